This is an optimization exercise on Yosys and OpenROAD, whose aim is small area, not a production implementation.
At most, simulation tests tie the RTL to the original design; equivalence was not proved.
The runs stand in the order in which they began. Some may have run side by side, so a run need not build on the results above it, and the first need not be the original design.
The series may have gaps, and a smaller design here may also do less where the tests do not look.
Function not checked in runs 1, 3 to 7, 9, 12, 20, 21, 24 and 26 to 28: the RTL went through the layout flow alone.
Power and IR drop assume default switching activity.

$ cat flow/design.v
package valu_op_pkg;
  typedef enum logic [2:0] {
    VOP_MUL    = 3'b000,
    VOP_MULA   = 3'b001,
    VOP_MULTAC = 3'b010,
    VOP_ADD    = 3'b011,
    VOP_SUB    = 3'b100,
    VOP_ADDAC  = 3'b101,
    VOP_MTAC   = 3'b110
  } vop_e;
  localparam logic [2:0] VOP_ILLEGAL_CODE = 3'b111;
endpackage
package valu_ctrl_pkg;
  typedef enum logic {
    MODE_FULL = 1'b0,
    MODE_HALF = 1'b1
  } elem_mode_e;
  typedef enum logic [1:0] {
    ADDEND_ZERO  = 2'd0,
    ADDEND_B     = 2'd1,
    ADDEND_ACCUM = 2'd2
  } addend_sel_e;
  typedef struct packed {
    elem_mode_e  mode;
    addend_sel_e addend_sel;
    logic        negate_b;
  } add_ctrl_t;
  typedef struct packed {
    elem_mode_e mode;
    logic       saturate;
    logic       save_to_accum;
  } round_ctrl_t;
endpackage
import valu_op_pkg::*;
module valu_decode (
  input  logic [2:0] in_op,
  output logic       is_mul,
  output logic       add_b,
  output logic       neg_b,
  output logic       use_acc,
  output logic       save
);
  assign is_mul  = (in_op == VOP_MUL) || (in_op == VOP_MULA) || (in_op == VOP_MULTAC);
  assign add_b   = (in_op == VOP_ADD) || (in_op == VOP_SUB);
  assign neg_b   = (in_op == VOP_SUB);
  assign use_acc = (in_op == VOP_MULA) || (in_op == VOP_ADDAC);
  assign save    = (in_op == VOP_MULTAC) || (in_op == VOP_MTAC);
endmodule
module valu_mult (
  input  logic [15:0] a,
  input  logic [15:0] b,
  input  logic        half,
  input  logic        mul,
  input  logic        add_b,
  input  logic        neg_b,
  output logic [31:0] p
);
  wire n1 = b[7] & ~half;
  wire n2 = a[0] & ~half;
  wire n3 = a[1] & ~half;
  wire n4 = a[2] & ~half;
  wire n5 = a[3] & ~half;
  wire n6 = a[4] & ~half;
  wire n7 = a[5] & ~half;
  wire n8 = a[6] & ~half;
  wire n9 = a[7] & ~half;
  wire n10 = a[8] & ~half;
  wire n11 = a[9] & ~half;
  wire n12 = a[10] & ~half;
  wire n13 = a[11] & ~half;
  wire n14 = a[12] & ~half;
  wire n15 = a[13] & ~half;
  wire n16 = a[14] & ~half;
  wire n17 = a[15] & ~half;
  wire n18 = half ? a[7] : a[8];
  wire n19 = ~half;
  wire n20 = mul ? (b[0] ^ 1'b0) : 1'b1;
  wire n21 = mul & ((b[1] & ~b[0] & ~1'b0) | (~b[1] & b[0] & 1'b0));
  wire n22 = mul & b[1];
  wire n23 = n22 ^ half;
  wire n24 = n22 & ~half;
  wire n25 = ((a[0] & n20) | (1'b0 & n21)) ^ n22;
  wire n26 = ((a[1] & n20) | (a[0] & n21)) ^ n22;
  wire n27 = ((a[2] & n20) | (a[1] & n21)) ^ n22;
  wire n28 = ((a[3] & n20) | (a[2] & n21)) ^ n22;
  wire n29 = ((a[4] & n20) | (a[3] & n21)) ^ n22;
  wire n30 = ((a[5] & n20) | (a[4] & n21)) ^ n22;
  wire n31 = ((a[6] & n20) | (a[5] & n21)) ^ n22;
  wire n32 = ((a[7] & n20) | (a[6] & n21)) ^ n22;
  wire n33 = ((n18 & n20) | (a[7] & n21)) ^ n23;
  wire n34 = ((n11 & n20) | (n10 & n21)) ^ n24;
  wire n35 = ((n12 & n20) | (n11 & n21)) ^ n24;
  wire n36 = ((n13 & n20) | (n12 & n21)) ^ n24;
  wire n37 = ((n14 & n20) | (n13 & n21)) ^ n24;
  wire n38 = ((n15 & n20) | (n14 & n21)) ^ n24;
  wire n39 = ((n16 & n20) | (n15 & n21)) ^ n24;
  wire n40 = ((n17 & n20) | (n16 & n21)) ^ n24;
  wire n41 = ~(((n17 & n20) | (n17 & n21)) ^ n24);
  wire n42 = mul & (b[2] ^ b[1]);
  wire n43 = mul & ((b[3] & ~b[2] & ~b[1]) | (~b[3] & b[2] & b[1]));
  wire n44 = mul & b[3];
  wire n45 = n44 ^ half;
  wire n46 = n44 & ~half;
  wire n47 = ((a[0] & n42) | (1'b0 & n43)) ^ n44;
  wire n48 = ((a[1] & n42) | (a[0] & n43)) ^ n44;
  wire n49 = ((a[2] & n42) | (a[1] & n43)) ^ n44;
  wire n50 = ((a[3] & n42) | (a[2] & n43)) ^ n44;
  wire n51 = ((a[4] & n42) | (a[3] & n43)) ^ n44;
  wire n52 = ((a[5] & n42) | (a[4] & n43)) ^ n44;
  wire n53 = ((a[6] & n42) | (a[5] & n43)) ^ n44;
  wire n54 = ((a[7] & n42) | (a[6] & n43)) ^ n44;
  wire n55 = ((n18 & n42) | (a[7] & n43)) ^ n45;
  wire n56 = ((n11 & n42) | (n10 & n43)) ^ n46;
  wire n57 = ((n12 & n42) | (n11 & n43)) ^ n46;
  wire n58 = ((n13 & n42) | (n12 & n43)) ^ n46;
  wire n59 = ((n14 & n42) | (n13 & n43)) ^ n46;
  wire n60 = ((n15 & n42) | (n14 & n43)) ^ n46;
  wire n61 = ((n16 & n42) | (n15 & n43)) ^ n46;
  wire n62 = ((n17 & n42) | (n16 & n43)) ^ n46;
  wire n63 = ~(((n17 & n42) | (n17 & n43)) ^ n46);
  wire n64 = mul & (b[4] ^ b[3]);
  wire n65 = mul & ((b[5] & ~b[4] & ~b[3]) | (~b[5] & b[4] & b[3]));
  wire n66 = mul & b[5];
  wire n67 = n66 ^ half;
  wire n68 = n66 & ~half;
  wire n69 = ((a[0] & n64) | (1'b0 & n65)) ^ n66;
  wire n70 = ((a[1] & n64) | (a[0] & n65)) ^ n66;
  wire n71 = ((a[2] & n64) | (a[1] & n65)) ^ n66;
  wire n72 = ((a[3] & n64) | (a[2] & n65)) ^ n66;
  wire n73 = ((a[4] & n64) | (a[3] & n65)) ^ n66;
  wire n74 = ((a[5] & n64) | (a[4] & n65)) ^ n66;
  wire n75 = ((a[6] & n64) | (a[5] & n65)) ^ n66;
  wire n76 = ((a[7] & n64) | (a[6] & n65)) ^ n66;
  wire n77 = ((n18 & n64) | (a[7] & n65)) ^ n67;
  wire n78 = ((n11 & n64) | (n10 & n65)) ^ n68;
  wire n79 = ((n12 & n64) | (n11 & n65)) ^ n68;
  wire n80 = ((n13 & n64) | (n12 & n65)) ^ n68;
  wire n81 = ((n14 & n64) | (n13 & n65)) ^ n68;
  wire n82 = ((n15 & n64) | (n14 & n65)) ^ n68;
  wire n83 = ((n16 & n64) | (n15 & n65)) ^ n68;
  wire n84 = ((n17 & n64) | (n16 & n65)) ^ n68;
  wire n85 = ~(((n17 & n64) | (n17 & n65)) ^ n68);
  wire n86 = mul & (b[6] ^ b[5]);
  wire n87 = mul & ((b[7] & ~b[6] & ~b[5]) | (~b[7] & b[6] & b[5]));
  wire n88 = mul & b[7];
  wire n89 = n88 ^ half;
  wire n90 = n88 & ~half;
  wire n91 = ((a[0] & n86) | (1'b0 & n87)) ^ n88;
  wire n92 = ((a[1] & n86) | (a[0] & n87)) ^ n88;
  wire n93 = ((a[2] & n86) | (a[1] & n87)) ^ n88;
  wire n94 = ((a[3] & n86) | (a[2] & n87)) ^ n88;
  wire n95 = ((a[4] & n86) | (a[3] & n87)) ^ n88;
  wire n96 = ((a[5] & n86) | (a[4] & n87)) ^ n88;
  wire n97 = ((a[6] & n86) | (a[5] & n87)) ^ n88;
  wire n98 = ((a[7] & n86) | (a[6] & n87)) ^ n88;
  wire n99 = ((n18 & n86) | (a[7] & n87)) ^ n89;
  wire n100 = ((n11 & n86) | (n10 & n87)) ^ n90;
  wire n101 = ((n12 & n86) | (n11 & n87)) ^ n90;
  wire n102 = ((n13 & n86) | (n12 & n87)) ^ n90;
  wire n103 = ((n14 & n86) | (n13 & n87)) ^ n90;
  wire n104 = ((n15 & n86) | (n14 & n87)) ^ n90;
  wire n105 = ((n16 & n86) | (n15 & n87)) ^ n90;
  wire n106 = ((n17 & n86) | (n16 & n87)) ^ n90;
  wire n107 = ~(((n17 & n86) | (n17 & n87)) ^ n90);
  wire n108 = mul ? (b[8] ^ n1) : half;
  wire n109 = mul & ((b[9] & ~b[8] & ~n1) | (~b[9] & b[8] & n1));
  wire n110 = mul & b[9];
  wire n111 = n110 & ~half;
  wire n112 = n110 & half;
  wire n113 = ((n2 & n108) | (1'b0 & n109)) ^ n111;
  wire n114 = ((n3 & n108) | (n2 & n109)) ^ n111;
  wire n115 = ((n4 & n108) | (n3 & n109)) ^ n111;
  wire n116 = ((n5 & n108) | (n4 & n109)) ^ n111;
  wire n117 = ((n6 & n108) | (n5 & n109)) ^ n111;
  wire n118 = ((n7 & n108) | (n6 & n109)) ^ n111;
  wire n119 = ((n8 & n108) | (n7 & n109)) ^ n111;
  wire n120 = ((n9 & n108) | (n8 & n109)) ^ n111;
  wire n121 = ((a[8] & n108) | (n9 & n109)) ^ n110;
  wire n122 = ((a[9] & n108) | (a[8] & n109)) ^ n110;
  wire n123 = ((a[10] & n108) | (a[9] & n109)) ^ n110;
  wire n124 = ((a[11] & n108) | (a[10] & n109)) ^ n110;
  wire n125 = ((a[12] & n108) | (a[11] & n109)) ^ n110;
  wire n126 = ((a[13] & n108) | (a[12] & n109)) ^ n110;
  wire n127 = ((a[14] & n108) | (a[13] & n109)) ^ n110;
  wire n128 = ((a[15] & n108) | (a[14] & n109)) ^ n110;
  wire n129 = ~(((a[15] & n108) | (a[15] & n109)) ^ n110);
  wire n130 = mul & (b[10] ^ b[9]);
  wire n131 = mul & ((b[11] & ~b[10] & ~b[9]) | (~b[11] & b[10] & b[9]));
  wire n132 = mul & b[11];
  wire n133 = n132 & ~half;
  wire n134 = n132 & half;
  wire n135 = ((n2 & n130) | (1'b0 & n131)) ^ n133;
  wire n136 = ((n3 & n130) | (n2 & n131)) ^ n133;
  wire n137 = ((n4 & n130) | (n3 & n131)) ^ n133;
  wire n138 = ((n5 & n130) | (n4 & n131)) ^ n133;
  wire n139 = ((n6 & n130) | (n5 & n131)) ^ n133;
  wire n140 = ((n7 & n130) | (n6 & n131)) ^ n133;
  wire n141 = ((n8 & n130) | (n7 & n131)) ^ n133;
  wire n142 = ((n9 & n130) | (n8 & n131)) ^ n133;
  wire n143 = ((a[8] & n130) | (n9 & n131)) ^ n132;
  wire n144 = ((a[9] & n130) | (a[8] & n131)) ^ n132;
  wire n145 = ((a[10] & n130) | (a[9] & n131)) ^ n132;
  wire n146 = ((a[11] & n130) | (a[10] & n131)) ^ n132;
  wire n147 = ((a[12] & n130) | (a[11] & n131)) ^ n132;
  wire n148 = ((a[13] & n130) | (a[12] & n131)) ^ n132;
  wire n149 = ((a[14] & n130) | (a[13] & n131)) ^ n132;
  wire n150 = ((a[15] & n130) | (a[14] & n131)) ^ n132;
  wire n151 = ~(((a[15] & n130) | (a[15] & n131)) ^ n132);
  wire n152 = mul & (b[12] ^ b[11]);
  wire n153 = mul & ((b[13] & ~b[12] & ~b[11]) | (~b[13] & b[12] & b[11]));
  wire n154 = mul & b[13];
  wire n155 = n154 & ~half;
  wire n156 = n154 & half;
  wire n157 = ((n2 & n152) | (1'b0 & n153)) ^ n155;
  wire n158 = ((n3 & n152) | (n2 & n153)) ^ n155;
  wire n159 = ((n4 & n152) | (n3 & n153)) ^ n155;
  wire n160 = ((n5 & n152) | (n4 & n153)) ^ n155;
  wire n161 = ((n6 & n152) | (n5 & n153)) ^ n155;
  wire n162 = ((n7 & n152) | (n6 & n153)) ^ n155;
  wire n163 = ((n8 & n152) | (n7 & n153)) ^ n155;
  wire n164 = ((n9 & n152) | (n8 & n153)) ^ n155;
  wire n165 = ((a[8] & n152) | (n9 & n153)) ^ n154;
  wire n166 = ((a[9] & n152) | (a[8] & n153)) ^ n154;
  wire n167 = ((a[10] & n152) | (a[9] & n153)) ^ n154;
  wire n168 = ((a[11] & n152) | (a[10] & n153)) ^ n154;
  wire n169 = ((a[12] & n152) | (a[11] & n153)) ^ n154;
  wire n170 = ((a[13] & n152) | (a[12] & n153)) ^ n154;
  wire n171 = ((a[14] & n152) | (a[13] & n153)) ^ n154;
  wire n172 = ((a[15] & n152) | (a[14] & n153)) ^ n154;
  wire n173 = ~(((a[15] & n152) | (a[15] & n153)) ^ n154);
  wire n174 = mul & (b[14] ^ b[13]);
  wire n175 = mul & ((b[15] & ~b[14] & ~b[13]) | (~b[15] & b[14] & b[13]));
  wire n176 = mul & b[15];
  wire n177 = n176 & ~half;
  wire n178 = n176 & half;
  wire n179 = ((n2 & n174) | (1'b0 & n175)) ^ n177;
  wire n180 = ((n3 & n174) | (n2 & n175)) ^ n177;
  wire n181 = ((n4 & n174) | (n3 & n175)) ^ n177;
  wire n182 = ((n5 & n174) | (n4 & n175)) ^ n177;
  wire n183 = ((n6 & n174) | (n5 & n175)) ^ n177;
  wire n184 = ((n7 & n174) | (n6 & n175)) ^ n177;
  wire n185 = ((n8 & n174) | (n7 & n175)) ^ n177;
  wire n186 = ((n9 & n174) | (n8 & n175)) ^ n177;
  wire n187 = ((a[8] & n174) | (n9 & n175)) ^ n176;
  wire n188 = ((a[9] & n174) | (a[8] & n175)) ^ n176;
  wire n189 = ((a[10] & n174) | (a[9] & n175)) ^ n176;
  wire n190 = ((a[11] & n174) | (a[10] & n175)) ^ n176;
  wire n191 = ((a[12] & n174) | (a[11] & n175)) ^ n176;
  wire n192 = ((a[13] & n174) | (a[12] & n175)) ^ n176;
  wire n193 = ((a[14] & n174) | (a[13] & n175)) ^ n176;
  wire n194 = ((a[15] & n174) | (a[14] & n175)) ^ n176;
  wire n195 = ~(((a[15] & n174) | (a[15] & n175)) ^ n176);
  wire n196 = add_b & (b[0] ^ neg_b);
  wire n197 = add_b & (b[1] ^ neg_b);
  wire n198 = add_b & (b[2] ^ neg_b);
  wire n199 = add_b & (b[3] ^ neg_b);
  wire n200 = add_b & (b[4] ^ neg_b);
  wire n201 = add_b & (b[5] ^ neg_b);
  wire n202 = add_b & (b[6] ^ neg_b);
  wire n203 = add_b & (b[7] ^ neg_b);
  wire n204 = add_b & ((half ? b[7] : b[8]) ^ neg_b);
  wire n205 = add_b & (b[9] ^ neg_b);
  wire n206 = add_b & (b[10] ^ neg_b);
  wire n207 = add_b & (b[11] ^ neg_b);
  wire n208 = add_b & (b[12] ^ neg_b);
  wire n209 = add_b & (b[13] ^ neg_b);
  wire n210 = add_b & (b[14] ^ neg_b);
  wire n211 = add_b & (b[15] ^ neg_b);
  wire n212 = add_b & ((half ? b[8] : b[15]) ^ neg_b);
  wire n213 = add_b & (b[9] ^ neg_b);
  wire n214 = add_b & (b[10] ^ neg_b);
  wire n215 = add_b & (b[11] ^ neg_b);
  wire n216 = add_b & (b[12] ^ neg_b);
  wire n217 = add_b & (b[13] ^ neg_b);
  wire n218 = add_b & (b[14] ^ neg_b);
  wire n219 = add_b & (b[15] ^ neg_b);
  wire n220 = add_b & (b[15] ^ neg_b);
  wire n221 = neg_b & half;
  wire n222, n223;
  valu_fa fa_n222 (.x(neg_b), .y(n22), .z(n196), .s(n222), .c(n223));
  wire n224, n225;
  valu_fa fa_n224 (.x(n197), .y(n26), .z(n223), .s(n224), .c(n225));
  wire n226, n227;
  valu_fa fa_n226 (.x(n44), .y(n198), .z(n27), .s(n226), .c(n227));
  wire n228, n229;
  valu_fa fa_n228 (.x(n47), .y(n226), .z(n225), .s(n228), .c(n229));
  wire n230, n231;
  valu_fa fa_n230 (.x(n199), .y(n28), .z(n48), .s(n230), .c(n231));
  wire n232, n233;
  valu_fa fa_n232 (.x(n227), .y(n230), .z(n229), .s(n232), .c(n233));
  wire n234, n235;
  valu_fa fa_n234 (.x(n66), .y(n200), .z(n29), .s(n234), .c(n235));
  wire n236, n237;
  valu_fa fa_n236 (.x(n49), .y(n69), .z(n231), .s(n236), .c(n237));
  wire n238, n239;
  valu_fa fa_n238 (.x(n234), .y(n236), .z(n233), .s(n238), .c(n239));
  wire n240, n241;
  valu_fa fa_n240 (.x(n201), .y(n30), .z(n50), .s(n240), .c(n241));
  wire n242, n243;
  valu_fa fa_n242 (.x(n70), .y(n235), .z(n240), .s(n242), .c(n243));
  wire n244, n245;
  valu_fa fa_n244 (.x(n237), .y(n242), .z(n239), .s(n244), .c(n245));
  wire n246, n247;
  valu_fa fa_n246 (.x(n88), .y(n202), .z(n31), .s(n246), .c(n247));
  wire n248, n249;
  valu_fa fa_n248 (.x(n51), .y(n71), .z(n91), .s(n248), .c(n249));
  wire n250, n251;
  valu_fa fa_n250 (.x(n241), .y(n246), .z(n248), .s(n250), .c(n251));
  wire n252, n253;
  valu_fa fa_n252 (.x(n243), .y(n250), .z(n245), .s(n252), .c(n253));
  wire n254, n255;
  valu_fa fa_n254 (.x(n203), .y(n32), .z(n52), .s(n254), .c(n255));
  wire n256, n257;
  valu_fa fa_n256 (.x(n72), .y(n92), .z(n247), .s(n256), .c(n257));
  wire n258, n259;
  valu_fa fa_n258 (.x(n249), .y(n254), .z(n251), .s(n258), .c(n259));
  wire n260, n261;
  valu_fa fa_n260 (.x(n256), .y(n258), .z(n253), .s(n260), .c(n261));
  wire n262, n263;
  valu_fa fa_n262 (.x(half), .y(n111), .z(n204), .s(n262), .c(n263));
  wire n264, n265;
  valu_fa fa_n264 (.x(n53), .y(n73), .z(n93), .s(n264), .c(n265));
  wire n266, n267;
  valu_fa fa_n266 (.x(n33), .y(n113), .z(n262), .s(n266), .c(n267));
  wire n268, n269;
  valu_fa fa_n268 (.x(n255), .y(n264), .z(n266), .s(n268), .c(n269));
  wire n270, n271;
  valu_fa fa_n270 (.x(n257), .y(n268), .z(n259), .s(n270), .c(n271));
  wire n272, n273;
  valu_fa fa_n272 (.x(half), .y(n205), .z(n54), .s(n272), .c(n273));
  wire n274, n275;
  valu_fa fa_n274 (.x(n74), .y(n94), .z(n34), .s(n274), .c(n275));
  wire n276, n277;
  valu_fa fa_n276 (.x(n114), .y(n263), .z(n265), .s(n276), .c(n277));
  wire n278, n279;
  valu_fa fa_n278 (.x(n272), .y(n274), .z(n267), .s(n278), .c(n279));
  wire n280, n281;
  valu_fa fa_n280 (.x(n276), .y(n269), .z(n278), .s(n280), .c(n281));
  wire n282, n283;
  valu_fa fa_n282 (.x(n133), .y(n206), .z(n75), .s(n282), .c(n283));
  wire n284, n285;
  valu_fa fa_n284 (.x(n95), .y(n35), .z(n55), .s(n284), .c(n285));
  wire n286, n287;
  valu_fa fa_n286 (.x(n115), .y(n135), .z(n273), .s(n286), .c(n287));
  wire n288, n289;
  valu_fa fa_n288 (.x(n275), .y(n282), .z(n284), .s(n288), .c(n289));
  wire n290, n291;
  valu_fa fa_n290 (.x(n277), .y(n286), .z(n279), .s(n290), .c(n291));
  wire n292, n293;
  valu_fa fa_n292 (.x(n288), .y(n290), .z(n281), .s(n292), .c(n293));
  wire n294, n295;
  valu_fa fa_n294 (.x(half), .y(n207), .z(n76), .s(n294), .c(n295));
  wire n296, n297;
  valu_fa fa_n296 (.x(n96), .y(n36), .z(n56), .s(n296), .c(n297));
  wire n298, n299;
  valu_fa fa_n298 (.x(n116), .y(n136), .z(n283), .s(n298), .c(n299));
  wire n300, n301;
  valu_fa fa_n300 (.x(n285), .y(n294), .z(n296), .s(n300), .c(n301));
  wire n302, n303;
  valu_fa fa_n302 (.x(n287), .y(n298), .z(n289), .s(n302), .c(n303));
  wire n304, n305;
  valu_fa fa_n304 (.x(n300), .y(n291), .z(n302), .s(n304), .c(n305));
  wire n306, n307;
  valu_fa fa_n306 (.x(n155), .y(n208), .z(n97), .s(n306), .c(n307));
  wire n308, n309;
  valu_fa fa_n308 (.x(n37), .y(n57), .z(n77), .s(n308), .c(n309));
  wire n310, n311;
  valu_fa fa_n310 (.x(n117), .y(n137), .z(n157), .s(n310), .c(n311));
  wire n312, n313;
  valu_fa fa_n312 (.x(n295), .y(n297), .z(n306), .s(n312), .c(n313));
  wire n314, n315;
  valu_fa fa_n314 (.x(n308), .y(n310), .z(n299), .s(n314), .c(n315));
  wire n316, n317;
  valu_fa fa_n316 (.x(n301), .y(n312), .z(n314), .s(n316), .c(n317));
  wire n318, n319;
  valu_fa fa_n318 (.x(n303), .y(n316), .z(n305), .s(n318), .c(n319));
  wire n320, n321;
  valu_fa fa_n320 (.x(half), .y(n209), .z(n98), .s(n320), .c(n321));
  wire n322, n323;
  valu_fa fa_n322 (.x(n38), .y(n58), .z(n78), .s(n322), .c(n323));
  wire n324, n325;
  valu_fa fa_n324 (.x(n118), .y(n138), .z(n158), .s(n324), .c(n325));
  wire n326, n327;
  valu_fa fa_n326 (.x(n307), .y(n309), .z(n311), .s(n326), .c(n327));
  wire n328, n329;
  valu_fa fa_n328 (.x(n320), .y(n322), .z(n324), .s(n328), .c(n329));
  wire n330, n331;
  valu_fa fa_n330 (.x(n313), .y(n326), .z(n328), .s(n330), .c(n331));
  wire n332, n333;
  valu_fa fa_n332 (.x(n315), .y(n330), .z(n317), .s(n332), .c(n333));
  wire n334, n335;
  valu_fa fa_n334 (.x(n177), .y(n210), .z(n39), .s(n334), .c(n335));
  wire n336, n337;
  valu_fa fa_n336 (.x(n59), .y(n79), .z(n99), .s(n336), .c(n337));
  wire n338, n339;
  valu_fa fa_n338 (.x(n119), .y(n139), .z(n159), .s(n338), .c(n339));
  wire n340, n341;
  valu_fa fa_n340 (.x(n179), .y(n321), .z(n323), .s(n340), .c(n341));
  wire n342, n343;
  valu_fa fa_n342 (.x(n325), .y(n334), .z(n336), .s(n342), .c(n343));
  wire n344, n345;
  valu_fa fa_n344 (.x(n338), .y(n327), .z(n329), .s(n344), .c(n345));
  wire n346, n347;
  valu_fa fa_n346 (.x(n340), .y(n342), .z(n331), .s(n346), .c(n347));
  wire n348, n349;
  valu_fa fa_n348 (.x(n344), .y(n346), .z(n333), .s(n348), .c(n349));
  wire n350, n351;
  valu_fa fa_n350 (.x(half), .y(n211), .z(n40), .s(n350), .c(n351));
  wire n352 = n351 & ~half;
  wire n353, n354;
  valu_fa fa_n353 (.x(n60), .y(n80), .z(n100), .s(n353), .c(n354));
  wire n355 = n354 & ~half;
  wire n356, n357;
  valu_fa fa_n356 (.x(n120), .y(n140), .z(n160), .s(n356), .c(n357));
  wire n358 = n357 & ~half;
  wire n359, n360;
  valu_fa fa_n359 (.x(n180), .y(n335), .z(n337), .s(n359), .c(n360));
  wire n361 = n360 & ~half;
  wire n362, n363;
  valu_fa fa_n362 (.x(n339), .y(n350), .z(n353), .s(n362), .c(n363));
  wire n364 = n363 & ~half;
  wire n365, n366;
  valu_fa fa_n365 (.x(n356), .y(n341), .z(n343), .s(n365), .c(n366));
  wire n367 = n366 & ~half;
  wire n368, n369;
  valu_fa fa_n368 (.x(n359), .y(n362), .z(n345), .s(n368), .c(n369));
  wire n370 = n369 & ~half;
  wire n371, n372;
  valu_fa fa_n371 (.x(n365), .y(n347), .z(n368), .s(n371), .c(n372));
  wire n373 = n372 & ~half;
  wire n374, n375;
  valu_fa fa_n374 (.x(1'b1), .y(n221), .z(n112), .s(n374), .c(n375));
  wire n376, n377;
  valu_fa fa_n376 (.x(n212), .y(n41), .z(n61), .s(n376), .c(n377));
  wire n378, n379;
  valu_fa fa_n378 (.x(n81), .y(n101), .z(n121), .s(n378), .c(n379));
  wire n380, n381;
  valu_fa fa_n380 (.x(n141), .y(n161), .z(n181), .s(n380), .c(n381));
  wire n382, n383;
  valu_fa fa_n382 (.x(n374), .y(n376), .z(n378), .s(n382), .c(n383));
  wire n384, n385;
  valu_fa fa_n384 (.x(n380), .y(n352), .z(n355), .s(n384), .c(n385));
  wire n386, n387;
  valu_fa fa_n386 (.x(n358), .y(n382), .z(n361), .s(n386), .c(n387));
  wire n388, n389;
  valu_fa fa_n388 (.x(n364), .y(n384), .z(n386), .s(n388), .c(n389));
  wire n390, n391;
  valu_fa fa_n390 (.x(n367), .y(n370), .z(n388), .s(n390), .c(n391));
  wire n392, n393;
  valu_fa fa_n392 (.x(1'b1), .y(n213), .z(n122), .s(n392), .c(n393));
  wire n394, n395;
  valu_fa fa_n394 (.x(n375), .y(n62), .z(n82), .s(n394), .c(n395));
  wire n396, n397;
  valu_fa fa_n396 (.x(n102), .y(n142), .z(n162), .s(n396), .c(n397));
  wire n398, n399;
  valu_fa fa_n398 (.x(n182), .y(n377), .z(n379), .s(n398), .c(n399));
  wire n400, n401;
  valu_fa fa_n400 (.x(n381), .y(n392), .z(n394), .s(n400), .c(n401));
  wire n402, n403;
  valu_fa fa_n402 (.x(n396), .y(n383), .z(n398), .s(n402), .c(n403));
  wire n404, n405;
  valu_fa fa_n404 (.x(n400), .y(n385), .z(n402), .s(n404), .c(n405));
  wire n406, n407;
  valu_fa fa_n406 (.x(n387), .y(n404), .z(n389), .s(n406), .c(n407));
  wire n408, n409;
  valu_fa fa_n408 (.x(n134), .y(n214), .z(n123), .s(n408), .c(n409));
  wire n410, n411;
  valu_fa fa_n410 (.x(n63), .y(n83), .z(n103), .s(n410), .c(n411));
  wire n412, n413;
  valu_fa fa_n412 (.x(n143), .y(n163), .z(n183), .s(n412), .c(n413));
  wire n414, n415;
  valu_fa fa_n414 (.x(n393), .y(n395), .z(n397), .s(n414), .c(n415));
  wire n416, n417;
  valu_fa fa_n416 (.x(n408), .y(n410), .z(n412), .s(n416), .c(n417));
  wire n418, n419;
  valu_fa fa_n418 (.x(n399), .y(n401), .z(n414), .s(n418), .c(n419));
  wire n420, n421;
  valu_fa fa_n420 (.x(n416), .y(n403), .z(n418), .s(n420), .c(n421));
  wire n422, n423;
  valu_fa fa_n422 (.x(n405), .y(n420), .z(n407), .s(n422), .c(n423));
  wire n424, n425;
  valu_fa fa_n424 (.x(1'b1), .y(n215), .z(n124), .s(n424), .c(n425));
  wire n426, n427;
  valu_fa fa_n426 (.x(n144), .y(n84), .z(n104), .s(n426), .c(n427));
  wire n428, n429;
  valu_fa fa_n428 (.x(n164), .y(n184), .z(n409), .s(n428), .c(n429));
  wire n430, n431;
  valu_fa fa_n430 (.x(n411), .y(n413), .z(n424), .s(n430), .c(n431));
  wire n432, n433;
  valu_fa fa_n432 (.x(n426), .y(n415), .z(n428), .s(n432), .c(n433));
  wire n434, n435;
  valu_fa fa_n434 (.x(n417), .y(n430), .z(n419), .s(n434), .c(n435));
  wire n436, n437;
  valu_fa fa_n436 (.x(n432), .y(n421), .z(n434), .s(n436), .c(n437));
  wire n438, n439;
  valu_fa fa_n438 (.x(n156), .y(n216), .z(n125), .s(n438), .c(n439));
  wire n440, n441;
  valu_fa fa_n440 (.x(n145), .y(n85), .z(n105), .s(n440), .c(n441));
  wire n442, n443;
  valu_fa fa_n442 (.x(n165), .y(n185), .z(n425), .s(n442), .c(n443));
  wire n444, n445;
  valu_fa fa_n444 (.x(n427), .y(n438), .z(n440), .s(n444), .c(n445));
  wire n446, n447;
  valu_fa fa_n446 (.x(n429), .y(n431), .z(n442), .s(n446), .c(n447));
  wire n448, n449;
  valu_fa fa_n448 (.x(n444), .y(n433), .z(n446), .s(n448), .c(n449));
  wire n450, n451;
  valu_fa fa_n450 (.x(n435), .y(n448), .z(n437), .s(n450), .c(n451));
  wire n452, n453;
  valu_fa fa_n452 (.x(1'b1), .y(n217), .z(n126), .s(n452), .c(n453));
  wire n454, n455;
  valu_fa fa_n454 (.x(n146), .y(n166), .z(n106), .s(n454), .c(n455));
  wire n456, n457;
  valu_fa fa_n456 (.x(n186), .y(n439), .z(n441), .s(n456), .c(n457));
  wire n458, n459;
  valu_fa fa_n458 (.x(n452), .y(n454), .z(n443), .s(n458), .c(n459));
  wire n460, n461;
  valu_fa fa_n460 (.x(n445), .y(n456), .z(n447), .s(n460), .c(n461));
  wire n462, n463;
  valu_fa fa_n462 (.x(n458), .y(n460), .z(n449), .s(n462), .c(n463));
  wire n464, n465;
  valu_fa fa_n464 (.x(n178), .y(n218), .z(n127), .s(n464), .c(n465));
  wire n466, n467;
  valu_fa fa_n466 (.x(n147), .y(n167), .z(n107), .s(n466), .c(n467));
  wire n468, n469;
  valu_fa fa_n468 (.x(n187), .y(n453), .z(n455), .s(n468), .c(n469));
  wire n470, n471;
  valu_fa fa_n470 (.x(n464), .y(n466), .z(n457), .s(n470), .c(n471));
  wire n472, n473;
  valu_fa fa_n472 (.x(n468), .y(n459), .z(n470), .s(n472), .c(n473));
  wire n474, n475;
  valu_fa fa_n474 (.x(n461), .y(n472), .z(n463), .s(n474), .c(n475));
  wire n476, n477;
  valu_fa fa_n476 (.x(1'b1), .y(n219), .z(n128), .s(n476), .c(n477));
  wire n478, n479;
  valu_fa fa_n478 (.x(n148), .y(n168), .z(n188), .s(n478), .c(n479));
  wire n480, n481;
  valu_fa fa_n480 (.x(n465), .y(n467), .z(n476), .s(n480), .c(n481));
  wire n482, n483;
  valu_fa fa_n482 (.x(n478), .y(n469), .z(n480), .s(n482), .c(n483));
  wire n484, n485;
  valu_fa fa_n484 (.x(n471), .y(n482), .z(n473), .s(n484), .c(n485));
  wire n486, n487;
  valu_fa fa_n486 (.x(n220), .y(n129), .z(n149), .s(n486), .c(n487));
  wire n488, n489;
  valu_fa fa_n488 (.x(n169), .y(n189), .z(n477), .s(n488), .c(n489));
  wire n490, n491;
  valu_fa fa_n490 (.x(n479), .y(n486), .z(n481), .s(n490), .c(n491));
  wire n492, n493;
  valu_fa fa_n492 (.x(n488), .y(n483), .z(n490), .s(n492), .c(n493));
  wire n494, n495;
  valu_fa fa_n494 (.x(1'b1), .y(n150), .z(n170), .s(n494), .c(n495));
  wire n496, n497;
  valu_fa fa_n496 (.x(n190), .y(n487), .z(n494), .s(n496), .c(n497));
  wire n498, n499;
  valu_fa fa_n498 (.x(n489), .y(n496), .z(n491), .s(n498), .c(n499));
  wire n500, n501;
  valu_fa fa_n500 (.x(n151), .y(n171), .z(n191), .s(n500), .c(n501));
  wire n502, n503;
  valu_fa fa_n502 (.x(n495), .y(n500), .z(n497), .s(n502), .c(n503));
  wire n504, n505;
  valu_fa fa_n504 (.x(1'b1), .y(n172), .z(n192), .s(n504), .c(n505));
  wire n506, n507;
  valu_fa fa_n506 (.x(n501), .y(n504), .z(n503), .s(n506), .c(n507));
  wire n508, n509;
  valu_fa fa_n508 (.x(n173), .y(n193), .z(n505), .s(n508), .c(n509));
  wire n510, n511;
  valu_fa fa_n510 (.x(1'b1), .y(n194), .z(n509), .s(n510), .c(n511));
  wire n512 = n25 ^ n222;
  wire n513 = n25 & n222;
  wire n514 = n224 ^ n513;
  wire n515 = n224 & n513;
  wire n516 = n228 ^ n515;
  wire n517 = n228 & n515;
  wire n518 = n232 ^ n517;
  wire n519 = n232 & n517;
  wire n520 = n238 ^ n519;
  wire n521 = n238 & n519;
  wire n522 = n244 ^ n521;
  wire n523 = n244 & n521;
  wire n524 = n252 & 1'b0;
  wire n525 = n252 ^ 1'b0;
  wire n526 = n260 & 1'b0;
  wire n527 = n260 ^ 1'b0;
  wire n528 = n261 & n270;
  wire n529 = n261 ^ n270;
  wire n530 = n271 & n280;
  wire n531 = n271 ^ n280;
  wire n532 = n292 & 1'b0;
  wire n533 = n292 ^ 1'b0;
  wire n534 = n293 & n304;
  wire n535 = n293 ^ n304;
  wire n536 = n318 & 1'b0;
  wire n537 = n318 ^ 1'b0;
  wire n538 = n319 & n332;
  wire n539 = n319 ^ n332;
  wire n540 = n348 & 1'b0;
  wire n541 = n348 ^ 1'b0;
  wire n542 = n349 & n371;
  wire n543 = n349 ^ n371;
  wire n544 = n542 & ~half;
  wire n545 = n543 & ~half;
  wire n546 = n373 & n390;
  wire n547 = n373 ^ n390;
  wire n548 = n391 & n406;
  wire n549 = n391 ^ n406;
  wire n550 = n422 & 1'b0;
  wire n551 = n422 ^ 1'b0;
  wire n552 = n423 & n436;
  wire n553 = n423 ^ n436;
  wire n554 = n450 & 1'b0;
  wire n555 = n450 ^ 1'b0;
  wire n556 = n451 & n462;
  wire n557 = n451 ^ n462;
  wire n558 = n474 & 1'b0;
  wire n559 = n474 ^ 1'b0;
  wire n560 = n475 & n484;
  wire n561 = n475 ^ n484;
  wire n562 = n485 & n492;
  wire n563 = n485 ^ n492;
  wire n564 = n493 & n498;
  wire n565 = n493 ^ n498;
  wire n566 = n499 & n502;
  wire n567 = n499 ^ n502;
  wire n568 = n506 & 1'b0;
  wire n569 = n506 ^ 1'b0;
  wire n570 = n507 & n508;
  wire n571 = n507 ^ n508;
  wire n572 = n510 & 1'b0;
  wire n573 = n510 ^ 1'b0;
  wire n574 = n195 & n511;
  wire n575 = n195 ^ n511;
  wire n576 = 1'b1 & 1'b0;
  wire n577 = 1'b1 ^ 1'b0;
  wire n578 = n524 | (n525 & n523);
  wire n579 = n526 | (n527 & n578);
  wire n580 = n527 & n525;
  wire n581 = n530 | (n531 & n528);
  wire n582 = n531 & n529;
  wire n583 = n534 | (n535 & n532);
  wire n584 = n535 & n533;
  wire n585 = n538 | (n539 & n536);
  wire n586 = n539 & n537;
  wire n587 = n544 | (n545 & n540);
  wire n588 = n545 & n541;
  wire n589 = n548 | (n549 & n546);
  wire n590 = n549 & n547;
  wire n591 = n552 | (n553 & n550);
  wire n592 = n553 & n551;
  wire n593 = n556 | (n557 & n554);
  wire n594 = n557 & n555;
  wire n595 = n560 | (n561 & n558);
  wire n596 = n561 & n559;
  wire n597 = n564 | (n565 & n562);
  wire n598 = n565 & n563;
  wire n599 = n568 | (n569 & n566);
  wire n600 = n569 & n567;
  wire n601 = n572 | (n573 & n570);
  wire n602 = n573 & n571;
  wire n603 = n576 | (n577 & n574);
  wire n604 = n577 & n575;
  wire n605 = n528 | (n529 & n579);
  wire n606 = n529 & n580;
  wire n607 = n581 | (n582 & n579);
  wire n608 = n582 & n580;
  wire n609 = n536 | (n537 & n583);
  wire n610 = n537 & n584;
  wire n611 = n585 | (n586 & n583);
  wire n612 = n586 & n584;
  wire n613 = n546 | (n547 & n587);
  wire n614 = n547 & n588;
  wire n615 = n589 | (n590 & n587);
  wire n616 = n590 & n588;
  wire n617 = n554 | (n555 & n591);
  wire n618 = n555 & n592;
  wire n619 = n593 | (n594 & n591);
  wire n620 = n594 & n592;
  wire n621 = n562 | (n563 & n595);
  wire n622 = n563 & n596;
  wire n623 = n597 | (n598 & n595);
  wire n624 = n598 & n596;
  wire n625 = n570 | (n571 & n599);
  wire n626 = n571 & n600;
  wire n627 = n601 | (n602 & n599);
  wire n628 = n602 & n600;
  wire n629 = n532 | (n533 & n607);
  wire n630 = n533 & n608;
  wire n631 = n583 | (n584 & n607);
  wire n632 = n584 & n608;
  wire n633 = n609 | (n610 & n607);
  wire n634 = n610 & n608;
  wire n635 = n611 | (n612 & n607);
  wire n636 = n612 & n608;
  wire n637 = n550 | (n551 & n615);
  wire n638 = n551 & n616;
  wire n639 = n591 | (n592 & n615);
  wire n640 = n592 & n616;
  wire n641 = n617 | (n618 & n615);
  wire n642 = n618 & n616;
  wire n643 = n619 | (n620 & n615);
  wire n644 = n620 & n616;
  wire n645 = n566 | (n567 & n623);
  wire n646 = n567 & n624;
  wire n647 = n599 | (n600 & n623);
  wire n648 = n600 & n624;
  wire n649 = n625 | (n626 & n623);
  wire n650 = n626 & n624;
  wire n651 = n627 | (n628 & n623);
  wire n652 = n628 & n624;
  wire n653 = n540 | (n541 & n635);
  wire n654 = n541 & n636;
  wire n655 = n587 | (n588 & n635);
  wire n656 = n588 & n636;
  wire n657 = n613 | (n614 & n635);
  wire n658 = n614 & n636;
  wire n659 = n615 | (n616 & n635);
  wire n660 = n616 & n636;
  wire n661 = n637 | (n638 & n635);
  wire n662 = n638 & n636;
  wire n663 = n639 | (n640 & n635);
  wire n664 = n640 & n636;
  wire n665 = n641 | (n642 & n635);
  wire n666 = n642 & n636;
  wire n667 = n643 | (n644 & n635);
  wire n668 = n644 & n636;
  wire n669 = n574 | (n575 & n651);
  wire n670 = n575 & n652;
  wire n671 = n603 | (n604 & n651);
  wire n672 = n604 & n652;
  wire n673 = n558 | (n559 & n667);
  wire n674 = n559 & n668;
  wire n675 = n595 | (n596 & n667);
  wire n676 = n596 & n668;
  wire n677 = n621 | (n622 & n667);
  wire n678 = n622 & n668;
  wire n679 = n623 | (n624 & n667);
  wire n680 = n624 & n668;
  wire n681 = n645 | (n646 & n667);
  wire n682 = n646 & n668;
  wire n683 = n647 | (n648 & n667);
  wire n684 = n648 & n668;
  wire n685 = n649 | (n650 & n667);
  wire n686 = n650 & n668;
  wire n687 = n651 | (n652 & n667);
  wire n688 = n652 & n668;
  wire n689 = n669 | (n670 & n667);
  wire n690 = n670 & n668;
  wire n691 = n671 | (n672 & n667);
  wire n692 = n672 & n668;
  wire n693 = n525 ^ n523;
  wire n694 = n527 ^ n578;
  wire n695 = n529 ^ n579;
  wire n696 = n531 ^ n605;
  wire n697 = n533 ^ n607;
  wire n698 = n535 ^ n629;
  wire n699 = n537 ^ n631;
  wire n700 = n539 ^ n633;
  wire n701 = n541 ^ n635;
  wire n702 = n543 ^ n653;
  wire n703 = n547 ^ n655;
  wire n704 = n549 ^ n657;
  wire n705 = n551 ^ n659;
  wire n706 = n553 ^ n661;
  wire n707 = n555 ^ n663;
  wire n708 = n557 ^ n665;
  wire n709 = n559 ^ n667;
  wire n710 = n561 ^ n673;
  wire n711 = n563 ^ n675;
  wire n712 = n565 ^ n677;
  wire n713 = n567 ^ n679;
  wire n714 = n569 ^ n681;
  wire n715 = n571 ^ n683;
  wire n716 = n573 ^ n685;
  wire n717 = n575 ^ n687;
  wire n718 = n577 ^ n689;
  assign p = {n718, n717, n716, n715, n714, n713, n712, n711, n710, n709, n708, n707, n706, n705, n704, n703, n702, n701, n700, n699, n698, n697, n696, n695, n694, n693, n522, n520, n518, n516, n514, n512};
endmodule
module valu_fa (input logic x, input logic y, input logic z, output logic s, output logic c);
  assign s = x ^ y ^ z;
  assign c = (x & y) | (x & z) | (y & z);
endmodule
module valu_add (
  input  logic [15:0] a,
  input  logic [15:0] b,
  input  logic        half,
  input  logic        frac,
  input  logic        is_mul,
  input  logic        add_b,
  input  logic        neg_b,
  output logic [17:0] q
);
  logic [31:0] p;
  valu_mult valu_mult_i (.a, .b, .half, .mul(is_mul), .add_b, .neg_b, .p);
  logic shift;
  assign shift = is_mul && frac;
  always_comb begin
    for (int k = 0; k < 8; k++) begin
      if (shift) q[k] = half ? p[7+k] : p[15+k];
      else       q[k] = p[k];
      if (shift)     q[9+k] = p[23+k];
      else if (half) q[9+k] = p[16+k];
      else           q[9+k] = p[8+k];
    end
    if (!half)      q[8] = 1'b1;
    else if (shift) q[8] = p[15];
    else            q[8] = p[8];
    if (is_mul)     q[17] = p[31];
    else if (half)  q[17] = p[24];
    else            q[17] = p[16];
  end
endmodule
module valu_round (
  input  logic [17:0] q,
  input  logic [15:0] acc,
  input  logic        use_acc,
  input  logic        half,
  input  logic        frac,
  output logic [15:0] r
);
  logic [17:0] d;
  logic [9:0]  s_lo;
  logic [8:0]  s_hi;
  logic [17:0] s;
  logic        sat_hi, sat_lo;
  assign d    = {acc[15], acc[15:8], half & acc[7], acc[7:0]} & {18{use_acc}};
  assign s_lo = {1'b0, q[8:0]} + {1'b0, d[8:0]};
  assign s_hi = q[17:9] + d[17:9] + {8'd0, s_lo[9] & ~half};
  assign s    = {s_hi, s_lo[8:0]};
  assign sat_hi = frac && (s[17] != s[16]);
  assign sat_lo = frac && (s[8] != s[7]);
  always_comb begin
    r[15:8] = sat_hi ? {s[17], {7{~s[17]}}} : s[16:9];
    if (half) r[7:0] = sat_lo ? {s[8], {7{~s[8]}}} : s[7:0];
    else      r[7:0] = sat_hi ? {8{~s[17]}} : s[7:0];
  end
endmodule
import valu_op_pkg::*;
module valu_top (
  input  logic                   clk,
  input  logic                   reset,
  input  logic                   in_valid,
  input  valu_op_pkg::vop_e      in_op,
  input  logic                   in_frac,
  input  logic                   in_half,
  input  logic [(4 * 16)-1:0] in_a,
  input  logic [(4 * 16)-1:0] in_b,
  output logic                   result_valid,
  output logic [(4 * 16)-1:0] result
);
  logic [63:0]     a0, b0;
  logic [2:0]      op0;
  logic            frac0, half0;
  logic            is_mul, add_b, neg_b, use_acc, save;
  logic [4*18-1:0] q_next, q1;
  logic [63:0]     r_next, r2;
  logic [63:0]     acc;
  logic            v0, v1, v2;
  logic            frac1, half1, acc1, save1;
  valu_decode valu_decode_i (.in_op(op0), .is_mul, .add_b, .neg_b, .use_acc, .save);
  for (genvar l = 0; l < 4; l++) begin : g_lane
    valu_add valu_add_i (
      .a(a0[16*l +: 16]), .b(b0[16*l +: 16]), .half(half0), .frac(frac0),
      .is_mul, .add_b, .neg_b, .q(q_next[18*l +: 18])
    );
    valu_round valu_round_i (
      .q(q1[18*l +: 18]), .acc(acc[16*l +: 16]), .use_acc(acc1), .half(half1), .frac(frac1),
      .r(r_next[16*l +: 16])
    );
  end
  always_ff @(posedge clk or posedge reset) begin
    if (reset) begin
      v0           <= 1'b0;
      v1           <= 1'b0;
      v2           <= 1'b0;
      result_valid <= 1'b0;
      acc          <= '0;
    end else begin
      v0           <= in_valid;
      v1           <= v0;
      v2           <= v1;
      result_valid <= v2;
      if (v1 && save1) acc <= r_next;
    end
  end
  always_ff @(posedge clk) begin
    a0     <= in_a;
    b0     <= in_b;
    op0    <= in_op;
    frac0  <= in_frac;
    half0  <= in_half;
    q1     <= q_next;
    frac1  <= frac0;
    half1  <= half0;
    acc1   <= use_acc;
    save1  <= save;
    r2     <= r_next;
    result <= r2;
  end
endmodule
$ cat flow/run.sh
#!/bin/bash
# synth_recipe.tcl (not shown) runs the flow's synth.tcl, then flattens the netlist and writes it again
# the make line also repeats each setting of config.mk as NAME=value (left out here)
make -C /OpenROAD-flow-scripts/flow DESIGN_CONFIG=/design/flow/config.mk WORK_HOME=/design/flow/orfs CLKGATE_MAP_FILE= SYNTH_SCRIPT=/design/flow/synth_recipe.tcl finish
$ cat flow/config.mk
export PLATFORM = sky130hd
export DESIGN_NAME = valu_top
export DESIGN_NICKNAME = valu_top
export VERILOG_FILES = /design/flow/design.v
export SDC_FILE = /design/flow/constraint.sdc
export NUM_CORES = 4
export LEC_CHECK = 0
export ABC_AREA = 1
export CAP_MARGIN = 20
export CORE_MARGIN = 2
export CORE_UTILIZATION = 40
export SLEW_MARGIN = 20
export SYNTH_HIERARCHICAL = 1
$ cat flow/constraint.sdc
create_clock -name core_clock -period 7.0 [get_ports {clk}]
set_input_delay 1.4000 -clock core_clock [delete_from_list [all_inputs] [get_ports {clk}]]
set_output_delay 1.4000 -clock core_clock [all_outputs]
set_load 0.01 [all_outputs]
==> notes.md, run 1 <==
outcome timing/DRC/antenna clean; Worst Max-Slew Pin Slew 0.926 ns; area of the core ~110000 um2; die area approximately 120000 um2; hpwl dp ~110000 um; TritonCTS clock tree done; worst setup path startpoint op0[0]$_DFF_P_; RSZ-0062 raised after global routing no; kind of critical path flop to flop; Largest delay share family, worst path adder cells; XOR/XNOR Fraction of Synth Area 0.117; Die Y 343 um; clock latency on the worst-skew pair 0.65 ns; hold_ws about 0.32 ns; cell count after synthesis 5574; max-cap violation count 0; Yosys top cell area share 0.253; ys async rst share 0.168; mux cell area share after synthesis 0; Final Max Slew Viols 0; class of the worst hold path flop to flop; Top FF cell, synth dfxtp_1; GRT Util Overall 0.224; DP Worst Slack between 0.3 and 0.4 ns; post-synthesis adder-cell area fraction 0.303; Final Cycle Share 0.937; Max IR drop VDD between 0.2 and 0.3 mV; CP endpoint kind flop; final core occ 0.442; Starting Density 0.403; Fillers ~11000; clk root buf clkbuf_16; number of global-route vias before repair approximately 37000; Routed WL roughly 130000 um; antenna cells 0; first-pass GRT wire length approximately 210000 um; Vias/cell just over 5; Boundary Pins about 200; final setup violation count 0; hold_sp r2[43]$_DFF_P_; 1st-iter DRT viols 3277; Mapped Avg Cell Area about 8.2 um2; nets@finish 6578; clock transition at the registers of the reported paths around 0.070 ns; Most common cell on crit path nand2_1; Yosys warnings 9; Longest Clk Path Bufs 3; CP Buf/Inv Count 3; Placed Area roughly 50000 um2; slowest cell delay on critical path a little under 0.6 ns; Congestion Overflow GR 0; Storage cell area between 8000 and 9000 um2; Die X 343 um; count leader, synth nand2_1; register area share after synthesis 0.184; r2r setup slk around 0.44 ns; htree depth 2; Unique masters post-synth 46; worst reg2reg path depth 26; Commonest cells post-synth 1442 x nand2_1, 580 x fa_1, 560 x xor2_1; Reg2Reg Launch Point op0[0]$_DFF_P_; Post-synth EDFFs 0; ANT nets after route 0; final worst setup slack roughly 0.44 ns; min Tclk post-route between 6 and 7 ns; Setup Skew between 0.05 and 0.06 ns; Non-Filler Instances approximately 7200; hold_buf cts 0; largest net degree at the start of global routing between 60 and 70; initial antenna violation count 7; area grow syn2layout 9.79%; DRC violations left 0; area fraction in compound gates after synthesis 0.0967; Setup TNS Final 0 ns; CP Max Fanout 15; mapped cell area roughly 46000 um2; CP max stage cell fa_1; Power Density 432 nW/um2; multi-input combinational cell area ~33000 um2; drt wl/cell approximately 18 um; largest family of logic cells by synthesized area adder cells; Critical Path AT a little over 7 ns; Leakage about 26 nW; Site Rows between 100 and 150; Finished Cell Area 50400 um2; RR Endpoint q1[34]$_DFF_P_; vias post-DR around 37000; Hold Violations, Final 0; Data required, critical path 7.61 ns; Max Clk Rate around 0.15 GHz; WHS Path Cells 0; routability cong. 0.976; simple-gate share of the synthesized area 0.201; area leader, netlist fa_1; port bufs 200; startpoint types flop; top cells by area, synth fa_1 25%, dfxtp_1 15%, nand2_1 12%; CTS Buf Count 48; dpl cells a little over 7000; drt pass-1 iters 6; share of cells above drive strength 1 0.0834; Worst Hold End result[43]$_DFF_P_; FF+latch count, synth around 410; total power about 22 mW; Slew Limit Headroom 0.383; clk sinks 405
[area by class of cell]
class,instances,share of cell area
inverter,589,0.0441
sequential,405,0.168
clock buffer,64,0.0273
clock inverter,26,0.00702
multi-input combinational,4304,0.656
timing repair buffer,330,0.0608
tap,1512,0.0375
[state kept, by name, indices dropped and copies added (netlist names), 3 cells and up]
register  count
acc          64
a0           64
result       64
op0           3
q1           72
b0           64
r2           64
[cells in the final DEF (no fill, tap or decap), types with 12 or more instances in the layout]
| cell | Yosys | final |
|---|---|---|
| nor2_2 | 52 | 52 |
| nand3_1 | 190 | 190 |
| buf_4 | 144 | 122 |
| clkbuf_16 | 0 | 52 |
| xnor2_1 | 44 | 44 |
| dfxtp_1 | 337 | 334 |
| nor2_1 | 287 | 287 |
| o21bai_1 | 12 | 12 |
| nand2_4 | 12 | 12 |
| nand2_1 | 1442 | 1441 |
| or2_1 | 20 | 20 |
| fa_1 | 580 | 579 |
| xor2_1 | 560 | 560 |
| a21oi_2 | 16 | 16 |
| clkinv_1 | 32 | 32 |
| nand2_2 | 41 | 42 |
| dfrtp_1 | 68 | 67 |
| o22ai_1 | 400 | 400 |
| a21oi_1 | 161 | 160 |
| clkdlybuf4s50_1 | 0 | 200 |
| nand4_1 | 12 | 12 |
| ha_1 | 184 | 184 |
| nor3_1 | 36 | 36 |
| conb_1 | 4 | 32 |
| a31oi_1 | 12 | 12 |
| inv_1 | 513 | 511 |
| or2_2 | 32 | 32 |
| inv_2 | 40 | 40 |
| nand3_2 | 23 | 23 |
| o21ai_0 | 100 | 100 |
[cells by family (layout without fill, tap and decap cells)]
family	count (synthesis)	in the layout
AND/OR/NAND/NOR	2171	2171
buffers and inverters	893	1009
adder cells (fa/ha/maj)	764	764
AO/OA/AOI/OAI	729	729
XOR/XNOR	608	608
flip-flops	405	405
other	4	32
[per-module statistics from Yosys (local to each module, per instance)]
| module | copies in the design | cells |
|---|---|---|
| valu_add | 4 | 119 |
| valu_round | 4 | 254 |
| valu_mult | 4 | 722 |
| valu_fa | 564 | 1 |
| valu_top | 1 | 619 |
| valu_decode | 1 | 11 |
[worst max path at each step]
stage	to	slack (ns)	depth (start not counted)
2_1_floorplan	q1[16]$_DFF_P_	0.15	29
4_1_cts	q1[71]$_DFF_P_	0.31	27
6_report	q1[34]$_DFF_P_	0.44	26
3_3_place_gp	q1[34]$_DFF_P_	0.49	27
3_5_place_dp	q1[34]$_DFF_P_	0.37	27
5_1_grt	q1[52]$_DFF_P_	0.007	26
[worst reg2reg max path, cell delays in order (launching register included)]
cell     delay, ns
dfxtp_1       0.37
a21oi_4       0.24
buf_12        0.21
buf_4         0.23
nand2_1       0.08
inv_2         0.23
ha_1          0.52
xor2_1        0.22
fa_1          0.47
fa_1          0.45
fa_1          0.59
fa_1          0.46
fa_1          0.45
fa_1          0.40
ha_1          0.33
nand2_1       0.10
nor2_1        0.10
nand2_1       0.07
nor2_1        0.12
nand2_1       0.07
nand2_2       0.17
ha_1          0.19
xor2_1        0.20
nand2_1       0.07
nand2_1       0.08
nand2_1       0.05
nand2_1       0.06
[timing repair]
item	CTS	global route
endpoints found under the setup margin	0	4
gates resized for setup	0	2
setup buffers	0	1
[power breakdown]
group / internal, mW / total, mW / switching, mW / leakage, nW
Sequential: 3.21 / 3.64 / 0.436 / 3.69
Combinational: 6.15 / 15.4 / 9.28 / 21.9
Clock: 1.62 / 2.72 / 1.10 / 0.830
[per-layer routing]
layer  up-vias  wire, um  global-route usage
met1     17700     60400               0.319
met3       218     10200              0.0411
met2      1322     57100               0.346
met4         2      3820              0.0636
met5         -        13                   0
li1      17800         -                   -
==> inputs of run 2 (changes only) <==
--- a/flow/design.v
+++ b/flow/design.v
@@ -277,294 +277,294 @@
   wire n220 = add_b & (b[15] ^ neg_b);
   wire n221 = neg_b & half;
-  wire n222, n223;
-  valu_fa fa_n222 (.x(neg_b), .y(n22), .z(n196), .s(n222), .c(n223));
-  wire n224, n225;
-  valu_fa fa_n224 (.x(n197), .y(n26), .z(n223), .s(n224), .c(n225));
-  wire n226, n227;
-  valu_fa fa_n226 (.x(n44), .y(n198), .z(n27), .s(n226), .c(n227));
-  wire n228, n229;
-  valu_fa fa_n228 (.x(n47), .y(n226), .z(n225), .s(n228), .c(n229));
-  wire n230, n231;
-  valu_fa fa_n230 (.x(n199), .y(n28), .z(n48), .s(n230), .c(n231));
-  wire n232, n233;
-  valu_fa fa_n232 (.x(n227), .y(n230), .z(n229), .s(n232), .c(n233));
-  wire n234, n235;
-  valu_fa fa_n234 (.x(n66), .y(n200), .z(n29), .s(n234), .c(n235));
-  wire n236, n237;
-  valu_fa fa_n236 (.x(n49), .y(n69), .z(n231), .s(n236), .c(n237));
-  wire n238, n239;
-  valu_fa fa_n238 (.x(n234), .y(n236), .z(n233), .s(n238), .c(n239));
-  wire n240, n241;
-  valu_fa fa_n240 (.x(n201), .y(n30), .z(n50), .s(n240), .c(n241));
-  wire n242, n243;
-  valu_fa fa_n242 (.x(n70), .y(n235), .z(n240), .s(n242), .c(n243));
-  wire n244, n245;
-  valu_fa fa_n244 (.x(n237), .y(n242), .z(n239), .s(n244), .c(n245));
-  wire n246, n247;
-  valu_fa fa_n246 (.x(n88), .y(n202), .z(n31), .s(n246), .c(n247));
-  wire n248, n249;
-  valu_fa fa_n248 (.x(n51), .y(n71), .z(n91), .s(n248), .c(n249));
-  wire n250, n251;
-  valu_fa fa_n250 (.x(n241), .y(n246), .z(n248), .s(n250), .c(n251));
-  wire n252, n253;
-  valu_fa fa_n252 (.x(n243), .y(n250), .z(n245), .s(n252), .c(n253));
-  wire n254, n255;
-  valu_fa fa_n254 (.x(n203), .y(n32), .z(n52), .s(n254), .c(n255));
-  wire n256, n257;
-  valu_fa fa_n256 (.x(n72), .y(n92), .z(n247), .s(n256), .c(n257));
-  wire n258, n259;
-  valu_fa fa_n258 (.x(n249), .y(n254), .z(n251), .s(n258), .c(n259));
-  wire n260, n261;
-  valu_fa fa_n260 (.x(n256), .y(n258), .z(n253), .s(n260), .c(n261));
-  wire n262, n263;
-  valu_fa fa_n262 (.x(half), .y(n111), .z(n204), .s(n262), .c(n263));
-  wire n264, n265;
-  valu_fa fa_n264 (.x(n53), .y(n73), .z(n93), .s(n264), .c(n265));
-  wire n266, n267;
-  valu_fa fa_n266 (.x(n33), .y(n113), .z(n262), .s(n266), .c(n267));
-  wire n268, n269;
-  valu_fa fa_n268 (.x(n255), .y(n264), .z(n266), .s(n268), .c(n269));
-  wire n270, n271;
-  valu_fa fa_n270 (.x(n257), .y(n268), .z(n259), .s(n270), .c(n271));
-  wire n272, n273;
-  valu_fa fa_n272 (.x(half), .y(n205), .z(n54), .s(n272), .c(n273));
-  wire n274, n275;
-  valu_fa fa_n274 (.x(n74), .y(n94), .z(n34), .s(n274), .c(n275));
-  wire n276, n277;
-  valu_fa fa_n276 (.x(n114), .y(n263), .z(n265), .s(n276), .c(n277));
-  wire n278, n279;
-  valu_fa fa_n278 (.x(n272), .y(n274), .z(n267), .s(n278), .c(n279));
-  wire n280, n281;
-  valu_fa fa_n280 (.x(n276), .y(n269), .z(n278), .s(n280), .c(n281));
-  wire n282, n283;
-  valu_fa fa_n282 (.x(n133), .y(n206), .z(n75), .s(n282), .c(n283));
-  wire n284, n285;
-  valu_fa fa_n284 (.x(n95), .y(n35), .z(n55), .s(n284), .c(n285));
-  wire n286, n287;
-  valu_fa fa_n286 (.x(n115), .y(n135), .z(n273), .s(n286), .c(n287));
-  wire n288, n289;
-  valu_fa fa_n288 (.x(n275), .y(n282), .z(n284), .s(n288), .c(n289));
-  wire n290, n291;
-  valu_fa fa_n290 (.x(n277), .y(n286), .z(n279), .s(n290), .c(n291));
-  wire n292, n293;
-  valu_fa fa_n292 (.x(n288), .y(n290), .z(n281), .s(n292), .c(n293));
-  wire n294, n295;
-  valu_fa fa_n294 (.x(half), .y(n207), .z(n76), .s(n294), .c(n295));
-  wire n296, n297;
-  valu_fa fa_n296 (.x(n96), .y(n36), .z(n56), .s(n296), .c(n297));
-  wire n298, n299;
-  valu_fa fa_n298 (.x(n116), .y(n136), .z(n283), .s(n298), .c(n299));
-  wire n300, n301;
-  valu_fa fa_n300 (.x(n285), .y(n294), .z(n296), .s(n300), .c(n301));
-  wire n302, n303;
-  valu_fa fa_n302 (.x(n287), .y(n298), .z(n289), .s(n302), .c(n303));
-  wire n304, n305;
-  valu_fa fa_n304 (.x(n300), .y(n291), .z(n302), .s(n304), .c(n305));
-  wire n306, n307;
-  valu_fa fa_n306 (.x(n155), .y(n208), .z(n97), .s(n306), .c(n307));
-  wire n308, n309;
-  valu_fa fa_n308 (.x(n37), .y(n57), .z(n77), .s(n308), .c(n309));
-  wire n310, n311;
-  valu_fa fa_n310 (.x(n117), .y(n137), .z(n157), .s(n310), .c(n311));
-  wire n312, n313;
-  valu_fa fa_n312 (.x(n295), .y(n297), .z(n306), .s(n312), .c(n313));
-  wire n314, n315;
-  valu_fa fa_n314 (.x(n308), .y(n310), .z(n299), .s(n314), .c(n315));
-  wire n316, n317;
-  valu_fa fa_n316 (.x(n301), .y(n312), .z(n314), .s(n316), .c(n317));
-  wire n318, n319;
-  valu_fa fa_n318 (.x(n303), .y(n316), .z(n305), .s(n318), .c(n319));
-  wire n320, n321;
-  valu_fa fa_n320 (.x(half), .y(n209), .z(n98), .s(n320), .c(n321));
-  wire n322, n323;
-  valu_fa fa_n322 (.x(n38), .y(n58), .z(n78), .s(n322), .c(n323));
-  wire n324, n325;
-  valu_fa fa_n324 (.x(n118), .y(n138), .z(n158), .s(n324), .c(n325));
-  wire n326, n327;
-  valu_fa fa_n326 (.x(n307), .y(n309), .z(n311), .s(n326), .c(n327));
-  wire n328, n329;
-  valu_fa fa_n328 (.x(n320), .y(n322), .z(n324), .s(n328), .c(n329));
-  wire n330, n331;
-  valu_fa fa_n330 (.x(n313), .y(n326), .z(n328), .s(n330), .c(n331));
-  wire n332, n333;
-  valu_fa fa_n332 (.x(n315), .y(n330), .z(n317), .s(n332), .c(n333));
-  wire n334, n335;
-  valu_fa fa_n334 (.x(n177), .y(n210), .z(n39), .s(n334), .c(n335));
-  wire n336, n337;
-  valu_fa fa_n336 (.x(n59), .y(n79), .z(n99), .s(n336), .c(n337));
-  wire n338, n339;
-  valu_fa fa_n338 (.x(n119), .y(n139), .z(n159), .s(n338), .c(n339));
-  wire n340, n341;
-  valu_fa fa_n340 (.x(n179), .y(n321), .z(n323), .s(n340), .c(n341));
-  wire n342, n343;
-  valu_fa fa_n342 (.x(n325), .y(n334), .z(n336), .s(n342), .c(n343));
-  wire n344, n345;
-  valu_fa fa_n344 (.x(n338), .y(n327), .z(n329), .s(n344), .c(n345));
-  wire n346, n347;
-  valu_fa fa_n346 (.x(n340), .y(n342), .z(n331), .s(n346), .c(n347));
-  wire n348, n349;
-  valu_fa fa_n348 (.x(n344), .y(n346), .z(n333), .s(n348), .c(n349));
-  wire n350, n351;
-  valu_fa fa_n350 (.x(half), .y(n211), .z(n40), .s(n350), .c(n351));
+  wire n222 = neg_b ^ n22 ^ n196;
+  wire n223 = (neg_b & n22) | (neg_b & n196) | (n22 & n196);
+  wire n224 = n197 ^ n26 ^ n223;
+  wire n225 = (n197 & n26) | (n197 & n223) | (n26 & n223);
+  wire n226 = n44 ^ n198 ^ n27;
+  wire n227 = (n44 & n198) | (n44 & n27) | (n198 & n27);
+  wire n228 = n47 ^ n226 ^ n225;
+  wire n229 = (n47 & n226) | (n47 & n225) | (n226 & n225);
+  wire n230 = n199 ^ n28 ^ n48;
+  wire n231 = (n199 & n28) | (n199 & n48) | (n28 & n48);
+  wire n232 = n227 ^ n230 ^ n229;
+  wire n233 = (n227 & n230) | (n227 & n229) | (n230 & n229);
+  wire n234 = n66 ^ n200 ^ n29;
+  wire n235 = (n66 & n200) | (n66 & n29) | (n200 & n29);
+  wire n236 = n49 ^ n69 ^ n231;
+  wire n237 = (n49 & n69) | (n49 & n231) | (n69 & n231);
+  wire n238 = n234 ^ n236 ^ n233;
+  wire n239 = (n234 & n236) | (n234 & n233) | (n236 & n233);
+  wire n240 = n201 ^ n30 ^ n50;
+  wire n241 = (n201 & n30) | (n201 & n50) | (n30 & n50);
+  wire n242 = n70 ^ n235 ^ n240;
+  wire n243 = (n70 & n235) | (n70 & n240) | (n235 & n240);
+  wire n244 = n237 ^ n242 ^ n239;
+  wire n245 = (n237 & n242) | (n237 & n239) | (n242 & n239);
+  wire n246 = n88 ^ n202 ^ n31;
+  wire n247 = (n88 & n202) | (n88 & n31) | (n202 & n31);
+  wire n248 = n51 ^ n71 ^ n91;
+  wire n249 = (n51 & n71) | (n51 & n91) | (n71 & n91);
+  wire n250 = n241 ^ n246 ^ n248;
+  wire n251 = (n241 & n246) | (n241 & n248) | (n246 & n248);
+  wire n252 = n243 ^ n250 ^ n245;
+  wire n253 = (n243 & n250) | (n243 & n245) | (n250 & n245);
+  wire n254 = n203 ^ n32 ^ n52;
+  wire n255 = (n203 & n32) | (n203 & n52) | (n32 & n52);
+  wire n256 = n72 ^ n92 ^ n247;
+  wire n257 = (n72 & n92) | (n72 & n247) | (n92 & n247);
+  wire n258 = n249 ^ n254 ^ n251;
+  wire n259 = (n249 & n254) | (n249 & n251) | (n254 & n251);
+  wire n260 = n256 ^ n258 ^ n253;
+  wire n261 = (n256 & n258) | (n256 & n253) | (n258 & n253);
+  wire n262 = half ^ n111 ^ n204;
+  wire n263 = (half & n111) | (half & n204) | (n111 & n204);
+  wire n264 = n53 ^ n73 ^ n93;
+  wire n265 = (n53 & n73) | (n53 & n93) | (n73 & n93);
+  wire n266 = n33 ^ n113 ^ n262;
+  wire n267 = (n33 & n113) | (n33 & n262) | (n113 & n262);
+  wire n268 = n255 ^ n264 ^ n266;
+  wire n269 = (n255 & n264) | (n255 & n266) | (n264 & n266);
+  wire n270 = n257 ^ n268 ^ n259;
+  wire n271 = (n257 & n268) | (n257 & n259) | (n268 & n259);
+  wire n272 = half ^ n205 ^ n54;
+  wire n273 = (half & n205) | (half & n54) | (n205 & n54);
+  wire n274 = n74 ^ n94 ^ n34;
+  wire n275 = (n74 & n94) | (n74 & n34) | (n94 & n34);
+  wire n276 = n114 ^ n263 ^ n265;
+  wire n277 = (n114 & n263) | (n114 & n265) | (n263 & n265);
+  wire n278 = n272 ^ n274 ^ n267;
+  wire n279 = (n272 & n274) | (n272 & n267) | (n274 & n267);
+  wire n280 = n276 ^ n269 ^ n278;
+  wire n281 = (n276 & n269) | (n276 & n278) | (n269 & n278);
+  wire n282 = n133 ^ n206 ^ n75;
+  wire n283 = (n133 & n206) | (n133 & n75) | (n206 & n75);
+  wire n284 = n95 ^ n35 ^ n55;
+  wire n285 = (n95 & n35) | (n95 & n55) | (n35 & n55);
+  wire n286 = n115 ^ n135 ^ n273;
+  wire n287 = (n115 & n135) | (n115 & n273) | (n135 & n273);
+  wire n288 = n275 ^ n282 ^ n284;
+  wire n289 = (n275 & n282) | (n275 & n284) | (n282 & n284);
+  wire n290 = n277 ^ n286 ^ n279;
+  wire n291 = (n277 & n286) | (n277 & n279) | (n286 & n279);
+  wire n292 = n288 ^ n290 ^ n281;
+  wire n293 = (n288 & n290) | (n288 & n281) | (n290 & n281);
+  wire n294 = half ^ n207 ^ n76;
+  wire n295 = (half & n207) | (half & n76) | (n207 & n76);
+  wire n296 = n96 ^ n36 ^ n56;
+  wire n297 = (n96 & n36) | (n96 & n56) | (n36 & n56);
+  wire n298 = n116 ^ n136 ^ n283;
+  wire n299 = (n116 & n136) | (n116 & n283) | (n136 & n283);
+  wire n300 = n285 ^ n294 ^ n296;
+  wire n301 = (n285 & n294) | (n285 & n296) | (n294 & n296);
+  wire n302 = n287 ^ n298 ^ n289;
+  wire n303 = (n287 & n298) | (n287 & n289) | (n298 & n289);
+  wire n304 = n300 ^ n291 ^ n302;
+  wire n305 = (n300 & n291) | (n300 & n302) | (n291 & n302);
+  wire n306 = n155 ^ n208 ^ n97;
+  wire n307 = (n155 & n208) | (n155 & n97) | (n208 & n97);
+  wire n308 = n37 ^ n57 ^ n77;
+  wire n309 = (n37 & n57) | (n37 & n77) | (n57 & n77);
+  wire n310 = n117 ^ n137 ^ n157;
+  wire n311 = (n117 & n137) | (n117 & n157) | (n137 & n157);
+  wire n312 = n295 ^ n297 ^ n306;
+  wire n313 = (n295 & n297) | (n295 & n306) | (n297 & n306);
+  wire n314 = n308 ^ n310 ^ n299;
+  wire n315 = (n308 & n310) | (n308 & n299) | (n310 & n299);
+  wire n316 = n301 ^ n312 ^ n314;
+  wire n317 = (n301 & n312) | (n301 & n314) | (n312 & n314);
+  wire n318 = n303 ^ n316 ^ n305;
+  wire n319 = (n303 & n316) | (n303 & n305) | (n316 & n305);
+  wire n320 = half ^ n209 ^ n98;
+  wire n321 = (half & n209) | (half & n98) | (n209 & n98);
+  wire n322 = n38 ^ n58 ^ n78;
+  wire n323 = (n38 & n58) | (n38 & n78) | (n58 & n78);
+  wire n324 = n118 ^ n138 ^ n158;
+  wire n325 = (n118 & n138) | (n118 & n158) | (n138 & n158);
+  wire n326 = n307 ^ n309 ^ n311;
+  wire n327 = (n307 & n309) | (n307 & n311) | (n309 & n311);
+  wire n328 = n320 ^ n322 ^ n324;
+  wire n329 = (n320 & n322) | (n320 & n324) | (n322 & n324);
+  wire n330 = n313 ^ n326 ^ n328;
+  wire n331 = (n313 & n326) | (n313 & n328) | (n326 & n328);
+  wire n332 = n315 ^ n330 ^ n317;
+  wire n333 = (n315 & n330) | (n315 & n317) | (n330 & n317);
+  wire n334 = n177 ^ n210 ^ n39;
+  wire n335 = (n177 & n210) | (n177 & n39) | (n210 & n39);
+  wire n336 = n59 ^ n79 ^ n99;
+  wire n337 = (n59 & n79) | (n59 & n99) | (n79 & n99);
+  wire n338 = n119 ^ n139 ^ n159;
+  wire n339 = (n119 & n139) | (n119 & n159) | (n139 & n159);
+  wire n340 = n179 ^ n321 ^ n323;
+  wire n341 = (n179 & n321) | (n179 & n323) | (n321 & n323);
+  wire n342 = n325 ^ n334 ^ n336;
+  wire n343 = (n325 & n334) | (n325 & n336) | (n334 & n336);
+  wire n344 = n338 ^ n327 ^ n329;
+  wire n345 = (n338 & n327) | (n338 & n329) | (n327 & n329);
+  wire n346 = n340 ^ n342 ^ n331;
+  wire n347 = (n340 & n342) | (n340 & n331) | (n342 & n331);
+  wire n348 = n344 ^ n346 ^ n333;
+  wire n349 = (n344 & n346) | (n344 & n333) | (n346 & n333);
+  wire n350 = half ^ n211 ^ n40;
+  wire n351 = (half & n211) | (half & n40) | (n211 & n40);
   wire n352 = n351 & ~half;
-  wire n353, n354;
-  valu_fa fa_n353 (.x(n60), .y(n80), .z(n100), .s(n353), .c(n354));
+  wire n353 = n60 ^ n80 ^ n100;
+  wire n354 = (n60 & n80) | (n60 & n100) | (n80 & n100);
   wire n355 = n354 & ~half;
-  wire n356, n357;
-  valu_fa fa_n356 (.x(n120), .y(n140), .z(n160), .s(n356), .c(n357));
+  wire n356 = n120 ^ n140 ^ n160;
+  wire n357 = (n120 & n140) | (n120 & n160) | (n140 & n160);
   wire n358 = n357 & ~half;
-  wire n359, n360;
-  valu_fa fa_n359 (.x(n180), .y(n335), .z(n337), .s(n359), .c(n360));
+  wire n359 = n180 ^ n335 ^ n337;
+  wire n360 = (n180 & n335) | (n180 & n337) | (n335 & n337);
   wire n361 = n360 & ~half;
-  wire n362, n363;
-  valu_fa fa_n362 (.x(n339), .y(n350), .z(n353), .s(n362), .c(n363));
+  wire n362 = n339 ^ n350 ^ n353;
+  wire n363 = (n339 & n350) | (n339 & n353) | (n350 & n353);
   wire n364 = n363 & ~half;
-  wire n365, n366;
-  valu_fa fa_n365 (.x(n356), .y(n341), .z(n343), .s(n365), .c(n366));
+  wire n365 = n356 ^ n341 ^ n343;
+  wire n366 = (n356 & n341) | (n356 & n343) | (n341 & n343);
   wire n367 = n366 & ~half;
-  wire n368, n369;
-  valu_fa fa_n368 (.x(n359), .y(n362), .z(n345), .s(n368), .c(n369));
+  wire n368 = n359 ^ n362 ^ n345;
+  wire n369 = (n359 & n362) | (n359 & n345) | (n362 & n345);
   wire n370 = n369 & ~half;
-  wire n371, n372;
-  valu_fa fa_n371 (.x(n365), .y(n347), .z(n368), .s(n371), .c(n372));
+  wire n371 = n365 ^ n347 ^ n368;
+  wire n372 = (n365 & n347) | (n365 & n368) | (n347 & n368);
   wire n373 = n372 & ~half;
-  wire n374, n375;
-  valu_fa fa_n374 (.x(1'b1), .y(n221), .z(n112), .s(n374), .c(n375));
-  wire n376, n377;
-  valu_fa fa_n376 (.x(n212), .y(n41), .z(n61), .s(n376), .c(n377));
-  wire n378, n379;
-  valu_fa fa_n378 (.x(n81), .y(n101), .z(n121), .s(n378), .c(n379));
-  wire n380, n381;
-  valu_fa fa_n380 (.x(n141), .y(n161), .z(n181), .s(n380), .c(n381));
-  wire n382, n383;
-  valu_fa fa_n382 (.x(n374), .y(n376), .z(n378), .s(n382), .c(n383));
-  wire n384, n385;
-  valu_fa fa_n384 (.x(n380), .y(n352), .z(n355), .s(n384), .c(n385));
-  wire n386, n387;
-  valu_fa fa_n386 (.x(n358), .y(n382), .z(n361), .s(n386), .c(n387));
-  wire n388, n389;
-  valu_fa fa_n388 (.x(n364), .y(n384), .z(n386), .s(n388), .c(n389));
-  wire n390, n391;
-  valu_fa fa_n390 (.x(n367), .y(n370), .z(n388), .s(n390), .c(n391));
-  wire n392, n393;
-  valu_fa fa_n392 (.x(1'b1), .y(n213), .z(n122), .s(n392), .c(n393));
-  wire n394, n395;
-  valu_fa fa_n394 (.x(n375), .y(n62), .z(n82), .s(n394), .c(n395));
-  wire n396, n397;
-  valu_fa fa_n396 (.x(n102), .y(n142), .z(n162), .s(n396), .c(n397));
-  wire n398, n399;
-  valu_fa fa_n398 (.x(n182), .y(n377), .z(n379), .s(n398), .c(n399));
-  wire n400, n401;
-  valu_fa fa_n400 (.x(n381), .y(n392), .z(n394), .s(n400), .c(n401));
-  wire n402, n403;
-  valu_fa fa_n402 (.x(n396), .y(n383), .z(n398), .s(n402), .c(n403));
-  wire n404, n405;
-  valu_fa fa_n404 (.x(n400), .y(n385), .z(n402), .s(n404), .c(n405));
-  wire n406, n407;
-  valu_fa fa_n406 (.x(n387), .y(n404), .z(n389), .s(n406), .c(n407));
-  wire n408, n409;
-  valu_fa fa_n408 (.x(n134), .y(n214), .z(n123), .s(n408), .c(n409));
-  wire n410, n411;
-  valu_fa fa_n410 (.x(n63), .y(n83), .z(n103), .s(n410), .c(n411));
-  wire n412, n413;
-  valu_fa fa_n412 (.x(n143), .y(n163), .z(n183), .s(n412), .c(n413));
-  wire n414, n415;
-  valu_fa fa_n414 (.x(n393), .y(n395), .z(n397), .s(n414), .c(n415));
-  wire n416, n417;
-  valu_fa fa_n416 (.x(n408), .y(n410), .z(n412), .s(n416), .c(n417));
-  wire n418, n419;
-  valu_fa fa_n418 (.x(n399), .y(n401), .z(n414), .s(n418), .c(n419));
-  wire n420, n421;
-  valu_fa fa_n420 (.x(n416), .y(n403), .z(n418), .s(n420), .c(n421));
-  wire n422, n423;
-  valu_fa fa_n422 (.x(n405), .y(n420), .z(n407), .s(n422), .c(n423));
-  wire n424, n425;
-  valu_fa fa_n424 (.x(1'b1), .y(n215), .z(n124), .s(n424), .c(n425));
-  wire n426, n427;
-  valu_fa fa_n426 (.x(n144), .y(n84), .z(n104), .s(n426), .c(n427));
-  wire n428, n429;
-  valu_fa fa_n428 (.x(n164), .y(n184), .z(n409), .s(n428), .c(n429));
-  wire n430, n431;
-  valu_fa fa_n430 (.x(n411), .y(n413), .z(n424), .s(n430), .c(n431));
-  wire n432, n433;
-  valu_fa fa_n432 (.x(n426), .y(n415), .z(n428), .s(n432), .c(n433));
-  wire n434, n435;
-  valu_fa fa_n434 (.x(n417), .y(n430), .z(n419), .s(n434), .c(n435));
-  wire n436, n437;
-  valu_fa fa_n436 (.x(n432), .y(n421), .z(n434), .s(n436), .c(n437));
-  wire n438, n439;
-  valu_fa fa_n438 (.x(n156), .y(n216), .z(n125), .s(n438), .c(n439));
-  wire n440, n441;
-  valu_fa fa_n440 (.x(n145), .y(n85), .z(n105), .s(n440), .c(n441));
-  wire n442, n443;
-  valu_fa fa_n442 (.x(n165), .y(n185), .z(n425), .s(n442), .c(n443));
-  wire n444, n445;
-  valu_fa fa_n444 (.x(n427), .y(n438), .z(n440), .s(n444), .c(n445));
-  wire n446, n447;
-  valu_fa fa_n446 (.x(n429), .y(n431), .z(n442), .s(n446), .c(n447));
-  wire n448, n449;
-  valu_fa fa_n448 (.x(n444), .y(n433), .z(n446), .s(n448), .c(n449));
-  wire n450, n451;
-  valu_fa fa_n450 (.x(n435), .y(n448), .z(n437), .s(n450), .c(n451));
-  wire n452, n453;
-  valu_fa fa_n452 (.x(1'b1), .y(n217), .z(n126), .s(n452), .c(n453));
-  wire n454, n455;
-  valu_fa fa_n454 (.x(n146), .y(n166), .z(n106), .s(n454), .c(n455));
-  wire n456, n457;
-  valu_fa fa_n456 (.x(n186), .y(n439), .z(n441), .s(n456), .c(n457));
-  wire n458, n459;
-  valu_fa fa_n458 (.x(n452), .y(n454), .z(n443), .s(n458), .c(n459));
-  wire n460, n461;
-  valu_fa fa_n460 (.x(n445), .y(n456), .z(n447), .s(n460), .c(n461));
-  wire n462, n463;
-  valu_fa fa_n462 (.x(n458), .y(n460), .z(n449), .s(n462), .c(n463));
-  wire n464, n465;
-  valu_fa fa_n464 (.x(n178), .y(n218), .z(n127), .s(n464), .c(n465));
-  wire n466, n467;
-  valu_fa fa_n466 (.x(n147), .y(n167), .z(n107), .s(n466), .c(n467));
-  wire n468, n469;
-  valu_fa fa_n468 (.x(n187), .y(n453), .z(n455), .s(n468), .c(n469));
-  wire n470, n471;
-  valu_fa fa_n470 (.x(n464), .y(n466), .z(n457), .s(n470), .c(n471));
-  wire n472, n473;
-  valu_fa fa_n472 (.x(n468), .y(n459), .z(n470), .s(n472), .c(n473));
-  wire n474, n475;
-  valu_fa fa_n474 (.x(n461), .y(n472), .z(n463), .s(n474), .c(n475));
-  wire n476, n477;
-  valu_fa fa_n476 (.x(1'b1), .y(n219), .z(n128), .s(n476), .c(n477));
-  wire n478, n479;
-  valu_fa fa_n478 (.x(n148), .y(n168), .z(n188), .s(n478), .c(n479));
-  wire n480, n481;
-  valu_fa fa_n480 (.x(n465), .y(n467), .z(n476), .s(n480), .c(n481));
-  wire n482, n483;
-  valu_fa fa_n482 (.x(n478), .y(n469), .z(n480), .s(n482), .c(n483));
-  wire n484, n485;
-  valu_fa fa_n484 (.x(n471), .y(n482), .z(n473), .s(n484), .c(n485));
-  wire n486, n487;
-  valu_fa fa_n486 (.x(n220), .y(n129), .z(n149), .s(n486), .c(n487));
-  wire n488, n489;
-  valu_fa fa_n488 (.x(n169), .y(n189), .z(n477), .s(n488), .c(n489));
-  wire n490, n491;
-  valu_fa fa_n490 (.x(n479), .y(n486), .z(n481), .s(n490), .c(n491));
-  wire n492, n493;
-  valu_fa fa_n492 (.x(n488), .y(n483), .z(n490), .s(n492), .c(n493));
-  wire n494, n495;
-  valu_fa fa_n494 (.x(1'b1), .y(n150), .z(n170), .s(n494), .c(n495));
-  wire n496, n497;
-  valu_fa fa_n496 (.x(n190), .y(n487), .z(n494), .s(n496), .c(n497));
-  wire n498, n499;
-  valu_fa fa_n498 (.x(n489), .y(n496), .z(n491), .s(n498), .c(n499));
-  wire n500, n501;
-  valu_fa fa_n500 (.x(n151), .y(n171), .z(n191), .s(n500), .c(n501));
-  wire n502, n503;
-  valu_fa fa_n502 (.x(n495), .y(n500), .z(n497), .s(n502), .c(n503));
-  wire n504, n505;
-  valu_fa fa_n504 (.x(1'b1), .y(n172), .z(n192), .s(n504), .c(n505));
-  wire n506, n507;
-  valu_fa fa_n506 (.x(n501), .y(n504), .z(n503), .s(n506), .c(n507));
-  wire n508, n509;
-  valu_fa fa_n508 (.x(n173), .y(n193), .z(n505), .s(n508), .c(n509));
-  wire n510, n511;
-  valu_fa fa_n510 (.x(1'b1), .y(n194), .z(n509), .s(n510), .c(n511));
+  wire n374 = 1'b1 ^ n221 ^ n112;
+  wire n375 = (1'b1 & n221) | (1'b1 & n112) | (n221 & n112);
+  wire n376 = n212 ^ n41 ^ n61;
+  wire n377 = (n212 & n41) | (n212 & n61) | (n41 & n61);
+  wire n378 = n81 ^ n101 ^ n121;
+  wire n379 = (n81 & n101) | (n81 & n121) | (n101 & n121);
+  wire n380 = n141 ^ n161 ^ n181;
+  wire n381 = (n141 & n161) | (n141 & n181) | (n161 & n181);
+  wire n382 = n374 ^ n376 ^ n378;
+  wire n383 = (n374 & n376) | (n374 & n378) | (n376 & n378);
+  wire n384 = n380 ^ n352 ^ n355;
+  wire n385 = (n380 & n352) | (n380 & n355) | (n352 & n355);
+  wire n386 = n358 ^ n382 ^ n361;
+  wire n387 = (n358 & n382) | (n358 & n361) | (n382 & n361);
+  wire n388 = n364 ^ n384 ^ n386;
+  wire n389 = (n364 & n384) | (n364 & n386) | (n384 & n386);
+  wire n390 = n367 ^ n370 ^ n388;
+  wire n391 = (n367 & n370) | (n367 & n388) | (n370 & n388);
+  wire n392 = 1'b1 ^ n213 ^ n122;
+  wire n393 = (1'b1 & n213) | (1'b1 & n122) | (n213 & n122);
+  wire n394 = n375 ^ n62 ^ n82;
+  wire n395 = (n375 & n62) | (n375 & n82) | (n62 & n82);
+  wire n396 = n102 ^ n142 ^ n162;
+  wire n397 = (n102 & n142) | (n102 & n162) | (n142 & n162);
+  wire n398 = n182 ^ n377 ^ n379;
+  wire n399 = (n182 & n377) | (n182 & n379) | (n377 & n379);
+  wire n400 = n381 ^ n392 ^ n394;
+  wire n401 = (n381 & n392) | (n381 & n394) | (n392 & n394);
+  wire n402 = n396 ^ n383 ^ n398;
+  wire n403 = (n396 & n383) | (n396 & n398) | (n383 & n398);
+  wire n404 = n400 ^ n385 ^ n402;
+  wire n405 = (n400 & n385) | (n400 & n402) | (n385 & n402);
+  wire n406 = n387 ^ n404 ^ n389;
+  wire n407 = (n387 & n404) | (n387 & n389) | (n404 & n389);
+  wire n408 = n134 ^ n214 ^ n123;
+  wire n409 = (n134 & n214) | (n134 & n123) | (n214 & n123);
+  wire n410 = n63 ^ n83 ^ n103;
+  wire n411 = (n63 & n83) | (n63 & n103) | (n83 & n103);
+  wire n412 = n143 ^ n163 ^ n183;
+  wire n413 = (n143 & n163) | (n143 & n183) | (n163 & n183);
+  wire n414 = n393 ^ n395 ^ n397;
+  wire n415 = (n393 & n395) | (n393 & n397) | (n395 & n397);
+  wire n416 = n408 ^ n410 ^ n412;
+  wire n417 = (n408 & n410) | (n408 & n412) | (n410 & n412);
+  wire n418 = n399 ^ n401 ^ n414;
+  wire n419 = (n399 & n401) | (n399 & n414) | (n401 & n414);
+  wire n420 = n416 ^ n403 ^ n418;
+  wire n421 = (n416 & n403) | (n416 & n418) | (n403 & n418);
+  wire n422 = n405 ^ n420 ^ n407;
+  wire n423 = (n405 & n420) | (n405 & n407) | (n420 & n407);
+  wire n424 = 1'b1 ^ n215 ^ n124;
+  wire n425 = (1'b1 & n215) | (1'b1 & n124) | (n215 & n124);
+  wire n426 = n144 ^ n84 ^ n104;
+  wire n427 = (n144 & n84) | (n144 & n104) | (n84 & n104);
+  wire n428 = n164 ^ n184 ^ n409;
+  wire n429 = (n164 & n184) | (n164 & n409) | (n184 & n409);
+  wire n430 = n411 ^ n413 ^ n424;
+  wire n431 = (n411 & n413) | (n411 & n424) | (n413 & n424);
+  wire n432 = n426 ^ n415 ^ n428;
+  wire n433 = (n426 & n415) | (n426 & n428) | (n415 & n428);
+  wire n434 = n417 ^ n430 ^ n419;
+  wire n435 = (n417 & n430) | (n417 & n419) | (n430 & n419);
+  wire n436 = n432 ^ n421 ^ n434;
+  wire n437 = (n432 & n421) | (n432 & n434) | (n421 & n434);
+  wire n438 = n156 ^ n216 ^ n125;
+  wire n439 = (n156 & n216) | (n156 & n125) | (n216 & n125);
+  wire n440 = n145 ^ n85 ^ n105;
+  wire n441 = (n145 & n85) | (n145 & n105) | (n85 & n105);
+  wire n442 = n165 ^ n185 ^ n425;
+  wire n443 = (n165 & n185) | (n165 & n425) | (n185 & n425);
+  wire n444 = n427 ^ n438 ^ n440;
+  wire n445 = (n427 & n438) | (n427 & n440) | (n438 & n440);
+  wire n446 = n429 ^ n431 ^ n442;
+  wire n447 = (n429 & n431) | (n429 & n442) | (n431 & n442);
+  wire n448 = n444 ^ n433 ^ n446;
+  wire n449 = (n444 & n433) | (n444 & n446) | (n433 & n446);
+  wire n450 = n435 ^ n448 ^ n437;
+  wire n451 = (n435 & n448) | (n435 & n437) | (n448 & n437);
+  wire n452 = 1'b1 ^ n217 ^ n126;
+  wire n453 = (1'b1 & n217) | (1'b1 & n126) | (n217 & n126);
+  wire n454 = n146 ^ n166 ^ n106;
+  wire n455 = (n146 & n166) | (n146 & n106) | (n166 & n106);
+  wire n456 = n186 ^ n439 ^ n441;
+  wire n457 = (n186 & n439) | (n186 & n441) | (n439 & n441);
+  wire n458 = n452 ^ n454 ^ n443;
+  wire n459 = (n452 & n454) | (n452 & n443) | (n454 & n443);
+  wire n460 = n445 ^ n456 ^ n447;
+  wire n461 = (n445 & n456) | (n445 & n447) | (n456 & n447);
+  wire n462 = n458 ^ n460 ^ n449;
+  wire n463 = (n458 & n460) | (n458 & n449) | (n460 & n449);
+  wire n464 = n178 ^ n218 ^ n127;
+  wire n465 = (n178 & n218) | (n178 & n127) | (n218 & n127);
+  wire n466 = n147 ^ n167 ^ n107;
+  wire n467 = (n147 & n167) | (n147 & n107) | (n167 & n107);
+  wire n468 = n187 ^ n453 ^ n455;
+  wire n469 = (n187 & n453) | (n187 & n455) | (n453 & n455);
+  wire n470 = n464 ^ n466 ^ n457;
+  wire n471 = (n464 & n466) | (n464 & n457) | (n466 & n457);
+  wire n472 = n468 ^ n459 ^ n470;
+  wire n473 = (n468 & n459) | (n468 & n470) | (n459 & n470);
+  wire n474 = n461 ^ n472 ^ n463;
+  wire n475 = (n461 & n472) | (n461 & n463) | (n472 & n463);
+  wire n476 = 1'b1 ^ n219 ^ n128;
+  wire n477 = (1'b1 & n219) | (1'b1 & n128) | (n219 & n128);
+  wire n478 = n148 ^ n168 ^ n188;
+  wire n479 = (n148 & n168) | (n148 & n188) | (n168 & n188);
+  wire n480 = n465 ^ n467 ^ n476;
+  wire n481 = (n465 & n467) | (n465 & n476) | (n467 & n476);
+  wire n482 = n478 ^ n469 ^ n480;
+  wire n483 = (n478 & n469) | (n478 & n480) | (n469 & n480);
+  wire n484 = n471 ^ n482 ^ n473;
+  wire n485 = (n471 & n482) | (n471 & n473) | (n482 & n473);
+  wire n486 = n220 ^ n129 ^ n149;
+  wire n487 = (n220 & n129) | (n220 & n149) | (n129 & n149);
+  wire n488 = n169 ^ n189 ^ n477;
+  wire n489 = (n169 & n189) | (n169 & n477) | (n189 & n477);
+  wire n490 = n479 ^ n486 ^ n481;
+  wire n491 = (n479 & n486) | (n479 & n481) | (n486 & n481);
+  wire n492 = n488 ^ n483 ^ n490;
+  wire n493 = (n488 & n483) | (n488 & n490) | (n483 & n490);
+  wire n494 = 1'b1 ^ n150 ^ n170;
+  wire n495 = (1'b1 & n150) | (1'b1 & n170) | (n150 & n170);
+  wire n496 = n190 ^ n487 ^ n494;
+  wire n497 = (n190 & n487) | (n190 & n494) | (n487 & n494);
+  wire n498 = n489 ^ n496 ^ n491;
+  wire n499 = (n489 & n496) | (n489 & n491) | (n496 & n491);
+  wire n500 = n151 ^ n171 ^ n191;
+  wire n501 = (n151 & n171) | (n151 & n191) | (n171 & n191);
+  wire n502 = n495 ^ n500 ^ n497;
+  wire n503 = (n495 & n500) | (n495 & n497) | (n500 & n497);
+  wire n504 = 1'b1 ^ n172 ^ n192;
+  wire n505 = (1'b1 & n172) | (1'b1 & n192) | (n172 & n192);
+  wire n506 = n501 ^ n504 ^ n503;
+  wire n507 = (n501 & n504) | (n501 & n503) | (n504 & n503);
+  wire n508 = n173 ^ n193 ^ n505;
+  wire n509 = (n173 & n193) | (n173 & n505) | (n193 & n505);
+  wire n510 = 1'b1 ^ n194 ^ n509;
+  wire n511 = (1'b1 & n194) | (1'b1 & n509) | (n194 & n509);
   wire n512 = n25 ^ n222;
   wire n513 = n25 & n222;
@@ -776,8 +776,4 @@
   assign p = {n718, n717, n716, n715, n714, n713, n712, n711, n710, n709, n708, n707, n706, n705, n704, n703, n702, n701, n700, n699, n698, n697, n696, n695, n694, n693, n522, n520, n518, n516, n514, n512};
 endmodule
-module valu_fa (input logic x, input logic y, input logic z, output logic s, output logic c);
-  assign s = x ^ y ^ z;
-  assign c = (x & y) | (x & z) | (y & z);
-endmodule
 module valu_add (
   input  logic [15:0] a,
--- a/flow/config.mk
+++ b/flow/config.mk
@@ -11,3 +11,2 @@
 export CORE_UTILIZATION = 40
 export SLEW_MARGIN = 20
-export SYNTH_HIERARCHICAL = 1
==> run 2 against run 1 <==
  * Still clean
  * Critical path depth increased by 3
  * Synthesized cell count decreased by 2.3%
  * Hold slack improved by 0.00061 ns
  * Area after synthesis decreased by 4.5%
  * Wire length increased by 3.3%
  * Clock skew decreased by 0.020 ns
  * Critical path type unchanged
  * Worst setup slack got worse by 0.020 ns
  * Register-to-register slack got worse by 0.02 ns
  * Sequential power about the same
==> notes.md, run 2 <==
largest net degree at the start of global routing 89 (+29%); final core occ 0.454 (+0.0122); share of cells above drive strength 1 0.0565 (-0.0269); Storage cell area 8450 um2 (about the same); clk sinks 405 (unchanged); CP max stage cell fa_1; min Tclk post-route 6.58 ns (+0.0200 ns); Yosys top cell area share 0.246 (-0.00642); 1st-iter DRT viols 3207 (-2.1%); Boundary Pins 201 (unchanged); Power Density 443 nW/um2 (+2.6%); Yosys warnings 3 (-6); count leader, synth inv_1; Site Rows 121 (-2.4%); routability cong. 0.973 (-0.34%); Max IR drop VDD 0.251 mV (-15%); cell count after synthesis 5445 (-2.3%); drt wl/cell 19.2 um (+5.5%); Max Clk Rate 0.152 GHz (-0.30%); htree depth 2 (unchanged); clock transition at the registers of the reported paths 0.06 ns (about the same); class of the worst hold path flop to flop; area grow syn2layout 12.7%; die area 112000 um2 (-4.4%); Setup TNS Final 0 ns (unchanged); Data required, critical path 7.45 ns (-0.16 ns); commonest non-fill, non-tap cell in the layout inv_1; Final Max Slew Viols 0 (unchanged); hpwl dp 110000 um (+4.6%); kind of critical path flop to flop; Post-synth EDFFs 0 (unchanged); hold_buf cts 0 (unchanged); Die X 335 um (-2.2%); first-pass GRT wire length 211000 um (+1.8%); CP Max Fanout 16 (+1); RSZ-0062 raised after global routing no; most frequent cells in the layout 973 x inv_1, 963 x nand2_1, 540 x fa_1, 517 x xor2_1, 485 x o22ai_1; CTS-repair resized insts 0 (unchanged); port bufs 200 (unchanged); Final Cycle Share 0.940 (+0.00286); GRT Max-Usage Layer met2; Fillers 10700 (-6.4%); area leader, netlist fa_1; Routed WL 136000 um (+3.3%); Vias/cell 5.21 (+1.8%); Top FF cell, synth dfxtp_1; mapped cell area 43900 um2 (-4.5%); total power 21.9 mW (+0.63%); Congestion Overflow GR 0 (unchanged); slowest cell delay on critical path 0.49 ns (-0.10 ns); Commonest cells post-synth 979 x inv_1, 968 x nand2_1, 540 x fa_1; number of global-route vias before repair 36500 (-0.20%); Largest delay share family, worst path adder cells; multi-input combinational cell area 30900 um2 (-6.7%); Die Y 335 um (-2.2%); top cells by area, synth fa_1 25%, dfxtp_1 15%, xor2_1 10%; Worst Max-Slew Pin Slew 0.942 ns (+0.0164 ns); GR Util met2 0.369 (+0.0232); Unique masters post-synth 43 (-6.5%); Mapped Avg Cell Area 8.06 um2 (-2.2%); max reg flops 72 (unchanged); final setup violation count 0 (unchanged); DRC violations left 0 (unchanged); Post-CTS Setup Bufs 0 (unchanged); Longest Clk Path Bufs 3 (unchanged); outcome timing/DRC/antenna clean; Critical Path AT 7.03 ns (-0.14 ns); ys async rst share 0.168 (unchanged); ANT nets after route 0 (unchanged); register name with the most flops q1; CP Buf/Inv Count 7 (+4); initial antenna violation count 3 (-4); GR Layer Usage met1 0.341 (+0.0227); nets@finish 6511 (-1.0%); Starting Density 0.403 (about the same); area of the core 109000 um2 (-4.5%); clock latency on the worst-skew pair 0.64 ns (about the same); grt met3 use 0.0423 (+0.00122); Leakage 24.1 nW (-8.6%); Setup Skew 0.0309 ns (-0.0196 ns); startpoint types flop; CP endpoint kind flop; TritonCTS clock tree done; vias post-DR 36900 (-0.31%); max-cap violation count 0 (unchanged); register area share after synthesis 0.193 (+0.00861); CTS Buf Count 48 (unchanged); Hold Violations, Final 0 (unchanged); drt pass-1 iters 6 (unchanged); FF+latch count, synth 405 (unchanged); clk root buf clkbuf_16; GRT Util Overall 0.241 (+0.0171); Slew Limit Headroom 0.366 (-0.0166)
## run 2: cells by family (layout without fill, tap and decap cells)
logic type / after synthesis / after routing / share of synthesized area
XOR/XNOR: 617 / 617 / 0.123
multiplexers: 1 / 1 / 0.000228
AND/OR/NAND/NOR: 1484 / 1484 / 0.142
flip-flops: 405 / 405 / 0.193
buffers and inverters: 1207 / 1425 / 0.105
AO/OA/AOI/OAI: 979 / 979 / 0.130
adder cells (fa/ha/maj): 752 / 752 / 0.307
other: 0 / 1 / 0
## run 2: cell type report
| type | instances | share of cell area |
|---|---|---|
| multi-input cells | 3833 | 0.624 |
| flip-flops and latches | 405 | 0.171 |
| inverters | 1040 | 0.0791 |
| repair buffers | 295 | 0.0566 |
| well taps | 1414 | 0.0358 |
| clock buffers | 64 | 0.0282 |
| clock inverters | 26 | 0.00551 |
| diodes | 1 | 0.0000506 |
## run 2: path summary, 6_finish.rpt
path	startpoint	to	slack (ns)	cells past startpoint
min	r2[18]$_DFF_P_	result[18]$_DFF_P_	0.32	0
max in group asynchronous	reset	acc[6]$_DFFE_PP0P_	5.23	4
max	op0[1]$_DFF_P_	q1[13]$_DFF_P_	0.42	29
min in group asynchronous	reset	acc[55]$_DFFE_PP0P_	1.17	3
min reg2reg	r2[18]$_DFF_P_	result[18]$_DFF_P_	0.32	0
max reg2reg	op0[1]$_DFF_P_	q1[13]$_DFF_P_	0.42	29
## run 2: routing by layer
| metal | wire length [um] | vias to the layer above |
|---|---|---|
| li1 | - | 17600 |
| met1 | 61700 | 17700 |
| met2 | 58400 | 1427 |
| met3 | 10900 | 224 |
| met4 | 4740 | 2 |
| met5 | 12 | - |
## run 2: through the flow
stage	hold WS [ns]	std cells	instance area [um2]	setup WS, ns
after floorplan	0.310	5445	43900	0.132
after detailed placement	0.312	6986	47700	0.340
final	0.324	7078	49500	0.421
after global routing	0.333	7077	49500	0.00308
after CTS	0.325	7076	49400	0.306
after global placement	0.312	6986	47700	0.406
## run 2: worst reg2reg max path: cells and delay by family, from the launching register on
| kind | cells | cell delay, ns |
|---|---|---|
| flops | 1 | 0.34 |
| xor+xnor | 1 | 0.22 |
| simple gates | 13 | 2.26 |
| compound gates | 2 | 0.38 |
| fa+ha+maj | 6 | 2.58 |
| buf+inv | 7 | 0.63 |
## run 2: report_power, final
part	total, mW	internal (mW)	switching (mW)
logic	15.7	6.13	9.56
clock network	2.61	1.50	1.11
registers	3.64	3.23	0.414
total	21.9	10.9	11.1
==> inputs of run 3 (changes only) <==
--- a/flow/design.v
+++ b/flow/design.v
@@ -815,12 +815,27 @@
 );
   logic [17:0] d;
-  logic [9:0]  s_lo;
-  logic [8:0]  s_hi;
   logic [17:0] s;
+  logic [18:0] c;
   logic        sat_hi, sat_lo;
-  assign d    = {acc[15], acc[15:8], half & acc[7], acc[7:0]} & {18{use_acc}};
-  assign s_lo = {1'b0, q[8:0]} + {1'b0, d[8:0]};
-  assign s_hi = q[17:9] + d[17:9] + {8'd0, s_lo[9] & ~half};
-  assign s    = {s_hi, s_lo[8:0]};
+  assign d = {acc[15], acc[15:8], half & acc[7], acc[7:0]} & {18{use_acc}};
+  assign c[0] = 1'b0;
+  for (genvar i = 0; i < 18; i++) begin : g_bit
+    assign s[i] = q[i] ^ d[i] ^ c[i];
+    if (i != 8) begin : g_c
+      assign c[i+1] = (q[i] & d[i]) | (q[i] & c[i]) | (d[i] & c[i]);
+    end
+  end
+  logic [7:0] gg, pp;
+  logic [3:0] g2, p2;
+  logic [1:0] g4;
+  assign gg = q[7:0] & d[7:0];
+  assign pp = q[7:0] | d[7:0];
+  for (genvar k = 0; k < 4; k++) begin : g_la2
+    assign g2[k] = gg[2*k+1] | (pp[2*k+1] & gg[2*k]);
+    assign p2[k] = pp[2*k+1] & pp[2*k];
+  end
+  assign g4[0] = g2[1] | (p2[1] & g2[0]);
+  assign g4[1] = g2[3] | (p2[3] & g2[2]);
+  assign c[9]  = ~half & (g4[1] | (p2[3] & p2[2] & g4[0]));
   assign sat_hi = frac && (s[17] != s[16]);
   assign sat_lo = frac && (s[8] != s[7]);
==> run 3 against run 2 <==
  * Critical path depth grew 1
  * Area after synthesis shrank 0.38%
  * Total power is essentially flat
  * Cell count shrank 2.8%
  * Clock-buffer cell count shrank 1
  * Fmax shrank 0.64%
  * Synthesized cell count shrank 4.2%
  * Core utilization grew 0.090 points
  * Global-route usage shrank 0.15 points
  * First-iteration DRC count shrank 2.0%
  * Non-clock buffer count grew 41
  * Sequential power grew 4%
  * Critical path type unchanged
  * Critical endpoint is now q1[16]$_DFF_P_
  * Largest cell class unchanged
  * Highest routed layer is now met4
==> notes.md, run 3 <==
outcome timing/DRC/antenna clean; Yosys warnings 3 (unchanged); Starting Density 0.403 (about the same); antenna cells 0 (-1); cell count after synthesis 5215 (-4.2%); Setup Skew 0.0495 ns (+0.0186 ns); port bufs 200 (unchanged); Worst Max-Slew Pin Slew 1.01 ns (+0.0721 ns); DP Worst Slack 0.285 ns (-0.0555 ns); post-synthesis adder-cell area fraction 0.327 (+0.0197); simple-gate share of the synthesized area 0.129 (-0.0137); grt met3 use 0.0439 (+0.00162); CP max stage cell fa_1; DRC violations left 0 (unchanged); htree depth 2 (unchanged); Post-synth EDFFs 0 (unchanged); largest family of logic cells by synthesized area adder cells; largest net degree at the start of global routing 81 (-9.0%); area of the core 109000 um2 (-0.28%); Critical Path AT 7.10 ns (+0.07 ns); multi-input combinational cell area 30500 um2 (-1.2%); Routed WL 134000 um (-1.0%); max-cap violation count 0 (unchanged); vias post-DR 35700 (-3.4%); Die Y 335 um (-0.19%); Storage cell area 8450 um2 (unchanged); drt wl/cell 19.5 um (+1.8%); Max Clk Rate 0.151 GHz (-0.64%); Top FF cell, synth dfxtp_1; drt pass-1 iters 6 (unchanged); register name with the most flops q1; area fraction in compound gates after synthesis 0.124 (-0.00584); class of the worst hold path flop to flop; die area 112000 um2 (-0.37%); commonest non-fill, non-tap cell in the layout inv_1; Yosys top cell area share 0.269 (+0.0229); Setup TNS Final 0 ns (unchanged); number of global-route vias before repair 35700 (-2.1%); mux cell area share after synthesis 0 (-0.000228); max reg flops 72 (unchanged); register area share after synthesis 0.193 (+0.000728); final worst setup slack 0.379 ns (-0.0422 ns); CP Buf/Inv Count 8 (+1); Site Rows 121 (unchanged); RSZ-0062 raised after global routing no; final core occ 0.455 (+0.000899); most frequent cells in the layout 996 x inv_1, 789 x nand2_1, 588 x fa_1, 487 x xor2_1, 482 x o22ai_1; Congestion Overflow GR 0 (unchanged); Die X 335 um (-0.19%); clk sinks 405 (unchanged); initial antenna violation count 5 (+2); Boundary Pins 201 (unchanged); Final Max Slew Viols 0 (unchanged); Power Density 444 nW/um2 (about the same); GR Util met2 0.368 (-0.000941); TritonCTS clock tree done; first-pass GRT wire length 209000 um (-0.88%); Data required, critical path 7.48 ns (+0.03 ns); CP endpoint kind flop; Hold Violations, Final 0 (unchanged); FF+latch count, synth 405 (unchanged); startpoint types flop; Post-CTS Setup Bufs 0 (unchanged); kind of critical path flop to flop; ANT nets after route 0 (unchanged); Leakage 24.1 nW (about the same); Mapped Avg Cell Area 8.38 um2 (+4.0%); GRT Max-Usage Layer met2; count leader, synth inv_1; CP Max Fanout 31 (+15); clock latency on the worst-skew pair 0.66 ns (+0.02 ns); Vias/cell 5.18 (-0.61%); hpwl dp 109000 um (-0.78%); GRT Util Overall 0.239 (-0.00154); Unique masters post-synth 46 (+7.0%); clock transition at the registers of the reported paths 0.06 ns (about the same); GR Layer Usage met1 0.340 (-0.000982); Longest Clk Path Bufs 3 (unchanged); Final Cycle Share 0.946 (+0.00603); clk root buf clkbuf_16; ys async rst share 0.168 (unchanged); 1st-iter DRT viols 3144 (-2.0%); share of cells above drive strength 1 0.0627 (+0.00622); area grow syn2layout 13.1%; final setup violation count 0 (unchanged); Largest delay share family, worst path adder cells; CTS-repair resized insts 0 (unchanged); mapped cell area 43700 um2 (-0.38%); Commonest cells post-synth 1000 x inv_1, 796 x nand2_1, 588 x fa_1; min Tclk post-route 6.62 ns (+0.0422 ns); routability cong. 0.991 (+1.9%); XOR/XNOR Fraction of Synth Area 0.118 (-0.00555); Most common cell on crit path fa_1; Max IR drop VDD 0.287 mV (+14%); hold_buf cts 0 (unchanged); Slew Limit Headroom 0.316 (-0.0496); slowest cell delay on critical path 0.53 ns (+0.04 ns); area leader, netlist fa_1; CTS Buf Count 48 (unchanged); Fillers 10800 (+0.81%); top cells by area, synth fa_1 27%, dfxtp_1 15%, xor2_1 9.8%; nets@finish 6352 (-2.4%)
-- run 3: worst paths after layout --
kind / start / to / slack [ns] / cells after the start
worst max-delay path: op0[0]$_DFF_P_ / q1[16]$_DFF_P_ / 0.38 / 30
worst min-delay path: r2[46]$_DFF_P_ / result[46]$_DFF_P_ / 0.32 / 0
worst max register to register: op0[0]$_DFF_P_ / q1[16]$_DFF_P_ / 0.38 / 30
worst min register to register: r2[46]$_DFF_P_ / result[46]$_DFF_P_ / 0.32 / 0
max in group asynchronous: reset / acc[26]$_DFFE_PP0P_ / 4.85 / 3
min in group asynchronous: reset / acc[44]$_DFFE_PP0P_ / 0.98 / 2
-- run 3: logic make-up after synthesis --
group                    Yosys count
AND/OR/NAND/NOR                 1281
XOR/XNOR                         587
flip-flops                       405
buffers and inverters           1234
adder cells (fa/ha/maj)          788
AO/OA/AOI/OAI                    920
-- run 3: area by class of cell --
class / count / share of cell area
well taps: 1414 / 0.0358
flip-flops and latches: 405 / 0.171
clock inverters: 27 / 0.00504
multi-input cells: 3576 / 0.617
clock buffers: 63 / 0.0275
repair buffers: 336 / 0.0628
inverters: 1061 / 0.0811
-- run 3: layer usage --
metal	wire, um	vias to the layer above	share of wire
met5	0	-	0
met4	4190	0	0.031
li1	-	16800	-
met3	11200	213	0.084
met1	60500	17100	0.45
met2	58500	1506	0.43
-- run 3: where the power goes --
group | total (mW) | internal [mW] | switching [mW]
sequential | 3.79 | 3.23 | 0.560
combinational | 15.6 | 6.09 | 9.50
clock | 2.54 | 1.43 | 1.11
total | 21.9 | 10.8 | 11.2
-- run 3: metrics by stage --
step                std cells  power, mW  hold slack [ns]  cell area (um2)
floorplan                5215       14.8            0.310            43700
global placement         6792       19.1            0.312            47800
detailed placement       6792       19.4            0.312            47800
CTS                      6882       22.0            0.325            49400
global route             6882       24.4            0.331            49400
finish                   6882       21.9            0.325            49400
-- run 3: worst register-to-register path, delay by kind of cell, from the launching register on --
kind,cells,cell delay (ns)
AND/OR/NAND/NOR,9,1.05
XOR/XNOR,2,0.40
adder cells (fa/ha/maj),9,3.48
flip-flops,1,0.33
AO/OA/AOI/OAI,2,0.17
buffers and inverters,8,1.00
==> inputs of run 4 (changes only) <==
--- a/flow/design.v
+++ b/flow/design.v
@@ -860,7 +860,7 @@
 );
   logic [63:0]     a0, b0;
-  logic [2:0]      op0;
   logic            frac0, half0;
   logic            is_mul, add_b, neg_b, use_acc, save;
+  logic            mul0, add_b0, neg_b0, use_acc0, save0;
   logic [4*18-1:0] q_next, q1;
   logic [63:0]     r_next, r2;
@@ -868,9 +868,9 @@
   logic            v0, v1, v2;
   logic            frac1, half1, acc1, save1;
-  valu_decode valu_decode_i (.in_op(op0), .is_mul, .add_b, .neg_b, .use_acc, .save);
+  valu_decode valu_decode_i (.in_op, .is_mul, .add_b, .neg_b, .use_acc, .save);
   for (genvar l = 0; l < 4; l++) begin : g_lane
     valu_add valu_add_i (
       .a(a0[16*l +: 16]), .b(b0[16*l +: 16]), .half(half0), .frac(frac0),
-      .is_mul, .add_b, .neg_b, .q(q_next[18*l +: 18])
+      .is_mul(mul0), .add_b(add_b0), .neg_b(neg_b0), .q(q_next[18*l +: 18])
     );
     valu_round valu_round_i (
@@ -897,5 +897,9 @@
     a0     <= in_a;
     b0     <= in_b;
-    op0    <= in_op;
+    mul0     <= is_mul;
+    add_b0   <= add_b;
+    neg_b0   <= neg_b;
+    use_acc0 <= use_acc;
+    save0    <= save;
     frac0  <= in_frac;
     half0  <= in_half;
@@ -903,6 +907,6 @@
     frac1  <= frac0;
     half1  <= half0;
-    acc1   <= use_acc;
-    save1  <= save;
+    acc1   <= use_acc0;
+    save1  <= save0;
     r2     <= r_next;
     result <= r2;
--- a/flow/config.mk
+++ b/flow/config.mk
@@ -10,3 +10,4 @@
 export CORE_MARGIN = 2
 export CORE_UTILIZATION = 40
+export CTS_BUF_LIST = sky130_fd_sc_hd__clkbuf_4 sky130_fd_sc_hd__clkbuf_8
 export SLEW_MARGIN = 20
==> run 4 against run 3 <==
  * Critical endpoint is now q1[34]$_DFF_P_
  * Sequential cell count rose by 2
  * Sequential share of layout area hardly changed
  * Cell area up 0.55%
  * Largest cell class unchanged
  * Die area grew 0.54%
  * Still clean on timing, DRC and antenna
  * Combinational power decreased by 6%
  * Clock skew increased by 0.0012 ns
  * Fmax grew 0.40%
  * Critical path type unchanged
==> notes.md, run 4 <==
Final Cycle Share 0.942 (-0.00376); kind of critical path flop to flop; Slew Limit Headroom 0.243 (-0.0738); most frequent cells in the layout 1030 x inv_1, 789 x nand2_1, 592 x fa_1, 532 x xor2_1, 466 x o22ai_1; CP endpoint kind flop; Setup Skew 0.0507 ns (+0.00121 ns); max reg flops 72 (unchanged); Yosys warnings 3 (unchanged); Max IR drop VDD 0.245 mV (-15%); Seq pwr share 0.181 (+0.008); hpwl dp 115000 um (+5.0%); Final Max Slew Viols 0 (unchanged); commonest non-fill, non-tap cell in the layout inv_1; Critical Path AT 7.19 ns (+0.09 ns); ANT nets after route 0 (unchanged); largest net degree at the start of global routing 69 (-15%); outcome timing/DRC/antenna clean; count leader, synth inv_1; CTS Buf Count 75 (+56%); initial antenna violation count 6 (+1); share of cells above drive strength 1 0.0718 (+0.00906); startpoint types flop; ys async rst share 0.167 (-0.000825); Hold Violations, Final 0 (unchanged); Congestion Overflow GR 0 (unchanged); clock latency on the worst-skew pair 0.73 ns (+0.07 ns); register area share after synthesis 0.193 (about the same); die area 113000 um2 (+0.54%); mapped cell area 43900 um2 (+0.55%); Worst Max-Slew Pin Slew 1.12 ns (+0.110 ns); Post-CTS Setup Bufs 0 (unchanged); Leakage 24.4 nW (+0.98%); area leader, netlist fa_1; htree depth 3 (+1); Power Density 423 nW/um2 (-4.6%); Data required, critical path 7.60 ns (+0.12 ns); first-pass GRT wire length 217000 um (+3.9%); drt wl/cell 20.2 um (+3.6%); register name with the most flops q1; Die X 335 um (+0.27%); Die Y 335 um (+0.27%); Unique masters post-synth 45 (-2.2%); hold_buf cts 0 (unchanged); Commonest cells post-synth 1032 x inv_1, 792 x nand2_1, 592 x fa_1; Setup TNS Final 0 ns (unchanged); hold_ws 0.326 ns (+0.00102 ns); Boundary Pins 201 (unchanged); drt pass-1 iters 5 (-1); nets@finish 6459 (+1.7%); FF+latch count, synth 407 (+0.49%); CP Max Fanout 15 (-52%); TritonCTS clock tree done; routability cong. 0.963 (-2.8%); Yosys top cell area share 0.270 (+0.000358); Starting Density 0.404 (+0.00108); cell count after synthesis 5306 (+1.7%); Routed WL 142000 um (+5.4%); max-cap violation count 0 (unchanged); RSZ-0062 raised after global routing no; Logic pwr share 0.698 (-0.013); clk sinks 407 (+0.49%); class of the worst hold path flop to flop; number of global-route vias before repair 36300 (+1.5%); GRT Util Overall 0.251 (+0.0118); Top FF cell, synth dfxtp_1; clk root buf clkbuf_8; Post-synth EDFFs 0 (unchanged); Longest Clk Path Bufs 3 (unchanged); cell-internal power 10.4 mW (-3.5%); P_sw 10.6 mW (-4.7%); CTS-repair resized insts 0 (unchanged); Mapped Avg Cell Area 8.28 um2 (-1.2%); area of the core 109000 um2 (+0.28%); 1st-iter DRT viols 3234 (+2.9%); clock transition at the registers of the reported paths 0.06 ns (about the same); port bufs 200 (unchanged); Sw Share 0.507 (-0.00299); Vias/cell 5.22 (+0.81%); final setup violation count 0 (unchanged); Site Rows 121 (unchanged); Max Clk Rate 0.152 GHz (+0.40%); Clock power frac 0.122 (+0.006); top cells by area, synth fa_1 27%, dfxtp_1 15%, xor2_1 11%; vias post-DR 36600 (+2.6%); area grow syn2layout 13.1% (about the same); DRC violations left 0 (unchanged); min Tclk post-route 6.60 ns (-0.0263 ns)
-- run 4: critical path, stage by stage, from the launching register on --
cell     delay, ns
dfxtp_4       0.55
inv_4         0.20
nor3_1        0.63
inv_1         0.51
o22ai_1       0.32
xor2_1        0.11
fa_1          0.43
fa_1          0.55
fa_1          0.45
fa_1          0.42
fa_1          0.41
inv_1         0.08
fa_1          0.45
inv_1         0.12
nand2_1       0.08
nor2_1        0.12
inv_1         0.06
nor2_1        0.10
nand2_1       0.06
nand2_1       0.20
ha_1          0.20
xor2_1        0.18
nand2_1       0.07
nand2_1       0.06
nand2_1       0.04
o21ai_0       0.10
-- run 4: layer usage --
| metal | share of wire | track usage |
|---|---|---|
| met5 | 0 | 0 |
| met4 | 0.033 | 0.0811 |
| met3 | 0.075 | 0.0371 |
| met2 | 0.45 | 0.394 |
| met1 | 0.44 | 0.354 |
-- run 4: through the flow --
step	cells	power (mW)	setup slack [ns]	utilization	instance area [um2]
2_1_floorplan	5306	13.9	0.224	-	43900
3_3_place_gp	6863	18.2	0.412	0.441	48000
3_5_place_dp	6863	18.4	0.342	0.441	48000
4_1_cts	6999	21.1	0.324	0.456	49700
5_1_grt	7002	23.3	0.00564	0.457	49700
6_report	7003	21.0	0.405	0.457	49700
-- run 4: worst paths after layout --
kind	start	to	slack [ns]	cells past startpoint
min in group asynchronous	reset	acc[46]$_DFFE_PP0P_	1.11	3
min reg2reg	r2[60]$_DFF_P_	result[60]$_DFF_P_	0.33	0
min	r2[60]$_DFF_P_	result[60]$_DFF_P_	0.33	0
max	mul0$_DFF_P_	q1[34]$_DFF_P_	0.40	25
max reg2reg	mul0$_DFF_P_	q1[34]$_DFF_P_	0.40	25
max in group asynchronous	reset	acc[12]$_DFFE_PP0P_	5.28	4
-- run 4: power groups by stage --
stage / registers (mW) / clock network (mW) / logic [mW]
finish: 3.80 / 2.56 / 14.7
global route: 3.88 / 2.77 / 16.7
CTS: 3.80 / 2.67 / 14.6
detailed placement: 3.84 / 0 / 14.5
global placement: 3.84 / 0 / 14.3
floorplan: 3.66 / 0 / 10.2
-- run 4: area by class of cell --
class / instances / area (um2)
Multi-Input combinational cell: 3631 / 30600
Clock buffer: 108 / 1400
Clock inverter: 28 / 305
Sequential cell: 407 / 8500
Timing Repair Buffer: 329 / 3070
Fill cell: 10800 / 59200
Antenna cell: 3 / 7.51
Tap cell: 1414 / 1770
Inverter: 1083 / 4070
-- run 4: kinds of logic (layout without fill, tap and decap cells) --
family | Yosys count | after routing | synth area share
fa+ha+maj | 796 | 796 | 0.328
xor+xnor | 591 | 591 | 0.118
simple gates | 1306 | 1306 | 0.125
flops | 407 | 407 | 0.193
other cells | 0 | 3 | 0
compound gates | 938 | 938 | 0.125
buf+inv | 1268 | 1548 | 0.111
==> inputs of run 5 (changes only) <==
--- a/flow/design.v
+++ b/flow/design.v
@@ -859,18 +859,15 @@
   output logic [(4 * 16)-1:0] result
 );
-  logic [63:0]     a0, b0;
-  logic            frac0, half0;
   logic            is_mul, add_b, neg_b, use_acc, save;
-  logic            mul0, add_b0, neg_b0, use_acc0, save0;
   logic [4*18-1:0] q_next, q1;
-  logic [63:0]     r_next, r2;
+  logic [63:0]     r_next, r2, r3;
   logic [63:0]     acc;
-  logic            v0, v1, v2;
+  logic            v1, v2, v3;
   logic            frac1, half1, acc1, save1;
   valu_decode valu_decode_i (.in_op, .is_mul, .add_b, .neg_b, .use_acc, .save);
   for (genvar l = 0; l < 4; l++) begin : g_lane
     valu_add valu_add_i (
-      .a(a0[16*l +: 16]), .b(b0[16*l +: 16]), .half(half0), .frac(frac0),
-      .is_mul(mul0), .add_b(add_b0), .neg_b(neg_b0), .q(q_next[18*l +: 18])
+      .a(in_a[16*l +: 16]), .b(in_b[16*l +: 16]), .half(in_half), .frac(in_frac),
+      .is_mul, .add_b, .neg_b, .q(q_next[18*l +: 18])
     );
     valu_round valu_round_i (
@@ -881,34 +878,26 @@
   always_ff @(posedge clk or posedge reset) begin
     if (reset) begin
-      v0           <= 1'b0;
       v1           <= 1'b0;
       v2           <= 1'b0;
+      v3           <= 1'b0;
       result_valid <= 1'b0;
       acc          <= '0;
     end else begin
-      v0           <= in_valid;
-      v1           <= v0;
+      v1           <= in_valid;
       v2           <= v1;
-      result_valid <= v2;
+      v3           <= v2;
+      result_valid <= v3;
       if (v1 && save1) acc <= r_next;
     end
   end
   always_ff @(posedge clk) begin
-    a0     <= in_a;
-    b0     <= in_b;
-    mul0     <= is_mul;
-    add_b0   <= add_b;
-    neg_b0   <= neg_b;
-    use_acc0 <= use_acc;
-    save0    <= save;
-    frac0  <= in_frac;
-    half0  <= in_half;
     q1     <= q_next;
-    frac1  <= frac0;
-    half1  <= half0;
-    acc1   <= use_acc0;
-    save1  <= save0;
+    frac1  <= in_frac;
+    half1  <= in_half;
+    acc1   <= use_acc;
+    save1  <= save;
     r2     <= r_next;
-    result <= r2;
+    r3     <= r2;
+    result <= r3;
   end
 endmodule
==> run 5 against run 4 <==
  * Via count increased by 2.0%
  * Worst setup slack got worse by 0.12 ns
  * Clock-buffer cell count fell by 26
  * Cell count increased by 6.1%
  * Sequential cell count down 71
  * Sequential power shrank 7.6%
  * Total power increased by 17%
  * Critical path type is now primary input to flop
  * Largest cell class unchanged
==> notes.md, run 5 <==
slowest cell delay on critical path 0.46 ns (-0.17 ns); clk sinks 336 (-17%); CP Max Fanout 8 (-7); initial antenna violation count 5 (-1); GRT Util Overall 0.253 (+0.00237); final core occ 0.505 (+0.0489); Final Max Slew Viols 0 (unchanged); Max IR drop VDD 0.324 mV (+32%); ys async rst share 0.202 (+0.0353); most frequent cells in the layout 980 x inv_1, 790 x nand2_1, 736 x buf_4, 570 x fa_1, 481 x xor2_1; Most common cell on crit path fa_1; count leader, synth inv_1; Finished Cell Area 53100 um2 (+6.8%); min Tclk post-route 6.71 ns (+0.117 ns); CP endpoint kind flop; area fraction in compound gates after synthesis 0.126 (+0.00154); Longest Clk Path Bufs 3 (unchanged); Non-Filler Instances 7427 (+6.1%); kind of critical path primary input to flop; register name with the most flops q1; routability cong. 0.978 (+1.5%); simple-gate share of the synthesized area 0.135 (+0.00944); share of cells above drive strength 1 0.182 (+0.110); mapped cell area 42300 um2 (-3.9%); Final Cycle Share 0.959 (+0.0167); Yosys top cell area share 0.279 (+0.00892); XOR/XNOR Fraction of Synth Area 0.121 (+0.00369); Starting Density 0.403 (-0.00121); nets@finish 6913 (+7.0%); CTS Buf Count 53 (-29%); Die X 329 um (-1.9%); clock latency on the worst-skew pair 0.62 ns (-0.11 ns); Congestion Overflow GR 0 (unchanged); Hold Violations, Final 0 (unchanged); final setup violation count 0 (unchanged); mux cell area share after synthesis 0 (unchanged); first-pass GRT wire length 214000 um (-1.5%); total power 24.5 mW (+17%); Worst Max-Slew Pin Slew 0.896 ns (-0.228 ns); Leakage 26.5 nW (+8.7%); vias post-DR 37300 (+2.0%); area leader, netlist fa_1; Unique masters post-synth 42 (-6.7%); Placed Area 51300 um2 (+7.1%); drt pass-1 iters 5 (unchanged); Power Density 462 nW/um2 (+9.3%); register area share after synthesis 0.167 (-0.0259); class of the worst hold path flop to flop; clock transition at the registers of the reported paths 0.06 ns (about the same); ANT nets after route 0 (unchanged); Yosys warnings 3 (unchanged); Site Rows 119 (-1.7%); 1st-iter DRT viols 2996 (-7.4%); Commonest cells post-synth 987 x inv_1, 802 x nand2_1, 588 x fa_1; cell count after synthesis 5150 (-2.9%); Routed WL 138000 um (-2.8%); hold_buf cts 0 (unchanged); FF+latch count, synth 336 (-17%); Boundary Pins 201 (unchanged); top cells by area, synth fa_1 28%, dfxtp_1 13%, xor2_1 10%; Vias/cell 5.02 (-3.8%); Mapped Avg Cell Area 8.20 um2 (-0.95%); Die Y 329 um (-1.9%); Slew Limit Headroom 0.402 (+0.160); TritonCTS clock tree done; number of global-route vias before repair 37500 (+3.4%); max reg flops 72 (unchanged); largest net degree at the start of global routing 81 (+17%); Post-synth EDFFs 0 (unchanged); largest family of logic cells by synthesized area adder cells; Top FF cell, synth dfxtp_1; clk root buf clkbuf_8; hold_ws 0.311 ns (-0.0145 ns); dpl cells 7315 (+6.6%); outcome timing/DRC/antenna clean; CP max stage cell fa_1; DRC violations left 0 (unchanged); htree depth 2 (-1); Max Clk Rate 0.149 GHz (-1.7%); Data required, critical path 7.48 ns (-0.12 ns); Fillers 10100 (-6.1%); startpoint types primary input; drt wl/cell 18.5 um (-8.4%); area of the core 105000 um2 (-3.6%); commonest non-fill, non-tap cell in the layout inv_1; die area 108000 um2 (-3.8%); max-cap violation count 0 (unchanged); area grow syn2layout 25.6%; Critical Path AT 7.19 ns (about the same); hpwl dp 116000 um (+1.7%); post-synthesis adder-cell area fraction 0.338 (+0.0101); port bufs 200 (unchanged); Setup Skew 0.0319 ns (-0.0189 ns)
## run 5: repair_timing
action / CTS / global route
resized for setup: 8 / 58
gates cloned: 0 / 2
setup buffers: 0 / 7
setup endpoints to repair: 16 / 76
pin swaps: 2 / 30
## run 5: final cells by class
type,count,area [um2],share of cell area
clock inverter,18,272,0.00512
tap,1391,1740,0.0328
multi-input combinational,3581,30900,0.583
timing repair inverter,1,8.76,0.000165
inverter,1055,4000,0.0754
antenna,2,5.00,0.0000943
sequential,336,7070,0.133
clock buffer,82,1040,0.0196
timing repair buffer,961,8010,0.151
## run 5: final timing paths
| kind | depth (start not counted) | slack [ns] | end | from |
|---|---|---|---|---|
| worst max-delay path | 32 | 0.29 | q1[39]$_DFF_P_ | in_op[0] |
| worst min-delay path | 0 | 0.31 | r3[35]$_DFF_P_ | r2[35]$_DFF_P_ |
| worst max register to register | 22 | 0.40 | acc[7]$_DFFE_PP0P_ | acc1$_DFF_P_ |
| worst min register to register | 0 | 0.31 | r3[35]$_DFF_P_ | r2[35]$_DFF_P_ |
| max in group asynchronous | 3 | 4.84 | acc[33]$_DFFE_PP0P_ | reset |
| min in group asynchronous | 2 | 0.99 | result_valid$_DFF_PP0_ | reset |
## run 5: layer usage
metal  part of all wire  track usage  wire length [um]
met4              0.025       0.0597              3450
met2               0.46        0.415             63500
met1               0.45        0.357             61700
met3              0.066       0.0302              9050
met5           0.000094            0                13
## run 5: kinds of logic (layout without fill, tap and decap cells)
kind of cell,Yosys count,count (layout)
AOI/OAI and AO/OA,907,907
xor gates and xnor gates,586,586
adders and majority gates,788,788
buffers and inverters,1233,2117
DFF,336,336
other,0,2
and+or+nand+nor,1300,1300
## run 5: power breakdown
part / switching (mW) / leakage, nW / internal, mW
sequential: 0.514 / 3.06 / 2.99
clock: 0.792 / 0.690 / 1.18
combinational: 10.2 / 22.7 / 8.80
total: 11.5 / 26.5 / 13.0
## run 5: critical path: cells and delay by family
family	cells	cell delay, ns
and+or+nand+nor	11	1.08
buffers and inverters	9	0.97
xor gates and xnor gates	2	0.49
adders and majority gates	8	2.77
AOI/OAI and AO/OA	2	0.47
## run 5: through the flow
step,setup TNS [ns],setup slack (ns)
6_report,0,0.288
2_1_floorplan,0,0.000325
3_3_place_gp,-36.07,-0.724
5_1_grt,-0.0469,-0.0453
4_1_cts,-0.00159,-0.00159
3_5_place_dp,-39.51,-0.723
==> inputs of run 6 (changes only) <==
--- a/flow/design.v
+++ b/flow/design.v
@@ -859,14 +859,17 @@
   output logic [(4 * 16)-1:0] result
 );
+  logic [63:0]     a0, b0;
+  logic [2:0]      op0;
+  logic            frac0, half0;
   logic            is_mul, add_b, neg_b, use_acc, save;
   logic [4*18-1:0] q_next, q1;
-  logic [63:0]     r_next, r2, r3;
+  logic [63:0]     r_next, r2;
   logic [63:0]     acc;
-  logic            v1, v2, v3;
+  logic            v0, v1, v2;
   logic            frac1, half1, acc1, save1;
-  valu_decode valu_decode_i (.in_op, .is_mul, .add_b, .neg_b, .use_acc, .save);
+  valu_decode valu_decode_i (.in_op(op0), .is_mul, .add_b, .neg_b, .use_acc, .save);
   for (genvar l = 0; l < 4; l++) begin : g_lane
     valu_add valu_add_i (
-      .a(in_a[16*l +: 16]), .b(in_b[16*l +: 16]), .half(in_half), .frac(in_frac),
+      .a(a0[16*l +: 16]), .b(b0[16*l +: 16]), .half(half0), .frac(frac0),
       .is_mul, .add_b, .neg_b, .q(q_next[18*l +: 18])
     );
@@ -878,26 +881,30 @@
   always_ff @(posedge clk or posedge reset) begin
     if (reset) begin
+      v0           <= 1'b0;
       v1           <= 1'b0;
       v2           <= 1'b0;
-      v3           <= 1'b0;
       result_valid <= 1'b0;
       acc          <= '0;
     end else begin
-      v1           <= in_valid;
+      v0           <= in_valid;
+      v1           <= v0;
       v2           <= v1;
-      v3           <= v2;
-      result_valid <= v3;
+      result_valid <= v2;
       if (v1 && save1) acc <= r_next;
     end
   end
   always_ff @(posedge clk) begin
+    a0     <= in_a;
+    b0     <= in_b;
+    op0    <= in_op;
+    frac0  <= in_frac;
+    half0  <= in_half;
     q1     <= q_next;
-    frac1  <= in_frac;
-    half1  <= in_half;
+    frac1  <= frac0;
+    half1  <= half0;
     acc1   <= use_acc;
     save1  <= save;
     r2     <= r_next;
-    r3     <= r2;
-    result <= r3;
+    result <= r2;
   end
 endmodule
==> flow/flow/run.sh (new file) <==
#!/bin/bash
# The standard layout (standard synthesis unchanged), with plain buf_1 cells as the port
# buffers instead of the delay-buffer cell that buffer_ports picks by default
set -euo pipefail
bash standard.sh BUFFER_PORTS_ARGS="-buffer_cell sky130_fd_sc_hd__buf_1" finish > standard.log 2>&1
==> flow/standard.sh (new file) <==
#!/bin/bash
# synth_recipe.tcl (not shown) runs the flow's synth.tcl, then flattens the netlist and writes it again
# the make line also repeats each setting of config.mk as NAME=value (left out here)
make -C /OpenROAD-flow-scripts/flow DESIGN_CONFIG=/design/flow/config.mk WORK_HOME=/design/flow/orfs CLKGATE_MAP_FILE= SYNTH_SCRIPT=/design/flow/synth_recipe.tcl "${@:-finish}"
--- a/flow/config.mk
+++ b/flow/config.mk
@@ -10,4 +10,3 @@
 export CORE_MARGIN = 2
 export CORE_UTILIZATION = 40
-export CTS_BUF_LIST = sky130_fd_sc_hd__clkbuf_4 sky130_fd_sc_hd__clkbuf_8
 export SLEW_MARGIN = 20
removed: flow/run.sh
==> run 6 against run 5 <==
  * Still clean on timing, DRC and antenna
  * Sequential power is 7.7% higher
  * Area after synthesis is 3.4% higher
  * Sequential share of layout area is 4.2 points higher
  * Clock-buffer cell count is 21 lower
  * Via count is 3.5% lower
  * Sequential cell count is 69 higher
  * Critical path type is now flop to flop
  * Critical endpoint is now q1[52]$_DFF_P_
==> notes.md, run 6 <==
CTS-repair resized insts 0 (-8); hold_sp r2[44]$_DFF_P_; clk root buf clkbuf_16; ANT nets after route 0 (unchanged); Most common cell on crit path fa_1; final core occ 0.446 (-0.0599); commonest non-fill, non-tap cell in the layout inv_1; initial antenna violation count 4 (-1); Max Clk Rate 0.151 GHz (+1.4%); Hold Violations, Final 0 (unchanged); Fillers 10800 (+7.3%); htree depth 2 (unchanged); Die X 335 um (+1.7%); Final Cycle Share 0.946 (-0.0132); Setup TNS Final 0 ns (unchanged); DP Worst Slack 0.254 ns (+0.977 ns); clock latency on the worst-skew pair 0.66 ns (+0.04 ns); Critical Path AT 7.17 ns (-0.02 ns); Post-CTS Setup Bufs 0 (unchanged); Boundary Pins 201 (unchanged); Site Rows 121 (+1.7%); Routed WL 135000 um (-1.9%); Slew Limit Headroom 0.379 (-0.0230); area leader, netlist fa_1; RSZ-0062 raised after global routing no; startpoint types flop; Worst Hold End result[44]$_DFF_P_; die area 112000 um2 (+3.4%); most frequent cells in the layout 995 x inv_1, 791 x nand2_1, 588 x fa_1, 487 x xor2_1, 482 x o22ai_1; Reg2Reg Launch Point op0[0]$_DFF_P_; register area share after synthesis 0.193 (+0.0260); WHS Path Cells 0 (unchanged); count leader, synth inv_1; Storage cell area 8450 um2 (+20%); clock transition at the registers of the reported paths 0.06 ns (about the same); FF+latch count, synth 405 (+21%); Leakage 23.7 nW (-11%); register name with the most flops q1; outcome timing/DRC/antenna clean; worst reg2reg path depth 30 (+36%); Unique masters post-synth 46 (+9.5%); hpwl dp 110000 um (-5.7%); 1st-iter DRT viols 3230 (+7.8%); clk sinks 405 (+21%); Final Max Slew Viols 0 (unchanged); drt wl/cell 19.6 um (+5.7%); slowest cell delay on critical path 0.50 ns (+0.04 ns); number of global-route vias before repair 35800 (-4.6%); GRT Util Overall 0.240 (-0.0128); vias post-DR 36000 (-3.5%); cell count after synthesis 5215 (+1.3%); Max IR drop VDD 0.290 mV (-10%); area grow syn2layout 10.6%; r2r setup slk 0.38 ns (-0.02 ns); share of cells above drive strength 1 0.0645 (-0.118); Power Density 454 nW/um2 (-1.8%); hold_buf cts 0 (unchanged); largest net degree at the start of global routing 84 (+3.7%); nets@finish 6357 (-8.0%); Vias/cell 5.22 (+4.0%); Congestion Overflow GR 0 (unchanged); Die Y 335 um (+1.7%); Setup Skew 0.0463 ns (+0.0145 ns); Top FF cell, synth dfxtp_1; Mapped Avg Cell Area 8.38 um2 (+2.2%); final worst setup slack 0.381 ns (+0.0926 ns); class of the worst hold path flop to flop; CP endpoint kind flop; CTS Buf Count 50 (-5.7%); max-cap violation count 0 (unchanged); CP max stage cell fa_1; final setup violation count 0 (unchanged); routability cong. 0.972 (-0.64%); ys async rst share 0.168 (-0.0345); top cells by area, synth fa_1 27%, dfxtp_1 15%, xor2_1 9.8%; area of the core 109000 um2 (+3.4%); Data required, critical path 7.55 ns (+0.07 ns); CP Max Fanout 23 (+15); first-pass GRT wire length 210000 um (-1.7%); multi-input combinational cell area 30500 um2 (-1.3%); drt pass-1 iters 8 (+3); Longest Clk Path Bufs 3 (unchanged); Starting Density 0.403 (about the same); Yosys top cell area share 0.269 (-0.00928); max reg flops 72 (unchanged); mapped cell area 43700 um2 (+3.4%); TritonCTS clock tree done; kind of critical path flop to flop; port bufs 200 (unchanged); min Tclk post-route 6.62 ns (-0.0926 ns); DRC violations left 0 (unchanged); Commonest cells post-synth 1000 x inv_1, 796 x nand2_1, 588 x fa_1; Yosys warnings 3 (unchanged); Post-synth EDFFs 0 (unchanged); Worst Max-Slew Pin Slew 0.931 ns (+0.0345 ns); RR Endpoint q1[52]$_DFF_P_
[run 6: power breakdown]
group / total, mW / switching (mW) / internal, mW
clock: 2.77 / 1.15 / 1.62
combinational: 15.4 / 9.61 / 5.80
sequential: 3.78 / 0.547 / 3.23
total: 21.9 / 11.3 / 10.6
[run 6: cell type report]
cell class,instances,area share
tap,1414,0.0366
inverter,1061,0.0827
clock inverter,33,0.00843
multi-input combinational,3576,0.631
sequential,405,0.175
timing repair buffer,339,0.0384
antenna,2,0.000103
clock buffer,61,0.0285
[run 6: worst max-delay path by stage]
stage | from | end | slack, ns
2_1_floorplan | half0$_DFF_P_ | q1[34]$_DFF_P_ | 0.15
3_3_place_gp | acc1$_DFF_P_ | acc[39]$_DFFE_PP0P_ | 0.31
3_5_place_dp | acc1$_DFF_P_ | acc[39]$_DFFE_PP0P_ | 0.25
4_1_cts | acc1$_DFF_P_ | acc[39]$_DFFE_PP0P_ | 0.21
5_1_grt | op0[0]$_DFF_P_ | q1[52]$_DFF_P_ | 0.002
6_report | op0[0]$_DFF_P_ | q1[52]$_DFF_P_ | 0.38
[run 6: cells by family (layout without fill, tap and decap cells)]
family	after synthesis	after routing	share of synthesized area
XOR/XNOR	587	587	0.118
adder cells (fa/ha/maj)	788	788	0.327
buffers and inverters	1234	1494	0.110
flip-flops	405	405	0.193
AND/OR/NAND/NOR	1281	1281	0.129
other	0	2	0
AO/OA/AOI/OAI	920	920	0.124
[run 6: metrics by stage]
step	area (um2)	total power, mW	instances	hold slack, ns
final	48400	21.9	6891	0.324
after global routing	48400	24.5	6889	0.324
after CTS	48300	22.1	6889	0.324
after floorplan	43700	14.8	5215	0.310
after global placement	46500	18.9	6795	0.313
after detailed placement	46500	19.2	6795	0.312
[run 6: worst max-delay path, delay by kind of cell, from the launching register on]
family,cells,cell delay (ns)
compound gates,3,0.41
flops,1,0.40
buf+inv,8,1.01
xor+xnor,2,0.36
simple gates,9,1.11
fa+ha+maj,8,3.18
[run 6: per-layer routing]
metal  global-route usage  vias up  wire (um)
met4               0.0753        2       4350
li1                     -    16900          -
met5                    0        -         13
met1                0.339    17200      59800
met2                0.369     1641      58300
met3               0.0500      237      12600
==> inputs of run 7 (changes only) <==
==> flow/run.sh (new file) <==
#!/bin/bash
# synth_recipe.tcl (not shown) runs the flow's synth.tcl, then flattens the netlist and writes it again
# the make line also repeats each setting of config.mk as NAME=value (left out here)
make -C /OpenROAD-flow-scripts/flow DESIGN_CONFIG=/design/flow/config.mk WORK_HOME=/design/flow/orfs CLKGATE_MAP_FILE= SYNTH_SCRIPT=/design/flow/synth_recipe.tcl finish
--- a/flow/config.mk
+++ b/flow/config.mk
@@ -10,3 +10,5 @@
 export CORE_MARGIN = 2
 export CORE_UTILIZATION = 40
+export CTS_CLUSTER_DIAMETER = 70
+export CTS_CLUSTER_SIZE = 30
 export SLEW_MARGIN = 20
removed: flow/flow/run.sh
removed: flow/standard.sh
==> run 7 against run 6 <==
  * Via count is 1.5% lower
  * Still clean
  * Largest cell class unchanged
  * Total power is 0.43% lower
  * Sequential cell count unchanged
  * Cell area grew 2.2%
  * Critical path depth grew 1
  * Register-to-register slack is essentially flat
  * Area after synthesis is the same
  * Cell count fell by 0.41%
  * Critical endpoint is now q1[34]$_DFF_P_
==> notes.md, run 7 <==
Vias/cell 5.17 (-1.1%); kind of critical path flop to flop; mapped cell area 43700 um2 (unchanged); worst reg2reg path depth 31 (+3.3%); outcome timing/DRC/antenna clean; min Tclk post-route 6.61 ns (-0.00783 ns); startpoint types flop; Slew Limit Headroom 0.299 (-0.0808); CTS Buf Count 39 (-22%); Setup Skew 0.0290 ns (-0.0173 ns); port bufs 200 (unchanged); Max Clk Rate 0.151 GHz (+0.12%); Starting Density 0.403 (unchanged); Placed Area 47800 um2 (+2.7%); GRT Util Overall 0.239 (-0.00155); area of the core 109000 um2 (unchanged); register area share after synthesis 0.193 (unchanged); Yosys warnings 3 (unchanged); clk root buf clkbuf_16; Worst path depth 31 (+3.3%); first-pass GRT wire length 209000 um (-0.66%); Longest Clk Path Bufs 3 (unchanged); Power Density 442 nW/um2 (-2.5%); DRC violations left 0 (unchanged); htree depth 2 (unchanged); register name with the most flops q1; initial antenna violation count 3 (-1); most frequent cells in the layout 996 x inv_1, 790 x nand2_1, 588 x fa_1, 487 x xor2_1, 482 x o22ai_1; cell count after synthesis 5215 (unchanged); max-cap violation count 0 (unchanged); Critical Path AT 7.17 ns (about the same); CP endpoint kind flop; Unique masters post-synth 46 (unchanged); Hold Violations, Final 0 (unchanged); area leader, netlist fa_1; Worst Max-Slew Pin Slew 1.04 ns (+0.110 ns); area grow syn2layout 13.0%; Die X 335 um (unchanged); nets@finish 6343 (-0.22%); clock transition at the registers of the reported paths 0.10 ns (+0.04 ns); hold_ws 0.326 ns (+0.00153 ns); Final Max Slew Viols 0 (unchanged); Leakage 24.1 nW (+1.8%); Final Cycle Share 0.944 (-0.00112); drt pass-1 iters 7 (-1); Max IR drop VDD 0.293 mV (+1.1%); share of cells above drive strength 1 0.0602 (-0.00428); ANT nets after route 0 (unchanged); RR Endpoint q1[34]$_DFF_P_; drt wl/cell 19.5 um (-0.53%); FF+latch count, synth 405 (unchanged); end of the critical path q1[34]$_DFF_P_; Finished Cell Area 49400 um2 (+2.2%); worst setup path startpoint op0[0]$_DFF_P_; clk sinks 405 (unchanged); commonest non-fill, non-tap cell in the layout inv_1; largest net degree at the start of global routing 81 (-3.6%); die area 112000 um2 (unchanged); routability cong. 0.991 (+2.0%); number of global-route vias before repair 35700 (-0.29%); Die Y 335 um (unchanged); antenna cells 0 (-2); Data required, critical path 7.56 ns (about the same); max reg flops 72 (unchanged); CP Buf/Inv Count 9 (+1); CP Max Fanout 31 (+35%); Mapped Avg Cell Area 8.38 um2 (unchanged); Site Rows 121 (unchanged); 1st-iter DRT viols 3254 (+0.74%); Post-CTS Setup Bufs 0 (unchanged); top cells by area, synth fa_1 27%, dfxtp_1 15%, xor2_1 9.8%; count leader, synth inv_1; Congestion Overflow GR 0 (unchanged); r2r setup slk 0.39 ns (about the same); clock latency on the worst-skew pair 0.63 ns (-0.03 ns); Reg2Reg Launch Point op0[0]$_DFF_P_; slowest cell delay on critical path 0.52 ns (+0.02 ns); class of the worst hold path flop to flop; hpwl dp 109000 um (-0.60%); Post-synth EDFFs 0 (unchanged); CP max stage cell fa_1; Boundary Pins 201 (unchanged); Setup TNS Final 0 ns (unchanged); Commonest cells post-synth 1000 x inv_1, 796 x nand2_1, 588 x fa_1; vias post-DR 35500 (-1.5%); RSZ-0062 raised after global routing no; TritonCTS clock tree done; final setup violation count 0 (unchanged); Routed WL 134000 um (-0.94%); Largest delay share family, worst path adder cells; Most common cell on crit path fa_1; Yosys top cell area share 0.269 (unchanged); Top FF cell, synth dfxtp_1; ys async rst share 0.168 (unchanged)
[run 7: cell counts after synthesis]
Identical to the previous run, type by type.
[run 7: power breakdown]
part / internal, mW / total, mW / leakage, nW / switching [mW]
clock: 1.20 / 2.51 / 0.747 / 1.31
combinational: 6.08 / 15.6 / 19.7 / 9.48
sequential: 3.23 / 3.78 / 3.65 / 0.554
[run 7: kinds of logic (layout without fill, tap and decap cells)]
family / after synthesis / after routing / synth area share
simple gates: 1281 / 1281 / 0.129
buf+inv: 1234 / 1468 / 0.110
compound gates: 920 / 920 / 0.124
fa+ha+maj: 788 / 788 / 0.327
xor+xnor: 587 / 587 / 0.118
flops: 405 / 405 / 0.193
[run 7: layout make-up]
class	instances	area (um2)
fill	10800	59100
multi-input combinational	3576	30500
sequential	405	8450
inverter	1061	4010
timing repair buffer	336	3100
tap	1414	1770
clock buffer	39	976
clock inverter	32	629
[run 7: stage by stage]
step / cells / power [mW] / util / setup WS (ns)
2_1_floorplan: 5215 / 14.8 / - / 0.155
3_3_place_gp: 6792 / 19.1 / 0.440 / 0.294
3_5_place_dp: 6792 / 19.4 / 0.440 / 0.285
4_1_cts: 6863 / 22.0 / 0.455 / 0.269
5_1_grt: 6863 / 24.4 / 0.455 / 0.00427
6_report: 6863 / 21.9 / 0.455 / 0.389
[run 7: layer usage]
metal  routed length (um)  vias to the layer above  global-route usage
met2                58200                     1519               0.368
met1                59900                    16900               0.341
met4                 4190                        0              0.0719
met5                    0                        -                   0
met3                11500                      206              0.0429
li1                     -                    16800                   -
[run 7: worst reg2reg max path: cells and delay by family (launching register included)]
family,cells,cell delay (ns)
and+or+nand+nor,9,1.02
DFF,1,0.35
AOI/OAI and AO/OA,2,0.20
adders and majority gates,9,3.51
buffers and inverters,9,1.08
xor gates and xnor gates,2,0.38
[run 7: repair_timing]
item / CTS / global route
gates resized for setup: 0 / 10
endpoints found under the setup margin: 0 / 14
hold buffers: 0 / 0
[run 7: worst min path at each step]
stage,from,end,slack [ns],cells past startpoint
3_3_place_gp,r2[46]$_DFF_P_,result[46]$_DFF_P_,0.31,0
4_1_cts,r2[29]$_DFF_P_,result[29]$_DFF_P_,0.33,0
6_report,r2[30]$_DFF_P_,result[30]$_DFF_P_,0.33,0
3_5_place_dp,r2[1]$_DFF_P_,result[1]$_DFF_P_,0.31,0
2_1_floorplan,r2[0]$_DFF_P_,result[0]$_DFF_P_,0.31,0
5_1_grt,r2[17]$_DFF_P_,result[17]$_DFF_P_,0.33,0
==> inputs of run 8 (changes only) <==
--- a/flow/design.v
+++ b/flow/design.v
@@ -47,13 +47,26 @@
   assign save    = (in_op == VOP_MULTAC) || (in_op == VOP_MTAC);
 endmodule
-module valu_mult (
+module valu_fa (
+  input  logic x,
+  input  logic y,
+  input  logic z,
+  output logic s,
+  output logic c
+);
+  assign s = x ^ y ^ z;
+  assign c = (x & y) | (x & z) | (y & z);
+endmodule
+module valu_add (
   input  logic [15:0] a,
   input  logic [15:0] b,
   input  logic        half,
-  input  logic        mul,
+  input  logic        frac,
+  input  logic        is_mul,
   input  logic        add_b,
   input  logic        neg_b,
-  output logic [31:0] p
+  output logic [17:0] q
 );
+  logic mul;
+  assign mul = is_mul;
   wire n1 = b[7] & ~half;
   wire n2 = a[0] & ~half;
@@ -277,294 +290,294 @@
   wire n220 = add_b & (b[15] ^ neg_b);
   wire n221 = neg_b & half;
-  wire n222 = neg_b ^ n22 ^ n196;
-  wire n223 = (neg_b & n22) | (neg_b & n196) | (n22 & n196);
-  wire n224 = n197 ^ n26 ^ n223;
-  wire n225 = (n197 & n26) | (n197 & n223) | (n26 & n223);
-  wire n226 = n44 ^ n198 ^ n27;
-  wire n227 = (n44 & n198) | (n44 & n27) | (n198 & n27);
-  wire n228 = n47 ^ n226 ^ n225;
-  wire n229 = (n47 & n226) | (n47 & n225) | (n226 & n225);
-  wire n230 = n199 ^ n28 ^ n48;
-  wire n231 = (n199 & n28) | (n199 & n48) | (n28 & n48);
-  wire n232 = n227 ^ n230 ^ n229;
-  wire n233 = (n227 & n230) | (n227 & n229) | (n230 & n229);
-  wire n234 = n66 ^ n200 ^ n29;
-  wire n235 = (n66 & n200) | (n66 & n29) | (n200 & n29);
-  wire n236 = n49 ^ n69 ^ n231;
-  wire n237 = (n49 & n69) | (n49 & n231) | (n69 & n231);
-  wire n238 = n234 ^ n236 ^ n233;
-  wire n239 = (n234 & n236) | (n234 & n233) | (n236 & n233);
-  wire n240 = n201 ^ n30 ^ n50;
-  wire n241 = (n201 & n30) | (n201 & n50) | (n30 & n50);
-  wire n242 = n70 ^ n235 ^ n240;
-  wire n243 = (n70 & n235) | (n70 & n240) | (n235 & n240);
-  wire n244 = n237 ^ n242 ^ n239;
-  wire n245 = (n237 & n242) | (n237 & n239) | (n242 & n239);
-  wire n246 = n88 ^ n202 ^ n31;
-  wire n247 = (n88 & n202) | (n88 & n31) | (n202 & n31);
-  wire n248 = n51 ^ n71 ^ n91;
-  wire n249 = (n51 & n71) | (n51 & n91) | (n71 & n91);
-  wire n250 = n241 ^ n246 ^ n248;
-  wire n251 = (n241 & n246) | (n241 & n248) | (n246 & n248);
-  wire n252 = n243 ^ n250 ^ n245;
-  wire n253 = (n243 & n250) | (n243 & n245) | (n250 & n245);
-  wire n254 = n203 ^ n32 ^ n52;
-  wire n255 = (n203 & n32) | (n203 & n52) | (n32 & n52);
-  wire n256 = n72 ^ n92 ^ n247;
-  wire n257 = (n72 & n92) | (n72 & n247) | (n92 & n247);
-  wire n258 = n249 ^ n254 ^ n251;
-  wire n259 = (n249 & n254) | (n249 & n251) | (n254 & n251);
-  wire n260 = n256 ^ n258 ^ n253;
-  wire n261 = (n256 & n258) | (n256 & n253) | (n258 & n253);
-  wire n262 = half ^ n111 ^ n204;
-  wire n263 = (half & n111) | (half & n204) | (n111 & n204);
-  wire n264 = n53 ^ n73 ^ n93;
-  wire n265 = (n53 & n73) | (n53 & n93) | (n73 & n93);
-  wire n266 = n33 ^ n113 ^ n262;
-  wire n267 = (n33 & n113) | (n33 & n262) | (n113 & n262);
-  wire n268 = n255 ^ n264 ^ n266;
-  wire n269 = (n255 & n264) | (n255 & n266) | (n264 & n266);
-  wire n270 = n257 ^ n268 ^ n259;
-  wire n271 = (n257 & n268) | (n257 & n259) | (n268 & n259);
-  wire n272 = half ^ n205 ^ n54;
-  wire n273 = (half & n205) | (half & n54) | (n205 & n54);
-  wire n274 = n74 ^ n94 ^ n34;
-  wire n275 = (n74 & n94) | (n74 & n34) | (n94 & n34);
-  wire n276 = n114 ^ n263 ^ n265;
-  wire n277 = (n114 & n263) | (n114 & n265) | (n263 & n265);
-  wire n278 = n272 ^ n274 ^ n267;
-  wire n279 = (n272 & n274) | (n272 & n267) | (n274 & n267);
-  wire n280 = n276 ^ n269 ^ n278;
-  wire n281 = (n276 & n269) | (n276 & n278) | (n269 & n278);
-  wire n282 = n133 ^ n206 ^ n75;
-  wire n283 = (n133 & n206) | (n133 & n75) | (n206 & n75);
-  wire n284 = n95 ^ n35 ^ n55;
-  wire n285 = (n95 & n35) | (n95 & n55) | (n35 & n55);
-  wire n286 = n115 ^ n135 ^ n273;
-  wire n287 = (n115 & n135) | (n115 & n273) | (n135 & n273);
-  wire n288 = n275 ^ n282 ^ n284;
-  wire n289 = (n275 & n282) | (n275 & n284) | (n282 & n284);
-  wire n290 = n277 ^ n286 ^ n279;
-  wire n291 = (n277 & n286) | (n277 & n279) | (n286 & n279);
-  wire n292 = n288 ^ n290 ^ n281;
-  wire n293 = (n288 & n290) | (n288 & n281) | (n290 & n281);
-  wire n294 = half ^ n207 ^ n76;
-  wire n295 = (half & n207) | (half & n76) | (n207 & n76);
-  wire n296 = n96 ^ n36 ^ n56;
-  wire n297 = (n96 & n36) | (n96 & n56) | (n36 & n56);
-  wire n298 = n116 ^ n136 ^ n283;
-  wire n299 = (n116 & n136) | (n116 & n283) | (n136 & n283);
-  wire n300 = n285 ^ n294 ^ n296;
-  wire n301 = (n285 & n294) | (n285 & n296) | (n294 & n296);
-  wire n302 = n287 ^ n298 ^ n289;
-  wire n303 = (n287 & n298) | (n287 & n289) | (n298 & n289);
-  wire n304 = n300 ^ n291 ^ n302;
-  wire n305 = (n300 & n291) | (n300 & n302) | (n291 & n302);
-  wire n306 = n155 ^ n208 ^ n97;
-  wire n307 = (n155 & n208) | (n155 & n97) | (n208 & n97);
-  wire n308 = n37 ^ n57 ^ n77;
-  wire n309 = (n37 & n57) | (n37 & n77) | (n57 & n77);
-  wire n310 = n117 ^ n137 ^ n157;
-  wire n311 = (n117 & n137) | (n117 & n157) | (n137 & n157);
-  wire n312 = n295 ^ n297 ^ n306;
-  wire n313 = (n295 & n297) | (n295 & n306) | (n297 & n306);
-  wire n314 = n308 ^ n310 ^ n299;
-  wire n315 = (n308 & n310) | (n308 & n299) | (n310 & n299);
-  wire n316 = n301 ^ n312 ^ n314;
-  wire n317 = (n301 & n312) | (n301 & n314) | (n312 & n314);
-  wire n318 = n303 ^ n316 ^ n305;
-  wire n319 = (n303 & n316) | (n303 & n305) | (n316 & n305);
-  wire n320 = half ^ n209 ^ n98;
-  wire n321 = (half & n209) | (half & n98) | (n209 & n98);
-  wire n322 = n38 ^ n58 ^ n78;
-  wire n323 = (n38 & n58) | (n38 & n78) | (n58 & n78);
-  wire n324 = n118 ^ n138 ^ n158;
-  wire n325 = (n118 & n138) | (n118 & n158) | (n138 & n158);
-  wire n326 = n307 ^ n309 ^ n311;
-  wire n327 = (n307 & n309) | (n307 & n311) | (n309 & n311);
-  wire n328 = n320 ^ n322 ^ n324;
-  wire n329 = (n320 & n322) | (n320 & n324) | (n322 & n324);
-  wire n330 = n313 ^ n326 ^ n328;
-  wire n331 = (n313 & n326) | (n313 & n328) | (n326 & n328);
-  wire n332 = n315 ^ n330 ^ n317;
-  wire n333 = (n315 & n330) | (n315 & n317) | (n330 & n317);
-  wire n334 = n177 ^ n210 ^ n39;
-  wire n335 = (n177 & n210) | (n177 & n39) | (n210 & n39);
-  wire n336 = n59 ^ n79 ^ n99;
-  wire n337 = (n59 & n79) | (n59 & n99) | (n79 & n99);
-  wire n338 = n119 ^ n139 ^ n159;
-  wire n339 = (n119 & n139) | (n119 & n159) | (n139 & n159);
-  wire n340 = n179 ^ n321 ^ n323;
-  wire n341 = (n179 & n321) | (n179 & n323) | (n321 & n323);
-  wire n342 = n325 ^ n334 ^ n336;
-  wire n343 = (n325 & n334) | (n325 & n336) | (n334 & n336);
-  wire n344 = n338 ^ n327 ^ n329;
-  wire n345 = (n338 & n327) | (n338 & n329) | (n327 & n329);
-  wire n346 = n340 ^ n342 ^ n331;
-  wire n347 = (n340 & n342) | (n340 & n331) | (n342 & n331);
-  wire n348 = n344 ^ n346 ^ n333;
-  wire n349 = (n344 & n346) | (n344 & n333) | (n346 & n333);
-  wire n350 = half ^ n211 ^ n40;
-  wire n351 = (half & n211) | (half & n40) | (n211 & n40);
+  wire n222, n223;
+  valu_fa fa_n222 (.x(neg_b), .y(n22), .z(n196), .s(n222), .c(n223));
+  wire n224, n225;
+  valu_fa fa_n224 (.x(n197), .y(n26), .z(n223), .s(n224), .c(n225));
+  wire n226, n227;
+  valu_fa fa_n226 (.x(n44), .y(n198), .z(n27), .s(n226), .c(n227));
+  wire n228, n229;
+  valu_fa fa_n228 (.x(n47), .y(n226), .z(n225), .s(n228), .c(n229));
+  wire n230, n231;
+  valu_fa fa_n230 (.x(n199), .y(n28), .z(n48), .s(n230), .c(n231));
+  wire n232, n233;
+  valu_fa fa_n232 (.x(n227), .y(n230), .z(n229), .s(n232), .c(n233));
+  wire n234, n235;
+  valu_fa fa_n234 (.x(n66), .y(n200), .z(n29), .s(n234), .c(n235));
+  wire n236, n237;
+  valu_fa fa_n236 (.x(n49), .y(n69), .z(n231), .s(n236), .c(n237));
+  wire n238, n239;
+  valu_fa fa_n238 (.x(n234), .y(n236), .z(n233), .s(n238), .c(n239));
+  wire n240, n241;
+  valu_fa fa_n240 (.x(n201), .y(n30), .z(n50), .s(n240), .c(n241));
+  wire n242, n243;
+  valu_fa fa_n242 (.x(n70), .y(n235), .z(n240), .s(n242), .c(n243));
+  wire n244, n245;
+  valu_fa fa_n244 (.x(n237), .y(n242), .z(n239), .s(n244), .c(n245));
+  wire n246, n247;
+  valu_fa fa_n246 (.x(n88), .y(n202), .z(n31), .s(n246), .c(n247));
+  wire n248, n249;
+  valu_fa fa_n248 (.x(n51), .y(n71), .z(n91), .s(n248), .c(n249));
+  wire n250, n251;
+  valu_fa fa_n250 (.x(n241), .y(n246), .z(n248), .s(n250), .c(n251));
+  wire n252, n253;
+  valu_fa fa_n252 (.x(n243), .y(n250), .z(n245), .s(n252), .c(n253));
+  wire n254, n255;
+  valu_fa fa_n254 (.x(n203), .y(n32), .z(n52), .s(n254), .c(n255));
+  wire n256, n257;
+  valu_fa fa_n256 (.x(n72), .y(n92), .z(n247), .s(n256), .c(n257));
+  wire n258, n259;
+  valu_fa fa_n258 (.x(n249), .y(n254), .z(n251), .s(n258), .c(n259));
+  wire n260, n261;
+  valu_fa fa_n260 (.x(n256), .y(n258), .z(n253), .s(n260), .c(n261));
+  wire n262, n263;
+  valu_fa fa_n262 (.x(half), .y(n111), .z(n204), .s(n262), .c(n263));
+  wire n264, n265;
+  valu_fa fa_n264 (.x(n53), .y(n73), .z(n93), .s(n264), .c(n265));
+  wire n266, n267;
+  valu_fa fa_n266 (.x(n33), .y(n113), .z(n262), .s(n266), .c(n267));
+  wire n268, n269;
+  valu_fa fa_n268 (.x(n255), .y(n264), .z(n266), .s(n268), .c(n269));
+  wire n270, n271;
+  valu_fa fa_n270 (.x(n257), .y(n268), .z(n259), .s(n270), .c(n271));
+  wire n272, n273;
+  valu_fa fa_n272 (.x(half), .y(n205), .z(n54), .s(n272), .c(n273));
+  wire n274, n275;
+  valu_fa fa_n274 (.x(n74), .y(n94), .z(n34), .s(n274), .c(n275));
+  wire n276, n277;
+  valu_fa fa_n276 (.x(n114), .y(n263), .z(n265), .s(n276), .c(n277));
+  wire n278, n279;
+  valu_fa fa_n278 (.x(n272), .y(n274), .z(n267), .s(n278), .c(n279));
+  wire n280, n281;
+  valu_fa fa_n280 (.x(n276), .y(n269), .z(n278), .s(n280), .c(n281));
+  wire n282, n283;
+  valu_fa fa_n282 (.x(n133), .y(n206), .z(n75), .s(n282), .c(n283));
+  wire n284, n285;
+  valu_fa fa_n284 (.x(n95), .y(n35), .z(n55), .s(n284), .c(n285));
+  wire n286, n287;
+  valu_fa fa_n286 (.x(n115), .y(n135), .z(n273), .s(n286), .c(n287));
+  wire n288, n289;
+  valu_fa fa_n288 (.x(n275), .y(n282), .z(n284), .s(n288), .c(n289));
+  wire n290, n291;
+  valu_fa fa_n290 (.x(n277), .y(n286), .z(n279), .s(n290), .c(n291));
+  wire n292, n293;
+  valu_fa fa_n292 (.x(n288), .y(n290), .z(n281), .s(n292), .c(n293));
+  wire n294, n295;
+  valu_fa fa_n294 (.x(half), .y(n207), .z(n76), .s(n294), .c(n295));
+  wire n296, n297;
+  valu_fa fa_n296 (.x(n96), .y(n36), .z(n56), .s(n296), .c(n297));
+  wire n298, n299;
+  valu_fa fa_n298 (.x(n116), .y(n136), .z(n283), .s(n298), .c(n299));
+  wire n300, n301;
+  valu_fa fa_n300 (.x(n285), .y(n294), .z(n296), .s(n300), .c(n301));
+  wire n302, n303;
+  valu_fa fa_n302 (.x(n287), .y(n298), .z(n289), .s(n302), .c(n303));
+  wire n304, n305;
+  valu_fa fa_n304 (.x(n300), .y(n291), .z(n302), .s(n304), .c(n305));
+  wire n306, n307;
+  valu_fa fa_n306 (.x(n155), .y(n208), .z(n97), .s(n306), .c(n307));
+  wire n308, n309;
+  valu_fa fa_n308 (.x(n37), .y(n57), .z(n77), .s(n308), .c(n309));
+  wire n310, n311;
+  valu_fa fa_n310 (.x(n117), .y(n137), .z(n157), .s(n310), .c(n311));
+  wire n312, n313;
+  valu_fa fa_n312 (.x(n295), .y(n297), .z(n306), .s(n312), .c(n313));
+  wire n314, n315;
+  valu_fa fa_n314 (.x(n308), .y(n310), .z(n299), .s(n314), .c(n315));
+  wire n316, n317;
+  valu_fa fa_n316 (.x(n301), .y(n312), .z(n314), .s(n316), .c(n317));
+  wire n318, n319;
+  valu_fa fa_n318 (.x(n303), .y(n316), .z(n305), .s(n318), .c(n319));
+  wire n320, n321;
+  valu_fa fa_n320 (.x(half), .y(n209), .z(n98), .s(n320), .c(n321));
+  wire n322, n323;
+  valu_fa fa_n322 (.x(n38), .y(n58), .z(n78), .s(n322), .c(n323));
+  wire n324, n325;
+  valu_fa fa_n324 (.x(n118), .y(n138), .z(n158), .s(n324), .c(n325));
+  wire n326, n327;
+  valu_fa fa_n326 (.x(n307), .y(n309), .z(n311), .s(n326), .c(n327));
+  wire n328, n329;
+  valu_fa fa_n328 (.x(n320), .y(n322), .z(n324), .s(n328), .c(n329));
+  wire n330, n331;
+  valu_fa fa_n330 (.x(n313), .y(n326), .z(n328), .s(n330), .c(n331));
+  wire n332, n333;
+  valu_fa fa_n332 (.x(n315), .y(n330), .z(n317), .s(n332), .c(n333));
+  wire n334, n335;
+  valu_fa fa_n334 (.x(n177), .y(n210), .z(n39), .s(n334), .c(n335));
+  wire n336, n337;
+  valu_fa fa_n336 (.x(n59), .y(n79), .z(n99), .s(n336), .c(n337));
+  wire n338, n339;
+  valu_fa fa_n338 (.x(n119), .y(n139), .z(n159), .s(n338), .c(n339));
+  wire n340, n341;
+  valu_fa fa_n340 (.x(n179), .y(n321), .z(n323), .s(n340), .c(n341));
+  wire n342, n343;
+  valu_fa fa_n342 (.x(n325), .y(n334), .z(n336), .s(n342), .c(n343));
+  wire n344, n345;
+  valu_fa fa_n344 (.x(n338), .y(n327), .z(n329), .s(n344), .c(n345));
+  wire n346, n347;
+  valu_fa fa_n346 (.x(n340), .y(n342), .z(n331), .s(n346), .c(n347));
+  wire n348, n349;
+  valu_fa fa_n348 (.x(n344), .y(n346), .z(n333), .s(n348), .c(n349));
+  wire n350, n351;
+  valu_fa fa_n350 (.x(half), .y(n211), .z(n40), .s(n350), .c(n351));
   wire n352 = n351 & ~half;
-  wire n353 = n60 ^ n80 ^ n100;
-  wire n354 = (n60 & n80) | (n60 & n100) | (n80 & n100);
+  wire n353, n354;
+  valu_fa fa_n353 (.x(n60), .y(n80), .z(n100), .s(n353), .c(n354));
   wire n355 = n354 & ~half;
-  wire n356 = n120 ^ n140 ^ n160;
-  wire n357 = (n120 & n140) | (n120 & n160) | (n140 & n160);
+  wire n356, n357;
+  valu_fa fa_n356 (.x(n120), .y(n140), .z(n160), .s(n356), .c(n357));
   wire n358 = n357 & ~half;
-  wire n359 = n180 ^ n335 ^ n337;
-  wire n360 = (n180 & n335) | (n180 & n337) | (n335 & n337);
+  wire n359, n360;
+  valu_fa fa_n359 (.x(n180), .y(n335), .z(n337), .s(n359), .c(n360));
   wire n361 = n360 & ~half;
-  wire n362 = n339 ^ n350 ^ n353;
-  wire n363 = (n339 & n350) | (n339 & n353) | (n350 & n353);
+  wire n362, n363;
+  valu_fa fa_n362 (.x(n339), .y(n350), .z(n353), .s(n362), .c(n363));
   wire n364 = n363 & ~half;
-  wire n365 = n356 ^ n341 ^ n343;
-  wire n366 = (n356 & n341) | (n356 & n343) | (n341 & n343);
+  wire n365, n366;
+  valu_fa fa_n365 (.x(n356), .y(n341), .z(n343), .s(n365), .c(n366));
   wire n367 = n366 & ~half;
-  wire n368 = n359 ^ n362 ^ n345;
-  wire n369 = (n359 & n362) | (n359 & n345) | (n362 & n345);
+  wire n368, n369;
+  valu_fa fa_n368 (.x(n359), .y(n362), .z(n345), .s(n368), .c(n369));
   wire n370 = n369 & ~half;
-  wire n371 = n365 ^ n347 ^ n368;
-  wire n372 = (n365 & n347) | (n365 & n368) | (n347 & n368);
+  wire n371, n372;
+  valu_fa fa_n371 (.x(n365), .y(n347), .z(n368), .s(n371), .c(n372));
   wire n373 = n372 & ~half;
-  wire n374 = 1'b1 ^ n221 ^ n112;
-  wire n375 = (1'b1 & n221) | (1'b1 & n112) | (n221 & n112);
-  wire n376 = n212 ^ n41 ^ n61;
-  wire n377 = (n212 & n41) | (n212 & n61) | (n41 & n61);
-  wire n378 = n81 ^ n101 ^ n121;
-  wire n379 = (n81 & n101) | (n81 & n121) | (n101 & n121);
-  wire n380 = n141 ^ n161 ^ n181;
-  wire n381 = (n141 & n161) | (n141 & n181) | (n161 & n181);
-  wire n382 = n374 ^ n376 ^ n378;
-  wire n383 = (n374 & n376) | (n374 & n378) | (n376 & n378);
-  wire n384 = n380 ^ n352 ^ n355;
-  wire n385 = (n380 & n352) | (n380 & n355) | (n352 & n355);
-  wire n386 = n358 ^ n382 ^ n361;
-  wire n387 = (n358 & n382) | (n358 & n361) | (n382 & n361);
-  wire n388 = n364 ^ n384 ^ n386;
-  wire n389 = (n364 & n384) | (n364 & n386) | (n384 & n386);
-  wire n390 = n367 ^ n370 ^ n388;
-  wire n391 = (n367 & n370) | (n367 & n388) | (n370 & n388);
-  wire n392 = 1'b1 ^ n213 ^ n122;
-  wire n393 = (1'b1 & n213) | (1'b1 & n122) | (n213 & n122);
-  wire n394 = n375 ^ n62 ^ n82;
-  wire n395 = (n375 & n62) | (n375 & n82) | (n62 & n82);
-  wire n396 = n102 ^ n142 ^ n162;
-  wire n397 = (n102 & n142) | (n102 & n162) | (n142 & n162);
-  wire n398 = n182 ^ n377 ^ n379;
-  wire n399 = (n182 & n377) | (n182 & n379) | (n377 & n379);
-  wire n400 = n381 ^ n392 ^ n394;
-  wire n401 = (n381 & n392) | (n381 & n394) | (n392 & n394);
-  wire n402 = n396 ^ n383 ^ n398;
-  wire n403 = (n396 & n383) | (n396 & n398) | (n383 & n398);
-  wire n404 = n400 ^ n385 ^ n402;
-  wire n405 = (n400 & n385) | (n400 & n402) | (n385 & n402);
-  wire n406 = n387 ^ n404 ^ n389;
-  wire n407 = (n387 & n404) | (n387 & n389) | (n404 & n389);
-  wire n408 = n134 ^ n214 ^ n123;
-  wire n409 = (n134 & n214) | (n134 & n123) | (n214 & n123);
-  wire n410 = n63 ^ n83 ^ n103;
-  wire n411 = (n63 & n83) | (n63 & n103) | (n83 & n103);
-  wire n412 = n143 ^ n163 ^ n183;
-  wire n413 = (n143 & n163) | (n143 & n183) | (n163 & n183);
-  wire n414 = n393 ^ n395 ^ n397;
-  wire n415 = (n393 & n395) | (n393 & n397) | (n395 & n397);
-  wire n416 = n408 ^ n410 ^ n412;
-  wire n417 = (n408 & n410) | (n408 & n412) | (n410 & n412);
-  wire n418 = n399 ^ n401 ^ n414;
-  wire n419 = (n399 & n401) | (n399 & n414) | (n401 & n414);
-  wire n420 = n416 ^ n403 ^ n418;
-  wire n421 = (n416 & n403) | (n416 & n418) | (n403 & n418);
-  wire n422 = n405 ^ n420 ^ n407;
-  wire n423 = (n405 & n420) | (n405 & n407) | (n420 & n407);
-  wire n424 = 1'b1 ^ n215 ^ n124;
-  wire n425 = (1'b1 & n215) | (1'b1 & n124) | (n215 & n124);
-  wire n426 = n144 ^ n84 ^ n104;
-  wire n427 = (n144 & n84) | (n144 & n104) | (n84 & n104);
-  wire n428 = n164 ^ n184 ^ n409;
-  wire n429 = (n164 & n184) | (n164 & n409) | (n184 & n409);
-  wire n430 = n411 ^ n413 ^ n424;
-  wire n431 = (n411 & n413) | (n411 & n424) | (n413 & n424);
-  wire n432 = n426 ^ n415 ^ n428;
-  wire n433 = (n426 & n415) | (n426 & n428) | (n415 & n428);
-  wire n434 = n417 ^ n430 ^ n419;
-  wire n435 = (n417 & n430) | (n417 & n419) | (n430 & n419);
-  wire n436 = n432 ^ n421 ^ n434;
-  wire n437 = (n432 & n421) | (n432 & n434) | (n421 & n434);
-  wire n438 = n156 ^ n216 ^ n125;
-  wire n439 = (n156 & n216) | (n156 & n125) | (n216 & n125);
-  wire n440 = n145 ^ n85 ^ n105;
-  wire n441 = (n145 & n85) | (n145 & n105) | (n85 & n105);
-  wire n442 = n165 ^ n185 ^ n425;
-  wire n443 = (n165 & n185) | (n165 & n425) | (n185 & n425);
-  wire n444 = n427 ^ n438 ^ n440;
-  wire n445 = (n427 & n438) | (n427 & n440) | (n438 & n440);
-  wire n446 = n429 ^ n431 ^ n442;
-  wire n447 = (n429 & n431) | (n429 & n442) | (n431 & n442);
-  wire n448 = n444 ^ n433 ^ n446;
-  wire n449 = (n444 & n433) | (n444 & n446) | (n433 & n446);
-  wire n450 = n435 ^ n448 ^ n437;
-  wire n451 = (n435 & n448) | (n435 & n437) | (n448 & n437);
-  wire n452 = 1'b1 ^ n217 ^ n126;
-  wire n453 = (1'b1 & n217) | (1'b1 & n126) | (n217 & n126);
-  wire n454 = n146 ^ n166 ^ n106;
-  wire n455 = (n146 & n166) | (n146 & n106) | (n166 & n106);
-  wire n456 = n186 ^ n439 ^ n441;
-  wire n457 = (n186 & n439) | (n186 & n441) | (n439 & n441);
-  wire n458 = n452 ^ n454 ^ n443;
-  wire n459 = (n452 & n454) | (n452 & n443) | (n454 & n443);
-  wire n460 = n445 ^ n456 ^ n447;
-  wire n461 = (n445 & n456) | (n445 & n447) | (n456 & n447);
-  wire n462 = n458 ^ n460 ^ n449;
-  wire n463 = (n458 & n460) | (n458 & n449) | (n460 & n449);
-  wire n464 = n178 ^ n218 ^ n127;
-  wire n465 = (n178 & n218) | (n178 & n127) | (n218 & n127);
-  wire n466 = n147 ^ n167 ^ n107;
-  wire n467 = (n147 & n167) | (n147 & n107) | (n167 & n107);
-  wire n468 = n187 ^ n453 ^ n455;
-  wire n469 = (n187 & n453) | (n187 & n455) | (n453 & n455);
-  wire n470 = n464 ^ n466 ^ n457;
-  wire n471 = (n464 & n466) | (n464 & n457) | (n466 & n457);
-  wire n472 = n468 ^ n459 ^ n470;
-  wire n473 = (n468 & n459) | (n468 & n470) | (n459 & n470);
-  wire n474 = n461 ^ n472 ^ n463;
-  wire n475 = (n461 & n472) | (n461 & n463) | (n472 & n463);
-  wire n476 = 1'b1 ^ n219 ^ n128;
-  wire n477 = (1'b1 & n219) | (1'b1 & n128) | (n219 & n128);
-  wire n478 = n148 ^ n168 ^ n188;
-  wire n479 = (n148 & n168) | (n148 & n188) | (n168 & n188);
-  wire n480 = n465 ^ n467 ^ n476;
-  wire n481 = (n465 & n467) | (n465 & n476) | (n467 & n476);
-  wire n482 = n478 ^ n469 ^ n480;
-  wire n483 = (n478 & n469) | (n478 & n480) | (n469 & n480);
-  wire n484 = n471 ^ n482 ^ n473;
-  wire n485 = (n471 & n482) | (n471 & n473) | (n482 & n473);
-  wire n486 = n220 ^ n129 ^ n149;
-  wire n487 = (n220 & n129) | (n220 & n149) | (n129 & n149);
-  wire n488 = n169 ^ n189 ^ n477;
-  wire n489 = (n169 & n189) | (n169 & n477) | (n189 & n477);
-  wire n490 = n479 ^ n486 ^ n481;
-  wire n491 = (n479 & n486) | (n479 & n481) | (n486 & n481);
-  wire n492 = n488 ^ n483 ^ n490;
-  wire n493 = (n488 & n483) | (n488 & n490) | (n483 & n490);
-  wire n494 = 1'b1 ^ n150 ^ n170;
-  wire n495 = (1'b1 & n150) | (1'b1 & n170) | (n150 & n170);
-  wire n496 = n190 ^ n487 ^ n494;
-  wire n497 = (n190 & n487) | (n190 & n494) | (n487 & n494);
-  wire n498 = n489 ^ n496 ^ n491;
-  wire n499 = (n489 & n496) | (n489 & n491) | (n496 & n491);
-  wire n500 = n151 ^ n171 ^ n191;
-  wire n501 = (n151 & n171) | (n151 & n191) | (n171 & n191);
-  wire n502 = n495 ^ n500 ^ n497;
-  wire n503 = (n495 & n500) | (n495 & n497) | (n500 & n497);
-  wire n504 = 1'b1 ^ n172 ^ n192;
-  wire n505 = (1'b1 & n172) | (1'b1 & n192) | (n172 & n192);
-  wire n506 = n501 ^ n504 ^ n503;
-  wire n507 = (n501 & n504) | (n501 & n503) | (n504 & n503);
-  wire n508 = n173 ^ n193 ^ n505;
-  wire n509 = (n173 & n193) | (n173 & n505) | (n193 & n505);
-  wire n510 = 1'b1 ^ n194 ^ n509;
-  wire n511 = (1'b1 & n194) | (1'b1 & n509) | (n194 & n509);
+  wire n374 = ~(n221 ^ n112);
+  wire n375 = n221 | n112;
+  wire n376, n377;
+  valu_fa fa_n376 (.x(n212), .y(n41), .z(n61), .s(n376), .c(n377));
+  wire n378, n379;
+  valu_fa fa_n378 (.x(n81), .y(n101), .z(n121), .s(n378), .c(n379));
+  wire n380, n381;
+  valu_fa fa_n380 (.x(n141), .y(n161), .z(n181), .s(n380), .c(n381));
+  wire n382, n383;
+  valu_fa fa_n382 (.x(n374), .y(n376), .z(n378), .s(n382), .c(n383));
+  wire n384, n385;
+  valu_fa fa_n384 (.x(n380), .y(n352), .z(n355), .s(n384), .c(n385));
+  wire n386, n387;
+  valu_fa fa_n386 (.x(n358), .y(n382), .z(n361), .s(n386), .c(n387));
+  wire n388, n389;
+  valu_fa fa_n388 (.x(n364), .y(n384), .z(n386), .s(n388), .c(n389));
+  wire n390, n391;
+  valu_fa fa_n390 (.x(n367), .y(n370), .z(n388), .s(n390), .c(n391));
+  wire n392 = ~(n213 ^ n122);
+  wire n393 = n213 | n122;
+  wire n394, n395;
+  valu_fa fa_n394 (.x(n375), .y(n62), .z(n82), .s(n394), .c(n395));
+  wire n396, n397;
+  valu_fa fa_n396 (.x(n102), .y(n142), .z(n162), .s(n396), .c(n397));
+  wire n398, n399;
+  valu_fa fa_n398 (.x(n182), .y(n377), .z(n379), .s(n398), .c(n399));
+  wire n400, n401;
+  valu_fa fa_n400 (.x(n381), .y(n392), .z(n394), .s(n400), .c(n401));
+  wire n402, n403;
+  valu_fa fa_n402 (.x(n396), .y(n383), .z(n398), .s(n402), .c(n403));
+  wire n404, n405;
+  valu_fa fa_n404 (.x(n400), .y(n385), .z(n402), .s(n404), .c(n405));
+  wire n406, n407;
+  valu_fa fa_n406 (.x(n387), .y(n404), .z(n389), .s(n406), .c(n407));
+  wire n408, n409;
+  valu_fa fa_n408 (.x(n134), .y(n214), .z(n123), .s(n408), .c(n409));
+  wire n410, n411;
+  valu_fa fa_n410 (.x(n63), .y(n83), .z(n103), .s(n410), .c(n411));
+  wire n412, n413;
+  valu_fa fa_n412 (.x(n143), .y(n163), .z(n183), .s(n412), .c(n413));
+  wire n414, n415;
+  valu_fa fa_n414 (.x(n393), .y(n395), .z(n397), .s(n414), .c(n415));
+  wire n416, n417;
+  valu_fa fa_n416 (.x(n408), .y(n410), .z(n412), .s(n416), .c(n417));
+  wire n418, n419;
+  valu_fa fa_n418 (.x(n399), .y(n401), .z(n414), .s(n418), .c(n419));
+  wire n420, n421;
+  valu_fa fa_n420 (.x(n416), .y(n403), .z(n418), .s(n420), .c(n421));
+  wire n422, n423;
+  valu_fa fa_n422 (.x(n405), .y(n420), .z(n407), .s(n422), .c(n423));
+  wire n424 = ~(n215 ^ n124);
+  wire n425 = n215 | n124;
+  wire n426, n427;
+  valu_fa fa_n426 (.x(n144), .y(n84), .z(n104), .s(n426), .c(n427));
+  wire n428, n429;
+  valu_fa fa_n428 (.x(n164), .y(n184), .z(n409), .s(n428), .c(n429));
+  wire n430, n431;
+  valu_fa fa_n430 (.x(n411), .y(n413), .z(n424), .s(n430), .c(n431));
+  wire n432, n433;
+  valu_fa fa_n432 (.x(n426), .y(n415), .z(n428), .s(n432), .c(n433));
+  wire n434, n435;
+  valu_fa fa_n434 (.x(n417), .y(n430), .z(n419), .s(n434), .c(n435));
+  wire n436, n437;
+  valu_fa fa_n436 (.x(n432), .y(n421), .z(n434), .s(n436), .c(n437));
+  wire n438, n439;
+  valu_fa fa_n438 (.x(n156), .y(n216), .z(n125), .s(n438), .c(n439));
+  wire n440, n441;
+  valu_fa fa_n440 (.x(n145), .y(n85), .z(n105), .s(n440), .c(n441));
+  wire n442, n443;
+  valu_fa fa_n442 (.x(n165), .y(n185), .z(n425), .s(n442), .c(n443));
+  wire n444, n445;
+  valu_fa fa_n444 (.x(n427), .y(n438), .z(n440), .s(n444), .c(n445));
+  wire n446, n447;
+  valu_fa fa_n446 (.x(n429), .y(n431), .z(n442), .s(n446), .c(n447));
+  wire n448, n449;
+  valu_fa fa_n448 (.x(n444), .y(n433), .z(n446), .s(n448), .c(n449));
+  wire n450, n451;
+  valu_fa fa_n450 (.x(n435), .y(n448), .z(n437), .s(n450), .c(n451));
+  wire n452 = ~(n217 ^ n126);
+  wire n453 = n217 | n126;
+  wire n454, n455;
+  valu_fa fa_n454 (.x(n146), .y(n166), .z(n106), .s(n454), .c(n455));
+  wire n456, n457;
+  valu_fa fa_n456 (.x(n186), .y(n439), .z(n441), .s(n456), .c(n457));
+  wire n458, n459;
+  valu_fa fa_n458 (.x(n452), .y(n454), .z(n443), .s(n458), .c(n459));
+  wire n460, n461;
+  valu_fa fa_n460 (.x(n445), .y(n456), .z(n447), .s(n460), .c(n461));
+  wire n462, n463;
+  valu_fa fa_n462 (.x(n458), .y(n460), .z(n449), .s(n462), .c(n463));
+  wire n464, n465;
+  valu_fa fa_n464 (.x(n178), .y(n218), .z(n127), .s(n464), .c(n465));
+  wire n466, n467;
+  valu_fa fa_n466 (.x(n147), .y(n167), .z(n107), .s(n466), .c(n467));
+  wire n468, n469;
+  valu_fa fa_n468 (.x(n187), .y(n453), .z(n455), .s(n468), .c(n469));
+  wire n470, n471;
+  valu_fa fa_n470 (.x(n464), .y(n466), .z(n457), .s(n470), .c(n471));
+  wire n472, n473;
+  valu_fa fa_n472 (.x(n468), .y(n459), .z(n470), .s(n472), .c(n473));
+  wire n474, n475;
+  valu_fa fa_n474 (.x(n461), .y(n472), .z(n463), .s(n474), .c(n475));
+  wire n476 = ~(n219 ^ n128);
+  wire n477 = n219 | n128;
+  wire n478, n479;
+  valu_fa fa_n478 (.x(n148), .y(n168), .z(n188), .s(n478), .c(n479));
+  wire n480, n481;
+  valu_fa fa_n480 (.x(n465), .y(n467), .z(n476), .s(n480), .c(n481));
+  wire n482, n483;
+  valu_fa fa_n482 (.x(n478), .y(n469), .z(n480), .s(n482), .c(n483));
+  wire n484, n485;
+  valu_fa fa_n484 (.x(n471), .y(n482), .z(n473), .s(n484), .c(n485));
+  wire n486, n487;
+  valu_fa fa_n486 (.x(n220), .y(n129), .z(n149), .s(n486), .c(n487));
+  wire n488, n489;
+  valu_fa fa_n488 (.x(n169), .y(n189), .z(n477), .s(n488), .c(n489));
+  wire n490, n491;
+  valu_fa fa_n490 (.x(n479), .y(n486), .z(n481), .s(n490), .c(n491));
+  wire n492, n493;
+  valu_fa fa_n492 (.x(n488), .y(n483), .z(n490), .s(n492), .c(n493));
+  wire n494 = ~(n150 ^ n170);
+  wire n495 = n150 | n170;
+  wire n496, n497;
+  valu_fa fa_n496 (.x(n190), .y(n487), .z(n494), .s(n496), .c(n497));
+  wire n498, n499;
+  valu_fa fa_n498 (.x(n489), .y(n496), .z(n491), .s(n498), .c(n499));
+  wire n500, n501;
+  valu_fa fa_n500 (.x(n151), .y(n171), .z(n191), .s(n500), .c(n501));
+  wire n502, n503;
+  valu_fa fa_n502 (.x(n495), .y(n500), .z(n497), .s(n502), .c(n503));
+  wire n504 = ~(n172 ^ n192);
+  wire n505 = n172 | n192;
+  wire n506, n507;
+  valu_fa fa_n506 (.x(n501), .y(n504), .z(n503), .s(n506), .c(n507));
+  wire n508, n509;
+  valu_fa fa_n508 (.x(n173), .y(n193), .z(n505), .s(n508), .c(n509));
+  wire n510 = ~(n194 ^ n509);
+  wire n511 = n194 | n509;
   wire n512 = n25 ^ n222;
   wire n513 = n25 & n222;
@@ -774,18 +787,6 @@
   wire n717 = n575 ^ n687;
   wire n718 = n577 ^ n689;
-  assign p = {n718, n717, n716, n715, n714, n713, n712, n711, n710, n709, n708, n707, n706, n705, n704, n703, n702, n701, n700, n699, n698, n697, n696, n695, n694, n693, n522, n520, n518, n516, n514, n512};
-endmodule
-module valu_add (
-  input  logic [15:0] a,
-  input  logic [15:0] b,
-  input  logic        half,
-  input  logic        frac,
-  input  logic        is_mul,
-  input  logic        add_b,
-  input  logic        neg_b,
-  output logic [17:0] q
-);
   logic [31:0] p;
-  valu_mult valu_mult_i (.a, .b, .half, .mul(is_mul), .add_b, .neg_b, .p);
+  assign p = {n718, n717, n716, n715, n714, n713, n712, n711, n710, n709, n708, n707, n706, n705, n704, n703, n702, n701, n700, n699, n698, n697, n696, n695, n694, n693, n522, n520, n518, n516, n514, n512};
   logic shift;
   assign shift = is_mul && frac;
@@ -820,8 +821,11 @@
   assign d = {acc[15], acc[15:8], half & acc[7], acc[7:0]} & {18{use_acc}};
   assign c[0] = 1'b0;
-  for (genvar i = 0; i < 18; i++) begin : g_bit
-    assign s[i] = q[i] ^ d[i] ^ c[i];
-    if (i != 8) begin : g_c
-      assign c[i+1] = (q[i] & d[i]) | (q[i] & c[i]) | (d[i] & c[i]);
+  assign s[0] = q[0] ^ d[0];
+  assign c[1] = q[0] & d[0];
+  for (genvar i = 1; i < 18; i++) begin : g_bit
+    if (i == 8) begin : g_top
+      assign s[i] = q[i] ^ d[i] ^ c[i];
+    end else begin : g_fa
+      valu_fa valu_fa_i (.x(q[i]), .y(d[i]), .z(c[i]), .s(s[i]), .c(c[i+1]));
     end
   end
@@ -860,7 +864,7 @@
 );
   logic [63:0]     a0, b0;
-  logic [2:0]      op0;
   logic            frac0, half0;
   logic            is_mul, add_b, neg_b, use_acc, save;
+  logic            mul0, add_b0, neg_b0, use_acc0, save0;
   logic [4*18-1:0] q_next, q1;
   logic [63:0]     r_next, r2;
@@ -868,9 +872,9 @@
   logic            v0, v1, v2;
   logic            frac1, half1, acc1, save1;
-  valu_decode valu_decode_i (.in_op(op0), .is_mul, .add_b, .neg_b, .use_acc, .save);
+  valu_decode valu_decode_i (.in_op, .is_mul, .add_b, .neg_b, .use_acc, .save);
   for (genvar l = 0; l < 4; l++) begin : g_lane
     valu_add valu_add_i (
       .a(a0[16*l +: 16]), .b(b0[16*l +: 16]), .half(half0), .frac(frac0),
-      .is_mul, .add_b, .neg_b, .q(q_next[18*l +: 18])
+      .is_mul(mul0), .add_b(add_b0), .neg_b(neg_b0), .q(q_next[18*l +: 18])
     );
     valu_round valu_round_i (
@@ -897,5 +901,9 @@
     a0     <= in_a;
     b0     <= in_b;
-    op0    <= in_op;
+    mul0     <= is_mul;
+    add_b0   <= add_b;
+    neg_b0   <= neg_b;
+    use_acc0 <= use_acc;
+    save0    <= save;
     frac0  <= in_frac;
     half0  <= in_half;
@@ -903,6 +911,6 @@
     frac1  <= frac0;
     half1  <= half0;
-    acc1   <= use_acc;
-    save1  <= save;
+    acc1   <= use_acc0;
+    save1  <= save0;
     r2     <= r_next;
     result <= r2;
--- a/flow/config.mk
+++ b/flow/config.mk
@@ -10,5 +10,4 @@
 export CORE_MARGIN = 2
 export CORE_UTILIZATION = 40
-export CTS_CLUSTER_DIAMETER = 70
-export CTS_CLUSTER_SIZE = 30
 export SLEW_MARGIN = 20
+export SYNTH_HIERARCHICAL = 1
==> run 8 against run 7 <==
  * Clock skew decreased by 0.0069 ns
  * Combinational power down about 10%
  * Hold slack worse by 0.014 ns
  * First-iteration DRC count grew 4.1%
  * Sequential power hardly changed
  * Via count is 1.0% lower
  * Total power is 5.7% lower
  * Wire length shrank 1.4%
  * Still clean on timing, DRC and antenna
  * Register-to-register slack better by 0.08 ns
  * Cell area is 2.2% lower
  * Critical path type unchanged
==> notes.md, run 8 <==
outcome timing/DRC/antenna clean; Setup TNS Final 0 ns (unchanged); register name with the most flops q1; Final Cycle Share 0.933 (-0.0119); area of the core 107000 um2 (-1.7%); max reg flops 72 (unchanged); clk root buf clkbuf_16; Hold Violations, Final 0 (unchanged); worst reg2reg path depth 24 (-23%); Slew Limit Headroom 0.291 (-0.00799); mapped cell area 42900 um2 (-1.9%); Site Rows 120 (-0.83%); count leader, synth nand2_1; nets@finish 6040 (-4.8%); Yosys top cell area share 0.280 (+0.0107); DRC violations left 0 (unchanged); Routed WL 132000 um (-1.4%); startpoint types flop; slowest cell delay on critical path 0.51 ns (about the same); Post-synth EDFFs 0 (unchanged); 1st-iter DRT viols 3388 (+4.1%); clock transition at the registers of the reported paths 0.08 ns (-0.02 ns); commonest non-fill, non-tap cell in the layout nand2_1; Critical Path AT 7.10 ns (-0.07 ns); cell count after synthesis 4924 (-5.6%); Longest Clk Path Bufs 3 (unchanged); Max IR drop VDD 0.365 mV (+24%); most frequent cells in the layout 886 x nand2_1, 600 x fa_1, 544 x xor2_1, 508 x inv_1, 464 x o22ai_1; min Tclk post-route 6.53 ns (-0.0833 ns); hold_buf cts 0 (unchanged); drt wl/cell 20.0 um (+2.6%); Max Clk Rate 0.153 GHz (+1.3%); Boundary Pins 201 (unchanged); top cells by area, synth fa_1 28%, dfxtp_1 16%, xor2_1 11%; Die X 331 um (-0.93%); first-pass GRT wire length 206000 um (-1.2%); area leader, netlist fa_1; Non-Filler Instances 6593 (-3.9%); class of the worst hold path flop to flop; met3 wire length 9420 um (-18%); Mapped Avg Cell Area 8.71 um2 (+3.9%); max-cap violation count 0 (unchanged); CP Cell Sequence inv_1, buf_4, nand2_1, o21ai_0, xor2_1, fa_1, fa_1, fa_1, fa_1, fa_1, fa_1, ha_1, nand2_1, nor2_1, inv_1, nor2_1, nand2_1, nand2_2, ha_1, xor2_1, nand2_1, nand2_1, nand2_1, o21ai_1; Vias/cell 5.32 (+3.0%); CTS Buf Count 52 (+33%); RSZ-0062 raised after global routing no; hpwl dp 105000 um (-4.1%); Starting Density 0.402 (-0.000895); initial antenna violation count 2 (-1); clk sinks 407 (+0.49%); Data required, critical path 7.57 ns (about the same); largest net degree at the start of global routing 67 (-17%); final setup violation count 0 (unchanged); Setup Skew 0.0222 ns (-0.00687 ns); dpl cells 6493 (-4.4%); Congestion Overflow GR 0 (unchanged); Largest delay share family, worst path adder cells; ys async rst share 0.167 (-0.000825); CP max stage cell fa_1; FF+latch count, synth 407 (+0.49%); die area 110000 um2 (-1.9%); Fillers 10500 (-2.6%); Met1 Wirelength 58000 um (-3.1%); Commonest cells post-synth 886 x nand2_1, 600 x fa_1, 544 x xor2_1; number of global-route vias before repair 34800 (-2.6%); routability cong. 0.983 (-0.83%); clock latency on the worst-skew pair 0.65 ns (+0.02 ns); htree depth 2 (unchanged); top layer in use met5; CP Max Fanout 14 (-55%); Yosys warnings 9 (+6); Power Density 426 nW/um2 (-3.6%); Top FF cell, synth dfxtp_1; met2 wire length 59700 um (+2.6%); drt pass-1 iters 6 (-1); area grow syn2layout 12.7%; WHS Path Cells 0 (unchanged); register area share after synthesis 0.198 (+0.00463); port bufs 200 (unchanged); Final Max Slew Viols 0 (unchanged); Unique masters post-synth 41 (-11%); share of cells above drive strength 1 0.0960 (+0.0358); Die Y 331 um (-0.93%); Leakage 24.3 nW (+0.99%); kind of critical path flop to flop; vias post-DR 35100 (-1.0%); TritonCTS clock tree done; GRT Util Overall 0.240 (+0.000726); ANT nets after route 0 (unchanged); CP endpoint kind flop; Worst Max-Slew Pin Slew 1.06 ns (+0.0230 ns); Worst path depth 24 (-23%); CP Buf/Inv Count 3 (-6)
## run 8: cell count changes after synthesis, sizes merged, moves of 16 or more
cell,before,now
inv,1028,629
a31oi,37,20
nor2,238,263
xor2,487,544
o21ai,208,192
xnor2,100,36
buf,100,136
clkinv,33,8
nand3,152,229
o22ai,482,464
nand2,806,927
ha,200,156
a21oi,136,173
clkbuf,73,52
## run 8: power by group
part	internal [mW]	switching, mW
combinational	5.68	8.34
sequential	3.24	0.536
clock	1.67	1.16
total	10.6	10.0
## run 8: worst register-to-register path, stage by stage, from the launching register on
cell,delay [ns]
dfxtp_4,0.44
inv_1,0.41
buf_4,0.30
nand2_1,0.23
o21ai_0,0.27
xor2_1,0.35
fa_1,0.49
fa_1,0.43
fa_1,0.51
fa_1,0.45
fa_1,0.49
fa_1,0.48
ha_1,0.36
nand2_1,0.08
nor2_1,0.14
inv_1,0.05
nor2_1,0.09
nand2_1,0.07
nand2_2,0.13
ha_1,0.19
xor2_1,0.19
nand2_1,0.09
nand2_1,0.07
nand2_1,0.05
o21ai_1,0.09
## run 8: cell type report
class / instances / area [um2] / share of cell area
Clock buffer: 66 / 1430 / 0.0295
Timing Repair Buffer: 358 / 3230 / 0.0668
Sequential cell: 407 / 8510 / 0.176
Clock inverter: 29 / 348 / 0.00720
Tap cell: 1403 / 1760 / 0.0363
Antenna cell: 1 / 2.50 / 0.0000518
Multi-Input combinational cell: 3692 / 30600 / 0.634
Inverter: 637 / 2400 / 0.0497
## run 8: through the flow
stage	hold slack, ns	area [um2]	utilization	worst slack (ns)	total power [mW]
finish	0.312	48300	0.453	0.472	20.6
global route	0.330	48300	0.453	0.0511	22.8
CTS	0.324	48300	0.452	0.359	20.8
detailed placement	0.312	46500	0.436	0.389	17.8
global placement	0.310	46500	0.436	0.407	17.6
floorplan	0.310	42900	-	0.364	13.8
## run 8: cells by family (layout without fill, tap and decap cells)
kind of cell | Yosys count | after routing | synth area share
adder cells (fa/ha/maj) | 756 | 756 | 0.326
buffers and inverters | 825 | 1090 | 0.0875
other | 0 | 1 | 0
AO/OA/AOI/OAI | 877 | 877 | 0.120
XOR/XNOR | 580 | 580 | 0.118
flip-flops | 407 | 407 | 0.198
AND/OR/NAND/NOR | 1479 | 1479 | 0.150
## run 8: modules after synthesis (local to each module, per instance)
module	times used	area, um2	cells inside	flip-flops and latches
valu_decode	1	43.8	11	0
valu_fa	596	20.0	1	0
valu_round	4	653	151	0
valu_add	4	4690	773	0
valu_top	1	9560	621	407
## run 8: per-layer routing
metal	global-route usage	vias up
li1	-	16400
met1	0.335	17000
met2	0.379	1408
met3	0.0371	252
met4	0.0793	4
met5	0	-
## run 8: repair_timing
action / in CTS / in global routing
endpoints found under the setup margin: 0 / 3
gates resized for setup: 0 / 1
endpoints found under the hold margin: 0 / 0
setup buffers: 0 / 4
## run 8: path summary, 6_finish.rpt
kind                           startpoint                   to  slack, ns
max in group asynchronous           reset  acc[34]$_DFFE_PP0P_       4.86
setup / recovery            half0$_DFF_P_       q1[16]$_DFF_P_       0.47
setup reg to reg            half0$_DFF_P_       q1[16]$_DFF_P_       0.47
min in group asynchronous           reset  acc[11]$_DFFE_PP0P_       0.97
hold reg to reg            r2[63]$_DFF_P_   result[63]$_DFF_P_       0.31
hold / removal             r2[63]$_DFF_P_   result[63]$_DFF_P_       0.31
==> inputs of run 9 (changes only) <==
--- a/flow/design.v
+++ b/flow/design.v
@@ -592,10 +592,10 @@
   wire n522 = n244 ^ n521;
   wire n523 = n244 & n521;
-  wire n524 = n252 & 1'b0;
-  wire n525 = n252 ^ 1'b0;
-  wire n526 = n260 & 1'b0;
-  wire n527 = n260 ^ 1'b0;
-  wire n528 = n261 & n270;
-  wire n529 = n261 ^ n270;
+  wire n524 = n252 ^ n523;
+  wire n525 = n252 & n523;
+  wire n526 = n260 ^ n525;
+  wire n527 = n260 & n525;
+  wire n528, n529;
+  valu_fa fa_n528 (.x(n261), .y(n270), .z(n527), .s(n528), .c(n529));
   wire n530 = n271 & n280;
   wire n531 = n271 ^ n280;
@@ -646,147 +646,126 @@
   wire n576 = 1'b1 & 1'b0;
   wire n577 = 1'b1 ^ 1'b0;
-  wire n578 = n524 | (n525 & n523);
-  wire n579 = n526 | (n527 & n578);
-  wire n580 = n527 & n525;
-  wire n581 = n530 | (n531 & n528);
-  wire n582 = n531 & n529;
-  wire n583 = n534 | (n535 & n532);
-  wire n584 = n535 & n533;
-  wire n585 = n538 | (n539 & n536);
-  wire n586 = n539 & n537;
-  wire n587 = n544 | (n545 & n540);
-  wire n588 = n545 & n541;
-  wire n589 = n548 | (n549 & n546);
-  wire n590 = n549 & n547;
-  wire n591 = n552 | (n553 & n550);
-  wire n592 = n553 & n551;
-  wire n593 = n556 | (n557 & n554);
-  wire n594 = n557 & n555;
-  wire n595 = n560 | (n561 & n558);
-  wire n596 = n561 & n559;
-  wire n597 = n564 | (n565 & n562);
-  wire n598 = n565 & n563;
-  wire n599 = n568 | (n569 & n566);
-  wire n600 = n569 & n567;
-  wire n601 = n572 | (n573 & n570);
-  wire n602 = n573 & n571;
-  wire n603 = n576 | (n577 & n574);
-  wire n604 = n577 & n575;
-  wire n605 = n528 | (n529 & n579);
-  wire n606 = n529 & n580;
-  wire n607 = n581 | (n582 & n579);
-  wire n608 = n582 & n580;
-  wire n609 = n536 | (n537 & n583);
-  wire n610 = n537 & n584;
-  wire n611 = n585 | (n586 & n583);
-  wire n612 = n586 & n584;
-  wire n613 = n546 | (n547 & n587);
-  wire n614 = n547 & n588;
-  wire n615 = n589 | (n590 & n587);
-  wire n616 = n590 & n588;
-  wire n617 = n554 | (n555 & n591);
-  wire n618 = n555 & n592;
-  wire n619 = n593 | (n594 & n591);
-  wire n620 = n594 & n592;
-  wire n621 = n562 | (n563 & n595);
-  wire n622 = n563 & n596;
-  wire n623 = n597 | (n598 & n595);
-  wire n624 = n598 & n596;
-  wire n625 = n570 | (n571 & n599);
-  wire n626 = n571 & n600;
-  wire n627 = n601 | (n602 & n599);
-  wire n628 = n602 & n600;
-  wire n629 = n532 | (n533 & n607);
-  wire n630 = n533 & n608;
-  wire n631 = n583 | (n584 & n607);
-  wire n632 = n584 & n608;
-  wire n633 = n609 | (n610 & n607);
-  wire n634 = n610 & n608;
-  wire n635 = n611 | (n612 & n607);
-  wire n636 = n612 & n608;
-  wire n637 = n550 | (n551 & n615);
-  wire n638 = n551 & n616;
-  wire n639 = n591 | (n592 & n615);
-  wire n640 = n592 & n616;
-  wire n641 = n617 | (n618 & n615);
-  wire n642 = n618 & n616;
-  wire n643 = n619 | (n620 & n615);
-  wire n644 = n620 & n616;
-  wire n645 = n566 | (n567 & n623);
-  wire n646 = n567 & n624;
-  wire n647 = n599 | (n600 & n623);
-  wire n648 = n600 & n624;
-  wire n649 = n625 | (n626 & n623);
-  wire n650 = n626 & n624;
-  wire n651 = n627 | (n628 & n623);
-  wire n652 = n628 & n624;
-  wire n653 = n540 | (n541 & n635);
-  wire n654 = n541 & n636;
-  wire n655 = n587 | (n588 & n635);
-  wire n656 = n588 & n636;
-  wire n657 = n613 | (n614 & n635);
-  wire n658 = n614 & n636;
-  wire n659 = n615 | (n616 & n635);
-  wire n660 = n616 & n636;
-  wire n661 = n637 | (n638 & n635);
-  wire n662 = n638 & n636;
-  wire n663 = n639 | (n640 & n635);
-  wire n664 = n640 & n636;
-  wire n665 = n641 | (n642 & n635);
-  wire n666 = n642 & n636;
-  wire n667 = n643 | (n644 & n635);
-  wire n668 = n644 & n636;
-  wire n669 = n574 | (n575 & n651);
-  wire n670 = n575 & n652;
-  wire n671 = n603 | (n604 & n651);
-  wire n672 = n604 & n652;
-  wire n673 = n558 | (n559 & n667);
-  wire n674 = n559 & n668;
-  wire n675 = n595 | (n596 & n667);
-  wire n676 = n596 & n668;
-  wire n677 = n621 | (n622 & n667);
-  wire n678 = n622 & n668;
-  wire n679 = n623 | (n624 & n667);
-  wire n680 = n624 & n668;
-  wire n681 = n645 | (n646 & n667);
-  wire n682 = n646 & n668;
-  wire n683 = n647 | (n648 & n667);
-  wire n684 = n648 & n668;
-  wire n685 = n649 | (n650 & n667);
-  wire n686 = n650 & n668;
-  wire n687 = n651 | (n652 & n667);
-  wire n688 = n652 & n668;
-  wire n689 = n669 | (n670 & n667);
-  wire n690 = n670 & n668;
-  wire n691 = n671 | (n672 & n667);
-  wire n692 = n672 & n668;
-  wire n693 = n525 ^ n523;
-  wire n694 = n527 ^ n578;
-  wire n695 = n529 ^ n579;
-  wire n696 = n531 ^ n605;
-  wire n697 = n533 ^ n607;
-  wire n698 = n535 ^ n629;
-  wire n699 = n537 ^ n631;
-  wire n700 = n539 ^ n633;
-  wire n701 = n541 ^ n635;
-  wire n702 = n543 ^ n653;
-  wire n703 = n547 ^ n655;
-  wire n704 = n549 ^ n657;
-  wire n705 = n551 ^ n659;
-  wire n706 = n553 ^ n661;
-  wire n707 = n555 ^ n663;
-  wire n708 = n557 ^ n665;
-  wire n709 = n559 ^ n667;
-  wire n710 = n561 ^ n673;
-  wire n711 = n563 ^ n675;
-  wire n712 = n565 ^ n677;
-  wire n713 = n567 ^ n679;
-  wire n714 = n569 ^ n681;
-  wire n715 = n571 ^ n683;
-  wire n716 = n573 ^ n685;
-  wire n717 = n575 ^ n687;
-  wire n718 = n577 ^ n689;
+  wire n578 = n530 | (n531 & n529);
+  wire n579 = n532 | (n533 & n578);
+  wire n580 = n533 & n531;
+  wire n581 = n536 | (n537 & n534);
+  wire n582 = n537 & n535;
+  wire n583 = n540 | (n541 & n538);
+  wire n584 = n541 & n539;
+  wire n585 = n546 | (n547 & n544);
+  wire n586 = n547 & n545;
+  wire n587 = n550 | (n551 & n548);
+  wire n588 = n551 & n549;
+  wire n589 = n554 | (n555 & n552);
+  wire n590 = n555 & n553;
+  wire n591 = n558 | (n559 & n556);
+  wire n592 = n559 & n557;
+  wire n593 = n562 | (n563 & n560);
+  wire n594 = n563 & n561;
+  wire n595 = n566 | (n567 & n564);
+  wire n596 = n567 & n565;
+  wire n597 = n570 | (n571 & n568);
+  wire n598 = n571 & n569;
+  wire n599 = n574 | (n575 & n572);
+  wire n600 = n575 & n573;
+  wire n601 = n534 | (n535 & n579);
+  wire n602 = n535 & n580;
+  wire n603 = n581 | (n582 & n579);
+  wire n604 = n582 & n580;
+  wire n605 = n544 | (n545 & n583);
+  wire n606 = n545 & n584;
+  wire n607 = n585 | (n586 & n583);
+  wire n608 = n586 & n584;
+  wire n609 = n552 | (n553 & n587);
+  wire n610 = n553 & n588;
+  wire n611 = n589 | (n590 & n587);
+  wire n612 = n590 & n588;
+  wire n613 = n560 | (n561 & n591);
+  wire n614 = n561 & n592;
+  wire n615 = n593 | (n594 & n591);
+  wire n616 = n594 & n592;
+  wire n617 = n568 | (n569 & n595);
+  wire n618 = n569 & n596;
+  wire n619 = n597 | (n598 & n595);
+  wire n620 = n598 & n596;
+  wire n621 = n576 | (n577 & n599);
+  wire n622 = n577 & n600;
+  wire n623 = n538 | (n539 & n603);
+  wire n624 = n539 & n604;
+  wire n625 = n583 | (n584 & n603);
+  wire n626 = n584 & n604;
+  wire n627 = n605 | (n606 & n603);
+  wire n628 = n606 & n604;
+  wire n629 = n607 | (n608 & n603);
+  wire n630 = n608 & n604;
+  wire n631 = n556 | (n557 & n611);
+  wire n632 = n557 & n612;
+  wire n633 = n591 | (n592 & n611);
+  wire n634 = n592 & n612;
+  wire n635 = n613 | (n614 & n611);
+  wire n636 = n614 & n612;
+  wire n637 = n615 | (n616 & n611);
+  wire n638 = n616 & n612;
+  wire n639 = n572 | (n573 & n619);
+  wire n640 = n573 & n620;
+  wire n641 = n599 | (n600 & n619);
+  wire n642 = n600 & n620;
+  wire n643 = n621 | (n622 & n619);
+  wire n644 = n622 & n620;
+  wire n645 = n548 | (n549 & n629);
+  wire n646 = n549 & n630;
+  wire n647 = n587 | (n588 & n629);
+  wire n648 = n588 & n630;
+  wire n649 = n609 | (n610 & n629);
+  wire n650 = n610 & n630;
+  wire n651 = n611 | (n612 & n629);
+  wire n652 = n612 & n630;
+  wire n653 = n631 | (n632 & n629);
+  wire n654 = n632 & n630;
+  wire n655 = n633 | (n634 & n629);
+  wire n656 = n634 & n630;
+  wire n657 = n635 | (n636 & n629);
+  wire n658 = n636 & n630;
+  wire n659 = n637 | (n638 & n629);
+  wire n660 = n638 & n630;
+  wire n661 = n564 | (n565 & n659);
+  wire n662 = n565 & n660;
+  wire n663 = n595 | (n596 & n659);
+  wire n664 = n596 & n660;
+  wire n665 = n617 | (n618 & n659);
+  wire n666 = n618 & n660;
+  wire n667 = n619 | (n620 & n659);
+  wire n668 = n620 & n660;
+  wire n669 = n639 | (n640 & n659);
+  wire n670 = n640 & n660;
+  wire n671 = n641 | (n642 & n659);
+  wire n672 = n642 & n660;
+  wire n673 = n643 | (n644 & n659);
+  wire n674 = n644 & n660;
+  wire n675 = n531 ^ n529;
+  wire n676 = n533 ^ n578;
+  wire n677 = n535 ^ n579;
+  wire n678 = n537 ^ n601;
+  wire n679 = n539 ^ n603;
+  wire n680 = n541 ^ n623;
+  wire n681 = n543 ^ n625;
+  wire n682 = n547 ^ n627;
+  wire n683 = n549 ^ n629;
+  wire n684 = n551 ^ n645;
+  wire n685 = n553 ^ n647;
+  wire n686 = n555 ^ n649;
+  wire n687 = n557 ^ n651;
+  wire n688 = n559 ^ n653;
+  wire n689 = n561 ^ n655;
+  wire n690 = n563 ^ n657;
+  wire n691 = n565 ^ n659;
+  wire n692 = n567 ^ n661;
+  wire n693 = n569 ^ n663;
+  wire n694 = n571 ^ n665;
+  wire n695 = n573 ^ n667;
+  wire n696 = n575 ^ n669;
+  wire n697 = n577 ^ n671;
   logic [31:0] p;
-  assign p = {n718, n717, n716, n715, n714, n713, n712, n711, n710, n709, n708, n707, n706, n705, n704, n703, n702, n701, n700, n699, n698, n697, n696, n695, n694, n693, n522, n520, n518, n516, n514, n512};
+  assign p = {n697, n696, n695, n694, n693, n692, n691, n690, n689, n688, n687, n686, n685, n684, n683, n682, n681, n680, n679, n678, n677, n676, n675, n528, n526, n524, n522, n520, n518, n516, n514, n512};
   logic shift;
   assign shift = is_mul && frac;
==> run 9 against run 8 <==
  * First-iteration DRC count is 0.86% lower
  * Register-to-register slack got worse by 0.17 ns
  * Global-route usage shrank 0.80 points
  * Critical path type unchanged
  * Fmax shrank 2.6%
  * Combinational power rose by 5%
  * Still clean
==> notes.md, run 9 <==
Yosys top cell area share 0.286 (+0.00593); Vias/cell 5.32 (about the same); number of global-route vias before repair 34700 (-0.075%); area leader, netlist fa_1; Routed WL 130000 um (-1.7%); port bufs 200 (unchanged); Final Cycle Share 0.957 (+0.0246); htree depth 2 (unchanged); worst reg2reg path depth 26 (+8.3%); 1st-iter DRT viols 3359 (-0.86%); share of cells above drive strength 1 0.106 (+0.00966); first-pass GRT wire length 203000 um (-1.6%); clk root buf clkbuf_16; hpwl dp 102000 um (-2.2%); antenna cells 0 (-1); Max Clk Rate 0.149 GHz (-2.6%); GRT Util Overall 0.232 (-0.00798); commonest non-fill, non-tap cell in the layout nand2_1; Hold Violations, Final 0 (unchanged); CTS Buf Count 48 (-7.7%); Mapped Avg Cell Area 8.74 um2 (+0.37%); area of the core 107000 um2 (+0.56%); Worst Max-Slew Pin Slew 0.957 ns (-0.107 ns); Worst Hold End result[6]$_DFF_P_; Power Density 436 nW/um2 (+2.1%); Starting Density 0.404 (+0.00251); Die Y 333 um (+0.59%); Yosys warnings 9 (unchanged); register name with the most flops q1; TritonCTS clock tree done; hold_sp r2[6]$_DFF_P_; drt pass-1 iters 6 (unchanged); Non-Filler Instances 6591 (-0.030%); CP Max Fanout 10 (-4); Congestion Overflow GR 0 (unchanged); Post-synth EDFFs 0 (unchanged); WHS Path Cells 0 (unchanged); most frequent cells in the layout 929 x nand2_1, 606 x fa_1, 528 x xor2_1, 504 x inv_1, 422 x o22ai_1; ANT nets after route 0 (unchanged); Leakage 24.6 nW (+0.95%); kind of critical path flop to flop; Site Rows 120 (unchanged); Reg2Reg Launch Point mul0$_DFF_P_; area grow syn2layout 12.2%; Slew Limit Headroom 0.362 (+0.0714); startpoint types flop; Critical Path AT 7.28 ns (+0.18 ns); routability cong. 0.957 (-2.6%); Fillers 10300 (-1.6%); RR Endpoint q1[57]$_DFF_P_; dpl cells 6494 (+0.015%); outcome timing/DRC/antenna clean; max reg flops 72 (unchanged); max-cap violation count 0 (unchanged); Data required, critical path 7.58 ns (about the same); Die X 333 um (+0.59%); DP Worst Slack 0.0413 ns (-0.348 ns); Unique masters post-synth 42 (+2.4%); initial antenna violation count 5 (+3); ys async rst share 0.167 (unchanged); class of the worst hold path flop to flop; final setup violation count 0 (unchanged); mapped cell area 43400 um2 (+1.2%); Commonest cells post-synth 930 x nand2_1, 620 x fa_1, 528 x xor2_1; Setup TNS Final 0 ns (unchanged); Final Max Slew Viols 0 (unchanged); clock transition at the registers of the reported paths 0.07 ns (about the same); cell count after synthesis 4964 (+0.81%); final worst setup slack 0.300 ns (-0.172 ns); Longest Clk Path Bufs 3 (unchanged); count leader, synth nand2_1; RSZ-0062 raised after global routing no; Max IR drop VDD 0.222 mV (-39%); clock latency on the worst-skew pair 0.66 ns (about the same); hold_ws 0.324 ns (+0.0118 ns); top cells by area, synth fa_1 29%, dfxtp_1 16%, xor2_1 11%; register area share after synthesis 0.196 (-0.00233); nets@finish 6044 (+0.066%); Setup Skew 0.0487 ns (+0.0266 ns); clk sinks 407 (unchanged); min Tclk post-route 6.70 ns (+0.172 ns); FF+latch count, synth 407 (unchanged); DRC violations left 0 (unchanged); die area 111000 um2 (+1.2%); CP endpoint kind flop; r2r setup slk 0.30 ns (-0.17 ns); drt wl/cell 19.7 um (-1.7%); largest net degree at the start of global routing 69 (+3.0%); vias post-DR 35100 (+0.011%); Boundary Pins 201 (unchanged); Top FF cell, synth dfxtp_1
run 9: cell count changes in the layout (fill, tap and decap cells not counted), moves of 24 or more:
| cell | before | now |
|---|---|---|
| o22ai_2 | 0 | 42 |
| buf_4 | 154 | 117 |
| o22ai_1 | 464 | 422 |
| a21oi_1 | 173 | 149 |
| nand2_1 | 886 | 929 |
run 9: worst max path at each step:
stage                            start              to  slack, ns  cells past startpoint
after CTS                 mul0$_DFF_P_  q1[30]$_DFF_P_       0.02                     28
after detailed placement  mul0$_DFF_P_  q1[30]$_DFF_P_       0.04                     28
final                     mul0$_DFF_P_  q1[57]$_DFF_P_       0.30                     26
after global placement    mul0$_DFF_P_  q1[47]$_DFF_P_       0.13                     27
after global routing      mul0$_DFF_P_  q1[57]$_DFF_P_    0.00009                     26
after floorplan           mul0$_DFF_P_  q1[11]$_DFF_P_       0.18                     27
run 9: metal layers:
layer,track usage,up-vias,wire length [um]
met5,0,-,13
met4,0.0712,2,4180
met3,0.0420,201,10400
met2,0.353,1434,56600
met1,0.333,17100,58500
li1,-,16400,-
run 9: power breakdown:
part           switching (mW)  total, mW  leakage, nW  internal, mW
Clock                    1.12       2.76        0.854          1.64
Combinational            8.79       14.7         20.0          5.89
Sequential              0.546       3.78         3.70          3.23
Total                    10.5       21.2         24.6          10.8
run 9: worst max-delay path: stages, from the launching register on:
cell     delay [ns]
dfxtp_4        0.36
buf_12         0.16
nand2_4        0.06
buf_4          0.18
inv_1          0.12
fa_1           0.46
fa_1           0.43
fa_1           0.42
fa_1           0.45
fa_2           0.39
fa_2           0.39
fa_1           0.44
fa_1           0.48
ha_1           0.24
fa_1           0.39
inv_1          0.07
fa_1           0.16
inv_1          0.05
ha_1           0.20
nand3_1        0.09
nand2_1        0.10
nand2_1        0.10
nand2_2        0.09
fa_1           0.42
xnor2_2        0.15
o21ai_0        0.15
o21a_1         0.13
run 9: logic make-up after synthesis:
family                   synth area share
XOR/XNOR                            0.112
AO/OA/AOI/OAI                       0.122
AND/OR/NAND/NOR                     0.157
adder cells (fa/ha/maj)             0.326
buffers and inverters              0.0874
flip-flops                          0.196
run 9: Yosys stat by module, one instance, submodules excluded:
module / cell area [um2] / copies in the design
valu_add: 4790 / 4
valu_decode: 43.8 / 1
valu_fa: 20.0 / 600
valu_round: 653 / 4
valu_top: 9560 / 1
run 9: final cells by class:
class / count / area (um2) / area share
clock buffers: 57 / 1280 / 0.0264
clock inverters: 33 / 474 / 0.00974
inverters: 633 / 2400 / 0.0492
multi-input cells: 3732 / 31200 / 0.641
flip-flops and latches: 407 / 8510 / 0.175
well taps: 1403 / 1760 / 0.0361
repair buffers: 326 / 3050 / 0.0626
run 9: repair_timing:
| item | CTS | global route |
|---|---|---|
| setup buffers | 0 | 7 |
| resized for setup | 0 | 30 |
| hold buffers | 0 | 0 |
| endpoints found under the setup margin | 0 | 38 |
run 9: through the flow:
| step | total power, mW | area [um2] | util |
|---|---|---|---|
| final | 21.2 | 48700 | 0.454 |
| after global routing | 23.4 | 48700 | 0.454 |
| after CTS | 21.2 | 48500 | 0.452 |
| after detailed placement | 18.3 | 46700 | 0.435 |
| after global placement | 18.1 | 46700 | 0.435 |
| after floorplan | 14.1 | 43400 | - |
==> inputs of run 10 (changes only) <==
==> flow/design.v: back to that of run 8 <==
==> flow/flow/run.sh (new file) <==
#!/bin/bash
# The standard layout with the standard synthesis unchanged, with two changes:
#  - the port buffers are plain buf_1 cells (buffer_ports otherwise picks a delay-buffer cell)
#  - clock tree synthesis adds no dummy loads at the clock tree leaves
# The make output (every tool's log is also kept under orfs/logs) goes to standard.log.
set -euo pipefail
bash standard.sh \
  BUFFER_PORTS_ARGS="-buffer_cell sky130_fd_sc_hd__buf_1" \
  CTS_ARGS="-sink_clustering_enable -repair_clock_nets -dont_use_dummy_load" \
  finish > standard.log 2>&1
==> flow/standard.sh (new file) <==
#!/bin/bash
# synth_recipe.tcl (not shown) runs the flow's synth.tcl, then flattens the netlist and writes it again
# the make line also repeats each setting of config.mk as NAME=value (left out here)
make -C /OpenROAD-flow-scripts/flow DESIGN_CONFIG=/design/flow/config.mk WORK_HOME=/design/flow/orfs CLKGATE_MAP_FILE= SYNTH_SCRIPT=/design/flow/synth_recipe.tcl "${@:-finish}"
--- a/flow/config.mk
+++ b/flow/config.mk
@@ -9,5 +9,5 @@
 export CAP_MARGIN = 20
 export CORE_MARGIN = 2
-export CORE_UTILIZATION = 40
+export CORE_UTILIZATION = 55
 export SLEW_MARGIN = 20
 export SYNTH_HIERARCHICAL = 1
removed: flow/run.sh
==> run 10 against run 9 <==
  * Critical path depth unchanged
  * Core utilization grew 14 points
  * Clock power is 23% lower
  * Register-to-register slack improved by 0.099 ns
  * Combinational power shrank 7%
  * Fmax is 1.5% higher
  * First-iteration DRC count up 12%
  * Area after synthesis fell by 1.2%
  * Clock skew rose by 0.011 ns
  * Synthesized cell count down 0.81%
  * Cell area down 6.0%
==> notes.md, run 10 <==
outcome timing/DRC/antenna clean; TritonCTS clock tree done; Yosys warnings 9 (unchanged); CP Buf/Inv Count 3 (-2); Final Max Slew Viols 0 (unchanged); die area 80200 um2 (-28%); Longest Clk Path Bufs 3 (unchanged); first-pass GRT wire length 200000 um (-1.2%); max reg flops 72 (unchanged); htree depth 2 (unchanged); CP Max Fanout 16 (+6); vias post-DR 34900 (-0.62%); final setup violation count 0 (unchanged); clock latency on the worst-skew pair 0.62 ns (-0.04 ns); 1st-iter DRT viols 3756 (+12%); Congestion Overflow GR 0 (unchanged); startpoint types flop; hold_buf cts 0 (unchanged); commonest non-fill, non-tap cell in the layout nand2_1; clk sinks 407 (unchanged); Yosys top cell area share 0.280 (-0.00593); area leader, netlist fa_1; Setup TNS Final 0 ns (unchanged); Placed Area 44500 um2 (-4.8%); FF+latch count, synth 407 (unchanged); area of the core 77300 um2 (-28%); Routed WL 128000 um (-1.0%); Data required, critical path 7.49 ns (-0.09 ns); Hold Violations, Final 0 (unchanged); Max IR drop VDD 0.255 mV (+15%); Worst Max-Slew Pin Slew 0.875 ns (-0.0820 ns); CTS Buf Count 48 (unchanged); register area share after synthesis 0.198 (+0.00233); kind of critical path flop to flop; Max Clk Rate 0.151 GHz (+1.5%); Most common cell on crit path fa_1; total power 19.6 mW (-7.6%); share of cells above drive strength 1 0.0822 (-0.0235); CP endpoint kind flop; clk root buf clkbuf_16; GRT Util Overall 0.320 (+0.0882); Power Density 429 nW/um2 (-1.6%); largest net degree at the start of global routing 69 (unchanged); slowest cell delay on critical path 0.59 ns (+0.11 ns); mapped cell area 42900 um2 (-1.2%); Post-synth EDFFs 0 (unchanged); Slew Limit Headroom 0.417 (+0.0547); port bufs 200 (unchanged); most frequent cells in the layout 886 x nand2_1, 600 x fa_1, 544 x xor2_1, 507 x inv_1, 464 x o22ai_1; register name with the most flops q1; CP max stage cell fa_1; Unique masters post-synth 41 (-2.4%); number of global-route vias before repair 34500 (-0.73%); hpwl dp 101000 um (-1.6%); cell count after synthesis 4924 (-0.81%); Die Y 283 um (-15%); min Tclk post-route 6.60 ns (-0.0991 ns); Fillers 7147 (-31%); Finished Cell Area 45800 um2 (-6.0%); count leader, synth nand2_1; max-cap violation count 0 (unchanged); clock transition at the registers of the reported paths 0.06 ns (about the same); ANT nets after route 0 (unchanged); Leakage 23.3 nW (-5.1%); Final Cycle Share 0.943 (-0.0142); Boundary Pins 201 (unchanged); top cells by area, synth fa_1 28%, dfxtp_1 16%, xor2_1 11%; drt pass-1 iters 6 (unchanged); DRC violations left 0 (unchanged); Setup Skew 0.0593 ns (+0.0105 ns); Site Rows 102 (-15%); RSZ-0062 raised after global routing no; Starting Density 0.555 (+0.150); Vias/cell 5.68 (+6.7%); Largest delay share family, worst path adder cells; Die X 283 um (-15%); drt wl/cell 20.9 um (+6.2%); initial antenna violation count 2 (-3); nets@finish 5994 (-0.83%); Top FF cell, synth dfxtp_1; class of the worst hold path flop to flop; ys async rst share 0.167 (unchanged); routability cong. 0.963 (+0.65%); Mapped Avg Cell Area 8.71 um2 (-0.37%); area grow syn2layout 6.67%; Critical Path AT 7.09 ns (-0.19 ns); Commonest cells post-synth 886 x nand2_1, 600 x fa_1, 544 x xor2_1
==> run 10: cell count changes after synthesis, sizes merged, moves of 12 or more <==
cell	before	now
fa	620	600
o21ai	204	192
nand3	245	229
nor2	283	263
nand3b	16	0
or2	4	16
ha	140	156
nand2	979	927
xor2	528	544
nor3	8	28
a21oi	153	173
==> run 10: logic make-up after synthesis <==
kind of cell | Yosys count | synth area share
flip-flops | 407 | 0.198
AO/OA/AOI/OAI | 877 | 0.120
adder cells (fa/ha/maj) | 756 | 0.326
buffers and inverters | 825 | 0.0875
XOR/XNOR | 580 | 0.118
AND/OR/NAND/NOR | 1479 | 0.150
==> run 10: per-stage QoR <==
step	util	instances	hold WS [ns]	worst slack, ns
after detailed placement	0.575	6088	0.312	0.316
after floorplan	-	4924	0.310	0.364
after global routing	0.592	6141	0.295	0.00775
final	0.592	6141	0.288	0.399
after global placement	0.575	6088	0.310	0.397
after CTS	0.591	6136	0.274	0.280
==> run 10: cell type report <==
cell class | count | area (um2) | share of cell area
repair buffers | 316 | 1680 | 0.0368
well taps | 1040 | 1300 | 0.0284
diodes | 1 | 2.50 | 0.0000547
inverters | 637 | 2410 | 0.0526
multi-input cells | 3692 | 30600 | 0.670
clock buffers | 48 | 1200 | 0.0263
flip-flops and latches | 407 | 8510 | 0.186
==> run 10: power by group <==
part,internal [mW],switching (mW)
Combinational,5.37,8.33
Sequential,3.24,0.552
Clock,1.19,0.933
Total,9.79,9.81
==> run 10: per-layer routing <==
| layer | vias up | routed length (um) | global-route usage |
|---|---|---|---|
| li1 | 16200 | - | - |
| met1 | 16900 | 57900 | 0.471 |
| met2 | 1536 | 55300 | 0.479 |
| met3 | 213 | 10900 | 0.0572 |
| met4 | 0 | 4220 | 0.100 |
| met5 | - | 0 | 0 |
==> run 10: path summary, 6_finish.rpt <==
kind	startpoint	endpoint	slack (ns)	cells after the start
setup / recovery	mul0$_DFF_P_	q1[16]$_DFF_P_	0.40	26
hold / removal	r2[19]$_DFF_P_	result[19]$_DFF_P_	0.29	0
setup reg to reg	mul0$_DFF_P_	q1[16]$_DFF_P_	0.40	26
hold reg to reg	r2[19]$_DFF_P_	result[19]$_DFF_P_	0.29	0
max in group asynchronous	reset	acc[41]$_DFFE_PP0P_	5.41	4
min in group asynchronous	reset	acc[3]$_DFFE_PP0P_	0.97	3
==> run 10: timing repair <==
item                       CTS  global route
setup buffers                0             2
resized for setup            0             3
setup endpoints to repair    0             9
==> run 10: Yosys stat by module, one instance, submodules excluded <==
| module | area [um2] | cells |
|---|---|---|
| valu_round | 653 | 151 |
| valu_decode | 43.8 | 11 |
| valu_top | 9560 | 621 |
| valu_fa | 20.0 | 1 |
| valu_add | 4690 | 773 |
==> inputs of run 11 (changes only) <==
--- a/flow/config.mk
+++ b/flow/config.mk
@@ -9,5 +9,5 @@
 export CAP_MARGIN = 20
 export CORE_MARGIN = 2
-export CORE_UTILIZATION = 55
+export CORE_UTILIZATION = 40
 export SLEW_MARGIN = 20
 export SYNTH_HIERARCHICAL = 1
==> run 11 against run 10 <==
  * Global-route usage fell by 8.4 points
  * Still clean
  * Critical path type unchanged
  * Clock power rose by 2%
  * Area after synthesis did not move
  * Critical path depth did not move
==> notes.md, run 11 <==
max reg flops 72 (unchanged); number of global-route vias before repair 34700 (+0.59%); Vias/cell 5.35 (-5.9%); largest net degree at the start of global routing 67 (-2.9%); CTS Buf Count 49 (+2.1%); drt pass-1 iters 6 (unchanged); Data required, critical path 7.56 ns (+0.07 ns); area grow syn2layout 7.97%; Hold Violations, Final 0 (unchanged); Final Max Slew Viols 0 (unchanged); Power Density 425 nW/um2 (-0.86%); CP Max Fanout 22 (+6); Longest Clk Path Bufs 3 (unchanged); Leakage 23.4 nW (+0.36%); Worst Max-Slew Pin Slew 1.14 ns (+0.262 ns); share of cells above drive strength 1 0.0845 (+0.00232); r2r setup slk 0.48 ns (+0.08 ns); register name with the most flops q1; GRT Util Overall 0.236 (-0.0839); kind of critical path flop to flop; Critical Path AT 7.08 ns (about the same); initial antenna violation count 1 (-1); min Tclk post-route 6.52 ns (-0.0773 ns); area of the core 107000 um2 (+38%); clock transition at the registers of the reported paths 0.06 ns (about the same); commonest non-fill, non-tap cell in the layout nand2_1; area leader, netlist fa_1; Congestion Overflow GR 0 (unchanged); end of the critical path q1[52]$_DFF_P_; first-pass GRT wire length 204000 um (+1.7%); clk sinks 407 (unchanged); Setup TNS Final 0 ns (unchanged); Setup Skew 0.0529 ns (-0.00637 ns); RSZ-0062 raised after global routing no; FF+latch count, synth 407 (unchanged); Max Clk Rate 0.153 GHz (+1.2%); Max IR drop VDD 0.257 mV (+0.74%); cell count after synthesis 4924 (unchanged); vias post-DR 34900 (-0.089%); RR Endpoint q1[52]$_DFF_P_; Yosys warnings 9 (unchanged); Mapped Avg Cell Area 8.71 um2 (unchanged); ys async rst share 0.167 (unchanged); max-cap violation count 0 (unchanged); top cells by area, synth fa_1 28%, dfxtp_1 16%, xor2_1 11%; clk root buf clkbuf_16; TritonCTS clock tree done; worst setup path startpoint mul0$_DFF_P_; DRC violations left 0 (unchanged); final setup violation count 0 (unchanged); htree depth 2 (unchanged); port bufs 200 (unchanged); Die Y 331 um (+17%); routability cong. 0.967 (+0.38%); Top FF cell, synth dfxtp_1; clock latency on the worst-skew pair 0.63 ns (about the same); drt wl/cell 20.0 um (-4.4%); ANT nets after route 0 (unchanged); nets@finish 6008 (+0.23%); most frequent cells in the layout 886 x nand2_1, 600 x fa_1, 544 x xor2_1, 508 x inv_1, 464 x o22ai_1; die area 110000 um2 (+37%); Commonest cells post-synth 886 x nand2_1, 600 x fa_1, 544 x xor2_1; hpwl dp 103000 um (+2.6%); Starting Density 0.402 (-0.153); class of the worst hold path flop to flop; Site Rows 120 (+18%); Yosys top cell area share 0.280 (unchanged); Final Cycle Share 0.932 (-0.0110); startpoint types flop; register area share after synthesis 0.198 (unchanged); Reg2Reg Launch Point mul0$_DFF_P_; Die X 331 um (+17%); Post-CTS Setup Bufs 0 (unchanged); outcome timing/DRC/antenna clean; Routed WL 130000 um (+1.5%); CP endpoint kind flop; Post-synth EDFFs 0 (unchanged); Boundary Pins 201 (unchanged); 1st-iter DRT viols 3317 (-12%); Slew Limit Headroom 0.242 (-0.174); Unique masters post-synth 41 (unchanged); count leader, synth nand2_1; mapped cell area 42900 um2 (unchanged); Fillers 10600 (+49%); total power 19.7 mW (+0.35%); worst reg2reg path depth 26 (unchanged)
run 11: cell count changes in the layout (fill, tap and decap cells not counted), sizes merged:
cell	delta
clkinvlp	-1
inv	+1
buf	+14
run 11: logic make-up after synthesis:
family,after synthesis,share of synthesized area
flip-flops,407,0.198
AND/OR/NAND/NOR,1479,0.150
buffers and inverters,825,0.0875
adder cells (fa/ha/maj),756,0.326
AO/OA/AOI/OAI,877,0.120
XOR/XNOR,580,0.118
run 11: power breakdown:
part,internal (mW),switching [mW],leakage [nW]
registers,3.24,0.504,3.70
logic,5.40,8.37,19.1
clock network,1.21,0.950,0.604
run 11: how the worst min path moves through the flow:
stage                                 from                  to  slack [ns]  cells after the start
after floorplan           use_acc0$_DFF_P_        acc1$_DFF_P_        0.31                      0
after global placement       r2[0]$_DFF_P_   result[0]$_DFF_P_        0.31                      0
after detailed placement    r2[16]$_DFF_P_  result[16]$_DFF_P_        0.31                      0
after CTS                   r2[50]$_DFF_P_  result[50]$_DFF_P_        0.28                      0
after global routing        r2[50]$_DFF_P_  result[50]$_DFF_P_        0.29                      0
final                       r2[50]$_DFF_P_  result[50]$_DFF_P_        0.29                      0
run 11: area by class of cell:
class / count / area [um2] / share of cell area
multi-input combinational: 3692 / 30700 / 0.662
clock buffer: 49 / 1230 / 0.0265
inverter: 637 / 2400 / 0.0519
sequential: 407 / 8510 / 0.184
tap: 1403 / 1760 / 0.0379
antenna: 1 / 2.50 / 0.0000540
timing repair buffer: 329 / 1760 / 0.0381
run 11: routing by layer:
layer | vias up | GRT usage | part of all wire
li1 | 16300 | - | -
met1 | 16900 | 0.332 | 0.44
met2 | 1465 | 0.367 | 0.45
met3 | 252 | 0.0417 | 0.077
met4 | 0 | 0.0780 | 0.036
met5 | - | 0 | 0
run 11: what timing repair did:
item / 4_1_cts / 5_1_grt
setup endpoints to repair: 0 / 3
gates resized for setup: 0 / 1
hold buffers: 0 / 0
run 11: stage by stage:
step           setup WS [ns]  cells  hold slack (ns)  area, um2   util
3_5_place_dp           0.342   6467            0.312      45000  0.422
3_3_place_gp           0.409   6467            0.311      45000  0.422
4_1_cts                0.365   6516            0.282      46300  0.433
2_1_floorplan          0.364   4924            0.310      42900      -
5_1_grt               0.0327   6517            0.292      46300  0.434
6_report               0.476   6518            0.286      46300  0.434
run 11: modules after synthesis (local to each module, per instance):
module	area, um2	flops+latches
valu_top	9560	407
valu_round	653	0
valu_fa	20.0	0
valu_decode	43.8	0
valu_add	4690	0
run 11: worst max-delay path, stage by stage, from the launching register on:
cell and delay (ns):
dfxtp_4 0.57, buf_12 0.26, buf_4 0.19, nand2_2 0.17, nor2_1 0.25, a31oi_4 0.13, o22ai_1 0.22, xor2_1 0.24
fa_1 0.47, fa_1 0.44, fa_1 0.57, fa_1 0.45, fa_1 0.45, fa_1 0.40, ha_1 0.32, nand2_1 0.10
nor2_1 0.15, inv_1 0.06, nor2_1 0.10, nand2_1 0.07, nand2_2 0.14, ha_1 0.18, xor2_1 0.19, nand2_1 0.07
nand2_1 0.07, nand2_1 0.04, o21ai_1 0.09
==> inputs of run 12 (changes only) <==
--- a/flow/design.v
+++ b/flow/design.v
@@ -264,29 +264,29 @@
   wire n194 = ((a[15] & n174) | (a[14] & n175)) ^ n176;
   wire n195 = ~(((a[15] & n174) | (a[15] & n175)) ^ n176);
-  wire n196 = add_b & (b[0] ^ neg_b);
-  wire n197 = add_b & (b[1] ^ neg_b);
-  wire n198 = add_b & (b[2] ^ neg_b);
-  wire n199 = add_b & (b[3] ^ neg_b);
-  wire n200 = add_b & (b[4] ^ neg_b);
-  wire n201 = add_b & (b[5] ^ neg_b);
-  wire n202 = add_b & (b[6] ^ neg_b);
-  wire n203 = add_b & (b[7] ^ neg_b);
-  wire n204 = add_b & ((half ? b[7] : b[8]) ^ neg_b);
-  wire n205 = add_b & (b[9] ^ neg_b);
-  wire n206 = add_b & (b[10] ^ neg_b);
-  wire n207 = add_b & (b[11] ^ neg_b);
-  wire n208 = add_b & (b[12] ^ neg_b);
-  wire n209 = add_b & (b[13] ^ neg_b);
-  wire n210 = add_b & (b[14] ^ neg_b);
-  wire n211 = add_b & (b[15] ^ neg_b);
-  wire n212 = add_b & ((half ? b[8] : b[15]) ^ neg_b);
-  wire n213 = add_b & (b[9] ^ neg_b);
-  wire n214 = add_b & (b[10] ^ neg_b);
-  wire n215 = add_b & (b[11] ^ neg_b);
-  wire n216 = add_b & (b[12] ^ neg_b);
-  wire n217 = add_b & (b[13] ^ neg_b);
-  wire n218 = add_b & (b[14] ^ neg_b);
-  wire n219 = add_b & (b[15] ^ neg_b);
-  wire n220 = add_b & (b[15] ^ neg_b);
+  wire n196 = add_b & b[0];
+  wire n197 = add_b & b[1];
+  wire n198 = add_b & b[2];
+  wire n199 = add_b & b[3];
+  wire n200 = add_b & b[4];
+  wire n201 = add_b & b[5];
+  wire n202 = add_b & b[6];
+  wire n203 = add_b & b[7];
+  wire n204 = add_b & (half ? b[7] : b[8]);
+  wire n205 = add_b & b[9];
+  wire n206 = add_b & b[10];
+  wire n207 = add_b & b[11];
+  wire n208 = add_b & b[12];
+  wire n209 = add_b & b[13];
+  wire n210 = add_b & b[14];
+  wire n211 = add_b & b[15];
+  wire n212 = add_b & (half ? b[8] : b[15]);
+  wire n213 = add_b & b[9];
+  wire n214 = add_b & b[10];
+  wire n215 = add_b & b[11];
+  wire n216 = add_b & b[12];
+  wire n217 = add_b & b[13];
+  wire n218 = add_b & b[14];
+  wire n219 = add_b & b[15];
+  wire n220 = add_b & b[15];
   wire n221 = neg_b & half;
   wire n222, n223;
@@ -297,5 +297,5 @@
   valu_fa fa_n226 (.x(n44), .y(n198), .z(n27), .s(n226), .c(n227));
   wire n228, n229;
-  valu_fa fa_n228 (.x(n47), .y(n226), .z(n225), .s(n228), .c(n229));
+  valu_fa fa_n228 (.x(n47), .y(n225), .z(n226), .s(n228), .c(n229));
   wire n230, n231;
   valu_fa fa_n230 (.x(n199), .y(n28), .z(n48), .s(n230), .c(n231));
@@ -343,9 +343,9 @@
   valu_fa fa_n272 (.x(half), .y(n205), .z(n54), .s(n272), .c(n273));
   wire n274, n275;
-  valu_fa fa_n274 (.x(n74), .y(n94), .z(n34), .s(n274), .c(n275));
+  valu_fa fa_n274 (.x(n74), .y(n94), .z(n263), .s(n274), .c(n275));
   wire n276, n277;
-  valu_fa fa_n276 (.x(n114), .y(n263), .z(n265), .s(n276), .c(n277));
+  valu_fa fa_n276 (.x(n34), .y(n114), .z(n265), .s(n276), .c(n277));
   wire n278, n279;
-  valu_fa fa_n278 (.x(n272), .y(n274), .z(n267), .s(n278), .c(n279));
+  valu_fa fa_n278 (.x(n267), .y(n272), .z(n274), .s(n278), .c(n279));
   wire n280, n281;
   valu_fa fa_n280 (.x(n276), .y(n269), .z(n278), .s(n280), .c(n281));
@@ -359,7 +359,7 @@
   valu_fa fa_n288 (.x(n275), .y(n282), .z(n284), .s(n288), .c(n289));
   wire n290, n291;
-  valu_fa fa_n290 (.x(n277), .y(n286), .z(n279), .s(n290), .c(n291));
+  valu_fa fa_n290 (.x(n277), .y(n279), .z(n286), .s(n290), .c(n291));
   wire n292, n293;
-  valu_fa fa_n292 (.x(n288), .y(n290), .z(n281), .s(n292), .c(n293));
+  valu_fa fa_n292 (.x(n288), .y(n281), .z(n290), .s(n292), .c(n293));
   wire n294, n295;
   valu_fa fa_n294 (.x(half), .y(n207), .z(n76), .s(n294), .c(n295));
@@ -900,5 +900,5 @@
   always_ff @(posedge clk) begin
     a0     <= in_a;
-    b0     <= in_b;
+    b0     <= in_b ^ {64{neg_b}};
     mul0     <= is_mul;
     add_b0   <= add_b;
==> run 12 against run 11 <==
  * Sequential share of layout area shrank 0.12 points
  * Cell count grew 2.8%
  * Fmax fell by 1.6%
  * Core utilization up 0.10 points
  * Sequential cell count did not move
  * Cell area is 0.65% higher
  * Sequential power rose by 2%
  * Clock power about the same
  * Total power increased by 5.5%
  * Non-clock buffer count down 21
  * Clock skew is 0.0053 ns lower
  * Critical path depth increased by 1
  * Critical path type unchanged
  * Largest cell class unchanged
==> notes.md, run 12 <==
outcome timing/DRC/antenna clean; top cells by area, synth fa_1 28%, dfxtp_1 16%, xor2_1 11%; kind of critical path flop to flop; die area 111000 um2 (+0.91%); area of the core 107000 um2 (+0.42%); Max IR drop VDD 0.280 mV (+8.7%); Data required, critical path 7.52 ns (-0.04 ns); Slew Limit Headroom 0.285 (+0.0427); Critical Path AT 7.15 ns (+0.07 ns); Boundary Pins 201 (unchanged); max-cap violation count 0 (unchanged); cell count after synthesis 5126 (+4.1%); share of cells above drive strength 1 0.0755 (-0.00896); vias post-DR 35400 (+1.5%); Congestion Overflow GR 0 (unchanged); Mapped Avg Cell Area 8.44 um2 (-3.1%); min Tclk post-route 6.63 ns (+0.109 ns); Vias/cell 5.28 (-1.3%); GRT Util Overall 0.236 (about the same); Top FF cell, synth dfxtp_1; clk sinks 407 (unchanged); Reg2Reg Launch Point b0[7]$_DFF_P_; Starting Density 0.404 (+0.00199); Post-synth EDFFs 0 (unchanged); Hold Violations, Final 0 (unchanged); r2r setup slk 0.37 ns (-0.11 ns); worst reg2reg path depth 27 (+3.8%); CTS Buf Count 48 (-2.0%); commonest non-fill, non-tap cell in the layout nand2_1; ANT nets after route 0 (unchanged); hold_sp r2[48]$_DFF_P_; Max Clk Rate 0.151 GHz (-1.6%); most frequent cells in the layout 1162 x nand2_1, 600 x fa_1, 595 x inv_1, 544 x xor2_1, 464 x o22ai_1; port bufs 200 (unchanged); antenna cells 0 (-1); RR Endpoint q1[16]$_DFF_P_; register area share after synthesis 0.196 (-0.00180); Leakage 24.5 nW (+4.5%); Setup Skew 0.0476 ns (-0.00529 ns); ys async rst share 0.167 (unchanged); area leader, netlist fa_1; TritonCTS clock tree done; first-pass GRT wire length 206000 um (+0.81%); Yosys top cell area share 0.278 (-0.00255); number of global-route vias before repair 35100 (+1.3%); Commonest cells post-synth 1162 x nand2_1, 600 x fa_1, 597 x inv_1; Fillers 10800 (+1.7%); Yosys warnings 9 (unchanged); final setup violation count 0 (unchanged); Longest Clk Path Bufs 3 (unchanged); count leader, synth nand2_1; Power Density 445 nW/um2 (+4.8%); total power 20.8 mW (+5.5%); WHS Path Cells 0 (unchanged); Setup TNS Final 0 ns (unchanged); worst setup path startpoint b0[7]$_DFF_P_; Final Cycle Share 0.947 (+0.0155); area grow syn2layout 7.69%; routability cong. 0.949 (-1.8%); drt wl/cell 19.7 um (-1.5%); Routed WL 132000 um (+1.2%); CP endpoint kind flop; drt pass-1 iters 5 (-1); Site Rows 120 (unchanged); largest net degree at the start of global routing 66 (-1.5%); CP Max Fanout 9 (-59%); multi-input combinational cell area 30800 um2 (+0.57%); FF+latch count, synth 407 (unchanged); initial antenna violation count 4 (+3); Die Y 333 um (+0.45%); max reg flops 72 (unchanged); clock transition at the registers of the reported paths 0.06 ns (about the same); htree depth 2 (unchanged); DRC violations left 0 (unchanged); hold_buf cts 0 (unchanged); Final Max Slew Viols 0 (unchanged); Worst Hold End result[48]$_DFF_P_; nets@finish 6191 (+3.0%); Worst Max-Slew Pin Slew 1.07 ns (-0.0679 ns); Unique masters post-synth 39 (-4.9%); class of the worst hold path flop to flop; clk root buf clkbuf_16; RSZ-0062 raised after global routing no; register name with the most flops q1; 1st-iter DRT viols 3221 (-2.9%); startpoint types flop; mapped cell area 43300 um2 (+0.92%); hpwl dp 105000 um (+1.5%); Die X 333 um (+0.45%); clock latency on the worst-skew pair 0.62 ns (about the same); Storage cell area 8500 um2 (about the same)
## run 12: cell types whose count changed after synthesis, moves of 11 or more
cell and delta:
nand2_1 +276, nor2_1 -28, a21oi_1 -56, inv_1 +88, o21ai_0 -68, buf_4 -11, nand3_1 -12
## run 12: Yosys stat by module, one instance, submodules excluded
module	flip-flops and latches	cells	cell area [um2]	copies in the design
valu_add	0	756	4520	4
valu_top	407	891	10600	1
valu_fa	0	1	20.0	596
valu_decode	0	11	43.8	1
valu_round	0	151	653	4
## run 12: how the worst max path moves through the flow
stage	end	slack [ns]	cells past startpoint
2_1_floorplan	q1[16]$_DFF_P_	0.08	25
3_3_place_gp	q1[16]$_DFF_P_	0.31	26
3_5_place_dp	q1[16]$_DFF_P_	0.24	26
4_1_cts	q1[16]$_DFF_P_	0.26	26
5_1_grt	q1[34]$_DFF_P_	0.03	25
6_report	q1[16]$_DFF_P_	0.37	27
## run 12: cell families (layout without fill, tap and decap cells)
kind of cell               count (synthesis)  in the layout  share of synthesized area
and+or+nand+nor                         1723           1723                      0.169
AOI/OAI and AO/OA                        753            753                      0.103
buffers and inverters                    907           1078                     0.0919
adders and majority gates                756            756                      0.323
DFF                                      407            407                      0.196
xor gates and xnor gates                 580            580                      0.117
## run 12: layer usage
layer	wire length [um]	GRT usage
met5	12	0
met4	4010	0.0675
met3	9980	0.0371
met2	59000	0.373
met1	58800	0.333
## run 12: layout make-up
| class | instances | share of cell area |
|---|---|---|
| Sequential cell | 407 | 0.182 |
| Multi-Input combinational cell | 3812 | 0.661 |
| Tap cell | 1403 | 0.0377 |
| Timing Repair Buffer | 308 | 0.0346 |
| Clock buffer | 48 | 0.0258 |
| Inverter | 722 | 0.0582 |
## run 12: critical path, stage by stage, from the launching register on
cell,delay [ns]
dfxtp_1,0.45
inv_1,0.18
nor2_2,0.27
or2_1,0.18
nand3_2,0.22
o21ai_0,0.16
clkinv_1,0.10
o22ai_1,0.24
xor2_1,0.27
fa_1,0.49
fa_1,0.44
fa_1,0.57
fa_1,0.45
fa_1,0.46
fa_1,0.40
ha_1,0.33
nand2_1,0.09
nor2_1,0.15
inv_1,0.06
nor2_1,0.10
nand2_1,0.06
nand2_1,0.20
ha_1,0.22
xor2_1,0.20
nand2_1,0.07
nand2_1,0.06
nand2_1,0.04
o21ai_0,0.08
## run 12: power breakdown
| group | switching (mW) | internal [mW] |
|---|---|---|
| sequential | 0.541 | 3.25 |
| clock | 0.940 | 1.19 |
| combinational | 9.02 | 5.81 |
## run 12: what timing repair did
action                     CTS  global route
setup endpoints to repair    0             7
setup buffers                0             3
gates resized for setup      0             2
## run 12: metrics by stage
stage	std cells	hold slack, ns	setup slack, ns	utilization	cell area, um2
global placement	6649	0.311	0.310	0.423	45400
detailed placement	6649	0.312	0.239	0.423	45400
global route	6700	0.316	0.0275	0.435	46600
floorplan	5126	0.310	0.0768	-	43300
finish	6700	0.315	0.368	0.435	46600
CTS	6697	0.319	0.262	0.434	46600
==> inputs of run 13 (changes only) <==
==> flow/design.v: back to that of run 8 <==
--- a/flow/config.mk
+++ b/flow/config.mk
@@ -10,4 +10,5 @@
 export CORE_MARGIN = 2
 export CORE_UTILIZATION = 40
+export GPL_TIMING_DRIVEN = 0
 export SLEW_MARGIN = 20
 export SYNTH_HIERARCHICAL = 1
==> run 13 against run 12 <==
  * Still clean on timing, DRC and antenna
  * Combinational power down 5%
  * Fmax down 1.5%
  * Critical path depth down 4
  * Cell count down 1.9%
  * Hold slack worse by 0.012 ns
  * Critical path type unchanged
  * Largest cell class unchanged
==> notes.md, run 13 <==
final core occ 0.441 (+0.00609); Die X 331 um (-0.45%); hold_ws 0.303 ns (-0.0118 ns); Final Max Slew Viols 0 (unchanged); CP endpoint kind flop; Setup Skew 0.0960 ns (+0.0483 ns); Congestion Overflow GR 0 (unchanged); Commonest cells post-synth 886 x nand2_1, 600 x fa_1, 544 x xor2_1; CP Max Fanout 10 (+1); kind of critical path flop to flop; final setup violation count 0 (unchanged); 1st-iter DRT viols 3225 (+0.12%); startpoint types flop; Critical Path AT 7.23 ns (+0.08 ns); clk root buf clkbuf_16; ys async rst share 0.167 (unchanged); GRT Util Overall 0.236 (-0.000298); Slew Limit Headroom 0.399 (+0.114); Starting Density 0.402 (-0.00199); Vias/cell 5.34 (+1.1%); Fillers 10600 (-2.1%); number of global-route vias before repair 34600 (-1.5%); vias post-DR 35100 (-0.77%); clk sinks 407 (unchanged); htree depth 2 (unchanged); register area share after synthesis 0.198 (+0.00180); DRC violations left 0 (unchanged); Yosys top cell area share 0.280 (+0.00255); port bufs 200 (unchanged); clock latency on the worst-skew pair 0.65 ns (+0.03 ns); Die Y 331 um (-0.45%); max reg flops 72 (unchanged); hpwl dp 105000 um (about the same); Boundary Pins 201 (unchanged); Yosys warnings 9 (unchanged); largest net degree at the start of global routing 45 (-32%); mapped cell area 42900 um2 (-0.91%); top cells by area, synth fa_1 28%, dfxtp_1 16%, xor2_1 11%; Most common cell on crit path fa_1; area of the core 107000 um2 (-0.42%); area leader, netlist fa_1; ANT nets after route 0 (unchanged); drt wl/cell 19.9 um (+0.99%); cell count after synthesis 4924 (-3.9%); area grow syn2layout 9.73%; CP Buf/Inv Count 4 (+1); Max IR drop VDD 0.298 mV (+6.5%); TritonCTS clock tree done; Top FF cell, synth dfxtp_1; most frequent cells in the layout 885 x nand2_1, 600 x fa_1, 542 x xor2_1, 508 x inv_1, 464 x o22ai_1; outcome timing/DRC/antenna clean; count leader, synth nand2_1; min Tclk post-route 6.74 ns (+0.104 ns); class of the worst hold path flop to flop; Leakage 23.6 nW (-3.6%); slowest cell delay on critical path 0.57 ns (about the same); clock transition at the registers of the reported paths 0.05 ns (about the same); Final Cycle Share 0.962 (+0.0149); Mapped Avg Cell Area 8.71 um2 (+3.2%); die area 110000 um2 (-0.90%); register name with the most flops q1; max-cap violation count 0 (unchanged); Worst Max-Slew Pin Slew 0.900 ns (-0.168 ns); Post-synth EDFFs 0 (unchanged); routability cong. 0.955 (+0.63%); Data required, critical path 7.50 ns (-0.02 ns); share of cells above drive strength 1 0.0927 (+0.0172); Largest delay share family, worst path adder cells; initial antenna violation count 3 (-1); Site Rows 120 (unchanged); nets@finish 6062 (-2.1%); CTS Buf Count 51 (+6.3%); commonest non-fill, non-tap cell in the layout nand2_1; Unique masters post-synth 41 (+5.1%); Max Clk Rate 0.148 GHz (-1.5%); Storage cell area 8500 um2 (unchanged); Hold Violations, Final 0 (unchanged); multi-input combinational cell area 30900 um2 (+0.22%); FF+latch count, synth 407 (unchanged); Longest Clk Path Bufs 3 (unchanged); RSZ-0062 raised after global routing no; Power Density 427 nW/um2 (-4.0%); first-pass GRT wire length 202000 um (-1.7%); CP Cell Sequence buf_6, nand2_1, o21ai_0, inv_1, buf_4, o22ai_1, xor2_1, fa_1, fa_1, fa_1, fa_1, fa_1, fa_1, ha_1, nand2_1, nor2_1, inv_1, nor2_1, nand2_1, nand2_2, ha_1, o21ai_0, o21ai_0; Routed WL 131000 um (-0.93%); drt pass-1 iters 6 (+1); CP max stage cell fa_1
## run 13: cell types whose count changed after synthesis, moves of 6 or more
cell | previous run | this run
nand2_1 | 1162 | 886
inv_1 | 597 | 509
o21ai_0 | 104 | 172
a21oi_1 | 117 | 173
nor2_1 | 215 | 243
nand3_1 | 206 | 218
buf_4 | 9 | 20
buf_2 | 42 | 32
nor3_2 | 12 | 4
nor3_4 | 12 | 20
buf_6 | 54 | 60
## run 13: logic make-up (layout without fill, tap and decap cells)
group | after synthesis | count (layout) | share of synthesized area
and+or+nand+nor | 1479 | 1479 | 0.150
AOI/OAI and AO/OA | 877 | 877 | 0.120
buffers and inverters | 825 | 1069 | 0.0875
adders and majority gates | 756 | 756 | 0.326
xor gates and xnor gates | 580 | 580 | 0.118
DFF | 407 | 407 | 0.198
other | 0 | 2 | 0
## run 13: timing repair
action	in CTS	in global routing
setup buffers	5	4
gates resized for setup	14	86
setup endpoints to repair	54	69
hold buffers	0	0
## run 13: cell type report
class,count,share of cell area
multi-input combinational,3692,0.656
sequential,407,0.181
inverter,637,0.0511
tap,1403,0.0373
buffer,170,0.0285
clock buffer,51,0.0271
timing repair buffer,211,0.0188
antenna,2,0.000106
## run 13: worst paths after layout
kind / slack, ns / cells after the start / to / startpoint
max: 0.26 / 23 / q1[69]$_DFF_P_ / mul0$_DFF_P_
min: 0.30 / 0 / result[45]$_DFF_P_ / r2[45]$_DFF_P_
max reg2reg: 0.26 / 23 / q1[69]$_DFF_P_ / mul0$_DFF_P_
min reg2reg: 0.30 / 0 / result[45]$_DFF_P_ / r2[45]$_DFF_P_
max in group asynchronous: 5.53 / 3 / acc[38]$_DFFE_PP0P_ / reset
min in group asynchronous: 0.82 / 2 / acc[16]$_DFFE_PP0P_ / reset
## run 13: per-module statistics from Yosys (local to each module, per instance)
module	times used	area, um2	flops+latches	cells inside
valu_fa	596	20.0	0	1
valu_top	1	9560	407	621
valu_round	4	653	0	151
valu_decode	1	43.8	0	11
valu_add	4	4690	0	773
## run 13: report_power, final
part / internal, mW / switching [mW]
logic: 5.52 / 8.62
clock network: 1.26 / 0.962
registers: 3.24 / 0.506
## run 13: layer usage
layer / track usage / vias to the layer above / part of all wire
li1: - / 16400 / -
met1: 0.330 / 17000 / 0.44
met2: 0.362 / 1403 / 0.45
met3: 0.0398 / 258 / 0.074
met4: 0.0932 / 6 / 0.042
met5: 0 / - / 0.00029
## run 13: through the flow
stage / cells / total power, mW / setup TNS (ns) / setup WS [ns] / instance area [um2]
6_report: 6573 / 20.1 / 0 / 0.264 / 47100
2_1_floorplan: 4924 / 13.8 / 0 / 0.364 / 42900
3_5_place_dp: 6529 / 17.7 / -21.92 / -0.703 / 45500
4_1_cts: 6569 / 20.1 / 0 / 0.00739 / 46800
3_3_place_gp: 6527 / 17.6 / -99.17 / -1.85 / 45400
5_1_grt: 6571 / 22.2 / 0 / 0.00203 / 47100
==> inputs of run 14 (changes only) <==
--- a/flow/flow/run.sh
+++ b/flow/flow/run.sh
@@ -7,4 +7,4 @@
 bash standard.sh \
   BUFFER_PORTS_ARGS="-buffer_cell sky130_fd_sc_hd__buf_1" \
-  CTS_ARGS="-sink_clustering_enable -repair_clock_nets -dont_use_dummy_load" \
+  CTS_ARGS="-sink_clustering_enable -repair_clock_nets -dont_use_dummy_load -sink_clustering_size 24 -sink_clustering_max_diameter 80" \
   finish > standard.log 2>&1
--- a/flow/config.mk
+++ b/flow/config.mk
@@ -10,5 +10,4 @@
 export CORE_MARGIN = 2
 export CORE_UTILIZATION = 40
-export GPL_TIMING_DRIVEN = 0
 export SLEW_MARGIN = 20
 export SYNTH_HIERARCHICAL = 1
==> run 14 against run 13 <==
  * Still clean on timing, DRC and antenna
  * Non-clock buffer count decreased by 53
  * Cell area decreased by 2.4%
  * Critical path depth rose by 3
  * Combinational power is essentially flat
  * Core utilization fell by 1.0 points
  * Sequential cell count did not move
  * Die area unchanged
  * Register-to-register slack improved by 0.21 ns
  * Cell count decreased by 1.1%
==> notes.md, run 14 <==
hold_sp r2[28]$_DFF_P_; min Tclk post-route 6.53 ns (-0.207 ns); Worst path depth 26 (+13%); final setup violation count 0 (unchanged); count leader, synth nand2_1; worst setup path startpoint mul0$_DFF_P_; FF+latch count, synth 407 (unchanged); class of the worst hold path flop to flop; clock latency on the worst-skew pair 0.62 ns (-0.03 ns); Hold Violations, Final 0 (unchanged); first-pass GRT wire length 204000 um (+0.78%); post-synthesis adder-cell area fraction 0.326 (unchanged); Setup Skew 0.0508 ns (-0.0451 ns); Unique masters post-synth 41 (unchanged); max-cap violation count 0 (unchanged); Most common cell on crit path fa_1; XOR/XNOR Fraction of Synth Area 0.118 (unchanged); CP Buf/Inv Count 3 (-1); clk sinks 407 (unchanged); nets@finish 5994 (-1.1%); ys async rst share 0.167 (unchanged); area leader, netlist fa_1; register area share after synthesis 0.198 (unchanged); dpl cells 6467 (-0.95%); Congestion Overflow GR 0 (unchanged); slowest cell delay on critical path 0.58 ns (about the same); 1st-iter DRT viols 3351 (+3.9%); Routed WL 130000 um (-0.24%); simple-gate share of the synthesized area 0.150 (unchanged); Site Rows 120 (unchanged); share of cells above drive strength 1 0.0820 (-0.0107); Starting Density 0.402 (unchanged); CP max stage cell dfxtp_4; RSZ-0062 raised after global routing no; WHS Path Cells 0 (unchanged); CP endpoint kind flop; CP Max Fanout 22 (+12); Max IR drop VDD 0.241 mV (-19%); drt wl/cell 20.0 um (+0.83%); ANT nets after route 0 (unchanged); P_sw 9.77 mW (-3.2%); Yosys top cell area share 0.280 (unchanged); routability cong. 0.967 (+1.2%); Final Max Slew Viols 0 (unchanged); Slew Limit Headroom 0.249 (-0.150); mux cell area share after synthesis 0 (unchanged); Commonest cells post-synth 886 x nand2_1, 600 x fa_1, 544 x xor2_1; GRT Util Overall 0.235 (about the same); Setup TNS Final 0 ns (unchanged); port bufs 200 (unchanged); DRC violations left 0 (unchanged); Logic pwr share 0.714 (+0.011); Yosys warnings 9 (unchanged); Longest Clk Path Bufs 3 (unchanged); Reg2Reg Launch Point mul0$_DFF_P_; hpwl dp 103000 um (-1.5%); hold_ws 0.315 ns (+0.0120 ns); max reg flops 72 (unchanged); most frequent cells in the layout 886 x nand2_1, 600 x fa_1, 544 x xor2_1, 508 x inv_1, 464 x o22ai_1; worst reg2reg path depth 26 (+13%); largest net degree at the start of global routing 67 (+49%); area grow syn2layout 7.14%; Mapped Avg Cell Area 8.71 um2 (unchanged); Leakage 23.2 nW (-1.5%); mapped cell area 42900 um2 (unchanged); Post-synth EDFFs 0 (unchanged); Sw Share 0.506 (+0.00398); outcome timing/DRC/antenna clean; CTS Buf Count 36 (-29%); antenna cells 0 (-2); area fraction in compound gates after synthesis 0.120 (unchanged); die area 110000 um2 (unchanged); number of global-route vias before repair 34600 (-0.078%); vias post-DR 34900 (-0.47%); Max Clk Rate 0.153 GHz (+3.2%); Boundary Pins 201 (unchanged); Clock power frac 0.093 (-0.017); clk root buf clkbuf_16; kind of critical path flop to flop; register name with the most flops q1; TritonCTS clock tree done; cell-internal power 9.54 mW (-4.8%); Non-Filler Instances 6503 (-1.1%); hold_buf cts 0 (unchanged); Final Cycle Share 0.933 (-0.0296); Seq pwr share 0.193 (+0.007); Die Y 331 um (unchanged); area of the core 107000 um2 (unchanged); clock transition at the registers of the reported paths 0.08 ns (+0.03 ns); Top FF cell, synth dfxtp_1; startpoint types flop; drt pass-1 iters 6 (unchanged); htree depth 2 (unchanged); cell count after synthesis 4924 (unchanged); commonest non-fill, non-tap cell in the layout nand2_1; Power Density 420 nW/um2 (-1.7%); Worst Max-Slew Pin Slew 1.13 ns (+0.226 ns); Vias/cell 5.37 (+0.60%); largest family of logic cells by synthesized area adder cells; initial antenna violation count 1 (-2); Data required, critical path 7.53 ns (+0.03 ns); Largest delay share family, worst path adder cells; Die X 331 um (unchanged); top cells by area, synth fa_1 28%, dfxtp_1 16%, xor2_1 11%; Critical Path AT 7.06 ns (-0.17 ns)
==> run 14: repair_timing <==
| item | 4_1_cts | 5_1_grt |
|---|---|---|
| endpoints found under the setup margin | 0 | 6 |
| resized for setup | 0 | 1 |
| setup buffers | 0 | 0 |
==> run 14: cells by family after synthesis <==
kind of cell    Yosys count
compound gates          877
fa+ha+maj               756
xor+xnor                580
buf+inv                 825
flops                   407
simple gates           1479
==> run 14: worst paths after layout <==
check,end,slack [ns]
hold reg to reg,result[28]$_DFF_P_,0.31
setup / recovery,q1[52]$_DFF_P_,0.47
max in group asynchronous,acc[37]$_DFFE_PP0P_,5.14
hold / removal,result[28]$_DFF_P_,0.31
setup reg to reg,q1[52]$_DFF_P_,0.47
min in group asynchronous,acc[14]$_DFFE_PP0P_,0.63
==> run 14: area by class of cell <==
cell class / count / area, um2
timing repair buffer: 328 / 1740
sequential: 407 / 8510
clock buffer: 36 / 901
fill: 10700 / 60800
multi-input combinational: 3692 / 30700
tap: 1403 / 1760
inverter: 637 / 2400
==> run 14: through the flow <==
step,setup WS (ns),power (mW),cell area (um2),utilization
global route,0.00348,21.4,46000,0.430
floorplan,0.364,13.8,42900,-
finish,0.471,19.3,46000,0.430
global placement,0.409,17.4,45000,0.422
CTS,0.330,19.5,46000,0.430
detailed placement,0.342,17.5,45000,0.422
==> run 14: power groups by stage <==
stage	clock network (mW)	registers (mW)	logic (mW)
finish	1.79	3.73	13.8
global placement	0	3.78	13.6
detailed placement	0	3.78	13.7
CTS	1.89	3.74	13.8
global route	1.95	3.82	15.7
floorplan	0	3.66	10.1
==> run 14: Yosys stat by module, one instance, submodules excluded <==
module	area [um2]	times used	flops+latches	cells
valu_add	4690	4	0	773
valu_decode	43.8	1	0	11
valu_fa	20.0	596	0	1
valu_round	653	4	0	151
valu_top	9560	1	407	621
==> run 14: per-layer routing <==
metal | wire length (um) | up-vias | GRT usage | share of wire
met5 | 0 | - | 0 | 0
met4 | 4800 | 0 | 0.0815 | 0.037
met3 | 9940 | 247 | 0.0374 | 0.076
met2 | 58100 | 1452 | 0.367 | 0.45
met1 | 57400 | 17000 | 0.332 | 0.44
li1 | - | 16200 | - | -
==> inputs of run 15 (changes only) <==
--- a/flow/flow/run.sh
+++ b/flow/flow/run.sh
@@ -7,4 +7,4 @@
 bash standard.sh \
   BUFFER_PORTS_ARGS="-buffer_cell sky130_fd_sc_hd__buf_1" \
-  CTS_ARGS="-sink_clustering_enable -repair_clock_nets -dont_use_dummy_load -sink_clustering_size 24 -sink_clustering_max_diameter 80" \
+  CTS_ARGS="-sink_clustering_enable -repair_clock_nets -dont_use_dummy_load -sink_clustering_size 32 -sink_clustering_max_diameter 90" \
   finish > standard.log 2>&1
==> run 15 against run 14 <==
  * Combinational power about the same
  * Worst setup slack better by 0.011 ns
  * Critical path depth shrank 2
  * Clock skew up 0.013 ns
  * Via count fell by 0.48%
  * Fmax rose by 0.17%
  * Critical path type unchanged
  * Largest cell class unchanged
  * Largest power group unchanged
  * Highest routed layer unchanged
==> notes.md, run 15 <==
Die Y 331 um (unchanged); final setup violation count 0 (unchanged); max reg flops 72 (unchanged); port bufs 200 (unchanged); Mapped Avg Cell Area 8.71 um2 (unchanged); Longest Clk Path Bufs 3 (unchanged); commonest non-fill, non-tap cell in the layout nand2_1; startpoint types flop; Data required, critical path 7.58 ns (+0.05 ns); Worst Max-Slew Pin Slew 1.12 ns (-0.00467 ns); multi-input combinational cell area 30700 um2 (unchanged); drt wl/cell 19.9 um (-0.48%); number of global-route vias before repair 34500 (-0.10%); Fillers 10700 (+0.19%); hpwl dp 103000 um (unchanged); outcome timing/DRC/antenna clean; ys async rst share 0.167 (unchanged); CTS Buf Count 31 (-14%); area of the core 107000 um2 (unchanged); DRC violations left 0 (unchanged); Hold Violations, Final 0 (unchanged); Site Rows 120 (unchanged); kind of critical path flop to flop; Routed WL 130000 um (-0.51%); first-pass GRT wire length 203000 um (-0.29%); Final Max Slew Viols 0 (unchanged); min Tclk post-route 6.52 ns (-0.0109 ns); routability cong. 0.967 (unchanged); top cells by area, synth fa_1 28%, dfxtp_1 16%, xor2_1 11%; clk sinks 407 (unchanged); Final Cycle Share 0.931 (-0.00155); Setup Skew 0.0640 ns (+0.0132 ns); Congestion Overflow GR 0 (unchanged); Boundary Pins 201 (unchanged); Max Clk Rate 0.153 GHz (+0.17%); GRT Util Overall 0.234 (-0.00192); largest net degree at the start of global routing 67 (unchanged); Commonest cells post-synth 886 x nand2_1, 600 x fa_1, 544 x xor2_1; Post-synth EDFFs 0 (unchanged); TritonCTS clock tree done; Setup TNS Final 0 ns (unchanged); Critical Path AT 7.10 ns (+0.04 ns); Max IR drop VDD 0.245 mV (+1.5%); drt pass-1 iters 6 (unchanged); register area share after synthesis 0.198 (unchanged); vias post-DR 34800 (-0.48%); 1st-iter DRT viols 3342 (-0.27%); Unique masters post-synth 41 (unchanged); most frequent cells in the layout 886 x nand2_1, 600 x fa_1, 544 x xor2_1, 508 x inv_1, 464 x o22ai_1; Power Density 417 nW/um2 (-0.82%); die area 110000 um2 (unchanged); nets@finish 5992 (-0.033%); RSZ-0062 raised after global routing no; cell count after synthesis 4924 (unchanged); area grow syn2layout 6.94%; ANT nets after route 0 (unchanged); class of the worst hold path flop to flop; max-cap violation count 0 (unchanged); Vias/cell 5.35 (-0.45%); FF+latch count, synth 407 (unchanged); CP endpoint kind flop; r2r setup slk 0.48 ns (about the same); clock latency on the worst-skew pair 0.67 ns (+0.05 ns); register name with the most flops q1; Leakage 23.2 nW (-0.18%); Yosys top cell area share 0.280 (unchanged); Die X 331 um (unchanged); antenna cells 0 (unchanged); Yosys warnings 9 (unchanged); Starting Density 0.402 (unchanged); CP Max Fanout 28 (+27%); area leader, netlist fa_1; htree depth 1 (-1); total power 19.1 mW (-1.0%); initial antenna violation count 1 (unchanged); Slew Limit Headroom 0.253 (+0.00311); clk root buf clkbuf_16; clock transition at the registers of the reported paths 0.09 ns (about the same); share of cells above drive strength 1 0.0816 (-0.000360); Storage cell area 8510 um2 (unchanged); Top FF cell, synth dfxtp_1; count leader, synth nand2_1; mapped cell area 42900 um2 (unchanged)
==> run 15: layout make-up <==
class | instances | share of cell area
sequential | 407 | 0.185
tap | 1403 | 0.0383
timing repair buffer | 331 | 0.0387
multi-input combinational | 3692 | 0.668
clock buffer | 31 | 0.0169
inverter | 637 | 0.0524
==> run 15: per-layer routing <==
metal | routed length, um | part of all wire | global-route usage
met3 | 10200 | 0.079 | 0.0348
met1 | 57000 | 0.44 | 0.332
met4 | 4290 | 0.033 | 0.0728
met2 | 58100 | 0.45 | 0.366
met5 | 0 | 0 | 0
==> run 15: metrics by stage <==
step           hold WS [ns]  setup slack [ns]   util  cell area (um2)  instances
6_report              0.311             0.481  0.430            45900       6501
5_1_grt               0.322            0.0363  0.430            45900       6501
4_1_cts               0.319             0.320  0.429            45800       6498
3_5_place_dp          0.312             0.342  0.422            45000       6467
3_3_place_gp          0.311             0.409  0.422            45000       6467
2_1_floorplan         0.310             0.364      -            42900       4924
==> run 15: cell families (layout without fill, tap and decap cells) <==
group	count (synthesis)	count (layout)	synth area share
buffers and inverters	825	999	0.0875
XOR/XNOR	580	580	0.118
AND/OR/NAND/NOR	1479	1479	0.150
adder cells (fa/ha/maj)	756	756	0.326
AO/OA/AOI/OAI	877	877	0.120
flip-flops	407	407	0.198
==> run 15: worst max-delay path, cell delays in order (launching register included) <==
cell and delay, ns:
dfxtp_4 0.49, buf_4 0.41, nor2_1 0.22, a31oi_4 0.52, o22ai_1 0.20, xor2_1 0.20
fa_1 0.51, fa_1 0.44, fa_1 0.59, fa_1 0.45, fa_1 0.47, fa_1 0.41
ha_1 0.32, nand2_1 0.09, nor2_1 0.13, inv_1 0.05, nor2_1 0.09, nand2_1 0.07
nand2_2 0.13, ha_1 0.18, xor2_1 0.18, nand2_1 0.07, nand2_1 0.07, nand2_1 0.05
o21ai_1 0.09
==> run 15: final timing paths <==
path / from / endpoint / cells past startpoint
min: r2[28]$_DFF_P_ / result[28]$_DFF_P_ / 0
max reg2reg: half0$_DFF_P_ / q1[16]$_DFF_P_ / 24
min in group asynchronous: reset / v0$_DFF_PP0_ / 2
max: half0$_DFF_P_ / q1[16]$_DFF_P_ / 24
max in group asynchronous: reset / acc[60]$_DFFE_PP0P_ / 3
min reg2reg: r2[28]$_DFF_P_ / result[28]$_DFF_P_ / 0
==> run 15: power breakdown <==
part | switching, mW | total (mW) | leakage, nW | internal, mW
registers | 0.498 | 3.73 | 3.70 | 3.23
clock network | 0.836 | 1.61 | 0.382 | 0.771
logic | 8.37 | 13.8 | 19.1 | 5.40
total | 9.70 | 19.1 | 23.2 | 9.40
==> run 15: Yosys stat by module, one instance, submodules excluded <==
| module | cell area (um2) | flops+latches |
|---|---|---|
| valu_round | 653 | 0 |
| valu_decode | 43.8 | 0 |
| valu_add | 4690 | 0 |
| valu_fa | 20.0 | 0 |
| valu_top | 9560 | 407 |
==> run 15: what timing repair did <==
action | 4_1_cts | 5_1_grt
setup buffers | 0 | 3
endpoints found under the setup margin | 0 | 8
resized for setup | 0 | 3
hold buffers | 0 | 0
==> inputs of run 16 (changes only) <==
--- a/flow/flow/run.sh
+++ b/flow/flow/run.sh
@@ -7,4 +7,4 @@
 bash standard.sh \
   BUFFER_PORTS_ARGS="-buffer_cell sky130_fd_sc_hd__buf_1" \
-  CTS_ARGS="-sink_clustering_enable -repair_clock_nets -dont_use_dummy_load -sink_clustering_size 32 -sink_clustering_max_diameter 90" \
+  CTS_ARGS="-sink_clustering_enable -repair_clock_nets -dont_use_dummy_load -sink_clustering_size 28 -sink_clustering_max_diameter 110" \
   finish > standard.log 2>&1
==> run 16 against run 15 <==
  * Clock power shrank 12%
  * Total power shrank 1.0%
  * First-iteration DRC count is 0.84% lower
  * Synthesized cell count is the same
  * Cell count is 0.12% lower
  * Die area stayed put
  * Combinational power barely moved
  * Sequential power hardly changed
  * Clock-buffer cell count down 7
  * Hold slack gained 0.016 ns
  * Fmax grew 0.12%
  * Via count is 0.23% higher
  * Critical path type unchanged
==> notes.md, run 16 <==
Die X 331 um (unchanged); Slew Limit Headroom 0.240 (-0.0130); largest net degree at the start of global routing 67 (unchanged); Congestion Overflow GR 0 (unchanged); Data required, critical path 7.56 ns (-0.02 ns); Reg2Reg Launch Point half0$_DFF_P_; TritonCTS clock tree done; cell count after synthesis 4924 (unchanged); antenna cells 0 (unchanged); drt wl/cell 19.9 um (about the same); Final Max Slew Viols 0 (unchanged); Max IR drop VDD 0.245 mV (about the same); CP endpoint kind flop; first-pass GRT wire length 203000 um (about the same); top cells by area, synth fa_1 28%, dfxtp_1 16%, xor2_1 11%; count leader, synth nand2_1; port bufs 200 (unchanged); Yosys warnings 9 (unchanged); hold_sp r2[27]$_DFF_P_; ANT nets after route 0 (unchanged); kind of critical path flop to flop; startpoint types flop; final setup violation count 0 (unchanged); GRT Util Overall 0.233 (about the same); Leakage 23.1 nW (-0.40%); mapped cell area 42900 um2 (unchanged); Hold Violations, Final 0 (unchanged); outcome timing/DRC/antenna clean; clock latency on the worst-skew pair 0.63 ns (-0.04 ns); max-cap violation count 0 (unchanged); ys async rst share 0.167 (unchanged); Unique masters post-synth 41 (unchanged); min Tclk post-route 6.51 ns (-0.00768 ns); Yosys top cell area share 0.280 (unchanged); Die Y 331 um (unchanged); Placed Area 45000 um2 (unchanged); register area share after synthesis 0.198 (unchanged); Setup Skew 0.0636 ns (-0.000427 ns); area grow syn2layout 6.51%; nets@finish 5984 (-0.13%); htree depth 1 (unchanged); die area 110000 um2 (unchanged); RSZ-0062 raised after global routing no; share of cells above drive strength 1 0.0802 (-0.00144); register name with the most flops q1; 1st-iter DRT viols 3314 (-0.84%); worst setup path startpoint half0$_DFF_P_; Routed WL 129000 um (-0.12%); Setup TNS Final 0 ns (unchanged); Worst Max-Slew Pin Slew 1.14 ns (+0.0195 ns); routability cong. 0.967 (unchanged); area leader, netlist fa_1; Power Density 414 nW/um2 (-0.62%); Mapped Avg Cell Area 8.71 um2 (unchanged); Starting Density 0.402 (unchanged); max reg flops 72 (unchanged); Longest Clk Path Bufs 3 (unchanged); DRC violations left 0 (unchanged); Post-synth EDFFs 0 (unchanged); Site Rows 120 (unchanged); FF+latch count, synth 407 (unchanged); CP Max Fanout 28 (unchanged); hpwl dp 103000 um (unchanged); class of the worst hold path flop to flop; Boundary Pins 201 (unchanged); Critical Path AT 7.07 ns (-0.03 ns); area of the core 107000 um2 (unchanged); Vias/cell 5.37 (+0.35%); Commonest cells post-synth 886 x nand2_1, 600 x fa_1, 544 x xor2_1; number of global-route vias before repair 34500 (-0.075%); Top FF cell, synth dfxtp_1; most frequent cells in the layout 886 x nand2_1, 600 x fa_1, 544 x xor2_1, 508 x inv_1, 464 x o22ai_1; Max Clk Rate 0.154 GHz (+0.12%); CTS Buf Count 24 (-23%); Finished Cell Area 45700 um2 (-0.41%); vias post-DR 34800 (+0.23%); initial antenna violation count 1 (unchanged); Final Cycle Share 0.930 (-0.00110); clk sinks 407 (unchanged); clock transition at the registers of the reported paths 0.11 ns (+0.02 ns); commonest non-fill, non-tap cell in the layout nand2_1; clk root buf clkbuf_16; drt pass-1 iters 8 (+2)
run 16: kinds of logic after synthesis:
group	synth area share
AND/OR/NAND/NOR	0.150
AO/OA/AOI/OAI	0.120
buffers and inverters	0.0875
adder cells (fa/ha/maj)	0.326
XOR/XNOR	0.118
flip-flops	0.198
run 16: per-stage QoR:
stage / utilization / worst slack [ns] / std cells / hold slack (ns) / power (mW)
floorplan: - / 0.364 / 4924 / 0.310 / 13.8
global placement: 0.422 / 0.409 / 6467 / 0.311 / 17.4
detailed placement: 0.422 / 0.342 / 6467 / 0.312 / 17.5
CTS: 0.428 / 0.291 / 6491 / 0.332 / 19.1
global route: 0.428 / 0.0101 / 6493 / 0.335 / 21.0
finish: 0.428 / 0.489 / 6493 / 0.327 / 18.9
run 16: final cells by class:
| class | instances | area [um2] |
|---|---|---|
| clock buffer | 24 | 601 |
| fill | 10700 | 61100 |
| inverter | 637 | 2400 |
| multi-input combinational | 3692 | 30700 |
| sequential | 407 | 8510 |
| tap | 1403 | 1760 |
| timing repair buffer | 330 | 1760 |
run 16: timing repair:
item / 4_1_cts / 5_1_grt
endpoints found under the hold margin: 0 / 0
setup endpoints to repair: 0 / 5
setup buffers: 0 / 2
resized for setup: 0 / 1
hold buffers: 0 / 0
run 16: worst paths after layout:
check | to | cells after the start | slack, ns
min reg2reg | result[27]$_DFF_P_ | 0 | 0.33
max reg2reg | q1[16]$_DFF_P_ | 24 | 0.49
max | q1[16]$_DFF_P_ | 24 | 0.49
min in group asynchronous | acc[14]$_DFFE_PP0P_ | 2 | 0.62
max in group asynchronous | acc[33]$_DFFE_PP0P_ | 3 | 5.19
min | result[27]$_DFF_P_ | 0 | 0.33
run 16: power breakdown:
group          internal, mW  switching, mW  leakage (nW)
clock                 0.607          0.804         0.296
combinational          5.40           8.37          19.1
sequential             3.23          0.500          3.70
run 16: Yosys stat by module (local to each module, per instance):
module       cells  cell area, um2
valu_top       621            9560
valu_decode     11            43.8
valu_fa          1            20.0
valu_round     151             653
valu_add       773            4690
run 16: worst max-delay path, stage by stage (launching register included):
cell     delay, ns
dfxtp_4       0.49
buf_4         0.41
nor2_1        0.21
a31oi_4       0.53
o22ai_1       0.20
xor2_1        0.20
fa_1          0.51
fa_1          0.44
fa_1          0.59
fa_1          0.45
fa_1          0.46
fa_1          0.41
ha_1          0.32
nand2_1       0.09
nor2_1        0.13
inv_1         0.05
nor2_1        0.09
nand2_1       0.07
nand2_2       0.13
ha_1          0.17
xor2_1        0.18
nand2_1       0.07
nand2_1       0.07
nand2_1       0.05
o21ai_1       0.09
run 16: metal layers:
metal	GRT usage	wire [um]	part of all wire	up-vias
met5	0	0	0	-
met4	0.0718	4260	0.033	0
met3	0.0325	9640	0.074	218
met2	0.367	58100	0.45	1447
met1	0.333	57400	0.44	17000
li1	-	-	-	16200
==> inputs of run 17 (changes only) <==
--- a/flow/design.v
+++ b/flow/design.v
@@ -870,4 +870,5 @@
   logic [63:0]     r_next, r2;
   logic [63:0]     acc;
+  logic            acc_set;
   logic            v0, v1, v2;
   logic            frac1, half1, acc1, save1;
@@ -879,5 +880,6 @@
     );
     valu_round valu_round_i (
-      .q(q1[18*l +: 18]), .acc(acc[16*l +: 16]), .use_acc(acc1), .half(half1), .frac(frac1),
+      .q(q1[18*l +: 18]), .acc(acc[16*l +: 16]), .use_acc(acc1 && acc_set), .half(half1),
+      .frac(frac1),
       .r(r_next[16*l +: 16])
     );
@@ -889,5 +891,5 @@
       v2           <= 1'b0;
       result_valid <= 1'b0;
-      acc          <= '0;
+      acc_set      <= 1'b0;
     end else begin
       v0           <= in_valid;
@@ -895,8 +897,11 @@
       v2           <= v1;
       result_valid <= v2;
-      if (v1 && save1) acc <= r_next;
+      if (v1 && save1) acc_set <= 1'b1;
     end
   end
   always_ff @(posedge clk) begin
+    if (v1 && save1) acc <= r_next;
+  end
+  always_ff @(posedge clk) begin
     a0     <= in_a;
     b0     <= in_b;
--- a/flow/flow/run.sh
+++ b/flow/flow/run.sh
@@ -7,4 +7,4 @@
 bash standard.sh \
   BUFFER_PORTS_ARGS="-buffer_cell sky130_fd_sc_hd__buf_1" \
-  CTS_ARGS="-sink_clustering_enable -repair_clock_nets -dont_use_dummy_load -sink_clustering_size 28 -sink_clustering_max_diameter 110" \
+  CTS_ARGS="-sink_clustering_enable -repair_clock_nets -dont_use_dummy_load -sink_clustering_size 24 -sink_clustering_max_diameter 80" \
   finish > standard.log 2>&1
==> run 17 against run 16 <==
  * Critical endpoint is now q1[70]$_DFF_P_
  * Non-clock buffer count decreased by 23
  * Fmax decreased by 0.76%
  * Cell area decreased by 0.81%
  * Combinational power decreased by 4%
  * Register-to-register slack got worse by 0.05 ns
==> notes.md, run 17 <==
outcome timing/DRC/antenna clean; Worst Max-Slew Pin Slew 0.999 ns (-0.141 ns); max reg flops 72 (unchanged); Yosys top cell area share 0.285 (+0.00464); mapped cell area 42200 um2 (-1.6%); Sw Share 0.497 (-0.0143); top cells by area, synth fa_1 28%, dfxtp_1 16%, xor2_1 11%; CP Max Fanout 28 (unchanged); Setup Skew 0.134 ns (+0.0703 ns); drt pass-1 iters 6 (-2); Post-synth EDFFs 64 (+64); min Tclk post-route 6.56 ns (+0.0500 ns); WHS Path Cells 0 (unchanged); first-pass GRT wire length 196000 um (-3.3%); max-cap violation count 0 (unchanged); dpl cells 6244 (-3.4%); GR Util met2 0.362 (-0.00445); Yosys warnings 9 (unchanged); commonest non-fill, non-tap cell in the layout nand2_1; largest net degree at the start of global routing 65 (-3.0%); Boundary Pins 201 (unchanged); cell count after synthesis 4718 (-4.2%); FF+latch count, synth 408 (+0.25%); Worst Hold End result[46]$_DFF_P_; initial antenna violation count 5 (+4); Setup TNS Final 0 ns (unchanged); register name with the most flops q1; Non-Filler Instances 6283 (-3.2%); GR Layer Usage met1 0.328 (-0.00476); Slew Limit Headroom 0.334 (+0.0943); Leakage 22.4 nW (-3.0%); number of global-route vias before repair 33800 (-1.9%); hpwl dp 99800 um (-3.5%); port bufs 200 (unchanged); Seq pwr share 0.198 (about the same); Critical Path AT 7.05 ns (-0.02 ns); routability cong. 0.982 (+1.5%); Top FF cell, synth dfxtp_1; ANT nets after route 0 (unchanged); CTS Buf Count 35 (+46%); Final Cycle Share 0.937 (+0.00715); RR Endpoint q1[70]$_DFF_P_; Starting Density 0.402 (about the same); Unique masters post-synth 41 (unchanged); hold_buf cts 0 (unchanged); area leader, netlist fa_1; Vias/cell 5.32 (-0.83%); Data required, critical path 7.49 ns (-0.07 ns); GRT Util Overall 0.233 (-0.000290); class of the worst hold path flop to flop; 1st-iter DRT viols 3220 (-2.8%); Die Y 329 um (-0.81%); GRT Max-Usage Layer met2; hold_sp r2[46]$_DFF_P_; final setup violation count 0 (unchanged); clk root buf clkbuf_16; worst reg2reg path depth 23 (-4.2%); Site Rows 119 (-0.83%); area of the core 105000 um2 (-1.7%); vias post-DR 33400 (-4.0%); antenna cells 0 (unchanged); clock latency on the worst-skew pair 0.65 ns (+0.02 ns); Final Max Slew Viols 0 (unchanged); final core occ 0.432 (+0.00376); TritonCTS clock tree done; nets@finish 5786 (-3.3%); share of cells above drive strength 1 0.0795 (-0.000640); Commonest cells post-synth 761 x nand2_1, 600 x fa_1, 544 x xor2_1; cell-internal power 9.35 mW (+1.2%); register area share after synthesis 0.209 (+0.0115); DRC violations left 0 (unchanged); count leader, synth nand2_1; P_sw 9.25 mW (-4.4%); Mapped Avg Cell Area 8.94 um2 (+2.7%); Max IR drop VDD 0.254 mV (+3.6%); CP endpoint kind flop; Die X 329 um (-0.81%); total power 18.6 mW (-1.7%); ys async rst share 0.0123 (-0.155); r2r setup slk 0.44 ns (-0.05 ns); drt wl/cell 19.9 um (about the same); RSZ-0062 raised after global routing no; htree depth 2 (+1); Clock power frac 0.094 (+0.019); Max Clk Rate 0.152 GHz (-0.76%); most frequent cells in the layout 761 x nand2_1, 600 x fa_1, 544 x xor2_1, 510 x inv_1, 464 x o22ai_1; Power Density 410 nW/um2 (-0.85%); area grow syn2layout 7.40%; Congestion Overflow GR 0 (unchanged); die area 108000 um2 (-1.6%); hold_ws 0.297 ns (-0.0298 ns); grt met3 use 0.0408 (+0.00826); Longest Clk Path Bufs 3 (unchanged); clk sinks 408 (+0.25%); startpoint types flop; kind of critical path flop to flop; Logic pwr share 0.708 (-0.020); Reg2Reg Launch Point add_b0$_DFF_P_; Routed WL 125000 um (-3.2%); Hold Violations, Final 0 (unchanged); clock transition at the registers of the reported paths 0.09 ns (-0.02 ns)
==> run 17: area by class of cell <==
class	count	area (um2)
fillers	10500	59700
clock buffers	35	876
repair buffers	307	1600
multi-input cells	3502	29800
well taps	1391	1740
flip-flops and latches	408	8850
inverters	640	2410
==> run 17: how the worst max path moves through the flow <==
stage	cells after the start	start	endpoint
CTS	27	half0$_DFF_P_	q1[34]$_DFF_P_
floorplan	26	half0$_DFF_P_	q1[16]$_DFF_P_
finish	23	add_b0$_DFF_P_	q1[70]$_DFF_P_
global route	24	acc_set$_DFFE_PP0P_	acc[4]$_DFFE_PP_
global placement	26	acc_set$_DFFE_PP0P_	acc[33]$_DFFE_PP_
detailed placement	24	acc_set$_DFFE_PP0P_	acc[7]$_DFFE_PP_
==> run 17: worst max-delay path, cell delays in order, from the launching register on <==
cell and delay [ns]:
dfxtp_2 1.00, buf_4 0.30, buf_4 0.22, o21ai_0 0.12, a21oi_1 0.44, fa_1 0.54
fa_1 0.43, fa_1 0.44, fa_1 0.45, fa_1 0.47, fa_1 0.42, ha_1 0.33
nand2_1 0.08, nor2_1 0.11, nand2_1 0.06, nand2_1 0.17, nand2_1 0.09, nand2_2 0.13
ha_1 0.18, xor2_1 0.18, nand2_1 0.07, nand2_1 0.07, nand2_1 0.04, o21ai_1 0.10
==> run 17: cell families after synthesis <==
group / Yosys count / share of synthesized area
AND/OR/NAND/NOR: 1289 / 0.134
flip-flops: 408 / 0.209
adder cells (fa/ha/maj): 756 / 0.331
XOR/XNOR: 580 / 0.120
AO/OA/AOI/OAI: 877 / 0.122
buffers and inverters: 808 / 0.0834
==> run 17: power by group through the flow <==
| stage | clock network (mW) | registers [mW] | logic, mW |
|---|---|---|---|
| after floorplan | 0 | 3.64 | 9.75 |
| after global placement | 0 | 3.75 | 13.0 |
| after detailed placement | 0 | 3.74 | 13.1 |
| after CTS | 1.85 | 3.70 | 13.2 |
| after global routing | 1.92 | 3.76 | 15.1 |
| final | 1.75 | 3.69 | 13.2 |
==> run 17: stage by stage <==
stage	worst slack, ns	instance area [um2]
2_1_floorplan	0.364	42200
3_3_place_gp	0.535	44400
3_5_place_dp	0.428	44400
4_1_cts	0.452	45300
5_1_grt	0.0394	45300
6_report	0.439	45300
==> run 17: routing by layer <==
metal	vias to the layer above	part of all wire
met5	-	0.00010
met1	16100	0.44
met2	1506	0.45
li1	15600	-
met4	2	0.036
met3	258	0.079
==> run 17: modules after synthesis (local to each module, per instance) <==
| module | copies in the design | cells | cell area, um2 |
|---|---|---|---|
| valu_fa | 596 | 1 | 20.0 |
| valu_top | 1 | 415 | 8860 |
| valu_add | 4 | 773 | 4690 |
| valu_round | 4 | 151 | 653 |
| valu_decode | 1 | 11 | 43.8 |
==> run 17: timing repair <==
item / in CTS / in global routing
setup buffers: 0 / 4
endpoints found under the setup margin: 0 / 2
gates resized for setup: 0 / 0
==> inputs of run 18 (changes only) <==
--- a/flow/design.v
+++ b/flow/design.v
@@ -291,145 +291,145 @@
   wire n221 = neg_b & half;
   wire n222, n223;
-  valu_fa fa_n222 (.x(neg_b), .y(n22), .z(n196), .s(n222), .c(n223));
+  valu_fa fa_n222 (.x(neg_b), .y(n22), .z(n25), .s(n222), .c(n223));
   wire n224, n225;
-  valu_fa fa_n224 (.x(n197), .y(n26), .z(n223), .s(n224), .c(n225));
+  valu_fa fa_n224 (.x(n26), .y(n223), .z(n197), .s(n224), .c(n225));
   wire n226, n227;
-  valu_fa fa_n226 (.x(n44), .y(n198), .z(n27), .s(n226), .c(n227));
+  valu_fa fa_n226 (.x(n44), .y(n27), .z(n47), .s(n226), .c(n227));
   wire n228, n229;
-  valu_fa fa_n228 (.x(n47), .y(n226), .z(n225), .s(n228), .c(n229));
+  valu_fa fa_n228 (.x(n226), .y(n198), .z(n225), .s(n228), .c(n229));
   wire n230, n231;
-  valu_fa fa_n230 (.x(n199), .y(n28), .z(n48), .s(n230), .c(n231));
+  valu_fa fa_n230 (.x(n28), .y(n48), .z(n227), .s(n230), .c(n231));
   wire n232, n233;
-  valu_fa fa_n232 (.x(n227), .y(n230), .z(n229), .s(n232), .c(n233));
+  valu_fa fa_n232 (.x(n199), .y(n230), .z(n229), .s(n232), .c(n233));
   wire n234, n235;
-  valu_fa fa_n234 (.x(n66), .y(n200), .z(n29), .s(n234), .c(n235));
+  valu_fa fa_n234 (.x(n66), .y(n29), .z(n49), .s(n234), .c(n235));
   wire n236, n237;
-  valu_fa fa_n236 (.x(n49), .y(n69), .z(n231), .s(n236), .c(n237));
+  valu_fa fa_n236 (.x(n69), .y(n234), .z(n200), .s(n236), .c(n237));
   wire n238, n239;
-  valu_fa fa_n238 (.x(n234), .y(n236), .z(n233), .s(n238), .c(n239));
+  valu_fa fa_n238 (.x(n231), .y(n236), .z(n233), .s(n238), .c(n239));
   wire n240, n241;
-  valu_fa fa_n240 (.x(n201), .y(n30), .z(n50), .s(n240), .c(n241));
+  valu_fa fa_n240 (.x(n30), .y(n50), .z(n70), .s(n240), .c(n241));
   wire n242, n243;
-  valu_fa fa_n242 (.x(n70), .y(n235), .z(n240), .s(n242), .c(n243));
+  valu_fa fa_n242 (.x(n235), .y(n240), .z(n201), .s(n242), .c(n243));
   wire n244, n245;
   valu_fa fa_n244 (.x(n237), .y(n242), .z(n239), .s(n244), .c(n245));
   wire n246, n247;
-  valu_fa fa_n246 (.x(n88), .y(n202), .z(n31), .s(n246), .c(n247));
+  valu_fa fa_n246 (.x(n88), .y(n31), .z(n51), .s(n246), .c(n247));
   wire n248, n249;
-  valu_fa fa_n248 (.x(n51), .y(n71), .z(n91), .s(n248), .c(n249));
+  valu_fa fa_n248 (.x(n71), .y(n91), .z(n241), .s(n248), .c(n249));
   wire n250, n251;
-  valu_fa fa_n250 (.x(n241), .y(n246), .z(n248), .s(n250), .c(n251));
+  valu_fa fa_n250 (.x(n246), .y(n202), .z(n248), .s(n250), .c(n251));
   wire n252, n253;
   valu_fa fa_n252 (.x(n243), .y(n250), .z(n245), .s(n252), .c(n253));
   wire n254, n255;
-  valu_fa fa_n254 (.x(n203), .y(n32), .z(n52), .s(n254), .c(n255));
+  valu_fa fa_n254 (.x(n32), .y(n52), .z(n72), .s(n254), .c(n255));
   wire n256, n257;
-  valu_fa fa_n256 (.x(n72), .y(n92), .z(n247), .s(n256), .c(n257));
+  valu_fa fa_n256 (.x(n92), .y(n247), .z(n254), .s(n256), .c(n257));
   wire n258, n259;
-  valu_fa fa_n258 (.x(n249), .y(n254), .z(n251), .s(n258), .c(n259));
+  valu_fa fa_n258 (.x(n203), .y(n249), .z(n256), .s(n258), .c(n259));
   wire n260, n261;
-  valu_fa fa_n260 (.x(n256), .y(n258), .z(n253), .s(n260), .c(n261));
+  valu_fa fa_n260 (.x(n251), .y(n258), .z(n253), .s(n260), .c(n261));
   wire n262, n263;
-  valu_fa fa_n262 (.x(half), .y(n111), .z(n204), .s(n262), .c(n263));
+  valu_fa fa_n262 (.x(half), .y(n111), .z(n53), .s(n262), .c(n263));
   wire n264, n265;
-  valu_fa fa_n264 (.x(n53), .y(n73), .z(n93), .s(n264), .c(n265));
+  valu_fa fa_n264 (.x(n73), .y(n93), .z(n33), .s(n264), .c(n265));
   wire n266, n267;
-  valu_fa fa_n266 (.x(n33), .y(n113), .z(n262), .s(n266), .c(n267));
+  valu_fa fa_n266 (.x(n113), .y(n255), .z(n262), .s(n266), .c(n267));
   wire n268, n269;
-  valu_fa fa_n268 (.x(n255), .y(n264), .z(n266), .s(n268), .c(n269));
+  valu_fa fa_n268 (.x(n204), .y(n264), .z(n257), .s(n268), .c(n269));
   wire n270, n271;
-  valu_fa fa_n270 (.x(n257), .y(n268), .z(n259), .s(n270), .c(n271));
+  valu_fa fa_n270 (.x(n266), .y(n259), .z(n268), .s(n270), .c(n271));
   wire n272, n273;
-  valu_fa fa_n272 (.x(half), .y(n205), .z(n54), .s(n272), .c(n273));
+  valu_fa fa_n272 (.x(half), .y(n54), .z(n74), .s(n272), .c(n273));
   wire n274, n275;
-  valu_fa fa_n274 (.x(n74), .y(n94), .z(n34), .s(n274), .c(n275));
+  valu_fa fa_n274 (.x(n94), .y(n34), .z(n114), .s(n274), .c(n275));
   wire n276, n277;
-  valu_fa fa_n276 (.x(n114), .y(n263), .z(n265), .s(n276), .c(n277));
+  valu_fa fa_n276 (.x(n263), .y(n265), .z(n272), .s(n276), .c(n277));
   wire n278, n279;
-  valu_fa fa_n278 (.x(n272), .y(n274), .z(n267), .s(n278), .c(n279));
+  valu_fa fa_n278 (.x(n205), .y(n274), .z(n267), .s(n278), .c(n279));
   wire n280, n281;
   valu_fa fa_n280 (.x(n276), .y(n269), .z(n278), .s(n280), .c(n281));
   wire n282, n283;
-  valu_fa fa_n282 (.x(n133), .y(n206), .z(n75), .s(n282), .c(n283));
+  valu_fa fa_n282 (.x(n133), .y(n75), .z(n95), .s(n282), .c(n283));
   wire n284, n285;
-  valu_fa fa_n284 (.x(n95), .y(n35), .z(n55), .s(n284), .c(n285));
+  valu_fa fa_n284 (.x(n35), .y(n55), .z(n115), .s(n284), .c(n285));
   wire n286, n287;
-  valu_fa fa_n286 (.x(n115), .y(n135), .z(n273), .s(n286), .c(n287));
+  valu_fa fa_n286 (.x(n135), .y(n273), .z(n275), .s(n286), .c(n287));
   wire n288, n289;
-  valu_fa fa_n288 (.x(n275), .y(n282), .z(n284), .s(n288), .c(n289));
+  valu_fa fa_n288 (.x(n282), .y(n206), .z(n284), .s(n288), .c(n289));
   wire n290, n291;
-  valu_fa fa_n290 (.x(n277), .y(n286), .z(n279), .s(n290), .c(n291));
+  valu_fa fa_n290 (.x(n277), .y(n286), .z(n288), .s(n290), .c(n291));
   wire n292, n293;
-  valu_fa fa_n292 (.x(n288), .y(n290), .z(n281), .s(n292), .c(n293));
+  valu_fa fa_n292 (.x(n279), .y(n290), .z(n281), .s(n292), .c(n293));
   wire n294, n295;
-  valu_fa fa_n294 (.x(half), .y(n207), .z(n76), .s(n294), .c(n295));
+  valu_fa fa_n294 (.x(half), .y(n76), .z(n96), .s(n294), .c(n295));
   wire n296, n297;
-  valu_fa fa_n296 (.x(n96), .y(n36), .z(n56), .s(n296), .c(n297));
+  valu_fa fa_n296 (.x(n36), .y(n56), .z(n116), .s(n296), .c(n297));
   wire n298, n299;
-  valu_fa fa_n298 (.x(n116), .y(n136), .z(n283), .s(n298), .c(n299));
+  valu_fa fa_n298 (.x(n136), .y(n283), .z(n285), .s(n298), .c(n299));
   wire n300, n301;
-  valu_fa fa_n300 (.x(n285), .y(n294), .z(n296), .s(n300), .c(n301));
+  valu_fa fa_n300 (.x(n294), .y(n207), .z(n296), .s(n300), .c(n301));
   wire n302, n303;
-  valu_fa fa_n302 (.x(n287), .y(n298), .z(n289), .s(n302), .c(n303));
+  valu_fa fa_n302 (.x(n287), .y(n289), .z(n298), .s(n302), .c(n303));
   wire n304, n305;
   valu_fa fa_n304 (.x(n300), .y(n291), .z(n302), .s(n304), .c(n305));
   wire n306, n307;
-  valu_fa fa_n306 (.x(n155), .y(n208), .z(n97), .s(n306), .c(n307));
+  valu_fa fa_n306 (.x(n155), .y(n97), .z(n37), .s(n306), .c(n307));
   wire n308, n309;
-  valu_fa fa_n308 (.x(n37), .y(n57), .z(n77), .s(n308), .c(n309));
+  valu_fa fa_n308 (.x(n57), .y(n77), .z(n117), .s(n308), .c(n309));
   wire n310, n311;
-  valu_fa fa_n310 (.x(n117), .y(n137), .z(n157), .s(n310), .c(n311));
+  valu_fa fa_n310 (.x(n137), .y(n157), .z(n295), .s(n310), .c(n311));
   wire n312, n313;
-  valu_fa fa_n312 (.x(n295), .y(n297), .z(n306), .s(n312), .c(n313));
+  valu_fa fa_n312 (.x(n297), .y(n208), .z(n306), .s(n312), .c(n313));
   wire n314, n315;
-  valu_fa fa_n314 (.x(n308), .y(n310), .z(n299), .s(n314), .c(n315));
+  valu_fa fa_n314 (.x(n308), .y(n299), .z(n310), .s(n314), .c(n315));
   wire n316, n317;
-  valu_fa fa_n316 (.x(n301), .y(n312), .z(n314), .s(n316), .c(n317));
+  valu_fa fa_n316 (.x(n301), .y(n312), .z(n303), .s(n316), .c(n317));
   wire n318, n319;
-  valu_fa fa_n318 (.x(n303), .y(n316), .z(n305), .s(n318), .c(n319));
+  valu_fa fa_n318 (.x(n314), .y(n305), .z(n316), .s(n318), .c(n319));
   wire n320, n321;
-  valu_fa fa_n320 (.x(half), .y(n209), .z(n98), .s(n320), .c(n321));
+  valu_fa fa_n320 (.x(half), .y(n98), .z(n38), .s(n320), .c(n321));
   wire n322, n323;
-  valu_fa fa_n322 (.x(n38), .y(n58), .z(n78), .s(n322), .c(n323));
+  valu_fa fa_n322 (.x(n58), .y(n78), .z(n118), .s(n322), .c(n323));
   wire n324, n325;
-  valu_fa fa_n324 (.x(n118), .y(n138), .z(n158), .s(n324), .c(n325));
+  valu_fa fa_n324 (.x(n138), .y(n158), .z(n307), .s(n324), .c(n325));
   wire n326, n327;
-  valu_fa fa_n326 (.x(n307), .y(n309), .z(n311), .s(n326), .c(n327));
+  valu_fa fa_n326 (.x(n309), .y(n209), .z(n320), .s(n326), .c(n327));
   wire n328, n329;
-  valu_fa fa_n328 (.x(n320), .y(n322), .z(n324), .s(n328), .c(n329));
+  valu_fa fa_n328 (.x(n322), .y(n311), .z(n313), .s(n328), .c(n329));
   wire n330, n331;
-  valu_fa fa_n330 (.x(n313), .y(n326), .z(n328), .s(n330), .c(n331));
+  valu_fa fa_n330 (.x(n324), .y(n326), .z(n315), .s(n330), .c(n331));
   wire n332, n333;
-  valu_fa fa_n332 (.x(n315), .y(n330), .z(n317), .s(n332), .c(n333));
+  valu_fa fa_n332 (.x(n328), .y(n330), .z(n317), .s(n332), .c(n333));
   wire n334, n335;
-  valu_fa fa_n334 (.x(n177), .y(n210), .z(n39), .s(n334), .c(n335));
+  valu_fa fa_n334 (.x(n177), .y(n39), .z(n59), .s(n334), .c(n335));
   wire n336, n337;
-  valu_fa fa_n336 (.x(n59), .y(n79), .z(n99), .s(n336), .c(n337));
+  valu_fa fa_n336 (.x(n79), .y(n99), .z(n119), .s(n336), .c(n337));
   wire n338, n339;
-  valu_fa fa_n338 (.x(n119), .y(n139), .z(n159), .s(n338), .c(n339));
+  valu_fa fa_n338 (.x(n139), .y(n159), .z(n179), .s(n338), .c(n339));
   wire n340, n341;
-  valu_fa fa_n340 (.x(n179), .y(n321), .z(n323), .s(n340), .c(n341));
+  valu_fa fa_n340 (.x(n321), .y(n323), .z(n210), .s(n340), .c(n341));
   wire n342, n343;
-  valu_fa fa_n342 (.x(n325), .y(n334), .z(n336), .s(n342), .c(n343));
+  valu_fa fa_n342 (.x(n334), .y(n336), .z(n338), .s(n342), .c(n343));
   wire n344, n345;
-  valu_fa fa_n344 (.x(n338), .y(n327), .z(n329), .s(n344), .c(n345));
+  valu_fa fa_n344 (.x(n325), .y(n327), .z(n340), .s(n344), .c(n345));
   wire n346, n347;
-  valu_fa fa_n346 (.x(n340), .y(n342), .z(n331), .s(n346), .c(n347));
+  valu_fa fa_n346 (.x(n342), .y(n329), .z(n344), .s(n346), .c(n347));
   wire n348, n349;
-  valu_fa fa_n348 (.x(n344), .y(n346), .z(n333), .s(n348), .c(n349));
+  valu_fa fa_n348 (.x(n331), .y(n346), .z(n333), .s(n348), .c(n349));
   wire n350, n351;
-  valu_fa fa_n350 (.x(half), .y(n211), .z(n40), .s(n350), .c(n351));
+  valu_fa fa_n350 (.x(half), .y(n40), .z(n60), .s(n350), .c(n351));
   wire n352 = n351 & ~half;
   wire n353, n354;
-  valu_fa fa_n353 (.x(n60), .y(n80), .z(n100), .s(n353), .c(n354));
+  valu_fa fa_n353 (.x(n80), .y(n100), .z(n120), .s(n353), .c(n354));
   wire n355 = n354 & ~half;
   wire n356, n357;
-  valu_fa fa_n356 (.x(n120), .y(n140), .z(n160), .s(n356), .c(n357));
+  valu_fa fa_n356 (.x(n140), .y(n160), .z(n180), .s(n356), .c(n357));
   wire n358 = n357 & ~half;
   wire n359, n360;
-  valu_fa fa_n359 (.x(n180), .y(n335), .z(n337), .s(n359), .c(n360));
+  valu_fa fa_n359 (.x(n335), .y(n337), .z(n339), .s(n359), .c(n360));
   wire n361 = n360 & ~half;
   wire n362, n363;
-  valu_fa fa_n362 (.x(n339), .y(n350), .z(n353), .s(n362), .c(n363));
+  valu_fa fa_n362 (.x(n211), .y(n350), .z(n353), .s(n362), .c(n363));
   wire n364 = n363 & ~half;
   wire n365, n366;
@@ -445,11 +445,11 @@
   wire n375 = n221 | n112;
   wire n376, n377;
-  valu_fa fa_n376 (.x(n212), .y(n41), .z(n61), .s(n376), .c(n377));
+  valu_fa fa_n376 (.x(n41), .y(n61), .z(n81), .s(n376), .c(n377));
   wire n378, n379;
-  valu_fa fa_n378 (.x(n81), .y(n101), .z(n121), .s(n378), .c(n379));
+  valu_fa fa_n378 (.x(n101), .y(n121), .z(n141), .s(n378), .c(n379));
   wire n380, n381;
-  valu_fa fa_n380 (.x(n141), .y(n161), .z(n181), .s(n380), .c(n381));
+  valu_fa fa_n380 (.x(n161), .y(n181), .z(n374), .s(n380), .c(n381));
   wire n382, n383;
-  valu_fa fa_n382 (.x(n374), .y(n376), .z(n378), .s(n382), .c(n383));
+  valu_fa fa_n382 (.x(n212), .y(n376), .z(n378), .s(n382), .c(n383));
   wire n384, n385;
   valu_fa fa_n384 (.x(n380), .y(n352), .z(n355), .s(n384), .c(n385));
@@ -459,15 +459,15 @@
   valu_fa fa_n388 (.x(n364), .y(n384), .z(n386), .s(n388), .c(n389));
   wire n390, n391;
-  valu_fa fa_n390 (.x(n367), .y(n370), .z(n388), .s(n390), .c(n391));
-  wire n392 = ~(n213 ^ n122);
-  wire n393 = n213 | n122;
+  valu_fa fa_n390 (.x(n367), .y(n388), .z(n370), .s(n390), .c(n391));
+  wire n392 = ~(n122 ^ n375);
+  wire n393 = n122 | n375;
   wire n394, n395;
-  valu_fa fa_n394 (.x(n375), .y(n62), .z(n82), .s(n394), .c(n395));
+  valu_fa fa_n394 (.x(n62), .y(n82), .z(n102), .s(n394), .c(n395));
   wire n396, n397;
-  valu_fa fa_n396 (.x(n102), .y(n142), .z(n162), .s(n396), .c(n397));
+  valu_fa fa_n396 (.x(n142), .y(n162), .z(n182), .s(n396), .c(n397));
   wire n398, n399;
-  valu_fa fa_n398 (.x(n182), .y(n377), .z(n379), .s(n398), .c(n399));
+  valu_fa fa_n398 (.x(n377), .y(n379), .z(n381), .s(n398), .c(n399));
   wire n400, n401;
-  valu_fa fa_n400 (.x(n381), .y(n392), .z(n394), .s(n400), .c(n401));
+  valu_fa fa_n400 (.x(n392), .y(n213), .z(n394), .s(n400), .c(n401));
   wire n402, n403;
   valu_fa fa_n402 (.x(n396), .y(n383), .z(n398), .s(n402), .c(n403));
@@ -477,41 +477,41 @@
   valu_fa fa_n406 (.x(n387), .y(n404), .z(n389), .s(n406), .c(n407));
   wire n408, n409;
-  valu_fa fa_n408 (.x(n134), .y(n214), .z(n123), .s(n408), .c(n409));
+  valu_fa fa_n408 (.x(n134), .y(n123), .z(n63), .s(n408), .c(n409));
   wire n410, n411;
-  valu_fa fa_n410 (.x(n63), .y(n83), .z(n103), .s(n410), .c(n411));
+  valu_fa fa_n410 (.x(n83), .y(n103), .z(n143), .s(n410), .c(n411));
   wire n412, n413;
-  valu_fa fa_n412 (.x(n143), .y(n163), .z(n183), .s(n412), .c(n413));
+  valu_fa fa_n412 (.x(n163), .y(n183), .z(n393), .s(n412), .c(n413));
   wire n414, n415;
-  valu_fa fa_n414 (.x(n393), .y(n395), .z(n397), .s(n414), .c(n415));
+  valu_fa fa_n414 (.x(n395), .y(n397), .z(n214), .s(n414), .c(n415));
   wire n416, n417;
-  valu_fa fa_n416 (.x(n408), .y(n410), .z(n412), .s(n416), .c(n417));
+  valu_fa fa_n416 (.x(n408), .y(n410), .z(n399), .s(n416), .c(n417));
   wire n418, n419;
-  valu_fa fa_n418 (.x(n399), .y(n401), .z(n414), .s(n418), .c(n419));
+  valu_fa fa_n418 (.x(n412), .y(n401), .z(n414), .s(n418), .c(n419));
   wire n420, n421;
-  valu_fa fa_n420 (.x(n416), .y(n403), .z(n418), .s(n420), .c(n421));
+  valu_fa fa_n420 (.x(n403), .y(n416), .z(n418), .s(n420), .c(n421));
   wire n422, n423;
   valu_fa fa_n422 (.x(n405), .y(n420), .z(n407), .s(n422), .c(n423));
-  wire n424 = ~(n215 ^ n124);
-  wire n425 = n215 | n124;
+  wire n424 = ~(n124 ^ n144);
+  wire n425 = n124 | n144;
   wire n426, n427;
-  valu_fa fa_n426 (.x(n144), .y(n84), .z(n104), .s(n426), .c(n427));
+  valu_fa fa_n426 (.x(n84), .y(n104), .z(n164), .s(n426), .c(n427));
   wire n428, n429;
-  valu_fa fa_n428 (.x(n164), .y(n184), .z(n409), .s(n428), .c(n429));
+  valu_fa fa_n428 (.x(n184), .y(n409), .z(n411), .s(n428), .c(n429));
   wire n430, n431;
-  valu_fa fa_n430 (.x(n411), .y(n413), .z(n424), .s(n430), .c(n431));
+  valu_fa fa_n430 (.x(n424), .y(n215), .z(n426), .s(n430), .c(n431));
   wire n432, n433;
-  valu_fa fa_n432 (.x(n426), .y(n415), .z(n428), .s(n432), .c(n433));
+  valu_fa fa_n432 (.x(n413), .y(n415), .z(n428), .s(n432), .c(n433));
   wire n434, n435;
-  valu_fa fa_n434 (.x(n417), .y(n430), .z(n419), .s(n434), .c(n435));
+  valu_fa fa_n434 (.x(n430), .y(n417), .z(n419), .s(n434), .c(n435));
   wire n436, n437;
   valu_fa fa_n436 (.x(n432), .y(n421), .z(n434), .s(n436), .c(n437));
   wire n438, n439;
-  valu_fa fa_n438 (.x(n156), .y(n216), .z(n125), .s(n438), .c(n439));
+  valu_fa fa_n438 (.x(n156), .y(n125), .z(n145), .s(n438), .c(n439));
   wire n440, n441;
-  valu_fa fa_n440 (.x(n145), .y(n85), .z(n105), .s(n440), .c(n441));
+  valu_fa fa_n440 (.x(n85), .y(n105), .z(n165), .s(n440), .c(n441));
   wire n442, n443;
-  valu_fa fa_n442 (.x(n165), .y(n185), .z(n425), .s(n442), .c(n443));
+  valu_fa fa_n442 (.x(n185), .y(n425), .z(n427), .s(n442), .c(n443));
   wire n444, n445;
-  valu_fa fa_n444 (.x(n427), .y(n438), .z(n440), .s(n444), .c(n445));
+  valu_fa fa_n444 (.x(n438), .y(n216), .z(n440), .s(n444), .c(n445));
   wire n446, n447;
   valu_fa fa_n446 (.x(n429), .y(n431), .z(n442), .s(n446), .c(n447));
@@ -520,44 +520,44 @@
   wire n450, n451;
   valu_fa fa_n450 (.x(n435), .y(n448), .z(n437), .s(n450), .c(n451));
-  wire n452 = ~(n217 ^ n126);
-  wire n453 = n217 | n126;
+  wire n452 = ~(n126 ^ n146);
+  wire n453 = n126 | n146;
   wire n454, n455;
-  valu_fa fa_n454 (.x(n146), .y(n166), .z(n106), .s(n454), .c(n455));
+  valu_fa fa_n454 (.x(n166), .y(n106), .z(n186), .s(n454), .c(n455));
   wire n456, n457;
-  valu_fa fa_n456 (.x(n186), .y(n439), .z(n441), .s(n456), .c(n457));
+  valu_fa fa_n456 (.x(n439), .y(n441), .z(n452), .s(n456), .c(n457));
   wire n458, n459;
-  valu_fa fa_n458 (.x(n452), .y(n454), .z(n443), .s(n458), .c(n459));
+  valu_fa fa_n458 (.x(n217), .y(n454), .z(n443), .s(n458), .c(n459));
   wire n460, n461;
   valu_fa fa_n460 (.x(n445), .y(n456), .z(n447), .s(n460), .c(n461));
   wire n462, n463;
-  valu_fa fa_n462 (.x(n458), .y(n460), .z(n449), .s(n462), .c(n463));
+  valu_fa fa_n462 (.x(n458), .y(n449), .z(n460), .s(n462), .c(n463));
   wire n464, n465;
-  valu_fa fa_n464 (.x(n178), .y(n218), .z(n127), .s(n464), .c(n465));
+  valu_fa fa_n464 (.x(n178), .y(n127), .z(n147), .s(n464), .c(n465));
   wire n466, n467;
-  valu_fa fa_n466 (.x(n147), .y(n167), .z(n107), .s(n466), .c(n467));
+  valu_fa fa_n466 (.x(n167), .y(n107), .z(n187), .s(n466), .c(n467));
   wire n468, n469;
-  valu_fa fa_n468 (.x(n187), .y(n453), .z(n455), .s(n468), .c(n469));
+  valu_fa fa_n468 (.x(n453), .y(n455), .z(n464), .s(n468), .c(n469));
   wire n470, n471;
-  valu_fa fa_n470 (.x(n464), .y(n466), .z(n457), .s(n470), .c(n471));
+  valu_fa fa_n470 (.x(n218), .y(n466), .z(n457), .s(n470), .c(n471));
   wire n472, n473;
   valu_fa fa_n472 (.x(n468), .y(n459), .z(n470), .s(n472), .c(n473));
   wire n474, n475;
   valu_fa fa_n474 (.x(n461), .y(n472), .z(n463), .s(n474), .c(n475));
-  wire n476 = ~(n219 ^ n128);
-  wire n477 = n219 | n128;
+  wire n476 = ~(n128 ^ n148);
+  wire n477 = n128 | n148;
   wire n478, n479;
-  valu_fa fa_n478 (.x(n148), .y(n168), .z(n188), .s(n478), .c(n479));
+  valu_fa fa_n478 (.x(n168), .y(n188), .z(n465), .s(n478), .c(n479));
   wire n480, n481;
-  valu_fa fa_n480 (.x(n465), .y(n467), .z(n476), .s(n480), .c(n481));
+  valu_fa fa_n480 (.x(n467), .y(n476), .z(n219), .s(n480), .c(n481));
   wire n482, n483;
-  valu_fa fa_n482 (.x(n478), .y(n469), .z(n480), .s(n482), .c(n483));
+  valu_fa fa_n482 (.x(n469), .y(n478), .z(n480), .s(n482), .c(n483));
   wire n484, n485;
   valu_fa fa_n484 (.x(n471), .y(n482), .z(n473), .s(n484), .c(n485));
   wire n486, n487;
-  valu_fa fa_n486 (.x(n220), .y(n129), .z(n149), .s(n486), .c(n487));
+  valu_fa fa_n486 (.x(n129), .y(n149), .z(n169), .s(n486), .c(n487));
   wire n488, n489;
-  valu_fa fa_n488 (.x(n169), .y(n189), .z(n477), .s(n488), .c(n489));
+  valu_fa fa_n488 (.x(n189), .y(n477), .z(n486), .s(n488), .c(n489));
   wire n490, n491;
-  valu_fa fa_n490 (.x(n479), .y(n486), .z(n481), .s(n490), .c(n491));
+  valu_fa fa_n490 (.x(n220), .y(n479), .z(n481), .s(n490), .c(n491));
   wire n492, n493;
   valu_fa fa_n492 (.x(n488), .y(n483), .z(n490), .s(n492), .c(n493));
@@ -580,6 +580,6 @@
   wire n510 = ~(n194 ^ n509);
   wire n511 = n194 | n509;
-  wire n512 = n25 ^ n222;
-  wire n513 = n25 & n222;
+  wire n512 = n196 ^ n222;
+  wire n513 = n196 & n222;
   wire n514 = n224 ^ n513;
   wire n515 = n224 & n513;
==> run 18 against run 17 <==
  * Clock power shrank 9%
  * Critical path depth increased by 2
  * Area after synthesis down 1.1%
  * Hold slack gained 0.028 ns
  * Synthesized cell count fell by 1.5%
  * Global-route usage is 0.32 points lower
==> notes.md, run 18 <==
Final Max Slew Viols 0 (unchanged); Max Clk Rate 0.151 GHz (-0.97%); Post-synth EDFFs 64 (unchanged); hold_ws 0.325 ns (+0.0279 ns); Setup TNS Final 0 ns (unchanged); nets@finish 5708 (-1.3%); total power 19.1 mW (+2.4%); multi-input combinational cell area 29800 um2 (-0.27%); CP endpoint kind flop; Mapped Avg Cell Area 8.98 um2 (+0.43%); port bufs 200 (unchanged); ys async rst share 0.0123 (unchanged); area leader, netlist fa_1; drt pass-1 iters 5 (-1); area grow syn2layout 7.42% (about the same); clk root buf clkbuf_16; Top FF cell, synth dfxtp_1; worst setup path startpoint mul0$_DFF_P_; DRC violations left 0 (unchanged); Data required, critical path 7.52 ns (+0.03 ns); cell count after synthesis 4646 (-1.5%); commonest non-fill, non-tap cell in the layout nand2_1; Setup Skew 0.0549 ns (-0.0790 ns); Site Rows 118 (-0.84%); FF+latch count, synth 408 (unchanged); top cells by area, synth fa_1 29%, dfxtp_1 16%, xor2_1 11%; Congestion Overflow GR 0 (unchanged); register area share after synthesis 0.212 (+0.00234); TritonCTS clock tree done; Leakage 22.0 nW (-2.0%); Hold Violations, Final 0 (unchanged); share of cells above drive strength 1 0.0789 (-0.000581); max-cap violation count 0 (unchanged); DP Worst Slack 0.308 ns (-0.120 ns); Longest Clk Path Bufs 3 (unchanged); Max IR drop VDD 0.267 mV (+5.2%); CTS Buf Count 31 (-11%); hpwl dp 100000 um (+0.39%); Starting Density 0.403 (+0.00122); Critical Path AT 7.14 ns (+0.09 ns); Commonest cells post-synth 781 x nand2_1, 600 x fa_1, 540 x xor2_1; Slew Limit Headroom 0.457 (+0.123); RSZ-0062 raised after global routing no; Die X 327 um (-0.55%); startpoint types flop; most frequent cells in the layout 781 x nand2_1, 600 x fa_1, 540 x xor2_1, 460 x o22ai_1, 453 x inv_1; outcome timing/DRC/antenna clean; number of global-route vias before repair 33500 (-1.1%); Worst Max-Slew Pin Slew 0.813 ns (-0.187 ns); final worst setup slack 0.375 ns (-0.0644 ns); ANT nets after route 0 (unchanged); Final Cycle Share 0.946 (+0.00920); vias post-DR 33200 (-0.62%); Yosys warnings 9 (unchanged); htree depth 1 (-1); final setup violation count 0 (unchanged); initial antenna violation count 3 (-2); CP Max Fanout 14 (-50%); die area 107000 um2 (-1.1%); Boundary Pins 201 (unchanged); Yosys top cell area share 0.288 (+0.00318); Die Y 327 um (-0.55%); Routed WL 123000 um (-1.6%); register name with the most flops q1; drt wl/cell 19.9 um (-0.17%); largest net degree at the start of global routing 63 (-3.1%); clk sinks 408 (unchanged); clock transition at the registers of the reported paths 0.09 ns (about the same); Fillers 10200 (-2.5%); routability cong. 0.971 (-1.1%); Reg2Reg Launch Point mul0$_DFF_P_; clock latency on the worst-skew pair 0.66 ns (about the same); kind of critical path flop to flop; first-pass GRT wire length 194000 um (-1.3%); mapped cell area 41700 um2 (-1.1%); Power Density 425 nW/um2 (+3.6%); count leader, synth nand2_1; min Tclk post-route 6.63 ns (+0.0644 ns); hold_sp r2[18]$_DFF_P_; Unique masters post-synth 42 (+2.4%); hold_buf cts 0 (unchanged); Storage cell area 8850 um2 (unchanged); GRT Util Overall 0.230 (-0.00321); max reg flops 72 (unchanged); Vias/cell 5.36 (+0.79%); 1st-iter DRT viols 2785 (-14%); class of the worst hold path flop to flop; area of the core 103000 um2 (-1.4%)
-- run 18: cell count changes after synthesis, sizes merged, moves of 8 or more --
cell,previous run,this run
a21oi,173,193
buf,124,108
clkbuf,44,52
clkinv,8,16
inv,632,568
nand2,801,825
nand3,165,153
nor2,263,227
-- run 18: per-module statistics from Yosys, one instance, submodules excluded --
module       flip-flops and latches  copies in the design  cells
valu_fa                           0                   596      1
valu_decode                       0                     1     11
valu_top                        408                     1    415
valu_add                          0                     4    755
valu_round                        0                     4    151
-- run 18: metrics by stage --
step	area [um2]	util	std cells
4_1_cts	44800	0.433	6193
3_5_place_dp	44000	0.425	6162
5_1_grt	44800	0.433	6194
2_1_floorplan	41700	-	4646
6_report	44800	0.433	6195
3_3_place_gp	44000	0.425	6162
-- run 18: path summary, 6_finish.rpt --
path | depth (start not counted) | to | slack [ns]
worst min register to register | 0 | result[18]$_DFF_P_ | 0.32
worst min-delay path | 0 | result[18]$_DFF_P_ | 0.32
worst max-delay path | 25 | q1[52]$_DFF_P_ | 0.37
max in group asynchronous | 2 | acc_set$_DFFE_PP0P_ | 6.21
worst max register to register | 25 | q1[52]$_DFF_P_ | 0.37
min in group asynchronous | 2 | result_valid$_DFF_PP0_ | 0.59
-- run 18: cell type report --
type	count	area share
diodes	1	0.0000558
clock buffers	31	0.0173
inverters	584	0.0491
multi-input cells	3494	0.664
flip-flops and latches	408	0.197
well taps	1380	0.0385
repair buffers	297	0.0337
-- run 18: timing repair --
item                       in CTS  in global routing
setup buffers                   0                  1
gates resized for setup         0                  3
setup endpoints to repair       0                 17
-- run 18: worst max-delay path, cell delays in order (launching register included) --
cell,delay [ns]
dfxtp_4,0.58
inv_2,0.31
nor2_1,0.21
nor2_1,0.07
xor2_1,0.16
fa_1,0.43
fa_1,0.45
fa_1,0.43
fa_1,0.43
fa_1,0.45
fa_1,0.44
fa_1,0.45
fa_1,0.47
ha_1,0.32
nand3_1,0.08
nand3_1,0.12
nand2_1,0.09
nand2_1,0.12
nand2_1,0.11
nand2_2,0.11
ha_1,0.22
xor2_1,0.16
nand2_1,0.06
nand2_1,0.05
nand2_1,0.05
o21ai_1,0.09
-- run 18: layer usage --
metal  vias up  wire length (um)  global-route usage
met5         -                 0                   0
li1      15500                 -                   -
met3       256              8650              0.0287
met4         0              5100              0.0802
met1     16100             54900               0.326
met2      1445             54700               0.363
-- run 18: logic make-up (layout without fill, tap and decap cells) --
logic type,Yosys count,after routing,synth area share
simple gates,1261,1261,0.131
fa+ha+maj,756,756,0.335
other cells,0,1,0
buf+inv,744,912,0.0751
flops,408,408,0.212
compound gates,897,897,0.126
xor+xnor,580,580,0.122
-- run 18: power breakdown --
part	switching (mW)	leakage (nW)	internal [mW]
clock network	0.825	0.382	0.770
registers	0.391	3.50	3.28
logic	8.34	18.1	5.46
==> inputs of run 19 (changes only) <==
==> flow/design.v: back to that of run 17 <==
--- a/flow/flow/run.sh
+++ b/flow/flow/run.sh
@@ -7,4 +7,4 @@
 bash standard.sh \
   BUFFER_PORTS_ARGS="-buffer_cell sky130_fd_sc_hd__buf_1" \
-  CTS_ARGS="-sink_clustering_enable -repair_clock_nets -dont_use_dummy_load -sink_clustering_size 24 -sink_clustering_max_diameter 80" \
+  CTS_ARGS="-sink_clustering_enable -repair_clock_nets -dont_use_dummy_load -sink_clustering_size 20 -sink_clustering_max_diameter 70 -buf_list sky130_fd_sc_hd__clkbuf_8" \
   finish > standard.log 2>&1
==> run 19 against run 18 <==
  * Clock-buffer cell count grew 8
  * Hold slack lost 0.020 ns
  * Wire length grew 1.3%
  * Worst setup slack lost 0.012 ns
  * Die area grew 1.1%
  * Via count grew 0.77%
  * Combinational power shrank 4%
  * Sequential cell count is the same
  * Clock skew grew 0.062 ns
  * Non-clock buffer count grew 6
  * Sequential share of layout area is essentially flat
  * Sequential power is essentially flat
  * Critical endpoint is now q1[16]$_DFF_P_
==> notes.md, run 19 <==
P_sw 9.20 mW (-3.7%); CTS-repair resized insts 0 (unchanged); startpoint types flop; Longest Clk Path Bufs 3 (unchanged); CP endpoint kind flop; Max Clk Rate 0.151 GHz (-0.18%); ys async rst share 0.0123 (unchanged); Yosys warnings 9 (unchanged); multi-input combinational cell area 29800 um2 (+0.27%); Setup Skew 0.117 ns (+0.0621 ns); Final Max Slew Viols 0 (unchanged); port bufs 200 (unchanged); worst reg2reg path depth 24 (-4.0%); top cells by area, synth fa_1 28%, dfxtp_1 16%, xor2_1 11%; Data required, critical path 7.59 ns (+0.07 ns); Largest delay share family, worst path adder cells; CP Cell Sequence inv_1, buf_4, nand2_1, o22ai_1, xor2_1, fa_1, fa_1, fa_1, fa_1, fa_1, fa_1, ha_1, nand2_1, nor2_1, inv_1, nor2_1, nand2_1, nand2_2, ha_1, xor2_1, nand2_1, nand2_1, nand2_1, o21ai_1; mux cell area share after synthesis 0 (unchanged); Setup TNS Final 0 ns (unchanged); Unique masters post-synth 41 (-2.4%); Clock power frac 0.072 (-0.012); largest family of logic cells by synthesized area adder cells; Storage cell area 8850 um2 (unchanged); Seq pwr share 0.203 (+0.011); ANT nets after route 0 (unchanged); Post-CTS Setup Bufs 0 (unchanged); worst setup path startpoint half0$_DFF_P_; Mapped Avg Cell Area 8.94 um2 (-0.43%); cell count after synthesis 4718 (+1.5%); hold_buf cts 0 (unchanged); RR Endpoint q1[16]$_DFF_P_; most frequent cells in the layout 761 x nand2_1, 600 x fa_1, 544 x xor2_1, 510 x inv_1, 464 x o22ai_1; vias post-DR 33500 (+0.77%); Vias/cell 5.33 (-0.69%); CP max stage cell dfxtp_4; GRT Util Overall 0.232 (+0.00263); commonest non-fill, non-tap cell in the layout nand2_1; outcome timing/DRC/antenna clean; register area share after synthesis 0.209 (-0.00234); drt wl/cell 19.9 um (-0.16%); initial antenna violation count 6 (+3); RSZ-0062 raised after global routing no; Slew Limit Headroom 0.341 (-0.116); Yosys top cell area share 0.285 (-0.00318); Routed WL 125000 um (+1.3%); Power Density 404 nW/um2 (-4.9%); Top FF cell, synth dfxtp_1; die area 108000 um2 (+1.1%); hold_sp save0$_DFF_P_; Logic pwr share 0.725 (about the same); min Tclk post-route 6.64 ns (+0.0120 ns); area fraction in compound gates after synthesis 0.122 (-0.00352); cell-internal power 8.96 mW (-5.7%); area grow syn2layout 6.50%; clk sinks 408 (unchanged); Max IR drop VDD 0.252 mV (-5.6%); register name with the most flops q1; Sw Share 0.507 (+0.00538); class of the worst hold path flop to flop; TritonCTS clock tree done; Commonest cells post-synth 761 x nand2_1, 600 x fa_1, 544 x xor2_1; Worst Hold End save1$_DFF_P_; Fillers 10500 (+2.8%); WHS Path Cells 0 (unchanged); Boundary Pins 201 (unchanged); r2r setup slk 0.36 ns (about the same); Congestion Overflow GR 0 (unchanged); slowest cell delay on critical path 0.66 ns (+0.08 ns); share of cells above drive strength 1 0.0795 (+0.000581); area leader, netlist fa_1; number of global-route vias before repair 33900 (+1.4%); Site Rows 119 (+0.85%); drt pass-1 iters 6 (+1); Reg2Reg Launch Point half0$_DFF_P_; largest net degree at the start of global routing 65 (+3.2%); clk root buf clkbuf_8; clock latency on the worst-skew pair 0.74 ns (+0.08 ns); post-synthesis adder-cell area fraction 0.331 (-0.00369); Hold Violations, Final 0 (unchanged); hpwl dp 99800 um (-0.39%); CP Buf/Inv Count 3 (+2); htree depth 2 (+1); Die Y 329 um (+0.55%); routability cong. 0.982 (+1.1%); Leakage 22.2 nW (+1.2%); Critical Path AT 7.23 ns (+0.09 ns); CP Max Fanout 26 (+12); CTS Buf Count 39 (+26%); clock transition at the registers of the reported paths 0.09 ns (about the same); mapped cell area 42200 um2 (+1.1%); Post-synth EDFFs 64 (unchanged); final setup violation count 0 (unchanged); max-cap violation count 0 (unchanged); simple-gate share of the synthesized area 0.134 (+0.00259); nets@finish 5786 (+1.4%); total power 18.2 mW (-4.7%); Die X 329 um (+0.55%); FF+latch count, synth 408 (unchanged); max reg flops 72 (unchanged); 1st-iter DRT viols 3199 (+15%); kind of critical path flop to flop; count leader, synth nand2_1; Starting Density 0.402 (-0.00122); Final Cycle Share 0.948 (+0.00172); Worst Max-Slew Pin Slew 0.988 ns (+0.175 ns); DRC violations left 0 (unchanged); first-pass GRT wire length 196000 um (+1.1%); XOR/XNOR Fraction of Synth Area 0.120 (-0.00134); area of the core 105000 um2 (+1.4%)
run 19: cell types whose count changed after synthesis, moves of 16 or more:
cell,change
buf_2,-20
nor2_1,+36
inv_1,+56
buf_6,+16
nand2_1,-20
run 19: cells by family (layout without fill, tap and decap cells):
kind of cell,count (synthesis),in the layout
flops,408,408
buf+inv,808,982
xor+xnor,580,580
simple gates,1289,1289
fa+ha+maj,756,756
other cells,0,3
compound gates,877,877
run 19: final cells by class:
| cell class | count | share of cell area |
|---|---|---|
| Multi-Input combinational cell | 3502 | 0.664 |
| Sequential cell | 408 | 0.197 |
| Inverter | 640 | 0.0537 |
| Tap cell | 1391 | 0.0387 |
| Timing Repair Buffer | 303 | 0.0345 |
| Clock buffer | 39 | 0.0119 |
| Antenna cell | 3 | 0.000167 |
run 19: stage by stage:
stage / util / instance area, um2 / setup slack, ns / hold slack (ns) / std cells
final: 0.428 / 44900 / 0.363 / 0.305 / 6286
after detailed placement: 0.423 / 44400 / 0.428 / 0.312 / 6244
after global placement: 0.423 / 44400 / 0.535 / 0.312 / 6244
after floorplan: - / 42200 / 0.364 / 0.310 / 4718
after CTS: 0.428 / 44900 / 0.425 / 0.311 / 6283
after global routing: 0.428 / 44900 / 0.0125 / 0.318 / 6284
run 19: layer usage:
metal	wire (um)	share of wire	GRT usage	vias to the layer above
met3	9350	0.075	0.0404	266
li1	-	-	-	15600
met5	15	0.00012	0	-
met4	4870	0.039	0.0815	2
met1	55300	0.44	0.327	16100
met2	55400	0.44	0.359	1466
run 19: Yosys stat by module, one instance, submodules excluded:
module	cells	area [um2]
valu_add	773	4690
valu_decode	11	43.8
valu_top	415	8860
valu_round	151	653
valu_fa	1	20.0
run 19: worst reg2reg max path, stage by stage (launching register included):
cell and delay (ns):
dfxtp_4 0.66, inv_1 0.48, buf_4 0.35, nand2_1 0.31, o22ai_1 0.17, xor2_1 0.19, fa_1 0.46, fa_1 0.56
fa_1 0.45, fa_1 0.43, fa_1 0.45, fa_1 0.41, ha_1 0.34, nand2_1 0.08, nor2_1 0.14, inv_1 0.05
nor2_1 0.09, nand2_1 0.07, nand2_2 0.14, ha_1 0.18, xor2_1 0.19, nand2_1 0.07, nand2_1 0.06, nand2_1 0.04
o21ai_1 0.14
run 19: power groups by stage:
stage / sequential, mW / combinational (mW) / clock (mW)
6_report: 3.69 / 13.2 / 1.31
5_1_grt: 3.76 / 15.1 / 1.47
4_1_cts: 3.70 / 13.2 / 1.40
3_5_place_dp: 3.74 / 13.1 / 0
3_3_place_gp: 3.75 / 13.0 / 0
2_1_floorplan: 3.64 / 9.75 / 0
run 19: how the worst max path moves through the flow:
| stage | end | slack (ns) | depth (start not counted) |
|---|---|---|---|
| floorplan | q1[16]$_DFF_P_ | 0.36 | 26 |
| finish | q1[16]$_DFF_P_ | 0.36 | 24 |
| global route | q1[70]$_DFF_P_ | 0.01 | 27 |
| CTS | acc[7]$_DFFE_PP_ | 0.43 | 24 |
| global placement | acc[33]$_DFFE_PP_ | 0.54 | 26 |
| detailed placement | acc[7]$_DFFE_PP_ | 0.43 | 24 |
==> inputs of run 20 (changes only) <==
--- a/flow/design.v
+++ b/flow/design.v
@@ -291,145 +291,145 @@
   wire n221 = neg_b & half;
   wire n222, n223;
-  valu_fa fa_n222 (.x(neg_b), .y(n22), .z(n196), .s(n222), .c(n223));
+  valu_fa fa_n222 (.x(neg_b), .y(n22), .z(n25), .s(n222), .c(n223));
   wire n224, n225;
-  valu_fa fa_n224 (.x(n197), .y(n26), .z(n223), .s(n224), .c(n225));
+  valu_fa fa_n224 (.x(n26), .y(n223), .z(n197), .s(n224), .c(n225));
   wire n226, n227;
-  valu_fa fa_n226 (.x(n44), .y(n198), .z(n27), .s(n226), .c(n227));
+  valu_fa fa_n226 (.x(n44), .y(n27), .z(n47), .s(n226), .c(n227));
   wire n228, n229;
-  valu_fa fa_n228 (.x(n47), .y(n226), .z(n225), .s(n228), .c(n229));
+  valu_fa fa_n228 (.x(n226), .y(n198), .z(n225), .s(n228), .c(n229));
   wire n230, n231;
-  valu_fa fa_n230 (.x(n199), .y(n28), .z(n48), .s(n230), .c(n231));
+  valu_fa fa_n230 (.x(n28), .y(n48), .z(n227), .s(n230), .c(n231));
   wire n232, n233;
-  valu_fa fa_n232 (.x(n227), .y(n230), .z(n229), .s(n232), .c(n233));
+  valu_fa fa_n232 (.x(n199), .y(n230), .z(n229), .s(n232), .c(n233));
   wire n234, n235;
-  valu_fa fa_n234 (.x(n66), .y(n200), .z(n29), .s(n234), .c(n235));
+  valu_fa fa_n234 (.x(n66), .y(n29), .z(n49), .s(n234), .c(n235));
   wire n236, n237;
-  valu_fa fa_n236 (.x(n49), .y(n69), .z(n231), .s(n236), .c(n237));
-  wire n238, n239;
-  valu_fa fa_n238 (.x(n234), .y(n236), .z(n233), .s(n238), .c(n239));
+  valu_fa fa_n236 (.x(n69), .y(n234), .z(n200), .s(n236), .c(n237));
+  wire n238 = n231 ^ n236;
+  wire n239 = n231 & n236;
   wire n240, n241;
-  valu_fa fa_n240 (.x(n201), .y(n30), .z(n50), .s(n240), .c(n241));
+  valu_fa fa_n240 (.x(n30), .y(n50), .z(n70), .s(n240), .c(n241));
   wire n242, n243;
-  valu_fa fa_n242 (.x(n70), .y(n235), .z(n240), .s(n242), .c(n243));
-  wire n244, n245;
-  valu_fa fa_n244 (.x(n237), .y(n242), .z(n239), .s(n244), .c(n245));
+  valu_fa fa_n242 (.x(n235), .y(n240), .z(n201), .s(n242), .c(n243));
+  wire n244 = n237 ^ n242;
+  wire n245 = n237 & n242;
   wire n246, n247;
-  valu_fa fa_n246 (.x(n88), .y(n202), .z(n31), .s(n246), .c(n247));
+  valu_fa fa_n246 (.x(n88), .y(n31), .z(n51), .s(n246), .c(n247));
   wire n248, n249;
-  valu_fa fa_n248 (.x(n51), .y(n71), .z(n91), .s(n248), .c(n249));
+  valu_fa fa_n248 (.x(n71), .y(n91), .z(n241), .s(n248), .c(n249));
   wire n250, n251;
-  valu_fa fa_n250 (.x(n241), .y(n246), .z(n248), .s(n250), .c(n251));
+  valu_fa fa_n250 (.x(n246), .y(n202), .z(n248), .s(n250), .c(n251));
   wire n252, n253;
-  valu_fa fa_n252 (.x(n243), .y(n250), .z(n245), .s(n252), .c(n253));
+  valu_fa fa_n252 (.x(n243), .y(n245), .z(n250), .s(n252), .c(n253));
   wire n254, n255;
-  valu_fa fa_n254 (.x(n203), .y(n32), .z(n52), .s(n254), .c(n255));
+  valu_fa fa_n254 (.x(n32), .y(n52), .z(n72), .s(n254), .c(n255));
   wire n256, n257;
-  valu_fa fa_n256 (.x(n72), .y(n92), .z(n247), .s(n256), .c(n257));
+  valu_fa fa_n256 (.x(n92), .y(n247), .z(n254), .s(n256), .c(n257));
   wire n258, n259;
-  valu_fa fa_n258 (.x(n249), .y(n254), .z(n251), .s(n258), .c(n259));
-  wire n260, n261;
-  valu_fa fa_n260 (.x(n256), .y(n258), .z(n253), .s(n260), .c(n261));
+  valu_fa fa_n258 (.x(n203), .y(n249), .z(n256), .s(n258), .c(n259));
+  wire n260 = n251 ^ n258;
+  wire n261 = n251 & n258;
   wire n262, n263;
-  valu_fa fa_n262 (.x(half), .y(n111), .z(n204), .s(n262), .c(n263));
+  valu_fa fa_n262 (.x(half), .y(n111), .z(n53), .s(n262), .c(n263));
   wire n264, n265;
-  valu_fa fa_n264 (.x(n53), .y(n73), .z(n93), .s(n264), .c(n265));
+  valu_fa fa_n264 (.x(n73), .y(n93), .z(n33), .s(n264), .c(n265));
   wire n266, n267;
-  valu_fa fa_n266 (.x(n33), .y(n113), .z(n262), .s(n266), .c(n267));
+  valu_fa fa_n266 (.x(n113), .y(n255), .z(n262), .s(n266), .c(n267));
   wire n268, n269;
-  valu_fa fa_n268 (.x(n255), .y(n264), .z(n266), .s(n268), .c(n269));
+  valu_fa fa_n268 (.x(n204), .y(n264), .z(n257), .s(n268), .c(n269));
   wire n270, n271;
-  valu_fa fa_n270 (.x(n257), .y(n268), .z(n259), .s(n270), .c(n271));
+  valu_fa fa_n270 (.x(n266), .y(n259), .z(n268), .s(n270), .c(n271));
   wire n272, n273;
-  valu_fa fa_n272 (.x(half), .y(n205), .z(n54), .s(n272), .c(n273));
+  valu_fa fa_n272 (.x(half), .y(n54), .z(n74), .s(n272), .c(n273));
   wire n274, n275;
-  valu_fa fa_n274 (.x(n74), .y(n94), .z(n34), .s(n274), .c(n275));
+  valu_fa fa_n274 (.x(n94), .y(n34), .z(n114), .s(n274), .c(n275));
   wire n276, n277;
-  valu_fa fa_n276 (.x(n114), .y(n263), .z(n265), .s(n276), .c(n277));
+  valu_fa fa_n276 (.x(n263), .y(n265), .z(n272), .s(n276), .c(n277));
   wire n278, n279;
-  valu_fa fa_n278 (.x(n272), .y(n274), .z(n267), .s(n278), .c(n279));
+  valu_fa fa_n278 (.x(n205), .y(n274), .z(n267), .s(n278), .c(n279));
   wire n280, n281;
   valu_fa fa_n280 (.x(n276), .y(n269), .z(n278), .s(n280), .c(n281));
   wire n282, n283;
-  valu_fa fa_n282 (.x(n133), .y(n206), .z(n75), .s(n282), .c(n283));
+  valu_fa fa_n282 (.x(n133), .y(n75), .z(n95), .s(n282), .c(n283));
   wire n284, n285;
-  valu_fa fa_n284 (.x(n95), .y(n35), .z(n55), .s(n284), .c(n285));
+  valu_fa fa_n284 (.x(n35), .y(n55), .z(n115), .s(n284), .c(n285));
   wire n286, n287;
-  valu_fa fa_n286 (.x(n115), .y(n135), .z(n273), .s(n286), .c(n287));
+  valu_fa fa_n286 (.x(n135), .y(n273), .z(n275), .s(n286), .c(n287));
   wire n288, n289;
-  valu_fa fa_n288 (.x(n275), .y(n282), .z(n284), .s(n288), .c(n289));
+  valu_fa fa_n288 (.x(n282), .y(n206), .z(n284), .s(n288), .c(n289));
   wire n290, n291;
-  valu_fa fa_n290 (.x(n277), .y(n286), .z(n279), .s(n290), .c(n291));
-  wire n292, n293;
-  valu_fa fa_n292 (.x(n288), .y(n290), .z(n281), .s(n292), .c(n293));
+  valu_fa fa_n290 (.x(n277), .y(n286), .z(n288), .s(n290), .c(n291));
+  wire n292 = n279 ^ n290;
+  wire n293 = n279 & n290;
   wire n294, n295;
-  valu_fa fa_n294 (.x(half), .y(n207), .z(n76), .s(n294), .c(n295));
+  valu_fa fa_n294 (.x(half), .y(n76), .z(n96), .s(n294), .c(n295));
   wire n296, n297;
-  valu_fa fa_n296 (.x(n96), .y(n36), .z(n56), .s(n296), .c(n297));
+  valu_fa fa_n296 (.x(n36), .y(n56), .z(n116), .s(n296), .c(n297));
   wire n298, n299;
-  valu_fa fa_n298 (.x(n116), .y(n136), .z(n283), .s(n298), .c(n299));
+  valu_fa fa_n298 (.x(n136), .y(n283), .z(n285), .s(n298), .c(n299));
   wire n300, n301;
-  valu_fa fa_n300 (.x(n285), .y(n294), .z(n296), .s(n300), .c(n301));
+  valu_fa fa_n300 (.x(n294), .y(n207), .z(n296), .s(n300), .c(n301));
   wire n302, n303;
-  valu_fa fa_n302 (.x(n287), .y(n298), .z(n289), .s(n302), .c(n303));
+  valu_fa fa_n302 (.x(n287), .y(n289), .z(n298), .s(n302), .c(n303));
   wire n304, n305;
   valu_fa fa_n304 (.x(n300), .y(n291), .z(n302), .s(n304), .c(n305));
   wire n306, n307;
-  valu_fa fa_n306 (.x(n155), .y(n208), .z(n97), .s(n306), .c(n307));
+  valu_fa fa_n306 (.x(n155), .y(n97), .z(n37), .s(n306), .c(n307));
   wire n308, n309;
-  valu_fa fa_n308 (.x(n37), .y(n57), .z(n77), .s(n308), .c(n309));
+  valu_fa fa_n308 (.x(n57), .y(n77), .z(n117), .s(n308), .c(n309));
   wire n310, n311;
-  valu_fa fa_n310 (.x(n117), .y(n137), .z(n157), .s(n310), .c(n311));
+  valu_fa fa_n310 (.x(n137), .y(n157), .z(n295), .s(n310), .c(n311));
   wire n312, n313;
-  valu_fa fa_n312 (.x(n295), .y(n297), .z(n306), .s(n312), .c(n313));
+  valu_fa fa_n312 (.x(n297), .y(n208), .z(n306), .s(n312), .c(n313));
   wire n314, n315;
-  valu_fa fa_n314 (.x(n308), .y(n310), .z(n299), .s(n314), .c(n315));
+  valu_fa fa_n314 (.x(n308), .y(n299), .z(n310), .s(n314), .c(n315));
   wire n316, n317;
-  valu_fa fa_n316 (.x(n301), .y(n312), .z(n314), .s(n316), .c(n317));
+  valu_fa fa_n316 (.x(n301), .y(n312), .z(n303), .s(n316), .c(n317));
   wire n318, n319;
-  valu_fa fa_n318 (.x(n303), .y(n316), .z(n305), .s(n318), .c(n319));
+  valu_fa fa_n318 (.x(n314), .y(n305), .z(n316), .s(n318), .c(n319));
   wire n320, n321;
-  valu_fa fa_n320 (.x(half), .y(n209), .z(n98), .s(n320), .c(n321));
+  valu_fa fa_n320 (.x(half), .y(n98), .z(n38), .s(n320), .c(n321));
   wire n322, n323;
-  valu_fa fa_n322 (.x(n38), .y(n58), .z(n78), .s(n322), .c(n323));
+  valu_fa fa_n322 (.x(n58), .y(n78), .z(n118), .s(n322), .c(n323));
   wire n324, n325;
-  valu_fa fa_n324 (.x(n118), .y(n138), .z(n158), .s(n324), .c(n325));
+  valu_fa fa_n324 (.x(n138), .y(n158), .z(n307), .s(n324), .c(n325));
   wire n326, n327;
-  valu_fa fa_n326 (.x(n307), .y(n309), .z(n311), .s(n326), .c(n327));
+  valu_fa fa_n326 (.x(n309), .y(n209), .z(n320), .s(n326), .c(n327));
   wire n328, n329;
-  valu_fa fa_n328 (.x(n320), .y(n322), .z(n324), .s(n328), .c(n329));
+  valu_fa fa_n328 (.x(n322), .y(n311), .z(n313), .s(n328), .c(n329));
   wire n330, n331;
-  valu_fa fa_n330 (.x(n313), .y(n326), .z(n328), .s(n330), .c(n331));
+  valu_fa fa_n330 (.x(n324), .y(n326), .z(n315), .s(n330), .c(n331));
   wire n332, n333;
-  valu_fa fa_n332 (.x(n315), .y(n330), .z(n317), .s(n332), .c(n333));
+  valu_fa fa_n332 (.x(n328), .y(n330), .z(n317), .s(n332), .c(n333));
   wire n334, n335;
-  valu_fa fa_n334 (.x(n177), .y(n210), .z(n39), .s(n334), .c(n335));
+  valu_fa fa_n334 (.x(n177), .y(n39), .z(n59), .s(n334), .c(n335));
   wire n336, n337;
-  valu_fa fa_n336 (.x(n59), .y(n79), .z(n99), .s(n336), .c(n337));
+  valu_fa fa_n336 (.x(n79), .y(n99), .z(n119), .s(n336), .c(n337));
   wire n338, n339;
-  valu_fa fa_n338 (.x(n119), .y(n139), .z(n159), .s(n338), .c(n339));
+  valu_fa fa_n338 (.x(n139), .y(n159), .z(n179), .s(n338), .c(n339));
   wire n340, n341;
-  valu_fa fa_n340 (.x(n179), .y(n321), .z(n323), .s(n340), .c(n341));
+  valu_fa fa_n340 (.x(n321), .y(n323), .z(n210), .s(n340), .c(n341));
   wire n342, n343;
-  valu_fa fa_n342 (.x(n325), .y(n334), .z(n336), .s(n342), .c(n343));
+  valu_fa fa_n342 (.x(n334), .y(n336), .z(n338), .s(n342), .c(n343));
   wire n344, n345;
-  valu_fa fa_n344 (.x(n338), .y(n327), .z(n329), .s(n344), .c(n345));
+  valu_fa fa_n344 (.x(n325), .y(n327), .z(n340), .s(n344), .c(n345));
   wire n346, n347;
-  valu_fa fa_n346 (.x(n340), .y(n342), .z(n331), .s(n346), .c(n347));
-  wire n348, n349;
-  valu_fa fa_n348 (.x(n344), .y(n346), .z(n333), .s(n348), .c(n349));
+  valu_fa fa_n346 (.x(n342), .y(n329), .z(n344), .s(n346), .c(n347));
+  wire n348 = n331 ^ n346;
+  wire n349 = n331 & n346;
   wire n350, n351;
-  valu_fa fa_n350 (.x(half), .y(n211), .z(n40), .s(n350), .c(n351));
+  valu_fa fa_n350 (.x(half), .y(n40), .z(n60), .s(n350), .c(n351));
   wire n352 = n351 & ~half;
   wire n353, n354;
-  valu_fa fa_n353 (.x(n60), .y(n80), .z(n100), .s(n353), .c(n354));
+  valu_fa fa_n353 (.x(n80), .y(n100), .z(n120), .s(n353), .c(n354));
   wire n355 = n354 & ~half;
   wire n356, n357;
-  valu_fa fa_n356 (.x(n120), .y(n140), .z(n160), .s(n356), .c(n357));
+  valu_fa fa_n356 (.x(n140), .y(n160), .z(n180), .s(n356), .c(n357));
   wire n358 = n357 & ~half;
   wire n359, n360;
-  valu_fa fa_n359 (.x(n180), .y(n335), .z(n337), .s(n359), .c(n360));
+  valu_fa fa_n359 (.x(n335), .y(n337), .z(n339), .s(n359), .c(n360));
   wire n361 = n360 & ~half;
   wire n362, n363;
-  valu_fa fa_n362 (.x(n339), .y(n350), .z(n353), .s(n362), .c(n363));
+  valu_fa fa_n362 (.x(n211), .y(n350), .z(n353), .s(n362), .c(n363));
   wire n364 = n363 & ~half;
   wire n365, n366;
@@ -445,11 +445,11 @@
   wire n375 = n221 | n112;
   wire n376, n377;
-  valu_fa fa_n376 (.x(n212), .y(n41), .z(n61), .s(n376), .c(n377));
+  valu_fa fa_n376 (.x(n41), .y(n61), .z(n81), .s(n376), .c(n377));
   wire n378, n379;
-  valu_fa fa_n378 (.x(n81), .y(n101), .z(n121), .s(n378), .c(n379));
+  valu_fa fa_n378 (.x(n101), .y(n121), .z(n141), .s(n378), .c(n379));
   wire n380, n381;
-  valu_fa fa_n380 (.x(n141), .y(n161), .z(n181), .s(n380), .c(n381));
+  valu_fa fa_n380 (.x(n161), .y(n181), .z(n374), .s(n380), .c(n381));
   wire n382, n383;
-  valu_fa fa_n382 (.x(n374), .y(n376), .z(n378), .s(n382), .c(n383));
+  valu_fa fa_n382 (.x(n212), .y(n376), .z(n378), .s(n382), .c(n383));
   wire n384, n385;
   valu_fa fa_n384 (.x(n380), .y(n352), .z(n355), .s(n384), .c(n385));
@@ -459,15 +459,15 @@
   valu_fa fa_n388 (.x(n364), .y(n384), .z(n386), .s(n388), .c(n389));
   wire n390, n391;
-  valu_fa fa_n390 (.x(n367), .y(n370), .z(n388), .s(n390), .c(n391));
-  wire n392 = ~(n213 ^ n122);
-  wire n393 = n213 | n122;
+  valu_fa fa_n390 (.x(n367), .y(n388), .z(n370), .s(n390), .c(n391));
+  wire n392 = ~(n122 ^ n375);
+  wire n393 = n122 | n375;
   wire n394, n395;
-  valu_fa fa_n394 (.x(n375), .y(n62), .z(n82), .s(n394), .c(n395));
+  valu_fa fa_n394 (.x(n62), .y(n82), .z(n102), .s(n394), .c(n395));
   wire n396, n397;
-  valu_fa fa_n396 (.x(n102), .y(n142), .z(n162), .s(n396), .c(n397));
+  valu_fa fa_n396 (.x(n142), .y(n162), .z(n182), .s(n396), .c(n397));
   wire n398, n399;
-  valu_fa fa_n398 (.x(n182), .y(n377), .z(n379), .s(n398), .c(n399));
+  valu_fa fa_n398 (.x(n377), .y(n379), .z(n381), .s(n398), .c(n399));
   wire n400, n401;
-  valu_fa fa_n400 (.x(n381), .y(n392), .z(n394), .s(n400), .c(n401));
+  valu_fa fa_n400 (.x(n392), .y(n213), .z(n394), .s(n400), .c(n401));
   wire n402, n403;
   valu_fa fa_n402 (.x(n396), .y(n383), .z(n398), .s(n402), .c(n403));
@@ -477,87 +477,87 @@
   valu_fa fa_n406 (.x(n387), .y(n404), .z(n389), .s(n406), .c(n407));
   wire n408, n409;
-  valu_fa fa_n408 (.x(n134), .y(n214), .z(n123), .s(n408), .c(n409));
+  valu_fa fa_n408 (.x(n134), .y(n123), .z(n63), .s(n408), .c(n409));
   wire n410, n411;
-  valu_fa fa_n410 (.x(n63), .y(n83), .z(n103), .s(n410), .c(n411));
+  valu_fa fa_n410 (.x(n83), .y(n103), .z(n143), .s(n410), .c(n411));
   wire n412, n413;
-  valu_fa fa_n412 (.x(n143), .y(n163), .z(n183), .s(n412), .c(n413));
+  valu_fa fa_n412 (.x(n163), .y(n183), .z(n393), .s(n412), .c(n413));
   wire n414, n415;
-  valu_fa fa_n414 (.x(n393), .y(n395), .z(n397), .s(n414), .c(n415));
+  valu_fa fa_n414 (.x(n395), .y(n397), .z(n214), .s(n414), .c(n415));
   wire n416, n417;
-  valu_fa fa_n416 (.x(n408), .y(n410), .z(n412), .s(n416), .c(n417));
+  valu_fa fa_n416 (.x(n408), .y(n410), .z(n399), .s(n416), .c(n417));
   wire n418, n419;
-  valu_fa fa_n418 (.x(n399), .y(n401), .z(n414), .s(n418), .c(n419));
+  valu_fa fa_n418 (.x(n412), .y(n401), .z(n414), .s(n418), .c(n419));
   wire n420, n421;
-  valu_fa fa_n420 (.x(n416), .y(n403), .z(n418), .s(n420), .c(n421));
-  wire n422, n423;
-  valu_fa fa_n422 (.x(n405), .y(n420), .z(n407), .s(n422), .c(n423));
-  wire n424 = ~(n215 ^ n124);
-  wire n425 = n215 | n124;
+  valu_fa fa_n420 (.x(n403), .y(n416), .z(n418), .s(n420), .c(n421));
+  wire n422 = n405 ^ n420;
+  wire n423 = n405 & n420;
+  wire n424 = ~(n124 ^ n144);
+  wire n425 = n124 | n144;
   wire n426, n427;
-  valu_fa fa_n426 (.x(n144), .y(n84), .z(n104), .s(n426), .c(n427));
+  valu_fa fa_n426 (.x(n84), .y(n104), .z(n164), .s(n426), .c(n427));
   wire n428, n429;
-  valu_fa fa_n428 (.x(n164), .y(n184), .z(n409), .s(n428), .c(n429));
+  valu_fa fa_n428 (.x(n184), .y(n409), .z(n411), .s(n428), .c(n429));
   wire n430, n431;
-  valu_fa fa_n430 (.x(n411), .y(n413), .z(n424), .s(n430), .c(n431));
+  valu_fa fa_n430 (.x(n424), .y(n215), .z(n426), .s(n430), .c(n431));
   wire n432, n433;
-  valu_fa fa_n432 (.x(n426), .y(n415), .z(n428), .s(n432), .c(n433));
+  valu_fa fa_n432 (.x(n413), .y(n415), .z(n428), .s(n432), .c(n433));
   wire n434, n435;
-  valu_fa fa_n434 (.x(n417), .y(n430), .z(n419), .s(n434), .c(n435));
+  valu_fa fa_n434 (.x(n430), .y(n417), .z(n419), .s(n434), .c(n435));
   wire n436, n437;
   valu_fa fa_n436 (.x(n432), .y(n421), .z(n434), .s(n436), .c(n437));
   wire n438, n439;
-  valu_fa fa_n438 (.x(n156), .y(n216), .z(n125), .s(n438), .c(n439));
+  valu_fa fa_n438 (.x(n156), .y(n125), .z(n145), .s(n438), .c(n439));
   wire n440, n441;
-  valu_fa fa_n440 (.x(n145), .y(n85), .z(n105), .s(n440), .c(n441));
+  valu_fa fa_n440 (.x(n85), .y(n105), .z(n165), .s(n440), .c(n441));
   wire n442, n443;
-  valu_fa fa_n442 (.x(n165), .y(n185), .z(n425), .s(n442), .c(n443));
+  valu_fa fa_n442 (.x(n185), .y(n425), .z(n427), .s(n442), .c(n443));
   wire n444, n445;
-  valu_fa fa_n444 (.x(n427), .y(n438), .z(n440), .s(n444), .c(n445));
+  valu_fa fa_n444 (.x(n438), .y(n216), .z(n440), .s(n444), .c(n445));
   wire n446, n447;
   valu_fa fa_n446 (.x(n429), .y(n431), .z(n442), .s(n446), .c(n447));
   wire n448, n449;
   valu_fa fa_n448 (.x(n444), .y(n433), .z(n446), .s(n448), .c(n449));
-  wire n450, n451;
-  valu_fa fa_n450 (.x(n435), .y(n448), .z(n437), .s(n450), .c(n451));
-  wire n452 = ~(n217 ^ n126);
-  wire n453 = n217 | n126;
+  wire n450 = n435 ^ n448;
+  wire n451 = n435 & n448;
+  wire n452 = ~(n126 ^ n146);
+  wire n453 = n126 | n146;
   wire n454, n455;
-  valu_fa fa_n454 (.x(n146), .y(n166), .z(n106), .s(n454), .c(n455));
+  valu_fa fa_n454 (.x(n166), .y(n106), .z(n186), .s(n454), .c(n455));
   wire n456, n457;
-  valu_fa fa_n456 (.x(n186), .y(n439), .z(n441), .s(n456), .c(n457));
+  valu_fa fa_n456 (.x(n439), .y(n441), .z(n452), .s(n456), .c(n457));
   wire n458, n459;
-  valu_fa fa_n458 (.x(n452), .y(n454), .z(n443), .s(n458), .c(n459));
+  valu_fa fa_n458 (.x(n217), .y(n454), .z(n443), .s(n458), .c(n459));
   wire n460, n461;
   valu_fa fa_n460 (.x(n445), .y(n456), .z(n447), .s(n460), .c(n461));
   wire n462, n463;
-  valu_fa fa_n462 (.x(n458), .y(n460), .z(n449), .s(n462), .c(n463));
+  valu_fa fa_n462 (.x(n458), .y(n449), .z(n460), .s(n462), .c(n463));
   wire n464, n465;
-  valu_fa fa_n464 (.x(n178), .y(n218), .z(n127), .s(n464), .c(n465));
+  valu_fa fa_n464 (.x(n178), .y(n127), .z(n147), .s(n464), .c(n465));
   wire n466, n467;
-  valu_fa fa_n466 (.x(n147), .y(n167), .z(n107), .s(n466), .c(n467));
+  valu_fa fa_n466 (.x(n167), .y(n107), .z(n187), .s(n466), .c(n467));
   wire n468, n469;
-  valu_fa fa_n468 (.x(n187), .y(n453), .z(n455), .s(n468), .c(n469));
+  valu_fa fa_n468 (.x(n453), .y(n455), .z(n464), .s(n468), .c(n469));
   wire n470, n471;
-  valu_fa fa_n470 (.x(n464), .y(n466), .z(n457), .s(n470), .c(n471));
+  valu_fa fa_n470 (.x(n218), .y(n466), .z(n457), .s(n470), .c(n471));
   wire n472, n473;
   valu_fa fa_n472 (.x(n468), .y(n459), .z(n470), .s(n472), .c(n473));
-  wire n474, n475;
-  valu_fa fa_n474 (.x(n461), .y(n472), .z(n463), .s(n474), .c(n475));
-  wire n476 = ~(n219 ^ n128);
-  wire n477 = n219 | n128;
+  wire n474 = n461 ^ n472;
+  wire n475 = n461 & n472;
+  wire n476 = ~(n128 ^ n148);
+  wire n477 = n128 | n148;
   wire n478, n479;
-  valu_fa fa_n478 (.x(n148), .y(n168), .z(n188), .s(n478), .c(n479));
+  valu_fa fa_n478 (.x(n168), .y(n188), .z(n465), .s(n478), .c(n479));
   wire n480, n481;
-  valu_fa fa_n480 (.x(n465), .y(n467), .z(n476), .s(n480), .c(n481));
+  valu_fa fa_n480 (.x(n467), .y(n476), .z(n219), .s(n480), .c(n481));
   wire n482, n483;
-  valu_fa fa_n482 (.x(n478), .y(n469), .z(n480), .s(n482), .c(n483));
+  valu_fa fa_n482 (.x(n469), .y(n478), .z(n480), .s(n482), .c(n483));
   wire n484, n485;
   valu_fa fa_n484 (.x(n471), .y(n482), .z(n473), .s(n484), .c(n485));
   wire n486, n487;
-  valu_fa fa_n486 (.x(n220), .y(n129), .z(n149), .s(n486), .c(n487));
+  valu_fa fa_n486 (.x(n129), .y(n149), .z(n169), .s(n486), .c(n487));
   wire n488, n489;
-  valu_fa fa_n488 (.x(n169), .y(n189), .z(n477), .s(n488), .c(n489));
+  valu_fa fa_n488 (.x(n189), .y(n477), .z(n486), .s(n488), .c(n489));
   wire n490, n491;
-  valu_fa fa_n490 (.x(n479), .y(n486), .z(n481), .s(n490), .c(n491));
+  valu_fa fa_n490 (.x(n220), .y(n479), .z(n481), .s(n490), .c(n491));
   wire n492, n493;
   valu_fa fa_n492 (.x(n488), .y(n483), .z(n490), .s(n492), .c(n493));
@@ -574,12 +574,12 @@
   wire n504 = ~(n172 ^ n192);
   wire n505 = n172 | n192;
-  wire n506, n507;
-  valu_fa fa_n506 (.x(n501), .y(n504), .z(n503), .s(n506), .c(n507));
+  wire n506 = n501 ^ n504;
+  wire n507 = n501 & n504;
   wire n508, n509;
   valu_fa fa_n508 (.x(n173), .y(n193), .z(n505), .s(n508), .c(n509));
-  wire n510 = ~(n194 ^ n509);
-  wire n511 = n194 | n509;
-  wire n512 = n25 ^ n222;
-  wire n513 = n25 & n222;
+  wire n510 = 1'b1 ^ n194;
+  wire n511 = 1'b1 & n194;
+  wire n512 = n196 ^ n222;
+  wire n513 = n196 & n222;
   wire n514 = n224 ^ n513;
   wire n515 = n224 & n513;
@@ -588,18 +588,18 @@
   wire n518 = n232 ^ n517;
   wire n519 = n232 & n517;
-  wire n520 = n238 ^ n519;
-  wire n521 = n238 & n519;
-  wire n522 = n244 ^ n521;
-  wire n523 = n244 & n521;
+  wire n520 = n233 & n238;
+  wire n521 = n233 ^ n238;
+  wire n522 = n239 & n244;
+  wire n523 = n239 ^ n244;
   wire n524 = n252 & 1'b0;
   wire n525 = n252 ^ 1'b0;
-  wire n526 = n260 & 1'b0;
-  wire n527 = n260 ^ 1'b0;
+  wire n526 = n253 & n260;
+  wire n527 = n253 ^ n260;
   wire n528 = n261 & n270;
   wire n529 = n261 ^ n270;
   wire n530 = n271 & n280;
   wire n531 = n271 ^ n280;
-  wire n532 = n292 & 1'b0;
-  wire n533 = n292 ^ 1'b0;
+  wire n532 = n281 & n292;
+  wire n533 = n281 ^ n292;
   wire n534 = n293 & n304;
   wire n535 = n293 ^ n304;
@@ -608,6 +608,6 @@
   wire n538 = n319 & n332;
   wire n539 = n319 ^ n332;
-  wire n540 = n348 & 1'b0;
-  wire n541 = n348 ^ 1'b0;
+  wire n540 = n333 & n348;
+  wire n541 = n333 ^ n348;
   wire n542 = n349 & n371;
   wire n543 = n349 ^ n371;
@@ -618,14 +618,14 @@
   wire n548 = n391 & n406;
   wire n549 = n391 ^ n406;
-  wire n550 = n422 & 1'b0;
-  wire n551 = n422 ^ 1'b0;
+  wire n550 = n407 & n422;
+  wire n551 = n407 ^ n422;
   wire n552 = n423 & n436;
   wire n553 = n423 ^ n436;
-  wire n554 = n450 & 1'b0;
-  wire n555 = n450 ^ 1'b0;
+  wire n554 = n437 & n450;
+  wire n555 = n437 ^ n450;
   wire n556 = n451 & n462;
   wire n557 = n451 ^ n462;
-  wire n558 = n474 & 1'b0;
-  wire n559 = n474 ^ 1'b0;
+  wire n558 = n463 & n474;
+  wire n559 = n463 ^ n474;
   wire n560 = n475 & n484;
   wire n561 = n475 ^ n484;
@@ -636,157 +636,141 @@
   wire n566 = n499 & n502;
   wire n567 = n499 ^ n502;
-  wire n568 = n506 & 1'b0;
-  wire n569 = n506 ^ 1'b0;
+  wire n568 = n503 & n506;
+  wire n569 = n503 ^ n506;
   wire n570 = n507 & n508;
   wire n571 = n507 ^ n508;
-  wire n572 = n510 & 1'b0;
-  wire n573 = n510 ^ 1'b0;
+  wire n572 = n509 & n510;
+  wire n573 = n509 ^ n510;
   wire n574 = n195 & n511;
   wire n575 = n195 ^ n511;
   wire n576 = 1'b1 & 1'b0;
   wire n577 = 1'b1 ^ 1'b0;
-  wire n578 = n524 | (n525 & n523);
-  wire n579 = n526 | (n527 & n578);
-  wire n580 = n527 & n525;
-  wire n581 = n530 | (n531 & n528);
-  wire n582 = n531 & n529;
-  wire n583 = n534 | (n535 & n532);
-  wire n584 = n535 & n533;
-  wire n585 = n538 | (n539 & n536);
-  wire n586 = n539 & n537;
-  wire n587 = n544 | (n545 & n540);
-  wire n588 = n545 & n541;
-  wire n589 = n548 | (n549 & n546);
-  wire n590 = n549 & n547;
-  wire n591 = n552 | (n553 & n550);
-  wire n592 = n553 & n551;
-  wire n593 = n556 | (n557 & n554);
-  wire n594 = n557 & n555;
-  wire n595 = n560 | (n561 & n558);
-  wire n596 = n561 & n559;
-  wire n597 = n564 | (n565 & n562);
-  wire n598 = n565 & n563;
-  wire n599 = n568 | (n569 & n566);
-  wire n600 = n569 & n567;
-  wire n601 = n572 | (n573 & n570);
-  wire n602 = n573 & n571;
-  wire n603 = n576 | (n577 & n574);
-  wire n604 = n577 & n575;
-  wire n605 = n528 | (n529 & n579);
-  wire n606 = n529 & n580;
+  wire n578 = n520 | (n521 & n519);
+  wire n579 = n522 | (n523 & n578);
+  wire n580 = n523 & n521;
+  wire n581 = n526 | (n527 & n524);
+  wire n582 = n527 & n525;
+  wire n583 = n530 | (n531 & n528);
+  wire n584 = n531 & n529;
+  wire n585 = n534 | (n535 & n532);
+  wire n586 = n535 & n533;
+  wire n587 = n538 | (n539 & n536);
+  wire n588 = n539 & n537;
+  wire n589 = n544 | (n545 & n540);
+  wire n590 = n545 & n541;
+  wire n591 = n548 | (n549 & n546);
+  wire n592 = n549 & n547;
+  wire n593 = n552 | (n553 & n550);
+  wire n594 = n553 & n551;
+  wire n595 = n556 | (n557 & n554);
+  wire n596 = n557 & n555;
+  wire n597 = n560 | (n561 & n558);
+  wire n598 = n561 & n559;
+  wire n599 = n564 | (n565 & n562);
+  wire n600 = n565 & n563;
+  wire n601 = n568 | (n569 & n566);
+  wire n602 = n569 & n567;
+  wire n603 = n572 | (n573 & n570);
+  wire n604 = n573 & n571;
+  wire n605 = n576 | (n577 & n574);
+  wire n606 = n577 & n575;
   wire n607 = n581 | (n582 & n579);
   wire n608 = n582 & n580;
-  wire n609 = n536 | (n537 & n583);
-  wire n610 = n537 & n584;
-  wire n611 = n585 | (n586 & n583);
-  wire n612 = n586 & n584;
-  wire n613 = n546 | (n547 & n587);
-  wire n614 = n547 & n588;
-  wire n615 = n589 | (n590 & n587);
-  wire n616 = n590 & n588;
-  wire n617 = n554 | (n555 & n591);
-  wire n618 = n555 & n592;
-  wire n619 = n593 | (n594 & n591);
-  wire n620 = n594 & n592;
-  wire n621 = n562 | (n563 & n595);
-  wire n622 = n563 & n596;
-  wire n623 = n597 | (n598 & n595);
-  wire n624 = n598 & n596;
-  wire n625 = n570 | (n571 & n599);
-  wire n626 = n571 & n600;
-  wire n627 = n601 | (n602 & n599);
-  wire n628 = n602 & n600;
-  wire n629 = n532 | (n533 & n607);
-  wire n630 = n533 & n608;
-  wire n631 = n583 | (n584 & n607);
-  wire n632 = n584 & n608;
-  wire n633 = n609 | (n610 & n607);
-  wire n634 = n610 & n608;
-  wire n635 = n611 | (n612 & n607);
-  wire n636 = n612 & n608;
-  wire n637 = n550 | (n551 & n615);
-  wire n638 = n551 & n616;
-  wire n639 = n591 | (n592 & n615);
-  wire n640 = n592 & n616;
-  wire n641 = n617 | (n618 & n615);
-  wire n642 = n618 & n616;
-  wire n643 = n619 | (n620 & n615);
-  wire n644 = n620 & n616;
-  wire n645 = n566 | (n567 & n623);
-  wire n646 = n567 & n624;
-  wire n647 = n599 | (n600 & n623);
-  wire n648 = n600 & n624;
-  wire n649 = n625 | (n626 & n623);
-  wire n650 = n626 & n624;
-  wire n651 = n627 | (n628 & n623);
-  wire n652 = n628 & n624;
-  wire n653 = n540 | (n541 & n635);
-  wire n654 = n541 & n636;
-  wire n655 = n587 | (n588 & n635);
-  wire n656 = n588 & n636;
-  wire n657 = n613 | (n614 & n635);
-  wire n658 = n614 & n636;
-  wire n659 = n615 | (n616 & n635);
-  wire n660 = n616 & n636;
-  wire n661 = n637 | (n638 & n635);
-  wire n662 = n638 & n636;
-  wire n663 = n639 | (n640 & n635);
-  wire n664 = n640 & n636;
-  wire n665 = n641 | (n642 & n635);
-  wire n666 = n642 & n636;
-  wire n667 = n643 | (n644 & n635);
-  wire n668 = n644 & n636;
-  wire n669 = n574 | (n575 & n651);
-  wire n670 = n575 & n652;
-  wire n671 = n603 | (n604 & n651);
-  wire n672 = n604 & n652;
-  wire n673 = n558 | (n559 & n667);
-  wire n674 = n559 & n668;
-  wire n675 = n595 | (n596 & n667);
-  wire n676 = n596 & n668;
-  wire n677 = n621 | (n622 & n667);
-  wire n678 = n622 & n668;
-  wire n679 = n623 | (n624 & n667);
-  wire n680 = n624 & n668;
-  wire n681 = n645 | (n646 & n667);
-  wire n682 = n646 & n668;
-  wire n683 = n647 | (n648 & n667);
-  wire n684 = n648 & n668;
-  wire n685 = n649 | (n650 & n667);
-  wire n686 = n650 & n668;
-  wire n687 = n651 | (n652 & n667);
-  wire n688 = n652 & n668;
-  wire n689 = n669 | (n670 & n667);
-  wire n690 = n670 & n668;
-  wire n691 = n671 | (n672 & n667);
-  wire n692 = n672 & n668;
-  wire n693 = n525 ^ n523;
-  wire n694 = n527 ^ n578;
-  wire n695 = n529 ^ n579;
-  wire n696 = n531 ^ n605;
-  wire n697 = n533 ^ n607;
-  wire n698 = n535 ^ n629;
-  wire n699 = n537 ^ n631;
-  wire n700 = n539 ^ n633;
-  wire n701 = n541 ^ n635;
-  wire n702 = n543 ^ n653;
-  wire n703 = n547 ^ n655;
-  wire n704 = n549 ^ n657;
-  wire n705 = n551 ^ n659;
-  wire n706 = n553 ^ n661;
-  wire n707 = n555 ^ n663;
-  wire n708 = n557 ^ n665;
-  wire n709 = n559 ^ n667;
-  wire n710 = n561 ^ n673;
-  wire n711 = n563 ^ n675;
-  wire n712 = n565 ^ n677;
-  wire n713 = n567 ^ n679;
-  wire n714 = n569 ^ n681;
-  wire n715 = n571 ^ n683;
-  wire n716 = n573 ^ n685;
-  wire n717 = n575 ^ n687;
-  wire n718 = n577 ^ n689;
+  wire n609 = n585 | (n586 & n583);
+  wire n610 = n586 & n584;
+  wire n611 = n589 | (n590 & n587);
+  wire n612 = n590 & n588;
+  wire n613 = n593 | (n594 & n591);
+  wire n614 = n594 & n592;
+  wire n615 = n597 | (n598 & n595);
+  wire n616 = n598 & n596;
+  wire n617 = n601 | (n602 & n599);
+  wire n618 = n602 & n600;
+  wire n619 = n605 | (n606 & n603);
+  wire n620 = n606 & n604;
+  wire n621 = n609 | (n610 & n607);
+  wire n622 = n610 & n608;
+  wire n623 = n613 | (n614 & n611);
+  wire n624 = n614 & n612;
+  wire n625 = n617 | (n618 & n615);
+  wire n626 = n618 & n616;
+  wire n627 = n623 | (n624 & n621);
+  wire n628 = n624 & n622;
+  wire n629 = n625 | (n626 & n627);
+  wire n630 = n626 & n628;
+  wire n631 = n611 | (n612 & n621);
+  wire n632 = n612 & n622;
+  wire n633 = n615 | (n616 & n627);
+  wire n634 = n616 & n628;
+  wire n635 = n619 | (n620 & n629);
+  wire n636 = n620 & n630;
+  wire n637 = n583 | (n584 & n607);
+  wire n638 = n584 & n608;
+  wire n639 = n587 | (n588 & n621);
+  wire n640 = n588 & n622;
+  wire n641 = n591 | (n592 & n631);
+  wire n642 = n592 & n632;
+  wire n643 = n595 | (n596 & n627);
+  wire n644 = n596 & n628;
+  wire n645 = n599 | (n600 & n633);
+  wire n646 = n600 & n634;
+  wire n647 = n603 | (n604 & n629);
+  wire n648 = n604 & n630;
+  wire n649 = n524 | (n525 & n579);
+  wire n650 = n525 & n580;
+  wire n651 = n528 | (n529 & n607);
+  wire n652 = n529 & n608;
+  wire n653 = n532 | (n533 & n637);
+  wire n654 = n533 & n638;
+  wire n655 = n536 | (n537 & n621);
+  wire n656 = n537 & n622;
+  wire n657 = n540 | (n541 & n639);
+  wire n658 = n541 & n640;
+  wire n659 = n546 | (n547 & n631);
+  wire n660 = n547 & n632;
+  wire n661 = n550 | (n551 & n641);
+  wire n662 = n551 & n642;
+  wire n663 = n554 | (n555 & n627);
+  wire n664 = n555 & n628;
+  wire n665 = n558 | (n559 & n643);
+  wire n666 = n559 & n644;
+  wire n667 = n562 | (n563 & n633);
+  wire n668 = n563 & n634;
+  wire n669 = n566 | (n567 & n645);
+  wire n670 = n567 & n646;
+  wire n671 = n570 | (n571 & n629);
+  wire n672 = n571 & n630;
+  wire n673 = n574 | (n575 & n647);
+  wire n674 = n575 & n648;
+  wire n675 = n521 ^ n519;
+  wire n676 = n523 ^ n578;
+  wire n677 = n525 ^ n579;
+  wire n678 = n527 ^ n649;
+  wire n679 = n529 ^ n607;
+  wire n680 = n531 ^ n651;
+  wire n681 = n533 ^ n637;
+  wire n682 = n535 ^ n653;
+  wire n683 = n537 ^ n621;
+  wire n684 = n539 ^ n655;
+  wire n685 = n541 ^ n639;
+  wire n686 = n543 ^ n657;
+  wire n687 = n547 ^ n631;
+  wire n688 = n549 ^ n659;
+  wire n689 = n551 ^ n641;
+  wire n690 = n553 ^ n661;
+  wire n691 = n555 ^ n627;
+  wire n692 = n557 ^ n663;
+  wire n693 = n559 ^ n643;
+  wire n694 = n561 ^ n665;
+  wire n695 = n563 ^ n633;
+  wire n696 = n565 ^ n667;
+  wire n697 = n567 ^ n645;
+  wire n698 = n569 ^ n669;
+  wire n699 = n571 ^ n629;
+  wire n700 = n573 ^ n671;
+  wire n701 = n575 ^ n647;
+  wire n702 = n577 ^ n673;
   logic [31:0] p;
-  assign p = {n718, n717, n716, n715, n714, n713, n712, n711, n710, n709, n708, n707, n706, n705, n704, n703, n702, n701, n700, n699, n698, n697, n696, n695, n694, n693, n522, n520, n518, n516, n514, n512};
+  assign p = {n702, n701, n700, n699, n698, n697, n696, n695, n694, n693, n692, n691, n690, n689, n688, n687, n686, n685, n684, n683, n682, n681, n680, n679, n678, n677, n676, n675, n518, n516, n514, n512};
   logic shift;
   assign shift = is_mul && frac;
--- a/flow/flow/run.sh
+++ b/flow/flow/run.sh
@@ -7,4 +7,4 @@
 bash standard.sh \
   BUFFER_PORTS_ARGS="-buffer_cell sky130_fd_sc_hd__buf_1" \
-  CTS_ARGS="-sink_clustering_enable -repair_clock_nets -dont_use_dummy_load -sink_clustering_size 20 -sink_clustering_max_diameter 70 -buf_list sky130_fd_sc_hd__clkbuf_8" \
+  CTS_ARGS="-sink_clustering_enable -repair_clock_nets -dont_use_dummy_load -sink_clustering_size 24 -sink_clustering_max_diameter 80" \
   finish > standard.log 2>&1
==> run 20 against run 19 <==
  * Clock skew down 0.020 ns
  * Sequential share of layout area down 0.59 points
  * Via count up 1.6%
  * Wire length up 0.32%
  * Register-to-register slack better by 0.02 ns
  * Hold slack better by 0.023 ns
  * Critical endpoint is now q1[24]$_DFF_P_
  * Highest routed layer unchanged
==> notes.md, run 20 <==
outcome timing/DRC/antenna clean; Post-CTS Setup Bufs 0 (unchanged); multi-input combinational cell area 30700 um2 (+3.0%); final setup violation count 0 (unchanged); r2r setup slk 0.39 ns (+0.02 ns); count leader, synth nand2_1; Fillers 10700 (+1.3%); Sw Share 0.494 (-0.0127); Slew Limit Headroom 0.404 (+0.0627); Hold Violations, Final 0 (unchanged); kind of critical path flop to flop; register area share after synthesis 0.205 (-0.00395); mapped cell area 43000 um2 (+1.9%); Worst Max-Slew Pin Slew 0.894 ns (-0.0941 ns); Unique masters post-synth 36 (-12%); CP max stage cell dfxtp_4; drt wl/cell 19.4 um (-2.3%); vias post-DR 34000 (+1.6%); top cells by area, synth fa_1 28%, dfxtp_1 16%, xor2_1 9.3%; max-cap violation count 0 (unchanged); Storage cell area 8840 um2 (about the same); worst reg2reg path depth 28 (+17%); GRT Util Overall 0.226 (-0.00608); slowest cell delay on critical path 0.67 ns (about the same); Yosys top cell area share 0.285 (about the same); Starting Density 0.402 (about the same); Mapped Avg Cell Area 8.84 um2 (-1.1%); routability cong. 0.988 (+0.63%); Critical Path AT 7.06 ns (-0.17 ns); commonest non-fill, non-tap cell in the layout nand2_1; initial antenna violation count 4 (-2); startpoint types flop; end of the critical path q1[24]$_DFF_P_; TritonCTS clock tree done; clock transition at the registers of the reported paths 0.07 ns (-0.02 ns); clk root buf clkbuf_16; die area 110000 um2 (+1.9%); CP Max Fanout 28 (+7.7%); Power Density 413 nW/um2 (+2.3%); clk sinks 408 (unchanged); Data required, critical path 7.45 ns (-0.14 ns); class of the worst hold path flop to flop; cell count after synthesis 4862 (+3.1%); Routed WL 125000 um (+0.32%); max reg flops 72 (unchanged); final core occ 0.433 (+0.00503); hpwl dp 101000 um (+1.7%); clock latency on the worst-skew pair 0.64 ns (-0.10 ns); Reg2Reg Launch Point mul0$_DFF_P_; Commonest cells post-synth 925 x nand2_1, 612 x fa_1, 488 x inv_1; Post-synth EDFFs 64 (unchanged); port bufs 200 (unchanged); ys async rst share 0.0123 (unchanged); RSZ-0062 raised after global routing yes; Finished Cell Area 46300 um2 (+3.0%); cell-internal power 9.68 mW (+8.1%); nets@finish 5996 (+3.6%); 1st-iter DRT viols 2991 (-6.5%); htree depth 2 (unchanged); area leader, netlist fa_1; drt pass-1 iters 6 (unchanged); CP endpoint kind flop; min Tclk post-route 6.61 ns (-0.0242 ns); Logic pwr share 0.716 (-0.009); Placed Area 45400 um2 (+2.3%); most frequent cells in the layout 925 x nand2_1, 612 x fa_1, 486 x inv_1, 456 x xor2_1, 416 x o22ai_1; Boundary Pins 201 (unchanged); Die X 332 um (+0.94%); area grow syn2layout 7.67%; Setup TNS Final 0 ns (unchanged); RR Endpoint q1[24]$_DFF_P_; Vias/cell 5.27 (-1.1%); Clock power frac 0.091 (+0.019); largest net degree at the start of global routing 49 (-25%); P_sw 9.45 mW (+2.7%); ANT nets after route 0 (unchanged); CTS Buf Count 35 (-10%); number of global-route vias before repair 33900 (+0.0088%); share of cells above drive strength 1 0.0897 (+0.0102); Seq pwr share 0.193 (-0.010); Top FF cell, synth dfxtp_1; Final Cycle Share 0.945 (-0.00346); hold_buf cts 0 (unchanged); register name with the most flops q1; DRC violations left 0 (unchanged); Congestion Overflow GR 0 (unchanged); Yosys warnings 9 (unchanged); worst setup path startpoint mul0$_DFF_P_; Final Max Slew Viols 0 (unchanged); Die Y 332 um (+0.94%); Max Clk Rate 0.151 GHz (+0.37%); total power 19.1 mW (+5.4%); Setup Skew 0.0969 ns (-0.0200 ns); first-pass GRT wire length 196000 um (+0.21%); Leakage 22.9 nW (+3.2%); FF+latch count, synth 408 (unchanged); area of the core 107000 um2 (+1.8%); Site Rows 120 (+0.84%); Max IR drop VDD 0.265 mV (+5.2%); Longest Clk Path Bufs 3 (unchanged)
run 20: changes by cell type in the layout (fill, tap and decap cells not counted), moves of 27 or more:
cell / change
clkbuf_16: +35
clkbuf_8: -39
clkinv_1: +28
ha_1: +40
nand2_1: +164
nand2_2: +50
nand3_1: -28
o22ai_1: -48
xnor2_1: +27
xor2_1: -88
run 20: power by group through the flow:
| stage | sequential [mW] | clock [mW] | combinational [mW] |
|---|---|---|---|
| 6_report | 3.69 | 1.75 | 13.7 |
| 5_1_grt | 3.77 | 1.91 | 15.7 |
| 4_1_cts | 3.70 | 1.84 | 13.8 |
| 3_5_place_dp | 3.74 | 0 | 13.7 |
| 3_3_place_gp | 3.75 | 0 | 13.5 |
| 2_1_floorplan | 3.65 | 0 | 9.98 |
run 20: how the worst min path moves through the flow:
stage                           startpoint  depth (start not counted)                 end
after detailed placement    r2[11]$_DFF_P_                          0  result[11]$_DFF_P_
after CTS                   r2[17]$_DFF_P_                          0  result[17]$_DFF_P_
final                       r2[17]$_DFF_P_                          0  result[17]$_DFF_P_
after global placement      r2[54]$_DFF_P_                          0  result[54]$_DFF_P_
after global routing        r2[20]$_DFF_P_                          0  result[20]$_DFF_P_
after floorplan           use_acc0$_DFF_P_                          0        acc1$_DFF_P_
run 20: cell type report:
cell class / count / share of cell area
antenna: 1 / 0.0000540
timing repair buffer: 317 / 0.0368
tap: 1403 / 0.0379
clock buffer: 35 / 0.0189
multi-input combinational: 3658 / 0.664
inverter: 632 / 0.0516
sequential: 408 / 0.191
run 20: Yosys stat by module, one instance, submodules excluded:
module | area, um2 | flip-flops and latches | copies in the design
valu_add | 5070 | 0 | 4
valu_top | 8860 | 408 | 1
valu_decode | 43.8 | 0 | 1
valu_round | 653 | 0 | 4
valu_fa | 20.0 | 0 | 560
run 20: cell families (layout without fill, tap and decap cells):
kind of cell,after synthesis,after routing,synth area share
other,0,1,0
flip-flops,408,408,0.205
buffers and inverters,796,984,0.0805
AO/OA/AOI/OAI,833,833,0.115
adder cells (fa/ha/maj),808,808,0.342
XOR/XNOR,520,520,0.106
AND/OR/NAND/NOR,1497,1497,0.151
run 20: worst max-delay path, delay by kind of cell (launching register included):
kind                       cells  cell delay, ns
DFF                            1            0.67
xor gates and xnor gates       1            0.21
AOI/OAI and AO/OA              2            0.31
adders and majority gates      7            3.13
buffers and inverters          5            0.91
and+or+nand+nor               13            1.21
run 20: layer usage:
| layer | up-vias | wire, um | track usage |
|---|---|---|---|
| li1 | 16100 | - | - |
| met4 | 2 | 3950 | 0.0705 |
| met5 | - | 11 | 0 |
| met1 | 16500 | 57400 | 0.324 |
| met3 | 205 | 8350 | 0.0307 |
| met2 | 1281 | 55600 | 0.355 |
run 20: metrics by stage:
step                setup slack, ns  instances  hold slack, ns
finish                        0.387       6454           0.328
global route                -0.0146       6453           0.336
CTS                           0.289       6453           0.327
detailed placement            0.370       6418           0.312
global placement              0.430       6418           0.310
floorplan                     0.344       4862           0.310
run 20: timing repair:
item / 4_1_cts / 5_1_grt
resized for setup: 0 / 7
setup endpoints to repair: 0 / 14
hold endpoints to repair: 0 / 0
==> inputs of run 21 (changes only) <==
--- a/flow/design.v
+++ b/flow/design.v
@@ -675,102 +675,134 @@
   wire n605 = n576 | (n577 & n574);
   wire n606 = n577 & n575;
-  wire n607 = n581 | (n582 & n579);
-  wire n608 = n582 & n580;
-  wire n609 = n585 | (n586 & n583);
-  wire n610 = n586 & n584;
-  wire n611 = n589 | (n590 & n587);
-  wire n612 = n590 & n588;
-  wire n613 = n593 | (n594 & n591);
-  wire n614 = n594 & n592;
-  wire n615 = n597 | (n598 & n595);
-  wire n616 = n598 & n596;
-  wire n617 = n601 | (n602 & n599);
-  wire n618 = n602 & n600;
-  wire n619 = n605 | (n606 & n603);
-  wire n620 = n606 & n604;
-  wire n621 = n609 | (n610 & n607);
-  wire n622 = n610 & n608;
-  wire n623 = n613 | (n614 & n611);
-  wire n624 = n614 & n612;
-  wire n625 = n617 | (n618 & n615);
-  wire n626 = n618 & n616;
-  wire n627 = n623 | (n624 & n621);
-  wire n628 = n624 & n622;
-  wire n629 = n625 | (n626 & n627);
-  wire n630 = n626 & n628;
-  wire n631 = n611 | (n612 & n621);
-  wire n632 = n612 & n622;
-  wire n633 = n615 | (n616 & n627);
-  wire n634 = n616 & n628;
-  wire n635 = n619 | (n620 & n629);
-  wire n636 = n620 & n630;
-  wire n637 = n583 | (n584 & n607);
-  wire n638 = n584 & n608;
-  wire n639 = n587 | (n588 & n621);
-  wire n640 = n588 & n622;
-  wire n641 = n591 | (n592 & n631);
-  wire n642 = n592 & n632;
-  wire n643 = n595 | (n596 & n627);
-  wire n644 = n596 & n628;
-  wire n645 = n599 | (n600 & n633);
-  wire n646 = n600 & n634;
-  wire n647 = n603 | (n604 & n629);
-  wire n648 = n604 & n630;
-  wire n649 = n524 | (n525 & n579);
-  wire n650 = n525 & n580;
-  wire n651 = n528 | (n529 & n607);
-  wire n652 = n529 & n608;
-  wire n653 = n532 | (n533 & n637);
-  wire n654 = n533 & n638;
-  wire n655 = n536 | (n537 & n621);
-  wire n656 = n537 & n622;
-  wire n657 = n540 | (n541 & n639);
-  wire n658 = n541 & n640;
-  wire n659 = n546 | (n547 & n631);
-  wire n660 = n547 & n632;
-  wire n661 = n550 | (n551 & n641);
-  wire n662 = n551 & n642;
-  wire n663 = n554 | (n555 & n627);
-  wire n664 = n555 & n628;
-  wire n665 = n558 | (n559 & n643);
-  wire n666 = n559 & n644;
-  wire n667 = n562 | (n563 & n633);
-  wire n668 = n563 & n634;
-  wire n669 = n566 | (n567 & n645);
-  wire n670 = n567 & n646;
-  wire n671 = n570 | (n571 & n629);
-  wire n672 = n571 & n630;
-  wire n673 = n574 | (n575 & n647);
-  wire n674 = n575 & n648;
-  wire n675 = n521 ^ n519;
-  wire n676 = n523 ^ n578;
-  wire n677 = n525 ^ n579;
-  wire n678 = n527 ^ n649;
-  wire n679 = n529 ^ n607;
-  wire n680 = n531 ^ n651;
-  wire n681 = n533 ^ n637;
-  wire n682 = n535 ^ n653;
-  wire n683 = n537 ^ n621;
-  wire n684 = n539 ^ n655;
-  wire n685 = n541 ^ n639;
-  wire n686 = n543 ^ n657;
-  wire n687 = n547 ^ n631;
-  wire n688 = n549 ^ n659;
-  wire n689 = n551 ^ n641;
-  wire n690 = n553 ^ n661;
-  wire n691 = n555 ^ n627;
-  wire n692 = n557 ^ n663;
-  wire n693 = n559 ^ n643;
-  wire n694 = n561 ^ n665;
-  wire n695 = n563 ^ n633;
-  wire n696 = n565 ^ n667;
-  wire n697 = n567 ^ n645;
-  wire n698 = n569 ^ n669;
-  wire n699 = n571 ^ n629;
-  wire n700 = n573 ^ n671;
-  wire n701 = n575 ^ n647;
-  wire n702 = n577 ^ n673;
+  wire n607 = n524 | (n525 & n579);
+  wire n608 = n525 & n580;
+  wire n609 = n581 | (n582 & n579);
+  wire n610 = n582 & n580;
+  wire n611 = n532 | (n533 & n583);
+  wire n612 = n533 & n584;
+  wire n613 = n585 | (n586 & n583);
+  wire n614 = n586 & n584;
+  wire n615 = n540 | (n541 & n587);
+  wire n616 = n541 & n588;
+  wire n617 = n589 | (n590 & n587);
+  wire n618 = n590 & n588;
+  wire n619 = n550 | (n551 & n591);
+  wire n620 = n551 & n592;
+  wire n621 = n593 | (n594 & n591);
+  wire n622 = n594 & n592;
+  wire n623 = n558 | (n559 & n595);
+  wire n624 = n559 & n596;
+  wire n625 = n597 | (n598 & n595);
+  wire n626 = n598 & n596;
+  wire n627 = n566 | (n567 & n599);
+  wire n628 = n567 & n600;
+  wire n629 = n601 | (n602 & n599);
+  wire n630 = n602 & n600;
+  wire n631 = n574 | (n575 & n603);
+  wire n632 = n575 & n604;
+  wire n633 = n605 | (n606 & n603);
+  wire n634 = n606 & n604;
+  wire n635 = n528 | (n529 & n609);
+  wire n636 = n529 & n610;
+  wire n637 = n583 | (n584 & n609);
+  wire n638 = n584 & n610;
+  wire n639 = n611 | (n612 & n609);
+  wire n640 = n612 & n610;
+  wire n641 = n613 | (n614 & n609);
+  wire n642 = n614 & n610;
+  wire n643 = n546 | (n547 & n617);
+  wire n644 = n547 & n618;
+  wire n645 = n591 | (n592 & n617);
+  wire n646 = n592 & n618;
+  wire n647 = n619 | (n620 & n617);
+  wire n648 = n620 & n618;
+  wire n649 = n621 | (n622 & n617);
+  wire n650 = n622 & n618;
+  wire n651 = n562 | (n563 & n625);
+  wire n652 = n563 & n626;
+  wire n653 = n599 | (n600 & n625);
+  wire n654 = n600 & n626;
+  wire n655 = n627 | (n628 & n625);
+  wire n656 = n628 & n626;
+  wire n657 = n629 | (n630 & n625);
+  wire n658 = n630 & n626;
+  wire n659 = n536 | (n537 & n641);
+  wire n660 = n537 & n642;
+  wire n661 = n587 | (n588 & n641);
+  wire n662 = n588 & n642;
+  wire n663 = n615 | (n616 & n641);
+  wire n664 = n616 & n642;
+  wire n665 = n617 | (n618 & n641);
+  wire n666 = n618 & n642;
+  wire n667 = n643 | (n644 & n641);
+  wire n668 = n644 & n642;
+  wire n669 = n645 | (n646 & n641);
+  wire n670 = n646 & n642;
+  wire n671 = n647 | (n648 & n641);
+  wire n672 = n648 & n642;
+  wire n673 = n649 | (n650 & n641);
+  wire n674 = n650 & n642;
+  wire n675 = n570 | (n571 & n657);
+  wire n676 = n571 & n658;
+  wire n677 = n603 | (n604 & n657);
+  wire n678 = n604 & n658;
+  wire n679 = n631 | (n632 & n657);
+  wire n680 = n632 & n658;
+  wire n681 = n633 | (n634 & n657);
+  wire n682 = n634 & n658;
+  wire n683 = n554 | (n555 & n673);
+  wire n684 = n555 & n674;
+  wire n685 = n595 | (n596 & n673);
+  wire n686 = n596 & n674;
+  wire n687 = n623 | (n624 & n673);
+  wire n688 = n624 & n674;
+  wire n689 = n625 | (n626 & n673);
+  wire n690 = n626 & n674;
+  wire n691 = n651 | (n652 & n673);
+  wire n692 = n652 & n674;
+  wire n693 = n653 | (n654 & n673);
+  wire n694 = n654 & n674;
+  wire n695 = n655 | (n656 & n673);
+  wire n696 = n656 & n674;
+  wire n697 = n657 | (n658 & n673);
+  wire n698 = n658 & n674;
+  wire n699 = n675 | (n676 & n673);
+  wire n700 = n676 & n674;
+  wire n701 = n677 | (n678 & n673);
+  wire n702 = n678 & n674;
+  wire n703 = n679 | (n680 & n673);
+  wire n704 = n680 & n674;
+  wire n705 = n681 | (n682 & n673);
+  wire n706 = n682 & n674;
+  wire n707 = n521 ^ n519;
+  wire n708 = n523 ^ n578;
+  wire n709 = n525 ^ n579;
+  wire n710 = n527 ^ n607;
+  wire n711 = n529 ^ n609;
+  wire n712 = n531 ^ n635;
+  wire n713 = n533 ^ n637;
+  wire n714 = n535 ^ n639;
+  wire n715 = n537 ^ n641;
+  wire n716 = n539 ^ n659;
+  wire n717 = n541 ^ n661;
+  wire n718 = n543 ^ n663;
+  wire n719 = n547 ^ n665;
+  wire n720 = n549 ^ n667;
+  wire n721 = n551 ^ n669;
+  wire n722 = n553 ^ n671;
+  wire n723 = n555 ^ n673;
+  wire n724 = n557 ^ n683;
+  wire n725 = n559 ^ n685;
+  wire n726 = n561 ^ n687;
+  wire n727 = n563 ^ n689;
+  wire n728 = n565 ^ n691;
+  wire n729 = n567 ^ n693;
+  wire n730 = n569 ^ n695;
+  wire n731 = n571 ^ n697;
+  wire n732 = n573 ^ n699;
+  wire n733 = n575 ^ n701;
+  wire n734 = n577 ^ n703;
   logic [31:0] p;
-  assign p = {n702, n701, n700, n699, n698, n697, n696, n695, n694, n693, n692, n691, n690, n689, n688, n687, n686, n685, n684, n683, n682, n681, n680, n679, n678, n677, n676, n675, n518, n516, n514, n512};
+  assign p = {n734, n733, n732, n731, n730, n729, n728, n727, n726, n725, n724, n723, n722, n721, n720, n719, n718, n717, n716, n715, n714, n713, n712, n711, n710, n709, n708, n707, n518, n516, n514, n512};
   logic shift;
   assign shift = is_mul && frac;
==> run 21 against run 20 <==
  * Clock-buffer cell count is 1 higher
  * Highest routed layer unchanged
  * Largest cell class unchanged
  * Global-route usage is 0.060 points lower
  * Worst setup slack better by 0.11 ns
  * Critical path depth is 5 lower
==> notes.md, run 21 <==
Die Y 332 um (about the same); CP Buf/Inv Count 3 (-2); Max IR drop VDD 0.248 mV (-6.4%); drt wl/cell 19.3 um (-0.65%); CP max stage cell fa_1; GRT Util Overall 0.226 (-0.000597); Post-synth EDFFs 64 (unchanged); Yosys warnings 9 (unchanged); RSZ-0062 raised after global routing no; htree depth 2 (unchanged); min Tclk post-route 6.51 ns (-0.105 ns); total power 19.6 mW (+2.2%); kind of critical path flop to flop; ys async rst share 0.0123 (unchanged); CP endpoint kind flop; clock transition at the registers of the reported paths 0.09 ns (+0.02 ns); Final Cycle Share 0.930 (-0.0150); hpwl dp 102000 um (+0.68%); FF+latch count, synth 408 (unchanged); outcome timing/DRC/antenna clean; Worst Max-Slew Pin Slew 0.832 ns (-0.0619 ns); DRC violations left 0 (unchanged); commonest non-fill, non-tap cell in the layout nand2_1; cell count after synthesis 4902 (+0.82%); Setup Skew 0.0743 ns (-0.0226 ns); final setup violation count 0 (unchanged); Die X 332 um (about the same); Slew Limit Headroom 0.445 (+0.0413); area of the core 107000 um2 (-0.14%); CTS-repair resized insts 0 (unchanged); most frequent cells in the layout 861 x nand2_1, 576 x fa_1, 536 x xor2_1, 534 x inv_1, 436 x o22ai_1; Power Density 423 nW/um2 (+2.2%); Vias/cell 5.26 (-0.18%); drt pass-1 iters 6 (unchanged); port bufs 200 (unchanged); first-pass GRT wire length 195000 um (-0.54%); top cells by area, synth fa_1 27%, dfxtp_1 16%, xor2_1 11%; Setup TNS Final 0 ns (unchanged); area leader, netlist fa_1; nets@finish 6002 (+0.10%); Routed WL 125000 um (about the same); Mapped Avg Cell Area 8.76 um2 (-0.98%); Final Max Slew Viols 0 (unchanged); class of the worst hold path flop to flop; Max Clk Rate 0.154 GHz (+1.6%); Yosys top cell area share 0.269 (-0.0163); CP Cell Sequence inv_1, o21ai_1, nor2_1, nor2_2, o22ai_1, xor2_1, fa_1, fa_1, fa_1, fa_1, fa_1, ha_1, nand2_1, nor2_1, inv_1, nor2_1, nand2_1, nand2_2, fa_1, inv_1, a21oi_1, o21ai_0, o21ai_0; Longest Clk Path Bufs 3 (unchanged); largest net degree at the start of global routing 62 (+27%); startpoint types flop; Critical Path AT 6.99 ns (-0.07 ns); Data required, critical path 7.48 ns (+0.03 ns); CP Max Fanout 16 (-43%); Site Rows 120 (unchanged); mapped cell area 42900 um2 (-0.16%); register area share after synthesis 0.206 (+0.000335); clk root buf clkbuf_16; clock latency on the worst-skew pair 0.64 ns (about the same); Fillers 10600 (-0.85%); Leakage 23.1 nW (+0.88%); hold_buf cts 0 (unchanged); Commonest cells post-synth 861 x nand2_1, 576 x fa_1, 536 x inv_1, 536 x xor2_1, 436 x o22ai_1; Top FF cell, synth dfxtp_1; TritonCTS clock tree done; Most common cell on crit path fa_1; Hold Violations, Final 0 (unchanged); number of global-route vias before repair 33900 (-0.068%); Congestion Overflow GR 0 (unchanged); 1st-iter DRT viols 3136 (+4.8%); CTS Buf Count 36 (+2.9%); max reg flops 72 (unchanged); Boundary Pins 201 (unchanged); area grow syn2layout 7.79%; register name with the most flops q1; share of cells above drive strength 1 0.0867 (-0.00303); Largest delay share family, worst path adder cells; clk sinks 408 (unchanged); die area 110000 um2 (-0.16%); ANT nets after route 0 (unchanged); initial antenna violation count 4 (unchanged); routability cong. 0.987 (about the same); Post-CTS Setup Bufs 0 (unchanged); Unique masters post-synth 46 (+28%); max-cap violation count 0 (unchanged); Starting Density 0.402 (about the same); vias post-DR 34200 (+0.41%); count leader, synth nand2_1; slowest cell delay on critical path 0.59 ns (-0.08 ns)
[run 21: logic make-up after synthesis]
group | Yosys count | synth area share
adders and majority gates | 776 | 0.327
buffers and inverters | 836 | 0.0829
xor gates and xnor gates | 568 | 0.116
DFF | 408 | 0.206
and+or+nand+nor | 1433 | 0.145
AOI/OAI and AO/OA | 881 | 0.123
[run 21: worst paths after layout]
check | slack (ns) | depth (start not counted) | endpoint | from
min in group asynchronous | 0.65 | 2 | acc_set$_DFFE_PP0P_ | reset
max | 0.49 | 23 | q1[23]$_DFF_P_ | b0[23]$_DFF_P_
max reg2reg | 0.49 | 23 | q1[23]$_DFF_P_ | b0[23]$_DFF_P_
min | 0.33 | 0 | result[47]$_DFF_P_ | r2[47]$_DFF_P_
min reg2reg | 0.33 | 0 | result[47]$_DFF_P_ | r2[47]$_DFF_P_
max in group asynchronous | 6.16 | 2 | v1$_DFF_PP0_ | reset
[run 21: cell type report]
class | count | area [um2] | area share
timing repair buffer | 318 | 1710 | 0.0370
sequential | 408 | 8850 | 0.191
multi-input combinational | 3658 | 30500 | 0.660
tap | 1403 | 1760 | 0.0379
antenna | 1 | 2.50 | 0.0000541
clock buffer | 36 | 901 | 0.0195
inverter | 668 | 2520 | 0.0544
[run 21: worst register-to-register path, stage by stage, from the launching register on]
cell and delay [ns]:
dfxtp_1 0.52, inv_1 0.18, o21ai_1 0.31, nor2_1 0.09, nor2_2 0.56, o22ai_1 0.18
xor2_1 0.19, fa_1 0.59, fa_1 0.47, fa_1 0.58, fa_1 0.46, fa_1 0.50
ha_1 0.35, nand2_1 0.12, nor2_1 0.16, inv_1 0.06, nor2_1 0.09, nand2_1 0.07
nand2_2 0.15, fa_1 0.43, inv_1 0.08, a21oi_1 0.06, o21ai_0 0.10, o21ai_0 0.10
[run 21: per-layer routing]
layer / global-route usage / part of all wire / vias up / wire length, um
li1: - / - / 16300 / -
met1: 0.315 / 0.45 / 16400 / 56600
met2: 0.359 / 0.45 / 1282 / 56000
met3: 0.0368 / 0.071 / 184 / 8950
met4: 0.0695 / 0.030 / 2 / 3780
met5: 0 / 0.00010 / - / 13
[run 21: through the flow]
stage          setup slack (ns)  area, um2  hold WS [ns]  cells   util
6_report                  0.492      46300         0.328   6492  0.433
5_1_grt                  0.0994      46300         0.330   6491  0.433
4_1_cts                   0.461      46300         0.329   6491  0.433
3_3_place_gp              0.571      45400         0.310   6455  0.425
2_1_floorplan             0.422      42900         0.310   4902      -
3_5_place_dp              0.470      45400         0.312   6455  0.425
[run 21: power breakdown]
part	switching, mW	total [mW]	internal, mW	leakage, nW
Combinational	8.66	14.1	5.43	19.2
Clock	0.874	1.78	0.901	0.444
Sequential	0.410	3.68	3.27	3.50
[run 21: modules after synthesis, one instance, submodules excluded]
module	area, um2	cells	flops+latches	copies in the design
valu_add	5050	828	0	4
valu_decode	43.8	11	0	1
valu_fa	20.0	1	0	560
valu_round	653	151	0	4
valu_top	8860	415	408	1
==> inputs of run 22 (changes only) <==
==> flow/design.v: back to that of run 18 <==
--- a/flow/flow/run.sh
+++ b/flow/flow/run.sh
@@ -7,4 +7,4 @@
 bash standard.sh \
   BUFFER_PORTS_ARGS="-buffer_cell sky130_fd_sc_hd__buf_1" \
-  CTS_ARGS="-sink_clustering_enable -repair_clock_nets -dont_use_dummy_load -sink_clustering_size 24 -sink_clustering_max_diameter 80" \
+  CTS_ARGS="-sink_clustering_enable -repair_clock_nets -dont_use_dummy_load -sink_clustering_size 16 -sink_clustering_max_diameter 60 -buf_list sky130_fd_sc_hd__clkbuf_8" \
   finish > standard.log 2>&1
==> run 22 against run 21 <==
  * Area after synthesis is 2.8% lower
  * Die area down 2.8%
  * Synthesized cell count down 5.2%
  * Sequential share of layout area grew 0.66 points
  * Combinational power barely moved
  * Worst setup slack worse by 0.20 ns
  * Cell area fell by 3.3%
  * Wire length fell by 1.2%
  * Sequential cell count did not move
  * Clock skew rose by 0.044 ns
==> notes.md, run 22 <==
outcome timing/DRC/antenna clean; commonest non-fill, non-tap cell in the layout nand2_1; GRT Util Overall 0.231 (+0.00564); Max Clk Rate 0.149 GHz (-3.0%); Data required, critical path 7.53 ns (+0.05 ns); final setup violation count 0 (unchanged); top cells by area, synth fa_1 29%, dfxtp_1 16%, xor2_1 11%; ANT nets after route 0 (unchanged); min Tclk post-route 6.71 ns (+0.199 ns); register name with the most flops q1; Unique masters post-synth 42 (-8.7%); Commonest cells post-synth 781 x nand2_1, 600 x fa_1, 540 x xor2_1; Die Y 327 um (-1.4%); Final Cycle Share 0.958 (+0.0284); multi-input combinational cell area 29800 um2 (-2.5%); area of the core 103000 um2 (-3.0%); kind of critical path flop to flop; first-pass GRT wire length 194000 um (-0.58%); Power Density 423 nW/um2 (+0.10%); 1st-iter DRT viols 2865 (-8.6%); clk sinks 408 (unchanged); Final Max Slew Viols 0 (unchanged); Die X 327 um (-1.4%); register area share after synthesis 0.212 (+0.00595); Longest Clk Path Bufs 3 (unchanged); Mapped Avg Cell Area 8.98 um2 (+2.5%); TritonCTS clock tree done; vias post-DR 33200 (-2.8%); final core occ 0.432 (-0.00133); DP Worst Slack 0.308 ns (-0.162 ns); clock latency on the worst-skew pair 0.76 ns (+0.12 ns); Vias/cell 5.34 (+1.5%); htree depth 2 (unchanged); Yosys warnings 9 (unchanged); CTS Buf Count 49 (+36%); number of global-route vias before repair 33600 (-0.97%); Site Rows 118 (-1.7%); max reg flops 72 (unchanged); Max IR drop VDD 0.273 mV (+10%); Worst Max-Slew Pin Slew 0.838 ns (+0.00604 ns); ys async rst share 0.0123 (unchanged); most frequent cells in the layout 780 x nand2_1, 600 x fa_1, 540 x xor2_1, 460 x o22ai_1, 452 x inv_1; Hold Violations, Final 0 (unchanged); Non-Filler Instances 6213 (-4.3%); Setup Skew 0.118 ns (+0.0440 ns); drt wl/cell 19.9 um (+3.2%); max-cap violation count 0 (unchanged); final worst setup slack 0.293 ns (-0.199 ns); Setup TNS Final 0 ns (unchanged); clock transition at the registers of the reported paths 0.10 ns (about the same); area leader, netlist fa_1; routability cong. 0.971 (-1.6%); RSZ-0062 raised after global routing no; Fillers 10300 (-3.0%); largest net degree at the start of global routing 63 (+1.6%); class of the worst hold path flop to flop; die area 107000 um2 (-2.8%); dpl cells 6162 (-4.5%); Post-synth EDFFs 64 (unchanged); Slew Limit Headroom 0.441 (-0.00403); r2r setup slk 0.29 ns (-0.20 ns); drt pass-1 iters 6 (unchanged); hold_buf cts 0 (unchanged); Storage cell area 8850 um2 (unchanged); Critical Path AT 7.23 ns (+0.24 ns); Boundary Pins 201 (unchanged); cell count after synthesis 4646 (-5.2%); mapped cell area 41700 um2 (-2.8%); area grow syn2layout 7.19%; CP Max Fanout 14 (-2); initial antenna violation count 4 (unchanged); port bufs 200 (unchanged); Top FF cell, synth dfxtp_1; Congestion Overflow GR 0 (unchanged); share of cells above drive strength 1 0.0828 (-0.00389); startpoint types flop; CP endpoint kind flop; clk root buf clkbuf_8; nets@finish 5726 (-4.6%); Routed WL 124000 um (-1.2%); count leader, synth nand2_1; Yosys top cell area share 0.288 (+0.0193); DRC violations left 0 (unchanged); Leakage 21.9 nW (-5.2%); Starting Density 0.403 (+0.000996); hpwl dp 100000 um (-2.0%); FF+latch count, synth 408 (unchanged)
run 22: changes by cell type in the layout (fill, tap and decap cells not counted), sizes merged, moves of 8 or more:
cell	delta
o21bai	+16
buf	-21
nor2	-24
nand2	-80
nand3	-60
fa	+24
ha	-44
xnor2	+8
inv	-88
a21oi	+8
clkbuf	+13
run 22: final timing paths:
kind,startpoint,end,depth (start not counted)
setup / recovery,mul0$_DFF_P_,q1[52]$_DFF_P_,25
hold / removal,r2[32]$_DFF_P_,result[32]$_DFF_P_,0
setup reg to reg,mul0$_DFF_P_,q1[52]$_DFF_P_,25
hold reg to reg,r2[32]$_DFF_P_,result[32]$_DFF_P_,0
max in group asynchronous,reset,acc_set$_DFFE_PP0P_,2
min in group asynchronous,reset,result_valid$_DFF_PP0_,2
run 22: worst max-delay path: stages (launching register included):
cell	delay (ns)
dfxtp_4	0.56
inv_2	0.31
nor2_1	0.21
nor2_1	0.07
xor2_1	0.16
fa_1	0.43
fa_1	0.45
fa_1	0.43
fa_1	0.43
fa_1	0.45
fa_1	0.44
fa_1	0.45
fa_1	0.47
ha_1	0.32
nand3_1	0.08
nand3_1	0.12
nand2_1	0.09
nand2_1	0.12
nand2_1	0.11
nand2_2	0.11
ha_1	0.22
xor2_1	0.16
nand2_1	0.06
nand2_1	0.05
nand2_1	0.05
o21ai_1	0.09
run 22: what timing repair did:
action	4_1_cts	5_1_grt
setup buffers	0	1
setup endpoints to repair	0	13
resized for setup	0	6
run 22: final cells by class:
| class | count | share of cell area |
|---|---|---|
| antenna | 1 | 0.0000560 |
| clock buffer | 49 | 0.0151 |
| inverter | 584 | 0.0492 |
| multi-input combinational | 3494 | 0.665 |
| sequential | 408 | 0.198 |
| tap | 1380 | 0.0386 |
| timing repair buffer | 297 | 0.0338 |
run 22: cells by family after synthesis:
family	count (synthesis)	synth area share
fa+ha+maj	756	0.335
xor+xnor	580	0.122
buf+inv	744	0.0751
compound gates	897	0.126
simple gates	1261	0.131
flops	408	0.212
run 22: per-layer routing:
layer | vias to the layer above | wire [um] | part of all wire | GRT usage
met3 | 266 | 8450 | 0.068 | 0.0344
li1 | 15500 | - | - | -
met5 | - | 13 | 0.00011 | 0
met1 | 16000 | 55200 | 0.45 | 0.325
met4 | 2 | 5160 | 0.042 | 0.0827
met2 | 1397 | 54900 | 0.44 | 0.363
run 22: per-stage QoR:
stage	instance area (um2)	hold WS, ns	power [mW]
after CTS	44700	0.297	19.1
after global placement	44000	0.311	17.3
after global routing	44700	0.295	21.1
final	44700	0.294	18.9
after floorplan	41700	0.310	13.9
after detailed placement	44000	0.312	17.5
run 22: Yosys stat by module (local to each module, per instance):
module       copies in the design  cells inside
valu_top                        1           415
valu_fa                       596             1
valu_round                      4           151
valu_decode                     1            11
valu_add                        4           755
run 22: power by group:
group,switching [mW],internal (mW),leakage (nW)
logic,8.34,5.46,18.1
clock network,0.837,0.614,0.352
registers,0.391,3.28,3.50
total,9.57,9.35,21.9
==> inputs of run 23 (changes only) <==
--- a/flow/config.mk
+++ b/flow/config.mk
@@ -9,5 +9,5 @@
 export CAP_MARGIN = 20
 export CORE_MARGIN = 2
-export CORE_UTILIZATION = 40
+export CORE_UTILIZATION = 60
 export SLEW_MARGIN = 20
 export SYNTH_HIERARCHICAL = 1
==> run 23 against run 22 <==
  * Global-route usage grew 11 points
  * Clock-buffer cell count shrank 8
  * Die area shrank 33%
  * Non-clock buffer count shrank 1
  * Register-to-register slack gained 0.17 ns
  * Critical path depth shrank 2
==> notes.md, run 23 <==
Max Clk Rate 0.153 GHz (+2.5%); commonest non-fill, non-tap cell in the layout nand2_1; max-cap violation count 0 (unchanged); hold_sp r2[53]$_DFF_P_; Commonest cells post-synth 781 x nand2_1, 600 x fa_1, 540 x xor2_1; routability cong. 0.975 (+0.46%); FF+latch count, synth 408 (unchanged); Storage cell area 8850 um2 (unchanged); Max IR drop VDD 0.281 mV (+2.8%); clk sinks 408 (unchanged); Final Max Slew Viols 0 (unchanged); DRC violations left 0 (unchanged); clk root buf clkbuf_8; ANT nets after route 0 (unchanged); Top FF cell, synth dfxtp_1; clock latency on the worst-skew pair 0.68 ns (-0.08 ns); class of the worst hold path flop to flop; ys async rst share 0.0123 (unchanged); CP Max Fanout 34 (+20); drt pass-1 iters 8 (+2); Boundary Pins 201 (unchanged); Post-synth EDFFs 64 (unchanged); nets@finish 5717 (-0.16%); area of the core 68700 um2 (-34%); number of global-route vias before repair 33000 (-1.8%); first-pass GRT wire length 187000 um (-3.5%); GRT Util Overall 0.337 (+0.106); outcome timing/DRC/antenna clean; CP max stage cell fa_1; Slew Limit Headroom 0.444 (+0.00235); initial antenna violation count 5 (+1); Mapped Avg Cell Area 8.98 um2 (unchanged); final setup violation count 0 (unchanged); Critical Path AT 7.12 ns (-0.11 ns); most frequent cells in the layout 781 x nand2_1, 600 x fa_1, 540 x xor2_1, 460 x o22ai_1, 454 x inv_1; Yosys top cell area share 0.288 (unchanged); area grow syn2layout 5.59%; Starting Density 0.607 (+0.204); Yosys warnings 9 (unchanged); Die X 268 um (-18%); Power Density 428 nW/um2 (+1.1%); Vias/cell 5.80 (+8.6%); startpoint types flop; Longest Clk Path Bufs 3 (unchanged); count leader, synth nand2_1; port bufs 200 (unchanged); total power 18.8 mW (-0.41%); 1st-iter DRT viols 3363 (+17%); Worst Max-Slew Pin Slew 0.834 ns (-0.00353 ns); Congestion Overflow GR 0 (unchanged); dpl cells 5707 (-7.4%); kind of critical path flop to flop; slowest cell delay on critical path 0.52 ns (-0.04 ns); drt wl/cell 20.9 um (+4.9%); multi-input combinational cell area 29800 um2 (about the same); Routed WL 120000 um (-2.9%); mapped cell area 41700 um2 (unchanged); Site Rows 96 (-19%); Reg2Reg Launch Point half0$_DFF_P_; Unique masters post-synth 42 (unchanged); Hold Violations, Final 0 (unchanged); Data required, critical path 7.58 ns (+0.05 ns); TritonCTS clock tree done; die area 71700 um2 (-33%); area leader, netlist fa_1; RSZ-0062 raised after global routing no; min Tclk post-route 6.54 ns (-0.166 ns); hpwl dp 95900 um (-4.3%); vias post-DR 33400 (+0.63%); Setup TNS Final 0 ns (unchanged); Die Y 268 um (-18%); cell count after synthesis 4646 (unchanged); largest net degree at the start of global routing 57 (-9.5%); Setup Skew 0.0794 ns (-0.0389 ns); clock transition at the registers of the reported paths 0.10 ns (about the same); top cells by area, synth fa_1 29%, dfxtp_1 16%, xor2_1 11%; worst setup path startpoint half0$_DFF_P_; CTS-repair resized insts 0 (unchanged); htree depth 2 (unchanged); max reg flops 72 (unchanged); CTS Buf Count 41 (-16%); register area share after synthesis 0.212 (unchanged); Leakage 21.9 nW (-0.25%); register name with the most flops q1; Fillers 6096 (-41%); CP Cell Sequence inv_2, nand2_1, o22ai_1, xor2_1, fa_1, fa_1, fa_1, fa_1, fa_1, fa_1, ha_1, nand2_1, nor2_1, inv_1, nor2_1, nand2_1, nand2_2, ha_1, xor2_1, nand2_1, nand2_1, nand2_1, o21ai_1; final core occ 0.641 (+0.209); Non-Filler Instances 5755 (-7.4%); Final Cycle Share 0.934 (-0.0238); CP endpoint kind flop; share of cells above drive strength 1 0.0804 (-0.00233)
## run 23: changes by cell type in the layout (fill, tap and decap cells not counted), sizes merged
cell / previous run / this run
buf: 297 / 296
clkbuf: 49 / 41
## run 23: what timing repair did
action	in CTS	in global routing
hold buffers	0	0
setup buffers	0	6
endpoints found under the setup margin	0	21
## run 23: critical path: cells and delay by family (launching register included)
kind,cells,cell delay (ns)
DFF,1,0.48
xor gates and xnor gates,2,0.47
buffers and inverters,2,0.56
AOI/OAI and AO/OA,2,0.46
and+or+nand+nor,9,1.12
adders and majority gates,8,3.33
## run 23: worst paths after layout
| check | slack [ns] | cells past startpoint | endpoint |
|---|---|---|---|
| setup / recovery | 0.46 | 23 | q1[70]$_DFF_P_ |
| hold / removal | 0.29 | 0 | result[53]$_DFF_P_ |
| setup reg to reg | 0.46 | 23 | q1[70]$_DFF_P_ |
| hold reg to reg | 0.29 | 0 | result[53]$_DFF_P_ |
| max in group asynchronous | 6.09 | 2 | acc_set$_DFFE_PP0P_ |
| min in group asynchronous | 0.65 | 2 | v1$_DFF_PP0_ |
## run 23: area by class of cell
type	instances	share of cell area
repair buffers	296	0.0346
clock buffers	41	0.0128
inverters	584	0.0499
flip-flops and latches	408	0.201
well taps	931	0.0264
diodes	1	0.0000568
multi-input cells	3494	0.675
## run 23: where the power goes
group | leakage, nW | internal [mW] | switching [mW] | total (mW)
sequential | 3.50 | 3.28 | 0.408 | 3.68
clock | 0.295 | 0.518 | 0.799 | 1.32
combinational | 18.1 | 5.49 | 8.35 | 13.8
## run 23: cell families (layout without fill, tap and decap cells)
kind of cell,Yosys count,after routing,share of synthesized area
AND/OR/NAND/NOR,1261,1261,0.131
AO/OA/AOI/OAI,897,897,0.126
adder cells (fa/ha/maj),756,756,0.335
buffers and inverters,744,921,0.0751
XOR/XNOR,580,580,0.122
flip-flops,408,408,0.212
other,0,1,0
## run 23: through the flow
stage               setup slack [ns]  area (um2)  hold WS, ns
finish                         0.459       44100        0.291
global route                  0.0262       44100        0.313
CTS                            0.243       44000        0.303
detailed placement             0.274       43400        0.312
global placement               0.345       43400        0.310
floorplan                      0.425       41700        0.310
## run 23: Yosys stat by module (local to each module, per instance)
module,cell area (um2),cells inside
valu_decode,43.8,11
valu_top,8860,415
valu_fa,20.0,1
valu_round,653,151
valu_add,4570,755
## run 23: metal layers
| metal | share of wire | track usage | wire length, um |
|---|---|---|---|
| met5 | 0.000092 | 0 | 11 |
| met4 | 0.028 | 0.0924 | 3310 |
| met3 | 0.088 | 0.0554 | 10600 |
| met2 | 0.45 | 0.517 | 53500 |
| met1 | 0.44 | 0.496 | 52700 |
==> inputs of run 24 (changes only) <==
--- a/flow/design.v
+++ b/flow/design.v
@@ -673,120 +673,94 @@
   wire n603 = n576 | (n577 & n574);
   wire n604 = n577 & n575;
-  wire n605 = n528 | (n529 & n579);
-  wire n606 = n529 & n580;
-  wire n607 = n581 | (n582 & n579);
-  wire n608 = n582 & n580;
-  wire n609 = n536 | (n537 & n583);
-  wire n610 = n537 & n584;
-  wire n611 = n585 | (n586 & n583);
-  wire n612 = n586 & n584;
-  wire n613 = n546 | (n547 & n587);
-  wire n614 = n547 & n588;
-  wire n615 = n589 | (n590 & n587);
-  wire n616 = n590 & n588;
-  wire n617 = n554 | (n555 & n591);
-  wire n618 = n555 & n592;
-  wire n619 = n593 | (n594 & n591);
-  wire n620 = n594 & n592;
-  wire n621 = n562 | (n563 & n595);
-  wire n622 = n563 & n596;
-  wire n623 = n597 | (n598 & n595);
-  wire n624 = n598 & n596;
-  wire n625 = n570 | (n571 & n599);
-  wire n626 = n571 & n600;
-  wire n627 = n601 | (n602 & n599);
-  wire n628 = n602 & n600;
-  wire n629 = n532 | (n533 & n607);
-  wire n630 = n533 & n608;
-  wire n631 = n583 | (n584 & n607);
-  wire n632 = n584 & n608;
-  wire n633 = n609 | (n610 & n607);
-  wire n634 = n610 & n608;
-  wire n635 = n611 | (n612 & n607);
-  wire n636 = n612 & n608;
-  wire n637 = n550 | (n551 & n615);
-  wire n638 = n551 & n616;
-  wire n639 = n591 | (n592 & n615);
-  wire n640 = n592 & n616;
-  wire n641 = n617 | (n618 & n615);
-  wire n642 = n618 & n616;
-  wire n643 = n619 | (n620 & n615);
-  wire n644 = n620 & n616;
-  wire n645 = n566 | (n567 & n623);
-  wire n646 = n567 & n624;
-  wire n647 = n599 | (n600 & n623);
-  wire n648 = n600 & n624;
-  wire n649 = n625 | (n626 & n623);
-  wire n650 = n626 & n624;
-  wire n651 = n627 | (n628 & n623);
-  wire n652 = n628 & n624;
-  wire n653 = n540 | (n541 & n635);
-  wire n654 = n541 & n636;
-  wire n655 = n587 | (n588 & n635);
-  wire n656 = n588 & n636;
-  wire n657 = n613 | (n614 & n635);
-  wire n658 = n614 & n636;
-  wire n659 = n615 | (n616 & n635);
-  wire n660 = n616 & n636;
-  wire n661 = n637 | (n638 & n635);
-  wire n662 = n638 & n636;
-  wire n663 = n639 | (n640 & n635);
-  wire n664 = n640 & n636;
-  wire n665 = n641 | (n642 & n635);
-  wire n666 = n642 & n636;
-  wire n667 = n643 | (n644 & n635);
-  wire n668 = n644 & n636;
-  wire n669 = n574 | (n575 & n651);
-  wire n670 = n575 & n652;
-  wire n671 = n603 | (n604 & n651);
-  wire n672 = n604 & n652;
-  wire n673 = n558 | (n559 & n667);
-  wire n674 = n559 & n668;
-  wire n675 = n595 | (n596 & n667);
-  wire n676 = n596 & n668;
-  wire n677 = n621 | (n622 & n667);
-  wire n678 = n622 & n668;
-  wire n679 = n623 | (n624 & n667);
-  wire n680 = n624 & n668;
-  wire n681 = n645 | (n646 & n667);
-  wire n682 = n646 & n668;
-  wire n683 = n647 | (n648 & n667);
-  wire n684 = n648 & n668;
-  wire n685 = n649 | (n650 & n667);
-  wire n686 = n650 & n668;
-  wire n687 = n651 | (n652 & n667);
-  wire n688 = n652 & n668;
-  wire n689 = n669 | (n670 & n667);
-  wire n690 = n670 & n668;
-  wire n691 = n671 | (n672 & n667);
-  wire n692 = n672 & n668;
-  wire n693 = n525 ^ n523;
-  wire n694 = n527 ^ n578;
-  wire n695 = n529 ^ n579;
-  wire n696 = n531 ^ n605;
-  wire n697 = n533 ^ n607;
-  wire n698 = n535 ^ n629;
-  wire n699 = n537 ^ n631;
-  wire n700 = n539 ^ n633;
-  wire n701 = n541 ^ n635;
-  wire n702 = n543 ^ n653;
-  wire n703 = n547 ^ n655;
-  wire n704 = n549 ^ n657;
-  wire n705 = n551 ^ n659;
-  wire n706 = n553 ^ n661;
-  wire n707 = n555 ^ n663;
-  wire n708 = n557 ^ n665;
-  wire n709 = n559 ^ n667;
-  wire n710 = n561 ^ n673;
-  wire n711 = n563 ^ n675;
-  wire n712 = n565 ^ n677;
-  wire n713 = n567 ^ n679;
-  wire n714 = n569 ^ n681;
-  wire n715 = n571 ^ n683;
-  wire n716 = n573 ^ n685;
-  wire n717 = n575 ^ n687;
-  wire n718 = n577 ^ n689;
+  wire n605 = n581 | (n582 & n579);
+  wire n606 = n582 & n580;
+  wire n607 = n585 | (n586 & n583);
+  wire n608 = n586 & n584;
+  wire n609 = n589 | (n590 & n587);
+  wire n610 = n590 & n588;
+  wire n611 = n593 | (n594 & n591);
+  wire n612 = n594 & n592;
+  wire n613 = n597 | (n598 & n595);
+  wire n614 = n598 & n596;
+  wire n615 = n601 | (n602 & n599);
+  wire n616 = n602 & n600;
+  wire n617 = n607 | (n608 & n605);
+  wire n618 = n608 & n606;
+  wire n619 = n611 | (n612 & n609);
+  wire n620 = n612 & n610;
+  wire n621 = n615 | (n616 & n613);
+  wire n622 = n616 & n614;
+  wire n623 = n619 | (n620 & n617);
+  wire n624 = n620 & n618;
+  wire n625 = n621 | (n622 & n623);
+  wire n626 = n622 & n624;
+  wire n627 = n609 | (n610 & n617);
+  wire n628 = n610 & n618;
+  wire n629 = n613 | (n614 & n623);
+  wire n630 = n614 & n624;
+  wire n631 = n583 | (n584 & n605);
+  wire n632 = n584 & n606;
+  wire n633 = n587 | (n588 & n617);
+  wire n634 = n588 & n618;
+  wire n635 = n591 | (n592 & n627);
+  wire n636 = n592 & n628;
+  wire n637 = n595 | (n596 & n623);
+  wire n638 = n596 & n624;
+  wire n639 = n599 | (n600 & n629);
+  wire n640 = n600 & n630;
+  wire n641 = n603 | (n604 & n625);
+  wire n642 = n604 & n626;
+  wire n643 = n528 | (n529 & n579);
+  wire n644 = n529 & n580;
+  wire n645 = n532 | (n533 & n605);
+  wire n646 = n533 & n606;
+  wire n647 = n536 | (n537 & n631);
+  wire n648 = n537 & n632;
+  wire n649 = n540 | (n541 & n617);
+  wire n650 = n541 & n618;
+  wire n651 = n546 | (n547 & n633);
+  wire n652 = n547 & n634;
+  wire n653 = n550 | (n551 & n627);
+  wire n654 = n551 & n628;
+  wire n655 = n554 | (n555 & n635);
+  wire n656 = n555 & n636;
+  wire n657 = n558 | (n559 & n623);
+  wire n658 = n559 & n624;
+  wire n659 = n562 | (n563 & n637);
+  wire n660 = n563 & n638;
+  wire n661 = n566 | (n567 & n629);
+  wire n662 = n567 & n630;
+  wire n663 = n570 | (n571 & n639);
+  wire n664 = n571 & n640;
+  wire n665 = n574 | (n575 & n625);
+  wire n666 = n575 & n626;
+  wire n667 = n525 ^ n523;
+  wire n668 = n527 ^ n578;
+  wire n669 = n529 ^ n579;
+  wire n670 = n531 ^ n643;
+  wire n671 = n533 ^ n605;
+  wire n672 = n535 ^ n645;
+  wire n673 = n537 ^ n631;
+  wire n674 = n539 ^ n647;
+  wire n675 = n541 ^ n617;
+  wire n676 = n543 ^ n649;
+  wire n677 = n547 ^ n633;
+  wire n678 = n549 ^ n651;
+  wire n679 = n551 ^ n627;
+  wire n680 = n553 ^ n653;
+  wire n681 = n555 ^ n635;
+  wire n682 = n557 ^ n655;
+  wire n683 = n559 ^ n623;
+  wire n684 = n561 ^ n657;
+  wire n685 = n563 ^ n637;
+  wire n686 = n565 ^ n659;
+  wire n687 = n567 ^ n629;
+  wire n688 = n569 ^ n661;
+  wire n689 = n571 ^ n639;
+  wire n690 = n573 ^ n663;
+  wire n691 = n575 ^ n625;
+  wire n692 = n577 ^ n665;
   logic [31:0] p;
-  assign p = {n718, n717, n716, n715, n714, n713, n712, n711, n710, n709, n708, n707, n706, n705, n704, n703, n702, n701, n700, n699, n698, n697, n696, n695, n694, n693, n522, n520, n518, n516, n514, n512};
+  assign p = {n692, n691, n690, n689, n688, n687, n686, n685, n684, n683, n682, n681, n680, n679, n678, n677, n676, n675, n674, n673, n672, n671, n670, n669, n668, n667, n522, n520, n518, n516, n514, n512};
   logic shift;
   assign shift = is_mul && frac;
--- a/flow/config.mk
+++ b/flow/config.mk
@@ -9,5 +9,5 @@
 export CAP_MARGIN = 20
 export CORE_MARGIN = 2
-export CORE_UTILIZATION = 60
+export CORE_UTILIZATION = 40
 export SLEW_MARGIN = 20
 export SYNTH_HIERARCHICAL = 1
==> run 24 against run 23 <==
  * Still clean
  * Cell count rose by 6.3%
  * Core utilization shrank 20 points
  * Clock power grew 4%
  * Critical path type unchanged
  * Critical endpoint is now q1[17]$_DFF_P_
  * Largest cell class unchanged
  * Highest routed layer is now met4
==> notes.md, run 24 <==
top cells by area, synth fa_1 30%, dfxtp_1 16%, xor2_1 11%; count leader, synth nand2_1; ANT nets after route 0 (unchanged); met3 wire length 7960 um (-25%); CP endpoint kind flop; Data required, critical path 7.65 ns (+0.07 ns); Worst Max-Slew Pin Slew 0.962 ns (+0.127 ns); Die Y 326 um (+22%); Critical Path AT 7.28 ns (+0.16 ns); register name with the most flops q1; Slew Limit Headroom 0.358 (-0.0856); min Tclk post-route 6.64 ns (+0.0984 ns); clk sinks 408 (unchanged); Post-synth EDFFs 64 (unchanged); total power 18.5 mW (-1.9%); outcome timing/DRC/antenna clean; Largest delay share family, worst path adder cells; class of the worst hold path flop to flop; final setup violation count 0 (unchanged); mapped cell area 41300 um2 (-0.90%); max reg flops 72 (unchanged); Leakage 21.9 nW (+0.24%); nets@finish 5669 (-0.84%); CP Max Fanout 16 (-53%); hold_buf cts 0 (unchanged); simple-gate share of the synthesized area 0.120 (-0.0112); CP max stage cell fa_1; post-synthesis adder-cell area fraction 0.350 (+0.0151); Die X 326 um (+22%); area leader, netlist fa_1; number of global-route vias before repair 32700 (-0.66%); Commonest cells post-synth 657 x nand2_1, 620 x fa_1, 516 x xor2_1; Vias/cell 5.29 (-8.8%); startpoint types flop; Most common cell on crit path fa_1; kind of critical path flop to flop; ys async rst share 0.0123 (unchanged); FF+latch count, synth 408 (unchanged); Setup TNS Final 0 ns (unchanged); Final Cycle Share 0.948 (+0.0141); XOR/XNOR Fraction of Synth Area 0.123 (+0.00111); TritonCTS clock tree done; GRT Util Overall 0.227 (-0.110); area fraction in compound gates after synthesis 0.122 (-0.00334); Congestion Overflow GR 0 (unchanged); Max Clk Rate 0.151 GHz (-1.5%); DP Worst Slack 0.233 ns (-0.0416 ns); CP Buf/Inv Count 5 (+3); Unique masters post-synth 38 (-9.5%); mux cell area share after synthesis 0 (unchanged); Site Rows 117 (+22%); hpwl dp 99500 um (+3.8%); Routed WL 121000 um (+0.93%); die area 106000 um2 (+48%); Met1 Wirelength 54500 um (+3.3%); Yosys top cell area share 0.300 (+0.0123); Mapped Avg Cell Area 9.26 um2 (+3.1%); Setup Skew 0.116 ns (+0.0362 ns); max-cap violation count 0 (unchanged); Top FF cell, synth dfxtp_1; vias post-DR 32400 (-3.1%); first-pass GRT wire length 190000 um (+1.2%); clock transition at the registers of the reported paths 0.09 ns (about the same); area grow syn2layout 8.70%; Max IR drop VDD 0.291 mV (+3.6%); clk root buf clkbuf_8; largest net degree at the start of global routing 68 (+19%); port bufs 200 (unchanged); area of the core 102000 um2 (+49%); drt pass-1 iters 6 (-2); RSZ-0062 raised after global routing no; final worst setup slack 0.361 ns (-0.0984 ns); drt wl/cell 19.8 um (-5.0%); cell count after synthesis 4466 (-3.9%); most frequent cells in the layout 657 x nand2_1, 620 x fa_1, 516 x xor2_1, 444 x o22ai_1, 410 x inv_1; Hold Violations, Final 0 (unchanged); Boundary Pins 201 (unchanged); htree depth 2 (unchanged); clock latency on the worst-skew pair 0.72 ns (+0.04 ns); top layer in use met4; Fillers 10200 (+67%); largest family of logic cells by synthesized area adder cells; initial antenna violation count 2 (-3); Longest Clk Path Bufs 3 (unchanged); CTS Buf Count 44 (+7.3%); met2 wire length 55200 um (+3.2%); 1st-iter DRT viols 2556 (-24%); commonest non-fill, non-tap cell in the layout nand2_1; slowest cell delay on critical path 0.50 ns (-0.02 ns); DRC violations left 0 (unchanged); Power Density 411 nW/um2 (-3.9%); Yosys warnings 9 (unchanged); Final Max Slew Viols 0 (unchanged); routability cong. 0.954 (-2.2%); register area share after synthesis 0.214 (+0.00192); Starting Density 0.405 (-0.203); share of cells above drive strength 1 0.0975 (+0.0171)
run 24: changes by cell type after synthesis, sizes merged, moves of 12 or more:
cell   delta
o22ai    -12
nand2   -124
nor2     +68
xor2     -24
a21oi    -20
o22a     +16
fa       +20
inv      -72
nand3    -48
xnor2    +24
run 24: report_power, final:
group	internal, mW	total [mW]	switching [mW]
registers	3.28	3.62	0.344
clock network	0.553	1.37	0.816
logic	5.58	13.5	7.91
run 24: metrics by stage:
| step | utilization | instances | cell area (um2) | hold WS [ns] |
|---|---|---|---|---|
| floorplan | - | 4466 | 41400 | 0.310 |
| global placement | 0.433 | 6063 | 44300 | 0.314 |
| detailed placement | 0.433 | 6063 | 44300 | 0.312 |
| CTS | 0.439 | 6107 | 44900 | 0.299 |
| global route | 0.440 | 6116 | 44900 | 0.301 |
| finish | 0.440 | 6117 | 44900 | 0.298 |
run 24: worst reg2reg max path: stages, from the launching register on:
cell	delay (ns)
dfxtp_4	0.46
buf_12	0.18
inv_2	0.06
nor2_2	0.10
buf_4	0.23
o22ai_1	0.12
xor2_1	0.17
inv_1	0.08
fa_1	0.46
fa_1	0.50
fa_1	0.47
fa_1	0.44
fa_1	0.48
fa_1	0.45
fa_1	0.50
ha_1	0.33
nand3_1	0.08
nand3_1	0.13
nand2_1	0.09
nand2_1	0.11
nand2_1	0.08
nand2_1	0.09
a31o_2	0.22
fa_1	0.47
inv_1	0.06
o21ai_0	0.14
nand2_1	0.06
nand2_1	0.07
run 24: routing by layer:
| metal | global-route usage | vias to the layer above |
|---|---|---|
| li1 | - | 15100 |
| met1 | 0.321 | 15800 |
| met2 | 0.362 | 1212 |
| met3 | 0.0321 | 202 |
| met4 | 0.0700 | 0 |
| met5 | 0 | - |
run 24: final timing paths:
kind / slack [ns] / cells past startpoint / startpoint / end
worst max-delay path: 0.36 / 27 / mul0$_DFF_P_ / q1[17]$_DFF_P_
worst min-delay path: 0.30 / 0 / r2[20]$_DFF_P_ / result[20]$_DFF_P_
worst max register to register: 0.36 / 27 / mul0$_DFF_P_ / q1[17]$_DFF_P_
worst min register to register: 0.30 / 0 / r2[20]$_DFF_P_ / result[20]$_DFF_P_
max in group asynchronous: 6.08 / 2 / reset / result_valid$_DFF_PP0_
min in group asynchronous: 0.60 / 2 / reset / v0$_DFF_PP0_
run 24: cells by family (layout without fill, tap and decap cells):
logic type | after synthesis | count (layout)
and+or+nand+nor | 1157 | 1157
AOI/OAI and AO/OA | 865 | 865
adders and majority gates | 784 | 784
buffers and inverters | 672 | 953
xor gates and xnor gates | 580 | 580
DFF | 408 | 408
other | 0 | 2
run 24: repair_timing:
item | CTS | global route
resized for setup | 0 | 4
setup endpoints to repair | 0 | 30
setup buffers | 0 | 8
run 24: Yosys stat by module (local to each module, per instance):
| module | area [um2] | flops+latches |
|---|---|---|
| valu_decode | 43.8 | 0 |
| valu_top | 8860 | 408 |
| valu_fa | 20.0 | 0 |
| valu_add | 4480 | 0 |
| valu_round | 653 | 0 |
run 24: layout make-up:
class | instances | area, um2 | share of cell area
Tap cell | 1368 | 1710 | 0.0381
Timing Repair Buffer | 397 | 2280 | 0.0508
Antenna cell | 2 | 5.00 | 0.000111
Inverter | 512 | 1930 | 0.0430
Sequential cell | 408 | 8840 | 0.197
Clock buffer | 44 | 606 | 0.0135
Multi-Input combinational cell | 3386 | 29600 | 0.658
==> inputs of run 25 (changes only) <==
==> flow/design.v: back to that of run 18 <==
--- a/flow/config.mk
+++ b/flow/config.mk
@@ -6,5 +6,5 @@
 export NUM_CORES = 4
 export LEC_CHECK = 0
-export ABC_AREA = 1
+export ABC_AREA = 0
 export CAP_MARGIN = 20
 export CORE_MARGIN = 2
==> run 25 against run 24 <==
  * Critical path type unchanged
  * Worst setup slack worse by 0.098 ns
  * Largest power group unchanged
  * First-iteration DRC count is 15% higher
  * Wire length grew 3.9%
  * Sequential share of layout area down 0.80 points
  * Die area grew 3.8%
  * Critical path depth decreased by 8
  * Critical endpoint is now acc[4]$_DFFE_PP_
==> notes.md, run 25 <==
cell count after synthesis 4322 (-3.2%); clk sinks 408 (unchanged); Die X 332 um (+1.9%); Mapped Avg Cell Area 9.93 um2 (+7.3%); Max IR drop VDD 0.282 mV (-3.0%); Commonest cells post-synth 600 x fa_1, 468 x a22oi_1, 380 x nor2_1; TritonCTS clock tree done; hold_buf cts 0 (unchanged); clock transition at the registers of the reported paths 0.10 ns (about the same); most frequent cells in the layout 581 x fa_1, 464 x a22oi_1, 379 x nor2_1, 376 x xnor2_1, 334 x dfxtp_1; Data required, critical path 7.49 ns (-0.16 ns); Worst Max-Slew Pin Slew 0.958 ns (-0.00406 ns); Site Rows 120 (+2.6%); area grow syn2layout 9.20%; vias post-DR 32800 (+1.3%); CP Max Fanout 8 (-8); ANT nets after route 0 (unchanged); area leader, netlist fa_1; Yosys warnings 9 (unchanged); number of global-route vias before repair 33400 (+2.0%); total power 19.7 mW (+6.6%); Unique masters post-synth 70 (+84%); mapped cell area 42900 um2 (+3.8%); port bufs 200 (unchanged); top cells by area, synth fa_1 28%, dfxtp_1 16%, a22oi_1 8.2%; Congestion Overflow GR 0 (unchanged); die area 110000 um2 (+3.8%); initial antenna violation count 5 (+3); Hold Violations, Final 0 (unchanged); Slew Limit Headroom 0.362 (+0.00358); max-cap violation count 0 (unchanged); CTS Buf Count 44 (unchanged); Vias/cell 5.58 (+5.5%); drt pass-1 iters 6 (unchanged); drt wl/cell 21.5 um (+8.2%); final setup violation count 0 (unchanged); ys async rst share 0.0123 (unchanged); Die Y 332 um (+1.9%); Critical Path AT 7.23 ns (-0.05 ns); Final Cycle Share 0.962 (+0.0140); nets@finish 5359 (-5.5%); outcome timing/DRC/antenna clean; Non-Filler Instances 5870 (-4.0%); clock latency on the worst-skew pair 0.76 ns (+0.04 ns); share of cells above drive strength 1 0.0927 (-0.00481); hpwl dp 97400 um (-2.1%); Post-synth EDFFs 64 (unchanged); Boundary Pins 201 (unchanged); Max Clk Rate 0.148 GHz (-1.5%); kind of critical path flop to flop; Yosys top cell area share 0.280 (-0.0203); register area share after synthesis 0.206 (-0.00783); area of the core 107000 um2 (+4.5%); DP Worst Slack -0.0997 ns (-0.332 ns); class of the worst hold path flop to flop; clk root buf clkbuf_8; final worst setup slack 0.263 ns (-0.0978 ns); count leader, synth fa_1; final core occ 0.439 (-0.000813); dpl cells 5812 (-4.1%); RSZ-0062 raised after global routing no; commonest non-fill, non-tap cell in the layout fa_1; Starting Density 0.402 (-0.00259); CP endpoint kind flop; max reg flops 72 (unchanged); Routed WL 126000 um (+3.9%); routability cong. 0.956 (+0.19%); DRC violations left 0 (unchanged); startpoint types flop; first-pass GRT wire length 196000 um (+3.5%); Leakage 19.6 nW (-11%); Power Density 420 nW/um2 (+2.2%); FF+latch count, synth 408 (unchanged); register name with the most flops q1; Fillers 10300 (+1.5%); htree depth 2 (unchanged); 1st-iter DRT viols 2952 (+15%); min Tclk post-route 6.74 ns (+0.0978 ns); Top FF cell, synth dfxtp_1; GRT Util Overall 0.227 (-0.000620); Setup Skew 0.145 ns (+0.0293 ns); Longest Clk Path Bufs 3 (unchanged); Final Max Slew Viols 0 (unchanged); largest net degree at the start of global routing 87 (+28%)
-- run 25: cell families (layout without fill, tap and decap cells) --
kind of cell / after synthesis / count (layout) / synth area share
AND/OR/NAND/NOR: 998 / 998 / 0.113
AO/OA/AOI/OAI: 967 / 967 / 0.163
adder cells (fa/ha/maj): 760 / 760 / 0.326
XOR/XNOR: 672 / 672 / 0.138
buffers and inverters: 477 / 620 / 0.0444
flip-flops: 408 / 408 / 0.206
multiplexers: 40 / 40 / 0.00933
other: 0 / 2 / 0
-- run 25: metrics by stage --
step / hold slack, ns / instance area (um2) / TNS (ns)
CTS: 0.285 / 46700 / 0
detailed placement: 0.312 / 46000 / -1.45
floorplan: 0.310 / 42900 / 0
global placement: 0.312 / 46000 / -0.417
global route: 0.264 / 46900 / 0
finish: 0.279 / 46900 / 0
-- run 25: worst paths after layout --
check,depth (start not counted),endpoint,start,slack [ns]
min reg2reg,0,result[32]$_DFF_P_,r2[32]$_DFF_P_,0.28
min,0,result[32]$_DFF_P_,r2[32]$_DFF_P_,0.28
max,19,acc[4]$_DFFE_PP_,acc_set$_DFFE_PP0P_,0.26
min in group asynchronous,2,v1$_DFF_PP0_,reset,0.57
max in group asynchronous,2,v2$_DFF_PP0_,reset,6.01
max reg2reg,19,acc[4]$_DFFE_PP_,acc_set$_DFFE_PP0P_,0.26
-- run 25: critical path, cell delays in order, from the launching register on --
cell and delay [ns]:
dfrtp_1 0.39, and2_4 0.18, and2_1 0.15, ha_1 0.22, maj3_1 0.36, a221o_1 0.33
a22oi_2 0.18, o32ai_2 0.12, fa_2 0.39, fa_1 0.42, fa_1 0.43, fa_2 0.39
fa_2 0.38, fa_2 0.37, fa_1 0.42, fa_2 0.38, fa_2 0.48, and3_1 0.23
o31ai_4 0.39, o31a_1 0.24
-- run 25: modules after synthesis (local to each module, per instance) --
module       area (um2)  flops+latches  copies in the design  cells
valu_add           4980              0                     4    744
valu_decode        43.8              0                     1      6
valu_top           8860            408                     1    412
valu_round          541              0                     4     83
valu_fa            20.0              0                   596      1
-- run 25: what timing repair did --
action,CTS,global route
pin swaps,6,7
setup endpoints to repair,59,146
setup buffers,2,10
gates resized for setup,10,31
-- run 25: metal layers --
layer  part of all wire  GRT usage  vias to the layer above
li1                   -          -                    15000
met1               0.45      0.323                    16300
met2               0.45      0.353                     1309
met3              0.076     0.0400                      216
met4              0.029     0.0641                        4
met5            0.00017          0                        -
-- run 25: area by class of cell --
cell class / instances / area (um2) / area share
diodes: 2 / 5.00 / 0.000107
clock buffers: 44 / 606 / 0.0129
inverters: 125 / 469 / 0.0100
multi-input cells: 3437 / 32400 / 0.690
flip-flops and latches: 408 / 8850 / 0.189
well taps: 1403 / 1760 / 0.0375
repair buffers: 451 / 2840 / 0.0606
-- run 25: where the power goes --
group	switching, mW	internal, mW	leakage (nW)	total (mW)
combinational	8.19	6.39	15.8	14.6
sequential	0.474	3.27	3.50	3.75
clock	0.814	0.555	0.316	1.37
==> inputs of run 26 (changes only) <==
--- a/flow/design.v
+++ b/flow/design.v
@@ -863,19 +863,16 @@
   output logic [(4 * 16)-1:0] result
 );
-  logic [63:0]     a0, b0;
-  logic            frac0, half0;
   logic            is_mul, add_b, neg_b, use_acc, save;
-  logic            mul0, add_b0, neg_b0, use_acc0, save0;
   logic [4*18-1:0] q_next, q1;
-  logic [63:0]     r_next, r2;
+  logic [63:0]     r_next, r2, r3;
   logic [63:0]     acc;
   logic            acc_set;
-  logic            v0, v1, v2;
+  logic            v1, v2, v3;
   logic            frac1, half1, acc1, save1;
   valu_decode valu_decode_i (.in_op, .is_mul, .add_b, .neg_b, .use_acc, .save);
   for (genvar l = 0; l < 4; l++) begin : g_lane
     valu_add valu_add_i (
-      .a(a0[16*l +: 16]), .b(b0[16*l +: 16]), .half(half0), .frac(frac0),
-      .is_mul(mul0), .add_b(add_b0), .neg_b(neg_b0), .q(q_next[18*l +: 18])
+      .a(in_a[16*l +: 16]), .b(in_b[16*l +: 16]), .half(in_half), .frac(in_frac),
+      .is_mul, .add_b, .neg_b, .q(q_next[18*l +: 18])
     );
     valu_round valu_round_i (
@@ -887,14 +884,14 @@
   always_ff @(posedge clk or posedge reset) begin
     if (reset) begin
-      v0           <= 1'b0;
       v1           <= 1'b0;
       v2           <= 1'b0;
+      v3           <= 1'b0;
       result_valid <= 1'b0;
       acc_set      <= 1'b0;
     end else begin
-      v0           <= in_valid;
-      v1           <= v0;
+      v1           <= in_valid;
       v2           <= v1;
-      result_valid <= v2;
+      v3           <= v2;
+      result_valid <= v3;
       if (v1 && save1) acc_set <= 1'b1;
     end
@@ -904,20 +901,12 @@
   end
   always_ff @(posedge clk) begin
-    a0     <= in_a;
-    b0     <= in_b;
-    mul0     <= is_mul;
-    add_b0   <= add_b;
-    neg_b0   <= neg_b;
-    use_acc0 <= use_acc;
-    save0    <= save;
-    frac0  <= in_frac;
-    half0  <= in_half;
     q1     <= q_next;
-    frac1  <= frac0;
-    half1  <= half0;
-    acc1   <= use_acc0;
-    save1  <= save0;
+    frac1  <= in_frac;
+    half1  <= in_half;
+    acc1   <= use_acc;
+    save1  <= save;
     r2     <= r_next;
-    result <= r2;
+    r3     <= r2;
+    result <= r3;
   end
 endmodule
--- a/flow/config.mk
+++ b/flow/config.mk
@@ -6,5 +6,5 @@
 export NUM_CORES = 4
 export LEC_CHECK = 0
-export ABC_AREA = 0
+export ABC_AREA = 1
 export CAP_MARGIN = 20
 export CORE_MARGIN = 2
==> run 26 against run 25 <==
  * Clock-buffer cell count is 16 lower
  * Still clean on timing, DRC and antenna
  * Sequential share of layout area is 3.7 points lower
  * Via count is 6.6% higher
  * Die area is 6.0% lower
  * Fmax is 1.6% lower
  * First-iteration DRC count is 0.44% higher
  * Synthesized cell count is 5.9% higher
  * Cell count is 14% higher
  * Sequential power is 8.8% lower
  * Non-clock buffer count is 518 higher
  * Critical endpoint is now q1[45]$_DFF_P_
==> notes.md, run 26 <==
Max IR drop VDD 0.325 mV (+15%); min Tclk post-route 6.85 ns (+0.109 ns); max-cap violation count 0 (unchanged); clock transition at the registers of the reported paths 0.10 ns (about the same); Starting Density 0.403 (+0.000947); commonest non-fill, non-tap cell in the layout nand2_1; P_sw 10.2 mW (+7.3%); Power Density 441 nW/um2 (+5.0%); Worst Hold End r3[23]$_DFF_P_; top cells by area, synth fa_1 30%, dfxtp_1 13%, xor2_1 12%; hold_buf cts 0 (unchanged); Setup Skew 0.0668 ns (-0.0781 ns); first-pass GRT wire length 201000 um (+2.2%); register area share after synthesis 0.184 (-0.0219); CP endpoint kind flop; largest net degree at the start of global routing 49 (-44%); Commonest cells post-synth 781 x nand2_1, 600 x fa_1, 540 x xor2_1; Site Rows 116 (-3.3%); r2r setup slk 0.40 ns (+0.14 ns); nets@finish 6306 (+18%); slowest cell delay on critical path 0.56 ns (+0.08 ns); port bufs 200 (unchanged); routability cong. 0.987 (+3.3%); Seq pwr share 0.159 (-0.031); ys async rst share 0.0148 (+0.00258); Final Cycle Share 0.978 (+0.0155); class of the worst hold path flop to flop; area grow syn2layout 20.9%; hpwl dp 110000 um (+13%); cell-internal power 11.3 mW (+11%); Slew Limit Headroom 0.478 (+0.116); CP Max Fanout 9 (+1); 1st-iter DRT viols 2965 (+0.44%); die area 103000 um2 (-6.0%); Congestion Overflow GR 0 (unchanged); DRC violations left 0 (unchanged); Mapped Avg Cell Area 8.81 um2 (-11%); area of the core 100000 um2 (-6.3%); drt wl/cell 19.4 um (-9.7%); drt pass-1 iters 5 (-1); htree depth 1 (-1); Max Clk Rate 0.146 GHz (-1.6%); Sw Share 0.473 (-0.00845); area leader, netlist fa_1; initial antenna violation count 7 (+2); Longest Clk Path Bufs 3 (unchanged); DP Worst Slack -0.428 ns (-0.329 ns); Die Y 321 um (-3.1%); Yosys top cell area share 0.298 (+0.0182); GRT Util Overall 0.249 (+0.0225); Unique masters post-synth 42 (-40%); Worst Max-Slew Pin Slew 0.782 ns (-0.176 ns); worst reg2reg path depth 24 (+5); FF+latch count, synth 337 (-17%); clock latency on the worst-skew pair 0.61 ns (-0.15 ns); startpoint types primary input; Yosys warnings 9 (unchanged); max reg flops 72 (unchanged); RSZ-0062 raised after global routing yes; CP Buf/Inv Count 9 (+9); hold_ws 0.307 ns (+0.0278 ns); Largest delay share family, worst path adder cells; CP max stage cell fa_1; RR Endpoint acc[55]$_DFFE_PP_; most frequent cells in the layout 771 x nand2_1, 748 x buf_4, 540 x fa_1, 527 x xor2_1, 443 x o22ai_1; Logic pwr share 0.797 (+0.057); Reg2Reg Launch Point acc_set$_DFFE_PP0P_; cell count after synthesis 4575 (+5.9%); Vias/cell 5.20 (-6.8%); TritonCTS clock tree done; mapped cell area 40300 um2 (-6.1%); hold_sp r2[23]$_DFF_P_; ANT nets after route 0 (unchanged); Boundary Pins 201 (unchanged); Final Max Slew Viols 0 (unchanged); Die X 321 um (-3.1%); Most common cell on crit path fa_1; number of global-route vias before repair 34700 (+3.8%); vias post-DR 34900 (+6.6%); Leakage 24.5 nW (+25%); register name with the most flops q1; clk sinks 337 (-17%); share of cells above drive strength 1 0.219 (+0.126); clk root buf clkbuf_8; Critical Path AT 7.33 ns (+0.10 ns); kind of critical path primary input to flop; count leader, synth nand2_1; Data required, critical path 7.48 ns (about the same); WHS Path Cells 0 (unchanged); Hold Violations, Final 0 (unchanged); Routed WL 130000 um (+3.3%); outcome timing/DRC/antenna clean; CTS Buf Count 28 (-36%); final setup violation count 0 (unchanged); Clock power frac 0.044 (-0.025); Top FF cell, synth dfxtp_1; final worst setup slack 0.155 ns (-0.109 ns); Post-synth EDFFs 64 (unchanged)
## run 26: changes by cell type after synthesis, moves of 84 or more
cell      delta
nand2_1    +548
a22oi_1    -464
o22ai_1    +456
inv_1      +347
xnor2_1    -336
xor2_1     +248
nor2_1     -173
clkbuf_1   -156
and2_1     -154
nand3_1    +121
inv_2      +100
a21oi_1     +84
## run 26: timing repair
action                     4_1_cts  5_1_grt
setup buffers                    0       14
setup endpoints to repair        0       42
resized for setup                0      119
## run 26: cell type report
type	instances	area, um2
sequential	337	7410
tap	1298	1620
fill	9701	51300
multi-input combinational	3494	30300
inverter	584	2230
antenna	4	10.0
timing repair buffer	969	6780
clock buffer	28	385
## run 26: how the worst max path moves through the flow
stage / to / cells after the start / start / slack [ns]
final: q1[45]$_DFF_P_ / 28 / in_op[1] / 0.15
after global routing: q1[52]$_DFF_P_ / 31 / in_op[1] / -0.07
after CTS: q1[34]$_DFF_P_ / 29 / in_op[0] / 0.23
after detailed placement: q1[16]$_DFF_P_ / 28 / in_op[0] / -0.43
after global placement: q1[16]$_DFF_P_ / 28 / in_op[0] / -0.38
after floorplan: q1[16]$_DFF_P_ / 28 / in_op[0] / 0.02
## run 26: power by group through the flow
stage	clock [mW]	combinational (mW)	sequential (mW)
after CTS	0.994	16.9	3.42
after global routing	1.05	19.3	3.50
final	0.952	17.1	3.42
after global placement	0	16.6	3.46
after floorplan	0	10.3	3.38
after detailed placement	0	16.8	3.45
## run 26: worst reg2reg max path: cells and delay by family, from the launching register on
kind            cells  cell delay (ns)
simple gates        7             0.70
flops               1             0.39
compound gates      4             0.42
fa+ha+maj          10             4.28
xor+xnor            1             0.25
buf+inv             2             0.22
## run 26: per-module statistics from Yosys (local to each module, per instance)
module | times used | cells inside | flip-flops and latches
valu_add | 4 | 755 | 0
valu_fa | 596 | 1 | 0
valu_decode | 1 | 11 | 0
valu_round | 4 | 151 | 0
valu_top | 1 | 344 | 337
## run 26: cell families after synthesis
logic type	after synthesis	synth area share
AO/OA/AOI/OAI	897	0.130
XOR/XNOR	580	0.126
adder cells (fa/ha/maj)	756	0.346
buffers and inverters	744	0.0777
flip-flops	337	0.184
AND/OR/NAND/NOR	1261	0.136
## run 26: per-layer routing
metal	share of wire	track usage	up-vias
li1	-	-	16600
met1	0.46	0.365	16900
met2	0.45	0.400	1279
met3	0.061	0.0252	193
met4	0.025	0.0493	2
met5	0.00010	0	-
## run 26: metrics by stage
stage	total power, mW	cells	instance area [um2]	TNS (ns)	utilization
2_1_floorplan	13.7	4575	40500	0	-
3_3_place_gp	20.1	6667	47800	-14.16	0.478
3_5_place_dp	20.3	6667	47800	-17.54	0.478
4_1_cts	21.3	6695	48200	0	0.482
5_1_grt	23.9	6712	48700	-0.213	0.487
6_report	21.5	6714	48700	0	0.487
==> inputs of run 27 (changes only) <==
--- a/flow/design.v
+++ b/flow/design.v
@@ -293,17 +293,17 @@
   valu_fa fa_n222 (.x(neg_b), .y(n22), .z(n25), .s(n222), .c(n223));
   wire n224, n225;
-  valu_fa fa_n224 (.x(n26), .y(n223), .z(n197), .s(n224), .c(n225));
+  valu_fa fa_n224 (.x(n26), .y(n197), .z(n223), .s(n224), .c(n225));
   wire n226, n227;
   valu_fa fa_n226 (.x(n44), .y(n27), .z(n47), .s(n226), .c(n227));
   wire n228, n229;
-  valu_fa fa_n228 (.x(n226), .y(n198), .z(n225), .s(n228), .c(n229));
+  valu_fa fa_n228 (.x(n198), .y(n226), .z(n225), .s(n228), .c(n229));
   wire n230, n231;
-  valu_fa fa_n230 (.x(n28), .y(n48), .z(n227), .s(n230), .c(n231));
+  valu_fa fa_n230 (.x(n28), .y(n48), .z(n199), .s(n230), .c(n231));
   wire n232, n233;
-  valu_fa fa_n232 (.x(n199), .y(n230), .z(n229), .s(n232), .c(n233));
+  valu_fa fa_n232 (.x(n227), .y(n230), .z(n229), .s(n232), .c(n233));
   wire n234, n235;
   valu_fa fa_n234 (.x(n66), .y(n29), .z(n49), .s(n234), .c(n235));
   wire n236, n237;
-  valu_fa fa_n236 (.x(n69), .y(n234), .z(n200), .s(n236), .c(n237));
+  valu_fa fa_n236 (.x(n69), .y(n200), .z(n234), .s(n236), .c(n237));
   wire n238, n239;
   valu_fa fa_n238 (.x(n231), .y(n236), .z(n233), .s(n238), .c(n239));
@@ -311,5 +311,5 @@
   valu_fa fa_n240 (.x(n30), .y(n50), .z(n70), .s(n240), .c(n241));
   wire n242, n243;
-  valu_fa fa_n242 (.x(n235), .y(n240), .z(n201), .s(n242), .c(n243));
+  valu_fa fa_n242 (.x(n201), .y(n235), .z(n240), .s(n242), .c(n243));
   wire n244, n245;
   valu_fa fa_n244 (.x(n237), .y(n242), .z(n239), .s(n244), .c(n245));
@@ -317,7 +317,7 @@
   valu_fa fa_n246 (.x(n88), .y(n31), .z(n51), .s(n246), .c(n247));
   wire n248, n249;
-  valu_fa fa_n248 (.x(n71), .y(n91), .z(n241), .s(n248), .c(n249));
+  valu_fa fa_n248 (.x(n71), .y(n91), .z(n202), .s(n248), .c(n249));
   wire n250, n251;
-  valu_fa fa_n250 (.x(n246), .y(n202), .z(n248), .s(n250), .c(n251));
+  valu_fa fa_n250 (.x(n241), .y(n246), .z(n248), .s(n250), .c(n251));
   wire n252, n253;
   valu_fa fa_n252 (.x(n243), .y(n250), .z(n245), .s(n252), .c(n253));
@@ -325,7 +325,7 @@
   valu_fa fa_n254 (.x(n32), .y(n52), .z(n72), .s(n254), .c(n255));
   wire n256, n257;
-  valu_fa fa_n256 (.x(n92), .y(n247), .z(n254), .s(n256), .c(n257));
+  valu_fa fa_n256 (.x(n92), .y(n203), .z(n247), .s(n256), .c(n257));
   wire n258, n259;
-  valu_fa fa_n258 (.x(n203), .y(n249), .z(n256), .s(n258), .c(n259));
+  valu_fa fa_n258 (.x(n254), .y(n249), .z(n256), .s(n258), .c(n259));
   wire n260, n261;
   valu_fa fa_n260 (.x(n251), .y(n258), .z(n253), .s(n260), .c(n261));
@@ -335,7 +335,7 @@
   valu_fa fa_n264 (.x(n73), .y(n93), .z(n33), .s(n264), .c(n265));
   wire n266, n267;
-  valu_fa fa_n266 (.x(n113), .y(n255), .z(n262), .s(n266), .c(n267));
+  valu_fa fa_n266 (.x(n113), .y(n204), .z(n255), .s(n266), .c(n267));
   wire n268, n269;
-  valu_fa fa_n268 (.x(n204), .y(n264), .z(n257), .s(n268), .c(n269));
+  valu_fa fa_n268 (.x(n262), .y(n264), .z(n257), .s(n268), .c(n269));
   wire n270, n271;
   valu_fa fa_n270 (.x(n266), .y(n259), .z(n268), .s(n270), .c(n271));
@@ -345,7 +345,7 @@
   valu_fa fa_n274 (.x(n94), .y(n34), .z(n114), .s(n274), .c(n275));
   wire n276, n277;
-  valu_fa fa_n276 (.x(n263), .y(n265), .z(n272), .s(n276), .c(n277));
+  valu_fa fa_n276 (.x(n205), .y(n263), .z(n265), .s(n276), .c(n277));
   wire n278, n279;
-  valu_fa fa_n278 (.x(n205), .y(n274), .z(n267), .s(n278), .c(n279));
+  valu_fa fa_n278 (.x(n272), .y(n274), .z(n267), .s(n278), .c(n279));
   wire n280, n281;
   valu_fa fa_n280 (.x(n276), .y(n269), .z(n278), .s(n280), .c(n281));
@@ -355,7 +355,7 @@
   valu_fa fa_n284 (.x(n35), .y(n55), .z(n115), .s(n284), .c(n285));
   wire n286, n287;
-  valu_fa fa_n286 (.x(n135), .y(n273), .z(n275), .s(n286), .c(n287));
+  valu_fa fa_n286 (.x(n135), .y(n206), .z(n273), .s(n286), .c(n287));
   wire n288, n289;
-  valu_fa fa_n288 (.x(n282), .y(n206), .z(n284), .s(n288), .c(n289));
+  valu_fa fa_n288 (.x(n275), .y(n282), .z(n284), .s(n288), .c(n289));
   wire n290, n291;
   valu_fa fa_n290 (.x(n277), .y(n286), .z(n288), .s(n290), .c(n291));
@@ -367,9 +367,9 @@
   valu_fa fa_n296 (.x(n36), .y(n56), .z(n116), .s(n296), .c(n297));
   wire n298, n299;
-  valu_fa fa_n298 (.x(n136), .y(n283), .z(n285), .s(n298), .c(n299));
+  valu_fa fa_n298 (.x(n136), .y(n207), .z(n283), .s(n298), .c(n299));
   wire n300, n301;
-  valu_fa fa_n300 (.x(n294), .y(n207), .z(n296), .s(n300), .c(n301));
+  valu_fa fa_n300 (.x(n285), .y(n294), .z(n296), .s(n300), .c(n301));
   wire n302, n303;
-  valu_fa fa_n302 (.x(n287), .y(n289), .z(n298), .s(n302), .c(n303));
+  valu_fa fa_n302 (.x(n287), .y(n298), .z(n289), .s(n302), .c(n303));
   wire n304, n305;
   valu_fa fa_n304 (.x(n300), .y(n291), .z(n302), .s(n304), .c(n305));
@@ -379,13 +379,13 @@
   valu_fa fa_n308 (.x(n57), .y(n77), .z(n117), .s(n308), .c(n309));
   wire n310, n311;
-  valu_fa fa_n310 (.x(n137), .y(n157), .z(n295), .s(n310), .c(n311));
+  valu_fa fa_n310 (.x(n137), .y(n157), .z(n208), .s(n310), .c(n311));
   wire n312, n313;
-  valu_fa fa_n312 (.x(n297), .y(n208), .z(n306), .s(n312), .c(n313));
+  valu_fa fa_n312 (.x(n295), .y(n297), .z(n306), .s(n312), .c(n313));
   wire n314, n315;
-  valu_fa fa_n314 (.x(n308), .y(n299), .z(n310), .s(n314), .c(n315));
+  valu_fa fa_n314 (.x(n308), .y(n310), .z(n299), .s(n314), .c(n315));
   wire n316, n317;
-  valu_fa fa_n316 (.x(n301), .y(n312), .z(n303), .s(n316), .c(n317));
+  valu_fa fa_n316 (.x(n301), .y(n312), .z(n314), .s(n316), .c(n317));
   wire n318, n319;
-  valu_fa fa_n318 (.x(n314), .y(n305), .z(n316), .s(n318), .c(n319));
+  valu_fa fa_n318 (.x(n303), .y(n316), .z(n305), .s(n318), .c(n319));
   wire n320, n321;
   valu_fa fa_n320 (.x(half), .y(n98), .z(n38), .s(n320), .c(n321));
@@ -393,13 +393,13 @@
   valu_fa fa_n322 (.x(n58), .y(n78), .z(n118), .s(n322), .c(n323));
   wire n324, n325;
-  valu_fa fa_n324 (.x(n138), .y(n158), .z(n307), .s(n324), .c(n325));
+  valu_fa fa_n324 (.x(n138), .y(n158), .z(n209), .s(n324), .c(n325));
   wire n326, n327;
-  valu_fa fa_n326 (.x(n309), .y(n209), .z(n320), .s(n326), .c(n327));
+  valu_fa fa_n326 (.x(n307), .y(n309), .z(n320), .s(n326), .c(n327));
   wire n328, n329;
-  valu_fa fa_n328 (.x(n322), .y(n311), .z(n313), .s(n328), .c(n329));
+  valu_fa fa_n328 (.x(n322), .y(n311), .z(n324), .s(n328), .c(n329));
   wire n330, n331;
-  valu_fa fa_n330 (.x(n324), .y(n326), .z(n315), .s(n330), .c(n331));
+  valu_fa fa_n330 (.x(n313), .y(n326), .z(n328), .s(n330), .c(n331));
   wire n332, n333;
-  valu_fa fa_n332 (.x(n328), .y(n330), .z(n317), .s(n332), .c(n333));
+  valu_fa fa_n332 (.x(n315), .y(n330), .z(n317), .s(n332), .c(n333));
   wire n334, n335;
   valu_fa fa_n334 (.x(n177), .y(n39), .z(n59), .s(n334), .c(n335));
@@ -409,5 +409,5 @@
   valu_fa fa_n338 (.x(n139), .y(n159), .z(n179), .s(n338), .c(n339));
   wire n340, n341;
-  valu_fa fa_n340 (.x(n321), .y(n323), .z(n210), .s(n340), .c(n341));
+  valu_fa fa_n340 (.x(n210), .y(n321), .z(n323), .s(n340), .c(n341));
   wire n342, n343;
   valu_fa fa_n342 (.x(n334), .y(n336), .z(n338), .s(n342), .c(n343));
@@ -428,8 +428,8 @@
   wire n358 = n357 & ~half;
   wire n359, n360;
-  valu_fa fa_n359 (.x(n335), .y(n337), .z(n339), .s(n359), .c(n360));
+  valu_fa fa_n359 (.x(n211), .y(n335), .z(n337), .s(n359), .c(n360));
   wire n361 = n360 & ~half;
   wire n362, n363;
-  valu_fa fa_n362 (.x(n211), .y(n350), .z(n353), .s(n362), .c(n363));
+  valu_fa fa_n362 (.x(n339), .y(n350), .z(n353), .s(n362), .c(n363));
   wire n364 = n363 & ~half;
   wire n365, n366;
@@ -459,5 +459,5 @@
   valu_fa fa_n388 (.x(n364), .y(n384), .z(n386), .s(n388), .c(n389));
   wire n390, n391;
-  valu_fa fa_n390 (.x(n367), .y(n388), .z(n370), .s(n390), .c(n391));
+  valu_fa fa_n390 (.x(n367), .y(n370), .z(n388), .s(n390), .c(n391));
   wire n392 = ~(n122 ^ n375);
   wire n393 = n122 | n375;
@@ -467,7 +467,7 @@
   valu_fa fa_n396 (.x(n142), .y(n162), .z(n182), .s(n396), .c(n397));
   wire n398, n399;
-  valu_fa fa_n398 (.x(n377), .y(n379), .z(n381), .s(n398), .c(n399));
+  valu_fa fa_n398 (.x(n213), .y(n377), .z(n379), .s(n398), .c(n399));
   wire n400, n401;
-  valu_fa fa_n400 (.x(n392), .y(n213), .z(n394), .s(n400), .c(n401));
+  valu_fa fa_n400 (.x(n381), .y(n392), .z(n394), .s(n400), .c(n401));
   wire n402, n403;
   valu_fa fa_n402 (.x(n396), .y(n383), .z(n398), .s(n402), .c(n403));
@@ -481,13 +481,13 @@
   valu_fa fa_n410 (.x(n83), .y(n103), .z(n143), .s(n410), .c(n411));
   wire n412, n413;
-  valu_fa fa_n412 (.x(n163), .y(n183), .z(n393), .s(n412), .c(n413));
+  valu_fa fa_n412 (.x(n163), .y(n183), .z(n214), .s(n412), .c(n413));
   wire n414, n415;
-  valu_fa fa_n414 (.x(n395), .y(n397), .z(n214), .s(n414), .c(n415));
+  valu_fa fa_n414 (.x(n393), .y(n395), .z(n397), .s(n414), .c(n415));
   wire n416, n417;
-  valu_fa fa_n416 (.x(n408), .y(n410), .z(n399), .s(n416), .c(n417));
+  valu_fa fa_n416 (.x(n408), .y(n410), .z(n412), .s(n416), .c(n417));
   wire n418, n419;
-  valu_fa fa_n418 (.x(n412), .y(n401), .z(n414), .s(n418), .c(n419));
+  valu_fa fa_n418 (.x(n399), .y(n401), .z(n414), .s(n418), .c(n419));
   wire n420, n421;
-  valu_fa fa_n420 (.x(n403), .y(n416), .z(n418), .s(n420), .c(n421));
+  valu_fa fa_n420 (.x(n416), .y(n403), .z(n418), .s(n420), .c(n421));
   wire n422, n423;
   valu_fa fa_n422 (.x(n405), .y(n420), .z(n407), .s(n422), .c(n423));
@@ -497,7 +497,7 @@
   valu_fa fa_n426 (.x(n84), .y(n104), .z(n164), .s(n426), .c(n427));
   wire n428, n429;
-  valu_fa fa_n428 (.x(n184), .y(n409), .z(n411), .s(n428), .c(n429));
+  valu_fa fa_n428 (.x(n184), .y(n215), .z(n409), .s(n428), .c(n429));
   wire n430, n431;
-  valu_fa fa_n430 (.x(n424), .y(n215), .z(n426), .s(n430), .c(n431));
+  valu_fa fa_n430 (.x(n411), .y(n424), .z(n426), .s(n430), .c(n431));
   wire n432, n433;
   valu_fa fa_n432 (.x(n413), .y(n415), .z(n428), .s(n432), .c(n433));
@@ -511,9 +511,9 @@
   valu_fa fa_n440 (.x(n85), .y(n105), .z(n165), .s(n440), .c(n441));
   wire n442, n443;
-  valu_fa fa_n442 (.x(n185), .y(n425), .z(n427), .s(n442), .c(n443));
+  valu_fa fa_n442 (.x(n185), .y(n216), .z(n425), .s(n442), .c(n443));
   wire n444, n445;
-  valu_fa fa_n444 (.x(n438), .y(n216), .z(n440), .s(n444), .c(n445));
+  valu_fa fa_n444 (.x(n427), .y(n438), .z(n440), .s(n444), .c(n445));
   wire n446, n447;
-  valu_fa fa_n446 (.x(n429), .y(n431), .z(n442), .s(n446), .c(n447));
+  valu_fa fa_n446 (.x(n429), .y(n442), .z(n431), .s(n446), .c(n447));
   wire n448, n449;
   valu_fa fa_n448 (.x(n444), .y(n433), .z(n446), .s(n448), .c(n449));
@@ -525,11 +525,11 @@
   valu_fa fa_n454 (.x(n166), .y(n106), .z(n186), .s(n454), .c(n455));
   wire n456, n457;
-  valu_fa fa_n456 (.x(n439), .y(n441), .z(n452), .s(n456), .c(n457));
+  valu_fa fa_n456 (.x(n217), .y(n439), .z(n441), .s(n456), .c(n457));
   wire n458, n459;
-  valu_fa fa_n458 (.x(n217), .y(n454), .z(n443), .s(n458), .c(n459));
+  valu_fa fa_n458 (.x(n452), .y(n454), .z(n443), .s(n458), .c(n459));
   wire n460, n461;
-  valu_fa fa_n460 (.x(n445), .y(n456), .z(n447), .s(n460), .c(n461));
+  valu_fa fa_n460 (.x(n445), .y(n456), .z(n458), .s(n460), .c(n461));
   wire n462, n463;
-  valu_fa fa_n462 (.x(n458), .y(n449), .z(n460), .s(n462), .c(n463));
+  valu_fa fa_n462 (.x(n447), .y(n460), .z(n449), .s(n462), .c(n463));
   wire n464, n465;
   valu_fa fa_n464 (.x(n178), .y(n127), .z(n147), .s(n464), .c(n465));
@@ -537,7 +537,7 @@
   valu_fa fa_n466 (.x(n167), .y(n107), .z(n187), .s(n466), .c(n467));
   wire n468, n469;
-  valu_fa fa_n468 (.x(n453), .y(n455), .z(n464), .s(n468), .c(n469));
+  valu_fa fa_n468 (.x(n218), .y(n453), .z(n455), .s(n468), .c(n469));
   wire n470, n471;
-  valu_fa fa_n470 (.x(n218), .y(n466), .z(n457), .s(n470), .c(n471));
+  valu_fa fa_n470 (.x(n464), .y(n466), .z(n457), .s(n470), .c(n471));
   wire n472, n473;
   valu_fa fa_n472 (.x(n468), .y(n459), .z(n470), .s(n472), .c(n473));
@@ -547,9 +547,9 @@
   wire n477 = n128 | n148;
   wire n478, n479;
-  valu_fa fa_n478 (.x(n168), .y(n188), .z(n465), .s(n478), .c(n479));
+  valu_fa fa_n478 (.x(n168), .y(n188), .z(n219), .s(n478), .c(n479));
   wire n480, n481;
-  valu_fa fa_n480 (.x(n467), .y(n476), .z(n219), .s(n480), .c(n481));
+  valu_fa fa_n480 (.x(n465), .y(n467), .z(n476), .s(n480), .c(n481));
   wire n482, n483;
-  valu_fa fa_n482 (.x(n469), .y(n478), .z(n480), .s(n482), .c(n483));
+  valu_fa fa_n482 (.x(n478), .y(n469), .z(n480), .s(n482), .c(n483));
   wire n484, n485;
   valu_fa fa_n484 (.x(n471), .y(n482), .z(n473), .s(n484), .c(n485));
@@ -557,7 +557,7 @@
   valu_fa fa_n486 (.x(n129), .y(n149), .z(n169), .s(n486), .c(n487));
   wire n488, n489;
-  valu_fa fa_n488 (.x(n189), .y(n477), .z(n486), .s(n488), .c(n489));
+  valu_fa fa_n488 (.x(n189), .y(n220), .z(n477), .s(n488), .c(n489));
   wire n490, n491;
-  valu_fa fa_n490 (.x(n220), .y(n479), .z(n481), .s(n490), .c(n491));
+  valu_fa fa_n490 (.x(n486), .y(n479), .z(n481), .s(n490), .c(n491));
   wire n492, n493;
   valu_fa fa_n492 (.x(n488), .y(n483), .z(n490), .s(n492), .c(n493));
@@ -863,16 +863,19 @@
   output logic [(4 * 16)-1:0] result
 );
+  logic [63:0]     a0, b0;
+  logic            frac0, half0;
   logic            is_mul, add_b, neg_b, use_acc, save;
+  logic            mul0, add_b0, neg_b0, use_acc0, save0;
   logic [4*18-1:0] q_next, q1;
-  logic [63:0]     r_next, r2, r3;
+  logic [63:0]     r_next, r2;
   logic [63:0]     acc;
   logic            acc_set;
-  logic            v1, v2, v3;
+  logic            v0, v1, v2;
   logic            frac1, half1, acc1, save1;
   valu_decode valu_decode_i (.in_op, .is_mul, .add_b, .neg_b, .use_acc, .save);
   for (genvar l = 0; l < 4; l++) begin : g_lane
     valu_add valu_add_i (
-      .a(in_a[16*l +: 16]), .b(in_b[16*l +: 16]), .half(in_half), .frac(in_frac),
-      .is_mul, .add_b, .neg_b, .q(q_next[18*l +: 18])
+      .a(a0[16*l +: 16]), .b(b0[16*l +: 16]), .half(half0), .frac(frac0),
+      .is_mul(mul0), .add_b(add_b0), .neg_b(neg_b0), .q(q_next[18*l +: 18])
     );
     valu_round valu_round_i (
@@ -884,14 +887,14 @@
   always_ff @(posedge clk or posedge reset) begin
     if (reset) begin
+      v0           <= 1'b0;
       v1           <= 1'b0;
       v2           <= 1'b0;
-      v3           <= 1'b0;
       result_valid <= 1'b0;
       acc_set      <= 1'b0;
     end else begin
-      v1           <= in_valid;
+      v0           <= in_valid;
+      v1           <= v0;
       v2           <= v1;
-      v3           <= v2;
-      result_valid <= v3;
+      result_valid <= v2;
       if (v1 && save1) acc_set <= 1'b1;
     end
@@ -901,12 +904,20 @@
   end
   always_ff @(posedge clk) begin
+    a0     <= in_a;
+    b0     <= in_b;
+    mul0     <= is_mul;
+    add_b0   <= add_b;
+    neg_b0   <= neg_b;
+    use_acc0 <= use_acc;
+    save0    <= save;
+    frac0  <= in_frac;
+    half0  <= in_half;
     q1     <= q_next;
-    frac1  <= in_frac;
-    half1  <= in_half;
-    acc1   <= use_acc;
-    save1  <= save;
+    frac1  <= frac0;
+    half1  <= half0;
+    acc1   <= use_acc0;
+    save1  <= save0;
     r2     <= r_next;
-    r3     <= r2;
-    result <= r3;
+    result <= r2;
   end
 endmodule
==> run 27 against run 26 <==
  * Die area is 3.5% higher
  * Largest cell class unchanged
  * Critical endpoint is now acc[39]$_DFFE_PP_
  * Wire length decreased by 6.0%
  * Still clean
  * Global-route usage decreased by 2.2 points
  * Highest routed layer is now met4
  * Sequential cell count rose by 71
  * Clock power increased by 52%
  * Area after synthesis increased by 3.5%
  * Sequential power up 6.7%
==> notes.md, run 27 <==
FF+latch count, synth 408 (+21%); mapped cell area 41700 um2 (+3.5%); routability cong. 0.973 (-1.4%); Starting Density 0.403 (about the same); final worst setup slack 0.379 ns (+0.225 ns); register name with the most flops q1; die area 107000 um2 (+3.5%); Final Max Slew Viols 0 (unchanged); min Tclk post-route 6.62 ns (-0.225 ns); area of the core 103000 um2 (+3.5%); Worst path depth 22 (-21%); number of global-route vias before repair 33000 (-4.9%); max reg flops 72 (unchanged); Met1 Wirelength 53900 um (-10%); Longest Clk Path Bufs 3 (unchanged); nets@finish 5736 (-9.0%); commonest non-fill, non-tap cell in the layout nand2_1; Top FF cell, synth dfxtp_1; ANT nets after route 0 (unchanged); Setup TNS Final 0 ns (unchanged); hpwl dp 98300 um (-11%); Routed WL 122000 um (-6.0%); Yosys top cell area share 0.288 (-0.0102); CP Cell Sequence nand2_1, inv_4, buf_4, nand2_1, inv_1, nand3_1, nand2_1, a21oi_1, a21oi_1, fa_1, fa_1, fa_1, fa_1, fa_1, fa_1, fa_1, fa_1, fa_1, xor2_1, nand2_4, a21oi_1, a31oi_1; Max IR drop VDD 0.259 mV (-20%); port bufs 200 (unchanged); top cells by area, synth fa_1 29%, dfxtp_1 16%, xor2_1 11%; share of cells above drive strength 1 0.0849 (-0.134); WHS Path Cells 0 (unchanged); Slew Limit Headroom 0.379 (-0.0984); kind of critical path flop to flop; class of the worst hold path flop to flop; first-pass GRT wire length 191000 um (-4.8%); Yosys warnings 9 (unchanged); Post-synth EDFFs 64 (unchanged); slowest cell delay on critical path 0.57 ns (about the same); outcome timing/DRC/antenna clean; Boundary Pins 201 (unchanged); Die Y 327 um (+1.7%); hold_buf cts 0 (unchanged); Congestion Overflow GR 0 (unchanged); Leakage 22.0 nW (-10%); TritonCTS clock tree done; clk sinks 408 (+21%); DP Worst Slack 0.374 ns (+0.802 ns); clock transition at the registers of the reported paths 0.10 ns (about the same); 1st-iter DRT viols 2970 (+0.17%); initial antenna violation count 2 (-5); Data required, critical path 7.35 ns (-0.13 ns); htree depth 2 (+1); Commonest cells post-synth 781 x nand2_1, 600 x fa_1, 540 x xor2_1; startpoint types flop; Site Rows 118 (+1.7%); CP Buf/Inv Count 3 (-6); Worst Max-Slew Pin Slew 0.931 ns (+0.150 ns); CTS Buf Count 49 (+75%); Die X 327 um (+1.7%); Vias/cell 5.32 (+2.2%); clk root buf clkbuf_8; final setup violation count 0 (unchanged); worst reg2reg path depth 22 (-8.3%); area grow syn2layout 7.45%; Largest delay share family, worst path adder cells; RSZ-0062 raised after global routing no; largest net degree at the start of global routing 66 (+35%); Power Density 422 nW/um2 (-4.3%); met2 wire length 55000 um (-6.9%); Critical Path AT 6.97 ns (-0.36 ns); Final Cycle Share 0.946 (-0.0321); clock latency on the worst-skew pair 0.77 ns (+0.16 ns); GRT Util Overall 0.227 (-0.0220); cell count after synthesis 4646 (+1.6%); Mapped Avg Cell Area 8.98 um2 (+1.9%); CP max stage cell fa_1; drt wl/cell 19.7 um (+1.5%); drt pass-1 iters 6 (+1); register area share after synthesis 0.212 (+0.0278); most frequent cells in the layout 781 x nand2_1, 600 x fa_1, 540 x xor2_1, 460 x o22ai_1, 451 x inv_1; count leader, synth nand2_1; CP Max Fanout 21 (+12); area leader, netlist fa_1; DRC violations left 0 (unchanged); CP endpoint kind flop; top layer in use met4; Setup Skew 0.150 ns (+0.0834 ns); Most common cell on crit path fa_1; ys async rst share 0.0123 (-0.00258); met3 wire length 9320 um (+18%); Unique masters post-synth 42 (unchanged); Max Clk Rate 0.151 GHz (+3.4%); Hold Violations, Final 0 (unchanged); vias post-DR 33100 (-5.3%); max-cap violation count 0 (unchanged)
## run 27: cell count changes after synthesis
cell,change
dfxtp_1,+71
## run 27: per-module statistics from Yosys, one instance, submodules excluded
module	cells inside	times used	area, um2	flops+latches
valu_add	755	4	4570	0
valu_decode	11	1	43.8	0
valu_fa	1	596	20.0	0
valu_round	151	4	653	0
valu_top	415	1	8860	408
## run 27: layer usage
| metal | global-route usage | vias to the layer above |
|---|---|---|
| li1 | - | 15500 |
| met4 | 0.0721 | 0 |
| met5 | 0 | - |
| met3 | 0.0403 | 213 |
| met1 | 0.319 | 16100 |
| met2 | 0.356 | 1347 |
## run 27: what timing repair did
item,in CTS,in global routing
setup buffers,0,8
gates resized for setup,0,9
setup endpoints to repair,0,39
## run 27: logic make-up (layout without fill, tap and decap cells)
group,count (synthesis),in the layout,synth area share
other cells,0,1,0
flops,408,408,0.212
buf+inv,744,940,0.0751
fa+ha+maj,756,756,0.335
simple gates,1261,1261,0.131
xor+xnor,580,580,0.122
compound gates,897,897,0.126
## run 27: worst reg2reg max path: cells and delay by family, from the launching register on
family	cells	cell delay, ns
fa+ha+maj	9	4.03
flops	1	0.40
xor+xnor	1	0.24
simple gates	5	0.50
buf+inv	3	0.48
compound gates	4	0.55
## run 27: area by class of cell
class                   count  area [um2]
fillers                 10300       58700
multi-input cells        3494       29800
flip-flops and latches    408        8850
inverters                 584        2200
well taps                1380        1730
repair buffers            307        1610
clock buffers              49         674
diodes                      1        2.50
## run 27: per-stage QoR
stage / power (mW) / instances / hold WS (ns) / utilization / cell area [um2]
after CTS: 19.1 / 6213 / 0.253 / 0.432 / 44700
after floorplan: 13.8 / 4646 / 0.310 / - / 41700
after global routing: 21.2 / 6223 / 0.256 / 0.433 / 44800
final: 18.9 / 6223 / 0.258 / 0.433 / 44800
after global placement: 17.3 / 6164 / 0.312 / 0.425 / 44000
after detailed placement: 17.5 / 6164 / 0.312 / 0.425 / 44000
## run 27: worst paths after layout
| kind | slack [ns] | from | endpoint |
|---|---|---|---|
| max | 0.38 | acc_set$_DFFE_PP0P_ | acc[39]$_DFFE_PP_ |
| min | 0.26 | r2[13]$_DFF_P_ | result[13]$_DFF_P_ |
| max reg2reg | 0.38 | acc_set$_DFFE_PP0P_ | acc[39]$_DFFE_PP_ |
| min reg2reg | 0.26 | r2[13]$_DFF_P_ | result[13]$_DFF_P_ |
| max in group asynchronous | 6.21 | reset | result_valid$_DFF_PP0_ |
| min in group asynchronous | 0.51 | reset | acc_set$_DFFE_PP0P_ |
## run 27: power breakdown
| part | internal, mW | switching [mW] | total, mW |
|---|---|---|---|
| logic | 5.47 | 8.36 | 13.8 |
| clock network | 0.612 | 0.836 | 1.45 |
| registers | 3.28 | 0.377 | 3.65 |
==> inputs of run 28 (changes only) <==
--- a/flow/design.v
+++ b/flow/design.v
@@ -293,23 +293,23 @@
   valu_fa fa_n222 (.x(neg_b), .y(n22), .z(n25), .s(n222), .c(n223));
   wire n224, n225;
-  valu_fa fa_n224 (.x(n26), .y(n197), .z(n223), .s(n224), .c(n225));
+  valu_fa fa_n224 (.x(n26), .y(n223), .z(n197), .s(n224), .c(n225));
   wire n226, n227;
   valu_fa fa_n226 (.x(n44), .y(n27), .z(n47), .s(n226), .c(n227));
   wire n228, n229;
-  valu_fa fa_n228 (.x(n198), .y(n226), .z(n225), .s(n228), .c(n229));
+  valu_fa fa_n228 (.x(n226), .y(n198), .z(n225), .s(n228), .c(n229));
   wire n230, n231;
-  valu_fa fa_n230 (.x(n28), .y(n48), .z(n199), .s(n230), .c(n231));
+  valu_fa fa_n230 (.x(n28), .y(n48), .z(n227), .s(n230), .c(n231));
   wire n232, n233;
-  valu_fa fa_n232 (.x(n227), .y(n230), .z(n229), .s(n232), .c(n233));
+  valu_fa fa_n232 (.x(n230), .y(n199), .z(n229), .s(n232), .c(n233));
   wire n234, n235;
   valu_fa fa_n234 (.x(n66), .y(n29), .z(n49), .s(n234), .c(n235));
   wire n236, n237;
-  valu_fa fa_n236 (.x(n69), .y(n200), .z(n234), .s(n236), .c(n237));
+  valu_fa fa_n236 (.x(n69), .y(n234), .z(n231), .s(n236), .c(n237));
   wire n238, n239;
-  valu_fa fa_n238 (.x(n231), .y(n236), .z(n233), .s(n238), .c(n239));
+  valu_fa fa_n238 (.x(n200), .y(n236), .z(n233), .s(n238), .c(n239));
   wire n240, n241;
   valu_fa fa_n240 (.x(n30), .y(n50), .z(n70), .s(n240), .c(n241));
   wire n242, n243;
-  valu_fa fa_n242 (.x(n201), .y(n235), .z(n240), .s(n242), .c(n243));
+  valu_fa fa_n242 (.x(n235), .y(n240), .z(n201), .s(n242), .c(n243));
   wire n244, n245;
   valu_fa fa_n244 (.x(n237), .y(n242), .z(n239), .s(n244), .c(n245));
@@ -317,7 +317,7 @@
   valu_fa fa_n246 (.x(n88), .y(n31), .z(n51), .s(n246), .c(n247));
   wire n248, n249;
-  valu_fa fa_n248 (.x(n71), .y(n91), .z(n202), .s(n248), .c(n249));
+  valu_fa fa_n248 (.x(n71), .y(n91), .z(n241), .s(n248), .c(n249));
   wire n250, n251;
-  valu_fa fa_n250 (.x(n241), .y(n246), .z(n248), .s(n250), .c(n251));
+  valu_fa fa_n250 (.x(n246), .y(n248), .z(n202), .s(n250), .c(n251));
   wire n252, n253;
   valu_fa fa_n252 (.x(n243), .y(n250), .z(n245), .s(n252), .c(n253));
@@ -325,7 +325,7 @@
   valu_fa fa_n254 (.x(n32), .y(n52), .z(n72), .s(n254), .c(n255));
   wire n256, n257;
-  valu_fa fa_n256 (.x(n92), .y(n203), .z(n247), .s(n256), .c(n257));
+  valu_fa fa_n256 (.x(n92), .y(n247), .z(n254), .s(n256), .c(n257));
   wire n258, n259;
-  valu_fa fa_n258 (.x(n254), .y(n249), .z(n256), .s(n258), .c(n259));
+  valu_fa fa_n258 (.x(n249), .y(n256), .z(n203), .s(n258), .c(n259));
   wire n260, n261;
   valu_fa fa_n260 (.x(n251), .y(n258), .z(n253), .s(n260), .c(n261));
@@ -335,9 +335,9 @@
   valu_fa fa_n264 (.x(n73), .y(n93), .z(n33), .s(n264), .c(n265));
   wire n266, n267;
-  valu_fa fa_n266 (.x(n113), .y(n204), .z(n255), .s(n266), .c(n267));
+  valu_fa fa_n266 (.x(n113), .y(n255), .z(n262), .s(n266), .c(n267));
   wire n268, n269;
-  valu_fa fa_n268 (.x(n262), .y(n264), .z(n257), .s(n268), .c(n269));
+  valu_fa fa_n268 (.x(n264), .y(n257), .z(n266), .s(n268), .c(n269));
   wire n270, n271;
-  valu_fa fa_n270 (.x(n266), .y(n259), .z(n268), .s(n270), .c(n271));
+  valu_fa fa_n270 (.x(n204), .y(n259), .z(n268), .s(n270), .c(n271));
   wire n272, n273;
   valu_fa fa_n272 (.x(half), .y(n54), .z(n74), .s(n272), .c(n273));
@@ -345,9 +345,9 @@
   valu_fa fa_n274 (.x(n94), .y(n34), .z(n114), .s(n274), .c(n275));
   wire n276, n277;
-  valu_fa fa_n276 (.x(n205), .y(n263), .z(n265), .s(n276), .c(n277));
+  valu_fa fa_n276 (.x(n263), .y(n265), .z(n272), .s(n276), .c(n277));
   wire n278, n279;
-  valu_fa fa_n278 (.x(n272), .y(n274), .z(n267), .s(n278), .c(n279));
+  valu_fa fa_n278 (.x(n274), .y(n267), .z(n276), .s(n278), .c(n279));
   wire n280, n281;
-  valu_fa fa_n280 (.x(n276), .y(n269), .z(n278), .s(n280), .c(n281));
+  valu_fa fa_n280 (.x(n205), .y(n269), .z(n278), .s(n280), .c(n281));
   wire n282, n283;
   valu_fa fa_n282 (.x(n133), .y(n75), .z(n95), .s(n282), .c(n283));
@@ -355,11 +355,11 @@
   valu_fa fa_n284 (.x(n35), .y(n55), .z(n115), .s(n284), .c(n285));
   wire n286, n287;
-  valu_fa fa_n286 (.x(n135), .y(n206), .z(n273), .s(n286), .c(n287));
+  valu_fa fa_n286 (.x(n135), .y(n273), .z(n275), .s(n286), .c(n287));
   wire n288, n289;
-  valu_fa fa_n288 (.x(n275), .y(n282), .z(n284), .s(n288), .c(n289));
+  valu_fa fa_n288 (.x(n282), .y(n284), .z(n277), .s(n288), .c(n289));
   wire n290, n291;
-  valu_fa fa_n290 (.x(n277), .y(n286), .z(n288), .s(n290), .c(n291));
+  valu_fa fa_n290 (.x(n286), .y(n206), .z(n279), .s(n290), .c(n291));
   wire n292, n293;
-  valu_fa fa_n292 (.x(n279), .y(n290), .z(n281), .s(n292), .c(n293));
+  valu_fa fa_n292 (.x(n288), .y(n281), .z(n290), .s(n292), .c(n293));
   wire n294, n295;
   valu_fa fa_n294 (.x(half), .y(n76), .z(n96), .s(n294), .c(n295));
@@ -367,11 +367,11 @@
   valu_fa fa_n296 (.x(n36), .y(n56), .z(n116), .s(n296), .c(n297));
   wire n298, n299;
-  valu_fa fa_n298 (.x(n136), .y(n207), .z(n283), .s(n298), .c(n299));
+  valu_fa fa_n298 (.x(n136), .y(n283), .z(n285), .s(n298), .c(n299));
   wire n300, n301;
-  valu_fa fa_n300 (.x(n285), .y(n294), .z(n296), .s(n300), .c(n301));
+  valu_fa fa_n300 (.x(n294), .y(n296), .z(n287), .s(n300), .c(n301));
   wire n302, n303;
-  valu_fa fa_n302 (.x(n287), .y(n298), .z(n289), .s(n302), .c(n303));
+  valu_fa fa_n302 (.x(n298), .y(n207), .z(n289), .s(n302), .c(n303));
   wire n304, n305;
-  valu_fa fa_n304 (.x(n300), .y(n291), .z(n302), .s(n304), .c(n305));
+  valu_fa fa_n304 (.x(n300), .y(n302), .z(n291), .s(n304), .c(n305));
   wire n306, n307;
   valu_fa fa_n306 (.x(n155), .y(n97), .z(n37), .s(n306), .c(n307));
@@ -379,11 +379,11 @@
   valu_fa fa_n308 (.x(n57), .y(n77), .z(n117), .s(n308), .c(n309));
   wire n310, n311;
-  valu_fa fa_n310 (.x(n137), .y(n157), .z(n208), .s(n310), .c(n311));
+  valu_fa fa_n310 (.x(n137), .y(n157), .z(n295), .s(n310), .c(n311));
   wire n312, n313;
-  valu_fa fa_n312 (.x(n295), .y(n297), .z(n306), .s(n312), .c(n313));
+  valu_fa fa_n312 (.x(n297), .y(n306), .z(n308), .s(n312), .c(n313));
   wire n314, n315;
-  valu_fa fa_n314 (.x(n308), .y(n310), .z(n299), .s(n314), .c(n315));
+  valu_fa fa_n314 (.x(n299), .y(n310), .z(n208), .s(n314), .c(n315));
   wire n316, n317;
-  valu_fa fa_n316 (.x(n301), .y(n312), .z(n314), .s(n316), .c(n317));
+  valu_fa fa_n316 (.x(n312), .y(n301), .z(n314), .s(n316), .c(n317));
   wire n318, n319;
   valu_fa fa_n318 (.x(n303), .y(n316), .z(n305), .s(n318), .c(n319));
@@ -393,13 +393,13 @@
   valu_fa fa_n322 (.x(n58), .y(n78), .z(n118), .s(n322), .c(n323));
   wire n324, n325;
-  valu_fa fa_n324 (.x(n138), .y(n158), .z(n209), .s(n324), .c(n325));
+  valu_fa fa_n324 (.x(n138), .y(n158), .z(n307), .s(n324), .c(n325));
   wire n326, n327;
-  valu_fa fa_n326 (.x(n307), .y(n309), .z(n320), .s(n326), .c(n327));
+  valu_fa fa_n326 (.x(n309), .y(n320), .z(n322), .s(n326), .c(n327));
   wire n328, n329;
-  valu_fa fa_n328 (.x(n322), .y(n311), .z(n324), .s(n328), .c(n329));
+  valu_fa fa_n328 (.x(n311), .y(n313), .z(n324), .s(n328), .c(n329));
   wire n330, n331;
-  valu_fa fa_n330 (.x(n313), .y(n326), .z(n328), .s(n330), .c(n331));
+  valu_fa fa_n330 (.x(n209), .y(n326), .z(n315), .s(n330), .c(n331));
   wire n332, n333;
-  valu_fa fa_n332 (.x(n315), .y(n330), .z(n317), .s(n332), .c(n333));
+  valu_fa fa_n332 (.x(n328), .y(n317), .z(n330), .s(n332), .c(n333));
   wire n334, n335;
   valu_fa fa_n334 (.x(n177), .y(n39), .z(n59), .s(n334), .c(n335));
@@ -409,11 +409,11 @@
   valu_fa fa_n338 (.x(n139), .y(n159), .z(n179), .s(n338), .c(n339));
   wire n340, n341;
-  valu_fa fa_n340 (.x(n210), .y(n321), .z(n323), .s(n340), .c(n341));
+  valu_fa fa_n340 (.x(n321), .y(n323), .z(n334), .s(n340), .c(n341));
   wire n342, n343;
-  valu_fa fa_n342 (.x(n334), .y(n336), .z(n338), .s(n342), .c(n343));
+  valu_fa fa_n342 (.x(n336), .y(n338), .z(n325), .s(n342), .c(n343));
   wire n344, n345;
-  valu_fa fa_n344 (.x(n325), .y(n327), .z(n340), .s(n344), .c(n345));
+  valu_fa fa_n344 (.x(n327), .y(n210), .z(n340), .s(n344), .c(n345));
   wire n346, n347;
-  valu_fa fa_n346 (.x(n342), .y(n329), .z(n344), .s(n346), .c(n347));
+  valu_fa fa_n346 (.x(n329), .y(n342), .z(n344), .s(n346), .c(n347));
   wire n348, n349;
   valu_fa fa_n348 (.x(n331), .y(n346), .z(n333), .s(n348), .c(n349));
@@ -428,14 +428,14 @@
   wire n358 = n357 & ~half;
   wire n359, n360;
-  valu_fa fa_n359 (.x(n211), .y(n335), .z(n337), .s(n359), .c(n360));
+  valu_fa fa_n359 (.x(n335), .y(n337), .z(n339), .s(n359), .c(n360));
   wire n361 = n360 & ~half;
   wire n362, n363;
-  valu_fa fa_n362 (.x(n339), .y(n350), .z(n353), .s(n362), .c(n363));
+  valu_fa fa_n362 (.x(n350), .y(n353), .z(n356), .s(n362), .c(n363));
   wire n364 = n363 & ~half;
   wire n365, n366;
-  valu_fa fa_n365 (.x(n356), .y(n341), .z(n343), .s(n365), .c(n366));
+  valu_fa fa_n365 (.x(n341), .y(n359), .z(n211), .s(n365), .c(n366));
   wire n367 = n366 & ~half;
   wire n368, n369;
-  valu_fa fa_n368 (.x(n359), .y(n362), .z(n345), .s(n368), .c(n369));
+  valu_fa fa_n368 (.x(n362), .y(n343), .z(n345), .s(n368), .c(n369));
   wire n370 = n369 & ~half;
   wire n371, n372;
@@ -451,13 +451,13 @@
   valu_fa fa_n380 (.x(n161), .y(n181), .z(n374), .s(n380), .c(n381));
   wire n382, n383;
-  valu_fa fa_n382 (.x(n212), .y(n376), .z(n378), .s(n382), .c(n383));
+  valu_fa fa_n382 (.x(n376), .y(n378), .z(n380), .s(n382), .c(n383));
   wire n384, n385;
-  valu_fa fa_n384 (.x(n380), .y(n352), .z(n355), .s(n384), .c(n385));
+  valu_fa fa_n384 (.x(n352), .y(n355), .z(n358), .s(n384), .c(n385));
   wire n386, n387;
-  valu_fa fa_n386 (.x(n358), .y(n382), .z(n361), .s(n386), .c(n387));
+  valu_fa fa_n386 (.x(n212), .y(n382), .z(n361), .s(n386), .c(n387));
   wire n388, n389;
   valu_fa fa_n388 (.x(n364), .y(n384), .z(n386), .s(n388), .c(n389));
   wire n390, n391;
-  valu_fa fa_n390 (.x(n367), .y(n370), .z(n388), .s(n390), .c(n391));
+  valu_fa fa_n390 (.x(n367), .y(n388), .z(n370), .s(n390), .c(n391));
   wire n392 = ~(n122 ^ n375);
   wire n393 = n122 | n375;
@@ -467,13 +467,13 @@
   valu_fa fa_n396 (.x(n142), .y(n162), .z(n182), .s(n396), .c(n397));
   wire n398, n399;
-  valu_fa fa_n398 (.x(n213), .y(n377), .z(n379), .s(n398), .c(n399));
+  valu_fa fa_n398 (.x(n377), .y(n379), .z(n381), .s(n398), .c(n399));
   wire n400, n401;
-  valu_fa fa_n400 (.x(n381), .y(n392), .z(n394), .s(n400), .c(n401));
+  valu_fa fa_n400 (.x(n392), .y(n394), .z(n396), .s(n400), .c(n401));
   wire n402, n403;
-  valu_fa fa_n402 (.x(n396), .y(n383), .z(n398), .s(n402), .c(n403));
+  valu_fa fa_n402 (.x(n383), .y(n398), .z(n213), .s(n402), .c(n403));
   wire n404, n405;
-  valu_fa fa_n404 (.x(n400), .y(n385), .z(n402), .s(n404), .c(n405));
+  valu_fa fa_n404 (.x(n400), .y(n385), .z(n387), .s(n404), .c(n405));
   wire n406, n407;
-  valu_fa fa_n406 (.x(n387), .y(n404), .z(n389), .s(n406), .c(n407));
+  valu_fa fa_n406 (.x(n402), .y(n389), .z(n404), .s(n406), .c(n407));
   wire n408, n409;
   valu_fa fa_n408 (.x(n134), .y(n123), .z(n63), .s(n408), .c(n409));
@@ -481,11 +481,11 @@
   valu_fa fa_n410 (.x(n83), .y(n103), .z(n143), .s(n410), .c(n411));
   wire n412, n413;
-  valu_fa fa_n412 (.x(n163), .y(n183), .z(n214), .s(n412), .c(n413));
+  valu_fa fa_n412 (.x(n163), .y(n183), .z(n393), .s(n412), .c(n413));
   wire n414, n415;
-  valu_fa fa_n414 (.x(n393), .y(n395), .z(n397), .s(n414), .c(n415));
+  valu_fa fa_n414 (.x(n395), .y(n397), .z(n408), .s(n414), .c(n415));
   wire n416, n417;
-  valu_fa fa_n416 (.x(n408), .y(n410), .z(n412), .s(n416), .c(n417));
+  valu_fa fa_n416 (.x(n410), .y(n399), .z(n412), .s(n416), .c(n417));
   wire n418, n419;
-  valu_fa fa_n418 (.x(n399), .y(n401), .z(n414), .s(n418), .c(n419));
+  valu_fa fa_n418 (.x(n401), .y(n214), .z(n414), .s(n418), .c(n419));
   wire n420, n421;
   valu_fa fa_n420 (.x(n416), .y(n403), .z(n418), .s(n420), .c(n421));
@@ -497,11 +497,11 @@
   valu_fa fa_n426 (.x(n84), .y(n104), .z(n164), .s(n426), .c(n427));
   wire n428, n429;
-  valu_fa fa_n428 (.x(n184), .y(n215), .z(n409), .s(n428), .c(n429));
+  valu_fa fa_n428 (.x(n184), .y(n409), .z(n411), .s(n428), .c(n429));
   wire n430, n431;
-  valu_fa fa_n430 (.x(n411), .y(n424), .z(n426), .s(n430), .c(n431));
+  valu_fa fa_n430 (.x(n424), .y(n426), .z(n413), .s(n430), .c(n431));
   wire n432, n433;
-  valu_fa fa_n432 (.x(n413), .y(n415), .z(n428), .s(n432), .c(n433));
+  valu_fa fa_n432 (.x(n415), .y(n428), .z(n215), .s(n432), .c(n433));
   wire n434, n435;
-  valu_fa fa_n434 (.x(n430), .y(n417), .z(n419), .s(n434), .c(n435));
+  valu_fa fa_n434 (.x(n417), .y(n430), .z(n419), .s(n434), .c(n435));
   wire n436, n437;
   valu_fa fa_n436 (.x(n432), .y(n421), .z(n434), .s(n436), .c(n437));
@@ -511,9 +511,9 @@
   valu_fa fa_n440 (.x(n85), .y(n105), .z(n165), .s(n440), .c(n441));
   wire n442, n443;
-  valu_fa fa_n442 (.x(n185), .y(n216), .z(n425), .s(n442), .c(n443));
+  valu_fa fa_n442 (.x(n185), .y(n425), .z(n427), .s(n442), .c(n443));
   wire n444, n445;
-  valu_fa fa_n444 (.x(n427), .y(n438), .z(n440), .s(n444), .c(n445));
+  valu_fa fa_n444 (.x(n438), .y(n440), .z(n429), .s(n444), .c(n445));
   wire n446, n447;
-  valu_fa fa_n446 (.x(n429), .y(n442), .z(n431), .s(n446), .c(n447));
+  valu_fa fa_n446 (.x(n442), .y(n216), .z(n431), .s(n446), .c(n447));
   wire n448, n449;
   valu_fa fa_n448 (.x(n444), .y(n433), .z(n446), .s(n448), .c(n449));
@@ -525,9 +525,9 @@
   valu_fa fa_n454 (.x(n166), .y(n106), .z(n186), .s(n454), .c(n455));
   wire n456, n457;
-  valu_fa fa_n456 (.x(n217), .y(n439), .z(n441), .s(n456), .c(n457));
+  valu_fa fa_n456 (.x(n439), .y(n441), .z(n452), .s(n456), .c(n457));
   wire n458, n459;
-  valu_fa fa_n458 (.x(n452), .y(n454), .z(n443), .s(n458), .c(n459));
+  valu_fa fa_n458 (.x(n454), .y(n443), .z(n456), .s(n458), .c(n459));
   wire n460, n461;
-  valu_fa fa_n460 (.x(n445), .y(n456), .z(n458), .s(n460), .c(n461));
+  valu_fa fa_n460 (.x(n217), .y(n445), .z(n458), .s(n460), .c(n461));
   wire n462, n463;
   valu_fa fa_n462 (.x(n447), .y(n460), .z(n449), .s(n462), .c(n463));
@@ -537,9 +537,9 @@
   valu_fa fa_n466 (.x(n167), .y(n107), .z(n187), .s(n466), .c(n467));
   wire n468, n469;
-  valu_fa fa_n468 (.x(n218), .y(n453), .z(n455), .s(n468), .c(n469));
+  valu_fa fa_n468 (.x(n453), .y(n455), .z(n464), .s(n468), .c(n469));
   wire n470, n471;
-  valu_fa fa_n470 (.x(n464), .y(n466), .z(n457), .s(n470), .c(n471));
+  valu_fa fa_n470 (.x(n466), .y(n457), .z(n468), .s(n470), .c(n471));
   wire n472, n473;
-  valu_fa fa_n472 (.x(n468), .y(n459), .z(n470), .s(n472), .c(n473));
+  valu_fa fa_n472 (.x(n218), .y(n459), .z(n470), .s(n472), .c(n473));
   wire n474, n475;
   valu_fa fa_n474 (.x(n461), .y(n472), .z(n463), .s(n474), .c(n475));
@@ -547,19 +547,19 @@
   wire n477 = n128 | n148;
   wire n478, n479;
-  valu_fa fa_n478 (.x(n168), .y(n188), .z(n219), .s(n478), .c(n479));
+  valu_fa fa_n478 (.x(n168), .y(n188), .z(n465), .s(n478), .c(n479));
   wire n480, n481;
-  valu_fa fa_n480 (.x(n465), .y(n467), .z(n476), .s(n480), .c(n481));
+  valu_fa fa_n480 (.x(n467), .y(n476), .z(n469), .s(n480), .c(n481));
   wire n482, n483;
-  valu_fa fa_n482 (.x(n478), .y(n469), .z(n480), .s(n482), .c(n483));
+  valu_fa fa_n482 (.x(n478), .y(n219), .z(n471), .s(n482), .c(n483));
   wire n484, n485;
-  valu_fa fa_n484 (.x(n471), .y(n482), .z(n473), .s(n484), .c(n485));
+  valu_fa fa_n484 (.x(n480), .y(n473), .z(n482), .s(n484), .c(n485));
   wire n486, n487;
   valu_fa fa_n486 (.x(n129), .y(n149), .z(n169), .s(n486), .c(n487));
   wire n488, n489;
-  valu_fa fa_n488 (.x(n189), .y(n220), .z(n477), .s(n488), .c(n489));
+  valu_fa fa_n488 (.x(n189), .y(n477), .z(n486), .s(n488), .c(n489));
   wire n490, n491;
-  valu_fa fa_n490 (.x(n486), .y(n479), .z(n481), .s(n490), .c(n491));
+  valu_fa fa_n490 (.x(n479), .y(n488), .z(n220), .s(n490), .c(n491));
   wire n492, n493;
-  valu_fa fa_n492 (.x(n488), .y(n483), .z(n490), .s(n492), .c(n493));
+  valu_fa fa_n492 (.x(n481), .y(n490), .z(n483), .s(n492), .c(n493));
   wire n494 = ~(n150 ^ n170);
   wire n495 = n150 | n170;
==> run 28 against run 27 <==
  * First-iteration DRC count grew 4.1%
  * Non-clock buffer count is 12 lower
  * Critical path depth up 1
  * Synthesized cell count unchanged
  * Sequential share of layout area increased by 0.065 points
  * Combinational power about the same
  * Clock skew decreased by 0.056 ns
  * Hold slack gained 0.069 ns
  * Wire length up 0.55%
  * Via count shrank 0.13%
  * Clock-buffer cell count down 1
  * Critical path type unchanged
==> notes.md, run 28 <==
CP endpoint kind flop; DRC violations left 0 (unchanged); Leakage 21.9 nW (-0.43%); mapped cell area 41700 um2 (unchanged); most frequent cells in the layout 780 x nand2_1, 600 x fa_1, 540 x xor2_1, 460 x o22ai_1, 452 x inv_1; startpoint types flop; top cells by area, synth fa_1 29%, dfxtp_1 16%, xor2_1 11%; 1st-iter DRT viols 3093 (+4.1%); Congestion Overflow GR 0 (unchanged); max reg flops 72 (unchanged); routability cong. 0.946 (-2.8%); Setup Skew 0.0938 ns (-0.0565 ns); Yosys warnings 9 (unchanged); Max Clk Rate 0.150 GHz (-0.41%); Final Max Slew Viols 0 (unchanged); Worst Hold End result[63]$_DFF_P_; worst reg2reg path depth 23 (+4.5%); Data required, critical path 7.67 ns (+0.32 ns); cell count after synthesis 4646 (unchanged); Commonest cells post-synth 781 x nand2_1, 600 x fa_1, 540 x xor2_1; area leader, netlist fa_1; commonest non-fill, non-tap cell in the layout nand2_1; ys async rst share 0.0123 (unchanged); Reg2Reg Launch Point half0$_DFF_P_; clk root buf clkbuf_8; count leader, synth nand2_1; initial antenna violation count 4 (+2); ANT nets after route 0 (unchanged); Site Rows 118 (unchanged); drt wl/cell 19.8 um (+0.75%); Post-synth EDFFs 64 (unchanged); register name with the most flops q1; Vias/cell 5.32 (about the same); max-cap violation count 0 (unchanged); number of global-route vias before repair 33300 (+0.98%); final core occ 0.432 (-0.00141); Routed WL 123000 um (+0.55%); WHS Path Cells 0 (unchanged); register area share after synthesis 0.212 (unchanged); RR Endpoint q1[70]$_DFF_P_; outcome timing/DRC/antenna clean; Max IR drop VDD 0.273 mV (+5.3%); Unique masters post-synth 42 (unchanged); TritonCTS clock tree done; Boundary Pins 201 (unchanged); final setup violation count 0 (unchanged); hpwl dp 98900 um (+0.57%); kind of critical path flop to flop; drt pass-1 iters 6 (unchanged); area of the core 103000 um2 (unchanged); largest net degree at the start of global routing 65 (-1.5%); Non-Filler Instances 6211 (-0.19%); class of the worst hold path flop to flop; hold_sp r2[63]$_DFF_P_; clock latency on the worst-skew pair 0.75 ns (-0.02 ns); Power Density 429 nW/um2 (+1.5%); RSZ-0062 raised after global routing no; GRT Util Overall 0.230 (+0.00307); area grow syn2layout 7.10%; Die Y 327 um (unchanged); Hold Violations, Final 0 (unchanged); Longest Clk Path Bufs 3 (unchanged); Setup TNS Final 0 ns (unchanged); Starting Density 0.403 (unchanged); Mapped Avg Cell Area 8.98 um2 (unchanged); FF+latch count, synth 408 (unchanged); nets@finish 5723 (-0.23%); dpl cells 6159 (-0.081%); Critical Path AT 7.31 ns (+0.34 ns); Top FF cell, synth dfxtp_1; CP Max Fanout 27 (+29%); first-pass GRT wire length 193000 um (+0.96%); share of cells above drive strength 1 0.0822 (-0.00267); clk sinks 408 (unchanged); Die X 327 um (unchanged); Yosys top cell area share 0.288 (unchanged); vias post-DR 33100 (-0.13%); CTS Buf Count 48 (-2.0%); clock transition at the registers of the reported paths 0.09 ns (about the same); Worst Max-Slew Pin Slew 0.994 ns (+0.0626 ns); htree depth 2 (unchanged); port bufs 200 (unchanged); Slew Limit Headroom 0.337 (-0.0417); Final Cycle Share 0.950 (+0.00385); r2r setup slk 0.35 ns (-0.03 ns); die area 107000 um2 (unchanged); min Tclk post-route 6.65 ns (+0.0269 ns)
## run 28: cell counts after synthesis
No cell type changed its count.
## run 28: worst max-delay path by stage
stage | start | to | cells after the start
finish | half0$_DFF_P_ | q1[70]$_DFF_P_ | 23
global route | half0$_DFF_P_ | q1[70]$_DFF_P_ | 23
CTS | mul0$_DFF_P_ | q1[52]$_DFF_P_ | 24
detailed placement | mul0$_DFF_P_ | q1[52]$_DFF_P_ | 24
global placement | half0$_DFF_P_ | q1[70]$_DFF_P_ | 23
floorplan | half0$_DFF_P_ | q1[16]$_DFF_P_ | 25
## run 28: repair_timing
action,in CTS,in global routing
hold buffers,0,0
gates resized for setup,0,4
setup buffers,0,2
endpoints found under the setup margin,0,1
## run 28: Yosys stat by module, one instance, submodules excluded
module	copies in the design	flip-flops and latches	cell area, um2
valu_add	4	0	4570
valu_decode	1	0	43.8
valu_fa	596	0	20.0
valu_round	4	0	653
valu_top	1	408	8860
## run 28: cell type report
cell class                      instances  area, um2
Antenna cell                            2       5.00
Clock buffer                           48        661
Fill cell                           10300      58800
Inverter                              584       2200
Multi-Input combinational cell       3494      29800
Sequential cell                       408       8850
Tap cell                             1380       1730
Timing Repair Buffer                  295       1480
## run 28: cell families after synthesis
logic type,after synthesis,synth area share
fa+ha+maj,756,0.335
xor+xnor,580,0.122
simple gates,1261,0.131
flops,408,0.212
buf+inv,744,0.0751
compound gates,897,0.126
## run 28: critical path, cell delays in order, from the launching register on
cell     delay (ns)
dfxtp_4        0.53
buf_4          0.33
nor2_1         0.57
o21ai_0        0.39
xor2_1         0.30
fa_1           0.47
fa_1           0.60
fa_1           0.47
fa_1           0.44
fa_1           0.45
fa_1           0.42
ha_1           0.34
nand2_1        0.08
nor2_1         0.14
inv_1          0.05
nor2_1         0.09
nand2_1        0.07
nand2_2        0.13
ha_1           0.17
xor2_1         0.20
nand2_1        0.08
nand2_1        0.06
nand2_1        0.05
o21ai_1        0.09
## run 28: power breakdown
part	internal, mW	switching [mW]
combinational	5.61	8.43
clock	0.601	0.828
sequential	3.28	0.402
## run 28: metal layers
| layer | track usage | wire length (um) |
|---|---|---|
| met2 | 0.354 | 53800 |
| met3 | 0.0517 | 10800 |
| met4 | 0.0706 | 3940 |
| met5 | 0 | 0 |
| met1 | 0.323 | 54500 |
## run 28: through the flow
step           power [mW]  instance area, um2  hold WS (ns)  setup WS (ns)
4_1_cts              19.3               44700         0.328          0.346
2_1_floorplan        14.1               41700         0.310         0.0547
5_1_grt              21.4               44700         0.336         0.0131
3_5_place_dp         17.7               44000         0.312          0.300
6_report             19.2               44700         0.327          0.352
3_3_place_gp         17.6               44000         0.311          0.391

==> afterwards: timing with drivers on the ports <==
Ports are ideal in the flow. The routed layouts listed here were re-timed in OpenROAD.
Step 1 sets driving cells, clkbuf_16 on the clock port and buf_2 on the other inputs (assumed; they add their load-dependent delay and slew).
Step 2 moves the port delays by t, midway between the first and last clock arrival at a register: inputs arrive t later, outputs are due t later. That takes back most of the time a late clock gives input paths.
Slacks: no drivers / after step 1 / after step 2; pairs: no drivers / after step 1.
run	shift t [ns]	setup WS [ns]	clock arrival spread, ns
run 1	0.701	0.441 / 0.441 / 0.441	0.056 / 0.057
run 2	0.694	0.421 / 0.421 / 0.421	0.033 / 0.034
run 3	0.711	0.379 / 0.379 / 0.379	0.050 / 0.049
run 4	0.773	0.405 / 0.405 / 0.405	0.053 / 0.054
run 5	0.665	0.288 / 0.325 / -0.341	0.039 / 0.039
run 6	0.714	0.381 / 0.381 / 0.381	0.048 / 0.048
run 7	0.689	0.389 / 0.389 / 0.389	0.034 / 0.034
run 8	0.706	0.472 / 0.472 / 0.472	0.029 / 0.029
run 9	0.698	0.300 / 0.300 / 0.300	0.049 / 0.048
run 10	0.661	0.399 / 0.399 / 0.399	0.062 / 0.062
run 11	0.677	0.476 / 0.476 / 0.476	0.056 / 0.057
run 12	0.671	0.368 / 0.368 / 0.368	0.057 / 0.058
run 13	0.673	0.264 / 0.264 / 0.264	0.111 / 0.110
run 14	0.666	0.471 / 0.471 / 0.471	0.059 / 0.060
run 15	0.700	0.481 / 0.481 / 0.481	0.071 / 0.072
run 16	0.666	0.489 / 0.489 / 0.489	0.065 / 0.066
run 17	0.654	0.439 / 0.439 / 0.439	0.134 / 0.134
run 18	0.702	0.375 / 0.375 / 0.375	0.055 / 0.055
run 19	0.737	0.363 / 0.363 / 0.363	0.148 / 0.147
run 20	0.655	0.387 / 0.387 / 0.387	0.105 / 0.105
run 21	0.661	0.492 / 0.492 / 0.492	0.083 / 0.082
run 22	0.763	0.293 / 0.293 / 0.293	0.119 / 0.118
run 23	0.703	0.459 / 0.459 / 0.459	0.093 / 0.093
run 24	0.714	0.361 / 0.361 / 0.361	0.156 / 0.156
run 25	0.756	0.263 / 0.263 / 0.263	0.145 / 0.145
run 26	0.633	0.155 / 0.184 / -0.449	0.068 / 0.068
run 27	0.757	0.379 / 0.379 / 0.379	0.158 / 0.158
run 28	0.750	0.352 / 0.352 / 0.352	0.122 / 0.123
Met with ideal ports but missed after step 2: setup timing in run 5 and run 26. The setup slack of run 5, which loses most, moves by +0.037 ns with the drivers and by -0.629 ns with both steps.
